Context: an optimization exercise on an open-source flow, tuned for small area, a short achievable clock period and few clock cycles. The choices shown serve that exercise and are no tape-out recipe.
At most, simulation tests tie the RTL to the original design; equivalence was not proved.
The runs stand in the order in which they began. Some may have run side by side, so a run need not build on the results above it, and the first need not be the original design.
Some runs may be left out. An edit can pass the tests and still lose a function that they never use.
Function not checked in runs 5 to 10, 15, 17 and 18: the RTL went through the layout flow alone.
Power and IR drop assume default switching activity.

### flow/config.mk
export PLATFORM = sky130hd
export DESIGN_NAME = voxel_ray_traversal_top
export DESIGN_NICKNAME = voxel_ray_traversal_top
export VERILOG_FILES = /design/flow/design.v
export SDC_FILE = /design/flow/constraint.sdc
export NUM_CORES = 4
export LEC_CHECK = 0
export CAP_MARGIN = 20
export CORE_MARGIN = 2
export CORE_UTILIZATION = 40
export SLEW_MARGIN = 20
### flow/constraint.sdc
create_clock -name core_clock -period 8.0 [get_ports {clk_i}]
set_input_delay 1.6000 -clock core_clock [delete_from_list [all_inputs] [get_ports {clk_i}]]
set_output_delay 1.6000 -clock core_clock [all_outputs]
set_load 0.01 [all_outputs]
### flow/design.v
`timescale 1ns / 1ps
package vrt_pkg;
  localparam logic [31:0] DIST_MAX = 32'hFFFF_FFFF;
  localparam logic [1:0] AXIS_X = 2'd0;
  localparam logic [1:0] AXIS_Y = 2'd1;
  localparam logic [1:0] AXIS_Z = 2'd2;
  typedef struct packed {
    logic       load;       
    logic       setup;      
    logic       div_run;    
    logic       init;       
    logic       step;       
    logic [6:0] step_idx;
    logic       last;
  } cmd_t;
  typedef struct packed {
    logic out_free;         
  } sts_t;
endpackage
`timescale 1ns / 1ps
module vrt_div #(
  parameter int NUM_W = 31,
  parameter int DEN_W = 16
) (
  input  logic             clk_i,
  input  logic             load_i,
  input  logic             run_i,
  input  logic [NUM_W-1:0] num_i,
  input  logic [DEN_W-1:0] den_i,
  output logic [NUM_W-1:0] quo_o
);
  logic [DEN_W-1:0] rem_q, rem_d, den_q;
  logic [NUM_W-1:0] quo_q, quo_d;
  logic [DEN_W:0]   trial;
  always_comb begin
    trial = {rem_q, quo_q[NUM_W-1]};
    rem_d = rem_q;
    quo_d = quo_q;
    if (load_i) begin
      rem_d = '0;
      quo_d = num_i;
    end else if (run_i) begin
      if (trial >= {1'b0, den_q}) begin
        rem_d = DEN_W'(trial - {1'b0, den_q});
        quo_d = {quo_q[NUM_W-2:0], 1'b1};
      end else begin
        rem_d = trial[DEN_W-1:0];
        quo_d = {quo_q[NUM_W-2:0], 1'b0};
      end
    end
  end
  always_ff @(posedge clk_i) begin
    rem_q <= rem_d;
    quo_q <= quo_d;
    if (load_i) begin
      den_q <= den_i;
    end
  end
  assign quo_o = quo_q;
endmodule
`timescale 1ns / 1ps
module vrt_datapath #(
  parameter int ORIGIN_FRAC_BITS = 8,
  parameter int DIR_FRAC_BITS    = 14
) (
  input  logic               clk_i,
  input  logic               rst_ni,
  input  vrt_pkg::cmd_t      cmd_i,
  output vrt_pkg::sts_t      sts_o,
  input  logic signed [23:0] origin_x_i,
  input  logic signed [23:0] origin_y_i,
  input  logic signed [23:0] origin_z_i,
  input  logic signed [15:0] dir_x_i,
  input  logic signed [15:0] dir_y_i,
  input  logic signed [15:0] dir_z_i,
  output logic               out_valid_o,
  input  logic               out_ready_i,
  output logic signed [15:0] voxel_x_o,
  output logic signed [15:0] voxel_y_o,
  output logic signed [15:0] voxel_z_o,
  output logic [1:0]         normal_axis_o,
  output logic               normal_negative_o,
  output logic [6:0]         step_index_o,
  output logic               last_o
);
  localparam int F     = ORIGIN_FRAC_BITS;
  localparam int NUM_W = 17 + DIR_FRAC_BITS;
  localparam int SHL   = 16 + DIR_FRAC_BITS - F;
  logic signed [23:0] org_q [3];
  logic signed [15:0] dir_q [3];
  logic signed [15:0] vox_q [3];
  logic               neg_q [3];
  logic               zero_q [3];
  logic [31:0]        tmax_q [3];
  logic [31:0]        tdel_q [3];
  logic [NUM_W-1:0] num_max [3];
  logic [NUM_W-1:0] num_del [3];
  logic [15:0]      ad [3];
  logic [NUM_W-1:0] quo_max [3];
  logic [NUM_W-1:0] quo_del [3];
  logic signed [15:0] vox_init [3];
  logic dir_pos [3];
  always_comb begin
    for (int a = 0; a < 3; a++) begin
      dir_pos[a] = !dir_q[a][15] && (dir_q[a] != 16'd0);
    end
  end
  for (genvar a = 0; a < 3; a++) begin : g_axis
    logic [23:0]        mag;
    logic [24:0]        rsum;
    logic [24:0]        rmask;
    logic [26:0]        org27;
    logic [26:0]        vone;
    logic [26:0]        face_s;
    logic [15:0]        r16;
    always_comb begin
      mag   = org_q[a][23] ? 24'(-org_q[a]) : 24'(org_q[a]);
      rsum  = {1'b0, mag} + 25'(1 << (F - 1));
      rmask = rsum & {{(25 - F){1'b1}}, {F{1'b0}}};
      r16   = 16'(rsum >> F);
      org27 = {{3{org_q[a][23]}}, org_q[a]};
      vone  = org_q[a][23] ? 27'd0 - {2'b00, rmask} : {2'b00, rmask};
      if (dir_pos[a]) begin
        face_s = vone + 27'(1 << (F - 1)) - org27;
      end else begin
        face_s = org27 - vone + 27'(1 << (F - 1));
      end
      if (face_s[26]) begin
        face_s = '0;
      end
      num_max[a]  = NUM_W'(face_s[F:0]) << SHL;
      num_del[a]  = NUM_W'(1) << (NUM_W - 1);
      ad[a]       = dir_q[a][15] ? 16'(-dir_q[a]) : 16'(dir_q[a]);
      vox_init[a] = org_q[a][23] ? -$signed(r16) : $signed(r16);
    end
    vrt_div #(.NUM_W(NUM_W), .DEN_W(16)) u_div_max (
      .clk_i (clk_i),
      .load_i(cmd_i.setup),
      .run_i (cmd_i.div_run),
      .num_i (num_max[a]),
      .den_i (ad[a]),
      .quo_o (quo_max[a])
    );
    vrt_div #(.NUM_W(NUM_W), .DEN_W(16)) u_div_del (
      .clk_i (clk_i),
      .load_i(cmd_i.setup),
      .run_i (cmd_i.div_run),
      .num_i (num_del[a]),
      .den_i (ad[a]),
      .quo_o (quo_del[a])
    );
  end
  function automatic logic [31:0] sat_q(input logic [NUM_W-1:0] q);
    logic [63:0] ext;
    ext = 64'(q);
    if (ext > {32'd0, vrt_pkg::DIST_MAX}) sat_q = vrt_pkg::DIST_MAX;
    else sat_q = 32'(q);
  endfunction
  logic [1:0]  ax;
  logic [32:0] tsum;
  always_comb begin
    if (tmax_q[0] < tmax_q[1]) begin
      ax = (tmax_q[0] < tmax_q[2]) ? vrt_pkg::AXIS_X : vrt_pkg::AXIS_Z;
    end else begin
      ax = (tmax_q[1] < tmax_q[2]) ? vrt_pkg::AXIS_Y : vrt_pkg::AXIS_Z;
    end
    tsum = {1'b0, tmax_q[ax]} + {1'b0, tdel_q[ax]};
  end
  logic signed [15:0] vox_nx [3];
  always_comb begin
    for (int a = 0; a < 3; a++) begin
      vox_nx[a] = vox_q[a];
    end
    vox_nx[ax] = neg_q[ax] ? vox_q[ax] - 16'sd1 : vox_q[ax] + 16'sd1;
  end
  always_ff @(posedge clk_i) begin
    if (cmd_i.load) begin
      org_q[0] <= origin_x_i;
      org_q[1] <= origin_y_i;
      org_q[2] <= origin_z_i;
      dir_q[0] <= dir_x_i;
      dir_q[1] <= dir_y_i;
      dir_q[2] <= dir_z_i;
    end
    if (cmd_i.setup) begin
      for (int a = 0; a < 3; a++) begin
        vox_q[a]  <= vox_init[a];
        neg_q[a]  <= !dir_pos[a];
        zero_q[a] <= (dir_q[a] == 16'd0);
      end
    end
    if (cmd_i.init) begin
      for (int a = 0; a < 3; a++) begin
        tmax_q[a] <= zero_q[a] ? vrt_pkg::DIST_MAX : sat_q(quo_max[a]);
        tdel_q[a] <= zero_q[a] ? vrt_pkg::DIST_MAX : sat_q(quo_del[a]);
      end
    end
    if (cmd_i.step) begin
      for (int a = 0; a < 3; a++) begin
        vox_q[a] <= vox_nx[a];
      end
      tmax_q[ax] <= tsum[32] ? vrt_pkg::DIST_MAX : tsum[31:0];
      voxel_x_o         <= vox_nx[0];
      voxel_y_o         <= vox_nx[1];
      voxel_z_o         <= vox_nx[2];
      normal_axis_o     <= ax;
      normal_negative_o <= !neg_q[ax];
      step_index_o      <= cmd_i.step_idx;
      last_o            <= cmd_i.last;
    end
  end
  logic out_valid_q;
  always_ff @(posedge clk_i or negedge rst_ni) begin
    if (!rst_ni) begin
      out_valid_q <= 1'b0;
    end else if (cmd_i.step) begin
      out_valid_q <= 1'b1;
    end else if (out_ready_i) begin
      out_valid_q <= 1'b0;
    end
  end
  assign out_valid_o     = out_valid_q;
  assign sts_o.out_free  = !out_valid_q || out_ready_i;
endmodule
`timescale 1ns / 1ps
module vrt_ctrl #(
  parameter int MAX_STEPS = 64,
  parameter int DIV_STEPS = 31
) (
  input  logic          clk_i,
  input  logic          rst_ni,
  input  logic          in_valid_i,
  output logic          in_ready_o,
  input  logic [6:0]    step_count_i,
  input  vrt_pkg::sts_t sts_i,
  output vrt_pkg::cmd_t cmd_o
);
  localparam logic [2:0] ST_IDLE  = 3'd0;
  localparam logic [2:0] ST_SETUP = 3'd1;
  localparam logic [2:0] ST_DIV   = 3'd2;
  localparam logic [2:0] ST_INIT  = 3'd3;
  localparam logic [2:0] ST_WALK  = 3'd4;
  localparam int DW = $clog2(DIV_STEPS + 1);
  logic [2:0]    state_q, state_d;
  logic [6:0]    cnt_q, cnt_d, k_q, k_d;
  logic [DW-1:0] div_q, div_d;
  always_comb begin
    state_d    = state_q;
    cnt_d      = cnt_q;
    k_d        = k_q;
    div_d      = div_q;
    in_ready_o = 1'b0;
    cmd_o      = '0;
    cmd_o.step_idx = k_q;
    cmd_o.last     = (k_q == cnt_q);
    unique case (state_q)
      ST_IDLE: begin
        in_ready_o = 1'b1;
        if (in_valid_i) begin
          cmd_o.load = 1'b1;
          cnt_d = (step_count_i > 7'(MAX_STEPS)) ? 7'(MAX_STEPS) : step_count_i;
          state_d = ST_SETUP;
        end
      end
      ST_SETUP: begin
        cmd_o.setup = 1'b1;
        div_d   = '0;
        state_d = ST_DIV;
      end
      ST_DIV: begin
        cmd_o.div_run = 1'b1;
        div_d = div_q + DW'(1);
        if (div_q == DW'(DIV_STEPS - 1)) begin
          state_d = ST_INIT;
        end
      end
      ST_INIT: begin
        cmd_o.init = 1'b1;
        k_d     = 7'd1;
        state_d = (cnt_q == 7'd0) ? ST_IDLE : ST_WALK;
      end
      ST_WALK: begin
        if (sts_i.out_free) begin
          cmd_o.step = 1'b1;
          k_d = k_q + 7'd1;
          if (k_q == cnt_q) begin
            state_d = ST_IDLE;
          end
        end
      end
      default: state_d = ST_IDLE;
    endcase
  end
  always_ff @(posedge clk_i or negedge rst_ni) begin
    if (!rst_ni) begin
      state_q <= ST_IDLE;
      cnt_q   <= '0;
      k_q     <= '0;
      div_q   <= '0;
    end else begin
      state_q <= state_d;
      cnt_q   <= cnt_d;
      k_q     <= k_d;
      div_q   <= div_d;
    end
  end
endmodule
`timescale 1ns / 1ps
module voxel_ray_traversal_top #(
  parameter int MAX_STEPS        = 64,
  parameter int ORIGIN_FRAC_BITS = 8,
  parameter int DIR_FRAC_BITS    = 14
) (
  input  logic               clk_i,
  input  logic               rst_ni,
  input  logic               in_valid_i,
  output logic               in_ready_o,
  input  logic signed [23:0] origin_x_i,
  input  logic signed [23:0] origin_y_i,
  input  logic signed [23:0] origin_z_i,
  input  logic signed [15:0] dir_x_i,
  input  logic signed [15:0] dir_y_i,
  input  logic signed [15:0] dir_z_i,
  input  logic [6:0]         step_count_i,
  output logic               out_valid_o,
  input  logic               out_ready_i,
  output logic signed [15:0] voxel_x_o,
  output logic signed [15:0] voxel_y_o,
  output logic signed [15:0] voxel_z_o,
  output logic [1:0]         normal_axis_o,
  output logic               normal_negative_o,
  output logic [6:0]         step_index_o,
  output logic               last_o
);
  localparam int DIV_STEPS = 17 + DIR_FRAC_BITS;
  vrt_pkg::cmd_t cmd;
  vrt_pkg::sts_t sts;
  vrt_ctrl #(
    .MAX_STEPS(MAX_STEPS),
    .DIV_STEPS(DIV_STEPS)
  ) u_ctrl (
    .clk_i       (clk_i),
    .rst_ni      (rst_ni),
    .in_valid_i  (in_valid_i),
    .in_ready_o  (in_ready_o),
    .step_count_i(step_count_i),
    .sts_i       (sts),
    .cmd_o       (cmd)
  );
  vrt_datapath #(
    .ORIGIN_FRAC_BITS(ORIGIN_FRAC_BITS),
    .DIR_FRAC_BITS   (DIR_FRAC_BITS)
  ) u_datapath (
    .clk_i            (clk_i),
    .rst_ni           (rst_ni),
    .cmd_i            (cmd),
    .sts_o            (sts),
    .origin_x_i       (origin_x_i),
    .origin_y_i       (origin_y_i),
    .origin_z_i       (origin_z_i),
    .dir_x_i          (dir_x_i),
    .dir_y_i          (dir_y_i),
    .dir_z_i          (dir_z_i),
    .out_valid_o      (out_valid_o),
    .out_ready_i      (out_ready_i),
    .voxel_x_o        (voxel_x_o),
    .voxel_y_o        (voxel_y_o),
    .voxel_z_o        (voxel_z_o),
    .normal_axis_o    (normal_axis_o),
    .normal_negative_o(normal_negative_o),
    .step_index_o     (step_index_o),
    .last_o           (last_o)
  );
endmodule
### flow/run.sh
#!/bin/bash
# synth_recipe.tcl (not shown) runs the flow's synth.tcl, then flattens the netlist and writes it again
# the make line also repeats each setting of config.mk as NAME=value (left out here)
make -C /OpenROAD-flow-scripts/flow DESIGN_CONFIG=/design/flow/config.mk WORK_HOME=/design/flow/orfs CLKGATE_MAP_FILE= SYNTH_SCRIPT=/design/flow/synth_recipe.tcl finish
==> results.sh, run 1 <==
export IMPL_drt_initial_drc_count=2867
export IMPL_syn_inst=4919
export IMPL_num_vias=37667
export IMPL_cts_buffers=87
export IMPL_criticalPathCategory="flop to flop"
export IMPL_power_frac_comb_pct=56.8
export IMPL_grt_met2_usage_pct=34.2
export IMPL_pwr_share_clk_pct=16.6
export IMPL_drt_wl_total_um=131000
export IMPL_cp_end_kind="flop"
export IMPL_syn_to_final_growth_pct=13.8
export IMPL_avgViaCountPerCell=5.60
export IMPL_rsz0062_at_grt="no"
export IMPL_power_share_sequential_pct=26.6
export IMPL_synth_edff_count=500
export IMPL_muxShareOfSynthArea_pct=2.90
export IMPL_tritoncts="built"
export IMPL_wl_per_cell_um=19.5
export IMPL_grt_pass1_vias=36520
export IMPL_grt_max_degree=217
export IMPL_synthTopCellsByCount="edfxtp_1 (500), ha_1 (472), o21ai_0 (398)"
export IMPL_drive_gt1_share_pct=8.26
export IMPL_finalMaxSlewViolations=0
export IMPL_timing_final_crit_share_pct=91.3
export IMPL_clock_sinks=778
export IMPL_drc=0
export IMPL_maxCapViolations=0
export IMPL_synthTopCellsByArea="edfxtp_1 (31%), ha_1 (12%), dfxtp_1 (11%)"
export IMPL_grt_pass1_wl_um=205000
export IMPL_n_antenna_cell=0
export IMPL_utilization_pct=45.9
export IMPL_crit_chain="ha_1, nand4_1, nor4_1, o2111ai_1, a21oi_1, o31ai_2, o22ai_4, buf_4, buf_4, o221a_4, ha_1, a21o_1, a21o_1, a21oi_1, nor2b_1, o21ai_0, nand2b_1, a22oi_1, a311oi_1, nor3b_1, o21ai_0, mux2_2"
export IMPL_syn_area_per_cell_sq_um=9.84
export IMPL_synth_adder_area_share_pct=12.6
export IMPL_die_h_um=352
export IMPL_nets=5657
export IMPL_ios=192
export IMPL_start_kind="flop"
export IMPL_r2r_cells=22
export IMPL_synthSimpleGateAreaFrac_pct=13.2
export IMPL_io_buffers=191
export IMPL_cellPowerDensity_nw_per_um2=456
export IMPL_use_met1_pct=29.5
export IMPL_fp_row_count=127
export IMPL_relSlewSlack_pct=32.9
export IMPL_cp_required_ns=8.41
export IMPL_design_area_sq_um=55100
export IMPL_fill_cells=11287
export IMPL_switchingPower_uw=11300
export IMPL_synthXorXnorAreaFrac_pct=5.70
export IMPL_ys_async_sr_fraction_pct=2.96
export IMPL_antenna_found_initial=1
export IMPL_clockBufferDepth=3
export IMPL_synth_seq_cells=778
export IMPL_synth_compound_area_share_pct=18.7
export IMPL_synth_comb_area_leader="compound AO/OA/AOI/OAI gates"
export IMPL_min_path_cells=2
export IMPL_dpl_cell_area_sq_um=52100
export IMPL_busiest_layer="met2"
export IMPL_seq_area_sq_um=20700
export IMPL_post_route_min_period_ns=7.31
export IMPL_track_usage_pct=20.9
export IMPL_use_met3_pct=2.25
export IMPL_tns_ns=0
export IMPL_yosysTopAreaCell="edfxtp_1"
export IMPL_leakagePower_uw=0.0220
export IMPL_htreeDepth=3
export IMPL_yosysMostFrequentCell="edfxtp_1"
export IMPL_clkLatencyLatePin_ns=0.68
export IMPL_outcome="no timing/DRC/antenna violations"
export IMPL_setup_viol=0
export IMPL_initial_utilization_pct=40.3
export IMPL_multi_input_comb_area_sq_um=25800
export IMPL_yosys_cell_types_count=95
export IMPL_place_hpwl_um=94800
export IMPL_p_sw_share_pct=45.0
export IMPL_core_sq_um=120000
export IMPL_hold_ws_ns=0.463
export IMPL_cp_slowest_cell="nor4_1"
export IMPL_die_area_sq_um=124000
export IMPL_synthFlopType="edfxtp_1"
export IMPL_skew_ns=0.0271
export IMPL_clockRootBuffer="clkbuf_16"
export IMPL_die_w_um=352
export IMPL_dr_pass1_iters=7
export IMPL_gp_congestion=0.919
export IMPL_vdd_drop_max_uv=284
export IMPL_cpPeakStageDelay_ns=0.77
export IMPL_synth_warning_count=29
export IMPL_p_int_uw=13800
export IMPL_ant_nets=0
export IMPL_worst_pin_slew_ns=1.01
export IMPL_grt_overflow=0
export IMPL_worst_ep_arrival_time_ns=7.72
export IMPL_ys_seq_area_share_pct=42.8
export IMPL_clk_pin_slew_worst_paths_ns=0.06
export IMPL_clock_fmax_mhz=137
export IMPL_hold_viol_final=0
export IMPL_synth_top_area_share_pct=31.0
export IMPL_hold_class="flop to flop"
export IMPL_worstPathMaxFanout=48
export IMPL_synth_area_sq_um=48400
==> routing by layer <==
metal  up-vias  share of wire (%)
met1     18141                 47
met2       962                 46
met5         -                  0
li1      18405                  -
met4         0                2.0
met3       159                4.9
==> final cells by class <==
type                    instances  area share, %
inverters                     314           2.16
well taps                    1612           3.66
repair buffers                246           4.29
multi-input cells            3619           46.9
clock buffers                 122           4.52
clock inverters                40          0.886
flip-flops and latches        778           37.6
==> flip-flops by register name, summed over array words and instances (netlist names), 48 cells and up <==
signal,cells
u_datapath.tmax_q,96
u_datapath.g_axis.u_div_max.quo_q,93
u_datapath.tdel_q,96
u_datapath.org_q,72
u_datapath.g_axis.u_div_max.rem_q,48
u_datapath.vox_q,48
u_datapath.g_axis.u_div_del.quo_q,93
u_datapath.g_axis.u_div_max.den_q,48
u_datapath.g_axis.u_div_del.rem_q,48
u_datapath.dir_q,48
==> path summary, 6_finish.rpt <==
path	start	end	slack, ns
min	u_datapath.g_axis[2].u_div_del.rem_q[15]$_SDFFE_PP0N_	u_datapath.g_axis[2].u_div_del.rem_q[15]$_SDFFE_PP0N_	0.46
max in group asynchronous	rst_ni	u_ctrl.state_q[2]$_DFFE_PN0P_	6.75
max reg2reg	u_datapath.tmax_q[0][31]$_DFFE_PP_	u_datapath.vox_q[1][13]$_DFFE_PP_	0.69
min in group asynchronous	rst_ni	u_ctrl.cnt_q[4]$_DFFE_PN0P_	0.90
min reg2reg	u_datapath.g_axis[2].u_div_del.rem_q[15]$_SDFFE_PP0N_	u_datapath.g_axis[2].u_div_del.rem_q[15]$_SDFFE_PP0N_	0.46
max	u_datapath.tmax_q[0][31]$_DFFE_PP_	u_datapath.vox_q[1][13]$_DFFE_PP_	0.69
==> worst max-delay path: cells and delay by family (launching register included) <==
kind            cells  cell delay [ns]
flops               1             0.42
mux                 1             0.31
simple gates        5             1.58
fa+ha+maj           2             0.69
compound gates     12             3.16
buf+inv             2             0.83
==> power groups by stage <==
stage	logic (uW)	clock network (uW)	registers, uW
after floorplan	10300	0	6450
after CTS	14200	4250	6680
after global placement	13900	0	6720
final	14300	4160	6680
after global routing	15900	4410	6800
after detailed placement	14100	0	6740
==> per-stage QoR <==
step,instances,total power [uW],setup WS [ns]
5_1_grt,6731,27100,0.180
6_report,6731,25100,0.695
3_3_place_gp,6567,20700,0.878
4_1_cts,6731,25200,0.678
3_5_place_dp,6569,20900,0.732
2_1_floorplan,4921,16800,1.68
==> cell usage in the layout, fill, tap and decap left out, drive strengths merged, types with 28 or more instances in the layout <==
| cell type | instances |
|---|---|
| nor3 | 91 |
| o31ai | 42 |
| xor2 | 71 |
| a31oi | 35 |
| xnor2 | 244 |
| nor2b | 39 |
| o21ai | 402 |
| a211oi | 36 |
| edfxtp | 500 |
| nor4 | 31 |
| a21o | 66 |
| a22o | 164 |
| buf | 56 |
| clkdlybuf4s50 | 190 |
| or2 | 112 |
| nor2 | 373 |
| dfxtp | 255 |
| nand2b | 44 |
| mux2i | 75 |
| o41ai | 30 |
| clkinv | 28 |
| nand3 | 58 |
| clkbuf | 122 |
| mux2 | 58 |
| nand2 | 337 |
| nand4 | 64 |
| inv | 316 |
| o22ai | 84 |
| or3 | 38 |
| ha | 472 |
| a21oi | 271 |
==> timing repair <==
action / 4_1_cts / 5_1_grt
endpoints found under the setup margin: 0 / 2
gates resized for setup: 0 / 2
setup buffers: 0 / 0
hold buffers: 0 / 0
==> cells by family after synthesis <==
group                      Yosys count
adders and majority gates          483
muxes                              133
xor gates and xnor gates           315
buffers and inverters              524
DFF                                778
and+or+nand+nor                   1306
other                                1
AOI/OAI and AO/OA                 1379
Testbench counts, summed over its fixed seeds: cycles 79,678.
==> run 2, diff against run 1 <==
==> flow/design.v (replaced) <==
`timescale 1ns / 1ps
package vrt_pkg;
  localparam logic [31:0] DIST_MAX = 32'hFFFF_FFFF;
  localparam logic [1:0] AXIS_X = 2'd0;
  localparam logic [1:0] AXIS_Y = 2'd1;
  localparam logic [1:0] AXIS_Z = 2'd2;
endpackage
`timescale 1ns / 1ps
module vrt_div #(
  parameter int RADIX = 4
) (
  input  logic        clk_i,
  input  logic        load_i,
  input  logic        run_i,
  input  logic [30:0] num_i,
  input  logic [15:0] den_i,      
  input  logic [16:0] den3_i,     
  output logic [30:0] quo_o
);
  logic [15:0] rem_q;
  logic [30:0] quo_q;
  if (RADIX == 2) begin : g_r2
    logic [16:0] trial, diff;
    always_comb begin
      trial = {rem_q, quo_q[30]};
      diff  = trial - {1'b0, den_i};
    end
    always_ff @(posedge clk_i) begin
      if (load_i) begin
        rem_q <= '0;
        quo_q <= num_i;
      end else if (run_i) begin
        rem_q <= diff[16] ? trial[15:0] : diff[15:0];
        quo_q <= {quo_q[29:0], !diff[16]};
      end
    end
  end else begin : g_r4
    logic [31:0] quo4_q;
    logic [17:0] x, s1, s2, s3;
    logic        ge1, ge2, ge3;
    always_comb begin
      x   = {rem_q, quo4_q[31:30]};
      s1  = x - {2'b00, den_i};
      s2  = x - {1'b0, den_i, 1'b0};
      s3  = x - {1'b0, den3_i};
      ge1 = !s1[17];
      ge2 = !s2[17];
      ge3 = !s3[17];
    end
    always_ff @(posedge clk_i) begin
      if (load_i) begin
        rem_q  <= '0;
        quo4_q <= {1'b0, num_i};
      end else if (run_i) begin
        rem_q  <= ge3 ? s3[15:0] : ge2 ? s2[15:0] : ge1 ? s1[15:0] : x[15:0];
        quo4_q <= {quo4_q[29:0], ge2, ge3 || (ge1 && !ge2)};
      end
    end
    assign quo_q = quo4_q[30:0];
  end
  assign quo_o = quo_q;
endmodule
`timescale 1ns / 1ps
module voxel_ray_traversal_top #(
  parameter int MAX_STEPS        = 64,
  parameter int ORIGIN_FRAC_BITS = 8,
  parameter int DIR_FRAC_BITS    = 14
) (
  input  logic               clk_i,
  input  logic               rst_ni,
  input  logic               in_valid_i,
  output logic               in_ready_o,
  input  logic signed [23:0] origin_x_i,
  input  logic signed [23:0] origin_y_i,
  input  logic signed [23:0] origin_z_i,
  input  logic signed [15:0] dir_x_i,
  input  logic signed [15:0] dir_y_i,
  input  logic signed [15:0] dir_z_i,
  input  logic [6:0]         step_count_i,
  output logic               out_valid_o,
  input  logic               out_ready_i,
  output logic signed [15:0] voxel_x_o,
  output logic signed [15:0] voxel_y_o,
  output logic signed [15:0] voxel_z_o,
  output logic [1:0]         normal_axis_o,
  output logic               normal_negative_o,
  output logic [6:0]         step_index_o,
  output logic               last_o
);
  localparam int RADIX = 4;
  localparam int ITERS = (RADIX == 2) ? 31 : 16;
  logic        i_full_q, i_sent_q;
  logic [23:0] i_org_q [3];
  logic [15:0] i_dir_q [3];
  logic [6:0]  i_cnt_q;
  assign in_ready_o = !i_full_q;
  always_ff @(posedge clk_i) begin
    if (!i_full_q) begin
      i_org_q[0] <= origin_x_i;
      i_org_q[1] <= origin_y_i;
      i_org_q[2] <= origin_z_i;
      i_dir_q[0] <= dir_x_i;
      i_dir_q[1] <= dir_y_i;
      i_dir_q[2] <= dir_z_i;
      i_cnt_q    <= step_count_i;
    end
  end
  logic        dpos [3];      
  logic        dzero [3];     
  logic [15:0] dmag [3];      
  logic [8:0]  face [3];      
  logic [15:0] vinit [3];     
  always_comb begin
    for (int a = 0; a < 3; a++) begin
      logic [7:0] g;
      logic       c;
      dzero[a] = (i_dir_q[a] == 16'd0);
      dpos[a]  = !i_dir_q[a][15] && !dzero[a];
      dmag[a]  = i_dir_q[a][15] ? 16'(-i_dir_q[a]) : i_dir_q[a];
      g = {!i_org_q[a][7], i_org_q[a][6:0]};
      if (g == 8'd0) begin
        face[a] = (i_org_q[a][23] != dpos[a]) ? 9'd256 : 9'd0;
      end else begin
        face[a] = dpos[a] ? 9'd256 - {1'b0, g} : {1'b0, g};
      end
      c = i_org_q[a][23] ? (i_org_q[a][7] && (i_org_q[a][6:0] != 7'd0)) : i_org_q[a][7];
      vinit[a] = i_org_q[a][23:8] + 16'(c);
    end
  end
  logic [6:0] i_n;
  assign i_n = (i_cnt_q > 7'(MAX_STEPS)) ? 7'(MAX_STEPS) : i_cnt_q;
  logic        d_busy_q, d_done_q;
  logic [4:0]  d_cnt_q;
  logic [15:0] den_q [3];
  logic [16:0] den3_q [3];
  logic [30:0] qmax [3];
  logic [30:0] qdel [3];
  logic        setup;
  assign setup = i_full_q && !i_sent_q && !d_busy_q && !d_done_q && (i_n != 7'd0);
  always_ff @(posedge clk_i) begin
    if (setup) begin
      d_cnt_q <= '0;
      for (int a = 0; a < 3; a++) begin
        den_q[a]  <= dmag[a];
        den3_q[a] <= '1;
      end
    end else if (d_busy_q) begin
      d_cnt_q <= d_cnt_q + 5'd1;
      for (int a = 0; a < 3; a++) begin
        den3_q[a] <= {1'b0, den_q[a]} + {den_q[a], 1'b0};
      end
    end
  end
  for (genvar a = 0; a < 3; a++) begin : g_div
    vrt_div #(.RADIX(RADIX)) u_max (
      .clk_i (clk_i),
      .load_i(setup),
      .run_i (d_busy_q),
      .num_i ({face[a], 22'd0}),
      .den_i (den_q[a]),
      .den3_i(den3_q[a]),
      .quo_o (qmax[a])
    );
    vrt_div #(.RADIX(RADIX)) u_del (
      .clk_i (clk_i),
      .load_i(setup),
      .run_i (d_busy_q),
      .num_i (31'h4000_0000),
      .den_i (den_q[a]),
      .den3_i(den3_q[a]),
      .quo_o (qdel[a])
    );
  end
  logic        w_act_q, w_first_q;
  logic [6:0]  w_cnt_q;
  logic        w_neg_q [3];
  logic [31:0] tmax_q [3];
  logic [30:0] tdel_q [3];
  logic        out_valid_q;
  logic        step, take, w_end, last_now;
  logic [6:0]  k_now;
  logic        lt_xy, lt_xz, lt_yz;
  logic        sel [3];
  logic [32:0] tsum [3];
  logic [31:0] tnext [3];
  logic [15:0] vbase [3];
  logic [15:0] vstay [3];
  logic [15:0] vmove [3];
  logic [15:0] vnew [3];
  logic [1:0]  ax;
  always_comb begin
    step     = w_act_q && (!out_valid_q || out_ready_i);
    k_now    = w_first_q ? 7'd1 : step_index_o + 7'd1;
    last_now = (k_now == w_cnt_q);
    w_end    = step && last_now;
    take     = d_done_q && (!w_act_q || w_end);
    lt_xy  = tmax_q[0] < tmax_q[1];
    lt_xz  = tmax_q[0] < tmax_q[2];
    lt_yz  = tmax_q[1] < tmax_q[2];
    sel[0] = lt_xy && lt_xz;
    sel[1] = !lt_xy && lt_yz;
    sel[2] = !sel[0] && !sel[1];
    ax     = sel[0] ? vrt_pkg::AXIS_X : sel[1] ? vrt_pkg::AXIS_Y : vrt_pkg::AXIS_Z;
    vbase[0] = voxel_x_o;
    vbase[1] = voxel_y_o;
    vbase[2] = voxel_z_o;
    for (int a = 0; a < 3; a++) begin
      tsum[a]  = {1'b0, tmax_q[a]} + {2'b00, tdel_q[a]};
      tnext[a] = tsum[a][31:0] | {32{tsum[a][32]}};
      if (w_first_q) begin
        vstay[a] = vinit[a];
      end else begin
        vstay[a] = vbase[a];
      end
      vmove[a] = w_neg_q[a] ? vstay[a] - 16'd1 : vstay[a] + 16'd1;
      vnew[a]  = sel[a] ? vmove[a] : vstay[a];
    end
  end
  always_ff @(posedge clk_i) begin
    if (take) begin
      w_cnt_q <= i_n;
      for (int a = 0; a < 3; a++) begin
        w_neg_q[a] <= !dpos[a];
        tmax_q[a]  <= {1'b0, qmax[a]} | {32{dzero[a]}};
        tdel_q[a]  <= qdel[a];
      end
    end else if (step) begin
      for (int a = 0; a < 3; a++) begin
        if (sel[a]) tmax_q[a] <= tnext[a];
      end
    end
    if (take) begin
      w_first_q <= 1'b1;
    end else if (step) begin
      w_first_q <= 1'b0;
    end
    if (step) begin
      voxel_x_o         <= vnew[0];
      voxel_y_o         <= vnew[1];
      voxel_z_o         <= vnew[2];
      normal_axis_o     <= ax;
      normal_negative_o <= !(sel[0] ? w_neg_q[0] : sel[1] ? w_neg_q[1] : w_neg_q[2]);
      step_index_o      <= k_now;
      last_o            <= last_now;
    end
  end
  always_ff @(posedge clk_i or negedge rst_ni) begin
    if (!rst_ni) begin
      i_full_q    <= 1'b0;
      i_sent_q    <= 1'b0;
      d_busy_q    <= 1'b0;
      d_done_q    <= 1'b0;
      w_act_q     <= 1'b0;
      out_valid_q <= 1'b0;
    end else begin
      if (!i_full_q) begin
        i_full_q <= in_valid_i;
      end else if ((step && w_first_q) || (i_n == 7'd0)) begin
        i_full_q <= 1'b0;
        i_sent_q <= 1'b0;
      end else if (setup) begin
        i_sent_q <= 1'b1;
      end
      if (setup) begin
        d_busy_q <= 1'b1;
      end else if (d_busy_q && d_cnt_q == 5'(ITERS - 1)) begin
        d_busy_q <= 1'b0;
        d_done_q <= 1'b1;
      end else if (take) begin
        d_done_q <= 1'b0;
      end
      if (take) begin
        w_act_q <= 1'b1;
      end else if (w_end) begin
        w_act_q <= 1'b0;
      end
      if (step) begin
        out_valid_q <= 1'b1;
      end else if (out_ready_i) begin
        out_valid_q <= 1'b0;
      end
    end
  end
  assign out_valid_o = out_valid_q;
endmodule
==> run 2 against run 1 <==
Compared with the run above:
- clock power up 11%
- critical path depth fell by 10
- die area increased by 12%
- worst hold slack got worse by 0.020 ns
- sequential power grew 14%
- design area grew 12%
- flip-flop and latch count grew 6
- global-route usage shrank 0.15 points
- clock skew increased by 0.0051 ns
- register-to-register slack better by 2.1 ns
- total power up 17%
- synthesized cell count grew 21%
- critical endpoint is now tmax_q[2][0]$_DFFE_PP_
==> results.sh, run 2 <==
export IMPL_cp_end_kind="flop"
export IMPL_finalMaxSlewViolations=0
export IMPL_clock_fmax_mhz=194
export IMPL_hold_viol_final=0
export IMPL_worst_pin_slew_ns=1.18
export IMPL_synthFlopType="edfxtp_1"
export IMPL_hold_class="flop to flop"
export IMPL_yosys_cell_types_count=110
export IMPL_syn_area_per_cell_sq_um=9.16
export IMPL_antenna_found_initial=3
export IMPL_design_area_sq_um=61700
export IMPL_r2r_start="tmax_q[0][29]$_DFFE_PP_"
export IMPL_track_usage_pct=20.8
export IMPL_core_sq_um=135000
export IMPL_timing_final_crit_share_pct=64.5
export IMPL_cp_required_ns=8.44
export IMPL_grt_pass1_vias=42876
export IMPL_worst_ep_arrival_time_ns=5.59
export IMPL_r2r_end="tmax_q[2][0]$_DFFE_PP_"
export IMPL_clk_pin_slew_worst_paths_ns=0.06
export IMPL_drt_initial_drc_count=2910
export IMPL_critPathTopFamily="compound AO/OA/AOI/OAI gates"
export IMPL_cp_num_buf_inv=2
export IMPL_wl_per_cell_um=18.6
export IMPL_cts_hold_buf=0
export IMPL_skew_ns=0.0323
export IMPL_io_buffers=191
export IMPL_die_w_um=373
export IMPL_dr_pass1_iters=5
export IMPL_yosysTopAreaCell="edfxtp_1"
export IMPL_cellPowerDensity_nw_per_um2=477
export IMPL_criticalPathCategory="flop to flop"
export IMPL_rsz0062_at_grt="no"
export IMPL_ant_nets=0
export IMPL_synthTopCellsByCount="nand2_1 (710), ha_1 (582), o21ai_0 (534)"
export IMPL_gp_congestion=0.905
export IMPL_die_area_sq_um=139000
export IMPL_synth_warning_count=42
export IMPL_nets=6836
export IMPL_synth_top_area_share_pct=25.4
export IMPL_synth_seq_cells=784
export IMPL_reg2reg_slack_ns=2.84
export IMPL_grt_pass1_wl_um=235000
export IMPL_htreeDepth=3
export IMPL_holdCritStartpoint="g_div[2].u_del.g_r4.quo4_q[10]$_SDFFE_PP0P_"
export IMPL_initial_utilization_pct=40.3
export IMPL_clkLatencyLatePin_ns=0.71
export IMPL_ys_seq_area_share_pct=37.3
export IMPL_min_path_cells=0
export IMPL_maxCapViolations=0
export IMPL_layout_commonest_cell="nand2_1"
export IMPL_place_hpwl_um=110000
export IMPL_drt_wl_total_um=148000
export IMPL_synth_edff_count=460
export IMPL_synthTopCellsByArea="edfxtp_1 (25%), ha_1 (13%), dfxtp_1 (12%)"
export IMPL_ys_async_sr_fraction_pct=0.765
export IMPL_grt_overflow=0
export IMPL_die_h_um=373
export IMPL_crit_top_cell="nand2_1"
export IMPL_post_cts_resized=0
export IMPL_syn_inst=5949
export IMPL_utilization_pct=45.6
export IMPL_tritoncts="built"
export IMPL_synth_area_sq_um=54500
export IMPL_setup_viol=0
export IMPL_avgViaCountPerCell=5.55
export IMPL_start_kind="flop"
export IMPL_crit_chain="ha_1, nand2_1, nor4_1, o2111ai_1, a21oi_1, a211oi_1, a2111oi_0, o311ai_4, buf_4, nand2_1, o21ai_4, buf_16"
export IMPL_syn_to_final_growth_pct=13.2
export IMPL_dpl_cell_area_sq_um=58300
export IMPL_final_cell_mix="nand2_1 (709), ha_1 (582), o21ai_0 (531)"
export IMPL_grt_max_degree=154
export IMPL_cp_slowest_cell="a2111oi_0"
export IMPL_yosysMostFrequentCell="nand2_1"
export IMPL_r2r_cells=12
export IMPL_clockBufferDepth=3
export IMPL_worst_hold_path_endpoint="tdel_q[2][10]$_DFFE_PP_"
export IMPL_num_vias=44177
export IMPL_vdd_drop_max_uv=221
export IMPL_drive_gt1_share_pct=5.11
export IMPL_worstPathMaxFanout=32
export IMPL_post_route_min_period_ns=5.16
export IMPL_relSlewSlack_pct=20.6
export IMPL_tns_ns=0
export IMPL_ios=192
export IMPL_fp_row_count=135
export IMPL_clockRootBuffer="clkbuf_16"
export IMPL_cts_setup_buffers=0
export IMPL_drc=0
export IMPL_outcome="no timing/DRC/antenna violations"
export IMPL_cpPeakStageDelay_ns=0.77
export IMPL_largestRegisters="g_div.u_del.g_r4.quo4_q x96, g_div.u_max.g_r4.quo4_q x96, tmax_q x96"
export IMPL_clock_sinks=784
export IMPL_leakagePower_uw=0.0250
export IMPL_cts_buffers=94
[run 2: changes by cell type after synthesis, sizes merged, moves of 90 or more]
cell	before	now
a21oi	271	484
a22o	164	16
ha	472	582
nand2	337	711
o21ai	402	546
or2	112	22
xor2	71	196
[run 2: worst reg2reg max path, cell delays in order, from the launching register on]
cell	delay [ns]
edfxtp_1	0.44
ha_1	0.38
nand2_1	0.11
nor4_1	0.61
o2111ai_1	0.20
a21oi_1	0.25
a211oi_1	0.12
a2111oi_0	0.77
o311ai_4	0.26
buf_4	0.32
nand2_1	0.77
o21ai_4	0.37
buf_16	0.28
[run 2: report_power, final]
part / total [uW] / internal, uW / leakage, uW / switching [uW]
Sequential: 7620 / 6210 / 0.00697 / 1410
Combinational: 17200 / 7330 / 0.0164 / 9860
Clock: 4600 / 2760 / 0.00161 / 1840
Total: 29400 / 16300 / 0.0250 / 13100
[run 2: cell type report]
type / count / area (sq um)
clock buffer: 132 / 2680
inverter: 302 / 1150
fill: 12846 / 73600
multi-input combinational: 4681 / 32400
clock inverter: 46 / 614
antenna: 1 / 2.50
timing repair buffer: 233 / 2280
tap: 1781 / 2230
sequential: 784 / 20300
[run 2: logic make-up (layout without fill, tap and decap cells)]
kind of cell,count (synthesis),count (layout),synth area share [%]
adder cells (fa/ha/maj),609,609,14.4
buffers and inverters,484,713,3.47
multiplexers,75,75,1.44
other,0,1,0
AND/OR/NAND/NOR,1698,1698,14.3
AO/OA/AOI/OAI,1809,1809,21.2
XOR/XNOR,490,490,7.95
flip-flops,784,784,37.3
[run 2: worst max-delay path by stage]
stage,endpoint,cells after the start,start
finish,tmax_q[2][0]$_DFFE_PP_,12,tmax_q[0][29]$_DFFE_PP_
global route,tmax_q[2][3]$_DFFE_PP_,12,tmax_q[0][29]$_DFFE_PP_
CTS,tmax_q[2][1]$_DFFE_PP_,12,tmax_q[1][31]$_DFFE_PP_
detailed placement,tmax_q[1][22]$_DFFE_PP_,11,out_ready_i
global placement,tmax_q[1][18]$_DFFE_PP_,10,out_ready_i
floorplan,tmax_q[0][0]$_DFFE_PP_,10,tmax_q[0][31]$_DFFE_PP_
[run 2: per-layer routing]
| layer | part of all wire, % | global-route usage [%] | vias to the layer above |
|---|---|---|---|
| met5 | 0.018 | 0 | - |
| met4 | 2.4 | 5.93 | 4 |
| met3 | 4.0 | 2.05 | 183 |
| met2 | 46 | 34.2 | 889 |
| met1 | 48 | 28.9 | 21053 |
| li1 | - | - | 22048 |
[run 2: stage by stage]
step                total power (uW)  cells  hold slack [ns]  setup slack, ns
CTS                            29400   7957            0.434             2.75
global route                   31900   7960            0.464             2.44
global placement               24300   7779            0.441             2.84
finish                         29400   7960            0.443             2.84
detailed placement             24600   7779            0.440             2.79
floorplan                      20300   5949            0.417             2.73
Testbench counts for the RTL of run 2, summed over its fixed seeds: cycles 42,492.
==> run 3, diff against run 2 <==
--- a/flow/config.mk
+++ b/flow/config.mk
@@ -8,4 +8,5 @@
 export CAP_MARGIN = 20
 export CORE_MARGIN = 2
 export CORE_UTILIZATION = 40
+export SETUP_SLACK_MARGIN = 5
 export SLEW_MARGIN = 20
==> run 3 against run 2 <==
Compared with the run above:
- worst hold slack improved by 0.023 ns
- combinational power up 47%
- die area did not move
- count of clock-buffer cells in the layout shrank 2
- critical path depth rose by 8
- first-iteration DRC count up 28%
- clock skew up 0.018 ns
- non-clock buffer count is 555 higher
- highest routed layer unchanged
- sequential power grew 3.1%
- total power up 27%
- synthesized area is the same
- flip-flop and latch count unchanged
==> results.sh, run 3 <==
export IMPL_reg2reg_slack_ns=3.75
export IMPL_multi_input_comb_area_sq_um=37500
export IMPL_timing_final_crit_share_pct=53.1
export IMPL_vdd_drop_max_uv=244
export IMPL_finalMaxSlewViolations=0
export IMPL_num_vias=47907
export IMPL_switchingPower_uw=16400
export IMPL_initial_utilization_pct=40.3
export IMPL_synthTopCellsByArea="edfxtp_1 (25%), ha_1 (13%), dfxtp_1 (12%)"
export IMPL_grt_pass1_wl_um=261000
export IMPL_worst_pin_slew_ns=0.988
export IMPL_drt_wl_total_um=171000
export IMPL_yosysMostFrequentCell="nand2_1"
export IMPL_grt_max_degree=129
export IMPL_grt_pass1_vias=46173
export IMPL_cp_end_kind="flop"
export IMPL_nets=7403
export IMPL_power_frac_comb_pct=67.5
export IMPL_synthFlopType="edfxtp_1"
export IMPL_clkLatencyLatePin_ns=0.72
export IMPL_die_w_um=373
export IMPL_place_hpwl_um=111000
export IMPL_drt_initial_drc_count=3732
export IMPL_yosys_cell_types_count=110
export IMPL_io_buffers=191
export IMPL_clk_pin_slew_worst_paths_ns=0.07
export IMPL_fp_row_count=135
export IMPL_setup_viol=0
export IMPL_tritoncts="built"
export IMPL_stdcell_count=8524
export IMPL_grt_overflow=0
export IMPL_hold_class="flop to flop"
export IMPL_largestRegisters="g_div.u_del.g_r4.quo4_q x96, g_div.u_max.g_r4.quo4_q x96, tmax_q x96"
export IMPL_leakagePower_uw=0.0293
export IMPL_clock_sinks=784
export IMPL_cts_buffers=91
export IMPL_cellPowerDensity_nw_per_um2=514
export IMPL_post_route_min_period_ns=4.25
export IMPL_clock_fmax_mhz=235
export IMPL_worst_ep_arrival_time_ns=4.69
export IMPL_seq_area_sq_um=20400
export IMPL_fill_cells=11576
export IMPL_syn_inst=5949
export IMPL_pwr_share_clk_pct=11.5
export IMPL_clockRootBuffer="clkbuf_16"
export IMPL_synthTopCellsByCount="nand2_1 (710), ha_1 (582), o21ai_0 (534)"
export IMPL_dp_cells=7783
export IMPL_ios=192
export IMPL_syn_to_final_growth_pct=33.8
export IMPL_relSlewSlack_pct=34.1
export IMPL_synth_seq_cells=784
export IMPL_core_sq_um=135000
export IMPL_drive_gt1_share_pct=26.5
export IMPL_p_sw_share_pct=43.9
export IMPL_outcome="no timing/DRC/antenna violations"
export IMPL_die_area_sq_um=139000
export IMPL_final_cell_mix="nand2_1 (522), ha_1 (514), edfxtp_1 (460)"
export IMPL_ys_seq_area_share_pct=37.3
export IMPL_p_int_uw=21000
export IMPL_wl_per_cell_um=20.0
export IMPL_design_power_total_uw=37400
export IMPL_synth_edff_count=460
export IMPL_utilization_pct=53.9
export IMPL_ant_nets=0
export IMPL_gp_congestion=0.887
export IMPL_antenna_found_initial=10
export IMPL_drc=0
export IMPL_syn_area_per_cell_sq_um=9.16
export IMPL_synth_warning_count=42
export IMPL_ys_async_sr_fraction_pct=0.765
export IMPL_criticalPathCategory="flop to flop"
export IMPL_track_usage_pct=23.4
export IMPL_dr_pass1_iters=8
export IMPL_layout_commonest_cell="nand2_1"
export IMPL_cts_hold_buf=0
export IMPL_htreeDepth=3
export IMPL_clockBufferDepth=3
export IMPL_yosysTopAreaCell="edfxtp_1"
export IMPL_power_share_sequential_pct=21.0
export IMPL_cp_required_ns=8.44
export IMPL_tns_ns=0
export IMPL_maxCapViolations=0
export IMPL_synth_top_area_share_pct=25.4
export IMPL_skew_ns=0.0505
export IMPL_rsz0062_at_grt="yes"
export IMPL_synth_area_sq_um=54500
export IMPL_start_kind="flop"
export IMPL_avgViaCountPerCell=5.62
export IMPL_worstPathMaxFanout=5
export IMPL_hold_viol_final=0
export IMPL_die_h_um=373
[run 3: cell counts after synthesis]
Identical to the previous run, type by type.
[run 3: power by group through the flow]
stage / Clock (uW) / Sequential, uW / Combinational (uW)
finish: 4310 / 7860 / 25300
CTS: 4390 / 7770 / 22900
detailed placement: 0 / 7800 / 17500
global placement: 0 / 7800 / 17200
global route: 4550 / 8020 / 27300
floorplan: 0 / 7220 / 13800
[run 3: stage by stage]
step / hold WS (ns) / instance area (sq um) / setup WS, ns
2_1_floorplan: 0.431 / 56200 / 4.03
3_3_place_gp: 0.448 / 59300 / 3.12
3_5_place_dp: 0.457 / 59400 / 3.11
4_1_cts: 0.472 / 69900 / 3.84
5_1_grt: 0.489 / 72900 / 3.57
6_report: 0.466 / 72900 / 3.75
[run 3: worst max-delay path: stages (launching register included)]
cell and delay, ns:
edfxtp_1 0.40, inv_2 0.11, ha_4 0.16, nand2_4 0.05, nor4_4 0.16, a21boi_2 0.13
ha_4 0.21, ha_4 0.18, nand3_2 0.06, xor2_1 0.16, a21oi_1 0.12, ha_1 0.39
a21boi_1 0.18, o2111ai_2 0.29, or3b_4 0.44, a311oi_2 0.34, o21bai_1 0.13, a21oi_2 0.17
xnor2_1 0.13, nor2_1 0.06, xnor2_1 0.12
[run 3: cell type report]
| cell class | count | area share (%) |
|---|---|---|
| tap | 1781 | 3.06 |
| inverter | 302 | 1.69 |
| multi-input combinational | 4689 | 51.4 |
| clock buffer | 130 | 3.62 |
| sequential | 784 | 27.9 |
| timing repair buffer | 788 | 11.6 |
| timing repair inverter | 7 | 0.182 |
| clock inverter | 40 | 0.570 |
| antenna | 3 | 0.0103 |
[run 3: worst paths after layout]
| check | endpoint | cells past startpoint | from |
|---|---|---|---|
| setup reg to reg | voxel_y_o[15]$_DFFE_PP_ | 20 | i_org_q[1][0]$_DFFE_PN_ |
| hold reg to reg | g_div[1].u_del.g_r4.quo4_q[30]$_SDFFE_PP1P_ | 2 | g_div[1].u_del.g_r4.quo4_q[28]$_SDFFE_PP0P_ |
| setup / recovery | voxel_y_o[15]$_DFFE_PP_ | 20 | i_org_q[1][0]$_DFFE_PN_ |
| hold / removal | g_div[1].u_del.g_r4.quo4_q[30]$_SDFFE_PP1P_ | 2 | g_div[1].u_del.g_r4.quo4_q[28]$_SDFFE_PP0P_ |
| min in group asynchronous | i_sent_q$_DFFE_PN0P_ | 1 | rst_ni |
| max in group asynchronous | d_busy_q$_DFFE_PN0P_ | 1 | rst_ni |
[run 3: what timing repair did]
item,4_1_cts,5_1_grt
gates cloned,50,6
endpoints found under the hold margin,0,0
gates resized for setup,1072,434
pin swaps,319,271
setup endpoints to repair,685,644
setup buffers,380,132
[run 3: kinds of logic (layout without fill, tap and decap cells)]
| kind of cell | count (synthesis) | count (layout) | share of synthesized area (%) |
|---|---|---|---|
| simple gates | 1698 | 1703 | 14.3 |
| fa+ha+maj | 609 | 609 | 14.4 |
| compound gates | 1809 | 1810 | 21.2 |
| flops | 784 | 784 | 37.3 |
| mux | 75 | 75 | 1.44 |
| buf+inv | 484 | 1267 | 3.47 |
| other cells | 0 | 3 | 0 |
| xor+xnor | 490 | 492 | 7.95 |
[run 3: per-layer routing]
| layer | track usage (%) | wire length [um] |
|---|---|---|
| met1 | 32.9 | 79300 |
| met2 | 36.0 | 75400 |
| met3 | 4.32 | 11200 |
| met4 | 7.64 | 4700 |
| met5 | 0 | 97 |
==> run 4, diff against run 3 <==
==> flow/design.v (replaced) <==
`timescale 1ns / 1ps
package vrt_pkg;
  localparam logic [31:0] DIST_MAX = 32'hFFFF_FFFF;
  localparam logic [1:0] AXIS_X = 2'd0;
  localparam logic [1:0] AXIS_Y = 2'd1;
  localparam logic [1:0] AXIS_Z = 2'd2;
endpackage
`timescale 1ns / 1ps
module vrt_div (
  input  logic        clk_i,
  input  logic        load_i,
  input  logic        run_i,
  input  logic [15:0] rem_i,
  input  logic [30:0] quo_i,
  input  logic [15:0] den_i,
  output logic [30:0] quo_o
);
  logic [15:0] rem_q, x, nxt;
  logic [30:0] quo_q;
  always_comb begin
    x   = {rem_q[14:0], quo_q[30]};
    nxt = rem_q[15] ? x + den_i : x - den_i;
  end
  always_ff @(posedge clk_i) begin
    if (load_i) begin
      rem_q <= rem_i;
      quo_q <= quo_i;
    end else if (run_i) begin
      rem_q <= nxt;
      quo_q <= {quo_q[29:0], !nxt[15]};
    end
  end
  assign quo_o = quo_q;
endmodule
`timescale 1ns / 1ps
module voxel_ray_traversal_top #(
  parameter int MAX_STEPS        = 64,
  parameter int ORIGIN_FRAC_BITS = 8,
  parameter int DIR_FRAC_BITS    = 14
) (
  input  logic               clk_i,
  input  logic               rst_ni,
  input  logic               in_valid_i,
  output logic               in_ready_o,
  input  logic signed [23:0] origin_x_i,
  input  logic signed [23:0] origin_y_i,
  input  logic signed [23:0] origin_z_i,
  input  logic signed [15:0] dir_x_i,
  input  logic signed [15:0] dir_y_i,
  input  logic signed [15:0] dir_z_i,
  input  logic [6:0]         step_count_i,
  output logic               out_valid_o,
  input  logic               out_ready_i,
  output logic signed [15:0] voxel_x_o,
  output logic signed [15:0] voxel_y_o,
  output logic signed [15:0] voxel_z_o,
  output logic [1:0]         normal_axis_o,
  output logic               normal_negative_o,
  output logic [6:0]         step_index_o,
  output logic               last_o
);
  logic        s_idle_q, s_prep1_q, s_prep2_q, s_run_q, s_done_q, s_wait_q;
  logic [6:0]  d_cnt7_q;          
  logic [15:0] den_q [3];         
  logic [15:0] vo_q [3];          
  logic [7:0]  lo_q [3];          
  logic        neg_q [3];         
  logic        zero_q [3];        
  logic [4:0]  it_q [3];          
  logic [8:0]  face_q [3];        
  logic [30:0] qmax [3];
  logic [30:0] qdel [3];
  logic [6:0]  d_n;
  logic        take, first_step, accept, run_end;
  assign in_ready_o = s_idle_q;
  assign accept     = s_idle_q && in_valid_i;
  assign d_n        = (d_cnt7_q > 7'(MAX_STEPS)) ? 7'(MAX_STEPS) : d_cnt7_q;
  logic [8:0]  face [3];
  logic [15:0] vinit [3];
  logic [15:0] dmag [3];
  logic [4:0]  skip [3];
  logic [46:0] shm [3];
  logic [46:0] shd [3];
  logic        it_end [3];
  always_comb begin
    run_end = 1'b1;
    for (int a = 0; a < 3; a++) begin
      logic [7:0]  g;
      logic [14:0] dm;
      logic        c, dz, dp, osign;
      osign = vo_q[a][15];
      dz    = (den_q[a] == 16'd0);
      dp    = !den_q[a][15] && !dz;
      dmag[a] = den_q[a][15] ? 16'(-den_q[a]) : den_q[a];
      g = {!lo_q[a][7], lo_q[a][6:0]};
      if (g == 8'd0) begin
        face[a] = (osign != dp) ? 9'd256 : 9'd0;
      end else begin
        face[a] = dp ? 9'd256 - {1'b0, g} : {1'b0, g};
      end
      c = osign ? (lo_q[a][7] && (lo_q[a][6:0] != 7'd0)) : lo_q[a][7];
      vinit[a] = vo_q[a] + 16'(c);
      dm = den_q[a][14:0] ^ {15{den_q[a][15]}};
      skip[a] = 5'd0;
      for (int b = 1; b < 15; b++) begin
        if (dm[b]) skip[a] = 5'(b);
      end
      shm[a] = {16'd0, face_q[a], 22'd0} << it_q[a][3:0];
      shd[a] = {16'd0, 1'b1, 30'd0} << it_q[a][3:0];
      it_end[a] = (it_q[a] <= 5'd1);
      run_end = run_end && it_end[a];
    end
  end
  logic [23:0] org_in [3];
  logic [15:0] dir_in [3];
  assign org_in[0] = origin_x_i;
  assign org_in[1] = origin_y_i;
  assign org_in[2] = origin_z_i;
  assign dir_in[0] = dir_x_i;
  assign dir_in[1] = dir_y_i;
  assign dir_in[2] = dir_z_i;
  always_ff @(posedge clk_i) begin
    if (s_idle_q) begin
      d_cnt7_q <= step_count_i;
      for (int a = 0; a < 3; a++) begin
        den_q[a] <= dir_in[a];
        vo_q[a]  <= org_in[a][23:8];
        lo_q[a]  <= org_in[a][7:0];
      end
    end else if (s_prep1_q) begin
      for (int a = 0; a < 3; a++) begin
        den_q[a]  <= dmag[a];
        vo_q[a]   <= vinit[a];
        face_q[a] <= face[a];
        zero_q[a] <= (den_q[a] == 16'd0);
        neg_q[a]  <= den_q[a][15] || (den_q[a] == 16'd0);
      end
    end
    for (int a = 0; a < 3; a++) begin
      if (s_prep1_q) begin
        it_q[a] <= skip[a];
      end else if (s_prep2_q) begin
        it_q[a] <= zero_q[a] ? 5'd0 : 5'd31 - it_q[a];
      end else if (it_q[a] != 5'd0) begin
        it_q[a] <= it_q[a] - 5'd1;
      end
    end
  end
  for (genvar a = 0; a < 3; a++) begin : g_div
    logic run_a;
    assign run_a = s_run_q && (it_q[a] != 5'd0);
    vrt_div u_max (
      .clk_i (clk_i),
      .load_i(s_prep2_q),
      .run_i (run_a),
      .rem_i (shm[a][46:31]),
      .quo_i (shm[a][30:0]),
      .den_i (den_q[a]),
      .quo_o (qmax[a])
    );
    vrt_div u_del (
      .clk_i (clk_i),
      .load_i(s_prep2_q),
      .run_i (run_a),
      .rem_i (shd[a][46:31]),
      .quo_i (shd[a][30:0]),
      .den_i (den_q[a]),
      .quo_o (qdel[a])
    );
  end
  logic        w_act_q, w_first_q;
  logic [6:0]  w_cnt_q;
  logic        w_neg_q [3];
  logic [31:0] tmax_q [3];
  logic [30:0] tdel_q [3];
  logic        out_valid_q;
  logic        step, w_end, last_now;
  logic [6:0]  k_now;
  logic        lt_xy, lt_xz, lt_yz;
  logic        sel [3];
  logic [32:0] tsum [3];
  logic [31:0] tnext [3];
  logic [15:0] vbase [3];
  logic [15:0] vstay [3];
  logic [15:0] vmove [3];
  logic [15:0] vnew [3];
  logic [1:0]  ax;
  always_comb begin
    step       = w_act_q && (!out_valid_q || out_ready_i);
    first_step = step && w_first_q;
    k_now      = w_first_q ? 7'd1 : step_index_o + 7'd1;
    last_now   = (k_now == w_cnt_q);
    w_end      = step && last_now;
    take       = s_done_q && (!w_act_q || w_end);
    lt_xy  = tmax_q[0] < tmax_q[1];
    lt_xz  = tmax_q[0] < tmax_q[2];
    lt_yz  = tmax_q[1] < tmax_q[2];
    sel[0] = lt_xy && lt_xz;
    sel[1] = !lt_xy && lt_yz;
    sel[2] = !sel[0] && !sel[1];
    ax     = sel[0] ? vrt_pkg::AXIS_X : sel[1] ? vrt_pkg::AXIS_Y : vrt_pkg::AXIS_Z;
    vbase[0] = voxel_x_o;
    vbase[1] = voxel_y_o;
    vbase[2] = voxel_z_o;
    for (int a = 0; a < 3; a++) begin
      tsum[a]  = {1'b0, tmax_q[a]} + {2'b00, tdel_q[a]};
      tnext[a] = tsum[a][31:0] | {32{tsum[a][32]}};
      vstay[a] = w_first_q ? vo_q[a] : vbase[a];
      vmove[a] = w_neg_q[a] ? vstay[a] - 16'd1 : vstay[a] + 16'd1;
      vnew[a]  = sel[a] ? vmove[a] : vstay[a];
    end
  end
  always_ff @(posedge clk_i) begin
    if (take) begin
      w_cnt_q <= d_n;
      for (int a = 0; a < 3; a++) begin
        w_neg_q[a] <= neg_q[a];
        tmax_q[a]  <= {1'b0, qmax[a]} | {32{zero_q[a]}};
        tdel_q[a]  <= qdel[a];
      end
    end else if (step) begin
      for (int a = 0; a < 3; a++) begin
        if (sel[a]) tmax_q[a] <= tnext[a];
      end
    end
    if (take) begin
      w_first_q <= 1'b1;
    end else if (step) begin
      w_first_q <= 1'b0;
    end
    if (step) begin
      voxel_x_o         <= vnew[0];
      voxel_y_o         <= vnew[1];
      voxel_z_o         <= vnew[2];
      normal_axis_o     <= ax;
      normal_negative_o <= !(sel[0] ? w_neg_q[0] : sel[1] ? w_neg_q[1] : w_neg_q[2]);
      step_index_o      <= k_now;
      last_o            <= last_now;
    end
  end
  always_ff @(posedge clk_i or negedge rst_ni) begin
    if (!rst_ni) begin
      s_idle_q    <= 1'b1;
      s_prep1_q   <= 1'b0;
      s_prep2_q   <= 1'b0;
      s_run_q     <= 1'b0;
      s_done_q    <= 1'b0;
      s_wait_q    <= 1'b0;
      w_act_q     <= 1'b0;
      out_valid_q <= 1'b0;
    end else begin
      if (accept) begin
        s_idle_q  <= 1'b0;
        s_prep1_q <= 1'b1;
      end
      if (s_prep1_q) begin
        s_prep1_q <= 1'b0;
        if (d_n == 7'd0) begin
          s_idle_q <= 1'b1;
        end else begin
          s_prep2_q <= 1'b1;
        end
      end
      if (s_prep2_q) begin
        s_prep2_q <= 1'b0;
        s_run_q   <= 1'b1;
      end
      if (s_run_q && run_end) begin
        s_run_q  <= 1'b0;
        s_done_q <= 1'b1;
      end
      if (take) begin
        s_done_q <= 1'b0;
        s_wait_q <= 1'b1;
      end
      if (first_step) begin
        s_wait_q <= 1'b0;
        s_idle_q <= 1'b1;
      end
      if (take) begin
        w_act_q <= 1'b1;
      end else if (w_end) begin
        w_act_q <= 1'b0;
      end
      if (step) begin
        out_valid_q <= 1'b1;
      end else if (out_ready_i) begin
        out_valid_q <= 1'b0;
      end
    end
  end
  assign out_valid_o = out_valid_q;
endmodule
--- a/flow/config.mk
+++ b/flow/config.mk
@@ -8,5 +8,4 @@
 export CAP_MARGIN = 20
 export CORE_MARGIN = 2
 export CORE_UTILIZATION = 40
-export SETUP_SLACK_MARGIN = 5
 export SLEW_MARGIN = 20
==> run 4 against run 3 <==
Compared with the run above:
- global-route usage shrank 3.5 points
- first-iteration DRC count shrank 39%
- setup slack lost 0.40 ns
- flip-flop and latch count shrank 61
- cell count shrank 29%
- highest routed layer unchanged
==> results.sh, run 4 <==
export IMPL_clock_sinks=723
export IMPL_cts_hold_buf=0
export IMPL_clock_fmax_mhz=215
export IMPL_antenna_found_initial=3
export IMPL_post_route_min_period_ns=4.65
export IMPL_synthTopCellsByArea="edfxtp_1 (47%), ha_1 (10%), xnor2_1 (4.2%)"
export IMPL_num_vias=32963
export IMPL_drive_gt1_share_pct=6.60
export IMPL_synth_edff_count=715
export IMPL_relSlewSlack_pct=27.0
export IMPL_avgViaCountPerCell=5.44
export IMPL_start_kind="flop"
export IMPL_yosys_cell_types_count=90
export IMPL_final_cell_mix="edfxtp_1 (715), ha_1 (370), nor2_1 (347)"
export IMPL_cp_required_ns=8.41
export IMPL_ant_nets=0
export IMPL_ys_async_sr_fraction_pct=0.968
export IMPL_place_ws_ns=2.88
export IMPL_tritoncts="built"
export IMPL_nets=4985
export IMPL_outcome="no timing/DRC/antenna violations"
export IMPL_multi_input_comb_area_sq_um=23100
export IMPL_synthTopCellsByCount="edfxtp_1 (715), ha_1 (370), nor2_1 (348)"
export IMPL_die_w_um=344
export IMPL_drt_wl_total_um=119000
export IMPL_die_area_sq_um=118000
export IMPL_timing_final_crit_share_pct=58.2
export IMPL_track_usage_pct=19.9
export IMPL_cts_buffers=87
export IMPL_setup_viol=0
export IMPL_yosysTopAreaCell="edfxtp_1"
export IMPL_cp_startpoint="den_q[0][0]$_DFFE_PP_"
export IMPL_grt_pass1_wl_um=185000
export IMPL_largest_reg_flops=96
export IMPL_worstPathMaxFanout=6
export IMPL_clockRootBuffer="clkbuf_16"
export IMPL_r2r_cells=13
export IMPL_synth_area_sq_um=46200
export IMPL_hold_ws_ns=0.431
export IMPL_seq_area_sq_um=21700
export IMPL_fill_cells=10612
export IMPL_grt_overflow=0
export IMPL_worst_hold_path_endpoint="w_neg_q[1]$_DFFE_PN_"
export IMPL_core_sq_um=114000
export IMPL_wl_per_cell_um=19.6
export IMPL_gp_congestion=0.866
export IMPL_ys_seq_area_share_pct=46.9
export IMPL_r2r_start="den_q[0][0]$_DFFE_PP_"
export IMPL_hold_viol_final=0
export IMPL_top_register="tmax_q"
export IMPL_drc=0
export IMPL_finalMaxSlewViolations=0
export IMPL_yosysMostFrequentCell="edfxtp_1"
export IMPL_synth_seq_cells=723
export IMPL_die_h_um=344
export IMPL_drt_initial_drc_count=2282
export IMPL_synthFlopType="edfxtp_1"
export IMPL_io_buffers=191
export IMPL_setup_slack_ns=3.35
export IMPL_min_path_cells=0
export IMPL_synth_warning_count=56
export IMPL_synth_top_area_share_pct=46.5
export IMPL_rsz0062_at_grt="no"
export IMPL_cp_end_kind="flop"
export IMPL_clk_pin_slew_worst_paths_ns=0.06
export IMPL_criticalPathCategory="flop to flop"
export IMPL_layout_commonest_cell="edfxtp_1"
export IMPL_syn_area_per_cell_sq_um=10.6
export IMPL_grt_max_degree=89
export IMPL_dr_pass1_iters=7
export IMPL_holdCritStartpoint="neg_q[1]$_DFFE_PP_"
export IMPL_tns_ns=0
export IMPL_post_cts_resized=0
export IMPL_clkLatencyLatePin_ns=0.67
export IMPL_maxCapViolations=0
export IMPL_syn_inst=4352
export IMPL_r2r_end="g_div[0].u_del.quo_q[0]$_SDFFCE_PP0P_"
export IMPL_worst_ep_arrival_time_ns=5.06
export IMPL_place_hpwl_um=86000
export IMPL_initial_utilization_pct=40.4
export IMPL_hold_class="flop to flop"
export IMPL_ios=192
export IMPL_skew_ns=0.0319
export IMPL_cts_setup_buffers=0
export IMPL_fp_row_count=124
export IMPL_htreeDepth=3
export IMPL_syn_to_final_growth_pct=13.5
export IMPL_reg2reg_slack_ns=3.35
export IMPL_clockBufferDepth=3
export IMPL_grt_pass1_vias=32053
export IMPL_worst_pin_slew_ns=1.07
## run 4: changes by cell type in the layout (fill, tap and decap cells not counted), sizes merged, moves of 93 or more
cell,delta
nand2,-418
ha,-212
dfxtp,-317
nor2b,+102
a21oi,-218
inv,-93
edfxtp,+255
o21ai,-283
buf,-613
## run 4: per-stage QoR
step | cell area [sq um] | utilization, % | instances
floorplan | 46200 | - | 4352
global placement | 49500 | 43.3 | 5894
detailed placement | 49500 | 43.3 | 5895
CTS | 52400 | 45.8 | 6056
global route | 52400 | 45.8 | 6057
finish | 52400 | 45.8 | 6057
## run 4: layout make-up
class,count,area share [%]
antenna,1,0.00477
clock buffer,104,4.41
clock inverter,57,1.07
inverter,208,1.50
multi-input combinational,3234,44.0
sequential,723,41.4
tap,1512,3.61
timing repair buffer,218,4.07
## run 4: cells by family (layout without fill, tap and decap cells)
logic type,count (synthesis),count (layout),synth area share (%)
AND/OR/NAND/NOR,1236,1236,13.4
AO/OA/AOI/OAI,1125,1125,16.0
flip-flops,723,723,46.9
buffers and inverters,395,587,3.30
XOR/XNOR,391,391,7.42
adder cells (fa/ha/maj),382,382,10.5
multiplexers,100,100,2.38
other,0,1,0
## run 4: critical path, cell delays in order (launching register included)
cell	delay, ns
edfxtp_1	0.49
nor3_2	0.35
nor3b_2	0.37
nor3b_1	0.51
nor3b_2	0.38
nor2_1	0.09
xor2_1	0.17
ha_1	0.39
and4_1	0.22
a21o_1	0.19
or4b_2	0.63
a41o_1	0.28
xor2_1	0.17
and2_1	0.16
## run 4: layer usage
layer	up-vias	GRT usage [%]	part of all wire (%)
li1	16277	-	-
met1	15814	27.4	47
met2	730	32.0	46
met3	138	3.43	5.0
met4	4	5.60	2.3
met5	-	0	0.023
## run 4: worst max-delay path by stage
stage | endpoint | slack, ns
floorplan | tmax_q[0][10]$_DFFE_PP_ | 2.70
global placement | tmax_q[2][31]$_DFFE_PP_ | 2.92
detailed placement | tmax_q[2][31]$_DFFE_PP_ | 2.88
CTS | g_div[0].u_del.quo_q[0]$_SDFFCE_PP0P_ | 3.36
global route | g_div[0].u_max.quo_q[0]$_SDFFCE_PP0P_ | 3.02
finish | g_div[0].u_del.quo_q[0]$_SDFFCE_PP0P_ | 3.35
Testbench counts for the RTL of run 4, summed over its fixed seeds: cycles 44,708.
Power of run 4 is not shown: the default activity estimate is doubtful for this run.
==> run 5, diff against run 4 <==
--- a/flow/design.v
+++ b/flow/design.v
@@ -22,11 +22,10 @@
     nxt = rem_q[15] ? x + den_i : x - den_i;
   end
   always_ff @(posedge clk_i) begin
+    rem_q <= load_i ? rem_i : nxt;
     if (load_i) begin
-      rem_q <= rem_i;
       quo_q <= quo_i;
     end else if (run_i) begin
-      rem_q <= nxt;
       quo_q <= {quo_q[29:0], !nxt[15]};
     end
   end
@@ -125,16 +124,18 @@
       for (int a = 0; a < 3; a++) begin
         den_q[a] <= dir_in[a];
         vo_q[a]  <= org_in[a][23:8];
-        lo_q[a]  <= org_in[a][7:0];
       end
     end else if (s_prep1_q) begin
       for (int a = 0; a < 3; a++) begin
         den_q[a]  <= dmag[a];
         vo_q[a]   <= vinit[a];
-        face_q[a] <= face[a];
         zero_q[a] <= (den_q[a] == 16'd0);
         neg_q[a]  <= den_q[a][15] || (den_q[a] == 16'd0);
       end
+    end
+    for (int a = 0; a < 3; a++) begin
+      lo_q[a]   <= org_in[a][7:0];
+      face_q[a] <= face[a];
     end
     for (int a = 0; a < 3; a++) begin
       if (s_prep1_q) begin
--- a/flow/config.mk
+++ b/flow/config.mk
@@ -8,4 +8,5 @@
 export CAP_MARGIN = 20
 export CORE_MARGIN = 2
 export CORE_UTILIZATION = 40
+export SETUP_SLACK_MARGIN = 4.0
 export SLEW_MARGIN = 20
==> run 5 against run 4 <==
Compared with the run above:
- synthesized area is 1.8% lower
- design area is 0.37% lower
- maximum frequency is 20% higher
- count of clock-buffer cells in the layout is 1 lower
- still clean on timing, DRC and antenna
- worst hold slack hardly changed
- clock skew is 0.0066 ns lower
- first-iteration DRC count is 10% higher
==> results.sh, run 5 <==
export IMPL_outcome="no timing/DRC/antenna violations"
export IMPL_cp_required_ns=6.40
export IMPL_drt_wl_total_um=121000
export IMPL_die_w_um=341
export IMPL_avgViaCountPerCell=5.47
export IMPL_track_usage_pct=20.2
export IMPL_leakagePower_uw=0.0204
export IMPL_cellPowerDensity_nw_per_um2=268
export IMPL_finalMaxSlewViolations=0
export IMPL_drc=0
export IMPL_clockRootBuffer="clkbuf_16"
export IMPL_syn_area_per_cell_sq_um=9.94
export IMPL_dp_cells=6073
export IMPL_maxCapViolations=0
export IMPL_met3_length_um=4900
export IMPL_initial_utilization_pct=40.3
export IMPL_yosys_cell_types_count=92
export IMPL_nets=5219
export IMPL_synth_edff_count=568
export IMPL_hold_class="flop to flop"
export IMPL_stdcell_count=6278
export IMPL_post_route_min_period_ns=3.88
export IMPL_hold_viol_final=0
export IMPL_grt_max_degree=89
export IMPL_synth_warning_count=56
export IMPL_wl_met1_um=56000
export IMPL_die_h_um=341
export IMPL_core_sq_um=112000
export IMPL_cts_buffers=85
export IMPL_start_kind="flop"
export IMPL_syn_inst=4560
export IMPL_htreeDepth=3
export IMPL_gp_congestion=0.898
export IMPL_die_area_sq_um=116000
export IMPL_synthTopCellsByArea="edfxtp_1 (38%), ha_1 (10%), dfxtp_1 (6.5%)"
export IMPL_wl_per_cell_um=19.2
export IMPL_criticalPathCategory="flop to primary output"
export IMPL_fp_row_count=123
export IMPL_tritoncts="built"
export IMPL_vdd_drop_max_uv=247
export IMPL_synth_seq_cells=723
export IMPL_crit_chain="clkdlybuf4s50_1"
export IMPL_drt_initial_drc_count=2514
export IMPL_grt_overflow=0
export IMPL_n_antenna_cell=0
export IMPL_worst_pin_slew_ns=1.08
export IMPL_largest_reg_flops=96
export IMPL_grt_pass1_vias=32735
export IMPL_synth_area_sq_um=45300
export IMPL_place_hpwl_um=87200
export IMPL_top_register="tmax_q"
export IMPL_cp_end_kind="primary output"
export IMPL_ys_seq_area_share_pct=44.5
export IMPL_cp_slowest_cell="dfstp_4"
export IMPL_relSlewSlack_pct=27.5
export IMPL_clock_fmax_mhz=258
export IMPL_wl_met2_um=57200
export IMPL_skew_ns=0.0253
export IMPL_grt_pass1_wl_um=187000
export IMPL_synth_top_area_share_pct=37.6
export IMPL_clkLatencyLatePin_ns=0.68
export IMPL_clockBufferDepth=3
export IMPL_rsz0062_at_grt="yes"
export IMPL_dr_pass1_iters=5
export IMPL_routed_top_layer="met5"
export IMPL_yosysMostFrequentCell="edfxtp_1"
export IMPL_worstPathMaxFanout=62
export IMPL_ant_nets=0
export IMPL_ys_async_sr_fraction_pct=0.968
export IMPL_antenna_found_initial=1
export IMPL_clk_pin_slew_worst_paths_ns=0.06
export IMPL_setup_viol=0
export IMPL_cp_num_buf_inv=1
export IMPL_num_vias=34328
export IMPL_synthTopCellsByCount="edfxtp_1 (568), nor2_1 (481), ha_1 (370)"
export IMPL_final_cell_mix="edfxtp_1 (568), nor2_1 (481), ha_1 (368)"
export IMPL_synthFlopType="edfxtp_1"
export IMPL_cpPeakStageDelay_ns=0.95
export IMPL_clock_sinks=723
export IMPL_timing_final_crit_share_pct=48.5
export IMPL_worst_ep_arrival_time_ns=2.28
export IMPL_io_buffers=191
export IMPL_layout_commonest_cell="edfxtp_1"
export IMPL_critPathTopFamily="flip-flops"
export IMPL_tns_ns=0
export IMPL_syn_to_final_growth_pct=15.2
export IMPL_ios=192
export IMPL_drive_gt1_share_pct=7.91
export IMPL_yosysTopAreaCell="edfxtp_1"
## run 5: what timing repair did
| item | 4_1_cts | 5_1_grt |
|---|---|---|
| cloned | 5 | 1 |
| setup buffers | 9 | 31 |
| setup endpoints to repair | 229 | 129 |
| gates resized for setup | 31 | 41 |
| pin swaps | 5 | 7 |
| hold buffers | 0 | 0 |
## run 5: area by class of cell
| class | count | area [sq um] |
|---|---|---|
| multi-input cells | 3428 | 24000 |
| fillers | 10520 | 60300 |
| flip-flops and latches | 723 | 20200 |
| well taps | 1500 | 1880 |
| inverters | 208 | 788 |
| repair buffers | 259 | 2490 |
| repair inverters | 1 | 5.00 |
| clock buffers | 103 | 2260 |
| clock inverters | 56 | 633 |
## run 5: logic make-up after synthesis
group / count (synthesis) / synth area share, %
AND/OR/NAND/NOR: 1412 / 15.2
AO/OA/AOI/OAI: 1140 / 16.0
flip-flops: 723 / 44.5
buffers and inverters: 412 / 3.46
adder cells (fa/ha/maj): 382 / 10.7
XOR/XNOR: 378 / 7.33
multiplexers: 113 / 2.70
## run 5: report_power, final
group | total, uW | internal, uW | switching, uW
clock network | 4030 | 2380 | 1650
logic | 4800 | 2020 | 2770
registers | 5160 | 4780 | 378
total | 14000 | 9190 | 4800
## run 5: final timing paths
| path | from | to | slack [ns] | cells past startpoint |
|---|---|---|---|---|
| worst min register to register | g_div[0].u_del.quo_q[23]$_SDFFCE_PP0P_ | tdel_q[0][23]$_DFFE_PN_ | 0.43 | 0 |
| worst min-delay path | g_div[0].u_del.quo_q[23]$_SDFFCE_PP0P_ | tdel_q[0][23]$_DFFE_PN_ | 0.43 | 0 |
| max in group asynchronous | rst_ni | s_prep2_q$_DFF_PN0_ | 6.12 | 1 |
| worst max-delay path | s_idle_q$_DFF_PN1_ | in_ready_o | 4.12 | 1 |
| worst max register to register | tmax_q[0][0]$_DFFE_PP_ | tmax_q[0][7]$_DFFE_PP_ | 4.14 | 14 |
| min in group asynchronous | rst_ni | s_run_q$_DFFE_PN0P_ | 1.35 | 1 |
## run 5: stage by stage
step                hold slack (ns)  area, sq um  utilization, %  setup slack (ns)  total power [uW]
global route                  0.438        52200            46.4              3.95             14800
finish                        0.431        52200            46.4              4.12             14000
global placement              0.422        48600            43.2              3.36              9800
CTS                           0.426        51800            46.0              4.00             14000
floorplan                     0.400        45400               -              4.00              8340
detailed placement            0.423        48600            43.2              3.27              9870
## run 5: per-layer routing
layer / vias up / global-route usage [%]
met4: 2 / 5.07
met3: 145 / 2.22
met2: 777 / 33.8
li1: 16883 / -
met1: 16521 / 27.8
met5: - / 0
==> run 6, diff against run 5 <==
--- a/flow/config.mk
+++ b/flow/config.mk
@@ -8,5 +8,5 @@
 export CAP_MARGIN = 20
 export CORE_MARGIN = 2
 export CORE_UTILIZATION = 40
-export SETUP_SLACK_MARGIN = 4.0
+export SETUP_SLACK_MARGIN = 4.7
 export SLEW_MARGIN = 20
==> run 6 against run 5 <==
Compared with the run above:
- still clean on timing, DRC and antenna
- critical path depth grew 14
- cell count grew 3.5%
- combinational power grew 31%
- worst hold slack gained 0.0024 ns
- largest cell class unchanged
==> results.sh, run 6 <==
export IMPL_wl_per_cell_um=19.7
export IMPL_clkLatencyLatePin_ns=0.68
export IMPL_gp_congestion=0.892
export IMPL_leakagePower_uw=0.0220
export IMPL_drt_initial_drc_count=2818
export IMPL_synth_area_sq_um=45300
export IMPL_power_share_sequential_pct=32.7
export IMPL_tritoncts="built"
export IMPL_top_register="tmax_q"
export IMPL_grt_pass1_wl_um=195000
export IMPL_p_int_uw=10200
export IMPL_io_buffers=191
export IMPL_final_cell_mix="edfxtp_1 (568), nor2_1 (449), ha_1 (330)"
export IMPL_synth_warning_count=56
export IMPL_min_path_cells=0
export IMPL_ys_async_sr_fraction_pct=0.968
export IMPL_clock_sinks=723
export IMPL_dr_pass1_iters=6
export IMPL_hold_class="flop to flop"
export IMPL_cp_required_ns=8.40
export IMPL_cellPowerDensity_nw_per_um2=280
export IMPL_finalMaxSlewViolations=0
export IMPL_start_kind="flop"
export IMPL_fill_cells=10064
export IMPL_ios=192
export IMPL_synthFlopType="edfxtp_1"
export IMPL_largest_reg_flops=96
export IMPL_cp_end_kind="flop"
export IMPL_cts_hold_buf=0
export IMPL_core_sq_um=112000
export IMPL_drc=0
export IMPL_setup_viol=0
export IMPL_skew_ns=0.0412
export IMPL_drt_wl_total_um=128000
export IMPL_drive_gt1_share_pct=17.2
export IMPL_cts_buffers=86
export IMPL_ys_seq_area_share_pct=44.5
export IMPL_reg2reg_slack_ns=4.31
export IMPL_timing_final_crit_share_pct=46.1
export IMPL_p_sw_share_pct=34.8
export IMPL_fp_row_count=123
export IMPL_switchingPower_uw=5460
export IMPL_hold_ws_ns=0.433
export IMPL_stdcell_count=6499
export IMPL_r2r_end="tmax_q[0][12]$_DFFE_PP_"
export IMPL_tns_ns=0
export IMPL_clock_fmax_mhz=271
export IMPL_die_h_um=341
export IMPL_place_ws_ns=3.29
export IMPL_design_power_total_uw=15700
export IMPL_die_w_um=341
export IMPL_grt_overflow=0
export IMPL_pwr_share_clk_pct=27.1
export IMPL_holdCritStartpoint="g_div[0].u_del.quo_q[3]$_SDFFCE_PP0P_"
export IMPL_syn_area_per_cell_sq_um=9.94
export IMPL_cpPeakStageDelay_ns=0.45
export IMPL_worstPathMaxFanout=8
export IMPL_num_vias=35588
export IMPL_r2r_start="tmax_q[0][0]$_DFFE_PP_"
export IMPL_yosys_cell_types_count=92
export IMPL_avgViaCountPerCell=5.48
export IMPL_outcome="no timing/DRC/antenna violations"
export IMPL_cp_slowest_cell="a311o_2"
export IMPL_rsz0062_at_grt="yes"
export IMPL_dp_cells=6074
export IMPL_r2r_cells=15
export IMPL_synth_edff_count=568
export IMPL_clockBufferDepth=3
export IMPL_setup_slack_ns=4.31
export IMPL_antenna_found_initial=6
export IMPL_grt_pass1_vias=34386
export IMPL_synth_top_area_share_pct=37.6
export IMPL_post_route_min_period_ns=3.69
export IMPL_power_frac_comb_pct=40.2
export IMPL_clk_pin_slew_worst_paths_ns=0.06
export IMPL_maxCapViolations=0
export IMPL_relSlewSlack_pct=26.0
export IMPL_yosysMostFrequentCell="edfxtp_1"
export IMPL_criticalPathCategory="flop to flop"
export IMPL_clockRootBuffer="clkbuf_16"
export IMPL_nets=5437
export IMPL_synth_seq_cells=723
export IMPL_crit_chain="ha_2, inv_2, fa_2, nor2b_4, o31a_1, o41a_1, o31ai_4, buf_6, o31ai_4, o31a_1, a311o_2, a221oi_4, buf_6, buf_12, a21oi_1"
export IMPL_worst_hold_path_endpoint="tdel_q[0][3]$_DFFE_PN_"
export IMPL_hold_viol_final=0
export IMPL_synthTopCellsByCount="edfxtp_1 (568), nor2_1 (481), ha_1 (370)"
export IMPL_htreeDepth=3
export IMPL_vdd_drop_max_uv=253
export IMPL_grt_max_degree=212
export IMPL_yosysTopAreaCell="edfxtp_1"
export IMPL_initial_utilization_pct=40.3
export IMPL_place_hpwl_um=85700
export IMPL_syn_to_final_growth_pct=23.6
export IMPL_worst_ep_arrival_time_ns=4.09
export IMPL_layout_commonest_cell="edfxtp_1"
export IMPL_die_area_sq_um=116000
export IMPL_track_usage_pct=21.1
export IMPL_ant_nets=0
export IMPL_worst_pin_slew_ns=1.10
export IMPL_syn_inst=4560
export IMPL_synthTopCellsByArea="edfxtp_1 (38%), ha_1 (10%), dfxtp_1 (6.5%)"
run 6: cell counts after synthesis:
Identical to the previous run, type by type.
run 6: cells by family (layout without fill, tap and decap cells):
logic type                 Yosys count  count (layout)  synth area share, %
AOI/OAI and AO/OA                 1140            1149                 16.0
xor gates and xnor gates           378             378                 7.33
adders and majority gates          382             382                 10.7
buffers and inverters              412             839                 3.46
DFF                                723             723                 44.5
muxes                              113             113                 2.70
other                                0               3                    0
and+or+nand+nor                   1412            1412                 15.2
run 6: worst max path at each step:
stage | start | end | slack [ns] | cells past startpoint
floorplan | out_ready_i | tmax_q[1][0]$_DFFE_PP_ | 4.53 | 4
global placement | out_ready_i | tmax_q[0][2]$_DFFE_PP_ | 3.34 | 9
detailed placement | out_ready_i | tmax_q[2][29]$_DFFE_PP_ | 3.29 | 10
CTS | den_q[2][2]$_DFFE_PP_ | g_div[2].u_del.quo_q[0]$_SDFFCE_PP0P_ | 4.24 | 13
global route | den_q[2][1]$_DFFE_PP_ | g_div[2].u_del.quo_q[0]$_SDFFCE_PP0P_ | 4.15 | 14
finish | tmax_q[0][0]$_DFFE_PP_ | tmax_q[0][12]$_DFFE_PP_ | 4.31 | 15
run 6: area by class of cell:
class	count	area (sq um)	share of cell area, %
Antenna cell	3	7.51	0.0134
Timing Repair Buffer	468	4560	8.13
Clock buffer	117	2490	4.44
Sequential cell	723	20200	36.1
Tap cell	1500	1880	3.35
Timing Repair inverter	3	20.0	0.0357
Inverter	208	791	1.41
Clock inverter	43	582	1.04
Multi-Input combinational cell	3434	25500	45.5
run 6: worst max-delay path, delay by kind of cell, from the launching register on:
family / cells / cell delay, ns
adder cells (fa/ha/maj): 2 / 0.43
flip-flops: 1 / 0.39
buffers and inverters: 4 / 0.55
AO/OA/AOI/OAI: 8 / 2.00
AND/OR/NAND/NOR: 1 / 0.05
run 6: what timing repair did:
item,4_1_cts,5_1_grt
endpoints found under the setup margin,358,370
pin swaps,85,98
gates resized for setup,217,225
setup buffers,157,81
cloned,19,5
run 6: through the flow:
step	util, %	cell area (sq um)
2_1_floorplan	-	45800
3_3_place_gp	43.5	48900
3_5_place_dp	43.5	48900
4_1_cts	48.4	54400
5_1_grt	49.8	56100
6_report	49.8	56100
run 6: per-layer routing:
| layer | track usage (%) | part of all wire (%) | routed length, um | vias to the layer above |
|---|---|---|---|---|
| met5 | 0 | 0 | 0 | - |
| met4 | 6.35 | 2.7 | 3390 | 0 |
| li1 | - | - | - | 17339 |
| met1 | 29.2 | 45 | 58100 | 17134 |
| met3 | 2.57 | 4.7 | 6030 | 178 |
| met2 | 34.6 | 47 | 60300 | 937 |
run 6: power by group through the flow:
stage               Combinational [uW]  Sequential, uW  Clock (uW)
global route                      6860            5160        4460
finish                            6300            5120        4250
floorplan                         3260            5140           0
CTS                               5570            5120        4320
detailed placement                4660            5220           0
global placement                  4590            5230           0
==> run 7, diff against run 6 <==
--- a/flow/design.v
+++ b/flow/design.v
@@ -16,10 +16,12 @@
   output logic [30:0] quo_o
 );
   logic [15:0] rem_q, x, nxt;
+  logic [16:0] sum;
   logic [30:0] quo_q;
   always_comb begin
     x   = {rem_q[14:0], quo_q[30]};
-    nxt = rem_q[15] ? x + den_i : x - den_i;
+    sum = {x, 1'b1} + {den_i ^ {16{!rem_q[15]}}, !rem_q[15]};
+    nxt = sum[16:1];
   end
   always_ff @(posedge clk_i) begin
     rem_q <= load_i ? rem_i : nxt;
--- a/flow/config.mk
+++ b/flow/config.mk
@@ -8,5 +8,5 @@
 export CAP_MARGIN = 20
 export CORE_MARGIN = 2
 export CORE_UTILIZATION = 40
-export SETUP_SLACK_MARGIN = 4.7
+export SETUP_SLACK_MARGIN = 4.3
 export SLEW_MARGIN = 20
==> run 7 against run 6 <==
Compared with the run above:
- largest cell class unchanged
- highest routed layer is now met5
- worst hold slack got worse by 0.0098 ns
- still clean
- design area fell by 8.1%
- combinational power rose by 79%
- sequential power rose by about 30%
==> results.sh, run 7 <==
export IMPL_outcome="no timing/DRC/antenna violations"
export IMPL_place_hpwl_um=82400
export IMPL_setup_slack_ns=4.38
export IMPL_ys_seq_area_share_pct=45.0
export IMPL_met3_length_um=5630
export IMPL_timing_final_crit_share_pct=45.3
export IMPL_num_vias=33651
export IMPL_nets=5057
export IMPL_dr_pass1_iters=6
export IMPL_finalMaxSlewViolations=0
export IMPL_cp_num_buf_inv=1
export IMPL_cpPeakStageDelay_ns=0.77
export IMPL_final_cell_mix="edfxtp_1 (568), ha_1 (349), nand2_1 (335)"
export IMPL_hold_viol_final=0
export IMPL_power_frac_comb_pct=51.7
export IMPL_leakagePower_uw=0.0196
export IMPL_drive_gt1_share_pct=7.11
export IMPL_r2r_cells=10
export IMPL_ys_async_sr_fraction_pct=0.968
export IMPL_synth_edff_count=568
export IMPL_critPathTopFamily="flip-flops"
export IMPL_maxCapViolations=0
export IMPL_ant_nets=0
export IMPL_drt_initial_drc_count=2496
export IMPL_die_w_um=339
export IMPL_post_route_min_period_ns=3.62
export IMPL_rsz0062_at_grt="yes"
export IMPL_drc=0
export IMPL_syn_area_per_cell_sq_um=10.1
export IMPL_vdd_drop_max_uv=186
export IMPL_criticalPathCategory="flop to primary output"
export IMPL_syn_inst=4441
export IMPL_fill_cells=10470
export IMPL_ios=192
export IMPL_utilization_pct=46.4
export IMPL_clkLatencyLatePin_ns=0.67
export IMPL_clockRootBuffer="clkbuf_16"
export IMPL_cp_required_ns=6.40
export IMPL_tns_ns=0
export IMPL_avgViaCountPerCell=5.49
export IMPL_relSlewSlack_pct=27.6
export IMPL_antenna_found_initial=12
export IMPL_clock_fmax_mhz=276
export IMPL_start_kind="flop"
export IMPL_place_ws_ns=3.27
export IMPL_synthFlopType="edfxtp_1"
export IMPL_layout_commonest_cell="edfxtp_1"
export IMPL_setup_viol=0
export IMPL_drt_wl_total_um=119000
export IMPL_fp_row_count=122
export IMPL_track_usage_pct=19.9
export IMPL_yosys_cell_types_count=92
export IMPL_cp_endpoint="in_ready_o"
export IMPL_dpl_cell_area_sq_um=48200
export IMPL_p_int_uw=13100
export IMPL_worstPathMaxFanout=14
export IMPL_synthTopCellsByCount="edfxtp_1 (568), ha_1 (349), nand2_1 (335)"
export IMPL_clockBufferDepth=3
export IMPL_clock_sinks=723
export IMPL_pwr_share_clk_pct=17.7
export IMPL_clk_pin_slew_worst_paths_ns=0.06
export IMPL_core_sq_um=111000
export IMPL_power_share_sequential_pct=30.6
export IMPL_die_area_sq_um=115000
export IMPL_hold_class="flop to flop"
export IMPL_synth_seq_cells=723
export IMPL_grt_overflow=0
export IMPL_wl_met1_um=55800
export IMPL_tritoncts="built"
export IMPL_yosysMostFrequentCell="edfxtp_1"
export IMPL_r2r_start="tmax_q[0][31]$_DFFE_PP_"
export IMPL_cp_end_kind="primary output"
export IMPL_grt_pass1_vias=32365
export IMPL_largest_reg_flops=96
export IMPL_yosysTopAreaCell="edfxtp_1"
export IMPL_design_area_sq_um=51500
export IMPL_cp_slowest_cell="dfstp_4"
export IMPL_grt_max_degree=98
export IMPL_io_buffers=191
export IMPL_reg2reg_slack_ns=4.40
export IMPL_hold_ws_ns=0.424
export IMPL_crit_chain="clkdlybuf4s50_1"
export IMPL_synth_top_area_share_pct=38.0
export IMPL_cts_hold_buf=0
export IMPL_cp_startpoint="s_idle_q$_DFF_PN1_"
export IMPL_r2r_end="voxel_z_o[14]$_DFFE_PP_"
export IMPL_wl_met2_um=54000
export IMPL_wl_per_cell_um=19.4
export IMPL_worst_ep_arrival_time_ns=2.02
export IMPL_worst_pin_slew_ns=1.08
export IMPL_die_h_um=339
export IMPL_cts_buffers=84
export IMPL_cellPowerDensity_nw_per_um2=423
export IMPL_top_register="tmax_q"
export IMPL_p_sw_share_pct=39.7
export IMPL_synth_warning_count=56
export IMPL_synthTopCellsByArea="edfxtp_1 (38%), ha_1 (9.7%), dfxtp_1 (6.6%)"
export IMPL_grt_pass1_wl_um=184000
export IMPL_syn_to_final_growth_pct=14.7
export IMPL_synth_area_sq_um=44900
export IMPL_initial_utilization_pct=40.5
export IMPL_cp_depth=1
export IMPL_routed_top_layer="met5"
export IMPL_htreeDepth=3
export IMPL_gp_congestion=0.875
export IMPL_skew_ns=0.0279
export IMPL_switchingPower_uw=8650
==> run 7: power groups by stage <==
stage                     clock network, uW  registers [uW]  logic (uW)
after detailed placement                  0            6730       10700
final                                  3840            6670       11300
after global placement                    0            6740       10600
after global routing                   4100            6820       12600
after CTS                              3940            6680       11000
after floorplan                           0            6340        8340
==> run 7: worst min-delay path by stage <==
stage               depth (start not counted)          startpoint  slack (ns)              endpoint
floorplan                                   0  neg_q[0]$_DFFE_PP_        0.40  w_neg_q[0]$_DFFE_PN_
global placement                            0  neg_q[1]$_DFFE_PP_        0.41  w_neg_q[1]$_DFFE_PN_
detailed placement                          0  neg_q[0]$_DFFE_PP_        0.42  w_neg_q[0]$_DFFE_PN_
CTS                                         0  neg_q[1]$_DFFE_PP_        0.42  w_neg_q[1]$_DFFE_PN_
global route                                0  neg_q[1]$_DFFE_PP_        0.44  w_neg_q[1]$_DFFE_PN_
finish                                      0  neg_q[1]$_DFFE_PP_        0.42  w_neg_q[1]$_DFFE_PN_
==> run 7: logic make-up (layout without fill, tap and decap cells) <==
logic type                 Yosys count  after routing  synth area share [%]
buffers and inverters              440            635                  3.75
other                                0              4                     0
muxes                              123            123                  3.01
adders and majority gates          355            355                  9.99
AOI/OAI and AO/OA                 1135           1138                  16.5
DFF                                723            723                  45.0
xor gates and xnor gates           414            414                  8.07
and+or+nand+nor                   1251           1252                  13.7
==> run 7: layout make-up <==
cell class                 count  area (sq um)  area share [%]
multi-input combinational   3282         23300            45.2
sequential                   723         20200            39.2
timing repair buffer         247          2510            4.87
clock buffer                 109          2270            4.40
tap                         1488          1860            3.61
inverter                     231           897            1.74
clock inverter                46           432           0.838
timing repair inverter         2          22.5          0.0437
antenna                        4          10.0          0.0194
==> run 7: per-layer routing <==
layer	GRT usage, %	vias up
met3	2.76	164
met5	0	-
li1	-	16536
met2	31.6	767
met1	28.1	16174
met4	6.20	10
==> run 7: per-stage QoR <==
step                      power [uW]  instances
after global placement         17300       5942
after detailed placement       17500       5943
after global routing           23500       6131
final                          21800       6132
after floorplan                14700       4441
after CTS                      21600       6108
==> run 7: what timing repair did <==
action,4_1_cts,5_1_grt
setup endpoints to repair,251,213
gates resized for setup,30,35
pin swaps,3,6
endpoints found under the hold margin,0,0
cloned,3,6
setup buffers,7,14
==> run 8, diff against run 7 <==
--- a/flow/design.v
+++ b/flow/design.v
@@ -171,15 +171,16 @@
       .quo_o (qdel[a])
     );
   end
-  logic        w_act_q, w_first_q;
+  logic        w_act_q, w_first_q, w_prime_q;
   logic [6:0]  w_cnt_q;
   logic        w_neg_q [3];
   logic [31:0] tmax_q [3];
+  logic [31:0] nxt_q [3];
   logic [30:0] tdel_q [3];
+  logic        lt_xy_q, lt_xz_q, lt_yz_q;
   logic        out_valid_q;
   logic        step, w_end, last_now;
   logic [6:0]  k_now;
-  logic        lt_xy, lt_xz, lt_yz;
   logic        sel [3];
   logic [32:0] tsum [3];
   logic [31:0] tnext [3];
@@ -188,25 +189,29 @@
   logic [15:0] vmove [3];
   logic [15:0] vnew [3];
   logic [1:0]  ax;
+  logic        c_xy, c_xz, c_yx, c_yz, c_zx, c_zy;
   always_comb begin
-    step       = w_act_q && (!out_valid_q || out_ready_i);
+    step       = w_act_q && !w_prime_q && (!out_valid_q || out_ready_i);
     first_step = step && w_first_q;
     k_now      = w_first_q ? 7'd1 : step_index_o + 7'd1;
     last_now   = (k_now == w_cnt_q);
     w_end      = step && last_now;
     take       = s_done_q && (!w_act_q || w_end);
-    lt_xy  = tmax_q[0] < tmax_q[1];
-    lt_xz  = tmax_q[0] < tmax_q[2];
-    lt_yz  = tmax_q[1] < tmax_q[2];
-    sel[0] = lt_xy && lt_xz;
-    sel[1] = !lt_xy && lt_yz;
+    sel[0] = lt_xy_q && lt_xz_q;
+    sel[1] = !lt_xy_q && lt_yz_q;
     sel[2] = !sel[0] && !sel[1];
     ax     = sel[0] ? vrt_pkg::AXIS_X : sel[1] ? vrt_pkg::AXIS_Y : vrt_pkg::AXIS_Z;
+    c_xy = nxt_q[0] < tmax_q[1];
+    c_xz = nxt_q[0] < tmax_q[2];
+    c_yx = tmax_q[0] < nxt_q[1];
+    c_yz = nxt_q[1] < tmax_q[2];
+    c_zx = tmax_q[0] < nxt_q[2];
+    c_zy = tmax_q[1] < nxt_q[2];
     vbase[0] = voxel_x_o;
     vbase[1] = voxel_y_o;
     vbase[2] = voxel_z_o;
     for (int a = 0; a < 3; a++) begin
-      tsum[a]  = {1'b0, tmax_q[a]} + {2'b00, tdel_q[a]};
+      tsum[a]  = {1'b0, nxt_q[a]} + {2'b00, tdel_q[a]};
       tnext[a] = tsum[a][31:0] | {32{tsum[a][32]}};
       vstay[a] = w_first_q ? vo_q[a] : vbase[a];
       vmove[a] = w_neg_q[a] ? vstay[a] - 16'd1 : vstay[a] + 16'd1;
@@ -219,11 +224,32 @@
       for (int a = 0; a < 3; a++) begin
         w_neg_q[a] <= neg_q[a];
         tmax_q[a]  <= {1'b0, qmax[a]} | {32{zero_q[a]}};
+        nxt_q[a]   <= {1'b0, qmax[a]} | {32{zero_q[a]}};
         tdel_q[a]  <= qdel[a];
       end
+    end else if (w_prime_q) begin
+      for (int a = 0; a < 3; a++) begin
+        nxt_q[a] <= tnext[a];
+      end
+      lt_xy_q <= c_xy;
+      lt_xz_q <= c_xz;
+      lt_yz_q <= c_yz;
     end else if (step) begin
       for (int a = 0; a < 3; a++) begin
-        if (sel[a]) tmax_q[a] <= tnext[a];
+        if (sel[a]) begin
+          tmax_q[a] <= nxt_q[a];
+          nxt_q[a]  <= tnext[a];
+        end
+      end
+      if (sel[0]) begin
+        lt_xy_q <= c_xy;
+        lt_xz_q <= c_xz;
+      end else if (sel[1]) begin
+        lt_xy_q <= c_yx;
+        lt_yz_q <= c_yz;
+      end else begin
+        lt_xz_q <= c_zx;
+        lt_yz_q <= c_zy;
       end
     end
     if (take) begin
@@ -250,6 +276,7 @@
       s_done_q    <= 1'b0;
       s_wait_q    <= 1'b0;
       w_act_q     <= 1'b0;
+      w_prime_q   <= 1'b0;
       out_valid_q <= 1'b0;
     end else begin
       if (accept) begin
@@ -281,9 +308,13 @@
         s_idle_q <= 1'b1;
       end
       if (take) begin
-        w_act_q <= 1'b1;
-      end else if (w_end) begin
-        w_act_q <= 1'b0;
+        w_act_q   <= 1'b1;
+        w_prime_q <= 1'b1;
+      end else begin
+        w_prime_q <= 1'b0;
+        if (w_end) begin
+          w_act_q <= 1'b0;
+        end
       end
       if (step) begin
         out_valid_q <= 1'b1;
--- a/flow/config.mk
+++ b/flow/config.mk
@@ -8,5 +8,5 @@
 export CAP_MARGIN = 20
 export CORE_MARGIN = 2
 export CORE_UTILIZATION = 40
-export SETUP_SLACK_MARGIN = 4.3
+export SETUP_SLACK_MARGIN = 4.8
 export SLEW_MARGIN = 20
==> run 8 against run 7 <==
Compared with the run above:
- highest routed layer is now met4
- largest power group unchanged
- design area is 20% higher
- still clean on timing, DRC and antenna
- worst hold slack worse by 0.0011 ns
- synthesized cell count grew 12%
- critical path type is now flop to flop
- flip-flop and latch count increased by 100
==> results.sh, run 8 <==
export IMPL_clk_pin_slew_worst_paths_ns=0.06
export IMPL_antenna_found_initial=2
export IMPL_die_h_um=358
export IMPL_clkLatencyLatePin_ns=0.68
export IMPL_cpPeakStageDelay_ns=0.38
export IMPL_yosysTopAreaCell="edfxtp_1"
export IMPL_stdcell_count=7068
export IMPL_dr_pass1_iters=8
export IMPL_maxCapViolations=0
export IMPL_syn_inst=4968
export IMPL_fp_row_count=129
export IMPL_dp_cells=6618
export IMPL_finalMaxSlewViolations=0
export IMPL_drt_initial_drc_count=3057
export IMPL_cts_buffers=93
export IMPL_grt_pass1_vias=37480
export IMPL_largestRegisters="nxt_q x96, tmax_q x96"
export IMPL_htreeDepth=3
export IMPL_worst_ep_arrival_time_ns=3.92
export IMPL_leakagePower_uw=0.0240
export IMPL_utilization_pct=49.8
export IMPL_drc=0
export IMPL_yosys_cell_types_count=86
export IMPL_r2r_start="nxt_q[2][0]$_DFFE_PP_"
export IMPL_cp_startpoint="nxt_q[2][0]$_DFFE_PP_"
export IMPL_cp_end_kind="flop"
export IMPL_io_buffers=191
export IMPL_num_vias=39225
export IMPL_clockRootBuffer="clkbuf_16"
export IMPL_drive_gt1_share_pct=17.1
export IMPL_nets=5930
export IMPL_grt_pass1_wl_um=219000
export IMPL_relSlewSlack_pct=29.3
export IMPL_synth_area_sq_um=50200
export IMPL_ys_async_sr_fraction_pct=0.972
export IMPL_r2r_cells=16
export IMPL_min_path_cells=0
export IMPL_worst_pin_slew_ns=1.06
export IMPL_clockBufferDepth=3
export IMPL_core_sq_um=124000
export IMPL_hold_viol_final=0
export IMPL_gp_congestion=0.894
export IMPL_cp_required_ns=8.52
export IMPL_ys_seq_area_share_pct=46.2
export IMPL_layout_commonest_cell="edfxtp_1"
export IMPL_avgViaCountPerCell=5.55
export IMPL_syn_to_final_growth_pct=23.1
export IMPL_ant_nets=0
export IMPL_synthTopCellsByCount="edfxtp_1 (667), a21oi_1 (446), ha_1 (442)"
export IMPL_cellPowerDensity_nw_per_um2=311
export IMPL_final_cell_mix="edfxtp_1 (667), ha_1 (408), nor2_1 (331)"
export IMPL_hold_ws_ns=0.423
export IMPL_synthFlopType="edfxtp_1"
export IMPL_timing_final_crit_share_pct=42.6
export IMPL_vdd_drop_max_uv=257
export IMPL_syn_area_per_cell_sq_um=10.1
export IMPL_tns_ns=0
export IMPL_track_usage_pct=21.9
export IMPL_die_w_um=358
export IMPL_die_area_sq_um=128000
export IMPL_holdCritStartpoint="neg_q[2]$_DFFE_PP_"
export IMPL_clock_fmax_mhz=294
export IMPL_synth_warning_count=58
export IMPL_grt_overflow=0
export IMPL_criticalPathCategory="flop to flop"
export IMPL_cp_slowest_cell="o41ai_4"
export IMPL_skew_ns=0.0341
export IMPL_initial_utilization_pct=40.4
export IMPL_grt_max_degree=176
export IMPL_start_kind="flop"
export IMPL_setup_viol=0
export IMPL_synth_top_area_share_pct=39.9
export IMPL_clock_sinks=823
export IMPL_crit_chain="ha_2, inv_2, fa_2, nand2b_4, a21oi_4, o22ai_4, o221a_4, o21ai_4, a2111oi_4, o21a_4, o41ai_4, a21oi_4, buf_12, buf_12, buf_16, a21oi_2"
export IMPL_yosysMostFrequentCell="edfxtp_1"
export IMPL_drt_wl_total_um=147000
export IMPL_worstPathMaxFanout=8
export IMPL_synth_edff_count=667
export IMPL_place_hpwl_um=98400
export IMPL_tritoncts="built"
export IMPL_wl_per_cell_um=20.8
export IMPL_post_route_min_period_ns=3.41
export IMPL_synthTopCellsByArea="edfxtp_1 (40%), ha_1 (11%), dfxtp_1 (5.9%)"
export IMPL_hold_class="flop to flop"
export IMPL_synth_seq_cells=823
export IMPL_outcome="no timing/DRC/antenna violations"
export IMPL_design_power_total_uw=19200
export IMPL_ios=192
export IMPL_rsz0062_at_grt="yes"
[run 8: cell types whose count changed after synthesis, moves of 43 or more]
cell	delta
nor2_1	+132
a21oi_1	+184
o22a_1	-91
inv_1	+43
edfxtp_1	+99
ha_1	+93
[run 8: cell families after synthesis]
| logic type | after synthesis | synth area share (%) |
|---|---|---|
| DFF | 823 | 46.2 |
| xor gates and xnor gates | 404 | 7.05 |
| adders and majority gates | 448 | 11.3 |
| and+or+nand+nor | 1431 | 13.8 |
| AOI/OAI and AO/OA | 1278 | 16.0 |
| muxes | 89 | 1.94 |
| buffers and inverters | 495 | 3.77 |
[run 8: cell type report]
class | count | area, sq um
clock buffer | 115 | 2510
inverter | 281 | 1080
clock inverter | 58 | 502
antenna | 2 | 5.00
multi-input combinational | 3656 | 27400
tap | 1637 | 2050
timing repair buffer | 494 | 5020
fill | 11109 | 62300
sequential | 823 | 23200
timing repair inverter | 2 | 20.0
[run 8: per-layer routing]
metal  global-route usage, %  vias to the layer above  wire length (um)
met5                       0                        -                 0
met4                    6.60                        0              4270
met3                    2.49                      206              7440
met2                    36.2                     1125             68900
met1                    30.2                    19094             66200
li1                        -                    18800                 -
[run 8: worst max-delay path: cells and delay by family (launching register included)]
kind | cells | cell delay, ns
simple gates | 1 | 0.17
flops | 1 | 0.37
compound gates | 9 | 1.69
fa+ha+maj | 2 | 0.55
buf+inv | 4 | 0.46
[run 8: power by group]
group          internal [uW]  switching [uW]  total [uW]
clock                   2490            1840        4330
sequential              5780             677        6460
combinational           3960            4490        8450
total                  12200            7010       19200
[run 8: path summary, 6_finish.rpt]
| path | to | slack (ns) |
|---|---|---|
| max in group asynchronous | s_idle_q$_DFF_PN1_ | 6.48 |
| setup reg to reg | nxt_q[2][23]$_DFFE_PP_ | 4.59 |
| min in group asynchronous | s_prep1_q$_DFF_PN0_ | 1.21 |
| setup / recovery | nxt_q[2][23]$_DFFE_PP_ | 4.59 |
| hold / removal | w_neg_q[2]$_DFFE_PP_ | 0.42 |
| hold reg to reg | w_neg_q[2]$_DFFE_PP_ | 0.42 |
[run 8: stage by stage]
| step | setup slack (ns) | instance area (sq um) |
|---|---|---|
| 2_1_floorplan | 4.66 | 50300 |
| 3_3_place_gp | 3.06 | 53700 |
| 3_5_place_dp | 3.01 | 53700 |
| 4_1_cts | 4.63 | 59200 |
| 5_1_grt | 4.46 | 61800 |
| 6_report | 4.59 | 61800 |
[run 8: timing repair]
action | CTS | global route
hold buffers | 0 | 0
setup endpoints to repair | 583 | 688
gates resized for setup | 276 | 349
pin swaps | 80 | 107
setup buffers | 129 | 116
cloned | 16 | 14
==> run 9, diff against run 8 <==
--- a/flow/design.v
+++ b/flow/design.v
@@ -171,48 +171,52 @@
       .quo_o (qdel[a])
     );
   end
-  logic        w_act_q, w_first_q, w_prime_q;
+  logic        w_act_q, w_first_q;
   logic [6:0]  w_cnt_q;
   logic        w_neg_q [3];
-  logic [31:0] tmax_q [3];
-  logic [31:0] nxt_q [3];
+  logic [32:0] tmax_q [3];
   logic [30:0] tdel_q [3];
-  logic        lt_xy_q, lt_xz_q, lt_yz_q;
   logic        out_valid_q;
   logic        step, w_end, last_now;
   logic [6:0]  k_now;
+  logic        lt_xy, lt_xz, lt_yz;
   logic        sel [3];
   logic [32:0] tsum [3];
-  logic [31:0] tnext [3];
+  logic [32:0] tnext [3];
   logic [15:0] vbase [3];
   logic [15:0] vstay [3];
   logic [15:0] vmove [3];
   logic [15:0] vnew [3];
   logic [1:0]  ax;
-  logic        c_xy, c_xz, c_yx, c_yz, c_zx, c_zy;
+  function automatic logic sat_lt(input logic [32:0] a, input logic [32:0] b);
+    if (a[32]) begin
+      sat_lt = 1'b0;
+    end else if (b[32]) begin
+      sat_lt = (a[31:0] != 32'hFFFF_FFFF);
+    end else begin
+      sat_lt = (a[31:0] < b[31:0]);
+    end
+  endfunction
   always_comb begin
-    step       = w_act_q && !w_prime_q && (!out_valid_q || out_ready_i);
+    step       = w_act_q && (!out_valid_q || out_ready_i);
     first_step = step && w_first_q;
     k_now      = w_first_q ? 7'd1 : step_index_o + 7'd1;
     last_now   = (k_now == w_cnt_q);
     w_end      = step && last_now;
     take       = s_done_q && (!w_act_q || w_end);
-    sel[0] = lt_xy_q && lt_xz_q;
-    sel[1] = !lt_xy_q && lt_yz_q;
+    lt_xy  = sat_lt(tmax_q[0], tmax_q[1]);
+    lt_xz  = sat_lt(tmax_q[0], tmax_q[2]);
+    lt_yz  = sat_lt(tmax_q[1], tmax_q[2]);
+    sel[0] = lt_xy && lt_xz;
+    sel[1] = !lt_xy && lt_yz;
     sel[2] = !sel[0] && !sel[1];
     ax     = sel[0] ? vrt_pkg::AXIS_X : sel[1] ? vrt_pkg::AXIS_Y : vrt_pkg::AXIS_Z;
-    c_xy = nxt_q[0] < tmax_q[1];
-    c_xz = nxt_q[0] < tmax_q[2];
-    c_yx = tmax_q[0] < nxt_q[1];
-    c_yz = nxt_q[1] < tmax_q[2];
-    c_zx = tmax_q[0] < nxt_q[2];
-    c_zy = tmax_q[1] < nxt_q[2];
     vbase[0] = voxel_x_o;
     vbase[1] = voxel_y_o;
     vbase[2] = voxel_z_o;
     for (int a = 0; a < 3; a++) begin
-      tsum[a]  = {1'b0, nxt_q[a]} + {2'b00, tdel_q[a]};
-      tnext[a] = tsum[a][31:0] | {32{tsum[a][32]}};
+      tsum[a]  = {1'b0, tmax_q[a][31:0]} + {2'b00, tdel_q[a]};
+      tnext[a] = {tmax_q[a][32] || tsum[a][32], tsum[a][31:0]};
       vstay[a] = w_first_q ? vo_q[a] : vbase[a];
       vmove[a] = w_neg_q[a] ? vstay[a] - 16'd1 : vstay[a] + 16'd1;
       vnew[a]  = sel[a] ? vmove[a] : vstay[a];
@@ -223,33 +227,12 @@
       w_cnt_q <= d_n;
       for (int a = 0; a < 3; a++) begin
         w_neg_q[a] <= neg_q[a];
-        tmax_q[a]  <= {1'b0, qmax[a]} | {32{zero_q[a]}};
-        nxt_q[a]   <= {1'b0, qmax[a]} | {32{zero_q[a]}};
+        tmax_q[a]  <= {zero_q[a], 1'b0, qmax[a]};
         tdel_q[a]  <= qdel[a];
       end
-    end else if (w_prime_q) begin
-      for (int a = 0; a < 3; a++) begin
-        nxt_q[a] <= tnext[a];
-      end
-      lt_xy_q <= c_xy;
-      lt_xz_q <= c_xz;
-      lt_yz_q <= c_yz;
     end else if (step) begin
       for (int a = 0; a < 3; a++) begin
-        if (sel[a]) begin
-          tmax_q[a] <= nxt_q[a];
-          nxt_q[a]  <= tnext[a];
-        end
-      end
-      if (sel[0]) begin
-        lt_xy_q <= c_xy;
-        lt_xz_q <= c_xz;
-      end else if (sel[1]) begin
-        lt_xy_q <= c_yx;
-        lt_yz_q <= c_yz;
-      end else begin
-        lt_xz_q <= c_zx;
-        lt_yz_q <= c_zy;
+        if (sel[a]) tmax_q[a] <= tnext[a];
       end
     end
     if (take) begin
@@ -276,7 +259,6 @@
       s_done_q    <= 1'b0;
       s_wait_q    <= 1'b0;
       w_act_q     <= 1'b0;
-      w_prime_q   <= 1'b0;
       out_valid_q <= 1'b0;
     end else begin
       if (accept) begin
@@ -308,13 +290,9 @@
         s_idle_q <= 1'b1;
       end
       if (take) begin
-        w_act_q   <= 1'b1;
-        w_prime_q <= 1'b1;
-      end else begin
-        w_prime_q <= 1'b0;
-        if (w_end) begin
-          w_act_q <= 1'b0;
-        end
+        w_act_q <= 1'b1;
+      end else if (w_end) begin
+        w_act_q <= 1'b0;
       end
       if (step) begin
         out_valid_q <= 1'b1;
--- a/flow/config.mk
+++ b/flow/config.mk
@@ -8,5 +8,5 @@
 export CAP_MARGIN = 20
 export CORE_MARGIN = 2
 export CORE_UTILIZATION = 40
-export SETUP_SLACK_MARGIN = 4.8
+export SETUP_SLACK_MARGIN = 4.5
 export SLEW_MARGIN = 20
==> run 9 against run 8 <==
Compared with the run above:
- global-route usage down 1.0 points
- flip-flop and latch count is 97 lower
- worst hold slack improved by 0.0092 ns
- synthesized cell count shrank 11%
==> results.sh, run 9 <==
export IMPL_grt_max_degree=202
export IMPL_dr_pass1_iters=6
export IMPL_syn_area_per_cell_sq_um=10.1
export IMPL_clockBufferDepth=3
export IMPL_synth_warning_count=56
export IMPL_avgViaCountPerCell=5.55
export IMPL_cpPeakStageDelay_ns=0.58
export IMPL_die_h_um=338
export IMPL_grt_pass1_wl_um=190000
export IMPL_cp_num_buf_inv=4
export IMPL_synth_compound_area_share_pct=16.7
export IMPL_synthTopCellsByArea="edfxtp_1 (38%), ha_1 (9.8%), dfxtp_1 (6.8%)"
export IMPL_n_antenna_cell=0
export IMPL_drt_wl_total_um=125000
export IMPL_utilization_pct=47.1
export IMPL_ant_nets=0
export IMPL_stdcell_count=6135
export IMPL_synth_edff_count=568
export IMPL_criticalPathCategory="flop to flop"
export IMPL_synth_comb_area_leader="compound AO/OA/AOI/OAI gates"
export IMPL_synth_seq_cells=726
export IMPL_track_usage_pct=20.9
export IMPL_hold_class="flop to flop"
export IMPL_clkLatencyLatePin_ns=0.66
export IMPL_drt_initial_drc_count=2698
export IMPL_core_sq_um=111000
export IMPL_maxCapViolations=0
export IMPL_critPathTopFamily="compound AO/OA/AOI/OAI gates"
export IMPL_muxShareOfSynthArea_pct=2.20
export IMPL_dp_cells=5896
export IMPL_skew_ns=0.0372
export IMPL_die_w_um=338
export IMPL_yosys_cell_types_count=92
export IMPL_synthFlopType="edfxtp_1"
export IMPL_synth_top_area_share_pct=38.2
export IMPL_setup_viol=0
export IMPL_ios=192
export IMPL_io_buffers=191
export IMPL_yosysMostFrequentCell="edfxtp_1"
export IMPL_place_hpwl_um=86700
export IMPL_cp_slowest_cell="or4b_4"
export IMPL_crit_top_cell="buf_12"
export IMPL_grt_overflow=0
export IMPL_synthSimpleGateAreaFrac_pct=14.5
export IMPL_clock_fmax_mhz=286
export IMPL_largest_reg_flops=99
export IMPL_initial_utilization_pct=40.4
export IMPL_hold_viol_final=0
export IMPL_syn_inst=4403
export IMPL_synth_adder_area_share_pct=10.0
export IMPL_outcome="no timing/DRC/antenna violations"
export IMPL_antenna_found_initial=2
export IMPL_clock_sinks=726
export IMPL_tritoncts="built"
export IMPL_ys_seq_area_share_pct=45.3
export IMPL_rsz0062_at_grt="yes"
export IMPL_syn_to_final_growth_pct=16.6
export IMPL_relSlewSlack_pct=21.7
export IMPL_synthXorXnorAreaFrac_pct=7.76
export IMPL_drc=0
export IMPL_start_kind="flop"
export IMPL_worst_pin_slew_ns=1.16
export IMPL_worst_ep_arrival_time_ns=3.90
export IMPL_worstPathMaxFanout=24
export IMPL_finalMaxSlewViolations=0
export IMPL_clockRootBuffer="clkbuf_16"
export IMPL_fp_row_count=122
export IMPL_fill_cells=10378
export IMPL_gp_congestion=0.883
export IMPL_layout_commonest_cell="edfxtp_1"
export IMPL_top_register="tmax_q"
export IMPL_wl_per_cell_um=20.4
export IMPL_nets=5066
export IMPL_cts_buffers=84
export IMPL_synthTopCellsByCount="edfxtp_1 (568), nand2_1 (375), ha_1 (349)"
export IMPL_tns_ns=0
export IMPL_cp_end_kind="flop"
export IMPL_place_ws_ns=3.42
export IMPL_drive_gt1_share_pct=9.19
export IMPL_setup_slack_ns=4.50
export IMPL_final_cell_mix="edfxtp_1 (568), nand2_1 (370), ha_1 (345)"
export IMPL_clk_pin_slew_worst_paths_ns=0.06
export IMPL_die_area_sq_um=114000
export IMPL_timing_final_crit_share_pct=43.8
export IMPL_ys_async_sr_fraction_pct=0.964
export IMPL_crit_chain="buf_4, ha_4, a211oi_2, o21bai_1, a21oi_2, o21ai_2, or4b_4, a41oi_4, nand2_4, buf_12, nand2_8, clkinv_16, and2_4, buf_12, a22o_1"
export IMPL_num_vias=34035
export IMPL_yosysTopAreaCell="edfxtp_1"
export IMPL_htreeDepth=3
export IMPL_cp_required_ns=8.39
export IMPL_synth_area_sq_um=44700
export IMPL_post_route_min_period_ns=3.50
export IMPL_grt_pass1_vias=32638
==> run 9: path summary, 6_finish.rpt <==
| check | startpoint | end | slack, ns | cells past startpoint |
|---|---|---|---|---|
| min in group asynchronous | rst_ni | out_valid_q$_DFFE_PN0P_ | 1.26 | 1 |
| hold / removal | neg_q[0]$_DFFE_PP_ | w_neg_q[0]$_DFFE_PP_ | 0.43 | 0 |
| setup reg to reg | tmax_q[1][17]$_DFFE_PP_ | tmax_q[2][17]$_DFFE_PP_ | 4.50 | 15 |
| hold reg to reg | neg_q[0]$_DFFE_PP_ | w_neg_q[0]$_DFFE_PP_ | 0.43 | 0 |
| setup / recovery | tmax_q[1][17]$_DFFE_PP_ | tmax_q[2][17]$_DFFE_PP_ | 4.50 | 15 |
| max in group asynchronous | rst_ni | s_prep2_q$_DFF_PN0_ | 6.37 | 1 |
==> run 9: layout make-up <==
class / instances / area [sq um] / area share (%)
flip-flops and latches: 726 / 20300 / 39.0
clock buffers: 102 / 2250 / 4.33
repair inverters: 1 / 7.51 / 0.0144
well taps: 1488 / 1860 / 3.57
inverters: 184 / 724 / 1.39
multi-input cells: 3291 / 23500 / 45.0
repair buffers: 292 / 3010 / 5.78
clock inverters: 51 / 483 / 0.927
==> run 9: what timing repair did <==
action,in CTS,in global routing
hold buffers,0,0
pin swaps,11,25
gates cloned,10,4
endpoints found under the setup margin,289,212
setup buffers,26,46
resized for setup,64,89
==> run 9: stage by stage <==
| stage | cell area [sq um] | hold slack, ns |
|---|---|---|
| after detailed placement | 47900 | 0.427 |
| after global routing | 52100 | 0.441 |
| after global placement | 47900 | 0.406 |
| after CTS | 51200 | 0.439 |
| after floorplan | 44800 | 0.400 |
| final | 52100 | 0.432 |
==> run 9: per-layer routing <==
metal  wire [um]  vias up  track usage [%]
li1            -    16571                -
met1       58000    16448             29.4
met2       57500      841             33.5
met3        6210      175             2.63
met4        3440        0             6.32
met5           0        -                0
==> run 9: kinds of logic (layout without fill, tap and decap cells) <==
logic type	after synthesis	in the layout
compound gates	1135	1137
xor+xnor	396	396
fa+ha+maj	355	355
buf+inv	393	630
flops	726	726
mux	87	87
simple gates	1311	1316
Power of run 9 is not shown: the default activity estimate is doubtful for this run.
==> run 10, diff against run 9 <==
--- a/flow/config.mk
+++ b/flow/config.mk
@@ -8,5 +8,5 @@
 export CAP_MARGIN = 20
 export CORE_MARGIN = 2
 export CORE_UTILIZATION = 40
-export SETUP_SLACK_MARGIN = 4.5
+export SETUP_SLACK_MARGIN = 4.9
 export SLEW_MARGIN = 20
==> run 10 against run 9 <==
Compared with the run above:
- still clean on timing, DRC and antenna
- setup slack improved by 0.11 ns
- sequential share of layout area fell by 2.9 points
- die area did not move
- critical path depth fell by 1
- first-iteration DRC count rose by 4.4%
- synthesized cell count did not move
- worst hold slack got worse by 0.016 ns
- maximum frequency rose by 3.2%
- routed wire length rose by 6.3%
- global-route usage rose by 1.2 points
- synthesized area did not move
- critical path type unchanged
- critical endpoint is now voxel_z_o[15]$_DFFE_PP_
- highest routed layer unchanged
==> results.sh, run 10 <==
export IMPL_final_cell_mix="edfxtp_1 (568), nand2_1 (351), ha_1 (317)"
export IMPL_top_register="tmax_q"
export IMPL_grt_pass1_vias=34463
export IMPL_clock_sinks=726
export IMPL_n_antenna_cell=0
export IMPL_synthTopCellsByArea="edfxtp_1 (38%), ha_1 (9.8%), dfxtp_1 (6.8%)"
export IMPL_cts_buffers=84
export IMPL_die_h_um=338
export IMPL_place_hpwl_um=86600
export IMPL_ant_nets=0
export IMPL_synthTopCellsByCount="edfxtp_1 (568), nand2_1 (375), ha_1 (349)"
export IMPL_cp_end_kind="flop"
export IMPL_synthFlopType="edfxtp_1"
export IMPL_cts_hold_buf=0
export IMPL_clkLatencyLatePin_ns=0.67
export IMPL_htreeDepth=3
export IMPL_antenna_found_initial=1
export IMPL_initial_utilization_pct=40.4
export IMPL_drc=0
export IMPL_yosys_cell_types_count=92
export IMPL_rsz0062_at_grt="yes"
export IMPL_clockRootBuffer="clkbuf_16"
export IMPL_maxCapViolations=0
export IMPL_fill_cells=9910
export IMPL_reg2reg_slack_ns=4.61
export IMPL_track_usage_pct=22.1
export IMPL_cp_required_ns=8.40
export IMPL_wl_per_cell_um=20.9
export IMPL_clock_fmax_mhz=295
export IMPL_grt_max_degree=212
export IMPL_finalMaxSlewViolations=0
export IMPL_yosysMostFrequentCell="edfxtp_1"
export IMPL_largest_reg_flops=99
export IMPL_worst_ep_arrival_time_ns=3.79
export IMPL_skew_ns=0.0388
export IMPL_cp_slowest_cell="dfxtp_4"
export IMPL_layout_commonest_cell="edfxtp_1"
export IMPL_dr_pass1_iters=5
export IMPL_synth_area_sq_um=44700
export IMPL_criticalPathCategory="flop to flop"
export IMPL_cp_endpoint="voxel_z_o[15]$_DFFE_PP_"
export IMPL_r2r_cells=14
export IMPL_drive_gt1_share_pct=18.1
export IMPL_syn_to_final_growth_pct=26.0
export IMPL_core_sq_um=111000
export IMPL_outcome="no timing/DRC/antenna violations"
export IMPL_avgViaCountPerCell=5.61
export IMPL_worstPathMaxFanout=6
export IMPL_io_buffers=191
export IMPL_synth_seq_cells=726
export IMPL_die_w_um=338
export IMPL_synth_warning_count=56
export IMPL_yosysTopAreaCell="edfxtp_1"
export IMPL_fp_row_count=122
export IMPL_cp_num_buf_inv=3
export IMPL_grt_pass1_wl_um=201000
export IMPL_gp_congestion=0.866
export IMPL_hold_viol_final=0
export IMPL_r2r_start="w_first_q$_SDFFE_PP1P_"
export IMPL_timing_final_crit_share_pct=42.4
export IMPL_drt_wl_total_um=133000
export IMPL_ys_seq_area_share_pct=45.3
export IMPL_post_route_min_period_ns=3.39
export IMPL_drt_initial_drc_count=2817
export IMPL_cp_startpoint="w_first_q$_SDFFE_PP1P_"
export IMPL_num_vias=35690
export IMPL_clockBufferDepth=3
export IMPL_ys_async_sr_fraction_pct=0.964
export IMPL_nets=5294
export IMPL_cpPeakStageDelay_ns=0.43
export IMPL_hold_class="flop to flop"
export IMPL_crit_chain="buf_12, buf_12, buf_16, mux2_4, ha_4, or3_1, o21ai_1, a311oi_2, o21a_1, o21a_1, o41a_1, xnor2_2, nor2_4, xnor2_1"
export IMPL_start_kind="flop"
export IMPL_r2r_end="voxel_z_o[15]$_DFFE_PP_"
export IMPL_cp_depth=14
export IMPL_grt_overflow=0
export IMPL_syn_area_per_cell_sq_um=10.1
export IMPL_die_area_sq_um=114000
export IMPL_clk_pin_slew_worst_paths_ns=0.06
export IMPL_synth_edff_count=568
export IMPL_ios=192
export IMPL_worst_pin_slew_ns=1.06
export IMPL_setup_viol=0
export IMPL_tritoncts="built"
export IMPL_synth_top_area_share_pct=38.2
export IMPL_critPathTopFamily="compound AO/OA/AOI/OAI gates"
export IMPL_tns_ns=0
export IMPL_syn_inst=4403
export IMPL_relSlewSlack_pct=28.9
## run 10: worst min-delay path by stage
stage | slack, ns | start | cells past startpoint | to
finish | 0.42 | neg_q[0]$_DFFE_PP_ | 0 | w_neg_q[0]$_DFFE_PP_
global route | 0.42 | neg_q[0]$_DFFE_PP_ | 0 | w_neg_q[0]$_DFFE_PP_
CTS | 0.41 | neg_q[0]$_DFFE_PP_ | 0 | w_neg_q[0]$_DFFE_PP_
detailed placement | 0.41 | neg_q[0]$_DFFE_PP_ | 0 | w_neg_q[0]$_DFFE_PP_
global placement | 0.40 | neg_q[0]$_DFFE_PP_ | 0 | w_neg_q[0]$_DFFE_PP_
floorplan | 0.40 | neg_q[0]$_DFFE_PP_ | 0 | w_neg_q[0]$_DFFE_PP_
## run 10: worst reg2reg max path, stage by stage (launching register included)
cell,delay (ns)
dfxtp_4,0.43
buf_12,0.16
buf_12,0.10
buf_16,0.13
mux2_4,0.35
ha_4,0.25
or3_1,0.34
o21ai_1,0.12
a311oi_2,0.07
o21a_1,0.24
o21a_1,0.20
o41a_1,0.35
xnor2_2,0.20
nor2_4,0.06
xnor2_1,0.12
## run 10: per-layer routing
layer	vias up	part of all wire, %	GRT usage (%)
met2	982	47	36.5
met5	-	0	0
met1	17471	45	30.2
li1	17029	-	-
met4	0	2.8	6.79
met3	208	5.2	2.75
## run 10: cells by family (layout without fill, tap and decap cells)
kind of cell / count (synthesis) / after routing / share of synthesized area [%]
and+or+nand+nor: 1311 / 1318 / 14.5
AOI/OAI and AO/OA: 1135 / 1137 / 16.7
DFF: 726 / 726 / 45.3
xor gates and xnor gates: 396 / 396 / 7.76
buffers and inverters: 393 / 859 / 3.41
adders and majority gates: 355 / 355 / 10.0
muxes: 87 / 87 / 2.20
## run 10: layout make-up
class / count / area (sq um) / share of cell area (%)
clock buffers: 101 / 2230 / 3.96
clock inverters: 55 / 714 / 1.27
inverters: 184 / 718 / 1.28
multi-input cells: 3293 / 25100 / 44.5
flip-flops and latches: 726 / 20300 / 36.0
well taps: 1488 / 1860 / 3.31
repair buffers: 517 / 5380 / 9.56
repair inverters: 2 / 37.5 / 0.0667
## run 10: repair_timing
action,in CTS,in global routing
setup endpoints to repair,512,474
cloned,29,3
setup buffers,173,110
pin swaps,118,111
resized for setup,402,245
## run 10: per-stage QoR
stage / instances / utilization [%] / hold WS (ns) / worst slack (ns) / cell area (sq um)
global placement: 5895 / 43.3 / 0.404 / 3.49 / 47900
detailed placement: 5895 / 43.3 / 0.406 / 3.34 / 47900
finish: 6366 / 50.9 / 0.415 / 4.61 / 56300
floorplan: 4403 / - / 0.400 / 4.36 / 44900
global route: 6366 / 50.9 / 0.420 / 4.54 / 56300
CTS: 6253 / 49.0 / 0.413 / 4.64 / 54200
Power of run 10 is not shown: the default activity estimate is doubtful for this run.
==> run 11, diff against run 10 <==
--- a/flow/design.v
+++ b/flow/design.v
@@ -12,15 +12,17 @@
   input  logic        run_i,
   input  logic [15:0] rem_i,
   input  logic [30:0] quo_i,
-  input  logic [15:0] den_i,
+  input  logic [15:0] den_i,      
   output logic [30:0] quo_o
 );
   logic [15:0] rem_q, x, nxt;
   logic [16:0] sum;
   logic [30:0] quo_q;
+  logic add;
   always_comb begin
     x   = {rem_q[14:0], quo_q[30]};
-    sum = {x, 1'b1} + {den_i ^ {16{!rem_q[15]}}, !rem_q[15]};
+    add = rem_q[15] ^ den_i[15];
+    sum = {x, 1'b1} + {den_i ^ {16{!add}}, !add};
     nxt = sum[16:1];
   end
   always_ff @(posedge clk_i) begin
@@ -60,7 +62,7 @@
   output logic [6:0]         step_index_o,
   output logic               last_o
 );
-  logic        s_idle_q, s_prep1_q, s_prep2_q, s_run_q, s_done_q, s_wait_q;
+  logic        s_idle_q, s_prep_q, s_run_q, s_done_q, s_wait_q;
   logic [6:0]  d_cnt7_q;          
   logic [15:0] den_q [3];         
   logic [15:0] vo_q [3];          
@@ -68,7 +70,6 @@
   logic        neg_q [3];         
   logic        zero_q [3];        
   logic [4:0]  it_q [3];          
-  logic [8:0]  face_q [3];        
   logic [30:0] qmax [3];
   logic [30:0] qdel [3];
   logic [6:0]  d_n;
@@ -78,7 +79,6 @@
   assign d_n        = (d_cnt7_q > 7'(MAX_STEPS)) ? 7'(MAX_STEPS) : d_cnt7_q;
   logic [8:0]  face [3];
   logic [15:0] vinit [3];
-  logic [15:0] dmag [3];
   logic [4:0]  skip [3];
   logic [46:0] shm [3];
   logic [46:0] shd [3];
@@ -92,7 +92,6 @@
       osign = vo_q[a][15];
       dz    = (den_q[a] == 16'd0);
       dp    = !den_q[a][15] && !dz;
-      dmag[a] = den_q[a][15] ? 16'(-den_q[a]) : den_q[a];
       g = {!lo_q[a][7], lo_q[a][6:0]};
       if (g == 8'd0) begin
         face[a] = (osign != dp) ? 9'd256 : 9'd0;
@@ -106,8 +105,8 @@
       for (int b = 1; b < 15; b++) begin
         if (dm[b]) skip[a] = 5'(b);
       end
-      shm[a] = {16'd0, face_q[a], 22'd0} << it_q[a][3:0];
-      shd[a] = {16'd0, 1'b1, 30'd0} << it_q[a][3:0];
+      shm[a] = {16'd0, face[a], 22'd0} << skip[a][3:0];
+      shd[a] = {16'd0, 1'b1, 30'd0} << skip[a][3:0];
       it_end[a] = (it_q[a] <= 5'd1);
       run_end = run_end && it_end[a];
     end
@@ -127,23 +126,19 @@
         den_q[a] <= dir_in[a];
         vo_q[a]  <= org_in[a][23:8];
       end
-    end else if (s_prep1_q) begin
+    end else if (s_prep_q) begin
       for (int a = 0; a < 3; a++) begin
-        den_q[a]  <= dmag[a];
         vo_q[a]   <= vinit[a];
         zero_q[a] <= (den_q[a] == 16'd0);
         neg_q[a]  <= den_q[a][15] || (den_q[a] == 16'd0);
       end
     end
     for (int a = 0; a < 3; a++) begin
-      lo_q[a]   <= org_in[a][7:0];
-      face_q[a] <= face[a];
+      lo_q[a] <= org_in[a][7:0];
     end
     for (int a = 0; a < 3; a++) begin
-      if (s_prep1_q) begin
-        it_q[a] <= skip[a];
-      end else if (s_prep2_q) begin
-        it_q[a] <= zero_q[a] ? 5'd0 : 5'd31 - it_q[a];
+      if (s_prep_q) begin
+        it_q[a] <= (den_q[a] == 16'd0) ? 5'd0 : 5'd31 - skip[a];
       end else if (it_q[a] != 5'd0) begin
         it_q[a] <= it_q[a] - 5'd1;
       end
@@ -154,7 +149,7 @@
     assign run_a = s_run_q && (it_q[a] != 5'd0);
     vrt_div u_max (
       .clk_i (clk_i),
-      .load_i(s_prep2_q),
+      .load_i(s_prep_q),
       .run_i (run_a),
       .rem_i (shm[a][46:31]),
       .quo_i (shm[a][30:0]),
@@ -163,7 +158,7 @@
     );
     vrt_div u_del (
       .clk_i (clk_i),
-      .load_i(s_prep2_q),
+      .load_i(s_prep_q),
       .run_i (run_a),
       .rem_i (shd[a][46:31]),
       .quo_i (shd[a][30:0]),
@@ -253,8 +248,7 @@
   always_ff @(posedge clk_i or negedge rst_ni) begin
     if (!rst_ni) begin
       s_idle_q    <= 1'b1;
-      s_prep1_q   <= 1'b0;
-      s_prep2_q   <= 1'b0;
+      s_prep_q    <= 1'b0;
       s_run_q     <= 1'b0;
       s_done_q    <= 1'b0;
       s_wait_q    <= 1'b0;
@@ -262,21 +256,17 @@
       out_valid_q <= 1'b0;
     end else begin
       if (accept) begin
-        s_idle_q  <= 1'b0;
-        s_prep1_q <= 1'b1;
+        s_idle_q <= 1'b0;
+        s_prep_q <= 1'b1;
       end
-      if (s_prep1_q) begin
-        s_prep1_q <= 1'b0;
+      if (s_prep_q) begin
+        s_prep_q <= 1'b0;
         if (d_n == 7'd0) begin
           s_idle_q <= 1'b1;
         end else begin
-          s_prep2_q <= 1'b1;
+          s_run_q <= 1'b1;
         end
       end
-      if (s_prep2_q) begin
-        s_prep2_q <= 1'b0;
-        s_run_q   <= 1'b1;
-      end
       if (s_run_q && run_end) begin
         s_run_q  <= 1'b0;
         s_done_q <= 1'b1;
--- a/flow/config.mk
+++ b/flow/config.mk
@@ -8,5 +8,5 @@
 export CAP_MARGIN = 20
 export CORE_MARGIN = 2
 export CORE_UTILIZATION = 40
-export SETUP_SLACK_MARGIN = 4.9
+export SETUP_SLACK_MARGIN = 4.5
 export SLEW_MARGIN = 20
==> run 11 against run 10 <==
Compared with the run above:
- synthesized cell count decreased by 7.3%
- worst hold slack better by 0.020 ns
- global-route usage decreased by 1.4 points
- flip-flop and latch count fell by 28
- maximum frequency is 5.0% lower
- still clean
==> results.sh, run 11 <==
export IMPL_outcome="no timing/DRC/antenna violations"
export IMPL_largest_reg_flops=99
export IMPL_synth_top_area_share_pct=39.9
export IMPL_cp_end_kind="flop"
export IMPL_hold_class="flop to flop"
export IMPL_clockRootBuffer="clkbuf_16"
export IMPL_clockBufferDepth=3
export IMPL_drive_gt1_share_pct=10.0
export IMPL_rsz0062_at_grt="yes"
export IMPL_hold_viol_final=0
export IMPL_core_sq_um=106000
export IMPL_final_cell_mix="edfxtp_1 (568), ha_1 (337), nand2_1 (290)"
export IMPL_synth_compound_area_share_pct=16.4
export IMPL_yosys_cell_types_count=102
export IMPL_fill_cells=9738
export IMPL_yosysMostFrequentCell="edfxtp_1"
export IMPL_synthFlopType="edfxtp_1"
export IMPL_cts_hold_buf=0
export IMPL_layout_commonest_cell="edfxtp_1"
export IMPL_track_usage_pct=20.7
export IMPL_setup_viol=0
export IMPL_wl_per_cell_um=20.2
export IMPL_antenna_found_initial=4
export IMPL_synth_adder_area_share_pct=10.2
export IMPL_synth_edff_count=568
export IMPL_worst_pin_slew_ns=0.971
export IMPL_avgViaCountPerCell=5.57
export IMPL_drc=0
export IMPL_min_path_cells=0
export IMPL_timing_final_crit_share_pct=44.7
export IMPL_synth_warning_count=52
export IMPL_drt_wl_total_um=116000
export IMPL_die_area_sq_um=110000
export IMPL_grt_pass1_wl_um=178000
export IMPL_r2r_cells=10
export IMPL_fp_row_count=119
export IMPL_synth_area_sq_um=42800
export IMPL_clkLatencyLatePin_ns=0.67
export IMPL_clock_sinks=698
export IMPL_io_buffers=191
export IMPL_r2r_end="voxel_z_o[8]$_DFFE_PP_"
export IMPL_synth_comb_area_leader="compound AO/OA/AOI/OAI gates"
export IMPL_nets=4771
export IMPL_drt_initial_drc_count=2628
export IMPL_grt_max_degree=153
export IMPL_synthTopCellsByCount="edfxtp_1 (568), ha_1 (340), nand2_1 (294)"
export IMPL_reg2reg_slack_ns=4.43
export IMPL_grt_overflow=0
export IMPL_worst_ep_arrival_time_ns=3.97
export IMPL_relSlewSlack_pct=35.3
export IMPL_holdCritStartpoint="g_div[2].u_del.quo_q[3]$_SDFFCE_PP0P_"
export IMPL_start_kind="flop"
export IMPL_top_register="tmax_q"
export IMPL_clk_pin_slew_worst_paths_ns=0.06
export IMPL_clock_fmax_mhz=280
export IMPL_place_hpwl_um=80000
export IMPL_maxCapViolations=0
export IMPL_r2r_start="tmax_q[0][14]$_DFFE_PP_"
export IMPL_tritoncts="built"
export IMPL_synthSimpleGateAreaFrac_pct=13.7
export IMPL_seq_area_sq_um=19700
export IMPL_muxShareOfSynthArea_pct=2.36
export IMPL_ios=192
export IMPL_cp_required_ns=8.40
export IMPL_grt_pass1_vias=31033
export IMPL_synthTopCellsByArea="edfxtp_1 (40%), ha_1 (9.9%), dfxtp_1 (5.8%)"
export IMPL_skew_ns=0.0351
export IMPL_cts_buffers=81
export IMPL_synth_seq_cells=698
export IMPL_num_vias=32078
export IMPL_ant_nets=0
export IMPL_multi_input_comb_area_sq_um=22400
export IMPL_ys_seq_area_share_pct=46.0
export IMPL_worst_hold_path_endpoint="tdel_q[2][3]$_DFFE_PP_"
export IMPL_hold_ws_ns=0.436
export IMPL_ys_async_sr_fraction_pct=0.860
export IMPL_syn_area_per_cell_sq_um=10.5
export IMPL_criticalPathCategory="flop to flop"
export IMPL_tns_ns=0
export IMPL_gp_congestion=0.891
export IMPL_htreeDepth=3
export IMPL_post_route_min_period_ns=3.57
export IMPL_initial_utilization_pct=40.5
export IMPL_dr_pass1_iters=7
export IMPL_synthXorXnorAreaFrac_pct=8.16
export IMPL_worstPathMaxFanout=29
export IMPL_finalMaxSlewViolations=0
export IMPL_syn_inst=4081
export IMPL_syn_to_final_growth_pct=17.1
export IMPL_yosysTopAreaCell="edfxtp_1"
export IMPL_die_h_um=331
export IMPL_die_w_um=331
## run 11: cell type report
type | instances | share of cell area (%)
multi-input combinational | 3056 | 44.8
sequential | 698 | 39.3
timing repair buffer | 287 | 5.83
clock buffer | 115 | 4.53
tap | 1391 | 3.47
inverter | 169 | 1.30
clock inverter | 36 | 0.737
timing repair inverter | 1 | 0.0125
antenna | 1 | 0.00499
## run 11: worst max path at each step
stage,slack (ns),from,depth (start not counted),endpoint
final,4.43,tmax_q[0][14]$_DFFE_PP_,10,voxel_z_o[8]$_DFFE_PP_
after global routing,4.33,tmax_q[0][23]$_DFFE_PP_,12,tmax_q[1][30]$_DFFE_PP_
after CTS,4.50,den_q[0][15]$_DFFE_PP_,13,g_div[0].u_del.quo_q[0]$_SDFFCE_PP0P_
after detailed placement,3.59,out_ready_i,8,tmax_q[2][9]$_DFFE_PP_
after global placement,3.65,out_ready_i,8,tmax_q[2][9]$_DFFE_PP_
after floorplan,3.26,s_prep_q$_DFF_PN0_,4,g_div[0].u_del.quo_q[0]$_SDFFCE_PP0P_
## run 11: stage by stage
stage / area, sq um / util, % / setup WS (ns) / instances
floorplan: 42900 / - / 3.26 / 4081
global placement: 46100 / 43.6 / 3.65 / 5527
detailed placement: 46100 / 43.6 / 3.59 / 5527
CTS: 49400 / 46.7 / 4.50 / 5712
global route: 50100 / 47.4 / 4.33 / 5754
finish: 50100 / 47.4 / 4.43 / 5754
## run 11: logic make-up (layout without fill, tap and decap cells)
family	count (synthesis)	in the layout
other	0	1
and+or+nand+nor	1149	1153
xor gates and xnor gates	395	395
DFF	698	698
muxes	92	92
adders and majority gates	346	346
buffers and inverters	332	608
AOI/OAI and AO/OA	1069	1070
## run 11: routing by layer
metal	vias up	track usage (%)	share of wire [%]
met3	199	2.76	5.0
met4	2	7.34	3.2
li1	15583	-	-
met5	-	0	0.011
met1	15449	28.7	46
met2	845	33.0	46
## run 11: critical path: stages, from the launching register on
cell and delay, ns:
edfxtp_1 0.49, ha_1 0.36, nand4_1 0.12, nor4_2 0.32
a21oi_2 0.13, o32a_1 0.38, o21a_4 0.25, buf_12 0.17
nor2_2 0.44, buf_8 0.28, mux2_2 0.36
## run 11: repair_timing
action	CTS	global route
endpoints found under the setup margin	337	280
resized for setup	48	85
gates cloned	9	3
pin swaps	9	18
setup buffers	25	38
Testbench counts for the RTL of run 11, summed over its fixed seeds: cycles 44,253.
Power of run 11 is not shown: the default activity estimate is doubtful for this run.
==> run 12, diff against run 11 <==
--- a/flow/config.mk
+++ b/flow/config.mk
@@ -7,6 +7,6 @@
 export LEC_CHECK = 0
 export CAP_MARGIN = 20
 export CORE_MARGIN = 2
-export CORE_UTILIZATION = 40
+export CORE_UTILIZATION = 60
 export SETUP_SLACK_MARGIN = 4.5
 export SLEW_MARGIN = 20
==> run 12 against run 11 <==
Compared with the run above:
- largest cell class unchanged
- clock skew decreased by 0.0050 ns
- highest routed layer is now met4
- die area decreased by 33%
- maximum frequency increased by 2.4%
- worst hold slack got worse by 0.014 ns
- sequential share of layout area increased by 0.39 points
- via count increased by 0.78%
==> results.sh, run 12 <==
export IMPL_cp_required_ns=8.49
export IMPL_syn_inst=4081
export IMPL_drc=0
export IMPL_clockRootBuffer="clkbuf_16"
export IMPL_ys_async_sr_fraction_pct=0.860
export IMPL_worst_ep_arrival_time_ns=3.98
export IMPL_yosys_cell_types_count=102
export IMPL_r2r_start="tmax_q[2][11]$_DFFE_PP_"
export IMPL_worst_pin_slew_ns=1.06
export IMPL_tns_ns=0
export IMPL_synthFlopType="edfxtp_1"
export IMPL_dp_cells=5073
export IMPL_criticalPathCategory="flop to flop"
export IMPL_cpPeakStageDelay_ns=0.61
export IMPL_antenna_found_initial=3
export IMPL_syn_area_per_cell_sq_um=10.5
export IMPL_num_vias=32328
export IMPL_syn_to_final_growth_pct=16.0
export IMPL_fill_cells=5267
export IMPL_grt_max_degree=178
export IMPL_synth_seq_cells=698
export IMPL_io_buffers=191
export IMPL_initial_utilization_pct=60.9
export IMPL_wl_per_cell_um=21.0
export IMPL_timing_final_crit_share_pct=43.6
export IMPL_synth_edff_count=568
export IMPL_r2r_cells=13
export IMPL_drt_wl_total_um=112000
export IMPL_layout_commonest_cell="edfxtp_1"
export IMPL_clkLatencyLatePin_ns=0.63
export IMPL_relSlewSlack_pct=28.8
export IMPL_clock_fmax_mhz=286
export IMPL_nets=4779
export IMPL_outcome="no timing/DRC/antenna violations"
export IMPL_grt_overflow=0
export IMPL_cp_startpoint="tmax_q[2][11]$_DFFE_PP_"
export IMPL_top_register="tmax_q"
export IMPL_die_w_um=271
export IMPL_yosysMostFrequentCell="edfxtp_1"
export IMPL_ant_nets=0
export IMPL_hold_viol_final=0
export IMPL_place_hpwl_um=75100
export IMPL_largest_reg_flops=99
export IMPL_cts_hold_buf=0
export IMPL_track_usage_pct=29.5
export IMPL_stdcell_count=5308
export IMPL_drive_gt1_share_pct=10.2
export IMPL_grt_pass1_wl_um=172000
export IMPL_reg2reg_slack_ns=4.51
export IMPL_hold_class="flop to flop"
export IMPL_cts_buffers=78
export IMPL_multi_input_comb_area_sq_um=22400
export IMPL_clockBufferDepth=3
export IMPL_avgViaCountPerCell=6.09
export IMPL_finalMaxSlewViolations=0
export IMPL_die_area_sq_um=73400
export IMPL_crit_chain="inv_1, ha_1, and2_1, a221oi_1, a21oi_1, nand2_1, a31oi_4, nor3_4, buf_12, nand2_4, or2_4, or4_1, nand3_1"
export IMPL_clk_pin_slew_worst_paths_ns=0.06
export IMPL_cp_endpoint="tmax_q[1][30]$_DFFE_PP_"
export IMPL_setup_viol=0
export IMPL_ys_seq_area_share_pct=46.0
export IMPL_start_kind="flop"
export IMPL_tritoncts="built"
export IMPL_maxCapViolations=0
export IMPL_grt_pass1_vias=30723
export IMPL_synth_warning_count=52
export IMPL_seq_area_sq_um=19700
export IMPL_synth_area_sq_um=42800
export IMPL_r2r_end="tmax_q[1][30]$_DFFE_PP_"
export IMPL_clock_sinks=698
export IMPL_ios=192
export IMPL_drt_initial_drc_count=2830
export IMPL_worstPathMaxFanout=8
export IMPL_fp_row_count=97
export IMPL_synth_top_area_share_pct=39.9
export IMPL_skew_ns=0.0301
export IMPL_post_route_min_period_ns=3.49
export IMPL_synthTopCellsByArea="edfxtp_1 (40%), ha_1 (9.9%), dfxtp_1 (5.8%)"
export IMPL_rsz0062_at_grt="yes"
export IMPL_cp_end_kind="flop"
export IMPL_core_sq_um=70300
export IMPL_yosysTopAreaCell="edfxtp_1"
export IMPL_cp_slowest_cell="a221oi_1"
export IMPL_dr_pass1_iters=6
export IMPL_gp_congestion=0.922
export IMPL_die_h_um=271
export IMPL_synthTopCellsByCount="edfxtp_1 (568), ha_1 (340), nand2_1 (294)"
export IMPL_final_cell_mix="edfxtp_1 (568), ha_1 (339), nand2_1 (289)"
export IMPL_htreeDepth=3
## run 12: cell count changes in the layout (fill, tap and decap cells not counted), moves of 3 or more
cell        change
a31oi_1         -3
buf_4          +10
clkbuf_1       -15
clkinv_1        +9
clkinvlp_4      +4
diode_2         +3
o21ai_0         +3
o21ai_1         -5
## run 12: worst min-delay path by stage
stage	start	endpoint	slack, ns	cells after the start
after floorplan	neg_q[0]$_DFFE_PP_	w_neg_q[0]$_DFFE_PP_	0.40	0
after global placement	neg_q[1]$_DFFE_PP_	w_neg_q[1]$_DFFE_PP_	0.40	0
after detailed placement	neg_q[0]$_DFFE_PP_	w_neg_q[0]$_DFFE_PP_	0.41	0
after CTS	g_div[2].u_del.quo_q[5]$_SDFFCE_PP0P_	tdel_q[2][5]$_DFFE_PP_	0.42	0
after global routing	g_div[2].u_del.quo_q[5]$_SDFFCE_PP0P_	tdel_q[2][5]$_DFFE_PP_	0.43	0
final	neg_q[1]$_DFFE_PP_	w_neg_q[1]$_DFFE_PP_	0.42	0
## run 12: area by class of cell
type	count	area share, %
Sequential cell	698	39.7
Clock inverter	48	0.928
Antenna cell	4	0.0202
Timing Repair Buffer	300	6.21
Tap cell	940	2.37
Inverter	169	1.30
Multi-Input combinational cell	3055	45.2
Clock buffer	94	4.20
## run 12: routing by layer
metal,up-vias,GRT usage (%),wire (um)
li1,15610,-,-
met1,15531,41.5,49900
met2,989,46.7,51100
met3,198,4.32,6730
met4,0,10.2,3810
met5,-,0,0
## run 12: logic make-up (layout without fill, tap and decap cells)
family,count (synthesis),count (layout),synth area share [%]
buffers and inverters,332,611,3.10
adder cells (fa/ha/maj),346,346,10.2
AND/OR/NAND/NOR,1149,1153,13.7
multiplexers,92,92,2.36
other,0,4,0
flip-flops,698,698,46.0
XOR/XNOR,395,395,8.16
AO/OA/AOI/OAI,1069,1069,16.4
## run 12: critical path, delay by kind of cell (launching register included)
family                   cells  cell delay [ns]
buffers and inverters        2             0.31
AND/OR/NAND/NOR              7             1.49
adder cells (fa/ha/maj)      1             0.27
flip-flops                   1             0.39
AO/OA/AOI/OAI                3             0.88
## run 12: timing repair
action | 4_1_cts | 5_1_grt
setup buffers | 40 | 38
gates resized for setup | 54 | 82
setup endpoints to repair | 351 | 363
gates cloned | 6 | 5
pin swaps | 8 | 30
## run 12: metrics by stage
stage	instance area, sq um	setup slack (ns)	hold WS [ns]	util (%)
after global routing	49600	4.41	0.431	70.6
after detailed placement	45500	3.06	0.408	64.8
after floorplan	42900	3.26	0.400	-
final	49600	4.51	0.422	70.6
after global placement	45500	3.09	0.401	64.8
after CTS	48800	4.32	0.418	69.5
Power of run 12 is not shown: the default activity estimate is doubtful for this run.
==> run 13, diff against run 12 <==
--- a/flow/design.v
+++ b/flow/design.v
@@ -13,6 +13,7 @@
   input  logic [15:0] rem_i,
   input  logic [30:0] quo_i,
   input  logic [15:0] den_i,      
+  input  logic        neg_i,      
   output logic [30:0] quo_o
 );
   logic [15:0] rem_q, x, nxt;
@@ -21,7 +22,7 @@
   logic add;
   always_comb begin
     x   = {rem_q[14:0], quo_q[30]};
-    add = rem_q[15] ^ den_i[15];
+    add = rem_q[15] ^ neg_i;
     sum = {x, 1'b1} + {den_i ^ {16{!add}}, !add};
     nxt = sum[16:1];
   end
@@ -62,21 +63,28 @@
   output logic [6:0]         step_index_o,
   output logic               last_o
 );
-  logic        s_idle_q, s_prep_q, s_run_q, s_done_q, s_wait_q;
-  logic [6:0]  d_cnt7_q;          
-  logic [15:0] den_q [3];         
+  logic        s_idle_q, s_run_q, s_done_q, s_acc_q;
   logic [15:0] vo_q [3];          
-  logic [7:0]  lo_q [3];          
-  logic        neg_q [3];         
-  logic        zero_q [3];        
+  logic        dneg_q [3];        
   logic [4:0]  it_q [3];          
   logic [30:0] qmax [3];
   logic [30:0] qdel [3];
+  logic        dzero [3];         
+  logic [23:0] org_in [3];
+  logic [15:0] dir_in [3];
   logic [6:0]  d_n;
-  logic        take, first_step, accept, run_end;
-  assign in_ready_o = s_idle_q;
-  assign accept     = s_idle_q && in_valid_i;
-  assign d_n        = (d_cnt7_q > 7'(MAX_STEPS)) ? 7'(MAX_STEPS) : d_cnt7_q;
+  logic        take, first_step, accept, run_end, prep;
+  logic        out_valid_q, w_act_q, w_first_q;
+  assign org_in[0] = origin_x_i;
+  assign org_in[1] = origin_y_i;
+  assign org_in[2] = origin_z_i;
+  assign dir_in[0] = dir_x_i;
+  assign dir_in[1] = dir_y_i;
+  assign dir_in[2] = dir_z_i;
+  assign in_ready_o = s_acc_q || (s_done_q && !w_act_q);
+  assign accept     = in_ready_o && in_valid_i;
+  assign d_n        = (step_count_i > 7'(MAX_STEPS)) ? 7'(MAX_STEPS) : step_count_i;
+  assign prep       = s_idle_q && (!(w_act_q && w_first_q) || !out_valid_q);
   logic [8:0]  face [3];
   logic [15:0] vinit [3];
   logic [4:0]  skip [3];
@@ -88,19 +96,19 @@
     for (int a = 0; a < 3; a++) begin
       logic [7:0]  g;
       logic [14:0] dm;
-      logic        c, dz, dp, osign;
-      osign = vo_q[a][15];
-      dz    = (den_q[a] == 16'd0);
-      dp    = !den_q[a][15] && !dz;
-      g = {!lo_q[a][7], lo_q[a][6:0]};
+      logic        c, dp, osign;
+      osign    = org_in[a][23];
+      dzero[a] = (dir_in[a] == 16'd0);
+      dp       = !dir_in[a][15] && !dzero[a];
+      g = {!org_in[a][7], org_in[a][6:0]};
       if (g == 8'd0) begin
         face[a] = (osign != dp) ? 9'd256 : 9'd0;
       end else begin
         face[a] = dp ? 9'd256 - {1'b0, g} : {1'b0, g};
       end
-      c = osign ? (lo_q[a][7] && (lo_q[a][6:0] != 7'd0)) : lo_q[a][7];
-      vinit[a] = vo_q[a] + 16'(c);
-      dm = den_q[a][14:0] ^ {15{den_q[a][15]}};
+      c = osign ? (org_in[a][7] && (org_in[a][6:0] != 7'd0)) : org_in[a][7];
+      vinit[a] = org_in[a][23:8] + 16'(c);
+      dm = dir_in[a][14:0] ^ {15{dir_in[a][15]}};
       skip[a] = 5'd0;
       for (int b = 1; b < 15; b++) begin
         if (dm[b]) skip[a] = 5'(b);
@@ -111,34 +119,12 @@
       run_end = run_end && it_end[a];
     end
   end
-  logic [23:0] org_in [3];
-  logic [15:0] dir_in [3];
-  assign org_in[0] = origin_x_i;
-  assign org_in[1] = origin_y_i;
-  assign org_in[2] = origin_z_i;
-  assign dir_in[0] = dir_x_i;
-  assign dir_in[1] = dir_y_i;
-  assign dir_in[2] = dir_z_i;
   always_ff @(posedge clk_i) begin
-    if (s_idle_q) begin
-      d_cnt7_q <= step_count_i;
-      for (int a = 0; a < 3; a++) begin
-        den_q[a] <= dir_in[a];
-        vo_q[a]  <= org_in[a][23:8];
-      end
-    end else if (s_prep_q) begin
-      for (int a = 0; a < 3; a++) begin
+    for (int a = 0; a < 3; a++) begin
+      if (prep) begin
         vo_q[a]   <= vinit[a];
-        zero_q[a] <= (den_q[a] == 16'd0);
-        neg_q[a]  <= den_q[a][15] || (den_q[a] == 16'd0);
-      end
-    end
-    for (int a = 0; a < 3; a++) begin
-      lo_q[a] <= org_in[a][7:0];
-    end
-    for (int a = 0; a < 3; a++) begin
-      if (s_prep_q) begin
-        it_q[a] <= (den_q[a] == 16'd0) ? 5'd0 : 5'd31 - skip[a];
+        dneg_q[a] <= dir_in[a][15];
+        it_q[a]   <= dzero[a] ? 5'd0 : 5'd31 - skip[a];
       end else if (it_q[a] != 5'd0) begin
         it_q[a] <= it_q[a] - 5'd1;
       end
@@ -149,29 +135,29 @@
     assign run_a = s_run_q && (it_q[a] != 5'd0);
     vrt_div u_max (
       .clk_i (clk_i),
-      .load_i(s_prep_q),
+      .load_i(prep),
       .run_i (run_a),
       .rem_i (shm[a][46:31]),
       .quo_i (shm[a][30:0]),
-      .den_i (den_q[a]),
+      .den_i (dir_in[a]),
+      .neg_i (dneg_q[a]),
       .quo_o (qmax[a])
     );
     vrt_div u_del (
       .clk_i (clk_i),
-      .load_i(s_prep_q),
+      .load_i(prep),
       .run_i (run_a),
       .rem_i (shd[a][46:31]),
       .quo_i (shd[a][30:0]),
-      .den_i (den_q[a]),
+      .den_i (dir_in[a]),
+      .neg_i (dneg_q[a]),
       .quo_o (qdel[a])
     );
   end
-  logic        w_act_q, w_first_q;
   logic [6:0]  w_cnt_q;
   logic        w_neg_q [3];
   logic [32:0] tmax_q [3];
   logic [30:0] tdel_q [3];
-  logic        out_valid_q;
   logic        step, w_end, last_now;
   logic [6:0]  k_now;
   logic        lt_xy, lt_xz, lt_yz;
@@ -221,8 +207,8 @@
     if (take) begin
       w_cnt_q <= d_n;
       for (int a = 0; a < 3; a++) begin
-        w_neg_q[a] <= neg_q[a];
-        tmax_q[a]  <= {zero_q[a], 1'b0, qmax[a]};
+        w_neg_q[a] <= dir_in[a][15] || dzero[a];
+        tmax_q[a]  <= {dzero[a], 1'b0, qmax[a]};
         tdel_q[a]  <= qdel[a];
       end
     end else if (step) begin
@@ -248,21 +234,16 @@
   always_ff @(posedge clk_i or negedge rst_ni) begin
     if (!rst_ni) begin
       s_idle_q    <= 1'b1;
-      s_prep_q    <= 1'b0;
       s_run_q     <= 1'b0;
       s_done_q    <= 1'b0;
-      s_wait_q    <= 1'b0;
+      s_acc_q     <= 1'b0;
       w_act_q     <= 1'b0;
       out_valid_q <= 1'b0;
     end else begin
-      if (accept) begin
+      if (prep && in_valid_i) begin
         s_idle_q <= 1'b0;
-        s_prep_q <= 1'b1;
-      end
-      if (s_prep_q) begin
-        s_prep_q <= 1'b0;
         if (d_n == 7'd0) begin
-          s_idle_q <= 1'b1;
+          s_acc_q <= 1'b1;
         end else begin
           s_run_q <= 1'b1;
         end
@@ -273,10 +254,12 @@
       end
       if (take) begin
         s_done_q <= 1'b0;
-        s_wait_q <= 1'b1;
-      end
-      if (first_step) begin
-        s_wait_q <= 1'b0;
+      end
+      if (take && !accept) begin
+        s_acc_q <= 1'b1;
+      end
+      if (accept) begin
+        s_acc_q  <= 1'b0;
         s_idle_q <= 1'b1;
       end
       if (take) begin
--- a/flow/config.mk
+++ b/flow/config.mk
@@ -7,6 +7,6 @@
 export LEC_CHECK = 0
 export CAP_MARGIN = 20
 export CORE_MARGIN = 2
-export CORE_UTILIZATION = 60
+export CORE_UTILIZATION = 40
 export SETUP_SLACK_MARGIN = 4.5
 export SLEW_MARGIN = 20
==> run 13 against run 12 <==
Compared with the run above:
- die area is 38% higher
- synthesized cell count is 5.1% lower
- clock skew is 0.0067 ns higher
- sequential share of layout area is 4.9 points lower
- first-iteration DRC count is 7.6% lower
- routed wire length is 0.89% higher
- design area is 1.2% higher
- global-route usage is 8.4 points lower
- maximum frequency is 2.2% lower
- critical path type is now input pin to flop
- highest routed layer unchanged
==> results.sh, run 13 <==
export IMPL_outcome="no timing/DRC/antenna violations"
export IMPL_layout_commonest_cell="edfxtp_1"
export IMPL_antenna_found_initial=7
export IMPL_clockBufferDepth=3
export IMPL_post_route_min_period_ns=3.57
export IMPL_leakagePower_uw=0.0197
export IMPL_synthTopCellsByCount="edfxtp_1 (510), ha_1 (340), nand2_1 (324)"
export IMPL_fill_cells=8881
export IMPL_maxCapViolations=0
export IMPL_worst_ep_arrival_time_ns=3.93
export IMPL_tritoncts="built"
export IMPL_syn_area_per_cell_sq_um=10.2
export IMPL_place_hpwl_um=74800
export IMPL_avgViaCountPerCell=5.59
export IMPL_hold_ws_ns=0.424
export IMPL_vdd_drop_max_uv=311
export IMPL_initial_utilization_pct=40.3
export IMPL_syn_inst=3871
export IMPL_drive_gt1_share_pct=20.8
export IMPL_die_w_um=318
export IMPL_relSlewSlack_pct=38.0
export IMPL_criticalPathCategory="input pin to flop"
export IMPL_synth_top_area_share_pct=38.8
export IMPL_yosysTopAreaCell="edfxtp_1"
export IMPL_skew_ns=0.0368
export IMPL_clockRootBuffer="clkbuf_16"
export IMPL_cp_required_ns=8.36
export IMPL_grt_overflow=0
export IMPL_hold_class="flop to flop"
export IMPL_dr_pass1_iters=6
export IMPL_track_usage_pct=21.2
export IMPL_grt_max_degree=90
export IMPL_tns_ns=0
export IMPL_ys_async_sr_fraction_pct=0.974
export IMPL_final_cell_mix="edfxtp_1 (510), nand2_1 (310), ha_1 (298)"
export IMPL_finalMaxSlewViolations=0
export IMPL_io_buffers=191
export IMPL_design_area_sq_um=50200
export IMPL_yosysMostFrequentCell="edfxtp_1"
export IMPL_grt_pass1_wl_um=171000
export IMPL_clk_pin_slew_worst_paths_ns=0.06
export IMPL_largest_reg_flops=99
export IMPL_clock_sinks=616
export IMPL_synthFlopType="edfxtp_1"
export IMPL_cp_end_kind="flop"
export IMPL_worst_pin_slew_ns=0.929
export IMPL_ys_seq_area_share_pct=44.2
export IMPL_drt_wl_total_um=113000
export IMPL_synth_seq_cells=616
export IMPL_reg2reg_slack_ns=4.53
export IMPL_cts_hold_buf=0
export IMPL_ant_nets=0
export IMPL_fp_row_count=115
export IMPL_grt_pass1_vias=30062
export IMPL_wl_per_cell_um=20.1
export IMPL_core_sq_um=98100
export IMPL_timing_final_crit_share_pct=44.6
export IMPL_gp_congestion=0.903
export IMPL_rsz0062_at_grt="yes"
export IMPL_htreeDepth=3
export IMPL_synth_edff_count=510
export IMPL_drt_initial_drc_count=2614
export IMPL_hold_viol_final=0
export IMPL_cts_buffers=73
export IMPL_cellPowerDensity_nw_per_um2=401
export IMPL_synth_warning_count=48
export IMPL_num_vias=31346
export IMPL_nets=4735
export IMPL_start_kind="input pin"
export IMPL_clkLatencyLatePin_ns=0.65
export IMPL_synth_area_sq_um=39500
export IMPL_syn_to_final_growth_pct=27.1
export IMPL_drc=0
export IMPL_ios=192
export IMPL_worstPathMaxFanout=3
export IMPL_setup_viol=0
export IMPL_die_h_um=318
export IMPL_yosys_cell_types_count=101
export IMPL_top_register="tmax_q"
export IMPL_dpl_cell_area_sq_um=43400
export IMPL_clock_fmax_mhz=280
export IMPL_die_area_sq_um=101000
export IMPL_synthTopCellsByArea="edfxtp_1 (39%), ha_1 (11%), xnor2_1 (6.0%)"
-- run 13: through the flow --
step	instances	worst slack, ns	total power (uW)	utilization (%)
2_1_floorplan	3871	3.83	12500	-
3_3_place_gp	5233	2.57	14800	44.2
3_5_place_dp	5235	2.42	14800	44.2
4_1_cts	5490	4.48	19300	48.8
5_1_grt	5609	4.34	21500	51.2
6_report	5611	4.43	20100	51.2
-- run 13: final cells by class --
cell class	count	area (sq um)	area share (%)
antenna	5	12.5	0.0249
clock buffer	88	1930	3.85
clock inverter	48	536	1.07
inverter	175	761	1.52
multi-input combinational	2943	23500	46.9
sequential	616	17500	34.8
tap	1287	1610	3.21
timing repair buffer	444	4290	8.54
timing repair inverter	5	52.6	0.105
-- run 13: critical path: stages --
cell and delay (ns):
buf_12 0.11, xnor2_4 0.18, ha_4 0.23, a21o_1 0.15
a21o_1 0.20, a21oi_2 0.19, o31ai_4 0.11, a21oi_2 0.14
nor2b_1 0.06, o21ai_1 0.18, nand2b_1 0.11, a311oi_2 0.38
xnor2_2 0.20, nor2_2 0.09
-- run 13: cell families after synthesis --
logic type / Yosys count / share of synthesized area [%]
buffers and inverters: 316 / 3.08
DFF: 616 / 44.2
and+or+nand+nor: 1128 / 14.2
AOI/OAI and AO/OA: 977 / 16.0
xor gates and xnor gates: 399 / 8.99
muxes: 89 / 2.40
adders and majority gates: 346 / 11.1
-- run 13: report_power, final --
group	internal (uW)	switching (uW)
registers	4870	613
logic	5260	5910
clock network	2060	1420
total	12200	7940
-- run 13: final timing paths --
path	from	end	cells after the start
setup reg to reg	dneg_q[1]$_DFFE_PP_	g_div[1].u_del.quo_q[0]$_SDFFCE_PP0P_	15
hold reg to reg	g_div[2].u_del.quo_q[8]$_SDFFCE_PP0P_	tdel_q[2][8]$_DFFE_PP_	0
min in group asynchronous	rst_ni	out_valid_q$_DFFE_PN0P_	1
max in group asynchronous	rst_ni	s_idle_q$_DFFE_PN1N_	1
setup / recovery	dir_y_i[6]	g_div[1].u_del.quo_q[0]$_SDFFCE_PP0P_	14
hold / removal	g_div[2].u_del.quo_q[8]$_SDFFCE_PP0P_	tdel_q[2][8]$_DFFE_PP_	0
-- run 13: what timing repair did --
item / 4_1_cts / 5_1_grt
endpoints found under the setup margin: 699 / 528
pin swaps: 89 / 180
gates cloned: 16 / 4
resized for setup: 415 / 357
setup buffers: 103 / 112
-- run 13: routing by layer --
metal,GRT usage [%],wire [um]
met3,2.83,5150
met2,34.7,52500
met5,0,0
met4,5.67,3100
met1,29.4,51800
Testbench counts for the RTL of run 13, summed over its fixed seeds: cycles 43,688.
==> run 14, diff against run 13 <==
--- a/flow/config.mk
+++ b/flow/config.mk
@@ -8,5 +8,5 @@
 export CAP_MARGIN = 20
 export CORE_MARGIN = 2
 export CORE_UTILIZATION = 40
-export SETUP_SLACK_MARGIN = 4.5
+export SETUP_SLACK_MARGIN = 4.8
 export SLEW_MARGIN = 20
==> run 14 against run 13 <==
Compared with the run above:
- largest power group unchanged
- routed wire length grew 11%
- total power up 9.8%
- design area increased by 11%
- setup slack got worse by 0.041 ns
- clock power rose by 4%
- sequential share of layout area fell by 3.3 points
- count of clock-buffer cells in the layout up 12
- non-clock buffer count grew 249
- critical path depth rose by 2
- synthesized cell count unchanged
- register-to-register slack worse by 0.06 ns
==> results.sh, run 14 <==
export IMPL_start_kind="input pin"
export IMPL_busiest_layer="met2"
export IMPL_finalMaxSlewViolations=0
export IMPL_synthTopCellsByCount="edfxtp_1 (510), ha_1 (340), nand2_1 (324)"
export IMPL_clock_sinks=616
export IMPL_skew_ns=0.0249
export IMPL_track_usage_pct=22.8
export IMPL_holdCritStartpoint="g_div[2].u_del.quo_q[27]$_SDFFCE_PP0P_"
export IMPL_yosysTopAreaCell="edfxtp_1"
export IMPL_initial_utilization_pct=40.3
export IMPL_criticalPathCategory="input pin to flop"
export IMPL_antenna_found_initial=0
export IMPL_worst_ep_arrival_time_ns=4.13
export IMPL_ant_nets=0
export IMPL_gp_congestion=0.881
export IMPL_final_cell_mix="edfxtp_1 (510), buf_4 (369), nand2_1 (274)"
export IMPL_layout_commonest_cell="edfxtp_1"
export IMPL_post_route_min_period_ns=3.61
export IMPL_cp_slowest_cell="o41ai_4"
export IMPL_syn_inst=3871
export IMPL_die_area_sq_um=101000
export IMPL_cp_end_kind="flop"
export IMPL_core_sq_um=98100
export IMPL_clkLatencyLatePin_ns=0.64
export IMPL_leakagePower_uw=0.0219
export IMPL_syn_to_final_growth_pct=40.5
export IMPL_yosysMostFrequentCell="edfxtp_1"
export IMPL_outcome="no timing/DRC/antenna violations"
export IMPL_grt_pass1_vias=31632
export IMPL_timing_final_crit_share_pct=45.1
export IMPL_grt_met2_usage_pct=37.0
export IMPL_r2r_cells=15
export IMPL_drt_initial_drc_count=2540
export IMPL_cellPowerDensity_nw_per_um2=398
export IMPL_synth_warning_count=48
export IMPL_utilization_pct=56.6
export IMPL_clockBufferDepth=3
export IMPL_ys_seq_area_share_pct=44.2
export IMPL_clockRootBuffer="clkbuf_16"
export IMPL_synth_edff_count=510
export IMPL_ys_async_sr_fraction_pct=0.974
export IMPL_cts_buffers=76
export IMPL_fp_row_count=115
export IMPL_clock_fmax_mhz=277
export IMPL_hold_class="flop to flop"
export IMPL_htreeDepth=3
export IMPL_wl_per_cell_um=21.2
export IMPL_nets=4991
export IMPL_synth_area_sq_um=39500
export IMPL_avgViaCountPerCell=5.64
export IMPL_worst_hold_path_endpoint="tdel_q[2][27]$_DFFE_PP_"
export IMPL_worstPathMaxFanout=8
export IMPL_cts_hold_buf=0
export IMPL_r2r_end="tmax_q[2][10]$_DFFE_PP_"
export IMPL_syn_area_per_cell_sq_um=10.2
export IMPL_dp_cells=5234
export IMPL_grt_overflow=0
export IMPL_hold_viol_final=0
export IMPL_drt_wl_total_um=124000
export IMPL_grt_pass1_wl_um=182000
export IMPL_die_w_um=318
export IMPL_use_met3_pct=3.41
export IMPL_relSlewSlack_pct=21.2
export IMPL_synth_seq_cells=616
export IMPL_maxCapViolations=0
export IMPL_ios=192
export IMPL_cpPeakStageDelay_ns=0.39
export IMPL_tns_ns=0
export IMPL_use_met1_pct=30.5
export IMPL_min_path_cells=0
export IMPL_grt_max_degree=79
export IMPL_stdcell_count=5861
export IMPL_n_antenna_cell=0
export IMPL_num_vias=33050
export IMPL_yosys_cell_types_count=101
export IMPL_synth_top_area_share_pct=38.8
export IMPL_drc=0
export IMPL_rsz0062_at_grt="yes"
export IMPL_largest_reg_flops=99
export IMPL_vdd_drop_max_uv=247
export IMPL_worst_pin_slew_ns=1.17
export IMPL_r2r_start="tmax_q[1][21]$_DFFE_PP_"
export IMPL_io_buffers=191
export IMPL_tritoncts="built"
export IMPL_die_h_um=318
export IMPL_place_hpwl_um=76100
export IMPL_synthFlopType="edfxtp_1"
export IMPL_top_register="tmax_q"
export IMPL_dr_pass1_iters=6
export IMPL_crit_chain="buf_16, clkinv_8, ha_4, nor4b_4, nand2_2, o41ai_4, buf_12, buf_12, nor2_4, xor2_1, mux2i_1, o41ai_1, mux2i_1, buf_4, o22ai_2, a31o_2"
export IMPL_synthTopCellsByArea="edfxtp_1 (39%), ha_1 (11%), xnor2_1 (6.0%)"
export IMPL_clk_pin_slew_worst_paths_ns=0.06
export IMPL_drive_gt1_share_pct=32.5
export IMPL_setup_viol=0
export IMPL_cp_required_ns=8.52
export IMPL_reg2reg_slack_ns=4.47
==> run 14: cell counts after synthesis <==
No cell type changed its count.
==> run 14: metrics by stage <==
step / instance area [sq um] / hold slack (ns) / power, uW / setup WS, ns
3_3_place_gp: 44000 / 0.421 / 14800 / 2.65
3_5_place_dp: 44000 / 0.425 / 14900 / 2.54
4_1_cts: 51400 / 0.425 / 20400 / 4.54
5_1_grt: 55500 / 0.442 / 23500 / 4.31
6_report: 55500 / 0.432 / 22100 / 4.39
2_1_floorplan: 41300 / 0.417 / 12600 / 3.83
==> run 14: cell families (layout without fill, tap and decap cells) <==
logic type / Yosys count / after routing / synth area share [%]
simple gates: 1128 / 1132 / 14.2
compound gates: 977 / 980 / 16.0
flops: 616 / 616 / 44.2
xor+xnor: 399 / 399 / 8.99
fa+ha+maj: 346 / 346 / 11.1
buf+inv: 316 / 1012 / 3.08
mux: 89 / 89 / 2.40
==> run 14: worst max path at each step <==
stage / to / start / slack, ns / depth (start not counted)
CTS: g_div[2].u_del.quo_q[0]$_SDFFCE_PP0P_ / dir_z_i[3] / 4.54 / 14
finish: g_div[0].u_max.rem_q[4]$_DFF_P_ / dir_x_i[15] / 4.39 / 16
detailed placement: g_div[0].u_max.quo_q[30]$_DFFE_PP_ / dir_x_i[15] / 2.54 / 13
global placement: g_div[0].u_max.quo_q[27]$_DFFE_PP_ / dir_x_i[15] / 2.65 / 14
floorplan: g_div[0].u_max.quo_q[27]$_DFFE_PP_ / dir_x_i[15] / 3.83 / 16
global route: g_div[0].u_max.rem_q[0]$_DFF_P_ / dir_x_i[15] / 4.31 / 17
==> run 14: area by class of cell <==
| cell class | count | area (sq um) |
|---|---|---|
| Fill cell | 8235 | 42600 |
| Multi-Input combinational cell | 2946 | 25900 |
| Sequential cell | 616 | 17500 |
| Timing Repair Buffer | 693 | 7070 |
| Clock buffer | 100 | 2080 |
| Tap cell | 1287 | 1610 |
| Inverter | 175 | 838 |
| Clock inverter | 38 | 493 |
| Timing Repair inverter | 6 | 65.1 |
==> run 14: where the power goes <==
| group | switching (uW) | internal [uW] |
|---|---|---|
| Clock | 1440 | 2180 |
| Sequential | 643 | 4870 |
| Combinational | 6600 | 6350 |
==> run 14: repair_timing <==
| item | CTS | global route |
|---|---|---|
| gates resized for setup | 875 | 560 |
| gates cloned | 28 | 11 |
| setup buffers | 276 | 174 |
| setup endpoints to repair | 825 | 475 |
| pin swaps | 245 | 371 |
==> run 14: layer usage <==
layer,routed length [um],share of wire [%]
met1,53500,43
met2,58700,47
met3,7100,5.7
met4,5040,4.1
met5,0,0
==> run 14: critical path: cells and delay by family <==
| family | cells | cell delay (ns) |
|---|---|---|
| adders and majority gates | 1 | 0.11 |
| and+or+nand+nor | 3 | 0.33 |
| buffers and inverters | 5 | 0.63 |
| xor gates and xnor gates | 1 | 0.16 |
| muxes | 2 | 0.46 |
| AOI/OAI and AO/OA | 4 | 0.83 |
==> run 15, diff against run 14 <==
--- a/flow/design.v
+++ b/flow/design.v
@@ -109,12 +109,17 @@
       c = osign ? (org_in[a][7] && (org_in[a][6:0] != 7'd0)) : org_in[a][7];
       vinit[a] = org_in[a][23:8] + 16'(c);
       dm = dir_in[a][14:0] ^ {15{dir_in[a][15]}};
-      skip[a] = 5'd0;
-      for (int b = 1; b < 15; b++) begin
-        if (dm[b]) skip[a] = 5'(b);
-      end
-      shm[a] = {16'd0, face[a], 22'd0} << skip[a][3:0];
-      shd[a] = {16'd0, 1'b1, 30'd0} << skip[a][3:0];
+      if (dm[14:12] != 3'd0) begin
+        skip[a] = 5'd12;
+      end else if (dm[11:8] != 4'd0) begin
+        skip[a] = 5'd8;
+      end else if (dm[7:4] != 4'd0) begin
+        skip[a] = 5'd4;
+      end else begin
+        skip[a] = 5'd0;
+      end
+      shm[a] = {16'd0, face[a], 22'd0} << {skip[a][3:2], 2'b00};
+      shd[a] = {16'd0, 1'b1, 30'd0} << {skip[a][3:2], 2'b00};
       it_end[a] = (it_q[a] <= 5'd1);
       run_end = run_end && it_end[a];
     end
--- a/flow/config.mk
+++ b/flow/config.mk
@@ -8,5 +8,5 @@
 export CAP_MARGIN = 20
 export CORE_MARGIN = 2
 export CORE_UTILIZATION = 40
-export SETUP_SLACK_MARGIN = 4.8
+export SETUP_SLACK_MARGIN = 4.5
 export SLEW_MARGIN = 20
==> run 15 against run 14 <==
Compared with the run above:
- flip-flop and latch count unchanged
- routed wire length down 16%
- maximum frequency up 2.6%
- largest power group unchanged
- still clean
- critical path type unchanged
- register-to-register slack better by 0.02 ns
- total power down 28%
- highest routed layer unchanged
- critical endpoint is now tmax_q[0][31]$_SDFFE_PP0P_
==> results.sh, run 15 <==
export IMPL_outcome="no timing/DRC/antenna violations"
export IMPL_drt_initial_drc_count=2003
export IMPL_design_power_total_uw=16000
export IMPL_cp_end_kind="flop"
export IMPL_r2r_start="tmax_q[1][11]$_DFFE_PP_"
export IMPL_critPathTopFamily="buffers and inverters"
export IMPL_utilization_pct=48.8
export IMPL_r2r_end="voxel_y_o[15]$_DFFE_PP_"
export IMPL_htreeDepth=3
export IMPL_cellPowerDensity_nw_per_um2=340
export IMPL_synth_edff_count=510
export IMPL_ys_seq_area_share_pct=45.1
export IMPL_worst_ep_arrival_time_ns=4.03
export IMPL_ys_async_sr_fraction_pct=0.974
export IMPL_clk_pin_slew_worst_paths_ns=0.06
export IMPL_rsz0062_at_grt="yes"
export IMPL_layout_commonest_cell="edfxtp_1"
export IMPL_synthTopCellsByArea="edfxtp_1 (40%), ha_1 (11%), xnor2_1 (5.5%)"
export IMPL_cts_buffers=73
export IMPL_clkLatencyLatePin_ns=0.63
export IMPL_relSlewSlack_pct=29.8
export IMPL_ios=192
export IMPL_worst_pin_slew_ns=1.05
export IMPL_largest_reg_flops=99
export IMPL_reg2reg_slack_ns=4.49
export IMPL_die_h_um=315
export IMPL_start_kind="input pin"
export IMPL_hold_viol_final=0
export IMPL_io_buffers=191
export IMPL_ant_nets=0
export IMPL_synth_top_area_share_pct=39.6
export IMPL_wl_met1_um=48800
export IMPL_tns_ns=0
export IMPL_met3_length_um=5110
export IMPL_finalMaxSlewViolations=0
export IMPL_criticalPathCategory="input pin to flop"
export IMPL_cpPeakStageDelay_ns=0.44
export IMPL_syn_area_per_cell_sq_um=10.4
export IMPL_grt_overflow=0
export IMPL_synthFlopType="edfxtp_1"
export IMPL_maxCapViolations=0
export IMPL_place_hpwl_um=71500
export IMPL_track_usage_pct=20.3
export IMPL_setup_viol=0
export IMPL_wl_per_cell_um=19.4
export IMPL_die_area_sq_um=99300
export IMPL_cp_num_buf_inv=3
export IMPL_drive_gt1_share_pct=14.5
export IMPL_grt_pass1_vias=28423
export IMPL_synth_warning_count=48
export IMPL_vdd_drop_max_uv=339
export IMPL_worstPathMaxFanout=65
export IMPL_drc=0
export IMPL_core_sq_um=96300
export IMPL_timing_final_crit_share_pct=44.0
export IMPL_cp_required_ns=8.51
export IMPL_cp_slowest_cell="clkdlybuf4s50_1"
export IMPL_synth_area_sq_um=38700
export IMPL_clock_sinks=616
export IMPL_synthTopCellsByCount="edfxtp_1 (510), ha_1 (340), nand2_1 (285)"
export IMPL_skew_ns=0.0281
export IMPL_crit_chain="clkdlybuf4s50_1, nand2b_1, nand2_1, inv_2, buf_12, nand3_2, o41a_1, mux2_1"
export IMPL_antenna_found_initial=1
export IMPL_avgViaCountPerCell=5.51
export IMPL_num_vias=29541
export IMPL_routed_top_layer="met4"
export IMPL_holdCritStartpoint="g_div[0].u_del.quo_q[23]$_SDFFCE_PP0P_"
export IMPL_grt_max_degree=102
export IMPL_clock_fmax_mhz=284
export IMPL_top_register="tmax_q"
export IMPL_dr_pass1_iters=7
export IMPL_grt_pass1_wl_um=159000
export IMPL_syn_inst=3729
export IMPL_wl_met2_um=47000
export IMPL_syn_to_final_growth_pct=21.5
export IMPL_nets=4509
export IMPL_min_path_cells=0
export IMPL_clockRootBuffer="clkbuf_16"
export IMPL_r2r_cells=11
export IMPL_tritoncts="built"
export IMPL_post_route_min_period_ns=3.52
export IMPL_hold_class="flop to flop"
export IMPL_final_cell_mix="edfxtp_1 (510), ha_1 (312), nand2_1 (274)"
export IMPL_synth_seq_cells=616
export IMPL_clockBufferDepth=3
export IMPL_fp_row_count=114
export IMPL_leakagePower_uw=0.0187
export IMPL_drt_wl_total_um=104000
export IMPL_yosys_cell_types_count=97
export IMPL_initial_utilization_pct=40.2
export IMPL_die_w_um=315
export IMPL_cp_depth=8
export IMPL_yosysMostFrequentCell="edfxtp_1"
export IMPL_gp_congestion=0.889
export IMPL_yosysTopAreaCell="edfxtp_1"
export IMPL_worst_hold_path_endpoint="tdel_q[0][23]$_DFFE_PP_"
-- run 15: cell count changes after synthesis, sizes merged, moves of 25 or more --
cell    delta
nor2      +53
a21oi     -39
o21ai     -30
nand2     -37
clkbuf    -43
xnor2     -28
nand4     -25
-- run 15: how the worst max path moves through the flow --
stage	start	endpoint	slack, ns
finish	out_ready_i	tmax_q[0][31]$_SDFFE_PP0P_	4.48
global route	out_ready_i	tmax_q[0][31]$_SDFFE_PP0P_	4.35
CTS	w_first_q$_SDFFE_PP1P_	g_div[2].u_del.quo_q[7]$_SDFFCE_PP0P_	4.41
detailed placement	out_ready_i	tmax_q[1][24]$_DFFE_PP_	2.96
global placement	out_ready_i	tmax_q[1][24]$_DFFE_PP_	3.00
floorplan	w_first_q$_SDFFE_PP1P_	g_div[0].u_del.quo_q[0]$_SDFFCE_PP0P_	3.52
-- run 15: layer usage --
metal	up-vias	global-route usage [%]
met4	0	6.48
met3	174	2.84
met1	14185	28.7
met5	-	0
met2	795	31.9
li1	14387	-
-- run 15: worst register-to-register path, delay by kind of cell (launching register included) --
kind,cells,cell delay [ns]
DFF,1,0.50
adders and majority gates,1,0.37
and+or+nand+nor,2,0.65
AOI/OAI and AO/OA,5,1.30
buffers and inverters,3,0.51
-- run 15: area by class of cell --
type	count	area, sq um
clock inverters	41	430
flip-flops and latches	616	17500
repair buffers	318	3160
clock buffers	89	1930
inverters	163	631
multi-input cells	2860	21800
diodes	1	2.50
well taps	1276	1600
fillers	8825	49300
-- run 15: timing repair --
action | in CTS | in global routing
hold buffers | 0 | 0
cloned | 7 | 6
setup buffers | 36 | 65
pin swaps | 41 | 80
endpoints found under the hold margin | 0 | 0
setup endpoints to repair | 635 | 391
resized for setup | 207 | 172
-- run 15: logic make-up after synthesis --
logic type / after synthesis / share of synthesized area (%)
DFF: 616 / 45.1
buffers and inverters: 261 / 2.65
muxes: 86 / 2.43
xor gates and xnor gates: 378 / 8.70
adders and majority gates: 346 / 11.3
AOI/OAI and AO/OA: 884 / 14.9
and+or+nand+nor: 1158 / 14.9
-- run 15: report_power, final --
| part | internal, uW | switching (uW) |
|---|---|---|
| clock | 1980 | 1370 |
| sequential | 4600 | 435 |
| combinational | 3560 | 4030 |
| total | 10100 | 5840 |
-- run 15: per-stage QoR --
| stage | instances | cell area, sq um | setup WS (ns) | hold WS, ns |
|---|---|---|---|---|
| 2_1_floorplan | 3729 | 39100 | 3.52 | 0.417 |
| 3_3_place_gp | 5119 | 42400 | 3.00 | 0.424 |
| 3_5_place_dp | 5119 | 42400 | 2.96 | 0.425 |
| 4_1_cts | 5292 | 45700 | 4.41 | 0.438 |
| 5_1_grt | 5363 | 47000 | 4.35 | 0.445 |
| 6_report | 5364 | 47000 | 4.48 | 0.437 |
==> run 16, diff against run 15 <==
--- a/flow/design.v
+++ b/flow/design.v
@@ -173,6 +173,7 @@
   logic [15:0] vstay [3];
   logic [15:0] vmove [3];
   logic [15:0] vnew [3];
+  logic        t_en [3];
   logic [1:0]  ax;
   function automatic logic sat_lt(input logic [32:0] a, input logic [32:0] b);
     if (a[32]) begin
@@ -206,6 +207,7 @@
       vstay[a] = w_first_q ? vo_q[a] : vbase[a];
       vmove[a] = w_neg_q[a] ? vstay[a] - 16'd1 : vstay[a] + 16'd1;
       vnew[a]  = sel[a] ? vmove[a] : vstay[a];
+      t_en[a]  = take || (step && sel[a]);
     end
   end
   always_ff @(posedge clk_i) begin
@@ -213,13 +215,11 @@
       w_cnt_q <= d_n;
       for (int a = 0; a < 3; a++) begin
         w_neg_q[a] <= dir_in[a][15] || dzero[a];
-        tmax_q[a]  <= {dzero[a], 1'b0, qmax[a]};
         tdel_q[a]  <= qdel[a];
       end
-    end else if (step) begin
-      for (int a = 0; a < 3; a++) begin
-        if (sel[a]) tmax_q[a] <= tnext[a];
-      end
+    end
+    for (int a = 0; a < 3; a++) begin
+      if (t_en[a]) tmax_q[a] <= take ? {dzero[a], 1'b0, qmax[a]} : tnext[a];
     end
     if (take) begin
       w_first_q <= 1'b1;
--- a/flow/config.mk
+++ b/flow/config.mk
@@ -8,5 +8,8 @@
 export CAP_MARGIN = 20
 export CORE_MARGIN = 2
 export CORE_UTILIZATION = 40
+export CTS_BUF_LIST = sky130_fd_sc_hd__clkbuf_16
+export CTS_CLUSTER_DIAMETER = 60
+export CTS_CLUSTER_SIZE = 20
 export SETUP_SLACK_MARGIN = 4.5
 export SLEW_MARGIN = 20
==> run 16 against run 15 <==
Compared with the run above:
- cell count fell by 1.4%
- sequential share of layout area rose by 0.97 points
- utilization fell by 0.52 points
- clock power fell by 6%
- setup slack improved by 0.043 ns
==> results.sh, run 16 <==
export IMPL_outcome="no timing/DRC/antenna violations"
export IMPL_yosysMostFrequentCell="edfxtp_1"
export IMPL_final_cell_mix="edfxtp_1 (513), ha_1 (323), nand2_1 (283)"
export IMPL_grt_pass1_vias=27724
export IMPL_tritoncts="built"
export IMPL_post_route_min_period_ns=3.48
export IMPL_gp_congestion=0.888
export IMPL_critPathTopFamily="simple AND/OR/NAND/NOR gates"
export IMPL_rsz0062_at_grt="yes"
export IMPL_tns_ns=0
export IMPL_die_h_um=314
export IMPL_relSlewSlack_pct=27.5
export IMPL_holdCritStartpoint="g_div[2].u_del.quo_q[1]$_SDFFCE_PP0P_"
export IMPL_grt_overflow=0
export IMPL_grt_max_degree=96
export IMPL_synthXorXnorAreaFrac_pct=8.63
export IMPL_pwr_share_clk_pct=18.5
export IMPL_die_area_sq_um=98400
export IMPL_design_area_sq_um=45900
export IMPL_grt_pass1_wl_um=158000
export IMPL_start_kind="input pin"
export IMPL_r2r_end="voxel_z_o[12]$_DFFE_PP_"
export IMPL_avgViaCountPerCell=5.42
export IMPL_track_usage_pct=20.2
export IMPL_top_register="tmax_q"
export IMPL_largest_reg_flops=99
export IMPL_fp_row_count=113
export IMPL_p_sw_share_pct=39.2
export IMPL_ant_nets=0
export IMPL_worst_pin_slew_ns=1.09
export IMPL_cts_buffers=60
export IMPL_drc=0
export IMPL_clock_fmax_mhz=288
export IMPL_setup_viol=0
export IMPL_yosysTopAreaCell="edfxtp_1"
export IMPL_hold_class="flop to flop"
export IMPL_wl_per_cell_um=19.4
export IMPL_core_sq_um=95000
export IMPL_switchingPower_uw=6690
export IMPL_yosys_cell_types_count=83
export IMPL_die_w_um=314
export IMPL_cp_slowest_cell="nor4_2"
export IMPL_clkLatencyLatePin_ns=0.69
export IMPL_synth_top_area_share_pct=40.2
export IMPL_syn_to_final_growth_pct=19.7
export IMPL_clock_sinks=616
export IMPL_ys_seq_area_share_pct=45.6
export IMPL_crit_chain="clkdlybuf4s15_1, nor4_2, nand2_1, nor2_1, a21boi_1, buf_4, ha_2, ha_2, nand3_1, or2_2, nor2_1, xor2_1"
export IMPL_syn_area_per_cell_sq_um=10.3
export IMPL_ios=192
export IMPL_layout_commonest_cell="edfxtp_1"
export IMPL_muxShareOfSynthArea_pct=2.67
export IMPL_synth_warning_count=50
export IMPL_syn_inst=3710
export IMPL_drt_initial_drc_count=2043
export IMPL_reg2reg_slack_ns=4.56
export IMPL_timing_final_crit_share_pct=43.4
export IMPL_min_path_cells=0
export IMPL_p_int_uw=10400
export IMPL_seq_area_sq_um=17500
export IMPL_multi_input_comb_area_sq_um=21000
export IMPL_clk_pin_slew_worst_paths_ns=0.08
export IMPL_drive_gt1_share_pct=12.0
export IMPL_cp_num_buf_inv=2
export IMPL_dr_pass1_iters=5
export IMPL_cp_end_kind="flop"
export IMPL_cp_required_ns=8.43
export IMPL_synthTopCellsByArea="edfxtp_1 (40%), ha_1 (11%), xnor2_1 (6.1%)"
export IMPL_synth_edff_count=513
export IMPL_leakagePower_uw=0.0185
export IMPL_place_hpwl_um=71300
export IMPL_clockRootBuffer="clkbuf_16"
export IMPL_n_antenna_cell=0
export IMPL_drt_wl_total_um=103000
export IMPL_hold_viol_final=0
export IMPL_worstPathMaxFanout=5
export IMPL_io_buffers=191
export IMPL_synth_compound_area_share_pct=14.3
export IMPL_num_vias=28654
export IMPL_criticalPathCategory="input pin to flop"
export IMPL_vdd_drop_max_uv=285
export IMPL_worst_hold_path_endpoint="tdel_q[2][1]$_DFFE_PP_"
export IMPL_worst_ep_arrival_time_ns=3.91
export IMPL_cpPeakStageDelay_ns=0.42
export IMPL_clockBufferDepth=3
export IMPL_dpl_cell_area_sq_um=41900
export IMPL_antenna_found_initial=2
export IMPL_skew_ns=0.0350
export IMPL_maxCapViolations=0
export IMPL_nets=4450
export IMPL_synth_area_sq_um=38400
export IMPL_power_share_sequential_pct=31.9
export IMPL_cellPowerDensity_nw_per_um2=372
export IMPL_power_frac_comb_pct=49.7
export IMPL_synthTopCellsByCount="edfxtp_1 (513), ha_1 (340), nand2_1 (288)"
export IMPL_synth_comb_area_leader="simple AND/OR/NAND/NOR gates"
export IMPL_fill_cells=8757
export IMPL_htreeDepth=2
export IMPL_r2r_cells=14
export IMPL_finalMaxSlewViolations=0
export IMPL_ys_async_sr_fraction_pct=0.974
export IMPL_synth_adder_area_share_pct=11.4
export IMPL_synthFlopType="edfxtp_1"
export IMPL_initial_utilization_pct=40.4
export IMPL_synth_seq_cells=616
export IMPL_synthSimpleGateAreaFrac_pct=14.6
export IMPL_r2r_start="tmax_q[1][21]$_DFFE_PP_"
run 16: power groups by stage:
stage | registers, uW | clock network [uW] | logic [uW]
2_1_floorplan | 5270 | 0 | 6150
5_1_grt | 5550 | 3340 | 9520
4_1_cts | 5450 | 3240 | 8080
3_5_place_dp | 5500 | 0 | 7870
3_3_place_gp | 5510 | 0 | 7790
6_report | 5440 | 3160 | 8490
run 16: timing repair:
action / in CTS / in global routing
gates cloned: 9 / 3
hold buffers: 0 / 0
resized for setup: 99 / 179
endpoints found under the setup margin: 623 / 290
pin swaps: 10 / 52
setup buffers: 23 / 46
run 16: cells by family after synthesis:
logic type      Yosys count
simple gates           1145
mux                      94
fa+ha+maj               346
compound gates          857
xor+xnor                373
flops                   616
buf+inv                 279
run 16: worst max-delay path by stage:
| stage | from | endpoint | slack [ns] | depth (start not counted) |
|---|---|---|---|---|
| 2_1_floorplan | dir_z_i[3] | g_div[2].u_max.quo_q[0]$_SDFFCE_PP0P_ | 4.18 | 10 |
| 3_3_place_gp | out_ready_i | tmax_q[0][29]$_DFFE_PP_ | 3.09 | 9 |
| 3_5_place_dp | out_ready_i | tmax_q[2][32]$_DFFE_PP_ | 2.93 | 9 |
| 4_1_cts | step_index_o[1]$_DFFE_PP_ | tmax_q[2][32]$_DFFE_PP_ | 4.49 | 12 |
| 5_1_grt | w_first_q$_SDFFE_PP1P_ | voxel_y_o[15]$_DFFE_PP_ | 4.37 | 13 |
| 6_report | origin_y_i[2] | vo_q[1][12]$_DFFE_PP_ | 4.52 | 12 |
run 16: per-layer routing:
| metal | track usage (%) | wire length [um] |
|---|---|---|
| met1 | 27.9 | 47500 |
| met2 | 33.9 | 48500 |
| met3 | 2.36 | 4590 |
| met4 | 5.18 | 2180 |
| met5 | 0 | 13 |
run 16: through the flow:
stage               cells  hold slack [ns]  utilization, %  power [uW]  setup WS (ns)
global placement     5095            0.420            44.1       13300           3.09
detailed placement   5095            0.424            44.1       13400           2.93
floorplan            3710            0.417               -       11400           4.18
CTS                  5240            0.430            47.1       16800           4.49
finish               5289            0.435            48.3       17100           4.52
global route         5289            0.441            48.3       18400           4.37
run 16: worst reg2reg max path, delay by kind of cell (launching register included):
kind | cells | cell delay (ns)
mux | 1 | 0.30
simple gates | 4 | 0.64
flops | 1 | 0.44
compound gates | 4 | 0.94
fa+ha+maj | 1 | 0.28
buf+inv | 4 | 0.60
run 16: layout make-up:
cell class / count / share of cell area, %
tap: 1265 / 3.45
timing repair inverter: 2 / 0.0436
clock buffer: 61 / 3.32
inverter: 184 / 1.56
sequential: 616 / 38.1
clock inverter: 52 / 1.43
multi-input combinational: 2820 / 45.7
timing repair buffer: 289 / 6.37
Testbench counts for the RTL of run 16, summed over its fixed seeds: cycles 44,325.
==> run 17, diff against run 16 <==
--- a/flow/design.v
+++ b/flow/design.v
@@ -215,7 +215,11 @@
       w_cnt_q <= d_n;
       for (int a = 0; a < 3; a++) begin
         w_neg_q[a] <= dir_in[a][15] || dzero[a];
-        tdel_q[a]  <= qdel[a];
+      end
+    end
+    if (s_done_q && (!w_act_q || last_now)) begin
+      for (int a = 0; a < 3; a++) begin
+        tdel_q[a] <= qdel[a];
       end
     end
     for (int a = 0; a < 3; a++) begin
--- a/flow/config.mk
+++ b/flow/config.mk
@@ -8,8 +8,8 @@
 export CAP_MARGIN = 20
 export CORE_MARGIN = 2
 export CORE_UTILIZATION = 40
-export CTS_BUF_LIST = sky130_fd_sc_hd__clkbuf_16
-export CTS_CLUSTER_DIAMETER = 60
-export CTS_CLUSTER_SIZE = 20
+export CTS_BUF_LIST = sky130_fd_sc_hd__clkbuf_8
+export CTS_CLUSTER_DIAMETER = 50
+export CTS_CLUSTER_SIZE = 14
 export SETUP_SLACK_MARGIN = 4.5
 export SLEW_MARGIN = 20
==> run 17 against run 16 <==
Compared with the run above:
- total power is 10% lower
- first-iteration DRC count down 6.1%
- combinational power decreased by 15%
- worst hold slack worse by 0.021 ns
- maximum frequency shrank 1.9%
- utilization fell by 0.65 points
- sequential power shrank 3%
- critical path depth fell by 10
- sequential share of layout area grew 0.40 points
- design area is 1.1% lower
- synthesized area rose by 0.63%
- critical path type is now flop to primary output
==> results.sh, run 17 <==
export IMPL_grt_pass1_vias=27696
export IMPL_r2r_end="tmax_q[1][32]$_DFFE_PP_"
export IMPL_worst_ep_arrival_time_ns=1.94
export IMPL_r2r_cells=11
export IMPL_syn_area_per_cell_sq_um=10.4
export IMPL_hold_class="flop to flop"
export IMPL_pwr_share_clk_pct=18.5
export IMPL_clock_sinks=616
export IMPL_core_sq_um=95300
export IMPL_ys_seq_area_share_pct=45.3
export IMPL_reg2reg_slack_ns=4.48
export IMPL_layout_commonest_cell="edfxtp_1"
export IMPL_synth_seq_cells=616
export IMPL_yosysMostFrequentCell="edfxtp_1"
export IMPL_setup_slack_ns=4.46
export IMPL_nets=4481
export IMPL_leakagePower_uw=0.0182
export IMPL_clockRootBuffer="clkbuf_8"
export IMPL_critPathTopFamily="flip-flops"
export IMPL_io_buffers=191
export IMPL_synthFlopType="edfxtp_1"
export IMPL_cp_required_ns=6.40
export IMPL_die_w_um=315
export IMPL_drc=0
export IMPL_avgViaCountPerCell=5.39
export IMPL_final_cell_mix="edfxtp_1 (513), ha_1 (326), nand2_1 (300)"
export IMPL_ys_async_sr_fraction_pct=0.974
export IMPL_grt_max_degree=103
export IMPL_switchingPower_uw=5970
export IMPL_die_area_sq_um=99000
export IMPL_relSlewSlack_pct=31.4
export IMPL_synthTopCellsByCount="edfxtp_1 (513), ha_1 (340), nand2_1 (304)"
export IMPL_cp_slowest_cell="dfrtp_1"
export IMPL_dr_pass1_iters=5
export IMPL_p_sw_share_pct=39.0
export IMPL_syn_inst=3727
export IMPL_crit_chain="a21o_1, dlygate4sd2_1"
export IMPL_grt_overflow=0
export IMPL_worstPathMaxFanout=5
export IMPL_p_int_uw=9350
export IMPL_timing_final_crit_share_pct=44.3
export IMPL_cp_num_buf_inv=1
export IMPL_top_register="tmax_q"
export IMPL_start_kind="flop"
export IMPL_drt_initial_drc_count=1918
export IMPL_yosys_cell_types_count=98
export IMPL_yosysTopAreaCell="edfxtp_1"
export IMPL_clkLatencyLatePin_ns=0.71
export IMPL_clk_pin_slew_worst_paths_ns=0.09
export IMPL_criticalPathCategory="flop to primary output"
export IMPL_cellPowerDensity_nw_per_um2=337
export IMPL_post_route_min_period_ns=3.54
export IMPL_synth_edff_count=513
export IMPL_die_h_um=315
export IMPL_skew_ns=0.0385
export IMPL_rsz0062_at_grt="yes"
export IMPL_worst_hold_path_endpoint="tdel_q[0][13]$_DFFE_PP_"
export IMPL_cts_hold_buf=0
export IMPL_finalMaxSlewViolations=0
export IMPL_setup_viol=0
export IMPL_syn_to_final_growth_pct=17.7
export IMPL_gp_congestion=0.869
export IMPL_clock_fmax_mhz=282
export IMPL_tritoncts="built"
export IMPL_min_path_cells=0
export IMPL_ant_nets=0
export IMPL_clockBufferDepth=3
export IMPL_holdCritStartpoint="g_div[0].u_del.quo_q[13]$_SDFFCE_PP0P_"
export IMPL_cpPeakStageDelay_ns=0.66
export IMPL_vdd_drop_max_uv=294
export IMPL_utilization_pct=47.7
export IMPL_drt_wl_total_um=100000
export IMPL_cp_end_kind="primary output"
export IMPL_synth_top_area_share_pct=39.9
export IMPL_place_ws_ns=3.17
export IMPL_initial_utilization_pct=40.5
export IMPL_num_vias=28839
export IMPL_hold_viol_final=0
export IMPL_synth_area_sq_um=38600
export IMPL_wl_per_cell_um=18.7
export IMPL_cts_buffers=84
export IMPL_power_share_sequential_pct=34.5
export IMPL_drive_gt1_share_pct=12.6
export IMPL_htreeDepth=3
export IMPL_track_usage_pct=19.6
export IMPL_fill_cells=9000
export IMPL_outcome="no timing/DRC/antenna violations"
export IMPL_ios=192
export IMPL_synthTopCellsByArea="edfxtp_1 (40%), ha_1 (11%), xnor2_1 (5.8%)"
export IMPL_tns_ns=0
export IMPL_antenna_found_initial=7
export IMPL_largest_reg_flops=99
export IMPL_place_hpwl_um=71000
export IMPL_r2r_start="tdel_q[1][0]$_DFFE_PP_"
export IMPL_grt_pass1_wl_um=154000
export IMPL_worst_pin_slew_ns=1.03
export IMPL_power_frac_comb_pct=47.0
export IMPL_maxCapViolations=0
export IMPL_synth_warning_count=50
export IMPL_fp_row_count=113
## run 17: timing repair
item,in CTS,in global routing
endpoints found under the setup margin,538,349
pin swaps,18,36
setup buffers,28,38
resized for setup,122,106
gates cloned,4,2
## run 17: per-stage QoR
| stage | area (sq um) | std cells | hold slack [ns] | total power [uW] |
|---|---|---|---|---|
| finish | 45400 | 5346 | 0.414 | 15300 |
| global route | 45400 | 5345 | 0.433 | 16500 |
| CTS | 44700 | 5300 | 0.411 | 15200 |
| detailed placement | 42200 | 5111 | 0.424 | 12200 |
| global placement | 42200 | 5111 | 0.420 | 12200 |
| floorplan | 38900 | 3727 | 0.417 | 10600 |
## run 17: layout make-up
| cell class | instances | area [sq um] | area share [%] |
|---|---|---|---|
| diodes | 6 | 15.0 | 0.0331 |
| clock buffers | 88 | 1210 | 2.67 |
| clock inverters | 69 | 764 | 1.68 |
| inverters | 158 | 642 | 1.41 |
| multi-input cells | 2861 | 21000 | 46.3 |
| flip-flops and latches | 616 | 17500 | 38.5 |
| well taps | 1265 | 1580 | 3.48 |
| repair buffers | 281 | 2680 | 5.90 |
| repair inverters | 2 | 16.3 | 0.0358 |
## run 17: cells by family (layout without fill, tap and decap cells)
kind of cell / count (synthesis) / in the layout / synth area share (%)
other: 0 / 6 / 0
XOR/XNOR: 392 / 392 / 9.05
buffers and inverters: 253 / 598 / 2.65
flip-flops: 616 / 616 / 45.3
multiplexers: 79 / 80 / 2.24
AO/OA/AOI/OAI: 879 / 880 / 14.5
adder cells (fa/ha/maj): 346 / 346 / 11.3
AND/OR/NAND/NOR: 1162 / 1163 / 14.9
## run 17: worst max-delay path by stage
stage / start / endpoint / cells after the start / slack, ns
after global placement: origin_z_i[0] / vo_q[2][12]$_DFFE_PP_ / 10 / 3.21
after global routing: tdel_q[1][0]$_DFFE_PP_ / tmax_q[1][32]$_DFFE_PP_ / 11 / 4.33
after detailed placement: origin_y_i[0] / vo_q[1][14]$_DFFE_PP_ / 13 / 3.17
after CTS: tdel_q[1][0]$_DFFE_PP_ / tmax_q[1][32]$_DFFE_PP_ / 11 / 4.34
after floorplan: dir_y_i[15] / g_div[1].u_max.quo_q[30]$_DFFE_PP_ / 14 / 4.11
final: s_done_q$_DFFE_PN0P_ / in_ready_o / 2 / 4.46
## run 17: layer usage
metal	wire length, um	share of wire, %	vias to the layer above	track usage [%]
met5	13	0.013	-	0
met3	4250	4.2	172	2.65
li1	-	-	14257	-
met4	3250	3.2	2	6.82
met1	46100	46	13818	26.8
met2	46600	46	590	31.9
## run 17: power groups by stage
| stage | registers, uW | logic, uW | clock network (uW) |
|---|---|---|---|
| global route | 5380 | 8060 | 3030 |
| CTS | 5280 | 7040 | 2910 |
| detailed placement | 5330 | 6920 | 0 |
| global placement | 5340 | 6840 | 0 |
| finish | 5280 | 7210 | 2830 |
| floorplan | 5110 | 5460 | 0 |
==> run 18, diff against run 17 <==
--- a/flow/config.mk
+++ b/flow/config.mk
@@ -8,8 +8,8 @@
 export CAP_MARGIN = 20
 export CORE_MARGIN = 2
 export CORE_UTILIZATION = 40
-export CTS_BUF_LIST = sky130_fd_sc_hd__clkbuf_8
-export CTS_CLUSTER_DIAMETER = 50
-export CTS_CLUSTER_SIZE = 14
+export CTS_BUF_LIST = sky130_fd_sc_hd__clkbuf_4 sky130_fd_sc_hd__clkbuf_8
+export CTS_CLUSTER_DIAMETER = 40
+export CTS_CLUSTER_SIZE = 10
 export SETUP_SLACK_MARGIN = 4.5
 export SLEW_MARGIN = 20
==> run 18 against run 17 <==
Compared with the run above:
- setup slack gained 0.044 ns
- critical path type is now input pin to flop
- utilization grew 0.58 points
- via count grew 0.48%
- highest routed layer unchanged
- flip-flop and latch count is the same
- clock skew grew 0.020 ns
==> results.sh, run 18 <==
export IMPL_outcome="no timing/DRC/antenna violations"
export IMPL_rsz0062_at_grt="yes"
export IMPL_dr_pass1_iters=5
export IMPL_initial_utilization_pct=40.5
export IMPL_use_met1_pct=27.0
export IMPL_synth_adder_area_share_pct=11.3
export IMPL_criticalPathCategory="input pin to flop"
export IMPL_clkLatencyLatePin_ns=0.78
export IMPL_cp_end_kind="flop"
export IMPL_cts_hold_buf=0
export IMPL_htreeDepth=3
export IMPL_core_sq_um=95300
export IMPL_min_path_cells=0
export IMPL_synth_area_sq_um=38600
export IMPL_grt_pass1_wl_um=155000
export IMPL_gp_congestion=0.869
export IMPL_synthXorXnorAreaFrac_pct=9.05
export IMPL_worst_ep_arrival_time_ns=4.07
export IMPL_top_register="tmax_q"
export IMPL_syn_inst=3727
export IMPL_syn_to_final_growth_pct=19.1
export IMPL_synth_comb_area_leader="simple AND/OR/NAND/NOR gates"
export IMPL_wl_per_cell_um=18.6
export IMPL_grt_max_degree=103
export IMPL_dpl_cell_area_sq_um=42200
export IMPL_yosysTopAreaCell="edfxtp_1"
export IMPL_synth_warning_count=50
export IMPL_track_usage_pct=19.7
export IMPL_cp_depth=10
export IMPL_seq_area_sq_um=17500
export IMPL_synth_edff_count=513
export IMPL_r2r_cells=11
export IMPL_hold_viol_final=0
export IMPL_synthFlopType="edfxtp_1"
export IMPL_tritoncts="built"
export IMPL_cellPowerDensity_nw_per_um2=344
export IMPL_antenna_found_initial=5
export IMPL_tns_ns=0
export IMPL_synth_seq_cells=616
export IMPL_fp_row_count=113
export IMPL_yosysMostFrequentCell="edfxtp_1"
export IMPL_worstPathMaxFanout=7
export IMPL_grt_overflow=0
export IMPL_synthTopCellsByArea="edfxtp_1 (40%), ha_1 (11%), xnor2_1 (5.8%)"
export IMPL_grt_met2_usage_pct=32.3
export IMPL_timing_final_crit_share_pct=43.7
export IMPL_synthSimpleGateAreaFrac_pct=14.9
export IMPL_synthTopCellsByCount="edfxtp_1 (513), ha_1 (340), nand2_1 (304)"
export IMPL_drt_wl_total_um=100000
export IMPL_yosys_cell_types_count=98
export IMPL_num_vias=28976
export IMPL_design_area_sq_um=46000
export IMPL_clockRootBuffer="clkbuf_8"
export IMPL_place_ws_ns=3.17
export IMPL_start_kind="input pin"
export IMPL_cts_buffers=107
export IMPL_place_hpwl_um=71000
export IMPL_cp_num_buf_inv=2
export IMPL_drt_initial_drc_count=1790
export IMPL_critPathTopFamily="adder cells"
export IMPL_finalMaxSlewViolations=0
export IMPL_clk_pin_slew_worst_paths_ns=0.07
export IMPL_ys_async_sr_fraction_pct=0.974
export IMPL_die_area_sq_um=99000
export IMPL_layout_commonest_cell="edfxtp_1"
export IMPL_die_h_um=315
export IMPL_setup_viol=0
export IMPL_ys_seq_area_share_pct=45.3
export IMPL_use_met3_pct=2.78
export IMPL_clock_fmax_mhz=286
export IMPL_multi_input_comb_area_sq_um=21100
export IMPL_leakagePower_uw=0.0185
export IMPL_nets=4506
export IMPL_busiest_layer="met2"
export IMPL_ant_nets=0
export IMPL_avgViaCountPerCell=5.38
export IMPL_setup_slack_ns=4.50
export IMPL_final_cell_mix="edfxtp_1 (513), ha_1 (326), nand2_1 (300)"
export IMPL_worst_pin_slew_ns=1.03
export IMPL_post_route_min_period_ns=3.50
export IMPL_ios=192
export IMPL_hold_class="flop to flop"
export IMPL_clock_sinks=616
export IMPL_syn_area_per_cell_sq_um=10.4
export IMPL_drc=0
export IMPL_utilization_pct=48.2
export IMPL_muxShareOfSynthArea_pct=2.24
export IMPL_die_w_um=315
export IMPL_vdd_drop_max_uv=295
export IMPL_cp_slowest_cell="clkdlybuf4s50_1"
export IMPL_io_buffers=191
export IMPL_largest_reg_flops=99
export IMPL_clockBufferDepth=3
export IMPL_synth_compound_area_share_pct=14.5
export IMPL_fill_cells=8937
export IMPL_drive_gt1_share_pct=13.4
export IMPL_cp_required_ns=8.57
export IMPL_synth_top_area_share_pct=39.9
export IMPL_skew_ns=0.0589
export IMPL_crit_chain="clkdlybuf4s50_1, inv_1, ha_2, a31oi_4, ha_4, ha_1, nand3_1, or2_2, nor2_1, xor2_1"
export IMPL_maxCapViolations=0
export IMPL_cpPeakStageDelay_ns=0.55
export IMPL_grt_pass1_vias=28001
export IMPL_relSlewSlack_pct=31.4
[run 18: cell count changes in the layout (fill, tap and decap cells not counted), sizes merged]
| cell | previous run | this run |
|---|---|---|
| a21o | 79 | 81 |
| bufinv | 7 | 15 |
| clkbuf | 97 | 122 |
| clkdlybuf4s15 | 4 | 2 |
| clkinv | 24 | 32 |
| clkinvlp | 10 | 17 |
| diode | 6 | 5 |
| dlygate4sd2 | 32 | 31 |
| dlymetal6s2s | 10 | 17 |
| inv | 188 | 174 |
| nand2 | 306 | 305 |
[run 18: per-layer routing]
layer	part of all wire, %	vias up	wire (um)
met5	0.013	-	13
met4	2.8	2	2780
met3	3.9	165	3900
met2	47	587	46800
met1	47	13888	46600
li1	-	14334	-
[run 18: layout make-up]
type	instances	share of cell area, %
clock buffer	116	3.38
inverter	158	1.40
clock inverter	78	1.96
tap	1265	3.44
sequential	616	38.1
multi-input combinational	2862	45.8
antenna	5	0.0272
timing repair inverter	2	0.0354
timing repair buffer	282	5.87
[run 18: worst reg2reg max path, cell delays in order, from the launching register on]
cell and delay, ns:
edfxtp_1 0.38, ha_1 0.27, fa_2 0.38, a21o_1 0.20, a21oi_4 0.20, o2111ai_2 0.21, a31o_4 0.31, a31oi_4 0.26
o31ai_1 0.16, o41a_1 0.38, a2111oi_2 0.39, a211oi_1 0.08
[run 18: metrics by stage]
stage	total power, uW	hold WS, ns	std cells
2_1_floorplan	10600	0.417	3727
3_3_place_gp	12200	0.420	5111
3_5_place_dp	12200	0.424	5111
4_1_cts	15700	0.390	5338
5_1_grt	17000	0.423	5383
6_report	15800	0.402	5384
[run 18: path summary, 6_finish.rpt]
kind	start	to	slack, ns
min in group asynchronous	rst_ni	s_run_q$_DFFE_PN0P_	1.06
setup reg to reg	tdel_q[1][0]$_DFFE_PP_	tmax_q[1][32]$_DFFE_PP_	4.50
hold / removal	g_div[2].u_del.quo_q[21]$_SDFFCE_PP0P_	tdel_q[2][21]$_DFFE_PP_	0.40
max in group asynchronous	rst_ni	s_idle_q$_DFFE_PN1N_	6.67
hold reg to reg	g_div[2].u_del.quo_q[21]$_SDFFCE_PP0P_	tdel_q[2][21]$_DFFE_PP_	0.40
setup / recovery	origin_z_i[0]	vo_q[2][14]$_DFFE_PP_	4.50
[run 18: cells by family after synthesis]
logic type	after synthesis
fa+ha+maj	346
compound gates	879
mux	79
simple gates	1162
buf+inv	253
flops	616
xor+xnor	392
[run 18: timing repair]
action	CTS	global route
pin swaps	17	38
endpoints found under the hold margin	0	0
cloned	5	2
setup buffers	28	39
gates resized for setup	117	111
setup endpoints to repair	535	332
[run 18: where the power goes]
part | internal, uW | switching, uW
Clock | 1840 | 1480
Sequential | 4740 | 542
Combinational | 3260 | 3960
Total | 9850 | 5980
==> run 19, diff against run 18 <==
--- a/flow/design.v
+++ b/flow/design.v
@@ -215,11 +215,7 @@
       w_cnt_q <= d_n;
       for (int a = 0; a < 3; a++) begin
         w_neg_q[a] <= dir_in[a][15] || dzero[a];
-      end
-    end
-    if (s_done_q && (!w_act_q || last_now)) begin
-      for (int a = 0; a < 3; a++) begin
-        tdel_q[a] <= qdel[a];
+        tdel_q[a]  <= qdel[a];
       end
     end
     for (int a = 0; a < 3; a++) begin
--- a/flow/config.mk
+++ b/flow/config.mk
@@ -8,8 +8,8 @@
 export CAP_MARGIN = 20
 export CORE_MARGIN = 2
 export CORE_UTILIZATION = 40
-export CTS_BUF_LIST = sky130_fd_sc_hd__clkbuf_4 sky130_fd_sc_hd__clkbuf_8
-export CTS_CLUSTER_DIAMETER = 40
-export CTS_CLUSTER_SIZE = 10
+export CTS_BUF_LIST = sky130_fd_sc_hd__clkbuf_8
+export CTS_CLUSTER_DIAMETER = 50
+export CTS_CLUSTER_SIZE = 14
 export SETUP_SLACK_MARGIN = 4.5
 export SLEW_MARGIN = 20
==> run 19 against run 18 <==
Compared with the run above:
- largest power group unchanged
- register-to-register slack better by 0.07 ns
- count of clock-buffer cells in the layout is 25 lower
- still clean
- critical path depth stayed put
- routed wire length is 2.6% higher
- critical endpoint is now g_div[1].u_max.quo_q[28]$_DFFE_PP_
- total power is 5.0% higher
==> results.sh, run 19 <==
export IMPL_start_kind="input pin"
export IMPL_syn_to_final_growth_pct=18.5
export IMPL_reg2reg_slack_ns=4.57
export IMPL_synth_warning_count=50
export IMPL_yosysMostFrequentCell="edfxtp_1"
export IMPL_clock_sinks=616
export IMPL_yosys_cell_types_count=83
export IMPL_track_usage_pct=20.3
export IMPL_synth_seq_cells=616
export IMPL_clockBufferDepth=3
export IMPL_tritoncts="built"
export IMPL_critPathTopFamily="buffers and inverters"
export IMPL_drt_initial_drc_count=2101
export IMPL_synth_edff_count=513
export IMPL_synthFlopType="edfxtp_1"
export IMPL_clk_pin_slew_worst_paths_ns=0.09
export IMPL_cp_slowest_cell="or4_1"
export IMPL_hold_viol_final=0
export IMPL_hold_ws_ns=0.438
export IMPL_syn_area_per_cell_sq_um=10.3
export IMPL_ios=192
export IMPL_criticalPathCategory="input pin to flop"
export IMPL_ys_async_sr_fraction_pct=0.974
export IMPL_post_route_min_period_ns=3.44
export IMPL_leakagePower_uw=0.0183
export IMPL_nets=4471
export IMPL_worst_ep_arrival_time_ns=4.03
export IMPL_synthTopCellsByCount="edfxtp_1 (513), ha_1 (340), nand2_1 (288)"
export IMPL_crit_chain="clkdlybuf4s50_1, or4_1, nor2_2, a31oi_2, inv_2, buf_4, nor2_1, xnor2_2, mux2_2, o21ai_0"
export IMPL_grt_pass1_wl_um=158000
export IMPL_fp_row_count=113
export IMPL_num_vias=28775
export IMPL_io_buffers=191
export IMPL_cp_end_kind="flop"
export IMPL_fill_cells=8812
export IMPL_wl_per_cell_um=19.2
export IMPL_drive_gt1_share_pct=12.6
export IMPL_min_path_cells=0
export IMPL_hold_class="flop to flop"
export IMPL_syn_inst=3710
export IMPL_htreeDepth=3
export IMPL_cp_startpoint="dir_y_i[7]"
export IMPL_die_h_um=314
export IMPL_cp_required_ns=8.59
export IMPL_cpPeakStageDelay_ns=0.62
export IMPL_die_area_sq_um=98400
export IMPL_worst_hold_path_endpoint="tdel_q[0][25]$_DFFE_PP_"
export IMPL_tns_ns=0
export IMPL_outcome="no timing/DRC/antenna violations"
export IMPL_synthTopCellsByArea="edfxtp_1 (40%), ha_1 (11%), xnor2_1 (6.1%)"
export IMPL_core_sq_um=95000
export IMPL_ys_seq_area_share_pct=45.6
export IMPL_grt_max_degree=96
export IMPL_finalMaxSlewViolations=0
export IMPL_antenna_found_initial=3
export IMPL_clockRootBuffer="clkbuf_8"
export IMPL_relSlewSlack_pct=30.5
export IMPL_die_w_um=314
export IMPL_setup_viol=0
export IMPL_avgViaCountPerCell=5.39
export IMPL_ant_nets=0
export IMPL_top_register="tmax_q"
export IMPL_synth_top_area_share_pct=40.2
export IMPL_yosysTopAreaCell="edfxtp_1"
export IMPL_worstPathMaxFanout=6
export IMPL_holdCritStartpoint="g_div[0].u_del.quo_q[25]$_SDFFCE_PP0P_"
export IMPL_grt_overflow=0
export IMPL_drt_wl_total_um=103000
export IMPL_place_hpwl_um=71300
export IMPL_grt_pass1_vias=27910
export IMPL_cp_num_buf_inv=3
export IMPL_clock_fmax_mhz=291
export IMPL_r2r_end="voxel_z_o[6]$_DFFE_PP_"
export IMPL_cts_buffers=88
export IMPL_drc=0
export IMPL_vdd_drop_max_uv=291
export IMPL_r2r_start="tmax_q[1][1]$_DFFE_PP_"
export IMPL_gp_congestion=0.888
export IMPL_worst_pin_slew_ns=1.04
export IMPL_rsz0062_at_grt="yes"
export IMPL_skew_ns=0.0620
export IMPL_dr_pass1_iters=5
export IMPL_largest_reg_flops=99
export IMPL_synth_area_sq_um=38400
export IMPL_cts_hold_buf=0
export IMPL_layout_commonest_cell="edfxtp_1"
export IMPL_r2r_cells=12
export IMPL_timing_final_crit_share_pct=43.0
export IMPL_clkLatencyLatePin_ns=0.75
export IMPL_cellPowerDensity_nw_per_um2=366
export IMPL_initial_utilization_pct=40.4
export IMPL_maxCapViolations=0
export IMPL_final_cell_mix="edfxtp_1 (513), ha_1 (326), nand2_1 (282)"
[run 19: cell types whose count changed after synthesis, sizes merged, moves of 11 or more]
cell and change:
o211ai +12, nor3 +11, nand3 -11, o21ai -30, inv +27, a21oi -20, nand2 -17, xor2 -28
and3 +11
[run 19: how the worst max path moves through the flow]
| stage | end | slack, ns | cells past startpoint |
|---|---|---|---|
| finish | g_div[1].u_max.quo_q[28]$_DFFE_PP_ | 4.56 | 10 |
| CTS | tmax_q[2][32]$_DFFE_PP_ | 4.48 | 12 |
| global route | g_div[1].u_max.quo_q[30]$_DFFE_PP_ | 4.39 | 10 |
| detailed placement | tmax_q[2][32]$_DFFE_PP_ | 2.93 | 9 |
| floorplan | g_div[2].u_max.quo_q[0]$_SDFFCE_PP0P_ | 4.18 | 10 |
| global placement | tmax_q[0][29]$_DFFE_PP_ | 3.09 | 9 |
[run 19: layout make-up]
type                       count  area (sq um)  share of cell area (%)
clock inverter                75           691                    1.52
multi-input combinational   2819         20900                    45.9
sequential                   616         17500                    38.5
antenna                        2          5.00                  0.0110
tap                         1265          1580                    3.48
inverter                     184           716                    1.57
timing repair buffer         283          2810                    6.18
clock buffer                  91          1250                    2.76
timing repair inverter         2          20.0                  0.0441
[run 19: cell families after synthesis]
logic type | count (synthesis) | synth area share, %
DFF | 616 | 45.6
buffers and inverters | 279 | 2.78
xor gates and xnor gates | 373 | 8.63
and+or+nand+nor | 1145 | 14.6
adders and majority gates | 346 | 11.4
AOI/OAI and AO/OA | 857 | 14.3
muxes | 94 | 2.67
[run 19: metal layers]
metal	up-vias	share of wire, %	GRT usage [%]	wire length [um]
met1	13722	46	27.8	47000
li1	14192	-	-	-
met3	148	5.0	2.76	5170
met4	0	2.8	6.47	2880
met5	-	0	0	0
met2	713	46	33.3	47600
[run 19: where the power goes]
part / internal, uW / leakage [uW] / switching (uW) / total (uW)
combinational: 3830 / 0.0111 / 4560 / 8390
clock: 1290 / 0.000970 / 1500 / 2790
sequential: 4860 / 0.00617 / 586 / 5440
total: 9980 / 0.0183 / 6650 / 16600
[run 19: timing repair]
| action | 4_1_cts | 5_1_grt |
|---|---|---|
| gates resized for setup | 77 | 148 |
| pin swaps | 7 | 34 |
| cloned | 8 | 3 |
| setup endpoints to repair | 587 | 333 |
| endpoints found under the hold margin | 0 | 0 |
| setup buffers | 23 | 40 |
[run 19: worst reg2reg max path, cell delays in order (launching register included)]
cell	delay (ns)
edfxtp_1	0.57
inv_1	0.08
ha_1	0.28
a21o_1	0.16
a211o_1	0.32
a211oi_2	0.21
o211ai_1	0.16
a31o_1	0.26
nor3b_4	0.17
buf_4	0.15
buf_12	0.15
nor2_4	0.29
mux2_1	0.36
[run 19: per-stage QoR]
step | power, uW | cells | area, sq um | worst slack (ns) | utilization [%]
2_1_floorplan | 11400 | 3710 | 38600 | 4.18 | -
3_3_place_gp | 13300 | 5095 | 41900 | 3.09 | 44.1
3_5_place_dp | 13400 | 5095 | 41900 | 2.93 | 44.1
4_1_cts | 16400 | 5292 | 44500 | 4.48 | 46.8
5_1_grt | 18000 | 5337 | 45400 | 4.39 | 47.8
6_report | 16600 | 5337 | 45400 | 4.56 | 47.8
Testbench counts for the RTL of run 19, summed over its fixed seeds: cycles 44,325.
==> run 20, diff against run 19 <==
--- a/flow/config.mk
+++ b/flow/config.mk
@@ -7,9 +7,9 @@
 export LEC_CHECK = 0
 export CAP_MARGIN = 20
 export CORE_MARGIN = 2
-export CORE_UTILIZATION = 40
+export CORE_UTILIZATION = 55
 export CTS_BUF_LIST = sky130_fd_sc_hd__clkbuf_8
 export CTS_CLUSTER_DIAMETER = 50
 export CTS_CLUSTER_SIZE = 14
-export SETUP_SLACK_MARGIN = 4.5
+export SETUP_SLACK_MARGIN = 4.65
 export SLEW_MARGIN = 20
==> run 20 against run 19 <==
Compared with the run above:
- maximum frequency grew 2.0%
- still clean on timing, DRC and antenna
- largest power group unchanged
- count of clock-buffer cells in the layout shrank 4
- sequential share of layout area shrank 0.32 points
- first-iteration DRC count grew 4.2%
- synthesized cell count is the same
==> results.sh, run 20 <==
export IMPL_clk_pin_slew_worst_paths_ns=0.08
export IMPL_cellPowerDensity_nw_per_um2=372
export IMPL_min_path_cells=0
export IMPL_gp_congestion=0.921
export IMPL_synthFlopType="edfxtp_1"
export IMPL_dp_cells=4757
export IMPL_maxCapViolations=0
export IMPL_yosys_cell_types_count=83
export IMPL_clock_fmax_mhz=297
export IMPL_hold_ws_ns=0.429
export IMPL_syn_inst=3710
export IMPL_antenna_found_initial=6
export IMPL_switchingPower_uw=6850
export IMPL_reg2reg_slack_ns=4.65
export IMPL_r2r_cells=13
export IMPL_cp_slowest_cell="or4_4"
export IMPL_drt_initial_drc_count=2189
export IMPL_timing_final_crit_share_pct=42.1
export IMPL_crit_top_cell="o21ai_2"
export IMPL_p_sw_share_pct=40.2
export IMPL_htreeDepth=3
export IMPL_p_int_uw=10200
export IMPL_syn_area_per_cell_sq_um=10.3
export IMPL_outcome="no timing/DRC/antenna violations"
export IMPL_tritoncts="built"
export IMPL_place_hpwl_um=72600
export IMPL_syn_to_final_growth_pct=19.5
export IMPL_hold_viol_final=0
export IMPL_skew_ns=0.0417
export IMPL_design_power_total_uw=17100
export IMPL_setup_viol=0
export IMPL_die_w_um=268
export IMPL_drc=0
export IMPL_cp_required_ns=8.54
export IMPL_leakagePower_uw=0.0186
export IMPL_yosysTopAreaCell="edfxtp_1"
export IMPL_layout_commonest_cell="edfxtp_1"
export IMPL_post_route_min_period_ns=3.37
export IMPL_power_share_sequential_pct=32.1
export IMPL_worst_pin_slew_ns=0.970
export IMPL_holdCritStartpoint="g_div[1].u_del.quo_q[8]$_SDFFCE_PP0P_"
export IMPL_largest_reg_flops=99
export IMPL_core_sq_um=68800
export IMPL_synthTopCellsByArea="edfxtp_1 (40%), ha_1 (11%), xnor2_1 (6.1%)"
export IMPL_hold_class="flop to flop"
export IMPL_worst_hold_path_endpoint="tdel_q[1][8]$_DFFE_PP_"
export IMPL_drive_gt1_share_pct=14.6
export IMPL_cts_hold_buf=0
export IMPL_ant_nets=0
export IMPL_clockBufferDepth=3
export IMPL_final_cell_mix="edfxtp_1 (513), ha_1 (316), nand2_1 (283)"
export IMPL_top_register="tmax_q"
export IMPL_synth_seq_cells=616
export IMPL_synth_warning_count=50
export IMPL_dr_pass1_iters=6
export IMPL_clock_sinks=616
export IMPL_wl_per_cell_um=21.0
export IMPL_cp_end_kind="flop"
export IMPL_worstPathMaxFanout=3
export IMPL_synth_edff_count=513
export IMPL_r2r_start="tmax_q[0][26]$_DFFE_PP_"
export IMPL_vdd_drop_max_uv=397
export IMPL_tns_ns=0
export IMPL_power_frac_comb_pct=52.1
export IMPL_die_area_sq_um=71900
export IMPL_cpPeakStageDelay_ns=0.55
export IMPL_grt_overflow=0
export IMPL_r2r_end="tmax_q[2][26]$_DFFE_PP_"
export IMPL_pwr_share_clk_pct=15.7
export IMPL_ios=192
export IMPL_crit_chain="buf_8, xnor2_2, ha_2, or4_4, a21oi_4, o21ai_2, a31o_1, a31oi_4, o21ai_2, o41ai_2, mux2i_1"
export IMPL_ys_seq_area_share_pct=45.6
export IMPL_worst_ep_arrival_time_ns=3.91
export IMPL_cts_buffers=82
export IMPL_nets=4502
export IMPL_synth_top_area_share_pct=40.2
export IMPL_finalMaxSlewViolations=0
export IMPL_synth_area_sq_um=38400
export IMPL_relSlewSlack_pct=35.4
export IMPL_drt_wl_total_um=106000
export IMPL_fp_row_count=96
export IMPL_grt_pass1_wl_um=160000
export IMPL_die_h_um=268
export IMPL_io_buffers=191
export IMPL_initial_utilization_pct=55.7
export IMPL_num_vias=29874
export IMPL_avgViaCountPerCell=5.94
export IMPL_grt_pass1_vias=29476
export IMPL_clockRootBuffer="clkbuf_8"
export IMPL_track_usage_pct=28.3
export IMPL_ys_async_sr_fraction_pct=0.974
export IMPL_synthTopCellsByCount="edfxtp_1 (513), ha_1 (340), nand2_1 (288)"
export IMPL_yosysMostFrequentCell="edfxtp_1"
export IMPL_clkLatencyLatePin_ns=0.72
export IMPL_start_kind="input pin"
export IMPL_stdcell_count=5029
export IMPL_rsz0062_at_grt="yes"
export IMPL_grt_max_degree=111
export IMPL_criticalPathCategory="input pin to flop"
-- run 20: cell counts after synthesis --
No cell type changed its count.
-- run 20: cell type report --
type / instances / area [sq um]
diodes: 5 / 12.5
clock buffers: 87 / 1200
clock inverters: 65 / 627
fillers: 5382 / 23000
inverters: 184 / 726
multi-input cells: 2820 / 21300
flip-flops and latches: 616 / 17500
well taps: 931 / 1160
repair buffers: 318 / 3220
repair inverters: 3 / 36.3
-- run 20: logic make-up after synthesis --
family / Yosys count / synth area share (%)
simple gates: 1145 / 14.6
compound gates: 857 / 14.3
flops: 616 / 45.6
xor+xnor: 373 / 8.63
fa+ha+maj: 346 / 11.4
buf+inv: 279 / 2.78
mux: 94 / 2.67
-- run 20: routing by layer --
layer / vias to the layer above / wire length (um) / track usage (%)
met3: 207 / 6080 / 3.97
met2: 918 / 50500 / 47.4
met5: - / 0 / 0
met4: 0 / 3630 / 9.95
met1: 14512 / 45300 / 37.8
li1: 14237 / - / -
-- run 20: worst max-delay path, delay by kind of cell --
| kind | cells | cell delay, ns |
|---|---|---|
| mux | 1 | 0.26 |
| compound gates | 6 | 1.10 |
| xor+xnor | 1 | 0.12 |
| fa+ha+maj | 1 | 0.18 |
| buf+inv | 1 | 0.10 |
| simple gates | 1 | 0.55 |
-- run 20: power by group through the flow --
stage / Clock (uW) / Sequential [uW] / Combinational, uW
floorplan: 0 / 5270 / 6300
global placement: 0 / 5510 / 7800
detailed placement: 0 / 5520 / 8080
CTS: 2740 / 5480 / 8410
global route: 2860 / 5580 / 9820
finish: 2690 / 5480 / 8900
-- run 20: metrics by stage --
| step | setup WS [ns] | cell area, sq um | util, % |
|---|---|---|---|
| 2_1_floorplan | 4.18 | 39000 | - |
| 5_1_grt | 4.54 | 45800 | 66.6 |
| 6_report | 4.63 | 45800 | 66.6 |
| 3_5_place_dp | 2.68 | 41700 | 60.7 |
| 4_1_cts | 4.62 | 44500 | 64.7 |
| 3_3_place_gp | 2.73 | 41700 | 60.6 |
-- run 20: worst max-delay path by stage --
stage / start / endpoint / slack [ns] / depth (start not counted)
final: dir_z_i[4] / g_div[2].u_max.quo_q[0]$_SDFFCE_PP0P_ / 4.63 / 11
after global routing: tmax_q[1][23]$_DFFE_PP_ / voxel_y_o[11]$_DFFE_PP_ / 4.54 / 12
after CTS: dneg_q[0]$_DFFE_PP_ / g_div[0].u_del.rem_q[13]$_SDFF_PP0_ / 4.62 / 10
after detailed placement: out_ready_i / tmax_q[2][5]$_DFFE_PP_ / 2.68 / 9
after global placement: out_ready_i / tmax_q[2][5]$_DFFE_PP_ / 2.73 / 9
after floorplan: dir_z_i[3] / g_div[2].u_max.quo_q[0]$_SDFFCE_PP0P_ / 4.18 / 10
-- run 20: what timing repair did --
item / in CTS / in global routing
resized for setup: 179 / 174
setup buffers: 38 / 62
cloned: 10 / 5
pin swaps: 32 / 62
setup endpoints to repair: 649 / 376
==> run 21, diff against run 20 <==
--- a/flow/config.mk
+++ b/flow/config.mk
@@ -9,7 +9,7 @@
 export CORE_MARGIN = 2
 export CORE_UTILIZATION = 55
 export CTS_BUF_LIST = sky130_fd_sc_hd__clkbuf_8
-export CTS_CLUSTER_DIAMETER = 50
-export CTS_CLUSTER_SIZE = 14
+export CTS_CLUSTER_DIAMETER = 60
+export CTS_CLUSTER_SIZE = 18
 export SETUP_SLACK_MARGIN = 4.65
 export SLEW_MARGIN = 20
==> run 21 against run 20 <==
Compared with the run above:
- still clean
- combinational power barely moved
- routed wire length fell by 1.1%
- total power fell by 3.4%
- flip-flop and latch count did not move
- sequential share of layout area rose by 0.62 points
- synthesized area did not move
- cell count fell by 1.1%
- via count fell by 0.86%
- largest power group unchanged
- first-iteration DRC count rose by 9.3%
==> results.sh, run 21 <==
export IMPL_track_usage_pct=28.1
export IMPL_seq_area_sq_um=17500
export IMPL_skew_ns=0.0385
export IMPL_ios=192
export IMPL_multi_input_comb_area_sq_um=21200
export IMPL_syn_to_final_growth_pct=17.5
export IMPL_yosysMostFrequentCell="edfxtp_1"
export IMPL_htreeDepth=2
export IMPL_yosysTopAreaCell="edfxtp_1"
export IMPL_grt_max_degree=111
export IMPL_utilization_pct=65.5
export IMPL_cp_num_buf_inv=2
export IMPL_cts_buffers=55
export IMPL_synth_compound_area_share_pct=14.3
export IMPL_syn_area_per_cell_sq_um=10.3
export IMPL_crit_chain="dlygate4sd2_1, or4_1, nor2_4, a31oi_4, inv_4, a21oi_2, xnor2_1, nor2_1, mux2i_2, o21ai_0"
export IMPL_outcome="no timing/DRC/antenna violations"
export IMPL_tritoncts="built"
export IMPL_worstPathMaxFanout=6
export IMPL_synth_top_area_share_pct=40.2
export IMPL_maxCapViolations=0
export IMPL_worst_ep_arrival_time_ns=3.81
export IMPL_cpPeakStageDelay_ns=0.62
export IMPL_antenna_found_initial=5
export IMPL_final_cell_mix="edfxtp_1 (513), ha_1 (321), nand2_1 (283)"
export IMPL_nets=4474
export IMPL_drc=0
export IMPL_largest_reg_flops=99
export IMPL_ant_nets=0
export IMPL_synth_adder_area_share_pct=11.4
export IMPL_gp_congestion=0.921
export IMPL_cp_end_kind="flop"
export IMPL_design_power_total_uw=16500
export IMPL_relSlewSlack_pct=34.1
export IMPL_synthFlopType="edfxtp_1"
export IMPL_fp_row_count=96
export IMPL_design_area_sq_um=45100
export IMPL_synthTopCellsByArea="edfxtp_1 (40%), ha_1 (11%), xnor2_1 (6.1%)"
export IMPL_synth_area_sq_um=38400
export IMPL_cp_required_ns=8.46
export IMPL_place_hpwl_um=72600
export IMPL_tns_ns=0
export IMPL_dr_pass1_iters=5
export IMPL_critPathTopFamily="simple AND/OR/NAND/NOR gates"
export IMPL_ys_seq_area_share_pct=45.6
export IMPL_synthSimpleGateAreaFrac_pct=14.6
export IMPL_core_sq_um=68800
export IMPL_start_kind="input pin"
export IMPL_wl_per_cell_um=21.0
export IMPL_cellPowerDensity_nw_per_um2=365
export IMPL_worst_pin_slew_ns=0.989
export IMPL_setup_viol=0
export IMPL_clock_sinks=616
export IMPL_muxShareOfSynthArea_pct=2.67
export IMPL_ys_async_sr_fraction_pct=0.974
export IMPL_grt_overflow=0
export IMPL_synth_comb_area_leader="simple AND/OR/NAND/NOR gates"
export IMPL_clockRootBuffer="clkbuf_8"
export IMPL_initial_utilization_pct=55.7
export IMPL_grt_pass1_wl_um=158000
export IMPL_synthXorXnorAreaFrac_pct=8.63
export IMPL_drt_wl_total_um=104000
export IMPL_post_route_min_period_ns=3.35
export IMPL_yosys_cell_types_count=83
export IMPL_dpl_cell_area_sq_um=41700
export IMPL_criticalPathCategory="input pin to flop"
export IMPL_grt_pass1_vias=29179
export IMPL_leakagePower_uw=0.0183
export IMPL_clockBufferDepth=3
export IMPL_die_h_um=268
export IMPL_layout_commonest_cell="edfxtp_1"
export IMPL_num_vias=29618
export IMPL_fill_cells=5470
export IMPL_avgViaCountPerCell=5.95
export IMPL_synthTopCellsByCount="edfxtp_1 (513), ha_1 (340), nand2_1 (288)"
export IMPL_synth_seq_cells=616
export IMPL_rsz0062_at_grt="yes"
export IMPL_hold_class="flop to flop"
export IMPL_vdd_drop_max_uv=392
export IMPL_synth_warning_count=50
export IMPL_hold_viol_final=0
export IMPL_clock_fmax_mhz=299
export IMPL_drt_initial_drc_count=2393
export IMPL_die_w_um=268
export IMPL_clk_pin_slew_worst_paths_ns=0.11
export IMPL_die_area_sq_um=71900
export IMPL_clkLatencyLatePin_ns=0.74
export IMPL_timing_final_crit_share_pct=41.9
export IMPL_drive_gt1_share_pct=13.4
export IMPL_top_register="tmax_q"
export IMPL_syn_inst=3710
export IMPL_cp_slowest_cell="or4_1"
export IMPL_synth_edff_count=513
export IMPL_finalMaxSlewViolations=0
export IMPL_hold_ws_ns=0.423
export IMPL_io_buffers=191
-- run 21: cell counts after synthesis --
Identical to the previous run, type by type.
-- run 21: repair_timing --
item	CTS	global route
hold buffers	0	0
cloned	10	4
setup endpoints to repair	645	502
pin swaps	35	46
setup buffers	47	53
gates resized for setup	174	144
-- run 21: kinds of logic (layout without fill, tap and decap cells) --
family                   Yosys count  in the layout
AND/OR/NAND/NOR                 1145           1148
AO/OA/AOI/OAI                    857            859
flip-flops                       616            616
XOR/XNOR                         373            373
adder cells (fa/ha/maj)          346            346
buffers and inverters            279            605
multiplexers                      94             94
other                              0              4
-- run 21: per-stage QoR --
stage | worst slack, ns | cells
after detailed placement | 2.68 | 4757
after global placement | 2.73 | 4757
final | 4.65 | 4976
after floorplan | 4.18 | 3710
after CTS | 4.56 | 4915
after global routing | 4.58 | 4976
-- run 21: report_power, final --
group          total (uW)  internal [uW]  switching (uW)
clock                2140            869            1270
sequential           5470           4850             618
combinational        8870           4040            4830
total               16500           9760            6720
-- run 21: final cells by class --
class	instances	share of cell area [%]
antenna	4	0.0222
clock buffer	57	1.74
clock inverter	44	1.08
inverter	184	1.61
multi-input combinational	2820	47.0
sequential	616	38.8
tap	931	2.58
timing repair buffer	317	7.04
timing repair inverter	3	0.0694
-- run 21: final timing paths --
| check | start | to | slack [ns] | cells past startpoint |
|---|---|---|---|---|
| setup / recovery | dir_y_i[7] | g_div[1].u_max.quo_q[27]$_DFFE_PP_ | 4.65 | 10 |
| hold / removal | g_div[1].u_del.quo_q[3]$_SDFFCE_PP0P_ | tdel_q[1][3]$_DFFE_PP_ | 0.42 | 0 |
| setup reg to reg | tmax_q[1][23]$_DFFE_PP_ | voxel_z_o[10]$_DFFE_PP_ | 4.69 | 13 |
| hold reg to reg | g_div[1].u_del.quo_q[3]$_SDFFCE_PP0P_ | tdel_q[1][3]$_DFFE_PP_ | 0.42 | 0 |
| max in group asynchronous | rst_ni | s_idle_q$_DFFE_PN1N_ | 6.60 | 1 |
| min in group asynchronous | rst_ni | s_run_q$_DFFE_PN0P_ | 1.12 | 1 |
-- run 21: layer usage --
metal  vias to the layer above  wire length [um]  global-route usage [%]
li1                      14146                 -                       -
met3                       192              5350                    3.04
met1                     14436             45500                    38.0
met4                         0              3840                    9.89
met5                         -                 0                       0
met2                       844             49800                    47.0
==> run 22, diff against run 21 <==
--- a/flow/config.mk
+++ b/flow/config.mk
@@ -7,9 +7,9 @@
 export LEC_CHECK = 0
 export CAP_MARGIN = 20
 export CORE_MARGIN = 2
-export CORE_UTILIZATION = 55
+export CORE_UTILIZATION = 65
 export CTS_BUF_LIST = sky130_fd_sc_hd__clkbuf_8
-export CTS_CLUSTER_DIAMETER = 60
-export CTS_CLUSTER_SIZE = 18
-export SETUP_SLACK_MARGIN = 4.65
+export CTS_CLUSTER_DIAMETER = 50
+export CTS_CLUSTER_SIZE = 16
+export SETUP_SLACK_MARGIN = 4.6
 export SLEW_MARGIN = 20
==> run 22 against run 21 <==
Compared with the run above:
- still clean
- total power rose by 4.1%
- worst hold slack improved by 0.012 ns
- first-iteration DRC count rose by 20%
- cell count fell by 1.9%
- largest power group unchanged
- highest routed layer is now met5
==> results.sh, run 22 <==
export IMPL_outcome="no timing/DRC/antenna violations"
export IMPL_p_sw_share_pct=40.6
export IMPL_yosysTopAreaCell="edfxtp_1"
export IMPL_pwr_share_clk_pct=15.2
export IMPL_io_buffers=191
export IMPL_drt_initial_drc_count=2874
export IMPL_clockBufferDepth=3
export IMPL_synthTopCellsByArea="edfxtp_1 (40%), ha_1 (11%), xnor2_1 (6.1%)"
export IMPL_drt_wl_total_um=107000
export IMPL_yosysMostFrequentCell="edfxtp_1"
export IMPL_cts_buffers=74
export IMPL_place_hpwl_um=70200
export IMPL_antenna_found_initial=3
export IMPL_nets=4519
export IMPL_relSlewSlack_pct=27.9
export IMPL_drive_gt1_share_pct=14.5
export IMPL_setup_viol=0
export IMPL_layout_commonest_cell="edfxtp_1"
export IMPL_fp_row_count=89
export IMPL_skew_ns=0.0435
export IMPL_largest_reg_flops=99
export IMPL_yosys_cell_types_count=83
export IMPL_tritoncts="built"
export IMPL_ios=192
export IMPL_syn_to_final_growth_pct=19.4
export IMPL_ys_seq_area_share_pct=45.6
export IMPL_stdcell_count=4879
export IMPL_hold_class="flop to flop"
export IMPL_maxCapViolations=0
export IMPL_cp_end_kind="flop"
export IMPL_htreeDepth=3
export IMPL_dr_pass1_iters=5
export IMPL_synthFlopType="edfxtp_1"
export IMPL_worst_pin_slew_ns=1.08
export IMPL_synth_top_area_share_pct=40.2
export IMPL_grt_pass1_wl_um=160000
export IMPL_dp_cells=4597
export IMPL_finalMaxSlewViolations=0
export IMPL_clock_fmax_mhz=288
export IMPL_synth_warning_count=50
export IMPL_criticalPathCategory="flop to flop"
export IMPL_synth_area_sq_um=38400
export IMPL_core_sq_um=58700
export IMPL_cp_required_ns=8.42
export IMPL_wl_per_cell_um=21.9
export IMPL_gp_congestion=0.937
export IMPL_grt_overflow=0
export IMPL_grt_pass1_vias=30085
export IMPL_rsz0062_at_grt="yes"
export IMPL_worstPathMaxFanout=7
export IMPL_die_w_um=247
export IMPL_drc=0
export IMPL_post_route_min_period_ns=3.47
export IMPL_power_frac_comb_pct=53.0
export IMPL_p_int_uw=10200
export IMPL_syn_area_per_cell_sq_um=10.3
export IMPL_clock_sinks=616
export IMPL_leakagePower_uw=0.0187
export IMPL_timing_final_crit_share_pct=43.3
export IMPL_switchingPower_uw=6960
export IMPL_synth_seq_cells=616
export IMPL_hold_viol_final=0
export IMPL_clk_pin_slew_worst_paths_ns=0.10
export IMPL_tns_ns=0
export IMPL_syn_inst=3710
export IMPL_clockRootBuffer="clkbuf_8"
export IMPL_num_vias=30949
export IMPL_track_usage_pct=33.2
export IMPL_worst_ep_arrival_time_ns=3.89
export IMPL_die_area_sq_um=61000
export IMPL_synth_edff_count=513
export IMPL_ant_nets=0
export IMPL_synthTopCellsByCount="edfxtp_1 (513), ha_1 (340), nand2_1 (288)"
export IMPL_die_h_um=247
export IMPL_cellPowerDensity_nw_per_um2=375
export IMPL_ys_async_sr_fraction_pct=0.974
export IMPL_start_kind="flop"
export IMPL_vdd_drop_max_uv=426
export IMPL_final_cell_mix="edfxtp_1 (513), ha_1 (322), nand2_1 (282)"
export IMPL_power_share_sequential_pct=31.8
export IMPL_cts_hold_buf=0
export IMPL_initial_utilization_pct=65.4
export IMPL_top_register="tmax_q"
export IMPL_avgViaCountPerCell=6.34
export IMPL_clkLatencyLatePin_ns=0.71
export IMPL_grt_max_degree=120
export IMPL_utilization_pct=78.0
==> run 22: worst paths after layout <==
kind	startpoint	to	slack (ns)	depth (start not counted)
hold / removal	g_div[2].u_del.quo_q[21]$_SDFFCE_PP0P_	tdel_q[2][21]$_DFFE_PP_	0.44	0
setup / recovery	tmax_q[1][23]$_DFFE_PP_	voxel_z_o[10]$_DFFE_PP_	4.53	15
hold reg to reg	g_div[2].u_del.quo_q[21]$_SDFFCE_PP0P_	tdel_q[2][21]$_DFFE_PP_	0.44	0
min in group asynchronous	rst_ni	s_acc_q$_DFFE_PN0P_	1.13	1
max in group asynchronous	rst_ni	s_idle_q$_DFFE_PN1N_	6.57	1
setup reg to reg	tmax_q[1][23]$_DFFE_PP_	voxel_z_o[10]$_DFFE_PP_	4.53	15
==> run 22: cells by family (layout without fill, tap and decap cells) <==
group / after synthesis / count (layout) / share of synthesized area [%]
AND/OR/NAND/NOR: 1145 / 1148 / 14.6
adder cells (fa/ha/maj): 346 / 346 / 11.4
flip-flops: 616 / 616 / 45.6
AO/OA/AOI/OAI: 857 / 859 / 14.3
XOR/XNOR: 373 / 373 / 8.63
other: 0 / 5 / 0
multiplexers: 94 / 94 / 2.67
buffers and inverters: 279 / 665 / 2.78
==> run 22: area by class of cell <==
cell class | count | area (sq um)
antenna | 5 | 12.5
sequential | 616 | 17500
clock inverter | 59 | 713
clock buffer | 76 | 1050
inverter | 184 | 733
timing repair buffer | 343 | 3510
multi-input combinational | 2820 | 21300
tap | 773 | 967
fill | 3728 | 12900
timing repair inverter | 3 | 31.3
==> run 22: stage by stage <==
stage / power (uW) / setup WS [ns] / instance area, sq um / hold WS (ns)
final: 17200 / 4.53 / 45800 / 0.435
after global placement: 13100 / 2.98 / 41400 / 0.421
after detailed placement: 13500 / 2.86 / 41400 / 0.424
after floorplan: 11500 / 4.18 / 38800 / 0.417
after CTS: 16500 / 4.55 / 44500 / 0.436
after global routing: 18300 / 4.47 / 45800 / 0.444
==> run 22: per-layer routing <==
| layer | vias to the layer above | GRT usage [%] | share of wire, % |
|---|---|---|---|
| li1 | 14269 | - | - |
| met1 | 14979 | 44.3 | 41 |
| met2 | 1382 | 54.7 | 47 |
| met3 | 317 | 4.76 | 7.1 |
| met4 | 2 | 13.5 | 4.3 |
| met5 | - | 0 | 0.014 |
==> run 22: timing repair <==
item                       in CTS  in global routing
pin swaps                      43                 50
setup endpoints to repair     636                488
gates cloned                   11                  9
gates resized for setup       193                152
setup buffers                  59                 63
==> run 22: power by group through the flow <==
stage,sequential [uW],clock [uW],combinational [uW]
after floorplan,5270,0,6250
after global placement,5470,0,7620
after detailed placement,5490,0,7990
after CTS,5440,2640,8450
after global routing,5540,2760,9960
final,5450,2610,9100
==> run 22: worst max-delay path: stages (launching register included) <==
cell and delay (ns):
edfxtp_1 0.48, buf_6 0.16, ha_4 0.20, and3_4 0.14
a221o_1 0.36, a21oi_2 0.13, nand2b_4 0.14, a41oi_4 0.14
a211o_4 0.33, nor3b_4 0.22, buf_12 0.14, buf_12 0.12
buf_6 0.10, nor2_4 0.03, buf_12 0.15, mux2_1 0.32
==> run 23, diff against run 22 <==
==> flow/config.mk (replaced) <==
export PLATFORM = sky130hd
export DESIGN_NAME = voxel_ray_traversal_top
export DESIGN_NICKNAME = voxel_ray_traversal_top
export VERILOG_FILES = /design/flow/design.v
export SDC_FILE = /design/flow/constraint.sdc
export NUM_CORES = 4
export LEC_CHECK = 0
export CAP_MARGIN = 10
export CORE_MARGIN = 2
export CORE_UTILIZATION = 55
export CTS_BUF_LIST = sky130_fd_sc_hd__clkbuf_8
export CTS_CLUSTER_DIAMETER = 60
export CTS_CLUSTER_SIZE = 18
export SETUP_SLACK_MARGIN = 4.65
export SLEW_MARGIN = 10
==> run 23 against run 22 <==
Compared with the run above:
- synthesized area is the same
- register-to-register slack lost 0.02 ns
- via count shrank 4.4%
- clock skew grew 0.0080 ns
- critical path depth shrank 2
- flip-flop and latch count is the same
- utilization shrank 13 points
- largest power group unchanged
- still clean
- critical path type unchanged
==> results.sh, run 23 <==
export IMPL_leakagePower_uw=0.0182
export IMPL_worstPathMaxFanout=12
export IMPL_yosysTopAreaCell="edfxtp_1"
export IMPL_ys_seq_area_share_pct=45.6
export IMPL_synth_edff_count=513
export IMPL_hold_class="flop to flop"
export IMPL_tritoncts="built"
export IMPL_clkLatencyLatePin_ns=0.74
export IMPL_outcome="no timing/DRC/antenna violations"
export IMPL_worst_ep_arrival_time_ns=3.94
export IMPL_post_route_min_period_ns=3.49
export IMPL_synthTopCellsByCount="edfxtp_1 (513), ha_1 (340), nand2_1 (288)"
export IMPL_die_w_um=268
export IMPL_finalMaxSlewViolations=0
export IMPL_num_vias=29574
export IMPL_yosys_cell_types_count=83
export IMPL_yosysMostFrequentCell="edfxtp_1"
export IMPL_track_usage_pct=28.1
export IMPL_ios=192
export IMPL_clockRootBuffer="clkbuf_8"
export IMPL_grt_overflow=0
export IMPL_cellPowerDensity_nw_per_um2=364
export IMPL_cp_end_kind="flop"
export IMPL_synth_seq_cells=616
export IMPL_criticalPathCategory="flop to flop"
export IMPL_syn_to_final_growth_pct=17.2
export IMPL_final_cell_mix="edfxtp_1 (513), ha_1 (323), nand2_1 (284)"
export IMPL_worst_pin_slew_ns=1.00
export IMPL_cts_hold_buf=0
export IMPL_multi_input_comb_area_sq_um=21300
export IMPL_wl_per_cell_um=20.9
export IMPL_gp_congestion=0.921
export IMPL_grt_pass1_vias=28995
export IMPL_start_kind="flop"
export IMPL_syn_area_per_cell_sq_um=10.3
export IMPL_grt_max_degree=111
export IMPL_timing_final_crit_share_pct=43.6
export IMPL_drc=0
export IMPL_hold_viol_final=0
export IMPL_rsz0062_at_grt="yes"
export IMPL_vdd_drop_max_uv=344
export IMPL_initial_utilization_pct=55.7
export IMPL_ant_nets=0
export IMPL_core_sq_um=68800
export IMPL_ys_async_sr_fraction_pct=0.974
export IMPL_largest_reg_flops=99
export IMPL_place_hpwl_um=72500
export IMPL_relSlewSlack_pct=33.3
export IMPL_setup_slack_ns=4.51
export IMPL_fill_cells=5485
export IMPL_synthFlopType="edfxtp_1"
export IMPL_maxCapViolations=0
export IMPL_drt_initial_drc_count=1995
export IMPL_htreeDepth=2
export IMPL_die_h_um=268
export IMPL_clock_sinks=616
export IMPL_synth_area_sq_um=38400
export IMPL_avgViaCountPerCell=5.96
export IMPL_setup_viol=0
export IMPL_cp_required_ns=8.45
export IMPL_die_area_sq_um=71900
export IMPL_layout_commonest_cell="edfxtp_1"
export IMPL_clk_pin_slew_worst_paths_ns=0.12
export IMPL_drive_gt1_share_pct=13.2
export IMPL_grt_pass1_wl_um=159000
export IMPL_synth_warning_count=50
export IMPL_hold_ws_ns=0.440
export IMPL_clockBufferDepth=3
export IMPL_dr_pass1_iters=5
export IMPL_place_ws_ns=2.66
export IMPL_antenna_found_initial=4
export IMPL_drt_wl_total_um=104000
export IMPL_top_register="tmax_q"
export IMPL_io_buffers=191
export IMPL_fp_row_count=96
export IMPL_clock_fmax_mhz=287
export IMPL_skew_ns=0.0515
export IMPL_seq_area_sq_um=17500
export IMPL_nets=4463
export IMPL_syn_inst=3710
export IMPL_synth_top_area_share_pct=40.2
export IMPL_tns_ns=0
export IMPL_cts_buffers=55
export IMPL_synthTopCellsByArea="edfxtp_1 (40%), ha_1 (11%), xnor2_1 (6.1%)"
run 23: routing by layer:
| layer | part of all wire (%) | wire length [um] | GRT usage, % |
|---|---|---|---|
| met3 | 4.9 | 5130 | 3.42 |
| met1 | 44 | 45500 | 37.6 |
| met2 | 48 | 50100 | 47.9 |
| met5 | 0 | 0 | 0 |
| met4 | 2.9 | 3060 | 8.59 |
run 23: critical path, stage by stage (launching register included):
cell      delay (ns)
dfxtp_4         0.42
buf_12          0.18
mux2_2          0.36
ha_1            0.35
a21oi_1         0.16
o21ai_0         0.09
a221o_1         0.41
a211oi_2        0.34
a211oi_2        0.15
nor3_2          0.24
buf_4           0.14
o31ai_1         0.07
nor4b_2         0.17
xnor2_1         0.15
run 23: per-stage QoR:
stage               total power [uW]  std cells  utilization (%)  cell area [sq um]
detailed placement             13600       4757             60.6              41700
global route                   17600       4965             65.3              45000
CTS                            16000       4907             63.8              43900
finish                         16400       4965             65.3              45000
floorplan                      11600       3710                -              39000
global placement               13300       4757             60.6              41700
run 23: layout make-up:
type / instances / area share [%]
Antenna cell: 4 / 0.0223
Clock buffer: 56 / 1.71
Clock inverter: 45 / 1.01
Inverter: 184 / 1.61
Multi-Input combinational cell: 2820 / 47.3
Sequential cell: 616 / 38.9
Tap cell: 931 / 2.59
Timing Repair Buffer: 306 / 6.76
Timing Repair inverter: 3 / 0.0751
run 23: worst paths after layout:
path	startpoint	to	slack, ns	cells past startpoint
max	w_first_q$_SDFFE_PP1P_	voxel_z_o[15]$_DFFE_PP_	4.51	13
min	g_div[0].u_del.quo_q[28]$_SDFFCE_PP0P_	tdel_q[0][28]$_DFFE_PP_	0.44	0
max reg2reg	w_first_q$_SDFFE_PP1P_	voxel_z_o[15]$_DFFE_PP_	4.51	13
min reg2reg	g_div[0].u_del.quo_q[28]$_SDFFCE_PP0P_	tdel_q[0][28]$_DFFE_PP_	0.44	0
max in group asynchronous	rst_ni	s_idle_q$_DFFE_PN1N_	6.60	1
min in group asynchronous	rst_ni	s_run_q$_DFFE_PN0P_	1.12	1
run 23: cells by family (layout without fill, tap and decap cells):
kind of cell | after synthesis | after routing | synth area share [%]
mux | 94 | 94 | 2.67
flops | 616 | 616 | 45.6
xor+xnor | 373 | 373 | 8.63
compound gates | 857 | 859 | 14.3
buf+inv | 279 | 594 | 2.78
other cells | 0 | 4 | 0
fa+ha+maj | 346 | 346 | 11.4
simple gates | 1145 | 1148 | 14.6
run 23: what timing repair did:
action,4_1_cts,5_1_grt
gates resized for setup,178,147
gates cloned,10,2
endpoints found under the setup margin,650,357
pin swaps,29,49
setup buffers,39,52
run 23: power breakdown:
group / internal (uW) / switching, uW / total [uW]
sequential: 4850 / 616 / 5470
combinational: 4000 / 4810 / 8820
clock: 823 / 1270 / 2090
==> run 24, diff against run 23 <==
--- a/flow/config.mk
+++ b/flow/config.mk
@@ -5,11 +5,11 @@
 export SDC_FILE = /design/flow/constraint.sdc
 export NUM_CORES = 4
 export LEC_CHECK = 0
-export CAP_MARGIN = 10
+export CAP_MARGIN = 20
 export CORE_MARGIN = 2
-export CORE_UTILIZATION = 55
+export CORE_UTILIZATION = 50
 export CTS_BUF_LIST = sky130_fd_sc_hd__clkbuf_8
 export CTS_CLUSTER_DIAMETER = 60
 export CTS_CLUSTER_SIZE = 18
 export SETUP_SLACK_MARGIN = 4.65
-export SLEW_MARGIN = 10
+export SLEW_MARGIN = 20
==> run 24 against run 23 <==
Compared with the run above:
- still clean on timing, DRC and antenna
- synthesized cell count unchanged
- non-clock buffer count increased by 45
- combinational power rose by 2.5%
- register-to-register slack gained 0.14 ns
- count of clock-buffer cells in the layout increased by 15
- sequential power about the same
- highest routed layer unchanged
- flip-flop and latch count did not move
- worst hold slack got worse by 0.011 ns
- die area grew 9.8%
==> results.sh, run 24 <==
export IMPL_outcome="no timing/DRC/antenna violations"
export IMPL_p_int_uw=10100
export IMPL_hold_ws_ns=0.429
export IMPL_place_hpwl_um=73500
export IMPL_yosys_cell_types_count=83
export IMPL_tritoncts="built"
export IMPL_dr_pass1_iters=6
export IMPL_synthFlopType="edfxtp_1"
export IMPL_grt_max_degree=100
export IMPL_cts_buffers=66
export IMPL_clock_sinks=616
export IMPL_r2r_start="tmax_q[0][17]$_DFFE_PP_"
export IMPL_start_kind="input pin"
export IMPL_hold_viol_final=0
export IMPL_worst_pin_slew_ns=0.938
export IMPL_nets=4520
export IMPL_initial_utilization_pct=50.5
export IMPL_finalMaxSlewViolations=0
export IMPL_synthTopCellsByArea="edfxtp_1 (40%), ha_1 (11%), xnor2_1 (6.1%)"
export IMPL_layout_commonest_cell="edfxtp_1"
export IMPL_seq_area_sq_um=17500
export IMPL_syn_inst=3710
export IMPL_power_share_sequential_pct=32.4
export IMPL_holdCritStartpoint="g_div[1].u_del.quo_q[16]$_SDFFCE_PP0P_"
export IMPL_p_sw_share_pct=40.3
export IMPL_worst_ep_arrival_time_ns=3.95
export IMPL_clkLatencyLatePin_ns=0.71
export IMPL_synth_edff_count=513
export IMPL_die_area_sq_um=79000
export IMPL_tns_ns=0
export IMPL_clk_pin_slew_worst_paths_ns=0.10
export IMPL_setup_viol=0
export IMPL_vdd_drop_max_uv=298
export IMPL_cp_required_ns=8.58
export IMPL_clockRootBuffer="clkbuf_8"
export IMPL_relSlewSlack_pct=37.5
export IMPL_syn_area_per_cell_sq_um=10.3
export IMPL_cp_startpoint="dir_z_i[6]"
export IMPL_final_cell_mix="edfxtp_1 (513), ha_1 (314), nand2_1 (282)"
export IMPL_gp_congestion=0.916
export IMPL_wl_per_cell_um=20.9
export IMPL_drt_initial_drc_count=2306
export IMPL_fill_cells=6325
export IMPL_hold_class="flop to flop"
export IMPL_leakagePower_uw=0.0186
export IMPL_skew_ns=0.0620
export IMPL_track_usage_pct=26.5
export IMPL_clock_fmax_mhz=297
export IMPL_timing_final_crit_share_pct=42.1
export IMPL_ant_nets=0
export IMPL_ys_async_sr_fraction_pct=0.974
export IMPL_post_route_min_period_ns=3.37
export IMPL_grt_pass1_vias=29520
export IMPL_synth_seq_cells=616
export IMPL_worstPathMaxFanout=3
export IMPL_top_register="tmax_q"
export IMPL_io_buffers=191
export IMPL_rsz0062_at_grt="yes"
export IMPL_drive_gt1_share_pct=15.2
export IMPL_synthTopCellsByCount="edfxtp_1 (513), ha_1 (340), nand2_1 (288)"
export IMPL_synth_warning_count=50
export IMPL_grt_overflow=0
export IMPL_drc=0
export IMPL_fp_row_count=101
export IMPL_syn_to_final_growth_pct=19.9
export IMPL_core_sq_um=75900
export IMPL_clockBufferDepth=3
export IMPL_die_h_um=281
export IMPL_switchingPower_uw=6790
export IMPL_synth_top_area_share_pct=40.2
export IMPL_largest_reg_flops=99
export IMPL_drt_wl_total_um=107000
export IMPL_die_w_um=281
export IMPL_cellPowerDensity_nw_per_um2=367
export IMPL_maxCapViolations=0
export IMPL_synth_area_sq_um=38400
export IMPL_num_vias=29718
export IMPL_avgViaCountPerCell=5.80
export IMPL_cp_end_kind="flop"
export IMPL_pwr_share_clk_pct=14.1
export IMPL_yosysTopAreaCell="edfxtp_1"
export IMPL_htreeDepth=3
export IMPL_ios=192
export IMPL_ys_seq_area_share_pct=45.6
export IMPL_grt_pass1_wl_um=164000
export IMPL_antenna_found_initial=6
export IMPL_yosysMostFrequentCell="edfxtp_1"
export IMPL_power_frac_comb_pct=53.6
export IMPL_criticalPathCategory="input pin to flop"
export IMPL_multi_input_comb_area_sq_um=21400
-- run 24: stage by stage --
step | std cells | utilization (%) | setup WS (ns) | area [sq um] | total power, uW
detailed placement | 4856 | 55.1 | 2.50 | 41900 | 13600
global placement | 4856 | 55.1 | 2.62 | 41900 | 13300
finish | 5128 | 60.5 | 4.63 | 46000 | 16900
global route | 5128 | 60.5 | 4.61 | 46000 | 18100
floorplan | 3710 | - | 4.18 | 39000 | 11600
CTS | 5056 | 58.9 | 4.63 | 44800 | 16400
-- run 24: final cells by class --
type                            instances  area share, %
Clock buffer                           71           2.13
Clock inverter                         47           1.10
Timing Repair Buffer                  351           7.62
Antenna cell                            5         0.0272
Tap cell                             1030           2.80
Multi-Input combinational cell       2821           46.6
Timing Repair inverter                  3         0.0626
Sequential cell                       616           38.1
Inverter                              184           1.59
-- run 24: kinds of logic (layout without fill, tap and decap cells) --
group | after synthesis | after routing | synth area share (%)
compound gates | 857 | 860 | 14.3
xor+xnor | 373 | 373 | 8.63
fa+ha+maj | 346 | 346 | 11.4
buf+inv | 279 | 656 | 2.78
flops | 616 | 616 | 45.6
mux | 94 | 94 | 2.67
other cells | 0 | 5 | 0
simple gates | 1145 | 1148 | 14.6
-- run 24: per-layer routing --
metal | vias up | GRT usage, % | wire, um
met3 | 175 | 3.62 | 5290
met1 | 14589 | 34.9 | 46800
met4 | 0 | 8.30 | 3030
met5 | - | 0 | 0
met2 | 714 | 45.0 | 52000
li1 | 14240 | - | -
-- run 24: what timing repair did --
action                                  CTS  global route
setup buffers                            69            65
pin swaps                                40            69
hold buffers                              0             0
resized for setup                       202           160
endpoints found under the setup margin  602           359
cloned                                   13             2
-- run 24: critical path, stage by stage --
cell	delay (ns)
buf_8	0.11
xnor2_2	0.12
ha_2	0.18
or4_4	0.54
a21oi_4	0.14
o21ai_2	0.08
a31o_1	0.22
a31oi_4	0.17
o21ai_2	0.08
o41ai_2	0.37
buf_4	0.18
mux2i_1	0.17
-- run 24: final timing paths --
check	slack [ns]	end	depth (start not counted)
setup / recovery	4.63	g_div[2].u_max.rem_q[15]$_SDFF_PP0_	12
hold / removal	0.43	tdel_q[1][16]$_DFFE_PP_	0
setup reg to reg	4.65	voxel_z_o[7]$_DFFE_PP_	13
hold reg to reg	0.43	tdel_q[1][16]$_DFFE_PP_	0
max in group asynchronous	6.56	s_idle_q$_DFFE_PN1N_	1
min in group asynchronous	1.16	out_valid_q$_DFFE_PN0P_	1
-- run 24: power by group through the flow --
stage | registers [uW] | logic (uW) | clock network, uW
final | 5460 | 9040 | 2370
after global routing | 5560 | 9990 | 2540
after CTS | 5470 | 8490 | 2440
after detailed placement | 5530 | 8090 | 0
after global placement | 5520 | 7820 | 0
after floorplan | 5270 | 6300 | 0
==> run 25, diff against run 24 <==
--- a/flow/config.mk
+++ b/flow/config.mk
@@ -7,9 +7,9 @@
 export LEC_CHECK = 0
 export CAP_MARGIN = 20
 export CORE_MARGIN = 2
-export CORE_UTILIZATION = 50
+export CORE_UTILIZATION = 55
 export CTS_BUF_LIST = sky130_fd_sc_hd__clkbuf_8
 export CTS_CLUSTER_DIAMETER = 60
 export CTS_CLUSTER_SIZE = 18
-export SETUP_SLACK_MARGIN = 4.65
+export SETUP_SLACK_MARGIN = 4.7
 export SLEW_MARGIN = 20
==> run 25 against run 24 <==
Compared with the run above:
- still clean
- setup slack got worse by 0.029 ns
- non-clock buffer count rose by 8
- die area fell by 9.0%
- design area barely moved
==> results.sh, run 25 <==
export IMPL_syn_to_final_growth_pct=19.9
export IMPL_synth_area_sq_um=38400
export IMPL_hold_viol_final=0
export IMPL_synth_top_area_share_pct=40.2
export IMPL_drt_initial_drc_count=2276
export IMPL_grt_max_degree=97
export IMPL_post_route_min_period_ns=3.40
export IMPL_clk_pin_slew_worst_paths_ns=0.11
export IMPL_critPathTopFamily="simple AND/OR/NAND/NOR gates"
export IMPL_clock_fmax_mhz=294
export IMPL_die_area_sq_um=71900
export IMPL_min_path_cells=0
export IMPL_dr_pass1_iters=5
export IMPL_tritoncts="built"
export IMPL_hold_ws_ns=0.433
export IMPL_setup_viol=0
export IMPL_largest_reg_flops=99
export IMPL_cts_hold_buf=0
export IMPL_skew_ns=0.0489
export IMPL_clockBufferDepth=3
export IMPL_r2r_end="tmax_q[2][32]$_DFFE_PP_"
export IMPL_outcome="no timing/DRC/antenna violations"
export IMPL_worst_ep_arrival_time_ns=3.83
export IMPL_reg2reg_slack_ns=4.60
export IMPL_ios=192
export IMPL_die_h_um=268
export IMPL_nets=4517
export IMPL_syn_inst=3710
export IMPL_track_usage_pct=28.2
export IMPL_finalMaxSlewViolations=0
export IMPL_ant_nets=0
export IMPL_tns_ns=0
export IMPL_top_register="tmax_q"
export IMPL_wl_per_cell_um=21.3
export IMPL_ys_async_sr_fraction_pct=0.974
export IMPL_gp_congestion=0.909
export IMPL_ys_seq_area_share_pct=45.6
export IMPL_yosysMostFrequentCell="edfxtp_1"
export IMPL_relSlewSlack_pct=33.6
export IMPL_drc=0
export IMPL_holdCritStartpoint="g_div[0].u_del.quo_q[19]$_SDFFCE_PP0P_"
export IMPL_synth_edff_count=513
export IMPL_synthTopCellsByCount="edfxtp_1 (513), ha_1 (340), nand2_1 (288)"
export IMPL_crit_chain="ha_1, nand3_1, o22ai_1, o21ai_1, nand3b_1, or3_4, a31o_4, nor3b_4, buf_6, buf_12, o31ai_4, buf_6, buf_12"
export IMPL_grt_pass1_vias=29330
export IMPL_timing_final_crit_share_pct=42.5
export IMPL_die_w_um=268
export IMPL_maxCapViolations=0
export IMPL_cp_slowest_cell="edfxtp_1"
export IMPL_layout_commonest_cell="edfxtp_1"
export IMPL_r2r_start="tmax_q[0][22]$_DFFE_PP_"
export IMPL_synthFlopType="edfxtp_1"
export IMPL_worst_hold_path_endpoint="tdel_q[0][19]$_DFFE_PP_"
export IMPL_synth_seq_cells=616
export IMPL_grt_overflow=0
export IMPL_io_buffers=191
export IMPL_grt_pass1_wl_um=160000
export IMPL_yosysTopAreaCell="edfxtp_1"
export IMPL_clockRootBuffer="clkbuf_8"
export IMPL_r2r_cells=13
export IMPL_leakagePower_uw=0.0187
export IMPL_clock_sinks=616
export IMPL_yosys_cell_types_count=83
export IMPL_cp_required_ns=8.43
export IMPL_vdd_drop_max_uv=373
export IMPL_place_hpwl_um=72000
export IMPL_core_sq_um=68800
export IMPL_final_cell_mix="edfxtp_1 (513), ha_1 (317), nand2_1 (282)"
export IMPL_cp_num_buf_inv=4
export IMPL_cts_buffers=55
export IMPL_drive_gt1_share_pct=15.4
export IMPL_antenna_found_initial=6
export IMPL_drt_wl_total_um=107000
export IMPL_syn_area_per_cell_sq_um=10.3
export IMPL_start_kind="flop"
export IMPL_synth_warning_count=50
export IMPL_cp_depth=13
export IMPL_worst_pin_slew_ns=0.987
export IMPL_rsz0062_at_grt="yes"
export IMPL_htreeDepth=2
export IMPL_synthTopCellsByArea="edfxtp_1 (40%), ha_1 (11%), xnor2_1 (6.1%)"
export IMPL_num_vias=30236
export IMPL_worstPathMaxFanout=9
export IMPL_criticalPathCategory="flop to flop"
export IMPL_cp_end_kind="flop"
export IMPL_initial_utilization_pct=55.7
export IMPL_fp_row_count=96
export IMPL_hold_class="flop to flop"
export IMPL_clkLatencyLatePin_ns=0.74
export IMPL_cpPeakStageDelay_ns=0.55
export IMPL_cellPowerDensity_nw_per_um2=363
export IMPL_avgViaCountPerCell=6.02
## run 25: cell counts after synthesis
Identical to the previous run, type by type.
## run 25: area by class of cell
cell class | count | area, sq um
Clock buffer | 56 | 771
Multi-Input combinational cell | 2821 | 21600
Tap cell | 931 | 1160
Clock inverter | 47 | 475
Inverter | 184 | 733
Antenna cell | 5 | 12.5
Fill cell | 5411 | 22800
Timing Repair inverter | 3 | 28.8
Timing Repair Buffer | 359 | 3660
Sequential cell | 616 | 17500
## run 25: worst max path at each step
stage                                        from                                    end
final                     tmax_q[0][22]$_DFFE_PP_                tmax_q[2][32]$_DFFE_PP_
after global placement                out_ready_i                tmax_q[1][10]$_DFFE_PP_
after global routing      tmax_q[1][24]$_DFFE_PP_                 voxel_z_o[3]$_DFFE_PP_
after detailed placement              out_ready_i                tmax_q[1][10]$_DFFE_PP_
after CTS                    s_done_q$_DFFE_PN0P_                             in_ready_o
after floorplan                        dir_z_i[3]  g_div[2].u_max.quo_q[0]$_SDFFCE_PP0P_
## run 25: power breakdown
part | total, uW | internal, uW | switching (uW)
Sequential | 5460 | 4850 | 612
Combinational | 9120 | 4200 | 4920
Clock | 2110 | 852 | 1260
## run 25: cells by family (layout without fill, tap and decap cells)
logic type               count (synthesis)  in the layout  share of synthesized area, %
AO/OA/AOI/OAI                          857            861                          14.3
flip-flops                             616            616                          45.6
multiplexers                            94             94                          2.67
XOR/XNOR                               373            373                          8.63
AND/OR/NAND/NOR                       1145           1147                          14.6
other                                    0              5                             0
adder cells (fa/ha/maj)                346            346                          11.4
buffers and inverters                  279            649                          2.78
## run 25: metrics by stage
step / power [uW] / worst slack, ns / cell area, sq um / std cells / util, %
4_1_cts: 16200 / 4.59 / 44600 / 4947 / 64.9
2_1_floorplan: 11600 / 4.18 / 39100 / 3710 / -
5_1_grt: 17900 / 4.53 / 46000 / 5022 / 66.8
6_report: 16700 / 4.60 / 46000 / 5022 / 66.8
3_3_place_gp: 13300 / 2.95 / 41800 / 4756 / 60.8
3_5_place_dp: 13600 / 2.91 / 41800 / 4756 / 60.8
## run 25: what timing repair did
action,in CTS,in global routing
pin swaps,52,58
setup buffers,75,61
gates cloned,13,9
endpoints found under the setup margin,781,476
hold endpoints to repair,0,0
gates resized for setup,249,181
## run 25: metal layers
layer | vias to the layer above | GRT usage, % | share of wire [%]
met3 | 198 | 3.32 | 5.8
met1 | 14843 | 38.2 | 43
li1 | 14265 | - | -
met2 | 928 | 46.8 | 48
met5 | - | 0 | 0.012
met4 | 2 | 10.2 | 3.3
==> run 26, diff against run 25 <==
--- a/flow/config.mk
+++ b/flow/config.mk
@@ -11,5 +11,6 @@
 export CTS_BUF_LIST = sky130_fd_sc_hd__clkbuf_8
 export CTS_CLUSTER_DIAMETER = 60
 export CTS_CLUSTER_SIZE = 18
-export SETUP_SLACK_MARGIN = 4.7
+export SETUP_SLACK_MARGIN = 4.65
 export SLEW_MARGIN = 20
+export TNS_END_PERCENT = 30
==> run 26 against run 25 <==
Compared with the run above:
- design area shrank 1.7%
- first-iteration DRC count shrank 5.9%
- cell count shrank 1.0%
- highest routed layer is now met4
==> results.sh, run 26 <==
export IMPL_worst_pin_slew_ns=1.12
export IMPL_layout_commonest_cell="edfxtp_1"
export IMPL_synthTopCellsByArea="edfxtp_1 (40%), ha_1 (11%), xnor2_1 (6.1%)"
export IMPL_finalMaxSlewViolations=0
export IMPL_synth_warning_count=50
export IMPL_worst_ep_arrival_time_ns=4.07
export IMPL_io_buffers=191
export IMPL_grt_overflow=0
export IMPL_hold_viol_final=0
export IMPL_maxCapViolations=0
export IMPL_drt_initial_drc_count=2141
export IMPL_timing_final_crit_share_pct=44.1
export IMPL_htreeDepth=2
export IMPL_yosysTopAreaCell="edfxtp_1"
export IMPL_yosys_cell_types_count=83
export IMPL_worstPathMaxFanout=3
export IMPL_relSlewSlack_pct=25.0
export IMPL_rsz0062_at_grt="yes"
export IMPL_synth_seq_cells=616
export IMPL_setup_viol=0
export IMPL_p_int_uw=9610
export IMPL_cts_buffers=51
export IMPL_switchingPower_uw=6490
export IMPL_pwr_share_clk_pct=12.5
export IMPL_grt_pass1_wl_um=157000
export IMPL_synth_edff_count=513
export IMPL_clock_sinks=616
export IMPL_initial_utilization_pct=55.7
export IMPL_synthSimpleGateAreaFrac_pct=14.6
export IMPL_ys_async_sr_fraction_pct=0.974
export IMPL_cts_hold_buf=0
export IMPL_synth_comb_area_leader="simple AND/OR/NAND/NOR gates"
export IMPL_syn_to_final_growth_pct=17.8
export IMPL_synth_top_area_share_pct=40.2
export IMPL_num_vias=29785
export IMPL_synthXorXnorAreaFrac_pct=8.63
export IMPL_wl_per_cell_um=20.8
export IMPL_r2r_cells=16
export IMPL_cellPowerDensity_nw_per_um2=356
export IMPL_die_w_um=268
export IMPL_critPathTopFamily="compound AO/OA/AOI/OAI gates"
export IMPL_power_share_sequential_pct=33.7
export IMPL_avgViaCountPerCell=5.99
export IMPL_cpPeakStageDelay_ns=0.55
export IMPL_gp_congestion=0.904
export IMPL_cp_depth=12
export IMPL_synth_compound_area_share_pct=14.3
export IMPL_syn_inst=3710
export IMPL_syn_area_per_cell_sq_um=10.3
export IMPL_clockRootBuffer="clkbuf_8"
export IMPL_top_register="tmax_q"
export IMPL_nets=4475
export IMPL_drc=0
export IMPL_synth_area_sq_um=38400
export IMPL_die_h_um=268
export IMPL_track_usage_pct=27.5
export IMPL_cp_end_kind="flop"
export IMPL_tritoncts="built"
export IMPL_fp_row_count=96
export IMPL_synthTopCellsByCount="edfxtp_1 (513), ha_1 (340), nand2_1 (288)"
export IMPL_final_cell_mix="edfxtp_1 (513), ha_1 (316), nand2_1 (283)"
export IMPL_crit_chain="buf_8, xnor2_2, ha_2, or4_4, a21oi_4, o21ai_2, a31o_1, a31oi_4, o21ai_2, o41ai_2, buf_4, mux2i_1"
export IMPL_muxShareOfSynthArea_pct=2.67
export IMPL_yosysMostFrequentCell="edfxtp_1"
export IMPL_tns_ns=0
export IMPL_use_met3_pct=2.61
export IMPL_start_kind="input pin"
export IMPL_cp_required_ns=8.55
export IMPL_power_frac_comb_pct=53.7
export IMPL_hold_class="flop to flop"
export IMPL_ios=192
export IMPL_grt_pass1_vias=28924
export IMPL_cp_num_buf_inv=2
export IMPL_skew_ns=0.0309
export IMPL_clock_fmax_mhz=284
export IMPL_use_met1_pct=36.8
export IMPL_dr_pass1_iters=5
export IMPL_antenna_found_initial=1
export IMPL_ant_nets=0
export IMPL_synth_adder_area_share_pct=11.4
export IMPL_clkLatencyLatePin_ns=0.71
export IMPL_place_hpwl_um=69700
export IMPL_drive_gt1_share_pct=13.0
export IMPL_drt_wl_total_um=104000
export IMPL_clk_pin_slew_worst_paths_ns=0.12
export IMPL_min_path_cells=0
export IMPL_design_power_total_uw=16100
export IMPL_p_sw_share_pct=40.3
export IMPL_criticalPathCategory="input pin to flop"
export IMPL_largest_reg_flops=99
export IMPL_ys_seq_area_share_pct=45.6
export IMPL_die_area_sq_um=71900
export IMPL_leakagePower_uw=0.0185
export IMPL_grt_max_degree=84
export IMPL_grt_met2_usage_pct=46.9
export IMPL_outcome="no timing/DRC/antenna violations"
export IMPL_cp_slowest_cell="or4_4"
export IMPL_busiest_layer="met2"
export IMPL_synthFlopType="edfxtp_1"
export IMPL_vdd_drop_max_uv=414
export IMPL_clockBufferDepth=3
export IMPL_post_route_min_period_ns=3.53
export IMPL_core_sq_um=68800
export IMPL_crit_top_cell="o21ai_2"
-- run 26: power groups by stage --
stage	registers, uW	clock network [uW]	logic (uW)
5_1_grt	5520	2170	9590
4_1_cts	5420	2070	8010
3_3_place_gp	5470	0	7460
6_report	5430	2020	8650
2_1_floorplan	5270	0	6040
3_5_place_dp	5480	0	7760
-- run 26: worst reg2reg max path, stage by stage, from the launching register on --
cell and delay, ns:
edfxtp_1 0.55, buf_6 0.19, inv_4 0.04, ha_4 0.19, a21oi_2 0.11, o22ai_1 0.09
o21ai_1 0.15, nand3b_1 0.12, or3_1 0.36, a31o_1 0.22, nor3b_4 0.17, buf_12 0.14
buf_12 0.14, buf_6 0.12, o31ai_4 0.27, buf_6 0.19, clkbuf_16 0.17
-- run 26: what timing repair did --
action                     CTS  global route
pin swaps                   12            77
gates resized for setup    107           272
cloned                       8            10
setup endpoints to repair  658           571
setup buffers               33            66
-- run 26: layer usage --
layer | part of all wire, % | routed length [um]
met1 | 43 | 44700
met2 | 49 | 50300
met3 | 5.1 | 5310
met4 | 3.2 | 3330
met5 | 0 | 0
-- run 26: metrics by stage --
| step | worst slack (ns) | instance area [sq um] | util [%] | hold WS [ns] | instances |
|---|---|---|---|---|---|
| after floorplan | 4.18 | 38500 | - | 0.417 | 3710 |
| after global placement | 3.13 | 41400 | 60.1 | 0.423 | 4759 |
| after detailed placement | 2.97 | 41400 | 60.1 | 0.424 | 4759 |
| after CTS | 4.49 | 43300 | 62.9 | 0.441 | 4893 |
| after global routing | 4.44 | 45200 | 65.6 | 0.449 | 4970 |
| final | 4.47 | 45200 | 65.6 | 0.436 | 4970 |
-- run 26: worst paths after layout --
| check | end | slack (ns) | start |
|---|---|---|---|
| min in group asynchronous | s_run_q$_DFFE_PN0P_ | 1.14 | rst_ni |
| max reg2reg | tmax_q[2][7]$_DFFE_PP_ | 4.49 | tmax_q[1][23]$_DFFE_PP_ |
| min | tdel_q[1][6]$_DFFE_PP_ | 0.44 | g_div[1].u_del.quo_q[6]$_SDFFCE_PP0P_ |
| min reg2reg | tdel_q[1][6]$_DFFE_PP_ | 0.44 | g_div[1].u_del.quo_q[6]$_SDFFCE_PP0P_ |
| max in group asynchronous | s_idle_q$_DFFE_PN1N_ | 6.59 | rst_ni |
| max | g_div[2].u_max.quo_q[0]$_SDFFCE_PP0P_ | 4.47 | dir_z_i[2] |
-- run 26: kinds of logic after synthesis --
logic type      Yosys count
simple gates           1145
xor+xnor                373
compound gates          857
mux                      94
flops                   616
fa+ha+maj               346
buf+inv                 279
-- run 26: layout make-up --
cell class,instances,area [sq um]
fill,5406,23600
multi-input combinational,2820,21200
sequential,616,17500
timing repair buffer,323,3440
tap,931,1160
clock buffer,54,743
inverter,184,728
clock inverter,39,410
timing repair inverter,2,20.0
antenna,1,2.50
==> run 27, diff against run 26 <==
--- a/flow/config.mk
+++ b/flow/config.mk
@@ -11,6 +11,6 @@
 export CTS_BUF_LIST = sky130_fd_sc_hd__clkbuf_8
 export CTS_CLUSTER_DIAMETER = 60
 export CTS_CLUSTER_SIZE = 18
+export PLACE_DENSITY = 0.7
 export SETUP_SLACK_MARGIN = 4.65
 export SLEW_MARGIN = 20
-export TNS_END_PERCENT = 30
==> run 27 against run 26 <==
Compared with the run above:
- still clean
- register-to-register slack improved by 0.05 ns
- clock power increased by 5%
- cell count up 0.24%
- flip-flop and latch count is the same
- total power up 1.4%
- count of clock-buffer cells in the layout grew 6
- critical path depth rose by 1
- setup slack improved by 0.068 ns
- combinational power increased by 1%
- worst hold slack better by 0.0042 ns
- global-route usage shrank 1.0 points
- maximum frequency grew 2.0%
==> results.sh, run 27 <==
export IMPL_finalMaxSlewViolations=0
export IMPL_power_frac_comb_pct=53.5
export IMPL_pwr_share_clk_pct=13.0
export IMPL_ant_nets=0
export IMPL_skew_ns=0.0419
export IMPL_clock_sinks=616
export IMPL_nets=4480
export IMPL_reg2reg_slack_ns=4.54
export IMPL_htreeDepth=2
export IMPL_synthTopCellsByArea="edfxtp_1 (40%), ha_1 (11%), xnor2_1 (6.1%)"
export IMPL_place_hpwl_um=67600
export IMPL_gp_congestion=0.925
export IMPL_worst_pin_slew_ns=0.859
export IMPL_drt_wl_total_um=98900
export IMPL_num_vias=29232
export IMPL_wl_per_cell_um=19.8
export IMPL_r2r_start="tmax_q[0][26]$_DFFE_PP_"
export IMPL_start_kind="flop"
export IMPL_synth_area_sq_um=38400
export IMPL_clk_pin_slew_worst_paths_ns=0.11
export IMPL_yosysMostFrequentCell="edfxtp_1"
export IMPL_timing_final_crit_share_pct=43.2
export IMPL_yosys_cell_types_count=83
export IMPL_maxCapViolations=0
export IMPL_syn_to_final_growth_pct=17.5
export IMPL_grt_overflow=0
export IMPL_cts_buffers=56
export IMPL_relSlewSlack_pct=42.2
export IMPL_synth_seq_cells=616
export IMPL_layout_commonest_cell="edfxtp_1"
export IMPL_vdd_drop_max_uv=422
export IMPL_wl_met2_um=46800
export IMPL_core_sq_um=68800
export IMPL_criticalPathCategory="flop to flop"
export IMPL_clkLatencyLatePin_ns=0.71
export IMPL_tns_ns=0
export IMPL_cp_endpoint="tmax_q[2][20]$_DFFE_PP_"
export IMPL_drc=0
export IMPL_outcome="no timing/DRC/antenna violations"
export IMPL_largest_reg_flops=99
export IMPL_synth_warning_count=50
export IMPL_dp_cells=4753
export IMPL_ios=192
export IMPL_synth_edff_count=513
export IMPL_top_register="tmax_q"
export IMPL_cp_end_kind="flop"
export IMPL_final_cell_mix="edfxtp_1 (513), ha_1 (322), nand2_1 (283)"
export IMPL_routed_top_layer="met4"
export IMPL_post_route_min_period_ns=3.46
export IMPL_hold_class="flop to flop"
export IMPL_grt_max_degree=196
export IMPL_syn_inst=3710
export IMPL_die_area_sq_um=71900
export IMPL_dr_pass1_iters=5
export IMPL_tritoncts="built"
export IMPL_grt_pass1_vias=27675
export IMPL_track_usage_pct=26.4
export IMPL_die_w_um=268
export IMPL_worstPathMaxFanout=7
export IMPL_hold_viol_final=0
export IMPL_rsz0062_at_grt="yes"
export IMPL_synthTopCellsByCount="edfxtp_1 (513), ha_1 (340), nand2_1 (288)"
export IMPL_avgViaCountPerCell=5.87
export IMPL_cellPowerDensity_nw_per_um2=362
export IMPL_initial_utilization_pct=55.7
export IMPL_cts_hold_buf=0
export IMPL_yosysTopAreaCell="edfxtp_1"
export IMPL_p_int_uw=9780
export IMPL_leakagePower_uw=0.0183
export IMPL_r2r_cells=13
export IMPL_cp_startpoint="tmax_q[0][26]$_DFFE_PP_"
export IMPL_clock_fmax_mhz=289
export IMPL_r2r_end="tmax_q[2][20]$_DFFE_PP_"
export IMPL_drive_gt1_share_pct=13.1
export IMPL_io_buffers=191
export IMPL_die_h_um=268
export IMPL_switchingPower_uw=6550
export IMPL_wl_met1_um=43100
export IMPL_syn_area_per_cell_sq_um=10.3
export IMPL_cp_required_ns=8.42
export IMPL_synth_top_area_share_pct=40.2
export IMPL_fp_row_count=96
export IMPL_clockRootBuffer="clkbuf_8"
export IMPL_power_share_sequential_pct=33.5
export IMPL_drt_initial_drc_count=2265
export IMPL_ys_async_sr_fraction_pct=0.974
export IMPL_grt_pass1_wl_um=150000
export IMPL_antenna_found_initial=3
export IMPL_p_sw_share_pct=40.1
export IMPL_met3_length_um=5500
export IMPL_clockBufferDepth=3
export IMPL_worst_ep_arrival_time_ns=3.88
export IMPL_stdcell_count=4982
export IMPL_ys_seq_area_share_pct=45.6
export IMPL_synthFlopType="edfxtp_1"
export IMPL_setup_viol=0
==> run 27: layout make-up <==
class	instances	area (sq um)
clock inverters	43	440
repair inverters	2	20.0
diodes	3	7.51
multi-input cells	2823	21200
clock buffers	60	826
inverters	184	736
repair buffers	320	3210
fillers	5456	23700
well taps	931	1160
flip-flops and latches	616	17500
==> run 27: power by group through the flow <==
stage | Combinational, uW | Sequential (uW) | Clock, uW
after floorplan | 6300 | 5270 | 0
after global placement | 7800 | 5530 | 0
after detailed placement | 7940 | 5520 | 0
after CTS | 8270 | 5470 | 2160
after global routing | 9720 | 5570 | 2270
final | 8740 | 5470 | 2120
==> run 27: worst max-delay path: stages (launching register included) <==
cell       delay, ns
edfxtp_1        0.49
ha_1            0.35
a21o_1          0.17
a21oi_2         0.14
o21ai_1         0.07
nand3b_1        0.22
or3_1           0.41
a31o_4          0.23
nor3b_4         0.16
buf_6           0.15
clkbuf_16       0.16
o31ai_4         0.26
buf_4           0.19
clkbuf_16       0.15
==> run 27: what timing repair did <==
| item | in CTS | in global routing |
|---|---|---|
| setup endpoints to repair | 649 | 515 |
| cloned | 10 | 8 |
| pin swaps | 34 | 56 |
| setup buffers | 51 | 54 |
| gates resized for setup | 145 | 140 |
| hold endpoints to repair | 0 | 0 |
==> run 27: worst min-delay path by stage <==
stage                                            from                       to  slack (ns)  depth (start not counted)
2_1_floorplan   g_div[0].u_del.quo_q[0]$_SDFFCE_PP0P_   tdel_q[0][0]$_DFFE_PP_        0.42                          0
3_3_place_gp   g_div[2].u_del.quo_q[12]$_SDFFCE_PP0P_  tdel_q[2][12]$_DFFE_PP_        0.42                          0
3_5_place_dp    g_div[0].u_del.quo_q[5]$_SDFFCE_PP0P_   tdel_q[0][5]$_DFFE_PP_        0.43                          0
4_1_cts         g_div[0].u_del.quo_q[2]$_SDFFCE_PP0P_   tdel_q[0][2]$_DFFE_PP_        0.44                          0
5_1_grt         g_div[1].u_del.quo_q[8]$_SDFFCE_PP0P_   tdel_q[1][8]$_DFFE_PP_        0.44                          0
6_report        g_div[0].u_del.quo_q[2]$_SDFFCE_PP0P_   tdel_q[0][2]$_DFFE_PP_        0.44                          0
==> run 27: kinds of logic after synthesis <==
| group | share of synthesized area (%) |
|---|---|
| buffers and inverters | 2.78 |
| AND/OR/NAND/NOR | 14.6 |
| adder cells (fa/ha/maj) | 11.4 |
| XOR/XNOR | 8.63 |
| flip-flops | 45.6 |
| multiplexers | 2.67 |
| AO/OA/AOI/OAI | 14.3 |
==> run 27: per-layer routing <==
layer / global-route usage [%] / up-vias
met4: 8.35 / 0
li1: - / 14193
met3: 3.14 / 176
met1: 36.2 / 14016
met5: 0 / -
met2: 43.9 / 847
==> run 27: metrics by stage <==
stage | area [sq um] | setup slack (ns) | util [%] | hold slack (ns) | total power, uW
2_1_floorplan | 39000 | 4.18 | - | 0.417 | 11600
3_3_place_gp | 41700 | 2.80 | 60.6 | 0.422 | 13300
3_5_place_dp | 41700 | 2.72 | 60.6 | 0.425 | 13500
4_1_cts | 43900 | 4.52 | 63.8 | 0.439 | 15900
5_1_grt | 45100 | 4.48 | 65.5 | 0.439 | 17600
6_report | 45100 | 4.54 | 65.5 | 0.440 | 16300

-- static timing again, ports no longer ideal --
In the flow no input, the clock included, has a driving cell. The finished layouts below were timed again as built, in two steps. Step 1, drivers: a clkbuf_16 drives clk_i and a buf_2 each remaining input, both assumed. Step 2 moves the port delays by t, midway between the first and last clock arrival at a register: inputs arrive t later, outputs are due t later. That takes back most of the time a late clock gives input paths. a / b / c = no drivers / after step 1 / after step 2; a / b = the first two.
run	t (ns)	setup WS [ns]	worst hold slack (ns)	worst register clock-pin slew, ns	pins driven straight from the clock port
run 1	0.728	0.695 / 0.695 / 0.695	0.463 / 0.463 / 0.463	0.07 / 0.07	1
run 2	0.768	2.843 / 2.843 / 2.806	0.443 / 0.443 / 0.443	0.06 / 0.06	1
run 3	0.774	3.751 / 3.751 / 3.751	0.466 / 0.466 / 0.466	0.07 / 0.07	1
run 4	0.730	3.347 / 3.347 / 2.887	0.431 / 0.431 / 0.431	0.06 / 0.06	1
run 5	0.742	4.122 / 4.050 / 3.737	0.431 / 0.431 / 0.431	0.07 / 0.07	1
run 6	0.733	4.312 / 4.312 / 4.028	0.433 / 0.433 / 0.433	0.07 / 0.07	1
run 7	0.721	4.378 / 4.306 / 3.758	0.424 / 0.424 / 0.424	0.06 / 0.06	1
run 8	0.742	4.594 / 4.594 / 4.126	0.423 / 0.423 / 0.423	0.07 / 0.07	1
run 9	0.714	4.498 / 4.498 / 3.958	0.432 / 0.432 / 0.432	0.07 / 0.07	1
run 10	0.730	4.606 / 4.606 / 4.075	0.415 / 0.415 / 0.415	0.07 / 0.07	1
run 11	0.717	4.426 / 4.426 / 4.155	0.436 / 0.436 / 0.436	0.07 / 0.07	1
run 12	0.685	4.509 / 4.509 / 3.966	0.422 / 0.422 / 0.422	0.07 / 0.07	1
run 13	0.701	4.430 / 4.456 / 3.755	0.424 / 0.424 / 0.424	0.07 / 0.07	1
run 14	0.702	4.389 / 4.402 / 3.700	0.432 / 0.432 / 0.432	0.07 / 0.07	1
run 15	0.694	4.482 / 4.468 / 3.775	0.437 / 0.437 / 0.437	0.06 / 0.06	1
run 16	0.741	4.524 / 4.528 / 3.824	0.435 / 0.435 / 0.435	0.08 / 0.08	1
run 17	0.752	4.457 / 4.395 / 3.776	0.414 / 0.414 / 0.414	0.09 / 0.09	1
run 18	0.816	4.501 / 4.503 / 3.723	0.402 / 0.402 / 0.402	0.07 / 0.07	1
run 19	0.783	4.561 / 4.501 / 3.822	0.438 / 0.438 / 0.438	0.09 / 0.09	1
run 20	0.766	4.629 / 4.625 / 3.885	0.429 / 0.429 / 0.429	0.09 / 0.09	1
run 21	0.779	4.650 / 4.659 / 3.899	0.423 / 0.423 / 0.423	0.12 / 0.12	1
run 22	0.743	4.532 / 4.532 / 3.924	0.435 / 0.435 / 0.435	0.10 / 0.10	1
run 23	0.778	4.510 / 4.510 / 3.903	0.440 / 0.440 / 0.440	0.12 / 0.12	1
run 24	0.743	4.633 / 4.655 / 3.913	0.429 / 0.429 / 0.429	0.11 / 0.11	1
run 25	0.780	4.603 / 4.603 / 3.941	0.433 / 0.433 / 0.433	0.12 / 0.12	1
run 26	0.758	4.473 / 4.493 / 3.739	0.436 / 0.436 / 0.436	0.12 / 0.12	1
run 27	0.756	4.540 / 4.540 / 3.938	0.440 / 0.440 / 0.440	0.12 / 0.12	1
After both steps setup and hold are still met in every run listed. For run 18, which loses most, drivers alone change the setup slack by +0.002 ns; drivers and shift together by -0.778 ns.
